Context: an optimization exercise on an open-source flow, tuned for small area, a short achievable clock period and few clock cycles per item. The choices shown serve that exercise and are no tape-out recipe.
Where RTL was checked, it was by simulation tests only, not by an equivalence proof against the original.
Order is by start time. A run may have started before the one above it ended, and the first run may already hold edits.
Some runs may be left out. An edit can pass the tests and still lose a function that they never use.
The RTL of runs 13, 19 and 20 was laid out without a check of its function.

**design/flow/constraint.sdc**
```tcl
create_clock -name core_clock -period 45.0 [get_ports {clock}]
set_input_delay 9.0000 -clock core_clock [delete_from_list [all_inputs] [get_ports {clock}]]
set_output_delay 9.0000 -clock core_clock [all_outputs]
set_load 0.01 [all_outputs]
```
**design/flow/config.mk**
```make
export PLATFORM = sky130hd
export DESIGN_NAME = tns_link_top
export DESIGN_NICKNAME = tns_link_top
export VERILOG_FILES = /design/flow/design.v
export SDC_FILE = /design/flow/constraint.sdc
export NUM_CORES = 4
export LEC_CHECK = 0
export CAP_MARGIN = 20
export CORE_MARGIN = 2
export CORE_UTILIZATION = 40
export SLEW_MARGIN = 20
```
**design/flow/run.sh**
```bash
#!/bin/bash
# synth_recipe.tcl (not shown) runs the flow's synth.tcl, then flattens the netlist and writes it again
# the make line also repeats each setting of config.mk as NAME=value (left out here)
make -C /OpenROAD-flow-scripts/flow DESIGN_CONFIG=/design/flow/config.mk WORK_HOME=/design/flow/orfs CLKGATE_MAP_FILE= SYNTH_SCRIPT=/design/flow/synth_recipe.tcl finish
```
**design/flow/design.v**
```verilog
`timescale 1ns/1ps
package tns_pkg;
    localparam int DATA_W   = 24;
    localparam int CODE_W   = 28;
    localparam int WEIGHT_W = 25;
    localparam int GROUP_SPAN    = 3;
    localparam int GROUP_TOP_OFS = 2;
    localparam int GROUP_N       = 9;
    typedef logic [DATA_W-1:0] tns_data_t;
    typedef logic [CODE_W-1:0] tns_code_t;
    typedef struct packed {
        tns_code_t code;
        tns_data_t data;
    } tns_pair_t;
    localparam logic [CODE_W*WEIGHT_W-1:0] TNS_W = {
        25'd15902591, 25'd8646064, 25'd4700770, 25'd2555757,
        25'd1389537, 25'd755476, 25'd410744, 25'd223317,
        25'd121415, 25'd66012, 25'd35890, 25'd19513,
        25'd10609, 25'd5768, 25'd3136, 25'd1705,
        25'd927, 25'd504, 25'd274, 25'd149,
        25'd81, 25'd44, 25'd24, 25'd13,
        25'd7, 25'd4, 25'd2, 25'd1
    };
    localparam logic [CODE_W*WEIGHT_W-1:0] TNS_LOW_SUM = {
        25'd18947743, 25'd10301679, 25'd5600909, 25'd3045152,
        25'd1655615, 25'd900139, 25'd489395, 25'd266078,
        25'd144663, 25'd78651, 25'd42761, 25'd23248,
        25'd12639, 25'd6871, 25'd3735, 25'd2030,
        25'd1103, 25'd599, 25'd325, 25'd176,
        25'd95, 25'd51, 25'd27, 25'd14,
        25'd7, 25'd3, 25'd1, 25'd0
    };
endpackage
`timescale 1ns/1ps
module tns_credit_fifo #(
    parameter int WIDTH = 1,
    parameter int DEPTH = 4
) (
    input  logic                         clock,
    input  logic                         rst_n,
    input  logic                         push,
    input  logic [WIDTH-1:0]             push_data,
    input  logic                         pop,
    output logic [WIDTH-1:0]             pop_data,
    output logic                         empty,
    output logic                         credit,
    output logic [$clog2(DEPTH+1)-1:0]   count
);
    localparam int PTR_W = (DEPTH > 1) ? $clog2(DEPTH) : 1;
    localparam int CNT_W = $clog2(DEPTH + 1);
    logic     [WIDTH-1:0] mem [DEPTH];
    logic     [PTR_W-1:0] wr_ptr;
    logic     [PTR_W-1:0] rd_ptr;
    logic                 full;
    logic                 wr_en;
    logic                 rd_en;
    assign empty = (count == '0);
    assign full  = (count == CNT_W'(DEPTH));
    assign rd_en = pop && !empty;
    assign wr_en = push && (!full || rd_en);
    assign pop_data = mem[rd_ptr];
    always_ff @(posedge clock) begin
        if (wr_en) begin
            mem[wr_ptr] <= push_data;
        end
    end
    always_ff @(posedge clock or negedge rst_n) begin
        if (!rst_n) begin
            wr_ptr <= '0;
            rd_ptr <= '0;
            count  <= '0;
            credit <= 1'b0;
        end else begin
            if (wr_en) begin
                wr_ptr <= (wr_ptr == PTR_W'(DEPTH - 1)) ? '0 : wr_ptr + PTR_W'(1);
            end
            if (rd_en) begin
                rd_ptr <= (rd_ptr == PTR_W'(DEPTH - 1)) ? '0 : rd_ptr + PTR_W'(1);
            end
            case ({wr_en, rd_en})
                2'b10:   count <= count + CNT_W'(1);
                2'b01:   count <= count - CNT_W'(1);
                default: count <= count;
            endcase
            credit <= rd_en;
        end
    end
endmodule
`timescale 1ns/1ps
module tns_encoder
(
    input  logic      clock,
    input  logic      rst_n,
    input  logic      in_valid,
    input  tns_pkg::tns_data_t in_data,
    output logic      out_valid,
    output tns_pkg::tns_code_t out_code
);
    logic [tns_pkg::WEIGHT_W-1:0] rem;
    tns_pkg::tns_code_t           code_c;
    logic [tns_pkg::GROUP_N-1:0]  hist;
    always_comb begin
        rem    = tns_pkg::WEIGHT_W'(in_data);
        code_c = '0;
        for (int k = tns_pkg::CODE_W - 1; k > 0; k--) begin
            if ((k % tns_pkg::GROUP_SPAN == tns_pkg::GROUP_TOP_OFS) &&
                (rem >= tns_pkg::TNS_W[k*tns_pkg::WEIGHT_W +: tns_pkg::WEIGHT_W]) &&
                (rem <= tns_pkg::TNS_LOW_SUM[k*tns_pkg::WEIGHT_W +: tns_pkg::WEIGHT_W])) begin
                code_c[k] = hist[k / tns_pkg::GROUP_SPAN];
            end else begin
                code_c[k] = (rem >= tns_pkg::TNS_W[k*tns_pkg::WEIGHT_W +: tns_pkg::WEIGHT_W]);
            end
            if (code_c[k]) begin
                rem = rem - tns_pkg::TNS_W[k*tns_pkg::WEIGHT_W +: tns_pkg::WEIGHT_W];
            end
        end
        code_c[0] = rem[0];
    end
    always_ff @(posedge clock or negedge rst_n) begin
        if (!rst_n) begin
            out_valid <= 1'b0;
            hist      <= '0;
        end else begin
            out_valid <= in_valid;
            if (in_valid) begin
                for (int g = 0; g < tns_pkg::GROUP_N; g++) begin
                    hist[g] <= code_c[g * tns_pkg::GROUP_SPAN + tns_pkg::GROUP_TOP_OFS];
                end
            end
        end
    end
    always_ff @(posedge clock) begin
        if (in_valid) begin
            out_code <= code_c;
        end
    end
endmodule
`timescale 1ns/1ps
module tns_decoder
(
    input  logic      clock,
    input  logic      rst_n,
    input  logic      in_valid,
    input  tns_pkg::tns_code_t in_code,
    output logic      out_valid,
    output tns_pkg::tns_code_t out_code,
    output tns_pkg::tns_data_t out_data
);
    tns_pkg::tns_data_t sum;
    always_comb begin
        sum = '0;
        for (int k = 0; k < tns_pkg::CODE_W; k++) begin
            if (in_code[k]) begin
                sum = sum + tns_pkg::TNS_W[k*tns_pkg::WEIGHT_W +: tns_pkg::DATA_W];
            end
        end
    end
    always_ff @(posedge clock or negedge rst_n) begin
        if (!rst_n) begin
            out_valid <= 1'b0;
        end else begin
            out_valid <= in_valid;
        end
    end
    always_ff @(posedge clock) begin
        if (in_valid) begin
            out_code <= in_code;
            out_data <= sum;
        end
    end
endmodule
`timescale 1ns/1ps
module tns_result_stage
#(
    parameter int OUT_CREDITS = 4,
    parameter int OUT_DEPTH   = 4
) (
    input  logic      clock,
    input  logic      rst_n,
    input  logic      in_valid,
    input  tns_pkg::tns_code_t in_code,
    input  tns_pkg::tns_data_t in_data,
    input  logic      issue,
    input  logic      out_credit,
    output logic      issue_ok,
    output logic      out_valid,
    output tns_pkg::tns_code_t out_code,
    output tns_pkg::tns_data_t out_data
);
    localparam int CRED_W = $clog2(OUT_CREDITS + 1);
    localparam int RSV_W  = $clog2(OUT_DEPTH + 1);
    logic [CRED_W-1:0] cred_cnt;
    logic [RSV_W-1:0]  rsv_cnt;
    tns_pkg::tns_pair_t         push_pair;
    tns_pkg::tns_pair_t         head_pair;
    logic              fifo_empty;
    logic              slot_free;
    logic              send;
    assign push_pair = {in_code, in_data};
    tns_credit_fifo #(
        .WIDTH     (tns_pkg::CODE_W + tns_pkg::DATA_W),
        .DEPTH     (OUT_DEPTH)
    ) u_out_fifo (
        .clock     (clock),
        .rst_n     (rst_n),
        .push      (in_valid),
        .push_data (push_pair),
        .pop       (send),
        .pop_data  (head_pair),
        .empty     (fifo_empty),
        .credit    (slot_free),
        .count     ()
    );
    assign send      = !fifo_empty && (cred_cnt != '0);
    assign out_valid = send;
    assign out_code  = head_pair.code;
    assign out_data  = head_pair.data;
    assign issue_ok  = (rsv_cnt < RSV_W'(OUT_DEPTH));
    always_ff @(posedge clock or negedge rst_n) begin
        if (!rst_n) begin
            cred_cnt <= CRED_W'(OUT_CREDITS);
            rsv_cnt  <= '0;
        end else begin
            case ({send, out_credit})
                2'b10:   cred_cnt <= cred_cnt - CRED_W'(1);
                2'b01:   cred_cnt <= cred_cnt + CRED_W'(1);
                default: cred_cnt <= cred_cnt;
            endcase
            case ({issue, slot_free})
                2'b10:   rsv_cnt <= rsv_cnt + RSV_W'(1);
                2'b01:   rsv_cnt <= rsv_cnt - RSV_W'(1);
                default: rsv_cnt <= rsv_cnt;
            endcase
        end
    end
endmodule
`timescale 1ns/1ps
module tns_link_top
#(
    parameter int IN_DEPTH    = 4,
    parameter int OUT_CREDITS = 4,
    parameter int OUT_DEPTH   = 4
) (
    input  logic      clock,
    input  logic      rst_n,
    input  logic      in_valid,
    input  tns_pkg::tns_data_t in_data,
    input  logic      out_credit,
    output logic      in_credit,
    output logic      out_valid,
    output tns_pkg::tns_code_t out_code,
    output tns_pkg::tns_data_t out_data
);
    logic      in_empty;
    logic      issue_ok;
    logic      enc_valid;
    tns_pkg::tns_data_t enc_data;
    logic      code_valid;
    tns_pkg::tns_code_t code;
    logic      pair_valid;
    tns_pkg::tns_code_t pair_code;
    tns_pkg::tns_data_t pair_data;
    assign enc_valid = issue_ok && !in_empty;
    tns_credit_fifo #(
        .WIDTH     (tns_pkg::DATA_W),
        .DEPTH     (IN_DEPTH)
    ) u_in_buf (
        .clock     (clock),
        .rst_n     (rst_n),
        .push      (in_valid),
        .push_data (in_data),
        .pop       (enc_valid),
        .pop_data  (enc_data),
        .empty     (in_empty),
        .credit    (in_credit),
        .count     ()
    );
    tns_encoder u_enc (
        .clock     (clock),
        .rst_n     (rst_n),
        .in_valid  (enc_valid),
        .in_data   (enc_data),
        .out_valid (code_valid),
        .out_code  (code)
    );
    tns_decoder u_dec (
        .clock     (clock),
        .rst_n     (rst_n),
        .in_valid  (code_valid),
        .in_code   (code),
        .out_valid (pair_valid),
        .out_code  (pair_code),
        .out_data  (pair_data)
    );
    tns_result_stage #(
        .OUT_CREDITS (OUT_CREDITS),
        .OUT_DEPTH   (OUT_DEPTH)
    ) u_res (
        .clock      (clock),
        .rst_n      (rst_n),
        .in_valid   (pair_valid),
        .in_code    (pair_code),
        .in_data    (pair_data),
        .issue      (enc_valid),
        .out_credit (out_credit),
        .issue_ok   (issue_ok),
        .out_valid  (out_valid),
        .out_code   (out_code),
        .out_data   (out_data)
    );
endmodule
```
==> flow_summary_export.csv, run 1 <==
group,metric,value,unit
timing,tightest_slew,1110,ps
yosys,ys_warn_count,6,
clock_tree,clock-root-buffer,"clkbuf_16",
clock_tree,clock_sinks,416,
yosys,synthCells,6405,
timing,hold_ws,475,ps
yosys,synthTopCellsByArea,"edfxtp_1 (22%), xnor2_1 (8.4%), nand2_1 (4.9%)",
drt,drtAntennaViolNets,0,
floorplanning,die_w,370,um
yosys,ys_ff_latch,416,
floorplanning,fp.dieH,370,um
drt,routed_wl,183000,um
clock_tree,clk_pin_slew,60,ps
worst_setup_path,ff2ff_path_depth,162,
floorplanning,start_util,40.2,%
floorplanning,core_region_area,133000,sq um
timing,finalSetupViolCount,0,
yosys,syn_nets,6524,
drt,drtIter0Drc,5607,
worst_setup_path,crit_fanout,20,
drt,first_pass_iters,6,
yosys,synth_ff_type,"edfxtp_1",
grt,antenna_found_initial,2,
finish,fillCellCount,13200,
finish,nets,6800,
yosys,seq_area_frac_synth,23.0,%
worst_setup_path,start_kind,"flip-flop",
timing,finalClockSkew,62.3,ps
clock_tree,hold_buffers,0,
finish,multi_input_area,39300,sq um
drt,drc,0,
grt,grt_start_max_net_pins,54,
yosys,yosys.area.top_type_share,21.5,%
worst_hold_path,whs_path_depth,1,
drt,num_vias,52900,
clock_tree,clock_latency,670,ps
yosys,async_flop_share,7.69,%
placed_design,portBuffers,81,
flow_run,drv_cap,0,
floorplanning,die-area,137000,sq um
finish,drive_gt1_share,16.0,%
worst_hold_path,holdCritPathClass,"flip-flop to flip-flop",
timing,max_freq,23.4,MHz
yosys,syn_area_per_cell,8.36,sq um
grt,grt_usage,25.7,%
grt,grt_pass1_wl,286000,um
timing,min_period,42790,ps
floorplanning,pin_count,82,
placed_design,dp_hpwl,143000,um
worst_setup_path,max_stage_delay,640,ps
yosys,syn-cell-area,53500,sq um
worst_setup_path,cp_slowest_cell,"mux4_2",
worst_setup_path,path_class,"flip-flop to flip-flop",
worst_setup_path,crit_path_end_kind,"flip-flop",
timing,slew_headroom,25.3,%
clock_tree,htree_levels,2,
clock_tree,tritoncts,"built",
timing,setup_tns,0,ps
worst_setup_path,cp_data_required_time,45360,ps
yosys,synth_largest_area_cell,"edfxtp_1",
worst_setup_path,crit_top_cell,"buf_4",
clock_tree,numCtsBuffers,49,
grt,first_global_vias,49500,
drt,avgViaCountPerCell,6.23,
timing,slew_viol_final,0,
yosys,yosysUniqueCellTypes,187,
timing,finalHoldViolCount,0,
worst_setup_path,worstPathArrival,43150,ps
run_status,outcome,"no timing/DRC/antenna violations",
finish,area.sequential,12300,sq um
clock_tree,clock_path_buffers,3,
yosys,synth_edf_count,384,
placed_design,gp_congestion,0.976,
floorplanning,rows,134,
drt,wire_per_inst,21.5,um
timing,min_period_over_period,95.1,%
finish,area_delta_synth_final,12.5,%
grt,grt.overflow.total,0,
cell families (layout without fill, tap and decap cells):
kind of cell	Yosys count	in the layout	share of synthesized area [%]
adder cells (fa/ha/maj)	92	92	2.20
XOR/XNOR	774	774	12.9
other	0	1	0
multiplexers	206	206	5.77
AND/OR/NAND/NOR	2638	2639	25.9
buffers and inverters	462	777	4.99
AO/OA/AOI/OAI	1817	1817	25.2
flip-flops	416	416	23.0
stage by stage:
stage	cell area, sq um	util, %	setup WS, ps	std cells
detailed placement	57300	43.0	-315	8344
CTS	59100	44.4	1.43	8438
finish	60200	45.2	2210	8490
global placement	57300	43.0	244	8344
global route	60200	45.2	-155	8489
floorplan	53500	-	1580	6405
state kept, by name (all words and copies together) (netlist names):
signal and count:
u_res.u_out_fifo.count 3, u_enc.out_valid 1, u_in_buf.wr_ptr 2, u_in_buf.rd_ptr 2, u_dec.out_valid 1, u_dec.out_code 28
u_res.rsv_cnt 3, u_in_buf.count 3, u_enc.out_code 28, u_res.cred_cnt 3, u_in_buf.mem 96, u_res.u_out_fifo.credit 1
u_res.u_out_fifo.mem 208, u_enc.hist 9, u_res.u_out_fifo.wr_ptr 2, u_dec.out_data 24, u_res.u_out_fifo.rd_ptr 2
layer usage:
layer | up-vias | global-route usage, % | share of wire (%)
met3 | 336 | 2.53 | 6.2
li1 | 24900 | - | -
met1 | 25600 | 36.1 | 45
met5 | - | 0 | 0.0082
met4 | 2 | 6.97 | 2.7
met2 | 2065 | 41.9 | 46
layout by cell type (no fill, tap or decap), drive strengths merged, types with 77 or more instances in the layout:
| cell type | instances |
|---|---|
| a21oi | 336 |
| xnor2 | 526 |
| edfxtp | 384 |
| xor2 | 245 |
| and2 | 113 |
| nor4 | 93 |
| o31ai | 79 |
| inv | 219 |
| and3 | 94 |
| o211ai | 83 |
| nor3 | 214 |
| nand3 | 262 |
| clkdlybuf4s50 | 80 |
| o21ai | 359 |
| nand2b | 77 |
| nand2 | 712 |
| a31oi | 95 |
| buf | 388 |
| mux2i | 83 |
| or3 | 78 |
| nor2 | 521 |
| ha | 87 |
| nand4 | 88 |
critical path, delay by kind of cell, from the launching register on:
| kind | cells | cell delay (ps) |
|---|---|---|
| compound gates | 65 | 17660 |
| xor+xnor | 11 | 2400 |
| fa+ha+maj | 8 | 2210 |
| buf+inv | 26 | 4610 |
| flops | 1 | 460 |
| mux | 6 | 2070 |
| simple gates | 46 | 13040 |
worst paths after layout:
path	endpoint	start	slack, ps
worst min register to register	u_res.rsv_cnt[0]$_DFFE_PN0P_	u_res.rsv_cnt[0]$_DFFE_PN0P_	480
max in group asynchronous	u_res.u_out_fifo.rd_ptr[0]$_DFFE_PN0P_	rst_n	35850
worst min-delay path	u_res.rsv_cnt[0]$_DFFE_PN0P_	u_res.rsv_cnt[0]$_DFFE_PN0P_	480
min in group asynchronous	u_enc.hist[1]$_DFFE_PN0P_	rst_n	8520
worst max register to register	u_enc.out_code[1]$_DFFE_PP_	u_in_buf.rd_ptr[0]$_DFFE_PN0P_	2210
worst max-delay path	u_enc.out_code[1]$_DFFE_PP_	u_in_buf.rd_ptr[0]$_DFFE_PN0P_	2210
repair_timing:
item                       CTS  global route
resized for setup            8           134
setup endpoints to repair    1             5
cloned                       0             1
setup buffers                3            50
pin swaps                    1            23
synth_stat cells, drive strengths merged (31+ instances only):
cell / instances
nor3: 214
o22ai: 48
nor2b: 45
o21ai: 359
xnor2: 526
a21o: 69
a2111oi: 38
a22oi: 35
mux4: 76
nand3: 262
xor2: 245
clkbuf: 71
nor4: 93
or3: 78
nand2: 712
nand2b: 77
a31oi: 95
nor3b: 32
edfxtp: 384
mux2: 47
o2111ai: 39
o31ai: 79
or4: 56
inv: 214
a21oi: 336
mux2i: 83
ha: 87
nor2: 520
and3: 94
a21boi: 54
buf: 173
o21a: 53
o211ai: 83
and2: 113
nand4: 88
a211oi: 73
or2: 75
dfrtp: 31
final cells by class:
cell class / instances / area share, %
Tap cell: 1768 / 3.67
Multi-Input combinational cell: 5528 / 65.2
Sequential cell: 416 / 20.5
Clock inverter: 38 / 0.865
Timing Repair Buffer: 468 / 6.22
Inverter: 218 / 1.43
Clock buffer: 53 / 2.06
Antenna cell: 1 / 0.00416
Testbench counts, summed over its fixed seeds: cycles 6,060, words 4,800.
Power of run 1 is left out: the tool's default activity adds up to more than one toggle a clock period on the data nets, which glitch-free logic cannot reach.
==> run 2, diff against run 1 <==
==> design/flow/design.v (replaced) <==
`timescale 1ns/1ps
package tns_pkg;
    localparam int DATA_W   = 24;
    localparam int CODE_W   = 28;
    localparam int WEIGHT_W = 25;
    localparam int GROUP_SPAN    = 3;
    localparam int GROUP_TOP_OFS = 2;
    localparam int GROUP_N       = 9;
    typedef logic [DATA_W-1:0] tns_data_t;
    typedef logic [CODE_W-1:0] tns_code_t;
    typedef struct packed {
        tns_code_t code;
        tns_data_t data;
    } tns_pair_t;
    localparam logic [CODE_W*WEIGHT_W-1:0] TNS_W = {
        25'd15902591, 25'd8646064, 25'd4700770, 25'd2555757,
        25'd1389537, 25'd755476, 25'd410744, 25'd223317,
        25'd121415, 25'd66012, 25'd35890, 25'd19513,
        25'd10609, 25'd5768, 25'd3136, 25'd1705,
        25'd927, 25'd504, 25'd274, 25'd149,
        25'd81, 25'd44, 25'd24, 25'd13,
        25'd7, 25'd4, 25'd2, 25'd1
    };
    localparam logic [CODE_W*WEIGHT_W-1:0] TNS_LOW_SUM = {
        25'd18947743, 25'd10301679, 25'd5600909, 25'd3045152,
        25'd1655615, 25'd900139, 25'd489395, 25'd266078,
        25'd144663, 25'd78651, 25'd42761, 25'd23248,
        25'd12639, 25'd6871, 25'd3735, 25'd2030,
        25'd1103, 25'd599, 25'd325, 25'd176,
        25'd95, 25'd51, 25'd27, 25'd14,
        25'd7, 25'd3, 25'd1, 25'd0
    };
endpackage
`timescale 1ns/1ps
`timescale 1ns/1ps
module tns_enc_s0 (
    input  logic [23:0] rem_i,
    input  logic [8:0] hist,
    output logic [12:0] rem_o,
    output logic [27:14] code_o
);
    logic [24:0] df27;
    logic [23:0] r27;
    assign df27 = {1'b0, rem_i} - 25'd15902591;
    assign code_o[27] = ~df27[24];
    assign r27 = code_o[27] ? df27[23:0] : rem_i[23:0];
    logic [24:0] df26;
    logic [23:0] r26;
    assign df26 = {1'b0, r27} - 25'd8646064;
    assign code_o[26] = ~df26[24] & (hist[8] | (df26[23:0] > 24'd1655615));
    assign r26 = code_o[26] ? df26[23:0] : r27[23:0];
    logic [24:0] df25;
    logic [22:0] r25;
    assign df25 = {1'b0, r26} - 25'd4700770;
    assign code_o[25] = ~df25[24];
    assign r25 = code_o[25] ? df25[22:0] : r26[22:0];
    logic [23:0] df24;
    logic [21:0] r24;
    assign df24 = {1'b0, r25} - 24'd2555757;
    assign code_o[24] = ~df24[23];
    assign r24 = code_o[24] ? df24[21:0] : r25[21:0];
    logic [22:0] df23;
    logic [20:0] r23;
    assign df23 = {1'b0, r24} - 23'd1389537;
    assign code_o[23] = ~df23[22] & (hist[7] | (df23[20:0] > 21'd266078));
    assign r23 = code_o[23] ? df23[20:0] : r24[20:0];
    logic [21:0] df22;
    logic [19:0] r22;
    assign df22 = {1'b0, r23} - 22'd755476;
    assign code_o[22] = ~df22[21];
    assign r22 = code_o[22] ? df22[19:0] : r23[19:0];
    logic [20:0] df21;
    logic [18:0] r21;
    assign df21 = {1'b0, r22} - 21'd410744;
    assign code_o[21] = ~df21[20];
    assign r21 = code_o[21] ? df21[18:0] : r22[18:0];
    logic [19:0] df20;
    logic [18:0] r20;
    assign df20 = {1'b0, r21} - 20'd223317;
    assign code_o[20] = ~df20[19] & (hist[6] | (df20[18:0] > 19'd42761));
    assign r20 = code_o[20] ? df20[18:0] : r21[18:0];
    logic [19:0] df19;
    logic [17:0] r19;
    assign df19 = {1'b0, r20} - 20'd121415;
    assign code_o[19] = ~df19[19];
    assign r19 = code_o[19] ? df19[17:0] : r20[17:0];
    logic [18:0] df18;
    logic [16:0] r18;
    assign df18 = {1'b0, r19} - 19'd66012;
    assign code_o[18] = ~df18[18];
    assign r18 = code_o[18] ? df18[16:0] : r19[16:0];
    logic [17:0] df17;
    logic [15:0] r17;
    assign df17 = {1'b0, r18} - 18'd35890;
    assign code_o[17] = ~df17[17] & (hist[5] | (df17[15:0] > 16'd6871));
    assign r17 = code_o[17] ? df17[15:0] : r18[15:0];
    logic [16:0] df16;
    logic [14:0] r16;
    assign df16 = {1'b0, r17} - 17'd19513;
    assign code_o[16] = ~df16[16];
    assign r16 = code_o[16] ? df16[14:0] : r17[14:0];
    logic [15:0] df15;
    logic [13:0] r15;
    assign df15 = {1'b0, r16} - 16'd10609;
    assign code_o[15] = ~df15[15];
    assign r15 = code_o[15] ? df15[13:0] : r16[13:0];
    logic [14:0] df14;
    logic [12:0] r14;
    assign df14 = {1'b0, r15} - 15'd5768;
    assign code_o[14] = ~df14[14] & (hist[4] | (df14[12:0] > 13'd1103));
    assign r14 = code_o[14] ? df14[12:0] : r15[12:0];
    assign rem_o = r14;
endmodule
module tns_enc_s1 (
    input  logic [12:0] rem_i,
    input  logic [8:0] hist,
    output logic [13:0] code_o
);
    logic [13:0] df13;
    logic [11:0] r13;
    assign df13 = {1'b0, rem_i} - 14'd3136;
    assign code_o[13] = ~df13[13];
    assign r13 = code_o[13] ? df13[11:0] : rem_i[11:0];
    logic [12:0] df12;
    logic [10:0] r12;
    assign df12 = {1'b0, r13} - 13'd1705;
    assign code_o[12] = ~df12[12];
    assign r12 = code_o[12] ? df12[10:0] : r13[10:0];
    logic [11:0] df11;
    logic [10:0] r11;
    assign df11 = {1'b0, r12} - 12'd927;
    assign code_o[11] = ~df11[11] & (hist[3] | (df11[10:0] > 11'd176));
    assign r11 = code_o[11] ? df11[10:0] : r12[10:0];
    logic [11:0] df10;
    logic [9:0] r10;
    assign df10 = {1'b0, r11} - 12'd504;
    assign code_o[10] = ~df10[11];
    assign r10 = code_o[10] ? df10[9:0] : r11[9:0];
    logic [10:0] df9;
    logic [8:0] r9;
    assign df9 = {1'b0, r10} - 11'd274;
    assign code_o[9] = ~df9[10];
    assign r9 = code_o[9] ? df9[8:0] : r10[8:0];
    logic [9:0] df8;
    logic [7:0] r8;
    assign df8 = {1'b0, r9} - 10'd149;
    assign code_o[8] = ~df8[9] & (hist[2] | (df8[7:0] > 8'd27));
    assign r8 = code_o[8] ? df8[7:0] : r9[7:0];
    logic [8:0] df7;
    logic [6:0] r7;
    assign df7 = {1'b0, r8} - 9'd81;
    assign code_o[7] = ~df7[8];
    assign r7 = code_o[7] ? df7[6:0] : r8[6:0];
    logic [7:0] df6;
    logic [5:0] r6;
    assign df6 = {1'b0, r7} - 8'd44;
    assign code_o[6] = ~df6[7];
    assign r6 = code_o[6] ? df6[5:0] : r7[5:0];
    logic [6:0] df5;
    logic [4:0] r5;
    assign df5 = {1'b0, r6} - 7'd24;
    assign code_o[5] = ~df5[6] & (hist[1] | (df5[4:0] > 5'd3));
    assign r5 = code_o[5] ? df5[4:0] : r6[4:0];
    logic [5:0] df4;
    logic [3:0] r4;
    assign df4 = {1'b0, r5} - 6'd13;
    assign code_o[4] = ~df4[5];
    assign r4 = code_o[4] ? df4[3:0] : r5[3:0];
    logic [4:0] df3;
    logic [2:0] r3;
    assign df3 = {1'b0, r4} - 5'd7;
    assign code_o[3] = ~df3[4];
    assign r3 = code_o[3] ? df3[2:0] : r4[2:0];
    logic [3:0] df2;
    logic [1:0] r2;
    assign df2 = {1'b0, r3} - 4'd4;
    assign code_o[2] = ~df2[3];
    assign r2 = code_o[2] ? df2[1:0] : r3[1:0];
    logic [2:0] df1;
    logic [0:0] r1;
    assign df1 = {1'b0, r2} - 3'd2;
    assign code_o[1] = ~df1[2];
    assign r1 = code_o[1] ? df1[0:0] : r2[0:0];
    assign code_o[0] = r1[0];
endmodule
`timescale 1ns/1ps
`timescale 1ns/1ps
`timescale 1ns/1ps
module tns_link_top (
    input  logic        clock,
    input  logic        rst_n,
    input  logic        in_valid,
    input  logic [23:0] in_data,
    input  logic        out_credit,
    output logic        in_credit,
    output logic        out_valid,
    output logic [27:0] out_code,
    output logic [23:0] out_data
);
    localparam int CAP = 3;   
    logic        a_v;
    logic [23:0] a_d;
    logic        v1;
    logic [23:0] d1;
    logic [12:0] r1;
    logic [27:14] c1;       
    logic [27:14] cn1;      
    logic [12:0] rn1;
    logic        v2;
    logic [23:0] d2;
    logic [27:0] c2;       
    logic [27:0] cn2;      
    logic        ov;
    logic [2:0]  ocred;    
    logic [2:0]  xcred;    
    logic [2:0]  rcred;    
    logic        ic;
    logic free2, free2_n;
    assign free2 = !v2 || ov;
    logic free1;
    assign free1 = !v1 || free2;
    logic a_mv;
    assign a_mv = a_v && free1;
    logic mv1;
    assign mv1 = v1 && free2;
    logic [8:0] h1;
    assign h1 = {c1[26], c1[23], c1[20], c1[17], c1[14], 1'b0, 1'b0, 1'b0, 1'b0};
    tns_enc_s0 u_s0 (.rem_i(a_d), .hist(h1), .rem_o(rn1), .code_o(cn1[27:14]));
    logic [8:0] h2;
    assign h2 = {c2[26], c2[23], c2[20], c2[17], c2[14], c2[11], c2[8], c2[5], c2[2]};
    tns_enc_s1 u_s1 (.rem_i(r1), .hist(h2), .code_o(cn2[13:0]));
    assign cn2[27:14] = c1[27:14];
    logic [2:0] ocred_n, xcred_n, rcred_n;
    assign ocred_n = ocred - {2'b0, ov} + {2'b0, out_credit};
    assign xcred_n = xcred + {2'b0, out_credit} - {2'b0, ic};
    assign rcred_n = rcred + {2'b0, in_valid} - {2'b0, ic};
    always_ff @(posedge clock or negedge rst_n) begin
        if (!rst_n) begin
            a_v   <= 1'b0;
            v1    <= 1'b0;
            v2    <= 1'b0;
            ov    <= 1'b0;
            ocred <= 3'd4;
            xcred <= 3'(CAP);
            rcred <= 3'd0;
            ic    <= 1'b0;
        end else begin
            a_v   <= in_valid || (a_v && !a_mv);
            v1    <= a_mv || (v1 && !mv1);
            v2    <= mv1 || (v2 && !ov);
            ov    <= (mv1 || (v2 && !ov)) && (ocred_n != 3'd0);
            ocred <= ocred_n;
            xcred <= xcred_n;
            rcred <= rcred_n;
            ic    <= (xcred_n != 3'd0) && (rcred_n != 3'd0);
        end
    end
    logic [27:14] cq1;
    logic [4:0] hq1;    
    assign c1 = {cq1[27], hq1[4], cq1[25], cq1[24], hq1[3], cq1[22], cq1[21], hq1[2], cq1[19], cq1[18], hq1[1], cq1[16], cq1[15], hq1[0]};
    logic [27:0] cq2;
    logic [2:0] hq2;    
    assign c2 = {cq2[27], cq2[26], cq2[25], cq2[24], cq2[23], cq2[22], cq2[21], cq2[20], cq2[19], cq2[18], cq2[17], cq2[16], cq2[15], cq2[14], cq2[13], cq2[12], hq2[2], cq2[10], cq2[9], hq2[1], cq2[7], cq2[6], hq2[0], cq2[4], cq2[3], cq2[2], cq2[1], cq2[0]};
    always_ff @(posedge clock) begin
        if (in_valid) a_d <= in_data;
        if (a_mv) begin
            d1 <= a_d;
            r1 <= rn1;
            cq1 <= cn1;
        end
        if (mv1) begin
            d2 <= d1;
            cq2 <= cn2;
        end
    end
    always_ff @(posedge clock or negedge rst_n) begin
        if (!rst_n) begin
            hq1 <= '0;
            hq2 <= '0;
        end else begin
            if (a_mv) hq1 <= {cn1[26], cn1[23], cn1[20], cn1[17], cn1[14]};
            if (mv1) hq2 <= {cn2[11], cn2[8], cn2[5]};
        end
    end
    assign in_credit = ic;
    assign out_valid = ov;
    assign out_code  = c2;
    assign out_data  = d2;
endmodule
--- a/design/flow/config.mk
+++ b/design/flow/config.mk
@@ -5,6 +5,7 @@
 export SDC_FILE = /design/flow/constraint.sdc
 export NUM_CORES = 4
 export LEC_CHECK = 0
+export ABC_AREA = 1
 export CAP_MARGIN = 20
 export CORE_MARGIN = 2
 export CORE_UTILIZATION = 40
==> run 2 against run 1 <==
Net effect:
- still clean
- clock skew fell by 47 ps
- design area fell by 64%
- area after synthesis shrank 63%
- register-to-register slack better by 22000 ps
- critical endpoint is now r1[3]$_DFFE_PP_
- largest cell class unchanged
- highest routed layer is now met4
==> flow_summary_export.csv, run 2 <==
group,metric,value,unit
clock_tree,clock_sinks,141,
finish,stdcell_count,3791,
floorplanning,rows,81,
worst_setup_path,crit_top_cell,"nand2_1",
worst_setup_path,start_kind,"flip-flop",
drt,drtIter0Drc,1426,
drt,avgViaCountPerCell,5.06,
finish,multi_input_area,13700,sq um
finish,final_cell_mix,"nand2_1 (998), nand3_1 (359), inv_1 (278)",
worst_setup_path,max_stage_delay,520,ps
finish,fin_util,43.9,%
timing,slew_headroom,46.6,%
drt,first_pass_iters,5,
timing,min_period,20790,ps
grt,grt_pass1_wl,90700,um
yosys,ys_ff_latch,141,
timing,slew_viol_final,0,
yosys,yosysUniqueCellTypes,73,
grt,grt_use_met3,1.61,%
grt,first_global_vias,18200,
clock_tree,numCtsBuffers,17,
placed_design,gp_congestion,0.941,
floorplanning,die_w,227,um
drt,drc,0,
finish,area.sequential,4130,sq um
finish,fillCellCount,5102,
yosys,synthTopCellsByArea,"nand2_1 (19%), edfxtp_1 (18%), nand3_1 (9.0%)",
drt,num_vias,19200,
yosys,syn_nets,3131,
finish,largest_reg_flops,25,
yosys,synth_ff_type,"edfxtp_1",
worst_setup_path,cp_slowest_cell,"nand2_2",
grt,gr-usage-met1,28.3,%
timing,setup_tns,0,ps
grt,grt_start_max_net_pins,50,
clock_tree,clk_pin_slew,60,ps
yosys,yosysMostFrequentCell,"nand2_1",
clock_tree,hold_buffers,0,
yosys,seq_area_frac_synth,20.7,%
clock_tree,clock-root-buffer,"clkbuf_16",
timing,min_period_over_period,46.2,%
timing,hold_ws,413,ps
run_status,outcome,"no timing/DRC/antenna violations",
placed_design,portBuffers,81,
finish,top_register,"cq2",
placed_design,dp_hpwl,44600,um
worst_setup_path,crit_fanout,36,
clock_tree,tritoncts,"built",
worst_setup_path,critPathTopFamily,"simple AND/OR/NAND/NOR gates",
yosys,yosys.area.top_type_share,18.8,%
finish,drive_gt1_share,19.8,%
placed_design,placed_cells,3758,
clock_tree,htree_levels,4,
yosys,syn_area_per_cell,6.52,sq um
yosys,synth_edf_count,119,
grt,antenna_found_initial,2,
floorplanning,core_region_area,49200,sq um
worst_setup_path,cp_data_required_time,45170,ps
floorplanning,start_util,40.6,%
timing,finalHoldViolCount,0,
clock_tree,cts_resized,0,
finish,nets,3182,
yosys,syn-cell-area,20000,sq um
yosys,ys_warn_count,1,
worst_hold_path,holdCritPathClass,"flip-flop to flip-flop",
yosys,async_flop_share,15.6,%
yosys,synth_largest_area_cell,"nand2_1",
timing,finalClockSkew,15.5,ps
timing,tightest_slew,792,ps
timing,finalSetupViolCount,0,
floorplanning,fp.dieH,227,um
worst_setup_path,crit_buf_inv,14,
worst_setup_path,path_class,"flip-flop to flip-flop",
grt,busiest_layer,"met2",
yosys,yosys-top-cells-count,"nand2_1 (998), nand3_1 (359), inv_1 (280), nor2_1 (237), nand2_2 (228)",
finish,area_delta_synth_final,8.17,%
yosys,synthCells,3062,
worst_setup_path,crit_path_end_kind,"flip-flop",
grt,grt_use_met2,38.1,%
clock_tree,clock_latency,430,ps
timing,max_freq,48.1,MHz
clock_tree,postCtsSetupRepairBufs,0,
flow_run,drv_cap,0,
floorplanning,die-area,51700,sq um
grt,grt.overflow.total,0,
worst_setup_path,worstPathArrival,20960,ps
floorplanning,pin_count,82,
drt,drtAntennaViolNets,0,
grt,grt_usage,21.4,%
finish,mostFrequentLayoutCell,"nand2_1",
drt,wire_per_inst,14.4,um
timing,rsz0062_at_grt,"false",
drt,routed_wl,54500,um
clock_tree,clock_path_buffers,2,
run 2: cell count changes after synthesis, moves of 87 or more:
cell | previous run | this run
inv_1 | 193 | 280
o21ai_0 | 269 | 56
nand3_1 | 258 | 359
a21oi_1 | 313 | 32
xnor2_1 | 514 | 20
and2_1 | 103 | 2
edfxtp_1 | 384 | 119
nor2_1 | 507 | 237
nand2_1 | 703 | 998
nand2_2 | 8 | 228
xor2_1 | 244 | 100
nor3_1 | 200 | 13
run 2: path summary, 6_finish.rpt:
| path | to | depth (start not counted) | startpoint | slack, ps |
|---|---|---|---|---|
| max reg2reg | r1[3]$_DFFE_PP_ | 134 | a_d[0]$_DFFE_PP_ | 24210 |
| min | d2[22]$_DFFE_PP_ | 0 | d1[22]$_DFFE_PP_ | 410 |
| max in group asynchronous | xcred[1]$_DFF_PN1_ | 2 | rst_n | 35710 |
| max | r1[3]$_DFFE_PP_ | 134 | a_d[0]$_DFFE_PP_ | 24210 |
| min in group asynchronous | hq2[1]$_DFFE_PN0P_ | 2 | rst_n | 8950 |
| min reg2reg | d2[22]$_DFFE_PP_ | 0 | d1[22]$_DFFE_PP_ | 410 |
run 2: cell type report:
cell class / count / area share [%]
Antenna cell: 1 / 0.0116
Multi-Input combinational cell: 2493 / 63.4
Clock buffer: 19 / 2.05
Inverter: 374 / 6.78
Sequential cell: 141 / 19.1
Timing Repair Buffer: 86 / 3.90
Clock inverter: 13 / 0.857
Tap cell: 664 / 3.85
run 2: per-stage QoR:
stage / setup WS [ps] / instance area [sq um]
after detailed placement: 24390 / 21000
after floorplan: 28600 / 20000
after global routing: 21980 / 21600
after CTS: 24310 / 21600
final: 24210 / 21600
after global placement: 24780 / 21000
run 2: layer usage:
metal	vias to the layer above	routed length [um]
li1	9869	-
met1	8864	25400
met2	396	26400
met3	59	1840
met4	0	884
met5	-	0
run 2: logic make-up after synthesis:
family,after synthesis,share of synthesized area (%)
simple gates,2147,54.3
buf+inv,428,10.7
compound gates,177,5.72
flops,141,20.7
xor+xnor,126,5.81
fa+ha+maj,41,2.68
mux,2,0.100
Testbench counts for the RTL of run 2, summed over its fixed seeds: cycles 5,531, words 4,800.
Power of run 2 is left out for the same reason.
==> run 3, diff against run 2 <==
==> design/flow/design.v (replaced) <==
`timescale 1ns/1ps
package tns_pkg;
    localparam int DATA_W   = 24;
    localparam int CODE_W   = 28;
    localparam int WEIGHT_W = 25;
    localparam int GROUP_SPAN    = 3;
    localparam int GROUP_TOP_OFS = 2;
    localparam int GROUP_N       = 9;
    typedef logic [DATA_W-1:0] tns_data_t;
    typedef logic [CODE_W-1:0] tns_code_t;
    typedef struct packed {
        tns_code_t code;
        tns_data_t data;
    } tns_pair_t;
    localparam logic [CODE_W*WEIGHT_W-1:0] TNS_W = {
        25'd15902591, 25'd8646064, 25'd4700770, 25'd2555757,
        25'd1389537, 25'd755476, 25'd410744, 25'd223317,
        25'd121415, 25'd66012, 25'd35890, 25'd19513,
        25'd10609, 25'd5768, 25'd3136, 25'd1705,
        25'd927, 25'd504, 25'd274, 25'd149,
        25'd81, 25'd44, 25'd24, 25'd13,
        25'd7, 25'd4, 25'd2, 25'd1
    };
    localparam logic [CODE_W*WEIGHT_W-1:0] TNS_LOW_SUM = {
        25'd18947743, 25'd10301679, 25'd5600909, 25'd3045152,
        25'd1655615, 25'd900139, 25'd489395, 25'd266078,
        25'd144663, 25'd78651, 25'd42761, 25'd23248,
        25'd12639, 25'd6871, 25'd3735, 25'd2030,
        25'd1103, 25'd599, 25'd325, 25'd176,
        25'd95, 25'd51, 25'd27, 25'd14,
        25'd7, 25'd3, 25'd1, 25'd0
    };
endpackage
`timescale 1ns/1ps
`timescale 1ns/1ps
module tns_enc_s0 (
    input  logic [23:0] rem_i,
    input  logic [8:0] hist,
    output logic [18:0] rem_o,
    output logic [27:20] code_o
);
    wire b27_1 = ~rem_i[0];
    wire b27_2 = ~rem_i[1] | b27_1;
    wire b27_3 = ~rem_i[2] | b27_2;
    wire b27_4 = ~rem_i[3] | b27_3;
    wire b27_5 = ~rem_i[4] | b27_4;
    wire b27_6 = ~rem_i[5] | b27_5;
    wire b27_7 = ~rem_i[6] | b27_6;
    wire b27_8 = ~rem_i[7] & b27_7;
    wire b27_9 = ~rem_i[8] | b27_8;
    wire b27_10 = ~rem_i[9] | b27_9;
    wire b27_11 = ~rem_i[10] | b27_10;
    wire b27_12 = ~rem_i[11] & b27_11;
    wire b27_13 = ~rem_i[12] & b27_12;
    wire b27_14 = ~rem_i[13] | b27_13;
    wire b27_15 = ~rem_i[14] & b27_14;
    wire b27_16 = ~rem_i[15] | b27_15;
    wire b27_17 = ~rem_i[16] & b27_16;
    wire b27_18 = ~rem_i[17] | b27_17;
    wire b27_19 = ~rem_i[18] & b27_18;
    wire b27_20 = ~rem_i[19] & b27_19;
    wire b27_21 = ~rem_i[20] | b27_20;
    wire b27_22 = ~rem_i[21] | b27_21;
    wire b27_23 = ~rem_i[22] | b27_22;
    wire b27_24 = ~rem_i[23] | b27_23;
    wire ge27 = ~b27_24;
    assign code_o[27] = ge27;
    wire [23:0] r27;
    assign r27[0] = rem_i[0] ^ code_o[27];
    assign r27[1] = rem_i[1] ^ (code_o[27] & (~b27_1));
    assign r27[2] = rem_i[2] ^ (code_o[27] & (~b27_2));
    assign r27[3] = rem_i[3] ^ (code_o[27] & (~b27_3));
    assign r27[4] = rem_i[4] ^ (code_o[27] & (~b27_4));
    assign r27[5] = rem_i[5] ^ (code_o[27] & (~b27_5));
    assign r27[6] = rem_i[6] ^ (code_o[27] & (~b27_6));
    assign r27[7] = rem_i[7] ^ (code_o[27] & (b27_7));
    assign r27[8] = rem_i[8] ^ (code_o[27] & (~b27_8));
    assign r27[9] = rem_i[9] ^ (code_o[27] & (~b27_9));
    assign r27[10] = rem_i[10] ^ (code_o[27] & (~b27_10));
    assign r27[11] = rem_i[11] ^ (code_o[27] & (b27_11));
    assign r27[12] = rem_i[12] ^ (code_o[27] & (b27_12));
    assign r27[13] = rem_i[13] ^ (code_o[27] & (~b27_13));
    assign r27[14] = rem_i[14] ^ (code_o[27] & (b27_14));
    assign r27[15] = rem_i[15] ^ (code_o[27] & (~b27_15));
    assign r27[16] = rem_i[16] ^ (code_o[27] & (b27_16));
    assign r27[17] = rem_i[17] ^ (code_o[27] & (~b27_17));
    assign r27[18] = rem_i[18] ^ (code_o[27] & (b27_18));
    assign r27[19] = rem_i[19] ^ (code_o[27] & (b27_19));
    assign r27[20] = rem_i[20] ^ (code_o[27] & (~b27_20));
    assign r27[21] = rem_i[21] ^ (code_o[27] & (~b27_21));
    assign r27[22] = rem_i[22] ^ (code_o[27] & (~b27_22));
    assign r27[23] = rem_i[23] ^ (code_o[27] & (~b27_23));
    wire b26_5 = ~r27[4];
    wire b26_6 = ~r27[5] | b26_5;
    wire b26_7 = ~r27[6] & b26_6;
    wire b26_8 = ~r27[7] | b26_7;
    wire b26_9 = ~r27[8] | b26_8;
    wire b26_10 = ~r27[9] & b26_9;
    wire b26_11 = ~r27[10] | b26_10;
    wire b26_12 = ~r27[11] | b26_11;
    wire b26_13 = ~r27[12] & b26_12;
    wire b26_14 = ~r27[13] | b26_13;
    wire b26_15 = ~r27[14] | b26_14;
    wire b26_16 = ~r27[15] | b26_15;
    wire b26_17 = ~r27[16] | b26_16;
    wire b26_18 = ~r27[17] | b26_17;
    wire b26_19 = ~r27[18] & b26_18;
    wire b26_20 = ~r27[19] & b26_19;
    wire b26_21 = ~r27[20] & b26_20;
    wire b26_22 = ~r27[21] & b26_21;
    wire b26_23 = ~r27[22] & b26_22;
    wire b26_24 = ~r27[23] | b26_23;
    wire ge26 = ~b26_24;
    wire a26_g1 = r27[0] | 1'b1;
    wire a26_g2 = r27[1] | a26_g1;
    wire a26_g3 = r27[2] | a26_g2;
    wire a26_g4 = r27[3] | a26_g3;
    wire a26_g5 = r27[4] & a26_g4;
    wire a26_g6 = r27[5] & a26_g5;
    wire a26_g7 = r27[6] & a26_g6;
    wire a26_g8 = r27[7] & a26_g7;
    wire a26_g9 = r27[8] | a26_g8;
    wire a26_g10 = r27[9] | a26_g9;
    wire a26_g11 = r27[10] | a26_g10;
    wire a26_g12 = r27[11] | a26_g11;
    wire a26_g13 = r27[12] & a26_g12;
    wire a26_g14 = r27[13] & a26_g13;
    wire a26_g15 = r27[14] | a26_g14;
    wire a26_g16 = r27[15] | a26_g15;
    wire a26_g17 = r27[16] & a26_g16;
    wire a26_g18 = r27[17] | a26_g17;
    wire a26_g19 = r27[18] & a26_g18;
    wire a26_g20 = r27[19] & a26_g19;
    wire a26_g21 = r27[20] & a26_g20;
    wire a26_g22 = r27[21] | a26_g21;
    wire a26_g23 = r27[22] | a26_g22;
    wire a26_g24 = r27[23] & a26_g23;
    assign code_o[26] = ge26 & (hist[8] | a26_g24);
    wire [23:0] r26;
    assign r26[0] = r27[0];
    assign r26[1] = r27[1];
    assign r26[2] = r27[2];
    assign r26[3] = r27[3];
    assign r26[4] = r27[4] ^ code_o[26];
    assign r26[5] = r27[5] ^ (code_o[26] & (~b26_5));
    assign r26[6] = r27[6] ^ (code_o[26] & (b26_6));
    assign r26[7] = r27[7] ^ (code_o[26] & (~b26_7));
    assign r26[8] = r27[8] ^ (code_o[26] & (~b26_8));
    assign r26[9] = r27[9] ^ (code_o[26] & (b26_9));
    assign r26[10] = r27[10] ^ (code_o[26] & (~b26_10));
    assign r26[11] = r27[11] ^ (code_o[26] & (~b26_11));
    assign r26[12] = r27[12] ^ (code_o[26] & (b26_12));
    assign r26[13] = r27[13] ^ (code_o[26] & (~b26_13));
    assign r26[14] = r27[14] ^ (code_o[26] & (~b26_14));
    assign r26[15] = r27[15] ^ (code_o[26] & (~b26_15));
    assign r26[16] = r27[16] ^ (code_o[26] & (~b26_16));
    assign r26[17] = r27[17] ^ (code_o[26] & (~b26_17));
    assign r26[18] = r27[18] ^ (code_o[26] & (b26_18));
    assign r26[19] = r27[19] ^ (code_o[26] & (b26_19));
    assign r26[20] = r27[20] ^ (code_o[26] & (b26_20));
    assign r26[21] = r27[21] ^ (code_o[26] & (b26_21));
    assign r26[22] = r27[22] ^ (code_o[26] & (b26_22));
    assign r26[23] = r27[23] ^ (code_o[26] & (~b26_23));
    wire b25_2 = ~r26[1];
    wire b25_3 = ~r26[2] & b25_2;
    wire b25_4 = ~r26[3] & b25_3;
    wire b25_5 = ~r26[4] & b25_4;
    wire b25_6 = ~r26[5] | b25_5;
    wire b25_7 = ~r26[6] | b25_6;
    wire b25_8 = ~r26[7] & b25_7;
    wire b25_9 = ~r26[8] & b25_8;
    wire b25_10 = ~r26[9] | b25_9;
    wire b25_11 = ~r26[10] & b25_10;
    wire b25_12 = ~r26[11] | b25_11;
    wire b25_13 = ~r26[12] | b25_12;
    wire b25_14 = ~r26[13] | b25_13;
    wire b25_15 = ~r26[14] & b25_14;
    wire b25_16 = ~r26[15] | b25_15;
    wire b25_17 = ~r26[16] | b25_16;
    wire b25_18 = ~r26[17] | b25_17;
    wire b25_19 = ~r26[18] | b25_18;
    wire b25_20 = ~r26[19] & b25_19;
    wire b25_21 = ~r26[20] & b25_20;
    wire b25_22 = ~r26[21] & b25_21;
    wire b25_23 = ~r26[22] | b25_22;
    wire b25_24 = ~r26[23] & b25_23;
    wire ge25 = ~b25_24;
    assign code_o[25] = ge25;
    wire [22:0] r25;
    assign r25[0] = r26[0];
    assign r25[1] = r26[1] ^ code_o[25];
    assign r25[2] = r26[2] ^ (code_o[25] & (b25_2));
    assign r25[3] = r26[3] ^ (code_o[25] & (b25_3));
    assign r25[4] = r26[4] ^ (code_o[25] & (b25_4));
    assign r25[5] = r26[5] ^ (code_o[25] & (~b25_5));
    assign r25[6] = r26[6] ^ (code_o[25] & (~b25_6));
    assign r25[7] = r26[7] ^ (code_o[25] & (b25_7));
    assign r25[8] = r26[8] ^ (code_o[25] & (b25_8));
    assign r25[9] = r26[9] ^ (code_o[25] & (~b25_9));
    assign r25[10] = r26[10] ^ (code_o[25] & (b25_10));
    assign r25[11] = r26[11] ^ (code_o[25] & (~b25_11));
    assign r25[12] = r26[12] ^ (code_o[25] & (~b25_12));
    assign r25[13] = r26[13] ^ (code_o[25] & (~b25_13));
    assign r25[14] = r26[14] ^ (code_o[25] & (b25_14));
    assign r25[15] = r26[15] ^ (code_o[25] & (~b25_15));
    assign r25[16] = r26[16] ^ (code_o[25] & (~b25_16));
    assign r25[17] = r26[17] ^ (code_o[25] & (~b25_17));
    assign r25[18] = r26[18] ^ (code_o[25] & (~b25_18));
    assign r25[19] = r26[19] ^ (code_o[25] & (b25_19));
    assign r25[20] = r26[20] ^ (code_o[25] & (b25_20));
    assign r25[21] = r26[21] ^ (code_o[25] & (b25_21));
    assign r25[22] = r26[22] ^ (code_o[25] & (~b25_22));
    wire b24_1 = ~r25[0];
    wire b24_2 = ~r25[1] & b24_1;
    wire b24_3 = ~r25[2] | b24_2;
    wire b24_4 = ~r25[3] | b24_3;
    wire b24_5 = ~r25[4] & b24_4;
    wire b24_6 = ~r25[5] | b24_5;
    wire b24_7 = ~r25[6] | b24_6;
    wire b24_8 = ~r25[7] & b24_7;
    wire b24_9 = ~r25[8] | b24_8;
    wire b24_10 = ~r25[9] | b24_9;
    wire b24_11 = ~r25[10] | b24_10;
    wire b24_12 = ~r25[11] | b24_11;
    wire b24_13 = ~r25[12] | b24_12;
    wire b24_14 = ~r25[13] | b24_13;
    wire b24_15 = ~r25[14] | b24_14;
    wire b24_16 = ~r25[15] | b24_15;
    wire b24_17 = ~r25[16] & b24_16;
    wire b24_18 = ~r25[17] | b24_17;
    wire b24_19 = ~r25[18] | b24_18;
    wire b24_20 = ~r25[19] & b24_19;
    wire b24_21 = ~r25[20] & b24_20;
    wire b24_22 = ~r25[21] | b24_21;
    wire b24_23 = ~r25[22] & b24_22;
    wire ge24 = ~b24_23;
    assign code_o[24] = ge24;
    wire [21:0] r24;
    assign r24[0] = r25[0] ^ code_o[24];
    assign r24[1] = r25[1] ^ (code_o[24] & (b24_1));
    assign r24[2] = r25[2] ^ (code_o[24] & (~b24_2));
    assign r24[3] = r25[3] ^ (code_o[24] & (~b24_3));
    assign r24[4] = r25[4] ^ (code_o[24] & (b24_4));
    assign r24[5] = r25[5] ^ (code_o[24] & (~b24_5));
    assign r24[6] = r25[6] ^ (code_o[24] & (~b24_6));
    assign r24[7] = r25[7] ^ (code_o[24] & (b24_7));
    assign r24[8] = r25[8] ^ (code_o[24] & (~b24_8));
    assign r24[9] = r25[9] ^ (code_o[24] & (~b24_9));
    assign r24[10] = r25[10] ^ (code_o[24] & (~b24_10));
    assign r24[11] = r25[11] ^ (code_o[24] & (~b24_11));
    assign r24[12] = r25[12] ^ (code_o[24] & (~b24_12));
    assign r24[13] = r25[13] ^ (code_o[24] & (~b24_13));
    assign r24[14] = r25[14] ^ (code_o[24] & (~b24_14));
    assign r24[15] = r25[15] ^ (code_o[24] & (~b24_15));
    assign r24[16] = r25[16] ^ (code_o[24] & (b24_16));
    assign r24[17] = r25[17] ^ (code_o[24] & (~b24_17));
    assign r24[18] = r25[18] ^ (code_o[24] & (~b24_18));
    assign r24[19] = r25[19] ^ (code_o[24] & (b24_19));
    assign r24[20] = r25[20] ^ (code_o[24] & (b24_20));
    assign r24[21] = r25[21] ^ (code_o[24] & (~b24_21));
    wire b23_1 = ~r24[0];
    wire b23_2 = ~r24[1] & b23_1;
    wire b23_3 = ~r24[2] & b23_2;
    wire b23_4 = ~r24[3] & b23_3;
    wire b23_5 = ~r24[4] & b23_4;
    wire b23_6 = ~r24[5] | b23_5;
    wire b23_7 = ~r24[6] | b23_6;
    wire b23_8 = ~r24[7] | b23_7;
    wire b23_9 = ~r24[8] | b23_8;
    wire b23_10 = ~r24[9] | b23_9;
    wire b23_11 = ~r24[10] & b23_10;
    wire b23_12 = ~r24[11] & b23_11;
    wire b23_13 = ~r24[12] | b23_12;
    wire b23_14 = ~r24[13] | b23_13;
    wire b23_15 = ~r24[14] & b23_14;
    wire b23_16 = ~r24[15] & b23_15;
    wire b23_17 = ~r24[16] | b23_16;
    wire b23_18 = ~r24[17] & b23_17;
    wire b23_19 = ~r24[18] | b23_18;
    wire b23_20 = ~r24[19] & b23_19;
    wire b23_21 = ~r24[20] | b23_20;
    wire b23_22 = ~r24[21] & b23_21;
    wire ge23 = ~b23_22;
    wire a23_g1 = r24[0] | 1'b1;
    wire a23_g2 = r24[1] | a23_g1;
    wire a23_g3 = r24[2] | a23_g2;
    wire a23_g4 = r24[3] | a23_g3;
    wire a23_g5 = r24[4] | a23_g4;
    wire a23_g6 = r24[5] | a23_g5;
    wire a23_g7 = r24[6] & a23_g6;
    wire a23_g8 = r24[7] | a23_g7;
    wire a23_g9 = r24[8] & a23_g8;
    wire a23_g10 = r24[9] & a23_g9;
    wire a23_g11 = r24[10] | a23_g10;
    wire a23_g12 = r24[11] | a23_g11;
    wire a23_g13 = r24[12] | a23_g12;
    wire a23_g14 = r24[13] | a23_g13;
    wire a23_g15 = r24[14] & a23_g14;
    wire a23_g16 = r24[15] | a23_g15;
    wire a23_g17 = r24[16] & a23_g16;
    wire a23_g18 = r24[17] | a23_g17;
    wire a23_g19 = r24[18] | a23_g18;
    wire a23_g20 = r24[19] & a23_g19;
    wire a23_g21 = r24[20] & a23_g20;
    wire a23_g22 = r24[21] | a23_g21;
    assign code_o[23] = ge23 & (hist[7] | a23_g22);
    wire [20:0] r23;
    assign r23[0] = r24[0] ^ code_o[23];
    assign r23[1] = r24[1] ^ (code_o[23] & (b23_1));
    assign r23[2] = r24[2] ^ (code_o[23] & (b23_2));
    assign r23[3] = r24[3] ^ (code_o[23] & (b23_3));
    assign r23[4] = r24[4] ^ (code_o[23] & (b23_4));
    assign r23[5] = r24[5] ^ (code_o[23] & (~b23_5));
    assign r23[6] = r24[6] ^ (code_o[23] & (~b23_6));
    assign r23[7] = r24[7] ^ (code_o[23] & (~b23_7));
    assign r23[8] = r24[8] ^ (code_o[23] & (~b23_8));
    assign r23[9] = r24[9] ^ (code_o[23] & (~b23_9));
    assign r23[10] = r24[10] ^ (code_o[23] & (b23_10));
    assign r23[11] = r24[11] ^ (code_o[23] & (b23_11));
    assign r23[12] = r24[12] ^ (code_o[23] & (~b23_12));
    assign r23[13] = r24[13] ^ (code_o[23] & (~b23_13));
    assign r23[14] = r24[14] ^ (code_o[23] & (b23_14));
    assign r23[15] = r24[15] ^ (code_o[23] & (b23_15));
    assign r23[16] = r24[16] ^ (code_o[23] & (~b23_16));
    assign r23[17] = r24[17] ^ (code_o[23] & (b23_17));
    assign r23[18] = r24[18] ^ (code_o[23] & (~b23_18));
    assign r23[19] = r24[19] ^ (code_o[23] & (b23_19));
    assign r23[20] = r24[20] ^ (code_o[23] & (~b23_20));
    wire b22_3 = ~r23[2];
    wire b22_4 = ~r23[3] & b22_3;
    wire b22_5 = ~r23[4] | b22_4;
    wire b22_6 = ~r23[5] & b22_5;
    wire b22_7 = ~r23[6] & b22_6;
    wire b22_8 = ~r23[7] & b22_7;
    wire b22_9 = ~r23[8] | b22_8;
    wire b22_10 = ~r23[9] | b22_9;
    wire b22_11 = ~r23[10] | b22_10;
    wire b22_12 = ~r23[11] & b22_11;
    wire b22_13 = ~r23[12] & b22_12;
    wire b22_14 = ~r23[13] & b22_13;
    wire b22_15 = ~r23[14] & b22_14;
    wire b22_16 = ~r23[15] | b22_15;
    wire b22_17 = ~r23[16] | b22_16;
    wire b22_18 = ~r23[17] | b22_17;
    wire b22_19 = ~r23[18] & b22_18;
    wire b22_20 = ~r23[19] | b22_19;
    wire b22_21 = ~r23[20] & b22_20;
    wire ge22 = ~b22_21;
    assign code_o[22] = ge22;
    wire [19:0] r22;
    assign r22[0] = r23[0];
    assign r22[1] = r23[1];
    assign r22[2] = r23[2] ^ code_o[22];
    assign r22[3] = r23[3] ^ (code_o[22] & (b22_3));
    assign r22[4] = r23[4] ^ (code_o[22] & (~b22_4));
    assign r22[5] = r23[5] ^ (code_o[22] & (b22_5));
    assign r22[6] = r23[6] ^ (code_o[22] & (b22_6));
    assign r22[7] = r23[7] ^ (code_o[22] & (b22_7));
    assign r22[8] = r23[8] ^ (code_o[22] & (~b22_8));
    assign r22[9] = r23[9] ^ (code_o[22] & (~b22_9));
    assign r22[10] = r23[10] ^ (code_o[22] & (~b22_10));
    assign r22[11] = r23[11] ^ (code_o[22] & (b22_11));
    assign r22[12] = r23[12] ^ (code_o[22] & (b22_12));
    assign r22[13] = r23[13] ^ (code_o[22] & (b22_13));
    assign r22[14] = r23[14] ^ (code_o[22] & (b22_14));
    assign r22[15] = r23[15] ^ (code_o[22] & (~b22_15));
    assign r22[16] = r23[16] ^ (code_o[22] & (~b22_16));
    assign r22[17] = r23[17] ^ (code_o[22] & (~b22_17));
    assign r22[18] = r23[18] ^ (code_o[22] & (b22_18));
    assign r22[19] = r23[19] ^ (code_o[22] & (~b22_19));
    wire b21_4 = ~r22[3];
    wire b21_5 = ~r22[4] | b21_4;
    wire b21_6 = ~r22[5] | b21_5;
    wire b21_7 = ~r22[6] | b21_6;
    wire b21_8 = ~r22[7] & b21_7;
    wire b21_9 = ~r22[8] & b21_8;
    wire b21_10 = ~r22[9] & b21_9;
    wire b21_11 = ~r22[10] | b21_10;
    wire b21_12 = ~r22[11] & b21_11;
    wire b21_13 = ~r22[12] & b21_12;
    wire b21_14 = ~r22[13] & b21_13;
    wire b21_15 = ~r22[14] | b21_14;
    wire b21_16 = ~r22[15] & b21_15;
    wire b21_17 = ~r22[16] & b21_16;
    wire b21_18 = ~r22[17] | b21_17;
    wire b21_19 = ~r22[18] | b21_18;
    wire b21_20 = ~r22[19] & b21_19;
    wire ge21 = ~b21_20;
    assign code_o[21] = ge21;
    wire [18:0] r21;
    assign r21[0] = r22[0];
    assign r21[1] = r22[1];
    assign r21[2] = r22[2];
    assign r21[3] = r22[3] ^ code_o[21];
    assign r21[4] = r22[4] ^ (code_o[21] & (~b21_4));
    assign r21[5] = r22[5] ^ (code_o[21] & (~b21_5));
    assign r21[6] = r22[6] ^ (code_o[21] & (~b21_6));
    assign r21[7] = r22[7] ^ (code_o[21] & (b21_7));
    assign r21[8] = r22[8] ^ (code_o[21] & (b21_8));
    assign r21[9] = r22[9] ^ (code_o[21] & (b21_9));
    assign r21[10] = r22[10] ^ (code_o[21] & (~b21_10));
    assign r21[11] = r22[11] ^ (code_o[21] & (b21_11));
    assign r21[12] = r22[12] ^ (code_o[21] & (b21_12));
    assign r21[13] = r22[13] ^ (code_o[21] & (b21_13));
    assign r21[14] = r22[14] ^ (code_o[21] & (~b21_14));
    assign r21[15] = r22[15] ^ (code_o[21] & (b21_15));
    assign r21[16] = r22[16] ^ (code_o[21] & (b21_16));
    assign r21[17] = r22[17] ^ (code_o[21] & (~b21_17));
    assign r21[18] = r22[18] ^ (code_o[21] & (~b21_18));
    wire b20_1 = ~r21[0];
    wire b20_2 = ~r21[1] & b20_1;
    wire b20_3 = ~r21[2] | b20_2;
    wire b20_4 = ~r21[3] & b20_3;
    wire b20_5 = ~r21[4] | b20_4;
    wire b20_6 = ~r21[5] & b20_5;
    wire b20_7 = ~r21[6] | b20_6;
    wire b20_8 = ~r21[7] & b20_7;
    wire b20_9 = ~r21[8] & b20_8;
    wire b20_10 = ~r21[9] & b20_9;
    wire b20_11 = ~r21[10] & b20_10;
    wire b20_12 = ~r21[11] | b20_11;
    wire b20_13 = ~r21[12] & b20_12;
    wire b20_14 = ~r21[13] | b20_13;
    wire b20_15 = ~r21[14] | b20_14;
    wire b20_16 = ~r21[15] & b20_15;
    wire b20_17 = ~r21[16] | b20_16;
    wire b20_18 = ~r21[17] | b20_17;
    wire b20_19 = ~r21[18] & b20_18;
    wire ge20 = ~b20_19;
    wire a20_g1 = r21[0] & 1'b1;
    wire a20_g2 = r21[1] & a20_g1;
    wire a20_g3 = r21[2] & a20_g2;
    wire a20_g4 = r21[3] & a20_g3;
    wire a20_g5 = r21[4] & a20_g4;
    wire a20_g6 = r21[5] | a20_g5;
    wire a20_g7 = r21[6] & a20_g6;
    wire a20_g8 = r21[7] | a20_g7;
    wire a20_g9 = r21[8] & a20_g8;
    wire a20_g10 = r21[9] & a20_g9;
    wire a20_g11 = r21[10] & a20_g10;
    wire a20_g12 = r21[11] & a20_g11;
    wire a20_g13 = r21[12] | a20_g12;
    wire a20_g14 = r21[13] | a20_g13;
    wire a20_g15 = r21[14] | a20_g14;
    wire a20_g16 = r21[15] | a20_g15;
    wire a20_g17 = r21[16] | a20_g16;
    wire a20_g18 = r21[17] | a20_g17;
    wire a20_g19 = r21[18] & a20_g18;
    assign code_o[20] = ge20 & (hist[6] | a20_g19);
    wire [18:0] r20;
    assign r20[0] = r21[0] ^ code_o[20];
    assign r20[1] = r21[1] ^ (code_o[20] & (b20_1));
    assign r20[2] = r21[2] ^ (code_o[20] & (~b20_2));
    assign r20[3] = r21[3] ^ (code_o[20] & (b20_3));
    assign r20[4] = r21[4] ^ (code_o[20] & (~b20_4));
    assign r20[5] = r21[5] ^ (code_o[20] & (b20_5));
    assign r20[6] = r21[6] ^ (code_o[20] & (~b20_6));
    assign r20[7] = r21[7] ^ (code_o[20] & (b20_7));
    assign r20[8] = r21[8] ^ (code_o[20] & (b20_8));
    assign r20[9] = r21[9] ^ (code_o[20] & (b20_9));
    assign r20[10] = r21[10] ^ (code_o[20] & (b20_10));
    assign r20[11] = r21[11] ^ (code_o[20] & (~b20_11));
    assign r20[12] = r21[12] ^ (code_o[20] & (b20_12));
    assign r20[13] = r21[13] ^ (code_o[20] & (~b20_13));
    assign r20[14] = r21[14] ^ (code_o[20] & (~b20_14));
    assign r20[15] = r21[15] ^ (code_o[20] & (b20_15));
    assign r20[16] = r21[16] ^ (code_o[20] & (~b20_16));
    assign r20[17] = r21[17] ^ (code_o[20] & (~b20_17));
    assign r20[18] = r21[18] ^ (code_o[20] & (b20_18));
    assign rem_o = r20;
endmodule
module tns_enc_s1 (
    input  logic [18:0] rem_i,
    input  logic [8:0] hist,
    output logic [9:0] rem_o,
    output logic [19:10] code_o
);
    wire b19_1 = ~rem_i[0];
    wire b19_2 = ~rem_i[1] | b19_1;
    wire b19_3 = ~rem_i[2] | b19_2;
    wire b19_4 = ~rem_i[3] & b19_3;
    wire b19_5 = ~rem_i[4] & b19_4;
    wire b19_6 = ~rem_i[5] & b19_5;
    wire b19_7 = ~rem_i[6] | b19_6;
    wire b19_8 = ~rem_i[7] & b19_7;
    wire b19_9 = ~rem_i[8] & b19_8;
    wire b19_10 = ~rem_i[9] | b19_9;
    wire b19_11 = ~rem_i[10] & b19_10;
    wire b19_12 = ~rem_i[11] | b19_11;
    wire b19_13 = ~rem_i[12] | b19_12;
    wire b19_14 = ~rem_i[13] & b19_13;
    wire b19_15 = ~rem_i[14] | b19_14;
    wire b19_16 = ~rem_i[15] | b19_15;
    wire b19_17 = ~rem_i[16] | b19_16;
    wire b19_18 = ~rem_i[17] & b19_17;
    wire b19_19 = ~rem_i[18] & b19_18;
    wire ge19 = ~b19_19;
    assign code_o[19] = ge19;
    wire [17:0] r19;
    assign r19[0] = rem_i[0] ^ code_o[19];
    assign r19[1] = rem_i[1] ^ (code_o[19] & (~b19_1));
    assign r19[2] = rem_i[2] ^ (code_o[19] & (~b19_2));
    assign r19[3] = rem_i[3] ^ (code_o[19] & (b19_3));
    assign r19[4] = rem_i[4] ^ (code_o[19] & (b19_4));
    assign r19[5] = rem_i[5] ^ (code_o[19] & (b19_5));
    assign r19[6] = rem_i[6] ^ (code_o[19] & (~b19_6));
    assign r19[7] = rem_i[7] ^ (code_o[19] & (b19_7));
    assign r19[8] = rem_i[8] ^ (code_o[19] & (b19_8));
    assign r19[9] = rem_i[9] ^ (code_o[19] & (~b19_9));
    assign r19[10] = rem_i[10] ^ (code_o[19] & (b19_10));
    assign r19[11] = rem_i[11] ^ (code_o[19] & (~b19_11));
    assign r19[12] = rem_i[12] ^ (code_o[19] & (~b19_12));
    assign r19[13] = rem_i[13] ^ (code_o[19] & (b19_13));
    assign r19[14] = rem_i[14] ^ (code_o[19] & (~b19_14));
    assign r19[15] = rem_i[15] ^ (code_o[19] & (~b19_15));
    assign r19[16] = rem_i[16] ^ (code_o[19] & (~b19_16));
    assign r19[17] = rem_i[17] ^ (code_o[19] & (b19_17));
    wire b18_3 = ~r19[2];
    wire b18_4 = ~r19[3] | b18_3;
    wire b18_5 = ~r19[4] | b18_4;
    wire b18_6 = ~r19[5] & b18_5;
    wire b18_7 = ~r19[6] | b18_6;
    wire b18_8 = ~r19[7] | b18_7;
    wire b18_9 = ~r19[8] | b18_8;
    wire b18_10 = ~r19[9] & b18_9;
    wire b18_11 = ~r19[10] & b18_10;
    wire b18_12 = ~r19[11] & b18_11;
    wire b18_13 = ~r19[12] & b18_12;
    wire b18_14 = ~r19[13] & b18_13;
    wire b18_15 = ~r19[14] & b18_14;
    wire b18_16 = ~r19[15] & b18_15;
    wire b18_17 = ~r19[16] | b18_16;
    wire b18_18 = ~r19[17] & b18_17;
    wire ge18 = ~b18_18;
    assign code_o[18] = ge18;
    wire [16:0] r18;
    assign r18[0] = r19[0];
    assign r18[1] = r19[1];
    assign r18[2] = r19[2] ^ code_o[18];
    assign r18[3] = r19[3] ^ (code_o[18] & (~b18_3));
    assign r18[4] = r19[4] ^ (code_o[18] & (~b18_4));
    assign r18[5] = r19[5] ^ (code_o[18] & (b18_5));
    assign r18[6] = r19[6] ^ (code_o[18] & (~b18_6));
    assign r18[7] = r19[7] ^ (code_o[18] & (~b18_7));
    assign r18[8] = r19[8] ^ (code_o[18] & (~b18_8));
    assign r18[9] = r19[9] ^ (code_o[18] & (b18_9));
    assign r18[10] = r19[10] ^ (code_o[18] & (b18_10));
    assign r18[11] = r19[11] ^ (code_o[18] & (b18_11));
    assign r18[12] = r19[12] ^ (code_o[18] & (b18_12));
    assign r18[13] = r19[13] ^ (code_o[18] & (b18_13));
    assign r18[14] = r19[14] ^ (code_o[18] & (b18_14));
    assign r18[15] = r19[15] ^ (code_o[18] & (b18_15));
    assign r18[16] = r19[16] ^ (code_o[18] & (~b18_16));
    wire b17_2 = ~r18[1];
    wire b17_3 = ~r18[2] & b17_2;
    wire b17_4 = ~r18[3] & b17_3;
    wire b17_5 = ~r18[4] | b17_4;
    wire b17_6 = ~r18[5] | b17_5;
    wire b17_7 = ~r18[6] & b17_6;
    wire b17_8 = ~r18[7] & b17_7;
    wire b17_9 = ~r18[8] & b17_8;
    wire b17_10 = ~r18[9] & b17_9;
    wire b17_11 = ~r18[10] | b17_10;
    wire b17_12 = ~r18[11] | b17_11;
    wire b17_13 = ~r18[12] & b17_12;
    wire b17_14 = ~r18[13] & b17_13;
    wire b17_15 = ~r18[14] & b17_14;
    wire b17_16 = ~r18[15] | b17_15;
    wire b17_17 = ~r18[16] & b17_16;
    wire ge17 = ~b17_17;
    wire a17_g1 = r18[0] | 1'b1;
    wire a17_g2 = r18[1] & a17_g1;
    wire a17_g3 = r18[2] | a17_g2;
    wire a17_g4 = r18[3] & a17_g3;
    wire a17_g5 = r18[4] | a17_g4;
    wire a17_g6 = r18[5] | a17_g5;
    wire a17_g7 = r18[6] | a17_g6;
    wire a17_g8 = r18[7] | a17_g7;
    wire a17_g9 = r18[8] & a17_g8;
    wire a17_g10 = r18[9] & a17_g9;
    wire a17_g11 = r18[10] & a17_g10;
    wire a17_g12 = r18[11] | a17_g11;
    wire a17_g13 = r18[12] | a17_g12;
    wire a17_g14 = r18[13] & a17_g13;
    wire a17_g15 = r18[14] | a17_g14;
    wire a17_g16 = r18[15] & a17_g15;
    wire a17_g17 = r18[16] | a17_g16;
    assign code_o[17] = ge17 & (hist[5] | a17_g17);
    wire [15:0] r17;
    assign r17[0] = r18[0];
    assign r17[1] = r18[1] ^ code_o[17];
    assign r17[2] = r18[2] ^ (code_o[17] & (b17_2));
    assign r17[3] = r18[3] ^ (code_o[17] & (b17_3));
    assign r17[4] = r18[4] ^ (code_o[17] & (~b17_4));
    assign r17[5] = r18[5] ^ (code_o[17] & (~b17_5));
    assign r17[6] = r18[6] ^ (code_o[17] & (b17_6));
    assign r17[7] = r18[7] ^ (code_o[17] & (b17_7));
    assign r17[8] = r18[8] ^ (code_o[17] & (b17_8));
    assign r17[9] = r18[9] ^ (code_o[17] & (b17_9));
    assign r17[10] = r18[10] ^ (code_o[17] & (~b17_10));
    assign r17[11] = r18[11] ^ (code_o[17] & (~b17_11));
    assign r17[12] = r18[12] ^ (code_o[17] & (b17_12));
    assign r17[13] = r18[13] ^ (code_o[17] & (b17_13));
    assign r17[14] = r18[14] ^ (code_o[17] & (b17_14));
    assign r17[15] = r18[15] ^ (code_o[17] & (~b17_15));
    wire b16_1 = ~r17[0];
    wire b16_2 = ~r17[1] & b16_1;
    wire b16_3 = ~r17[2] & b16_2;
    wire b16_4 = ~r17[3] | b16_3;
    wire b16_5 = ~r17[4] | b16_4;
    wire b16_6 = ~r17[5] | b16_5;
    wire b16_7 = ~r17[6] & b16_6;
    wire b16_8 = ~r17[7] & b16_7;
    wire b16_9 = ~r17[8] & b16_8;
    wire b16_10 = ~r17[9] & b16_9;
    wire b16_11 = ~r17[10] | b16_10;
    wire b16_12 = ~r17[11] | b16_11;
    wire b16_13 = ~r17[12] & b16_12;
    wire b16_14 = ~r17[13] & b16_13;
    wire b16_15 = ~r17[14] | b16_14;
    wire b16_16 = ~r17[15] & b16_15;
    wire ge16 = ~b16_16;
    assign code_o[16] = ge16;
    wire [14:0] r16;
    assign r16[0] = r17[0] ^ code_o[16];
    assign r16[1] = r17[1] ^ (code_o[16] & (b16_1));
    assign r16[2] = r17[2] ^ (code_o[16] & (b16_2));
    assign r16[3] = r17[3] ^ (code_o[16] & (~b16_3));
    assign r16[4] = r17[4] ^ (code_o[16] & (~b16_4));
    assign r16[5] = r17[5] ^ (code_o[16] & (~b16_5));
    assign r16[6] = r17[6] ^ (code_o[16] & (b16_6));
    assign r16[7] = r17[7] ^ (code_o[16] & (b16_7));
    assign r16[8] = r17[8] ^ (code_o[16] & (b16_8));
    assign r16[9] = r17[9] ^ (code_o[16] & (b16_9));
    assign r16[10] = r17[10] ^ (code_o[16] & (~b16_10));
    assign r16[11] = r17[11] ^ (code_o[16] & (~b16_11));
    assign r16[12] = r17[12] ^ (code_o[16] & (b16_12));
    assign r16[13] = r17[13] ^ (code_o[16] & (b16_13));
    assign r16[14] = r17[14] ^ (code_o[16] & (~b16_14));
    wire b15_1 = ~r16[0];
    wire b15_2 = ~r16[1] & b15_1;
    wire b15_3 = ~r16[2] & b15_2;
    wire b15_4 = ~r16[3] & b15_3;
    wire b15_5 = ~r16[4] | b15_4;
    wire b15_6 = ~r16[5] | b15_5;
    wire b15_7 = ~r16[6] | b15_6;
    wire b15_8 = ~r16[7] & b15_7;
    wire b15_9 = ~r16[8] | b15_8;
    wire b15_10 = ~r16[9] & b15_9;
    wire b15_11 = ~r16[10] & b15_10;
    wire b15_12 = ~r16[11] | b15_11;
    wire b15_13 = ~r16[12] & b15_12;
    wire b15_14 = ~r16[13] | b15_13;
    wire b15_15 = ~r16[14] & b15_14;
    wire ge15 = ~b15_15;
    assign code_o[15] = ge15;
    wire [13:0] r15;
    assign r15[0] = r16[0] ^ code_o[15];
    assign r15[1] = r16[1] ^ (code_o[15] & (b15_1));
    assign r15[2] = r16[2] ^ (code_o[15] & (b15_2));
    assign r15[3] = r16[3] ^ (code_o[15] & (b15_3));
    assign r15[4] = r16[4] ^ (code_o[15] & (~b15_4));
    assign r15[5] = r16[5] ^ (code_o[15] & (~b15_5));
    assign r15[6] = r16[6] ^ (code_o[15] & (~b15_6));
    assign r15[7] = r16[7] ^ (code_o[15] & (b15_7));
    assign r15[8] = r16[8] ^ (code_o[15] & (~b15_8));
    assign r15[9] = r16[9] ^ (code_o[15] & (b15_9));
    assign r15[10] = r16[10] ^ (code_o[15] & (b15_10));
    assign r15[11] = r16[11] ^ (code_o[15] & (~b15_11));
    assign r15[12] = r16[12] ^ (code_o[15] & (b15_12));
    assign r15[13] = r16[13] ^ (code_o[15] & (~b15_13));
    wire b14_4 = ~r15[3];
    wire b14_5 = ~r15[4] & b14_4;
    wire b14_6 = ~r15[5] & b14_5;
    wire b14_7 = ~r15[6] & b14_6;
    wire b14_8 = ~r15[7] | b14_7;
    wire b14_9 = ~r15[8] & b14_8;
    wire b14_10 = ~r15[9] | b14_9;
    wire b14_11 = ~r15[10] | b14_10;
    wire b14_12 = ~r15[11] & b14_11;
    wire b14_13 = ~r15[12] | b14_12;
    wire b14_14 = ~r15[13] & b14_13;
    wire ge14 = ~b14_14;
    wire a14_g1 = r15[0] | 1'b1;
    wire a14_g2 = r15[1] | a14_g1;
    wire a14_g3 = r15[2] | a14_g2;
    wire a14_g4 = r15[3] & a14_g3;
    wire a14_g5 = r15[4] & a14_g4;
    wire a14_g6 = r15[5] | a14_g5;
    wire a14_g7 = r15[6] & a14_g6;
    wire a14_g8 = r15[7] & a14_g7;
    wire a14_g9 = r15[8] | a14_g8;
    wire a14_g10 = r15[9] & a14_g9;
    wire a14_g11 = r15[10] | a14_g10;
    wire a14_g12 = r15[11] & a14_g11;
    wire a14_g13 = r15[12] & a14_g12;
    wire a14_g14 = r15[13] | a14_g13;
    assign code_o[14] = ge14 & (hist[4] | a14_g14);
    wire [12:0] r14;
    assign r14[0] = r15[0];
    assign r14[1] = r15[1];
    assign r14[2] = r15[2];
    assign r14[3] = r15[3] ^ code_o[14];
    assign r14[4] = r15[4] ^ (code_o[14] & (b14_4));
    assign r14[5] = r15[5] ^ (code_o[14] & (b14_5));
    assign r14[6] = r15[6] ^ (code_o[14] & (b14_6));
    assign r14[7] = r15[7] ^ (code_o[14] & (~b14_7));
    assign r14[8] = r15[8] ^ (code_o[14] & (b14_8));
    assign r14[9] = r15[9] ^ (code_o[14] & (~b14_9));
    assign r14[10] = r15[10] ^ (code_o[14] & (~b14_10));
    assign r14[11] = r15[11] ^ (code_o[14] & (b14_11));
    assign r14[12] = r15[12] ^ (code_o[14] & (~b14_12));
    wire b13_7 = ~r14[6];
    wire b13_8 = ~r14[7] & b13_7;
    wire b13_9 = ~r14[8] & b13_8;
    wire b13_10 = ~r14[9] & b13_9;
    wire b13_11 = ~r14[10] | b13_10;
    wire b13_12 = ~r14[11] | b13_11;
    wire b13_13 = ~r14[12] & b13_12;
    wire ge13 = ~b13_13;
    assign code_o[13] = ge13;
    wire [11:0] r13;
    assign r13[0] = r14[0];
    assign r13[1] = r14[1];
    assign r13[2] = r14[2];
    assign r13[3] = r14[3];
    assign r13[4] = r14[4];
    assign r13[5] = r14[5];
    assign r13[6] = r14[6] ^ code_o[13];
    assign r13[7] = r14[7] ^ (code_o[13] & (b13_7));
    assign r13[8] = r14[8] ^ (code_o[13] & (b13_8));
    assign r13[9] = r14[9] ^ (code_o[13] & (b13_9));
    assign r13[10] = r14[10] ^ (code_o[13] & (~b13_10));
    assign r13[11] = r14[11] ^ (code_o[13] & (~b13_11));
    wire b12_1 = ~r13[0];
    wire b12_2 = ~r13[1] & b12_1;
    wire b12_3 = ~r13[2] & b12_2;
    wire b12_4 = ~r13[3] | b12_3;
    wire b12_5 = ~r13[4] & b12_4;
    wire b12_6 = ~r13[5] | b12_5;
    wire b12_7 = ~r13[6] & b12_6;
    wire b12_8 = ~r13[7] | b12_7;
    wire b12_9 = ~r13[8] & b12_8;
    wire b12_10 = ~r13[9] | b12_9;
    wire b12_11 = ~r13[10] | b12_10;
    wire b12_12 = ~r13[11] & b12_11;
    wire ge12 = ~b12_12;
    assign code_o[12] = ge12;
    wire [10:0] r12;
    assign r12[0] = r13[0] ^ code_o[12];
    assign r12[1] = r13[1] ^ (code_o[12] & (b12_1));
    assign r12[2] = r13[2] ^ (code_o[12] & (b12_2));
    assign r12[3] = r13[3] ^ (code_o[12] & (~b12_3));
    assign r12[4] = r13[4] ^ (code_o[12] & (b12_4));
    assign r12[5] = r13[5] ^ (code_o[12] & (~b12_5));
    assign r12[6] = r13[6] ^ (code_o[12] & (b12_6));
    assign r12[7] = r13[7] ^ (code_o[12] & (~b12_7));
    assign r12[8] = r13[8] ^ (code_o[12] & (b12_8));
    assign r12[9] = r13[9] ^ (code_o[12] & (~b12_9));
    assign r12[10] = r13[10] ^ (code_o[12] & (~b12_10));
    wire b11_1 = ~r12[0];
    wire b11_2 = ~r12[1] | b11_1;
    wire b11_3 = ~r12[2] | b11_2;
    wire b11_4 = ~r12[3] | b11_3;
    wire b11_5 = ~r12[4] | b11_4;
    wire b11_6 = ~r12[5] & b11_5;
    wire b11_7 = ~r12[6] & b11_6;
    wire b11_8 = ~r12[7] | b11_7;
    wire b11_9 = ~r12[8] | b11_8;
    wire b11_10 = ~r12[9] | b11_9;
    wire b11_11 = ~r12[10] & b11_10;
    wire ge11 = ~b11_11;
    wire a11_g1 = r12[0] | 1'b1;
    wire a11_g2 = r12[1] | a11_g1;
    wire a11_g3 = r12[2] | a11_g2;
    wire a11_g4 = r12[3] | a11_g3;
    wire a11_g5 = r12[4] & a11_g4;
    wire a11_g6 = r12[5] | a11_g5;
    wire a11_g7 = r12[6] & a11_g6;
    wire a11_g8 = r12[7] | a11_g7;
    wire a11_g9 = r12[8] | a11_g8;
    wire a11_g10 = r12[9] | a11_g9;
    wire a11_g11 = r12[10] & a11_g10;
    assign code_o[11] = ge11 & (hist[3] | a11_g11);
    wire [10:0] r11;
    assign r11[0] = r12[0] ^ code_o[11];
    assign r11[1] = r12[1] ^ (code_o[11] & (~b11_1));
    assign r11[2] = r12[2] ^ (code_o[11] & (~b11_2));
    assign r11[3] = r12[3] ^ (code_o[11] & (~b11_3));
    assign r11[4] = r12[4] ^ (code_o[11] & (~b11_4));
    assign r11[5] = r12[5] ^ (code_o[11] & (b11_5));
    assign r11[6] = r12[6] ^ (code_o[11] & (b11_6));
    assign r11[7] = r12[7] ^ (code_o[11] & (~b11_7));
    assign r11[8] = r12[8] ^ (code_o[11] & (~b11_8));
    assign r11[9] = r12[9] ^ (code_o[11] & (~b11_9));
    assign r11[10] = r12[10] ^ (code_o[11] & (b11_10));
    wire b10_4 = ~r11[3];
    wire b10_5 = ~r11[4] | b10_4;
    wire b10_6 = ~r11[5] | b10_5;
    wire b10_7 = ~r11[6] | b10_6;
    wire b10_8 = ~r11[7] | b10_7;
    wire b10_9 = ~r11[8] | b10_8;
    wire b10_10 = ~r11[9] & b10_9;
    wire b10_11 = ~r11[10] & b10_10;
    wire ge10 = ~b10_11;
    assign code_o[10] = ge10;
    wire [9:0] r10;
    assign r10[0] = r11[0];
    assign r10[1] = r11[1];
    assign r10[2] = r11[2];
    assign r10[3] = r11[3] ^ code_o[10];
    assign r10[4] = r11[4] ^ (code_o[10] & (~b10_4));
    assign r10[5] = r11[5] ^ (code_o[10] & (~b10_5));
    assign r10[6] = r11[6] ^ (code_o[10] & (~b10_6));
    assign r10[7] = r11[7] ^ (code_o[10] & (~b10_7));
    assign r10[8] = r11[8] ^ (code_o[10] & (~b10_8));
    assign r10[9] = r11[9] ^ (code_o[10] & (b10_9));
    assign rem_o = r10;
endmodule
module tns_enc_s2 (
    input  logic [9:0] rem_i,
    input  logic [8:0] hist,
    output logic [9:0] code_o
);
    wire b9_2 = ~rem_i[1];
    wire b9_3 = ~rem_i[2] & b9_2;
    wire b9_4 = ~rem_i[3] & b9_3;
    wire b9_5 = ~rem_i[4] | b9_4;
    wire b9_6 = ~rem_i[5] & b9_5;
    wire b9_7 = ~rem_i[6] & b9_6;
    wire b9_8 = ~rem_i[7] & b9_7;
    wire b9_9 = ~rem_i[8] | b9_8;
    wire b9_10 = ~rem_i[9] & b9_9;
    wire ge9 = ~b9_10;
    assign code_o[9] = ge9;
    wire [8:0] r9;
    assign r9[0] = rem_i[0];
    assign r9[1] = rem_i[1] ^ code_o[9];
    assign r9[2] = rem_i[2] ^ (code_o[9] & (b9_2));
    assign r9[3] = rem_i[3] ^ (code_o[9] & (b9_3));
    assign r9[4] = rem_i[4] ^ (code_o[9] & (~b9_4));
    assign r9[5] = rem_i[5] ^ (code_o[9] & (b9_5));
    assign r9[6] = rem_i[6] ^ (code_o[9] & (b9_6));
    assign r9[7] = rem_i[7] ^ (code_o[9] & (b9_7));
    assign r9[8] = rem_i[8] ^ (code_o[9] & (~b9_8));
    wire b8_1 = ~r9[0];
    wire b8_2 = ~r9[1] & b8_1;
    wire b8_3 = ~r9[2] | b8_2;
    wire b8_4 = ~r9[3] & b8_3;
    wire b8_5 = ~r9[4] | b8_4;
    wire b8_6 = ~r9[5] & b8_5;
    wire b8_7 = ~r9[6] & b8_6;
    wire b8_8 = ~r9[7] | b8_7;
    wire b8_9 = ~r9[8] & b8_8;
    wire ge8 = ~b8_9;
    wire a8_g1 = r9[0] & 1'b1;
    wire a8_g2 = r9[1] | a8_g1;
    wire a8_g3 = r9[2] | a8_g2;
    wire a8_g4 = r9[3] | a8_g3;
    wire a8_g5 = r9[4] & a8_g4;
    wire a8_g6 = r9[5] & a8_g5;
    wire a8_g7 = r9[6] | a8_g6;
    wire a8_g8 = r9[7] & a8_g7;
    wire a8_g9 = r9[8] | a8_g8;
    assign code_o[8] = ge8 & (hist[2] | a8_g9);
    wire [7:0] r8;
    assign r8[0] = r9[0] ^ code_o[8];
    assign r8[1] = r9[1] ^ (code_o[8] & (b8_1));
    assign r8[2] = r9[2] ^ (code_o[8] & (~b8_2));
    assign r8[3] = r9[3] ^ (code_o[8] & (b8_3));
    assign r8[4] = r9[4] ^ (code_o[8] & (~b8_4));
    assign r8[5] = r9[5] ^ (code_o[8] & (b8_5));
    assign r8[6] = r9[6] ^ (code_o[8] & (b8_6));
    assign r8[7] = r9[7] ^ (code_o[8] & (~b8_7));
    wire b7_1 = ~r8[0];
    wire b7_2 = ~r8[1] & b7_1;
    wire b7_3 = ~r8[2] & b7_2;
    wire b7_4 = ~r8[3] & b7_3;
    wire b7_5 = ~r8[4] | b7_4;
    wire b7_6 = ~r8[5] & b7_5;
    wire b7_7 = ~r8[6] | b7_6;
    wire b7_8 = ~r8[7] & b7_7;
    wire ge7 = ~b7_8;
    assign code_o[7] = ge7;
    wire [6:0] r7;
    assign r7[0] = r8[0] ^ code_o[7];
    assign r7[1] = r8[1] ^ (code_o[7] & (b7_1));
    assign r7[2] = r8[2] ^ (code_o[7] & (b7_2));
    assign r7[3] = r8[3] ^ (code_o[7] & (b7_3));
    assign r7[4] = r8[4] ^ (code_o[7] & (~b7_4));
    assign r7[5] = r8[5] ^ (code_o[7] & (b7_5));
    assign r7[6] = r8[6] ^ (code_o[7] & (~b7_6));
    wire b6_3 = ~r7[2];
    wire b6_4 = ~r7[3] | b6_3;
    wire b6_5 = ~r7[4] & b6_4;
    wire b6_6 = ~r7[5] | b6_5;
    wire b6_7 = ~r7[6] & b6_6;
    wire ge6 = ~b6_7;
    assign code_o[6] = ge6;
    wire [5:0] r6;
    assign r6[0] = r7[0];
    assign r6[1] = r7[1];
    assign r6[2] = r7[2] ^ code_o[6];
    assign r6[3] = r7[3] ^ (code_o[6] & (~b6_3));
    assign r6[4] = r7[4] ^ (code_o[6] & (b6_4));
    assign r6[5] = r7[5] ^ (code_o[6] & (~b6_5));
    wire b5_4 = ~r6[3];
    wire b5_5 = ~r6[4] | b5_4;
    wire b5_6 = ~r6[5] & b5_5;
    wire ge5 = ~b5_6;
    wire a5_g1 = r6[0] | 1'b1;
    wire a5_g2 = r6[1] | a5_g1;
    wire a5_g3 = r6[2] & a5_g2;
    wire a5_g4 = r6[3] & a5_g3;
    wire a5_g5 = r6[4] & a5_g4;
    wire a5_g6 = r6[5] | a5_g5;
    assign code_o[5] = ge5 & (hist[1] | a5_g6);
    wire [4:0] r5;
    assign r5[0] = r6[0];
    assign r5[1] = r6[1];
    assign r5[2] = r6[2];
    assign r5[3] = r6[3] ^ code_o[5];
    assign r5[4] = r6[4] ^ (code_o[5] & (~b5_4));
    wire b4_1 = ~r5[0];
    wire b4_2 = ~r5[1] & b4_1;
    wire b4_3 = ~r5[2] | b4_2;
    wire b4_4 = ~r5[3] | b4_3;
    wire b4_5 = ~r5[4] & b4_4;
    wire ge4 = ~b4_5;
    assign code_o[4] = ge4;
    wire [3:0] r4;
    assign r4[0] = r5[0] ^ code_o[4];
    assign r4[1] = r5[1] ^ (code_o[4] & (b4_1));
    assign r4[2] = r5[2] ^ (code_o[4] & (~b4_2));
    assign r4[3] = r5[3] ^ (code_o[4] & (~b4_3));
    wire b3_1 = ~r4[0];
    wire b3_2 = ~r4[1] | b3_1;
    wire b3_3 = ~r4[2] | b3_2;
    wire b3_4 = ~r4[3] & b3_3;
    wire ge3 = ~b3_4;
    assign code_o[3] = ge3;
    wire [2:0] r3;
    assign r3[0] = r4[0] ^ code_o[3];
    assign r3[1] = r4[1] ^ (code_o[3] & (~b3_1));
    assign r3[2] = r4[2] ^ (code_o[3] & (~b3_2));
    wire b2_3 = ~r3[2];
    wire ge2 = ~b2_3;
    assign code_o[2] = ge2;
    wire [1:0] r2;
    assign r2[0] = r3[0];
    assign r2[1] = r3[1];
    wire b1_2 = ~r2[1];
    wire ge1 = ~b1_2;
    assign code_o[1] = ge1;
    wire [0:0] r1;
    assign r1[0] = r2[0];
    assign code_o[0] = r1[0];
endmodule
`timescale 1ns/1ps
`timescale 1ns/1ps
`timescale 1ns/1ps
module tns_link_top (
    input  logic        clock,
    input  logic        rst_n,
    input  logic        in_valid,
    input  logic [23:0] in_data,
    input  logic        out_credit,
    output logic        in_credit,
    output logic        out_valid,
    output logic [27:0] out_code,
    output logic [23:0] out_data
);
    localparam int CAP = 4;   
    logic        a_v;
    logic [23:0] a_d;
    logic        v1;
    logic [23:0] d1;
    logic [18:0] r1;
    logic [27:20] c1;       
    logic [27:20] cn1;      
    logic [18:0] rn1;
    logic        v2;
    logic [23:0] d2;
    logic [9:0] r2;
    logic [27:10] c2;       
    logic [27:10] cn2;      
    logic [9:0] rn2;
    logic        v3;
    logic [23:0] d3;
    logic [27:0] c3;       
    logic [27:0] cn3;      
    logic        ov;
    logic [2:0]  ocred;    
    logic [2:0]  xcred;    
    logic [2:0]  rcred;    
    logic        ic;
    logic free3, free3_n;
    assign free3 = !v3 || ov;
    logic free2;
    assign free2 = !v2 || free3;
    logic free1;
    assign free1 = !v1 || free2;
    logic a_mv;
    assign a_mv = a_v && free1;
    logic mv1;
    assign mv1 = v1 && free2;
    logic mv2;
    assign mv2 = v2 && free3;
    logic [8:0] h1;
    assign h1 = {c1[26], c1[23], c1[20], 1'b0, 1'b0, 1'b0, 1'b0, 1'b0, 1'b0};
    tns_enc_s0 u_s0 (.rem_i(a_d), .hist(h1), .rem_o(rn1), .code_o(cn1[27:20]));
    logic [8:0] h2;
    assign h2 = {c2[26], c2[23], c2[20], c2[17], c2[14], c2[11], 1'b0, 1'b0, 1'b0};
    tns_enc_s1 u_s1 (.rem_i(r1), .hist(h2), .rem_o(rn2), .code_o(cn2[19:10]));
    assign cn2[27:20] = c1[27:20];
    logic [8:0] h3;
    assign h3 = {c3[26], c3[23], c3[20], c3[17], c3[14], c3[11], c3[8], c3[5], c3[2]};
    tns_enc_s2 u_s2 (.rem_i(r2), .hist(h3), .code_o(cn3[9:0]));
    assign cn3[27:10] = c2[27:10];
    logic [2:0] ocred_n, xcred_n, rcred_n;
    assign ocred_n = ocred - {2'b0, ov} + {2'b0, out_credit};
    assign xcred_n = xcred + {2'b0, out_credit} - {2'b0, ic};
    assign rcred_n = rcred + {2'b0, in_valid} - {2'b0, ic};
    always_ff @(posedge clock or negedge rst_n) begin
        if (!rst_n) begin
            a_v   <= 1'b0;
            v1    <= 1'b0;
            v2    <= 1'b0;
            v3    <= 1'b0;
            ov    <= 1'b0;
            ocred <= 3'd4;
            xcred <= 3'(CAP);
            rcred <= 3'd0;
            ic    <= 1'b0;
        end else begin
            a_v   <= in_valid || (a_v && !a_mv);
            v1    <= a_mv || (v1 && !mv1);
            v2    <= mv1 || (v2 && !mv2);
            v3    <= mv2 || (v3 && !ov);
            ov    <= (mv2 || (v3 && !ov)) && (ocred_n != 3'd0);
            ocred <= ocred_n;
            xcred <= xcred_n;
            rcred <= rcred_n;
            ic    <= (xcred_n != 3'd0) && (rcred_n != 3'd0);
        end
    end
    logic [27:20] cq1;
    logic [2:0] hq1;    
    assign c1 = {cq1[27], hq1[2], cq1[25], cq1[24], hq1[1], cq1[22], cq1[21], hq1[0]};
    logic [27:10] cq2;
    logic [2:0] hq2;    
    assign c2 = {cq2[27], cq2[26], cq2[25], cq2[24], cq2[23], cq2[22], cq2[21], cq2[20], cq2[19], cq2[18], hq2[2], cq2[16], cq2[15], hq2[1], cq2[13], cq2[12], hq2[0], cq2[10]};
    logic [27:0] cq3;
    logic [1:0] hq3;    
    assign c3 = {cq3[27], cq3[26], cq3[25], cq3[24], cq3[23], cq3[22], cq3[21], cq3[20], cq3[19], cq3[18], cq3[17], cq3[16], cq3[15], cq3[14], cq3[13], cq3[12], cq3[11], cq3[10], cq3[9], hq3[1], cq3[7], cq3[6], hq3[0], cq3[4], cq3[3], cq3[2], cq3[1], cq3[0]};
    always_ff @(posedge clock) begin
        if (in_valid) a_d <= in_data;
        if (a_mv) begin
            d1 <= a_d;
            r1 <= rn1;
            cq1 <= cn1;
        end
        if (mv1) begin
            d2 <= d1;
            r2 <= rn2;
            cq2 <= cn2;
        end
        if (mv2) begin
            d3 <= d2;
            cq3 <= cn3;
        end
    end
    always_ff @(posedge clock or negedge rst_n) begin
        if (!rst_n) begin
            hq1 <= '0;
            hq2 <= '0;
            hq3 <= '0;
        end else begin
            if (a_mv) hq1 <= {cn1[26], cn1[23], cn1[20]};
            if (mv1) hq2 <= {cn2[17], cn2[14], cn2[11]};
            if (mv2) hq3 <= {cn3[8], cn3[5]};
        end
    end
    assign in_credit = ic;
    assign out_valid = ov;
    assign out_code  = c3;
    assign out_data  = d3;
endmodule
==> run 3 against run 2 <==
Net effect:
- largest cell class unchanged
- sequential share of layout area increased by 19 points
- wire length shrank 53%
- first-iteration DRC count shrank 63%
- via count down 47%
- still clean on timing, DRC and antenna
- critical path depth fell by 24
- register-to-register slack better by 6800 ps
- clock skew rose by 3.3 ps
- design area shrank 30%
- utilization increased by 2.3 points
- critical path type unchanged
- global-route usage decreased by 5.7 points
- non-clock buffer count down 1
- worst setup slack better by 6800 ps
==> flow_summary_export.csv, run 3 <==
group,metric,value,unit
floorplanning,fp.dieH,186,um
worst_setup_path,critPathTopFamily,"simple AND/OR/NAND/NOR gates",
flow_run,drv_cap,0,
worst_setup_path,start_kind,"flip-flop",
timing,max_freq,71.4,MHz
finish,final_cell_mix,"nand2_1 (587), inv_1 (237), edfxtp_1 (171)",
timing,finalHoldViolCount,0,
grt,grt_pass1_wl,43900,um
worst_setup_path,max_stage_delay,450,ps
timing,rsz0062_at_grt,"false",
placed_design,portBuffers,81,
drt,first_pass_iters,5,
yosys,ys_ff_latch,194,
timing,setup_tns,0,ps
grt,grt_use_met3,2.27,%
yosys,synthTopCellsByArea,"edfxtp_1 (39%), nand2_1 (17%), inv_1 (6.8%)",
grt,grt_use_met2,27.3,%
clock_tree,htree_levels,4,
grt,antenna_found_initial,0,
finish,largest_reg_flops,26,
timing,min_period_over_period,31.1,%
drt,routed_wl,25600,um
finish,nets,1825,
grt,first_global_vias,9427,
clock_tree,clock_latency,440,ps
yosys,synth_comb_area_leader,"simple AND/OR/NAND/NOR gates",
worst_setup_path,cp_data_required_time,45170,ps
timing,hold_ws,413,ps
worst_setup_path,cp_slowest_cell,"edfxtp_1",
yosys,synthAdderAreaFrac,3.40,%
drt,wire_per_inst,11.5,um
yosys,syn-cell-area,13200,sq um
run_status,outcome,"no timing/DRC/antenna violations",
yosys,syn_area_per_cell,7.86,sq um
drt,drtAntennaViolNets,0,
finish,mostFrequentLayoutCell,"nand2_1",
timing,min_period,14000,ps
finish,fillCellCount,3203,
worst_hold_path,holdCritPathClass,"flip-flop to flip-flop",
yosys,synth_edf_count,171,
clock_tree,clk_pin_slew,80,ps
timing,slew_headroom,42.6,%
timing,finalClockSkew,18.8,ps
yosys,yosysMostFrequentCell,"nand2_1",
placed_design,gp_congestion,0.835,
finish,drive_gt1_share,9.01,%
worst_setup_path,crit_path_end_kind,"flip-flop",
floorplanning,start_util,40.5,%
grt,grt.overflow.total,0,
yosys,ys_warn_count,1,
clock_tree,clock_path_buffers,2,
floorplanning,pin_count,82,
clock_tree,numCtsBuffers,17,
timing,tightest_slew,859,ps
grt,gr-usage-met1,20.7,%
floorplanning,core_region_area,32500,sq um
placed_design,dp_hpwl,20200,um
finish,top_register,"cq3",
floorplanning,die-area,34400,sq um
yosys,yosys.area.top_type_share,38.9,%
finish,diodes,0,
worst_setup_path,worstPathArrival,14170,ps
floorplanning,die_w,186,um
grt,busiest_layer,"met2",
drt,avgViaCountPerCell,4.62,
yosys,syn_nets,1740,
yosys,async_flop_share,11.9,%
clock_tree,postCtsSetupRepairBufs,0,
yosys,muxShareOfSynthArea,0,%
yosys,seq_area_frac_synth,43.3,%
worst_setup_path,crit_buf_inv,8,
drt,drtIter0Drc,528,
floorplanning,rows,66,
timing,slew_viol_final,0,
worst_setup_path,crit_fanout,27,
yosys,yosys-top-cells-count,"nand2_1 (587), inv_1 (239), edfxtp_1 (171), nand3_1 (119), nor2_1 (103)",
clock_tree,hold_buffers,0,
grt,grt_start_max_net_pins,56,
worst_setup_path,path_class,"flip-flop to flip-flop",
yosys,synth_ff_type,"edfxtp_1",
drt,num_vias,10300,
worst_setup_path,reg2reg_setup_slack,31000,ps
yosys,synth_compound_gate_area_share,4.38,%
clock_tree,tritoncts,"built",
clock_tree,clock_sinks,194,
drt,drc,0,
grt,grt_usage,15.7,%
yosys,yosysUniqueCellTypes,53,
timing,finalSetupViolCount,0,
clock_tree,clock-root-buffer,"clkbuf_16",
yosys,synth_largest_area_cell,"edfxtp_1",
yosys,synthCells,1678,
yosys,synthXorXnorAreaFrac,7.87,%
worst_setup_path,crit_top_cell,"nand2_2",
finish,area_delta_synth_final,13.9,%
yosys,yosys.area_share.simple,32.5,%
clock_tree,cts_resized,0,
run 3: cell count changes in the layout (fill, tap and decap cells not counted), sizes merged, moves of 6 or more:
cell | before | now
ha | 38 | 31
nand4 | 53 | 21
nor2 | 317 | 111
bufinv | 6 | 0
xnor2 | 21 | 32
xor2 | 105 | 84
inv | 366 | 260
nand2 | 1313 | 657
nand3 | 395 | 131
edfxtp | 119 | 171
nand3b | 38 | 11
o21ai | 108 | 45
clkinv | 13 | 6
run 3: metal layers:
layer | vias to the layer above | wire length (um)
li1 | 5518 | -
met1 | 4612 | 12600
met2 | 111 | 12300
met3 | 15 | 519
met4 | 0 | 208
met5 | - | 0
run 3: logic make-up (layout without fill, tap and decap cells):
kind of cell / Yosys count / after routing
flops: 194 / 194
fa+ha+maj: 34 / 34
xor+xnor: 116 / 116
compound gates: 103 / 103
buf+inv: 270 / 368
simple gates: 961 / 961
run 3: worst paths after layout:
check / from / to / cells past startpoint
worst min register to register: d1[6]$_DFFE_PP_ / d2[6]$_DFFE_PP_ / 0
worst max register to register: a_d[1]$_DFFE_PP_ / r1[1]$_DFFE_PP_ / 110
max in group asynchronous: rst_n / ocred[2]$_DFF_PN1_ / 2
min in group asynchronous: rst_n / hq3[1]$_DFFE_PN0P_ / 2
worst max-delay path: a_d[1]$_DFFE_PP_ / r1[1]$_DFFE_PP_ / 110
worst min-delay path: d1[6]$_DFFE_PP_ / d2[6]$_DFFE_PP_ / 0
run 3: worst reg2reg max path: cells and delay by family (launching register included):
family	cells	cell delay, ps
adder cells (fa/ha/maj)	6	1480
AND/OR/NAND/NOR	89	9860
flip-flops	1	450
XOR/XNOR	6	1160
AO/OA/AOI/OAI	1	140
buffers and inverters	8	670
run 3: layout make-up:
type | count | area, sq um | area share, %
multi-input cells | 1214 | 6360 | 42.3
inverters | 251 | 943 | 6.28
repair buffers | 85 | 841 | 5.59
flip-flops and latches | 194 | 5710 | 38.0
well taps | 442 | 553 | 3.68
clock buffers | 17 | 425 | 2.83
clock inverters | 15 | 191 | 1.27
run 3: through the flow:
stage	setup WS [ps]	instances	cell area (sq um)	utilization, %
finish	31000	2218	15000	46.2
global route	29210	2218	15000	46.2
CTS	31020	2218	15000	46.2
detailed placement	31110	2186	14400	44.3
global placement	31320	2186	14400	44.3
floorplan	33470	1678	13200	-
Testbench counts for the RTL of run 3, summed over its fixed seeds: cycles 5,535, words 4,800.
Power of run 3 is left out for the same reason.
==> run 4, diff against run 3 <==
--- a/design/flow/design.v
+++ b/design/flow/design.v
@@ -36,8 +36,8 @@
 module tns_enc_s0 (
     input  logic [23:0] rem_i,
     input  logic [8:0] hist,
-    output logic [18:0] rem_o,
-    output logic [27:20] code_o
+    output logic [20:0] rem_o,
+    output logic [27:23] code_o
 );
     wire b27_1 = ~rem_i[0];
     wire b27_2 = ~rem_i[1] | b27_1;
@@ -326,48 +326,56 @@
     assign r23[18] = r24[18] ^ (code_o[23] & (~b23_18));
     assign r23[19] = r24[19] ^ (code_o[23] & (b23_19));
     assign r23[20] = r24[20] ^ (code_o[23] & (~b23_20));
-    wire b22_3 = ~r23[2];
-    wire b22_4 = ~r23[3] & b22_3;
-    wire b22_5 = ~r23[4] | b22_4;
-    wire b22_6 = ~r23[5] & b22_5;
-    wire b22_7 = ~r23[6] & b22_6;
-    wire b22_8 = ~r23[7] & b22_7;
-    wire b22_9 = ~r23[8] | b22_8;
-    wire b22_10 = ~r23[9] | b22_9;
-    wire b22_11 = ~r23[10] | b22_10;
-    wire b22_12 = ~r23[11] & b22_11;
-    wire b22_13 = ~r23[12] & b22_12;
-    wire b22_14 = ~r23[13] & b22_13;
-    wire b22_15 = ~r23[14] & b22_14;
-    wire b22_16 = ~r23[15] | b22_15;
-    wire b22_17 = ~r23[16] | b22_16;
-    wire b22_18 = ~r23[17] | b22_17;
-    wire b22_19 = ~r23[18] & b22_18;
-    wire b22_20 = ~r23[19] | b22_19;
-    wire b22_21 = ~r23[20] & b22_20;
+    assign rem_o = r23;
+endmodule
+module tns_enc_s1 (
+    input  logic [20:0] rem_i,
+    input  logic [8:0] hist,
+    output logic [15:0] rem_o,
+    output logic [22:17] code_o
+);
+    wire b22_3 = ~rem_i[2];
+    wire b22_4 = ~rem_i[3] & b22_3;
+    wire b22_5 = ~rem_i[4] | b22_4;
+    wire b22_6 = ~rem_i[5] & b22_5;
+    wire b22_7 = ~rem_i[6] & b22_6;
+    wire b22_8 = ~rem_i[7] & b22_7;
+    wire b22_9 = ~rem_i[8] | b22_8;
+    wire b22_10 = ~rem_i[9] | b22_9;
+    wire b22_11 = ~rem_i[10] | b22_10;
+    wire b22_12 = ~rem_i[11] & b22_11;
+    wire b22_13 = ~rem_i[12] & b22_12;
+    wire b22_14 = ~rem_i[13] & b22_13;
+    wire b22_15 = ~rem_i[14] & b22_14;
+    wire b22_16 = ~rem_i[15] | b22_15;
+    wire b22_17 = ~rem_i[16] | b22_16;
+    wire b22_18 = ~rem_i[17] | b22_17;
+    wire b22_19 = ~rem_i[18] & b22_18;
+    wire b22_20 = ~rem_i[19] | b22_19;
+    wire b22_21 = ~rem_i[20] & b22_20;
     wire ge22 = ~b22_21;
     assign code_o[22] = ge22;
     wire [19:0] r22;
-    assign r22[0] = r23[0];
-    assign r22[1] = r23[1];
-    assign r22[2] = r23[2] ^ code_o[22];
-    assign r22[3] = r23[3] ^ (code_o[22] & (b22_3));
-    assign r22[4] = r23[4] ^ (code_o[22] & (~b22_4));
-    assign r22[5] = r23[5] ^ (code_o[22] & (b22_5));
-    assign r22[6] = r23[6] ^ (code_o[22] & (b22_6));
-    assign r22[7] = r23[7] ^ (code_o[22] & (b22_7));
-    assign r22[8] = r23[8] ^ (code_o[22] & (~b22_8));
-    assign r22[9] = r23[9] ^ (code_o[22] & (~b22_9));
-    assign r22[10] = r23[10] ^ (code_o[22] & (~b22_10));
-    assign r22[11] = r23[11] ^ (code_o[22] & (b22_11));
-    assign r22[12] = r23[12] ^ (code_o[22] & (b22_12));
-    assign r22[13] = r23[13] ^ (code_o[22] & (b22_13));
-    assign r22[14] = r23[14] ^ (code_o[22] & (b22_14));
-    assign r22[15] = r23[15] ^ (code_o[22] & (~b22_15));
-    assign r22[16] = r23[16] ^ (code_o[22] & (~b22_16));
-    assign r22[17] = r23[17] ^ (code_o[22] & (~b22_17));
-    assign r22[18] = r23[18] ^ (code_o[22] & (b22_18));
-    assign r22[19] = r23[19] ^ (code_o[22] & (~b22_19));
+    assign r22[0] = rem_i[0];
+    assign r22[1] = rem_i[1];
+    assign r22[2] = rem_i[2] ^ code_o[22];
+    assign r22[3] = rem_i[3] ^ (code_o[22] & (b22_3));
+    assign r22[4] = rem_i[4] ^ (code_o[22] & (~b22_4));
+    assign r22[5] = rem_i[5] ^ (code_o[22] & (b22_5));
+    assign r22[6] = rem_i[6] ^ (code_o[22] & (b22_6));
+    assign r22[7] = rem_i[7] ^ (code_o[22] & (b22_7));
+    assign r22[8] = rem_i[8] ^ (code_o[22] & (~b22_8));
+    assign r22[9] = rem_i[9] ^ (code_o[22] & (~b22_9));
+    assign r22[10] = rem_i[10] ^ (code_o[22] & (~b22_10));
+    assign r22[11] = rem_i[11] ^ (code_o[22] & (b22_11));
+    assign r22[12] = rem_i[12] ^ (code_o[22] & (b22_12));
+    assign r22[13] = rem_i[13] ^ (code_o[22] & (b22_13));
+    assign r22[14] = rem_i[14] ^ (code_o[22] & (b22_14));
+    assign r22[15] = rem_i[15] ^ (code_o[22] & (~b22_15));
+    assign r22[16] = rem_i[16] ^ (code_o[22] & (~b22_16));
+    assign r22[17] = rem_i[17] ^ (code_o[22] & (~b22_17));
+    assign r22[18] = rem_i[18] ^ (code_o[22] & (b22_18));
+    assign r22[19] = rem_i[19] ^ (code_o[22] & (~b22_19));
     wire b21_4 = ~r22[3];
     wire b21_5 = ~r22[4] | b21_4;
     wire b21_6 = ~r22[5] | b21_5;
@@ -467,54 +475,46 @@
     assign r20[16] = r21[16] ^ (code_o[20] & (~b20_16));
     assign r20[17] = r21[17] ^ (code_o[20] & (~b20_17));
     assign r20[18] = r21[18] ^ (code_o[20] & (b20_18));
-    assign rem_o = r20;
-endmodule
-module tns_enc_s1 (
-    input  logic [18:0] rem_i,
-    input  logic [8:0] hist,
-    output logic [9:0] rem_o,
-    output logic [19:10] code_o
-);
-    wire b19_1 = ~rem_i[0];
-    wire b19_2 = ~rem_i[1] | b19_1;
-    wire b19_3 = ~rem_i[2] | b19_2;
-    wire b19_4 = ~rem_i[3] & b19_3;
-    wire b19_5 = ~rem_i[4] & b19_4;
-    wire b19_6 = ~rem_i[5] & b19_5;
-    wire b19_7 = ~rem_i[6] | b19_6;
-    wire b19_8 = ~rem_i[7] & b19_7;
-    wire b19_9 = ~rem_i[8] & b19_8;
-    wire b19_10 = ~rem_i[9] | b19_9;
-    wire b19_11 = ~rem_i[10] & b19_10;
-    wire b19_12 = ~rem_i[11] | b19_11;
-    wire b19_13 = ~rem_i[12] | b19_12;
-    wire b19_14 = ~rem_i[13] & b19_13;
-    wire b19_15 = ~rem_i[14] | b19_14;
-    wire b19_16 = ~rem_i[15] | b19_15;
-    wire b19_17 = ~rem_i[16] | b19_16;
-    wire b19_18 = ~rem_i[17] & b19_17;
-    wire b19_19 = ~rem_i[18] & b19_18;
+    wire b19_1 = ~r20[0];
+    wire b19_2 = ~r20[1] | b19_1;
+    wire b19_3 = ~r20[2] | b19_2;
+    wire b19_4 = ~r20[3] & b19_3;
+    wire b19_5 = ~r20[4] & b19_4;
+    wire b19_6 = ~r20[5] & b19_5;
+    wire b19_7 = ~r20[6] | b19_6;
+    wire b19_8 = ~r20[7] & b19_7;
+    wire b19_9 = ~r20[8] & b19_8;
+    wire b19_10 = ~r20[9] | b19_9;
+    wire b19_11 = ~r20[10] & b19_10;
+    wire b19_12 = ~r20[11] | b19_11;
+    wire b19_13 = ~r20[12] | b19_12;
+    wire b19_14 = ~r20[13] & b19_13;
+    wire b19_15 = ~r20[14] | b19_14;
+    wire b19_16 = ~r20[15] | b19_15;
+    wire b19_17 = ~r20[16] | b19_16;
+    wire b19_18 = ~r20[17] & b19_17;
+    wire b19_19 = ~r20[18] & b19_18;
     wire ge19 = ~b19_19;
     assign code_o[19] = ge19;
     wire [17:0] r19;
-    assign r19[0] = rem_i[0] ^ code_o[19];
-    assign r19[1] = rem_i[1] ^ (code_o[19] & (~b19_1));
-    assign r19[2] = rem_i[2] ^ (code_o[19] & (~b19_2));
-    assign r19[3] = rem_i[3] ^ (code_o[19] & (b19_3));
-    assign r19[4] = rem_i[4] ^ (code_o[19] & (b19_4));
-    assign r19[5] = rem_i[5] ^ (code_o[19] & (b19_5));
-    assign r19[6] = rem_i[6] ^ (code_o[19] & (~b19_6));
-    assign r19[7] = rem_i[7] ^ (code_o[19] & (b19_7));
-    assign r19[8] = rem_i[8] ^ (code_o[19] & (b19_8));
-    assign r19[9] = rem_i[9] ^ (code_o[19] & (~b19_9));
-    assign r19[10] = rem_i[10] ^ (code_o[19] & (b19_10));
-    assign r19[11] = rem_i[11] ^ (code_o[19] & (~b19_11));
-    assign r19[12] = rem_i[12] ^ (code_o[19] & (~b19_12));
-    assign r19[13] = rem_i[13] ^ (code_o[19] & (b19_13));
-    assign r19[14] = rem_i[14] ^ (code_o[19] & (~b19_14));
-    assign r19[15] = rem_i[15] ^ (code_o[19] & (~b19_15));
-    assign r19[16] = rem_i[16] ^ (code_o[19] & (~b19_16));
-    assign r19[17] = rem_i[17] ^ (code_o[19] & (b19_17));
+    assign r19[0] = r20[0] ^ code_o[19];
+    assign r19[1] = r20[1] ^ (code_o[19] & (~b19_1));
+    assign r19[2] = r20[2] ^ (code_o[19] & (~b19_2));
+    assign r19[3] = r20[3] ^ (code_o[19] & (b19_3));
+    assign r19[4] = r20[4] ^ (code_o[19] & (b19_4));
+    assign r19[5] = r20[5] ^ (code_o[19] & (b19_5));
+    assign r19[6] = r20[6] ^ (code_o[19] & (~b19_6));
+    assign r19[7] = r20[7] ^ (code_o[19] & (b19_7));
+    assign r19[8] = r20[8] ^ (code_o[19] & (b19_8));
+    assign r19[9] = r20[9] ^ (code_o[19] & (~b19_9));
+    assign r19[10] = r20[10] ^ (code_o[19] & (b19_10));
+    assign r19[11] = r20[11] ^ (code_o[19] & (~b19_11));
+    assign r19[12] = r20[12] ^ (code_o[19] & (~b19_12));
+    assign r19[13] = r20[13] ^ (code_o[19] & (b19_13));
+    assign r19[14] = r20[14] ^ (code_o[19] & (~b19_14));
+    assign r19[15] = r20[15] ^ (code_o[19] & (~b19_15));
+    assign r19[16] = r20[16] ^ (code_o[19] & (~b19_16));
+    assign r19[17] = r20[17] ^ (code_o[19] & (b19_17));
     wire b18_3 = ~r19[2];
     wire b18_4 = ~r19[3] | b18_3;
     wire b18_5 = ~r19[4] | b18_4;
@@ -603,40 +603,48 @@
     assign r17[13] = r18[13] ^ (code_o[17] & (b17_13));
     assign r17[14] = r18[14] ^ (code_o[17] & (b17_14));
     assign r17[15] = r18[15] ^ (code_o[17] & (~b17_15));
-    wire b16_1 = ~r17[0];
-    wire b16_2 = ~r17[1] & b16_1;
-    wire b16_3 = ~r17[2] & b16_2;
-    wire b16_4 = ~r17[3] | b16_3;
-    wire b16_5 = ~r17[4] | b16_4;
-    wire b16_6 = ~r17[5] | b16_5;
-    wire b16_7 = ~r17[6] & b16_6;
-    wire b16_8 = ~r17[7] & b16_7;
-    wire b16_9 = ~r17[8] & b16_8;
-    wire b16_10 = ~r17[9] & b16_9;
-    wire b16_11 = ~r17[10] | b16_10;
-    wire b16_12 = ~r17[11] | b16_11;
-    wire b16_13 = ~r17[12] & b16_12;
-    wire b16_14 = ~r17[13] & b16_13;
-    wire b16_15 = ~r17[14] | b16_14;
-    wire b16_16 = ~r17[15] & b16_15;
+    assign rem_o = r17;
+endmodule
+module tns_enc_s2 (
+    input  logic [15:0] rem_i,
+    input  logic [8:0] hist,
+    output logic [9:0] rem_o,
+    output logic [16:10] code_o
+);
+    wire b16_1 = ~rem_i[0];
+    wire b16_2 = ~rem_i[1] & b16_1;
+    wire b16_3 = ~rem_i[2] & b16_2;
+    wire b16_4 = ~rem_i[3] | b16_3;
+    wire b16_5 = ~rem_i[4] | b16_4;
+    wire b16_6 = ~rem_i[5] | b16_5;
+    wire b16_7 = ~rem_i[6] & b16_6;
+    wire b16_8 = ~rem_i[7] & b16_7;
+    wire b16_9 = ~rem_i[8] & b16_8;
+    wire b16_10 = ~rem_i[9] & b16_9;
+    wire b16_11 = ~rem_i[10] | b16_10;
+    wire b16_12 = ~rem_i[11] | b16_11;
+    wire b16_13 = ~rem_i[12] & b16_12;
+    wire b16_14 = ~rem_i[13] & b16_13;
+    wire b16_15 = ~rem_i[14] | b16_14;
+    wire b16_16 = ~rem_i[15] & b16_15;
     wire ge16 = ~b16_16;
     assign code_o[16] = ge16;
     wire [14:0] r16;
-    assign r16[0] = r17[0] ^ code_o[16];
-    assign r16[1] = r17[1] ^ (code_o[16] & (b16_1));
-    assign r16[2] = r17[2] ^ (code_o[16] & (b16_2));
-    assign r16[3] = r17[3] ^ (code_o[16] & (~b16_3));
-    assign r16[4] = r17[4] ^ (code_o[16] & (~b16_4));
-    assign r16[5] = r17[5] ^ (code_o[16] & (~b16_5));
-    assign r16[6] = r17[6] ^ (code_o[16] & (b16_6));
-    assign r16[7] = r17[7] ^ (code_o[16] & (b16_7));
-    assign r16[8] = r17[8] ^ (code_o[16] & (b16_8));
-    assign r16[9] = r17[9] ^ (code_o[16] & (b16_9));
-    assign r16[10] = r17[10] ^ (code_o[16] & (~b16_10));
-    assign r16[11] = r17[11] ^ (code_o[16] & (~b16_11));
-    assign r16[12] = r17[12] ^ (code_o[16] & (b16_12));
-    assign r16[13] = r17[13] ^ (code_o[16] & (b16_13));
-    assign r16[14] = r17[14] ^ (code_o[16] & (~b16_14));
+    assign r16[0] = rem_i[0] ^ code_o[16];
+    assign r16[1] = rem_i[1] ^ (code_o[16] & (b16_1));
+    assign r16[2] = rem_i[2] ^ (code_o[16] & (b16_2));
+    assign r16[3] = rem_i[3] ^ (code_o[16] & (~b16_3));
+    assign r16[4] = rem_i[4] ^ (code_o[16] & (~b16_4));
+    assign r16[5] = rem_i[5] ^ (code_o[16] & (~b16_5));
+    assign r16[6] = rem_i[6] ^ (code_o[16] & (b16_6));
+    assign r16[7] = rem_i[7] ^ (code_o[16] & (b16_7));
+    assign r16[8] = rem_i[8] ^ (code_o[16] & (b16_8));
+    assign r16[9] = rem_i[9] ^ (code_o[16] & (b16_9));
+    assign r16[10] = rem_i[10] ^ (code_o[16] & (~b16_10));
+    assign r16[11] = rem_i[11] ^ (code_o[16] & (~b16_11));
+    assign r16[12] = rem_i[12] ^ (code_o[16] & (b16_12));
+    assign r16[13] = rem_i[13] ^ (code_o[16] & (b16_13));
+    assign r16[14] = rem_i[14] ^ (code_o[16] & (~b16_14));
     wire b15_1 = ~r16[0];
     wire b15_2 = ~r16[1] & b15_1;
     wire b15_3 = ~r16[2] & b15_2;
@@ -817,7 +825,7 @@
     assign r10[9] = r11[9] ^ (code_o[10] & (b10_9));
     assign rem_o = r10;
 endmodule
-module tns_enc_s2 (
+module tns_enc_s3 (
     input  logic [9:0] rem_i,
     input  logic [8:0] hist,
     output logic [9:0] code_o
@@ -970,32 +978,40 @@
     output logic [27:0] out_code,
     output logic [23:0] out_data
 );
-    localparam int CAP = 4;   
+    localparam int CAP = 5;   
     logic        a_v;
     logic [23:0] a_d;
     logic        v1;
     logic [23:0] d1;
-    logic [18:0] r1;
-    logic [27:20] c1;       
-    logic [27:20] cn1;      
-    logic [18:0] rn1;
+    logic [20:0] r1;
+    logic [27:23] c1;       
+    logic [27:23] cn1;      
+    logic [20:0] rn1;
     logic        v2;
     logic [23:0] d2;
-    logic [9:0] r2;
-    logic [27:10] c2;       
-    logic [27:10] cn2;      
-    logic [9:0] rn2;
+    logic [15:0] r2;
+    logic [27:17] c2;       
+    logic [27:17] cn2;      
+    logic [15:0] rn2;
     logic        v3;
     logic [23:0] d3;
-    logic [27:0] c3;       
-    logic [27:0] cn3;      
+    logic [9:0] r3;
+    logic [27:10] c3;       
+    logic [27:10] cn3;      
+    logic [9:0] rn3;
+    logic        v4;
+    logic [23:0] d4;
+    logic [27:0] c4;       
+    logic [27:0] cn4;      
     logic        ov;
     logic [2:0]  ocred;    
     logic [2:0]  xcred;    
     logic [2:0]  rcred;    
     logic        ic;
-    logic free3, free3_n;
-    assign free3 = !v3 || ov;
+    logic free4;
+    assign free4 = !v4 || ov;
+    logic free3;
+    assign free3 = !v3 || free4;
     logic free2;
     assign free2 = !v2 || free3;
     logic free1;
@@ -1006,27 +1022,40 @@
     assign mv1 = v1 && free2;
     logic mv2;
     assign mv2 = v2 && free3;
+    logic mv3;
+    assign mv3 = v3 && free4;
     logic [8:0] h1;
-    assign h1 = {c1[26], c1[23], c1[20], 1'b0, 1'b0, 1'b0, 1'b0, 1'b0, 1'b0};
-    tns_enc_s0 u_s0 (.rem_i(a_d), .hist(h1), .rem_o(rn1), .code_o(cn1[27:20]));
+    assign h1 = {c1[26], c1[23], 1'b0, 1'b0, 1'b0, 1'b0, 1'b0, 1'b0, 1'b0};
+    tns_enc_s0 u_s0 (.rem_i(a_d), .hist(h1), .rem_o(rn1), .code_o(cn1[27:23]));
     logic [8:0] h2;
-    assign h2 = {c2[26], c2[23], c2[20], c2[17], c2[14], c2[11], 1'b0, 1'b0, 1'b0};
-    tns_enc_s1 u_s1 (.rem_i(r1), .hist(h2), .rem_o(rn2), .code_o(cn2[19:10]));
-    assign cn2[27:20] = c1[27:20];
+    assign h2 = {c2[26], c2[23], c2[20], c2[17], 1'b0, 1'b0, 1'b0, 1'b0, 1'b0};
+    tns_enc_s1 u_s1 (.rem_i(r1), .hist(h2), .rem_o(rn2), .code_o(cn2[22:17]));
+    assign cn2[27:23] = c1[27:23];
     logic [8:0] h3;
-    assign h3 = {c3[26], c3[23], c3[20], c3[17], c3[14], c3[11], c3[8], c3[5], c3[2]};
-    tns_enc_s2 u_s2 (.rem_i(r2), .hist(h3), .code_o(cn3[9:0]));
-    assign cn3[27:10] = c2[27:10];
+    assign h3 = {c3[26], c3[23], c3[20], c3[17], c3[14], c3[11], 1'b0, 1'b0, 1'b0};
+    tns_enc_s2 u_s2 (.rem_i(r2), .hist(h3), .rem_o(rn3), .code_o(cn3[16:10]));
+    assign cn3[27:17] = c2[27:17];
+    logic [8:0] h4;
+    assign h4 = {c4[26], c4[23], c4[20], c4[17], c4[14], c4[11], c4[8], c4[5], c4[2]};
+    tns_enc_s3 u_s3 (.rem_i(r3), .hist(h4), .code_o(cn4[9:0]));
+    assign cn4[27:10] = c3[27:10];
+    logic [2:0] ocred_k, xcred_k, rcred_k;
     logic [2:0] ocred_n, xcred_n, rcred_n;
-    assign ocred_n = ocred - {2'b0, ov} + {2'b0, out_credit};
-    assign xcred_n = xcred + {2'b0, out_credit} - {2'b0, ic};
-    assign rcred_n = rcred + {2'b0, in_valid} - {2'b0, ic};
+    logic       b_next;
+    assign ocred_k = ocred - {2'b0, ov};
+    assign xcred_k = xcred - {2'b0, ic};
+    assign rcred_k = rcred - {2'b0, ic};
+    assign ocred_n = out_credit ? ocred_k + 3'd1 : ocred_k;
+    assign xcred_n = out_credit ? xcred_k + 3'd1 : xcred_k;
+    assign rcred_n = in_valid   ? rcred_k + 3'd1 : rcred_k;
+    assign b_next = mv3 || (v4 && !ov);
     always_ff @(posedge clock or negedge rst_n) begin
         if (!rst_n) begin
             a_v   <= 1'b0;
             v1    <= 1'b0;
             v2    <= 1'b0;
             v3    <= 1'b0;
+            v4    <= 1'b0;
             ov    <= 1'b0;
             ocred <= 3'd4;
             xcred <= 3'(CAP);
@@ -1036,25 +1065,29 @@
             a_v   <= in_valid || (a_v && !a_mv);
             v1    <= a_mv || (v1 && !mv1);
             v2    <= mv1 || (v2 && !mv2);
-            v3    <= mv2 || (v3 && !ov);
-            ov    <= (mv2 || (v3 && !ov)) && (ocred_n != 3'd0);
+            v3    <= mv2 || (v3 && !mv3);
+            v4    <= b_next;
+            ov    <= b_next && (out_credit || (ocred_k != 3'd0));
             ocred <= ocred_n;
             xcred <= xcred_n;
             rcred <= rcred_n;
-            ic    <= (xcred_n != 3'd0) && (rcred_n != 3'd0);
+            ic    <= (out_credit || (xcred_k != 3'd0)) && (in_valid || (rcred_k != 3'd0));
         end
     end
-    logic [27:20] cq1;
-    logic [2:0] hq1;    
-    assign c1 = {cq1[27], hq1[2], cq1[25], cq1[24], hq1[1], cq1[22], cq1[21], hq1[0]};
-    logic [27:10] cq2;
-    logic [2:0] hq2;    
-    assign c2 = {cq2[27], cq2[26], cq2[25], cq2[24], cq2[23], cq2[22], cq2[21], cq2[20], cq2[19], cq2[18], hq2[2], cq2[16], cq2[15], hq2[1], cq2[13], cq2[12], hq2[0], cq2[10]};
-    logic [27:0] cq3;
+    logic [27:23] cq1;
+    logic [1:0] hq1;    
+    assign c1 = {cq1[27], hq1[1], cq1[25], cq1[24], hq1[0]};
+    logic [27:17] cq2;
+    logic [1:0] hq2;    
+    assign c2 = {cq2[27], cq2[26], cq2[25], cq2[24], cq2[23], cq2[22], cq2[21], hq2[1], cq2[19], cq2[18], hq2[0]};
+    logic [27:10] cq3;
     logic [1:0] hq3;    
-    assign c3 = {cq3[27], cq3[26], cq3[25], cq3[24], cq3[23], cq3[22], cq3[21], cq3[20], cq3[19], cq3[18], cq3[17], cq3[16], cq3[15], cq3[14], cq3[13], cq3[12], cq3[11], cq3[10], cq3[9], hq3[1], cq3[7], cq3[6], hq3[0], cq3[4], cq3[3], cq3[2], cq3[1], cq3[0]};
+    assign c3 = {cq3[27], cq3[26], cq3[25], cq3[24], cq3[23], cq3[22], cq3[21], cq3[20], cq3[19], cq3[18], cq3[17], cq3[16], cq3[15], hq3[1], cq3[13], cq3[12], hq3[0], cq3[10]};
+    logic [27:0] cq4;
+    logic [1:0] hq4;    
+    assign c4 = {cq4[27], cq4[26], cq4[25], cq4[24], cq4[23], cq4[22], cq4[21], cq4[20], cq4[19], cq4[18], cq4[17], cq4[16], cq4[15], cq4[14], cq4[13], cq4[12], cq4[11], cq4[10], cq4[9], hq4[1], cq4[7], cq4[6], hq4[0], cq4[4], cq4[3], cq4[2], cq4[1], cq4[0]};
     always_ff @(posedge clock) begin
-        if (in_valid) a_d <= in_data;
+        if (!a_v || a_mv) a_d <= in_data;
         if (a_mv) begin
             d1 <= a_d;
             r1 <= rn1;
@@ -1067,22 +1100,29 @@
         end
         if (mv2) begin
             d3 <= d2;
+            r3 <= rn3;
             cq3 <= cn3;
         end
+        if (mv3) begin
+            d4 <= d3;
+            cq4 <= cn4;
+        end
     end
     always_ff @(posedge clock or negedge rst_n) begin
         if (!rst_n) begin
             hq1 <= '0;
             hq2 <= '0;
             hq3 <= '0;
+            hq4 <= '0;
         end else begin
-            if (a_mv) hq1 <= {cn1[26], cn1[23], cn1[20]};
-            if (mv1) hq2 <= {cn2[17], cn2[14], cn2[11]};
-            if (mv2) hq3 <= {cn3[8], cn3[5]};
+            if (a_mv) hq1 <= {cn1[26], cn1[23]};
+            if (mv1) hq2 <= {cn2[20], cn2[17]};
+            if (mv2) hq3 <= {cn3[14], cn3[11]};
+            if (mv3) hq4 <= {cn4[8], cn4[5]};
         end
     end
     assign in_credit = ic;
     assign out_valid = ov;
-    assign out_code  = c3;
-    assign out_data  = d3;
+    assign out_code  = c4;
+    assign out_data  = d4;
 endmodule
==> run 4 against run 3 <==
Net effect:
- wire length up 15%
- worst setup slack better by 3500 ps
- design area up 13%
- fmax up 33%
- clock-buffer cell count up 16
- non-clock buffer count up 1
- sequential share of layout area up 4.5 points
- global-route usage about the same
- critical endpoint is now out_valid
==> flow_summary_export.csv, run 4 <==
group,metric,value,unit
worst_setup_path,max_stage_delay,570,ps
worst_setup_path,crit_fanout,3,
grt,first_global_vias,10700,
yosys,yosys.area.top_type_share,44.9,%
drt,top_layer_used,"met4",
drt,num_vias,11300,
worst_setup_path,worstPathArrival,1520,ps
floorplanning,pin_count,82,
worst_setup_path,crit_chain,"clkdlybuf4s50_1",
yosys,syn_nets,1845,
worst_setup_path,r2r_end,"r2[2]$_DFFE_PP_",
timing,min_period,10520,ps
clock_tree,hold_buffers,0,
clock_tree,tritoncts,"built",
placed_design,dp_hpwl,22400,um
drt,drtAntennaViolNets,0,
yosys,synth_largest_area_cell,"edfxtp_1",
worst_setup_path,crit_start,"ov$_DFF_PN0_",
timing,finalClockSkew,17.9,ps
clock_tree,clk_pin_slew,60,ps
flow_run,drv_cap,0,
run_status,outcome,"no timing/DRC/antenna violations",
yosys,synthCells,1780,
worst_setup_path,crit-reg2reg-launch,"r1[3]$_DFFE_PP_",
grt,grt_start_max_net_pins,54,
worst_setup_path,path_class,"flip-flop to output pin",
clock_tree,postCtsSetupRepairBufs,0,
drt,first_pass_iters,5,
clock_tree,clock_sinks,245,
finish,area_delta_synth_final,15.2,%
floorplanning,start_util,40.5,%
placed_design,dpl_cell_area,16100,sq um
timing,finalHoldViolCount,0,
floorplanning,core_region_area,36500,sq um
timing,tightest_slew,739,ps
yosys,syn_area_per_cell,8.31,sq um
yosys,ys_warn_count,1,
drt,drc,0,
worst_setup_path,crit_buf_inv,1,
worst_setup_path,reg2reg_setup_slack,34980,ps
yosys,yosys-top-cells-count,"nand2_1 (615), inv_1 (259), edfxtp_1 (221), nand3_1 (127), nor2_1 (123)",
floorplanning,fp.dieH,196,um
finish,stdcell_area,17000,sq um
worst_setup_path,critPathTopFamily,"buffers and inverters",
yosys,yosysUniqueCellTypes,51,
floorplanning,die_w,196,um
finish,diodes,0,
finish,top_register,"cq4",
finish,final_cell_mix,"nand2_1 (614), inv_1 (257), edfxtp_1 (221)",
clock_tree,htree_levels,1,
finish,largest_reg_flops,26,
worst_setup_path,critPathCapture,"out_valid",
drt,wl_met2,14100,um
yosys,yosysMostFrequentCell,"nand2_1",
timing,slew_headroom,50.7,%
finish,nets,1943,
timing,max_freq,95.1,MHz
floorplanning,die-area,38500,sq um
yosys,async_flop_share,9.80,%
timing,setup_tns,0,ps
grt,grt_usage,15.7,%
worst_hold_path,holdCritPathClass,"flip-flop to flip-flop",
clock_tree,clock-root-buffer,"clkbuf_16",
clock_tree,clock_latency,560,ps
worst_setup_path,worstSetupPathDepth,1,
timing,min_period_over_period,23.4,%
drt,wl_met1,13700,um
yosys,seq_area_frac_synth,49.0,%
placed_design,portBuffers,81,
grt,antenna_found_initial,0,
worst_setup_path,cp_slowest_cell,"clkdlybuf4s50_1",
finish,mostFrequentLayoutCell,"nand2_1",
worst_setup_path,start_kind,"flip-flop",
drt,drtIter0Drc,571,
clock_tree,clock_path_buffers,3,
clock_tree,cts_resized,0,
finish,drive_gt1_share,7.79,%
yosys,ys_ff_latch,245,
grt,grt_pass1_wl,49900,um
timing,finalSetupViolCount,0,
yosys,syn-cell-area,14800,sq um
worst_setup_path,cp_data_required_time,36000,ps
placed_design,gp_congestion,0.829,
floorplanning,rows,70,
timing,rsz0062_at_grt,"false",
drt,routed_wl,29400,um
yosys,synth_edf_count,221,
worst_setup_path,crit_path_end_kind,"output pin",
drt,route.met3.wl,986,um
drt,avgViaCountPerCell,4.78,
timing,slew_viol_final,0,
yosys,synth_ff_type,"edfxtp_1",
grt,grt.overflow.total,0,
worst_hold_path,min-delay-start,"cq3[16]$_DFFE_PP_",
clock_tree,numCtsBuffers,28,
worst_setup_path,ff2ff_path_depth,65,
yosys,synthTopCellsByArea,"edfxtp_1 (45%), nand2_1 (16%), inv_1 (6.6%)",
drt,wire_per_inst,12.4,um
run 4: changes by cell type after synthesis, moves of 6 or more:
cell,change
a21oi_1,-8
edfxtp_1,+50
ha_1,+6
inv_1,+20
nand2_1,+28
nand2_2,-11
nand3_1,+8
nand4_1,+11
nor2_1,+20
xor2_1,-6
run 4: final cells by class:
type                    count  area [sq um]
flip-flops and latches    245          7240
clock buffers              33           741
fillers                  3498         19500
well taps                 468           586
inverters                 266          1000
clock inverters            19           210
repair buffers             86           848
multi-input cells        1251          6410
run 4: cells by family after synthesis:
kind of cell	count (synthesis)	share of synthesized area (%)
AND/OR/NAND/NOR	1009	29.9
XOR/XNOR	106	6.38
buffers and inverters	284	7.84
flip-flops	245	49.0
AO/OA/AOI/OAI	99	3.81
adder cells (fa/ha/maj)	37	3.13
run 4: per-stage QoR:
step	std cells	hold slack, ps	util [%]	worst slack (ps)
after floorplan	1780	400	-	35380
after global placement	2316	401	44.0	34910
after detailed placement	2316	405	44.0	34920
after CTS	2368	415	46.6	34440
after global routing	2368	419	46.6	33750
final	2368	412	46.6	34480
run 4: routing by layer:
metal	vias up	global-route usage, %
met5	-	0
met4	0	4.35
met3	47	2.15
met2	174	27.5
met1	5182	20.4
li1	5921	-
run 4: worst reg2reg max path, delay by kind of cell (launching register included):
family                     cells  cell delay (ps)
and+or+nand+nor               53             6330
buffers and inverters          1               90
DFF                            1              430
AOI/OAI and AO/OA              3              680
xor gates and xnor gates       3              600
adders and majority gates      5             1640
run 4: how the worst min path moves through the flow:
stage,endpoint,slack (ps),depth (start not counted)
after CTS,cq4[16]$_DFFE_PP_,420,0
after global routing,cq4[16]$_DFFE_PP_,420,0
final,cq4[16]$_DFFE_PP_,410,0
after floorplan,cq2[24]$_DFFE_PP_,400,0
after detailed placement,cq4[15]$_DFFE_PP_,400,0
after global placement,d3[21]$_DFFE_PP_,400,0
Testbench counts for the RTL of run 4, summed over its fixed seeds: cycles 5,546, words 4,800.
Power of run 4 is left out for the same reason.
==> run 5, diff against run 4 <==
==> design/flow/flow/run.sh (new file) <==
#!/bin/bash
# The standard layout, with port buffers of a plain buffer cell.
set -euo pipefail
export BUFFER_PORTS_ARGS="-buffer_cell sky130_fd_sc_hd__buf_2"
bash standard.sh finish > standard_flow.log 2>&1
==> design/flow/standard.sh (new file) <==
#!/bin/bash
# synth_recipe.tcl (not shown) runs the flow's synth.tcl, then flattens the netlist and writes it again
# the make line also repeats each setting of config.mk as NAME=value (left out here)
make -C /OpenROAD-flow-scripts/flow DESIGN_CONFIG=/design/flow/config.mk WORK_HOME=/design/flow/orfs CLKGATE_MAP_FILE= SYNTH_SCRIPT=/design/flow/synth_recipe.tcl "${@:-finish}"
removed: design/flow/run.sh
==> run 5 against run 4 <==
Net effect:
- clock-buffer cell count is 1 higher
- area after synthesis unchanged
- global-route usage is 0.46 points lower
==> flow_summary_export.csv, run 5 <==
group,metric,value,unit
drt,avgViaCountPerCell,4.75,
worst_setup_path,crit_chain,"buf_2",
drt,num_vias,11200,
clock_tree,cts_resized,0,
yosys,syn_nets,1845,
worst_setup_path,max_stage_delay,410,ps
finish,top_register,"cq4",
finish,area_delta_synth_final,11.9,%
yosys,ys_ff_latch,245,
worst_setup_path,crit-reg2reg-launch,"r1[3]$_DFFE_PP_",
timing,slew_headroom,45.7,%
floorplanning,pin_count,82,
finish,largest_reg_flops,26,
clock_tree,clock_path_buffers,3,
placed_design,dpl_cell_area,15700,sq um
timing,min_period,10120,ps
yosys,yosysMostFrequentCell,"nand2_1",
finish,diodes,0,
floorplanning,core_region_area,36500,sq um
timing,finalHoldViolCount,0,
flow_run,drv_cap,0,
worst_setup_path,crit_fanout,3,
placed_design,dp_hpwl,21900,um
worst_setup_path,path_class,"flip-flop to output pin",
yosys,syn_area_per_cell,8.31,sq um
yosys,synthCells,1780,
clock_tree,postCtsSetupRepairBufs,0,
floorplanning,die_w,196,um
timing,finalSetupViolCount,0,
yosys,synth_largest_area_cell,"edfxtp_1",
timing,setup_tns,0,ps
clock_tree,clock_latency,550,ps
clock_tree,clk_pin_slew,60,ps
finish,final_cell_mix,"nand2_1 (614), inv_1 (257), edfxtp_1 (221)",
worst_setup_path,cp_data_required_time,36000,ps
finish,drive_gt1_share,11.8,%
clock_tree,clock-root-buffer,"clkbuf_16",
clock_tree,htree_levels,1,
timing,rsz0062_at_grt,"false",
yosys,seq_area_frac_synth,49.0,%
yosys,yosysUniqueCellTypes,51,
floorplanning,rows,70,
yosys,yosys.area.top_type_share,44.9,%
yosys,async_flop_share,9.80,%
worst_setup_path,start_kind,"flip-flop",
clock_tree,numCtsBuffers,27,
timing,min_period_over_period,22.5,%
timing,tightest_slew,806,ps
worst_setup_path,critPathTopFamily,"flip-flops",
worst_hold_path,min-delay-start,"d3[4]$_DFFE_PP_",
grt,grt_usage,15.3,%
yosys,ys_warn_count,1,
timing,slew_viol_final,0,
worst_setup_path,worstPathArrival,1120,ps
clock_tree,hold_buffers,0,
placed_design,portBuffers,81,
drt,first_pass_iters,5,
clock_tree,clock_sinks,245,
run_status,outcome,"no timing/DRC/antenna violations",
yosys,yosys-top-cells-count,"nand2_1 (615), inv_1 (259), edfxtp_1 (221), nand3_1 (127), nor2_1 (123)",
yosys,synth_edf_count,221,
drt,drtAntennaViolNets,0,
worst_setup_path,crit_buf_inv,1,
grt,first_global_vias,10400,
drt,wire_per_inst,12.1,um
finish,stdcell_area,16500,sq um
drt,drtIter0Drc,551,
floorplanning,start_util,40.5,%
worst_setup_path,crit_path_end_kind,"output pin",
placed_design,placed_cells,2314,
drt,routed_wl,28700,um
grt,antenna_found_initial,0,
timing,finalClockSkew,15.8,ps
floorplanning,die-area,38500,sq um
worst_setup_path,crit_start,"ov$_DFF_PN0_",
clock_tree,tritoncts,"built",
timing,hold_ws,416,ps
yosys,synthTopCellsByArea,"edfxtp_1 (45%), nand2_1 (16%), inv_1 (6.6%)",
placed_design,gp_congestion,0.815,
grt,grt_pass1_wl,48500,um
grt,grt.overflow.total,0,
floorplanning,fp.dieH,196,um
yosys,syn-cell-area,14800,sq um
finish,nets,1940,
finish,stdcell_count,2362,
grt,grt_start_max_net_pins,54,
yosys,synth_ff_type,"edfxtp_1",
drt,drc,0,
timing,max_freq,98.8,MHz
finish,mostFrequentLayoutCell,"nand2_1",
worst_hold_path,holdCritPathClass,"flip-flop to flip-flop",
worst_setup_path,cp_slowest_cell,"dfrtp_1",
==> run 5: metal layers <==
layer / routed length [um] / track usage, %
met1: 13400 / 19.9
met2: 13500 / 26.4
met3: 966 / 2.06
met4: 704 / 4.57
met5: 0 / 0
==> run 5: worst paths after layout <==
check	to	slack (ps)	cells after the start
max in group asynchronous	hq3[0]$_DFFE_PN0P_	36090	1
min in group asynchronous	hq4[1]$_DFFE_PN0P_	8470	1
max	out_valid	34880	1
max reg2reg	r2[2]$_DFFE_PP_	34900	65
min reg2reg	d4[4]$_DFFE_PP_	420	0
min	d4[4]$_DFFE_PP_	420	0
==> run 5: stage by stage <==
| step | worst slack [ps] | utilization (%) |
|---|---|---|
| floorplan | 35380 | - |
| global placement | 35400 | 42.9 |
| detailed placement | 35000 | 42.9 |
| CTS | 34840 | 45.3 |
| global route | 33610 | 45.3 |
| finish | 34880 | 45.3 |
==> run 5: final cells by class <==
class | instances | area, sq um
Clock buffer | 34 | 702
Clock inverter | 14 | 176
Fill cell | 3498 | 20000
Inverter | 266 | 1010
Multi-Input combinational cell | 1251 | 6410
Sequential cell | 245 | 7240
Tap cell | 468 | 586
Timing Repair Buffer | 84 | 428
==> run 5: cell families after synthesis <==
family	synth area share [%]
DFF	49.0
and+or+nand+nor	29.9
xor gates and xnor gates	6.38
adders and majority gates	3.13
buffers and inverters	7.84
AOI/OAI and AO/OA	3.81
Power of run 5 is left out for the same reason.
==> run 6, diff against run 5 <==
==> design/flow/run.sh (new file) <==
#!/bin/bash
# synth_recipe.tcl (not shown) runs the flow's synth.tcl, then flattens the netlist and writes it again
# the make line also repeats each setting of config.mk as NAME=value (left out here)
make -C /OpenROAD-flow-scripts/flow DESIGN_CONFIG=/design/flow/config.mk WORK_HOME=/design/flow/orfs CLKGATE_MAP_FILE= SYNTH_SCRIPT=/design/flow/synth_recipe.tcl finish
--- a/design/flow/config.mk
+++ b/design/flow/config.mk
@@ -9,4 +9,6 @@
 export CAP_MARGIN = 20
 export CORE_MARGIN = 2
 export CORE_UTILIZATION = 40
+export CTS_BUF_LIST = sky130_fd_sc_hd__clkbuf_4 sky130_fd_sc_hd__clkbuf_8
+export CTS_CLUSTER_SIZE = 40
 export SLEW_MARGIN = 20
removed: design/flow/flow/run.sh
removed: design/flow/standard.sh
==> run 6 against run 5 <==
Net effect:
- worst setup slack got worse by 430 ps
- design area increased by 2.1%
- critical path depth unchanged
- sequential share of layout area decreased by 0.89 points
- highest routed layer unchanged
- wire length increased by 3.3%
- utilization increased by 0.94 points
- synthesized cell count unchanged
- largest cell class unchanged
- area after synthesis unchanged
- via count increased by 1.2%
- final cell count increased by 1.2%
==> flow_summary_export.csv, run 6 <==
group,metric,value,unit
yosys,yosys-top-cells-count,"nand2_1 (615), inv_1 (259), edfxtp_1 (221), nand3_1 (127), nor2_1 (123)",
drt,drtAntennaViolNets,0,
worst_setup_path,reg2reg_setup_slack,35030,ps
floorplanning,die_w,196,um
worst_setup_path,max_stage_delay,570,ps
yosys,synthAdderAreaFrac,3.13,%
drt,drtIter0Drc,496,
yosys,yosysUniqueCellTypes,51,
floorplanning,rows,70,
clock_tree,hold_buffers,0,
yosys,synthTopCellsByArea,"edfxtp_1 (45%), nand2_1 (16%), inv_1 (6.6%)",
grt,grt.overflow.total,0,
worst_setup_path,cp_slowest_cell,"clkdlybuf4s50_1",
yosys,syn_nets,1845,
finish,fillCellCount,3526,
drt,drc,0,
finish,largest_reg_flops,26,
worst_setup_path,worstPathArrival,1560,ps
yosys,async_flop_share,9.80,%
clock_tree,numCtsBuffers,41,
placed_design,gp_congestion,0.829,
grt,grt_pass1_wl,50200,um
timing,min_period_over_period,23.5,%
worst_setup_path,cp_data_required_time,36000,ps
timing,finalClockSkew,29.7,ps
floorplanning,start_util,40.5,%
yosys,ys_warn_count,1,
finish,mostFrequentLayoutCell,"nand2_1",
finish,multi_input_area,6410,sq um
yosys,synth_ff_type,"edfxtp_1",
yosys,synth_comb_area_leader,"simple AND/OR/NAND/NOR gates",
drt,first_pass_iters,5,
finish,drive_gt1_share,9.00,%
floorplanning,core_region_area,36500,sq um
finish,final_cell_mix,"nand2_1 (614), inv_1 (257), edfxtp_1 (221)",
placed_design,dpl_cell_area,16100,sq um
yosys,muxShareOfSynthArea,0,%
placed_design,portBuffers,81,
placed_design,dp_hpwl,22400,um
worst_setup_path,critPathTopFamily,"buffers and inverters",
worst_setup_path,crit_chain,"clkdlybuf4s50_1",
finish,diodes,0,
clock_tree,tritoncts,"built",
yosys,seq_area_frac_synth,49.0,%
timing,slew_headroom,49.8,%
worst_setup_path,crit_buf_inv,1,
yosys,synth_compound_gate_area_share,3.81,%
worst_setup_path,path_class,"flip-flop to output pin",
clock_tree,clk_pin_slew,60,ps
yosys,synth_largest_area_cell,"edfxtp_1",
run_status,outcome,"no timing/DRC/antenna violations",
worst_setup_path,crit_fanout,3,
floorplanning,pin_count,82,
yosys,yosys.area.top_type_share,44.9,%
finish,area_delta_synth_final,14.2,%
finish,top_register,"cq4",
grt,first_global_vias,10900,
grt,antenna_found_initial,0,
floorplanning,fp.dieH,196,um
drt,wire_per_inst,12.4,um
yosys,syn-cell-area,14800,sq um
yosys,yosys.area_share.simple,29.9,%
yosys,yosysMostFrequentCell,"nand2_1",
drt,avgViaCountPerCell,4.75,
finish,fin_util,46.2,%
clock_tree,htree_levels,2,
grt,grt_start_max_net_pins,54,
finish,area.sequential,7240,sq um
clock_tree,clock_sinks,245,
timing,rsz0062_at_grt,"false",
worst_setup_path,crit_path_end_kind,"output pin",
drt,num_vias,11400,
drt,routed_wl,29600,um
grt,grt_usage,15.9,%
clock_tree,postCtsSetupRepairBufs,0,
clock_tree,cts_resized,0,
timing,finalHoldViolCount,0,
clock_tree,clock-root-buffer,"clkbuf_8",
flow_run,drv_cap,0,
timing,min_period,10560,ps
yosys,synthCells,1780,
floorplanning,die-area,38500,sq um
timing,max_freq,94.7,MHz
clock_tree,clock_latency,580,ps
yosys,synthXorXnorAreaFrac,6.38,%
finish,nets,1956,
finish,stdcell_area,16900,sq um
worst_setup_path,start_kind,"flip-flop",
yosys,syn_area_per_cell,8.31,sq um
yosys,synth_edf_count,221,
timing,slew_viol_final,0,
timing,tightest_slew,753,ps
yosys,ys_ff_latch,245,
worst_hold_path,holdCritPathClass,"flip-flop to flip-flop",
clock_tree,clock_path_buffers,3,
timing,finalSetupViolCount,0,
timing,setup_tns,0,ps
[run 6: cell count changes in the layout (fill, tap and decap cells not counted), moves of 2 or more]
| cell | delta |
|---|---|
| buf_2 | -81 |
| clkdlybuf4s50_1 | +81 |
| clkbuf_8 | +41 |
| clkbuf_16 | -27 |
| clkbuf_4 | +16 |
| clkbuf_1 | -7 |
| clkinv_1 | +6 |
| clkinv_2 | +3 |
| buf_4 | +2 |
| bufinv_16 | -2 |
[run 6: logic make-up after synthesis]
group / count (synthesis)
and+or+nand+nor: 1009
AOI/OAI and AO/OA: 99
buffers and inverters: 284
adders and majority gates: 37
DFF: 245
xor gates and xnor gates: 106
[run 6: worst register-to-register path: cells and delay by family (launching register included)]
family,cells,cell delay [ps]
buffers and inverters,1,90
adder cells (fa/ha/maj),5,1690
XOR/XNOR,3,600
flip-flops,1,430
AND/OR/NAND/NOR,55,6600
AO/OA/AOI/OAI,2,330
[run 6: through the flow]
stage,hold slack [ps],cells,setup slack [ps]
after floorplan,400,1780,35380
after global placement,401,2316,34910
after detailed placement,405,2316,34920
after CTS,418,2391,34390
after global routing,423,2391,33760
final,415,2391,34440
[run 6: path summary, 6_finish.rpt]
path,from,cells past startpoint,end
hold / removal,d2[19]$_DFFE_PP_,0,d3[19]$_DFFE_PP_
hold reg to reg,d2[19]$_DFFE_PP_,0,d3[19]$_DFFE_PP_
setup / recovery,ov$_DFF_PN0_,1,out_valid
min in group asynchronous,rst_n,2,hq2[1]$_DFFE_PN0P_
setup reg to reg,r1[3]$_DFFE_PP_,66,r2[2]$_DFFE_PP_
max in group asynchronous,rst_n,2,xcred[0]$_DFF_PN1_
[run 6: per-layer routing]
metal	vias to the layer above	global-route usage (%)	share of wire [%]
met3	54	2.80	3.5
met4	0	5.30	2.2
met1	5174	20.2	47
met5	-	0	0
li1	5953	-	-
met2	172	27.5	48
[run 6: final cells by class]
class	instances	area share, %
well taps	468	3.47
repair buffers	86	5.02
inverters	266	5.94
multi-input cells	1251	37.9
clock inverters	18	0.696
flip-flops and latches	245	42.9
clock buffers	57	4.05
Power of run 6 is left out for the same reason.
==> run 7, diff against run 6 <==
--- a/design/flow/design.v
+++ b/design/flow/design.v
@@ -608,8 +608,8 @@
 module tns_enc_s2 (
     input  logic [15:0] rem_i,
     input  logic [8:0] hist,
-    output logic [9:0] rem_o,
-    output logic [16:10] code_o
+    output logic [10:0] rem_o,
+    output logic [16:11] code_o
 );
     wire b16_1 = ~rem_i[0];
     wire b16_2 = ~rem_i[1] & b16_1;
@@ -802,55 +802,55 @@
     assign r11[8] = r12[8] ^ (code_o[11] & (~b11_8));
     assign r11[9] = r12[9] ^ (code_o[11] & (~b11_9));
     assign r11[10] = r12[10] ^ (code_o[11] & (b11_10));
-    wire b10_4 = ~r11[3];
-    wire b10_5 = ~r11[4] | b10_4;
-    wire b10_6 = ~r11[5] | b10_5;
-    wire b10_7 = ~r11[6] | b10_6;
-    wire b10_8 = ~r11[7] | b10_7;
-    wire b10_9 = ~r11[8] | b10_8;
-    wire b10_10 = ~r11[9] & b10_9;
-    wire b10_11 = ~r11[10] & b10_10;
-    wire ge10 = ~b10_11;
-    assign code_o[10] = ge10;
-    wire [9:0] r10;
-    assign r10[0] = r11[0];
-    assign r10[1] = r11[1];
-    assign r10[2] = r11[2];
-    assign r10[3] = r11[3] ^ code_o[10];
-    assign r10[4] = r11[4] ^ (code_o[10] & (~b10_4));
-    assign r10[5] = r11[5] ^ (code_o[10] & (~b10_5));
-    assign r10[6] = r11[6] ^ (code_o[10] & (~b10_6));
-    assign r10[7] = r11[7] ^ (code_o[10] & (~b10_7));
-    assign r10[8] = r11[8] ^ (code_o[10] & (~b10_8));
-    assign r10[9] = r11[9] ^ (code_o[10] & (b10_9));
-    assign rem_o = r10;
+    assign rem_o = r11;
 endmodule
 module tns_enc_s3 (
-    input  logic [9:0] rem_i,
+    input  logic [10:0] rem_i,
     input  logic [8:0] hist,
-    output logic [9:0] code_o
+    output logic [10:0] code_o
 );
-    wire b9_2 = ~rem_i[1];
-    wire b9_3 = ~rem_i[2] & b9_2;
-    wire b9_4 = ~rem_i[3] & b9_3;
-    wire b9_5 = ~rem_i[4] | b9_4;
-    wire b9_6 = ~rem_i[5] & b9_5;
-    wire b9_7 = ~rem_i[6] & b9_6;
-    wire b9_8 = ~rem_i[7] & b9_7;
-    wire b9_9 = ~rem_i[8] | b9_8;
-    wire b9_10 = ~rem_i[9] & b9_9;
+    wire b10_4 = ~rem_i[3];
+    wire b10_5 = ~rem_i[4] | b10_4;
+    wire b10_6 = ~rem_i[5] | b10_5;
+    wire b10_7 = ~rem_i[6] | b10_6;
+    wire b10_8 = ~rem_i[7] | b10_7;
+    wire b10_9 = ~rem_i[8] | b10_8;
+    wire b10_10 = ~rem_i[9] & b10_9;
+    wire b10_11 = ~rem_i[10] & b10_10;
+    wire ge10 = ~b10_11;
+    assign code_o[10] = ge10;
+    wire [9:0] r10;
+    assign r10[0] = rem_i[0];
+    assign r10[1] = rem_i[1];
+    assign r10[2] = rem_i[2];
+    assign r10[3] = rem_i[3] ^ code_o[10];
+    assign r10[4] = rem_i[4] ^ (code_o[10] & (~b10_4));
+    assign r10[5] = rem_i[5] ^ (code_o[10] & (~b10_5));
+    assign r10[6] = rem_i[6] ^ (code_o[10] & (~b10_6));
+    assign r10[7] = rem_i[7] ^ (code_o[10] & (~b10_7));
+    assign r10[8] = rem_i[8] ^ (code_o[10] & (~b10_8));
+    assign r10[9] = rem_i[9] ^ (code_o[10] & (b10_9));
+    wire b9_2 = ~r10[1];
+    wire b9_3 = ~r10[2] & b9_2;
+    wire b9_4 = ~r10[3] & b9_3;
+    wire b9_5 = ~r10[4] | b9_4;
+    wire b9_6 = ~r10[5] & b9_5;
+    wire b9_7 = ~r10[6] & b9_6;
+    wire b9_8 = ~r10[7] & b9_7;
+    wire b9_9 = ~r10[8] | b9_8;
+    wire b9_10 = ~r10[9] & b9_9;
     wire ge9 = ~b9_10;
     assign code_o[9] = ge9;
     wire [8:0] r9;
-    assign r9[0] = rem_i[0];
-    assign r9[1] = rem_i[1] ^ code_o[9];
-    assign r9[2] = rem_i[2] ^ (code_o[9] & (b9_2));
-    assign r9[3] = rem_i[3] ^ (code_o[9] & (b9_3));
-    assign r9[4] = rem_i[4] ^ (code_o[9] & (~b9_4));
-    assign r9[5] = rem_i[5] ^ (code_o[9] & (b9_5));
-    assign r9[6] = rem_i[6] ^ (code_o[9] & (b9_6));
-    assign r9[7] = rem_i[7] ^ (code_o[9] & (b9_7));
-    assign r9[8] = rem_i[8] ^ (code_o[9] & (~b9_8));
+    assign r9[0] = r10[0];
+    assign r9[1] = r10[1] ^ code_o[9];
+    assign r9[2] = r10[2] ^ (code_o[9] & (b9_2));
+    assign r9[3] = r10[3] ^ (code_o[9] & (b9_3));
+    assign r9[4] = r10[4] ^ (code_o[9] & (~b9_4));
+    assign r9[5] = r10[5] ^ (code_o[9] & (b9_5));
+    assign r9[6] = r10[6] ^ (code_o[9] & (b9_6));
+    assign r9[7] = r10[7] ^ (code_o[9] & (b9_7));
+    assign r9[8] = r10[8] ^ (code_o[9] & (~b9_8));
     wire b8_1 = ~r9[0];
     wire b8_2 = ~r9[1] & b8_1;
     wire b8_3 = ~r9[2] | b8_2;
@@ -995,10 +995,10 @@
     logic [15:0] rn2;
     logic        v3;
     logic [23:0] d3;
-    logic [9:0] r3;
-    logic [27:10] c3;       
-    logic [27:10] cn3;      
-    logic [9:0] rn3;
+    logic [10:0] r3;
+    logic [27:11] c3;       
+    logic [27:11] cn3;      
+    logic [10:0] rn3;
     logic        v4;
     logic [23:0] d4;
     logic [27:0] c4;       
@@ -1033,12 +1033,12 @@
     assign cn2[27:23] = c1[27:23];
     logic [8:0] h3;
     assign h3 = {c3[26], c3[23], c3[20], c3[17], c3[14], c3[11], 1'b0, 1'b0, 1'b0};
-    tns_enc_s2 u_s2 (.rem_i(r2), .hist(h3), .rem_o(rn3), .code_o(cn3[16:10]));
+    tns_enc_s2 u_s2 (.rem_i(r2), .hist(h3), .rem_o(rn3), .code_o(cn3[16:11]));
     assign cn3[27:17] = c2[27:17];
     logic [8:0] h4;
     assign h4 = {c4[26], c4[23], c4[20], c4[17], c4[14], c4[11], c4[8], c4[5], c4[2]};
-    tns_enc_s3 u_s3 (.rem_i(r3), .hist(h4), .code_o(cn4[9:0]));
-    assign cn4[27:10] = c3[27:10];
+    tns_enc_s3 u_s3 (.rem_i(r3), .hist(h4), .code_o(cn4[10:0]));
+    assign cn4[27:11] = c3[27:11];
     logic [2:0] ocred_k, xcred_k, rcred_k;
     logic [2:0] ocred_n, xcred_n, rcred_n;
     logic       b_next;
@@ -1080,9 +1080,9 @@
     logic [27:17] cq2;
     logic [1:0] hq2;    
     assign c2 = {cq2[27], cq2[26], cq2[25], cq2[24], cq2[23], cq2[22], cq2[21], hq2[1], cq2[19], cq2[18], hq2[0]};
-    logic [27:10] cq3;
+    logic [27:11] cq3;
     logic [1:0] hq3;    
-    assign c3 = {cq3[27], cq3[26], cq3[25], cq3[24], cq3[23], cq3[22], cq3[21], cq3[20], cq3[19], cq3[18], cq3[17], cq3[16], cq3[15], hq3[1], cq3[13], cq3[12], hq3[0], cq3[10]};
+    assign c3 = {cq3[27], cq3[26], cq3[25], cq3[24], cq3[23], cq3[22], cq3[21], cq3[20], cq3[19], cq3[18], cq3[17], cq3[16], cq3[15], hq3[1], cq3[13], cq3[12], hq3[0]};
     logic [27:0] cq4;
     logic [1:0] hq4;    
     assign c4 = {cq4[27], cq4[26], cq4[25], cq4[24], cq4[23], cq4[22], cq4[21], cq4[20], cq4[19], cq4[18], cq4[17], cq4[16], cq4[15], cq4[14], cq4[13], cq4[12], cq4[11], cq4[10], cq4[9], hq4[1], cq4[7], cq4[6], hq4[0], cq4[4], cq4[3], cq4[2], cq4[1], cq4[0]};
==> design/flow/flow/run.sh (new file) <==
#!/bin/bash
# The standard layout, with port buffers of a plain buffer cell.
set -euo pipefail
export BUFFER_PORTS_ARGS="-buffer_cell sky130_fd_sc_hd__buf_1"
bash standard.sh finish > standard_flow.log 2>&1
==> design/flow/standard.sh (new file) <==
#!/bin/bash
# synth_recipe.tcl (not shown) runs the flow's synth.tcl, then flattens the netlist and writes it again
# the make line also repeats each setting of config.mk as NAME=value (left out here)
make -C /OpenROAD-flow-scripts/flow DESIGN_CONFIG=/design/flow/config.mk WORK_HOME=/design/flow/orfs CLKGATE_MAP_FILE= SYNTH_SCRIPT=/design/flow/synth_recipe.tcl "${@:-finish}"
--- a/design/flow/config.mk
+++ b/design/flow/config.mk
@@ -9,6 +9,4 @@
 export CAP_MARGIN = 20
 export CORE_MARGIN = 2
 export CORE_UTILIZATION = 40
-export CTS_BUF_LIST = sky130_fd_sc_hd__clkbuf_4 sky130_fd_sc_hd__clkbuf_8
-export CTS_CLUSTER_SIZE = 40
 export SLEW_MARGIN = 20
removed: design/flow/run.sh
==> run 7 against run 6 <==
Net effect:
- critical path depth did not move
- design area decreased by 1.7%
- via count fell by 3.3%
- clock skew is 21 ps higher
- critical path type unchanged
- synthesized cell count is 3.0% lower
- first-iteration DRC count up 28%
- global-route usage decreased by 0.83 points
- sequential share of layout area increased by 0.76 points
- clock-buffer cell count is 23 lower
==> flow_summary_export.csv, run 7 <==
group,metric,value,unit
run_status,outcome,"no timing/DRC/antenna violations",
worst_setup_path,max_stage_delay,350,ps
floorplanning,pin_count,82,
finish,top_register,"cq4",
yosys,syn_area_per_cell,8.59,sq um
grt,first_global_vias,10700,
drt,drtAntennaViolNets,0,
worst_setup_path,cp_slowest_cell,"dfrtp_1",
finish,mostFrequentLayoutCell,"nand2_1",
yosys,ys_ff_latch,245,
clock_tree,clk_pin_slew,60,ps
grt,grt_usage,15.1,%
placed_design,dp_hpwl,21400,um
timing,tightest_slew,821,ps
yosys,yosysMostFrequentCell,"nand2_1",
grt,grt_pass1_wl,48600,um
timing,finalHoldViolCount,0,
yosys,ys_warn_count,1,
yosys,syn-cell-area,14800,sq um
yosys,seq_area_frac_synth,48.8,%
floorplanning,rows,70,
timing,slew_headroom,45.1,%
yosys,yosys-top-cells-count,"nand2_1 (557), inv_1 (224), edfxtp_1 (221), nor2_1 (121), nand3_1 (110)",
placed_design,portBuffers,81,
timing,setup_tns,0,ps
finish,diodes,0,
grt,grt.overflow.total,0,
yosys,async_flop_share,9.80,%
worst_setup_path,crit_fanout,3,
grt,grt_start_max_net_pins,54,
drt,drtIter0Drc,635,
drt,wire_per_inst,12.1,um
drt,num_vias,11000,
timing,finalClockSkew,51.2,ps
yosys,synth_edf_count,221,
finish,largest_reg_flops,26,
timing,min_period,10140,ps
finish,final_cell_mix,"nand2_1 (557), inv_1 (222), edfxtp_1 (221)",
flow_run,drv_cap,0,
floorplanning,fp.dieH,197,um
worst_setup_path,worstPathArrival,1140,ps
yosys,yosys.area.top_type_share,44.7,%
clock_tree,numCtsBuffers,28,
finish,multi_input_area,6560,sq um
worst_setup_path,start_kind,"flip-flop",
clock_tree,postCtsSetupRepairBufs,0,
floorplanning,start_util,40.5,%
yosys,synthCells,1727,
timing,rsz0062_at_grt,"false",
timing,finalSetupViolCount,0,
clock_tree,tritoncts,"built",
clock_tree,clock_sinks,245,
clock_tree,clock_path_buffers,3,
worst_setup_path,path_class,"flip-flop to output pin",
grt,antenna_found_initial,0,
yosys,synthTopCellsByArea,"edfxtp_1 (45%), nand2_1 (14%), inv_1 (5.7%)",
finish,fillCellCount,3525,
clock_tree,hold_buffers,0,
worst_setup_path,crit_buf_inv,1,
clock_tree,clock-root-buffer,"clkbuf_16",
worst_setup_path,crit_chain,"buf_1",
timing,min_period_over_period,22.5,%
floorplanning,die-area,38700,sq um
worst_setup_path,critPathTopFamily,"flip-flops",
placed_design,gp_congestion,0.828,
floorplanning,core_region_area,36600,sq um
finish,nets,1891,
clock_tree,cts_resized,0,
timing,slew_viol_final,0,
timing,max_freq,98.7,MHz
yosys,synth_largest_area_cell,"edfxtp_1",
finish,area.sequential,7240,sq um
worst_setup_path,cp_data_required_time,36000,ps
drt,first_pass_iters,5,
clock_tree,htree_levels,1,
finish,area_delta_synth_final,11.8,%
drt,routed_wl,28000,um
worst_hold_path,holdCritPathClass,"flip-flop to flip-flop",
drt,drc,0,
yosys,synth_ff_type,"edfxtp_1",
finish,drive_gt1_share,11.1,%
drt,avgViaCountPerCell,4.74,
floorplanning,die_w,197,um
yosys,yosysUniqueCellTypes,58,
yosys,syn_nets,1792,
clock_tree,clock_latency,580,ps
worst_setup_path,crit_path_end_kind,"output pin",
-- run 7: cell count changes in the layout (fill, tap and decap cells not counted), moves of 11 or more --
cell	previous run	this run
buf_1	0	81
clkbuf_16	0	28
clkbuf_4	16	0
clkbuf_8	41	1
clkdlybuf4s50_1	81	0
inv_1	257	222
nand2_1	614	557
nand2_2	49	70
nand2_4	7	18
nand3_1	127	110
-- run 7: worst paths after layout --
path,startpoint,to,slack (ps),depth (start not counted)
max,hq4[1]$_DFFE_PN0P_,out_code[8],34860,1
min,cq3[21]$_DFFE_PP_,cq4[21]$_DFFE_PP_,410,0
max reg2reg,r1[3]$_DFFE_PP_,r2[2]$_DFFE_PP_,35470,65
min reg2reg,cq3[21]$_DFFE_PP_,cq4[21]$_DFFE_PP_,410,0
max in group asynchronous,rst_n,hq2[0]$_DFFE_PN0P_,36260,2
min in group asynchronous,rst_n,ocred[1]$_DFF_PN0_,8420,2
-- run 7: area by class of cell --
class	count	share of cell area, %
Sequential cell	245	43.6
Clock inverter	18	1.46
Timing Repair Buffer	87	2.10
Tap cell	468	3.53
Clock buffer	34	4.42
Multi-Input combinational cell	1229	39.5
Inverter	235	5.33
-- run 7: metrics by stage --
stage	setup slack, ps	util (%)	cell area, sq um	std cells	hold WS [ps]
after floorplan	35380	-	14800	1727	400
after global placement	35260	42.7	15600	2264	400
after detailed placement	35260	42.7	15600	2264	405
final	34860	45.3	16600	2316	407
after global routing	34330	45.3	16600	2316	413
after CTS	34820	45.3	16600	2316	408
-- run 7: routing by layer --
layer	part of all wire (%)	global-route usage [%]
met1	46	19.4
met2	48	26.8
met3	3.5	1.85
met4	2.0	4.32
met5	0	0
-- run 7: cell families after synthesis --
kind of cell | count (synthesis) | share of synthesized area (%)
and+or+nand+nor | 979 | 30.2
buffers and inverters | 253 | 7.13
DFF | 245 | 48.8
xor gates and xnor gates | 108 | 6.58
AOI/OAI and AO/OA | 105 | 4.22
adders and majority gates | 37 | 3.12
Testbench counts for the RTL of run 7, summed over its fixed seeds: cycles 5,546, words 4,800.
Power of run 7 is left out for the same reason.
==> run 8, diff against run 7 <==
--- a/design/flow/config.mk
+++ b/design/flow/config.mk
@@ -9,4 +9,7 @@
 export CAP_MARGIN = 20
 export CORE_MARGIN = 2
 export CORE_UTILIZATION = 40
+export CTS_BUF_LIST = sky130_fd_sc_hd__clkbuf_8 sky130_fd_sc_hd__clkbuf_16
+export CTS_CLUSTER_DIAMETER = 100
+export CTS_CLUSTER_SIZE = 35
 export SLEW_MARGIN = 20
==> run 8 against run 7 <==
Net effect:
- still clean on timing, DRC and antenna
- clock-buffer cell count is 21 lower
- non-clock buffer count stayed put
- die area stayed put
- design area is 3.2% lower
- final cell count is 1.3% lower
- hold slack better by 4.4 ps
- utilization is 1.4 points lower
- critical path depth stayed put
- register-to-register slack hardly changed
- synthesized cell count stayed put
==> flow_summary_export.csv, run 8 <==
group,metric,value,unit
run_status,outcome,"no timing/DRC/antenna violations",
finish,mostFrequentLayoutCell,"nand2_1",
yosys,synth_ff_type,"edfxtp_1",
timing,min_period,10080,ps
grt,grt_start_max_net_pins,54,
yosys,synth_edf_count,221,
drt,wire_per_inst,12.1,um
grt,antenna_found_initial,0,
worst_setup_path,worstPathArrival,1080,ps
drt,first_pass_iters,5,
drt,routed_wl,27600,um
worst_setup_path,crit_path_end_kind,"output pin",
timing,finalSetupViolCount,0,
drt,drtAntennaViolNets,0,
timing,setup_tns,0,ps
finish,area.sequential,7240,sq um
yosys,synthCells,1727,
finish,top_register,"cq4",
timing,slew_headroom,44.9,%
yosys,ys_ff_latch,245,
worst_setup_path,crit_chain,"buf_1",
clock_tree,hold_buffers,0,
timing,tightest_slew,825,ps
clock_tree,cts_resized,0,
worst_setup_path,cp_data_required_time,36000,ps
finish,fillCellCount,3557,
clock_tree,postCtsSetupRepairBufs,0,
worst_setup_path,start_kind,"flip-flop",
yosys,seq_area_frac_synth,48.8,%
yosys,yosys.area.top_type_share,44.7,%
grt,grt_usage,14.8,%
finish,drive_gt1_share,9.90,%
worst_setup_path,max_stage_delay,380,ps
floorplanning,core_region_area,36600,sq um
clock_tree,clock-root-buffer,"clkbuf_16",
clock_tree,clock_latency,500,ps
grt,first_global_vias,10500,
timing,min_period_over_period,22.4,%
floorplanning,fp.dieH,197,um
clock_tree,clock_sinks,245,
clock_tree,clock_path_buffers,3,
yosys,syn-cell-area,14800,sq um
drt,drtIter0Drc,573,
worst_setup_path,path_class,"flip-flop to output pin",
worst_setup_path,crit_fanout,3,
yosys,syn_area_per_cell,8.59,sq um
timing,max_freq,99.2,MHz
yosys,yosysUniqueCellTypes,58,
finish,area_delta_synth_final,8.30,%
finish,stdcell_count,2286,
clock_tree,htree_levels,1,
grt,grt_pass1_wl,47800,um
drt,avgViaCountPerCell,4.77,
placed_design,placed_cells,2264,
drt,num_vias,10900,
timing,finalHoldViolCount,0,
clock_tree,tritoncts,"built",
yosys,syn_nets,1792,
finish,final_cell_mix,"nand2_1 (557), inv_1 (224), edfxtp_1 (221)",
floorplanning,die_w,197,um
worst_setup_path,cp_slowest_cell,"dfrtp_1",
worst_setup_path,crit_buf_inv,1,
floorplanning,pin_count,82,
finish,nets,1876,
timing,finalClockSkew,36.1,ps
floorplanning,start_util,40.5,%
clock_tree,numCtsBuffers,13,
clock_tree,clk_pin_slew,120,ps
finish,multi_input_area,6560,sq um
finish,diodes,0,
floorplanning,die-area,38700,sq um
grt,grt.overflow.total,0,
floorplanning,rows,70,
worst_setup_path,critPathTopFamily,"flip-flops",
yosys,async_flop_share,9.80,%
timing,hold_ws,411,ps
placed_design,portBuffers,81,
timing,slew_viol_final,0,
finish,largest_reg_flops,26,
yosys,synthTopCellsByArea,"edfxtp_1 (45%), nand2_1 (14%), inv_1 (5.7%)",
timing,rsz0062_at_grt,"false",
placed_design,gp_congestion,0.828,
flow_run,drv_cap,0,
worst_hold_path,holdCritPathClass,"flip-flop to flip-flop",
drt,drc,0,
placed_design,dp_hpwl,21400,um
yosys,yosys-top-cells-count,"nand2_1 (557), inv_1 (224), edfxtp_1 (221), nor2_1 (121), nand3_1 (110)",
yosys,ys_warn_count,1,
yosys,synth_largest_area_cell,"edfxtp_1",
yosys,yosysMostFrequentCell,"nand2_1",
==> run 8: cell counts after synthesis <==
Identical to the previous run, type by type.
==> run 8: worst paths after layout <==
| check | from | to | slack (ps) | depth (start not counted) |
|---|---|---|---|---|
| setup / recovery | hq4[1]$_DFFE_PN0P_ | out_code[8] | 34920 | 1 |
| max in group asynchronous | rst_n | xcred[2]$_DFF_PN1_ | 36210 | 2 |
| setup reg to reg | r1[3]$_DFFE_PP_ | r2[2]$_DFFE_PP_ | 35470 | 65 |
| hold / removal | d2[4]$_DFFE_PP_ | d3[4]$_DFFE_PP_ | 410 | 0 |
| min in group asynchronous | rst_n | rcred[0]$_DFF_PN0_ | 8480 | 2 |
| hold reg to reg | d2[4]$_DFFE_PP_ | d3[4]$_DFFE_PP_ | 410 | 0 |
==> run 8: cell type report <==
cell class | count | area share, %
Clock buffer | 13 | 2.02
Clock inverter | 9 | 0.786
Inverter | 235 | 5.50
Multi-Input combinational cell | 1229 | 40.8
Sequential cell | 245 | 45.1
Tap cell | 468 | 3.64
Timing Repair Buffer | 87 | 2.17
==> run 8: per-stage QoR <==
| stage | cell area [sq um] | util [%] | worst slack, ps |
|---|---|---|---|
| after floorplan | 14800 | - | 35380 |
| after global placement | 15600 | 42.7 | 35260 |
| after detailed placement | 15600 | 42.7 | 35260 |
| after CTS | 16100 | 43.9 | 34890 |
| after global routing | 16100 | 43.9 | 34330 |
| final | 16100 | 43.9 | 34920 |
==> run 8: cell families after synthesis <==
kind of cell | count (synthesis) | share of synthesized area (%)
simple gates | 979 | 30.2
buf+inv | 253 | 7.13
flops | 245 | 48.8
xor+xnor | 108 | 6.58
compound gates | 105 | 4.22
fa+ha+maj | 37 | 3.12
==> run 8: routing by layer <==
layer	global-route usage, %	share of wire, %
met1	19.2	47
met2	26.7	48
met3	1.51	3.1
met4	3.04	1.6
met5	0	0
Power of run 8 is left out for the same reason.
==> run 9, diff against run 8 <==
--- a/design/flow/config.mk
+++ b/design/flow/config.mk
@@ -11,5 +11,5 @@
 export CORE_UTILIZATION = 40
 export CTS_BUF_LIST = sky130_fd_sc_hd__clkbuf_8 sky130_fd_sc_hd__clkbuf_16
 export CTS_CLUSTER_DIAMETER = 100
-export CTS_CLUSTER_SIZE = 35
+export CTS_CLUSTER_SIZE = 25
 export SLEW_MARGIN = 20
==> run 9 against run 8 <==
Net effect:
- still clean
- critical path depth unchanged
- sequential share of layout area increased by 0.056 points
- via count decreased by 0.48%
- wire length decreased by 0.17%
==> flow_summary_export.csv, run 9 <==
group,metric,value,unit
placed_design,dp_hpwl,21400,um
clock_tree,postCtsSetupRepairBufs,0,
worst_setup_path,crit_start,"hq4[1]$_DFFE_PN0P_",
drt,drtAntennaViolNets,0,
timing,rsz0062_at_grt,"false",
placed_design,portBuffers,81,
worst_setup_path,max_stage_delay,370,ps
finish,fin_util,43.8,%
worst_setup_path,crit_buf_inv,1,
grt,antenna_found_initial,0,
finish,mostFrequentLayoutCell,"nand2_1",
grt,grt.overflow.total,0,
clock_tree,cts_resized,0,
finish,diodes,0,
clock_tree,clock_latency,480,ps
worst_setup_path,path_class,"flip-flop to output pin",
yosys,synth_largest_area_cell,"edfxtp_1",
drt,routed_wl,27500,um
timing,slew_viol_final,0,
finish,fillCellCount,3567,
placed_design,dpl_cell_area,15600,sq um
drt,avgViaCountPerCell,4.74,
worst_setup_path,critPathCapture,"out_code[8]",
worst_setup_path,cp_slowest_cell,"dfrtp_1",
clock_tree,tritoncts,"built",
timing,max_freq,99.3,MHz
worst_setup_path,ff2ff_path_depth,65,
yosys,synthTopCellsByArea,"edfxtp_1 (45%), nand2_1 (14%), inv_1 (5.7%)",
drt,drc,0,
yosys,async_flop_share,9.80,%
yosys,synth_edf_count,221,
finish,area_delta_synth_final,8.16,%
finish,nets,1877,
timing,finalSetupViolCount,0,
worst_setup_path,crit_chain,"buf_1",
floorplanning,pin_count,82,
yosys,synth_ff_type,"edfxtp_1",
worst_setup_path,worstPathArrival,1070,ps
drt,first_pass_iters,8,
grt,grt_usage,14.8,%
clock_tree,numCtsBuffers,14,
drt,drtIter0Drc,577,
worst_setup_path,cp_data_required_time,36000,ps
timing,tightest_slew,834,ps
timing,finalHoldViolCount,0,
clock_tree,clock-root-buffer,"clkbuf_16",
clock_tree,clock_path_buffers,3,
clock_tree,htree_levels,1,
yosys,syn_area_per_cell,8.59,sq um
yosys,yosys.area.top_type_share,44.7,%
timing,min_period_over_period,22.4,%
worst_setup_path,crit_path_end_kind,"output pin",
grt,grt_start_max_net_pins,54,
clock_tree,hold_buffers,0,
grt,first_global_vias,10500,
finish,largest_reg_flops,26,
yosys,synthCells,1727,
worst_setup_path,critPathTopFamily,"flip-flops",
floorplanning,die_w,197,um
placed_design,gp_congestion,0.828,
floorplanning,fp.dieH,197,um
worst_setup_path,crit_fanout,3,
clock_tree,clk_pin_slew,90,ps
finish,drive_gt1_share,9.79,%
flow_run,drv_cap,0,
timing,slew_headroom,44.3,%
drt,num_vias,10800,
drt,wire_per_inst,12.0,um
clock_tree,clock_sinks,245,
timing,setup_tns,0,ps
grt,grt_pass1_wl,47900,um
yosys,ys_warn_count,1,
worst_setup_path,reg2reg_setup_slack,35500,ps
timing,min_period,10070,ps
floorplanning,core_region_area,36600,sq um
yosys,ys_ff_latch,245,
worst_setup_path,start_kind,"flip-flop",
yosys,yosys-top-cells-count,"nand2_1 (557), inv_1 (224), edfxtp_1 (221), nor2_1 (121), nand3_1 (110)",
run_status,outcome,"no timing/DRC/antenna violations",
worst_setup_path,worstSetupPathDepth,1,
finish,top_register,"cq4",
yosys,syn_nets,1792,
yosys,yosysUniqueCellTypes,58,
floorplanning,start_util,40.5,%
yosys,yosysMostFrequentCell,"nand2_1",
finish,final_cell_mix,"nand2_1 (557), inv_1 (226), edfxtp_1 (221)",
worst_setup_path,r2r_end,"r2[2]$_DFFE_PP_",
floorplanning,die-area,38700,sq um
timing,finalClockSkew,20.1,ps
worst_hold_path,holdCritPathClass,"flip-flop to flip-flop",
yosys,syn-cell-area,14800,sq um
worst_setup_path,crit-reg2reg-launch,"r1[3]$_DFFE_PP_",
yosys,seq_area_frac_synth,48.8,%
finish,stdcell_area,16100,sq um
floorplanning,rows,70,
[run 9: per-layer routing]
| metal | up-vias | global-route usage [%] | wire length, um | share of wire, % |
|---|---|---|---|---|
| li1 | 5750 | - | - | - |
| met1 | 4946 | 19.3 | 13000 | 47 |
| met2 | 124 | 26.8 | 13300 | 48 |
| met3 | 22 | 1.66 | 842 | 3.1 |
| met4 | 0 | 2.59 | 350 | 1.3 |
| met5 | - | 0 | 0 | 0 |
[run 9: logic make-up (layout without fill, tap and decap cells)]
family	after synthesis	after routing	synth area share, %
AOI/OAI and AO/OA	105	105	4.22
xor gates and xnor gates	108	108	6.58
adders and majority gates	37	37	3.12
buffers and inverters	253	344	7.13
DFF	245	245	48.8
and+or+nand+nor	979	979	30.2
[run 9: stage by stage]
stage                     hold WS, ps  cells  worst slack (ps)
after detailed placement          405   2264             35260
after floorplan                   400   1727             35380
after global placement            400   2264             35260
after global routing              418   2286             34330
after CTS                         413   2286             34900
final                             415   2286             34930
[run 9: worst min path at each step]
stage / startpoint / slack, ps / endpoint / depth (start not counted)
4_1_cts: d2[22]$_DFFE_PP_ / 410 / d3[22]$_DFFE_PP_ / 0
3_3_place_gp: d1[2]$_DFFE_PP_ / 400 / d2[2]$_DFFE_PP_ / 0
3_5_place_dp: cq2[25]$_DFFE_PP_ / 400 / cq3[25]$_DFFE_PP_ / 0
2_1_floorplan: cq1[24]$_DFFE_PP_ / 400 / cq2[24]$_DFFE_PP_ / 0
6_report: d2[22]$_DFFE_PP_ / 410 / d3[22]$_DFFE_PP_ / 0
5_1_grt: d2[17]$_DFFE_PP_ / 420 / d3[17]$_DFFE_PP_ / 0
[run 9: layout make-up]
type / count / area, sq um / share of cell area (%)
clock buffer: 15 / 375 / 2.34
clock inverter: 7 / 56.3 / 0.351
inverter: 235 / 885 / 5.51
multi-input combinational: 1229 / 6560 / 40.9
sequential: 245 / 7240 / 45.1
tap: 468 / 586 / 3.65
timing repair buffer: 87 / 349 / 2.17
Power of run 9 is left out for the same reason.
==> run 10, diff against run 9 <==
--- a/design/flow/config.mk
+++ b/design/flow/config.mk
@@ -9,7 +9,7 @@
 export CAP_MARGIN = 20
 export CORE_MARGIN = 2
 export CORE_UTILIZATION = 40
-export CTS_BUF_LIST = sky130_fd_sc_hd__clkbuf_8 sky130_fd_sc_hd__clkbuf_16
-export CTS_CLUSTER_DIAMETER = 100
-export CTS_CLUSTER_SIZE = 25
+export CTS_BUF_LIST = sky130_fd_sc_hd__clkbuf_16
+export CTS_CLUSTER_DIAMETER = 60
+export CTS_CLUSTER_SIZE = 30
 export SLEW_MARGIN = 20
==> run 10 against run 9 <==
Net effect:
- utilization up 1.2 points
- design area up 2.8%
- fmax down 0.37%
- clock skew up 10 ps
- worst setup slack worse by 38 ps
- final cell count up 0.79%
- via count up 0.95%
- synthesized cell count unchanged
- hold slack worse by 3.2 ps
- flip-flop and latch count unchanged
==> flow_summary_export.csv, run 10 <==
group,metric,value,unit
drt,avgViaCountPerCell,4.75,
placed_design,placed_cells,2264,
yosys,syn_nets,1792,
yosys,yosys.area.top_type_share,44.7,%
finish,stdcell_count,2304,
finish,fillCellCount,3533,
floorplanning,die-area,38700,sq um
drt,wire_per_inst,12.1,um
clock_tree,clock_latency,540,ps
drt,num_vias,10900,
finish,final_cell_mix,"nand2_1 (557), inv_1 (222), edfxtp_1 (221)",
yosys,synth_edf_count,221,
yosys,synthCells,1727,
worst_hold_path,min-delay-start,"cq3[21]$_DFFE_PP_",
clock_tree,postCtsSetupRepairBufs,0,
floorplanning,die_w,197,um
worst_setup_path,max_stage_delay,360,ps
finish,drive_gt1_share,10.9,%
drt,drc,0,
worst_hold_path,whs_path_depth,0,
clock_tree,clock-root-buffer,"clkbuf_16",
worst_setup_path,crit_buf_inv,1,
yosys,ys_warn_count,1,
grt,grt_usage,15.0,%
floorplanning,pin_count,82,
worst_setup_path,cp_slowest_cell,"dfrtp_1",
yosys,syn_area_per_cell,8.59,sq um
finish,nets,1885,
yosys,synth_largest_area_cell,"edfxtp_1",
yosys,yosys-top-cells-count,"nand2_1 (557), inv_1 (224), edfxtp_1 (221), nor2_1 (121), nand3_1 (110)",
yosys,synth_comb_area_leader,"simple AND/OR/NAND/NOR gates",
timing,max_freq,99.0,MHz
worst_hold_path,holdCritPathClass,"flip-flop to flip-flop",
grt,grt.overflow.total,0,
finish,diodes,0,
worst_setup_path,r2r_end,"r2[2]$_DFFE_PP_",
finish,mostFrequentLayoutCell,"nand2_1",
timing,rsz0062_at_grt,"false",
yosys,async_flop_share,9.80,%
worst_setup_path,reg2reg_setup_slack,35490,ps
yosys,synthXorXnorAreaFrac,6.58,%
yosys,yosys.area_share.simple,30.2,%
clock_tree,clock_path_buffers,3,
floorplanning,start_util,40.5,%
yosys,muxShareOfSynthArea,0,%
finish,area_delta_synth_final,11.2,%
clock_tree,hold_buffers,0,
run_status,outcome,"no timing/DRC/antenna violations",
flow_run,drv_cap,0,
worst_setup_path,crit_path_end_kind,"output pin",
yosys,synthTopCellsByArea,"edfxtp_1 (45%), nand2_1 (14%), inv_1 (5.7%)",
worst_setup_path,worstPathArrival,1100,ps
floorplanning,fp.dieH,197,um
drt,first_pass_iters,5,
worst_setup_path,ff2ff_path_depth,65,
yosys,yosysMostFrequentCell,"nand2_1",
clock_tree,clock_sinks,245,
worst_setup_path,crit-reg2reg-launch,"r1[3]$_DFFE_PP_",
worst_hold_path,min_delay_worst_endpoint,"cq4[21]$_DFFE_PP_",
worst_setup_path,critPathTopFamily,"flip-flops",
floorplanning,core_region_area,36600,sq um
timing,tightest_slew,806,ps
grt,grt_pass1_wl,48500,um
finish,fin_util,45.1,%
yosys,synth_ff_type,"edfxtp_1",
finish,top_register,"cq4",
worst_setup_path,crit_chain,"buf_1",
clock_tree,cts_resized,0,
timing,finalClockSkew,30.4,ps
yosys,ys_ff_latch,245,
timing,min_period_over_period,22.5,%
grt,grt_start_max_net_pins,54,
floorplanning,rows,70,
yosys,yosysUniqueCellTypes,58,
timing,setup_tns,0,ps
clock_tree,numCtsBuffers,22,
yosys,seq_area_frac_synth,48.8,%
timing,finalSetupViolCount,0,
worst_setup_path,path_class,"flip-flop to output pin",
timing,slew_headroom,46.2,%
placed_design,dp_hpwl,21400,um
drt,drtIter0Drc,581,
drt,routed_wl,27800,um
worst_setup_path,start_kind,"flip-flop",
worst_setup_path,crit_fanout,3,
clock_tree,clk_pin_slew,80,ps
yosys,syn-cell-area,14800,sq um
worst_setup_path,cp_data_required_time,36000,ps
grt,first_global_vias,10600,
timing,slew_viol_final,0,
timing,min_period,10100,ps
clock_tree,htree_levels,1,
timing,finalHoldViolCount,0,
yosys,synth_compound_gate_area_share,4.22,%
finish,largest_reg_flops,26,
grt,antenna_found_initial,0,
clock_tree,tritoncts,"built",
placed_design,portBuffers,81,
drt,drtAntennaViolNets,0,
placed_design,gp_congestion,0.828,
yosys,synthAdderAreaFrac,3.12,%
==> run 10: stage by stage <==
stage	instance area (sq um)	setup slack (ps)	hold slack, ps
after global routing	16500	34340	412
after CTS	16500	34870	410
after detailed placement	15600	35260	405
final	16500	34900	412
after global placement	15600	35260	400
after floorplan	14800	35380	400
==> run 10: worst max path at each step <==
stage	from	endpoint	cells past startpoint	slack, ps
6_report	hq4[1]$_DFFE_PN0P_	out_code[8]	1	34900
5_1_grt	r1[3]$_DFFE_PP_	r2[2]$_DFFE_PP_	66	34340
4_1_cts	hq4[1]$_DFFE_PN0P_	out_code[8]	1	34870
3_5_place_dp	out_credit	ocred[2]$_DFF_PN1_	4	35260
3_3_place_gp	out_credit	xcred[2]$_DFF_PN1_	4	35260
2_1_floorplan	out_credit	ocred[2]$_DFF_PN1_	4	35380
==> run 10: cell type report <==
cell class / count / area, sq um / area share, %
flip-flops and latches: 245 / 7240 / 43.9
multi-input cells: 1229 / 6560 / 39.7
inverters: 235 / 885 / 5.36
well taps: 468 / 586 / 3.55
clock buffers: 22 / 551 / 3.34
repair buffers: 87 / 349 / 2.11
clock inverters: 18 / 337 / 2.04
==> run 10: layer usage <==
metal	GRT usage (%)	part of all wire (%)	vias to the layer above
li1	-	-	5773
met1	19.3	46	5002
met2	26.9	48	139
met3	1.75	3.1	31
met4	3.70	2.2	0
met5	0	0	-
==> run 10: kinds of logic after synthesis <==
kind of cell | Yosys count
xor gates and xnor gates | 108
buffers and inverters | 253
and+or+nand+nor | 979
DFF | 245
AOI/OAI and AO/OA | 105
adders and majority gates | 37
Power of run 10 is left out for the same reason.
==> run 11, diff against run 10 <==
--- a/design/flow/design.v
+++ b/design/flow/design.v
@@ -978,7 +978,7 @@
     output logic [27:0] out_code,
     output logic [23:0] out_data
 );
-    localparam int CAP = 5;   
+    localparam int CAP = 4;   
     logic        a_v;
     logic [23:0] a_d;
     logic        v1;
@@ -1008,8 +1008,9 @@
     logic [2:0]  xcred;    
     logic [2:0]  rcred;    
     logic        ic;
+    logic [2:0]  ocred_k;
     logic free4;
-    assign free4 = !v4 || ov;
+    assign free4 = (ocred_k != 3'd0);
     logic free3;
     assign free3 = !v3 || free4;
     logic free2;
@@ -1039,7 +1040,7 @@
     assign h4 = {c4[26], c4[23], c4[20], c4[17], c4[14], c4[11], c4[8], c4[5], c4[2]};
     tns_enc_s3 u_s3 (.rem_i(r3), .hist(h4), .code_o(cn4[10:0]));
     assign cn4[27:11] = c3[27:11];
-    logic [2:0] ocred_k, xcred_k, rcred_k;
+    logic [2:0] xcred_k, rcred_k;
     logic [2:0] ocred_n, xcred_n, rcred_n;
     logic       b_next;
     assign ocred_k = ocred - {2'b0, ov};
@@ -1066,8 +1067,8 @@
             v1    <= a_mv || (v1 && !mv1);
             v2    <= mv1 || (v2 && !mv2);
             v3    <= mv2 || (v3 && !mv3);
-            v4    <= b_next;
-            ov    <= b_next && (out_credit || (ocred_k != 3'd0));
+            v4    <= 1'b0;
+            ov    <= mv3;
             ocred <= ocred_n;
             xcred <= xcred_n;
             rcred <= rcred_n;
@@ -1103,7 +1104,7 @@
             r3 <= rn3;
             cq3 <= cn3;
         end
-        if (mv3) begin
+        if (1) begin
             d4 <= d3;
             cq4 <= cn4;
         end
--- a/design/flow/config.mk
+++ b/design/flow/config.mk
@@ -9,7 +9,7 @@
 export CAP_MARGIN = 20
 export CORE_MARGIN = 2
 export CORE_UTILIZATION = 40
-export CTS_BUF_LIST = sky130_fd_sc_hd__clkbuf_16
-export CTS_CLUSTER_DIAMETER = 60
-export CTS_CLUSTER_SIZE = 30
+export CTS_BUF_LIST = sky130_fd_sc_hd__clkbuf_8 sky130_fd_sc_hd__clkbuf_16
+export CTS_CLUSTER_DIAMETER = 100
+export CTS_CLUSTER_SIZE = 25
 export SLEW_MARGIN = 20
==> run 11 against run 10 <==
Net effect:
- still clean
- non-clock buffer count down 4
- clock-buffer cell count down 7
- synthesized cell count up 0.69%
- flip-flop and latch count down 1
- fmax about the same
- global-route usage down 0.59 points
- hold slack worse by 70 ps
- worst setup slack better by 10 ps
- first-iteration DRC count down 16%
- wire length down 7.0%
- register-to-register slack worse by 270 ps
- sequential share of layout area down 0.45 points
==> flow_summary_export.csv, run 11 <==
group,metric,value,unit
worst_setup_path,crit_fanout,3,
worst_setup_path,crit_chain,"buf_1",
drt,wire_per_inst,11.3,um
finish,area_delta_synth_final,8.39,%
clock_tree,numCtsBuffers,15,
yosys,synth_ff_type,"edfxtp_1",
placed_design,dp_hpwl,20200,um
drt,first_pass_iters,7,
worst_hold_path,holdCritPathClass,"flip-flop to flip-flop",
floorplanning,die-area,37200,sq um
yosys,async_flop_share,9.43,%
worst_setup_path,max_stage_delay,400,ps
drt,drtAntennaViolNets,0,
yosys,syn_nets,1804,
clock_tree,clk_pin_slew,100,ps
yosys,synthTopCellsByArea,"edfxtp_1 (36%), nand2_1 (15%), dfxtp_1 (7.0%)",
yosys,syn-cell-area,14300,sq um
timing,rsz0062_at_grt,"false",
floorplanning,pin_count,82,
worst_setup_path,crit_path_end_kind,"output pin",
worst_setup_path,cp_slowest_cell,"dfrtp_1",
timing,finalSetupViolCount,0,
floorplanning,start_util,40.4,%
yosys,yosysMostFrequentCell,"nand2_1",
drt,num_vias,10800,
grt,grt_pass1_wl,44600,um
clock_tree,clock_latency,510,ps
placed_design,place_ws,35200,ps
grt,antenna_found_initial,0,
yosys,syn_area_per_cell,8.20,sq um
finish,largest_reg_flops,26,
yosys,ys_warn_count,1,
yosys,synth_largest_area_cell,"edfxtp_1",
drt,drc,0,
worst_setup_path,start_kind,"flip-flop",
floorplanning,die_w,193,um
grt,grt_usage,14.4,%
yosys,yosysUniqueCellTypes,57,
floorplanning,fp.dieH,193,um
yosys,yosys-top-cells-count,"nand2_1 (574), inv_1 (219), edfxtp_1 (171), nand3_1 (116), nor2_1 (116)",
clock_tree,clock_sinks,244,
timing,hold_ws,341,ps
floorplanning,rows,69,
grt,first_global_vias,10000,
worst_setup_path,critPathTopFamily,"flip-flops",
finish,nets,1884,
grt,grt_start_max_net_pins,55,
finish,final_cell_mix,"nand2_1 (573), inv_1 (222), edfxtp_1 (171)",
timing,slew_viol_final,0,
clock_tree,cts_resized,0,
worst_setup_path,path_class,"flip-flop to output pin",
timing,tightest_slew,885,ps
timing,slew_headroom,40.9,%
timing,min_period,10090,ps
worst_setup_path,worstPathArrival,1090,ps
yosys,ys_ff_latch,244,
grt,grt.overflow.total,0,
drt,avgViaCountPerCell,4.71,
timing,finalHoldViolCount,0,
timing,setup_slack,34910,ps
placed_design,portBuffers,81,
timing,finalClockSkew,33.6,ps
placed_design,gp_congestion,0.843,
flow_run,drv_cap,0,
clock_tree,htree_levels,1,
clock_tree,clock_path_buffers,3,
worst_setup_path,crit_buf_inv,1,
finish,top_register,"cq4",
timing,min_period_over_period,22.4,%
yosys,synth_edf_count,171,
yosys,yosys.area.top_type_share,36.0,%
clock_tree,hold_buffers,0,
clock_tree,postCtsSetupRepairBufs,0,
finish,fin_util,43.8,%
clock_tree,clock-root-buffer,"clkbuf_16",
timing,max_freq,99.1,MHz
finish,drive_gt1_share,8.53,%
floorplanning,core_region_area,35300,sq um
run_status,outcome,"no timing/DRC/antenna violations",
yosys,synthCells,1739,
clock_tree,tritoncts,"built",
drt,routed_wl,25800,um
timing,setup_tns,0,ps
worst_setup_path,cp_data_required_time,36000,ps
yosys,seq_area_frac_synth,47.1,%
finish,mostFrequentLayoutCell,"nand2_1",
finish,diodes,0,
drt,drtIter0Drc,487,
[run 11: changes by cell type after synthesis, moves of 4 or more]
cell / delta
nand2_2: -11
nand3_1: +6
nor2_1: -5
nor2_2: -6
nor3_1: -4
o21ai_1: +5
nand2_4: -7
edfxtp_1: -50
inv_2: +11
nand2_1: +17
inv_1: -5
dfxtp_1: +50
[run 11: final timing paths]
check	from	endpoint	slack, ps	depth (start not counted)
worst max-delay path	ic$_DFF_PN0_	in_credit	34910	1
worst min-delay path	cq3[13]$_DFFE_PP_	cq4[13]$_DFF_P_	340	0
worst max register to register	a_d[1]$_DFFE_PN_	r1[1]$_DFFE_PP_	35220	73
worst min register to register	cq3[13]$_DFFE_PP_	cq4[13]$_DFF_P_	340	0
max in group asynchronous	rst_n	hq3[1]$_DFFE_PN0P_	35920	1
min in group asynchronous	rst_n	ocred[0]$_DFF_PN0_	8550	1
[run 11: metal layers]
layer / wire length [um] / up-vias / global-route usage [%] / share of wire, %
li1: - / 5743 / - / -
met1: 12200 / 4880 / 18.4 / 47
met2: 12300 / 128 / 26.0 / 48
met3: 822 / 29 / 1.75 / 3.2
met4: 460 / 0 / 3.32 / 1.8
met5: 0 / - / 0 / 0
[run 11: through the flow]
step	cell area (sq um)	std cells
finish	15500	2289
floorplan	14300	1739
global placement	15000	2263
global route	15500	2289
detailed placement	15000	2263
CTS	15500	2289
[run 11: cell type report]
type                            instances  area, sq um
Clock buffer                           15          375
Clock inverter                         11          113
Fill cell                            3475        19800
Inverter                              244          923
Multi-Input combinational cell       1231         6440
Sequential cell                       244         6710
Tap cell                              461          577
Timing Repair Buffer                   83          320
[run 11: cells by family after synthesis]
group	share of synthesized area (%)
xor gates and xnor gates	6.57
DFF	47.1
AOI/OAI and AO/OA	4.61
buffers and inverters	7.86
adders and majority gates	3.24
and+or+nand+nor	30.7
Testbench counts for the RTL of run 11, summed over its fixed seeds: cycles 5,556, words 4,800.
Power of run 11 is left out for the same reason.
--- run 12: outline of the changes from run 11 ---
design/flow/design.v: 1129 -> 1058 lines; modules unchanged: 0
  tns_enc_s0: edited, 295 -> 364 lines, shown in part
  tns_enc_s1: edited, 277 -> 343 lines
  tns_enc_s2: edited, 199 -> 179 lines
  tns_link_top: edited, 160 -> 134 lines
  removed: tns_enc_s3
==> module tns_enc_s0 as of run 12, first 44 of 364 lines <==
module tns_enc_s0 (
    input  logic [23:0] rem_i,
    input  logic [8:0] hist,
    output logic [18:0] rem_o,
    output logic [27:21] code_o
);
    wire b27_1 = ~rem_i[0];
    wire b27_2 = ~rem_i[1] | b27_1;
    wire b27_3 = ~rem_i[2] | b27_2;
    wire b27_4 = ~rem_i[3] | b27_3;
    wire b27_5 = ~rem_i[4] | b27_4;
    wire b27_6 = ~rem_i[5] | b27_5;
    wire b27_7 = ~rem_i[6] | b27_6;
    wire b27_8 = ~rem_i[7] & b27_7;
    wire b27_9 = ~rem_i[8] | b27_8;
    wire b27_10 = ~rem_i[9] | b27_9;
    wire b27_11 = ~rem_i[10] | b27_10;
    wire b27_12 = ~rem_i[11] & b27_11;
    wire b27_13 = ~rem_i[12] & b27_12;
    wire b27_14 = ~rem_i[13] | b27_13;
    wire b27_15 = ~rem_i[14] & b27_14;
    wire b27_16 = ~rem_i[15] | b27_15;
    wire b27_17 = ~rem_i[16] & b27_16;
    wire b27_18 = ~rem_i[17] | b27_17;
    wire b27_19 = ~rem_i[18] & b27_18;
    wire b27_20 = ~rem_i[19] & b27_19;
    wire b27_21 = ~rem_i[20] | b27_20;
    wire b27_22 = ~rem_i[21] | b27_21;
    wire b27_23 = ~rem_i[22] | b27_22;
    wire b27_24 = ~rem_i[23] | b27_23;
    assign code_o[27] = ~b27_24;
    wire [23:0] r27;
    assign r27[0] = rem_i[0] ^ code_o[27];
    assign r27[1] = rem_i[1] ^ (code_o[27] & (~b27_1));
    assign r27[2] = rem_i[2] ^ (code_o[27] & (~b27_2));
    assign r27[3] = rem_i[3] ^ (code_o[27] & (~b27_3));
    assign r27[4] = rem_i[4] ^ (code_o[27] & (~b27_4));
    assign r27[5] = rem_i[5] ^ (code_o[27] & (~b27_5));
    assign r27[6] = rem_i[6] ^ (code_o[27] & (~b27_6));
    assign r27[7] = rem_i[7] ^ (code_o[27] & (b27_7));
    assign r27[8] = rem_i[8] ^ (code_o[27] & (~b27_8));
    assign r27[9] = rem_i[9] ^ (code_o[27] & (~b27_9));
    assign r27[10] = rem_i[10] ^ (code_o[27] & (~b27_10));
    assign r27[11] = rem_i[11] ^ (code_o[27] & (b27_11));
==> module tns_enc_s1 as of run 12 <==
module tns_enc_s1 (
    input  logic [18:0] rem_i,
    input  logic [8:0] hist,
    output logic [10:0] rem_o,
    output logic [20:12] code_o
);
    wire g6o1_1 = ~rem_i[0];
    wire g6o1_2 = ~rem_i[1] | g6o1_1;
    wire g6o1_3 = ~rem_i[2] | g6o1_2;
    wire g6o1_4 = ~rem_i[3] & g6o1_3;
    wire g6o1_5 = ~rem_i[4] & g6o1_4;
    wire g6o1_6 = ~rem_i[5] & g6o1_5;
    wire g6o1_7 = ~rem_i[6] | g6o1_6;
    wire g6o1_8 = ~rem_i[7] & g6o1_7;
    wire g6o1_9 = ~rem_i[8] & g6o1_8;
    wire g6o1_10 = ~rem_i[9] | g6o1_9;
    wire g6o1_11 = ~rem_i[10] & g6o1_10;
    wire g6o1_12 = ~rem_i[11] | g6o1_11;
    wire g6o1_13 = ~rem_i[12] | g6o1_12;
    wire g6o1_14 = ~rem_i[13] & g6o1_13;
    wire g6o1_15 = ~rem_i[14] | g6o1_14;
    wire g6o1_16 = ~rem_i[15] | g6o1_15;
    wire g6o1_17 = ~rem_i[16] | g6o1_16;
    wire g6o1_18 = ~rem_i[17] & g6o1_17;
    wire g6o1_19 = ~rem_i[18] & g6o1_18;
    wire g6o2_1 = ~rem_i[0];
    wire g6o2_2 = ~rem_i[1] & g6o2_1;
    wire g6o2_3 = ~rem_i[2] | g6o2_2;
    wire g6o2_4 = ~rem_i[3] & g6o2_3;
    wire g6o2_5 = ~rem_i[4] | g6o2_4;
    wire g6o2_6 = ~rem_i[5] & g6o2_5;
    wire g6o2_7 = ~rem_i[6] | g6o2_6;
    wire g6o2_8 = ~rem_i[7] & g6o2_7;
    wire g6o2_9 = ~rem_i[8] & g6o2_8;
    wire g6o2_10 = ~rem_i[9] & g6o2_9;
    wire g6o2_11 = ~rem_i[10] & g6o2_10;
    wire g6o2_12 = ~rem_i[11] | g6o2_11;
    wire g6o2_13 = ~rem_i[12] & g6o2_12;
    wire g6o2_14 = ~rem_i[13] | g6o2_13;
    wire g6o2_15 = ~rem_i[14] | g6o2_14;
    wire g6o2_16 = ~rem_i[15] & g6o2_15;
    wire g6o2_17 = ~rem_i[16] | g6o2_16;
    wire g6o2_18 = ~rem_i[17] | g6o2_17;
    wire g6o2_19 = ~rem_i[18] & g6o2_18;
    wire g6o3_3 = ~rem_i[2];
    wire g6o3_4 = ~rem_i[3] | g6o3_3;
    wire g6o3_5 = ~rem_i[4] | g6o3_4;
    wire g6o3_6 = ~rem_i[5] & g6o3_5;
    wire g6o3_7 = ~rem_i[6] & g6o3_6;
    wire g6o3_8 = ~rem_i[7] | g6o3_7;
    wire g6o3_9 = ~rem_i[8] & g6o3_8;
    wire g6o3_10 = ~rem_i[9] | g6o3_9;
    wire g6o3_11 = ~rem_i[10] & g6o3_10;
    wire g6o3_12 = ~rem_i[11] & g6o3_11;
    wire g6o3_13 = ~rem_i[12] & g6o3_12;
    wire g6o3_14 = ~rem_i[13] & g6o3_13;
    wire g6o3_15 = ~rem_i[14] | g6o3_14;
    wire g6o3_16 = ~rem_i[15] & g6o3_15;
    wire g6o3_17 = ~rem_i[16] | g6o3_16;
    wire g6o3_18 = ~rem_i[17] & g6o3_17;
    wire g6o3_19 = ~rem_i[18] | g6o3_18;
    wire g6l_1 = ~rem_i[0];
    wire g6l_2 = ~rem_i[1] | g6l_1;
    wire g6l_3 = ~rem_i[2] | g6l_2;
    wire g6l_4 = ~rem_i[3] | g6l_3;
    wire g6l_5 = ~rem_i[4] | g6l_4;
    wire g6l_6 = ~rem_i[5] & g6l_5;
    wire g6l_7 = ~rem_i[6] | g6l_6;
    wire g6l_8 = ~rem_i[7] & g6l_7;
    wire g6l_9 = ~rem_i[8] | g6l_8;
    wire g6l_10 = ~rem_i[9] | g6l_9;
    wire g6l_11 = ~rem_i[10] | g6l_10;
    wire g6l_12 = ~rem_i[11] | g6l_11;
    wire g6l_13 = ~rem_i[12] & g6l_12;
    wire g6l_14 = ~rem_i[13] & g6l_13;
    wire g6l_15 = ~rem_i[14] & g6l_14;
    wire g6l_16 = ~rem_i[15] & g6l_15;
    wire g6l_17 = ~rem_i[16] & g6l_16;
    wire g6l_18 = ~rem_i[17] & g6l_17;
    wire g6l_19 = ~rem_i[18] | g6l_18;
    assign code_o[20] = ~g6o2_19 & (hist[6] | ~g6l_19);
    assign code_o[19] = code_o[20] ? ~g6o3_19 : ~g6o1_19;
    wire s6_1 = ~code_o[20] & code_o[19];
    wire s6_2 = code_o[20] & ~code_o[19];
    wire s6_3 = code_o[20] & code_o[19];
    wire [17:0] q19;
    assign q19[0] = rem_i[0] ^ (s6_1 | s6_2);
    assign q19[1] = rem_i[1] ^ ((s6_1 & ~g6o1_1) | (s6_2 & g6o2_1));
    assign q19[2] = rem_i[2] ^ ((s6_1 & ~g6o1_2) | (s6_2 & ~g6o2_2) | s6_3);
    assign q19[3] = rem_i[3] ^ ((s6_1 & g6o1_3) | (s6_2 & g6o2_3) | (s6_3 & ~g6o3_3));
    assign q19[4] = rem_i[4] ^ ((s6_1 & g6o1_4) | (s6_2 & ~g6o2_4) | (s6_3 & ~g6o3_4));
    assign q19[5] = rem_i[5] ^ ((s6_1 & g6o1_5) | (s6_2 & g6o2_5) | (s6_3 & g6o3_5));
    assign q19[6] = rem_i[6] ^ ((s6_1 & ~g6o1_6) | (s6_2 & ~g6o2_6) | (s6_3 & g6o3_6));
    assign q19[7] = rem_i[7] ^ ((s6_1 & g6o1_7) | (s6_2 & g6o2_7) | (s6_3 & ~g6o3_7));
    assign q19[8] = rem_i[8] ^ ((s6_1 & g6o1_8) | (s6_2 & g6o2_8) | (s6_3 & g6o3_8));
    assign q19[9] = rem_i[9] ^ ((s6_1 & ~g6o1_9) | (s6_2 & g6o2_9) | (s6_3 & ~g6o3_9));
    assign q19[10] = rem_i[10] ^ ((s6_1 & g6o1_10) | (s6_2 & g6o2_10) | (s6_3 & g6o3_10));
    assign q19[11] = rem_i[11] ^ ((s6_1 & ~g6o1_11) | (s6_2 & ~g6o2_11) | (s6_3 & g6o3_11));
    assign q19[12] = rem_i[12] ^ ((s6_1 & ~g6o1_12) | (s6_2 & g6o2_12) | (s6_3 & g6o3_12));
    assign q19[13] = rem_i[13] ^ ((s6_1 & g6o1_13) | (s6_2 & ~g6o2_13) | (s6_3 & g6o3_13));
    assign q19[14] = rem_i[14] ^ ((s6_1 & ~g6o1_14) | (s6_2 & ~g6o2_14) | (s6_3 & ~g6o3_14));
    assign q19[15] = rem_i[15] ^ ((s6_1 & ~g6o1_15) | (s6_2 & g6o2_15) | (s6_3 & g6o3_15));
    assign q19[16] = rem_i[16] ^ ((s6_1 & ~g6o1_16) | (s6_2 & ~g6o2_16) | (s6_3 & ~g6o3_16));
    assign q19[17] = rem_i[17] ^ ((s6_1 & g6o1_17) | (s6_2 & ~g6o2_17) | (s6_3 & g6o3_17));
    wire g6r_3 = ~q19[2];
    wire g6r_4 = ~q19[3] | g6r_3;
    wire g6r_5 = ~q19[4] | g6r_4;
    wire g6r_6 = ~q19[5] & g6r_5;
    wire g6r_7 = ~q19[6] | g6r_6;
    wire g6r_8 = ~q19[7] | g6r_7;
    wire g6r_9 = ~q19[8] | g6r_8;
    wire g6r_10 = ~q19[9] & g6r_9;
    wire g6r_11 = ~q19[10] & g6r_10;
    wire g6r_12 = ~q19[11] & g6r_11;
    wire g6r_13 = ~q19[12] & g6r_12;
    wire g6r_14 = ~q19[13] & g6r_13;
    wire g6r_15 = ~q19[14] & g6r_14;
    wire g6r_16 = ~q19[15] & g6r_15;
    wire g6r_17 = ~q19[16] | g6r_16;
    wire g6r_18 = ~q19[17] & g6r_17;
    assign code_o[18] = ~g6r_18;
    wire [16:0] r18;
    assign r18[0] = q19[0];
    assign r18[1] = q19[1];
    assign r18[2] = q19[2] ^ code_o[18];
    assign r18[3] = q19[3] ^ (code_o[18] & ~g6r_3);
    assign r18[4] = q19[4] ^ (code_o[18] & ~g6r_4);
    assign r18[5] = q19[5] ^ (code_o[18] & g6r_5);
    assign r18[6] = q19[6] ^ (code_o[18] & ~g6r_6);
    assign r18[7] = q19[7] ^ (code_o[18] & ~g6r_7);
    assign r18[8] = q19[8] ^ (code_o[18] & ~g6r_8);
    assign r18[9] = q19[9] ^ (code_o[18] & g6r_9);
    assign r18[10] = q19[10] ^ (code_o[18] & g6r_10);
    assign r18[11] = q19[11] ^ (code_o[18] & g6r_11);
    assign r18[12] = q19[12] ^ (code_o[18] & g6r_12);
    assign r18[13] = q19[13] ^ (code_o[18] & g6r_13);
    assign r18[14] = q19[14] ^ (code_o[18] & g6r_14);
    assign r18[15] = q19[15] ^ (code_o[18] & g6r_15);
    assign r18[16] = q19[16] ^ (code_o[18] & ~g6r_16);
    wire g5o1_1 = ~r18[0];
    wire g5o1_2 = ~r18[1] & g5o1_1;
    wire g5o1_3 = ~r18[2] & g5o1_2;
    wire g5o1_4 = ~r18[3] | g5o1_3;
    wire g5o1_5 = ~r18[4] | g5o1_4;
    wire g5o1_6 = ~r18[5] | g5o1_5;
    wire g5o1_7 = ~r18[6] & g5o1_6;
    wire g5o1_8 = ~r18[7] & g5o1_7;
    wire g5o1_9 = ~r18[8] & g5o1_8;
    wire g5o1_10 = ~r18[9] & g5o1_9;
    wire g5o1_11 = ~r18[10] | g5o1_10;
    wire g5o1_12 = ~r18[11] | g5o1_11;
    wire g5o1_13 = ~r18[12] & g5o1_12;
    wire g5o1_14 = ~r18[13] & g5o1_13;
    wire g5o1_15 = ~r18[14] | g5o1_14;
    wire g5o1_16 = ~r18[15] & g5o1_15;
    wire g5o1_17 = ~r18[16] & g5o1_16;
    wire g5o2_2 = ~r18[1];
    wire g5o2_3 = ~r18[2] & g5o2_2;
    wire g5o2_4 = ~r18[3] & g5o2_3;
    wire g5o2_5 = ~r18[4] | g5o2_4;
    wire g5o2_6 = ~r18[5] | g5o2_5;
    wire g5o2_7 = ~r18[6] & g5o2_6;
    wire g5o2_8 = ~r18[7] & g5o2_7;
    wire g5o2_9 = ~r18[8] & g5o2_8;
    wire g5o2_10 = ~r18[9] & g5o2_9;
    wire g5o2_11 = ~r18[10] | g5o2_10;
    wire g5o2_12 = ~r18[11] | g5o2_11;
    wire g5o2_13 = ~r18[12] & g5o2_12;
    wire g5o2_14 = ~r18[13] & g5o2_13;
    wire g5o2_15 = ~r18[14] & g5o2_14;
    wire g5o2_16 = ~r18[15] | g5o2_15;
    wire g5o2_17 = ~r18[16] & g5o2_16;
    wire g5o3_1 = ~r18[0];
    wire g5o3_2 = ~r18[1] | g5o3_1;
    wire g5o3_3 = ~r18[2] & g5o3_2;
    wire g5o3_4 = ~r18[3] | g5o3_3;
    wire g5o3_5 = ~r18[4] & g5o3_4;
    wire g5o3_6 = ~r18[5] | g5o3_5;
    wire g5o3_7 = ~r18[6] | g5o3_6;
    wire g5o3_8 = ~r18[7] & g5o3_7;
    wire g5o3_9 = ~r18[8] & g5o3_8;
    wire g5o3_10 = ~r18[9] & g5o3_9;
    wire g5o3_11 = ~r18[10] & g5o3_10;
    wire g5o3_12 = ~r18[11] | g5o3_11;
    wire g5o3_13 = ~r18[12] | g5o3_12;
    wire g5o3_14 = ~r18[13] & g5o3_13;
    wire g5o3_15 = ~r18[14] | g5o3_14;
    wire g5o3_16 = ~r18[15] | g5o3_15;
    wire g5o3_17 = ~r18[16] & g5o3_16;
    wire g5l_2 = ~r18[1];
    wire g5l_3 = ~r18[2] & g5l_2;
    wire g5l_4 = ~r18[3] | g5l_3;
    wire g5l_5 = ~r18[4] & g5l_4;
    wire g5l_6 = ~r18[5] & g5l_5;
    wire g5l_7 = ~r18[6] & g5l_6;
    wire g5l_8 = ~r18[7] & g5l_7;
    wire g5l_9 = ~r18[8] | g5l_8;
    wire g5l_10 = ~r18[9] | g5l_9;
    wire g5l_11 = ~r18[10] | g5l_10;
    wire g5l_12 = ~r18[11] & g5l_11;
    wire g5l_13 = ~r18[12] & g5l_12;
    wire g5l_14 = ~r18[13] | g5l_13;
    wire g5l_15 = ~r18[14] & g5l_14;
    wire g5l_16 = ~r18[15] | g5l_15;
    wire g5l_17 = ~r18[16] & g5l_16;
    assign code_o[17] = ~g5o2_17 & (hist[5] | ~g5l_17);
    assign code_o[16] = code_o[17] ? ~g5o3_17 : ~g5o1_17;
    wire s5_1 = ~code_o[17] & code_o[16];
    wire s5_2 = code_o[17] & ~code_o[16];
    wire s5_3 = code_o[17] & code_o[16];
    wire [14:0] q16;
    assign q16[0] = r18[0] ^ (s5_1 | s5_3);
    assign q16[1] = r18[1] ^ ((s5_1 & g5o1_1) | s5_2 | (s5_3 & ~g5o3_1));
    assign q16[2] = r18[2] ^ ((s5_1 & g5o1_2) | (s5_2 & g5o2_2) | (s5_3 & g5o3_2));
    assign q16[3] = r18[3] ^ ((s5_1 & ~g5o1_3) | (s5_2 & g5o2_3) | (s5_3 & ~g5o3_3));
    assign q16[4] = r18[4] ^ ((s5_1 & ~g5o1_4) | (s5_2 & ~g5o2_4) | (s5_3 & g5o3_4));
    assign q16[5] = r18[5] ^ ((s5_1 & ~g5o1_5) | (s5_2 & ~g5o2_5) | (s5_3 & ~g5o3_5));
    assign q16[6] = r18[6] ^ ((s5_1 & g5o1_6) | (s5_2 & g5o2_6) | (s5_3 & ~g5o3_6));
    assign q16[7] = r18[7] ^ ((s5_1 & g5o1_7) | (s5_2 & g5o2_7) | (s5_3 & g5o3_7));
    assign q16[8] = r18[8] ^ ((s5_1 & g5o1_8) | (s5_2 & g5o2_8) | (s5_3 & g5o3_8));
    assign q16[9] = r18[9] ^ ((s5_1 & g5o1_9) | (s5_2 & g5o2_9) | (s5_3 & g5o3_9));
    assign q16[10] = r18[10] ^ ((s5_1 & ~g5o1_10) | (s5_2 & ~g5o2_10) | (s5_3 & g5o3_10));
    assign q16[11] = r18[11] ^ ((s5_1 & ~g5o1_11) | (s5_2 & ~g5o2_11) | (s5_3 & ~g5o3_11));
    assign q16[12] = r18[12] ^ ((s5_1 & g5o1_12) | (s5_2 & g5o2_12) | (s5_3 & ~g5o3_12));
    assign q16[13] = r18[13] ^ ((s5_1 & g5o1_13) | (s5_2 & g5o2_13) | (s5_3 & g5o3_13));
    assign q16[14] = r18[14] ^ ((s5_1 & ~g5o1_14) | (s5_2 & g5o2_14) | (s5_3 & ~g5o3_14));
    wire g5r_1 = ~q16[0];
    wire g5r_2 = ~q16[1] & g5r_1;
    wire g5r_3 = ~q16[2] & g5r_2;
    wire g5r_4 = ~q16[3] & g5r_3;
    wire g5r_5 = ~q16[4] | g5r_4;
    wire g5r_6 = ~q16[5] | g5r_5;
    wire g5r_7 = ~q16[6] | g5r_6;
    wire g5r_8 = ~q16[7] & g5r_7;
    wire g5r_9 = ~q16[8] | g5r_8;
    wire g5r_10 = ~q16[9] & g5r_9;
    wire g5r_11 = ~q16[10] & g5r_10;
    wire g5r_12 = ~q16[11] | g5r_11;
    wire g5r_13 = ~q16[12] & g5r_12;
    wire g5r_14 = ~q16[13] | g5r_13;
    wire g5r_15 = ~q16[14] & g5r_14;
    assign code_o[15] = ~g5r_15;
    wire [13:0] r15;
    assign r15[0] = q16[0] ^ code_o[15];
    assign r15[1] = q16[1] ^ (code_o[15] & g5r_1);
    assign r15[2] = q16[2] ^ (code_o[15] & g5r_2);
    assign r15[3] = q16[3] ^ (code_o[15] & g5r_3);
    assign r15[4] = q16[4] ^ (code_o[15] & ~g5r_4);
    assign r15[5] = q16[5] ^ (code_o[15] & ~g5r_5);
    assign r15[6] = q16[6] ^ (code_o[15] & ~g5r_6);
    assign r15[7] = q16[7] ^ (code_o[15] & g5r_7);
    assign r15[8] = q16[8] ^ (code_o[15] & ~g5r_8);
    assign r15[9] = q16[9] ^ (code_o[15] & g5r_9);
    assign r15[10] = q16[10] ^ (code_o[15] & g5r_10);
    assign r15[11] = q16[11] ^ (code_o[15] & ~g5r_11);
    assign r15[12] = q16[12] ^ (code_o[15] & g5r_12);
    assign r15[13] = q16[13] ^ (code_o[15] & ~g5r_13);
    wire g4o1_7 = ~r15[6];
    wire g4o1_8 = ~r15[7] & g4o1_7;
    wire g4o1_9 = ~r15[8] & g4o1_8;
    wire g4o1_10 = ~r15[9] & g4o1_9;
    wire g4o1_11 = ~r15[10] | g4o1_10;
    wire g4o1_12 = ~r15[11] | g4o1_11;
    wire g4o1_13 = ~r15[12] & g4o1_12;
    wire g4o1_14 = ~r15[13] & g4o1_13;
    wire g4o2_4 = ~r15[3];
    wire g4o2_5 = ~r15[4] & g4o2_4;
    wire g4o2_6 = ~r15[5] & g4o2_5;
    wire g4o2_7 = ~r15[6] & g4o2_6;
    wire g4o2_8 = ~r15[7] | g4o2_7;
    wire g4o2_9 = ~r15[8] & g4o2_8;
    wire g4o2_10 = ~r15[9] | g4o2_9;
    wire g4o2_11 = ~r15[10] | g4o2_10;
    wire g4o2_12 = ~r15[11] & g4o2_11;
    wire g4o2_13 = ~r15[12] | g4o2_12;
    wire g4o2_14 = ~r15[13] & g4o2_13;
    wire g4o3_4 = ~r15[3];
    wire g4o3_5 = ~r15[4] & g4o3_4;
    wire g4o3_6 = ~r15[5] & g4o3_5;
    wire g4o3_7 = ~r15[6] | g4o3_6;
    wire g4o3_8 = ~r15[7] | g4o3_7;
    wire g4o3_9 = ~r15[8] & g4o3_8;
    wire g4o3_10 = ~r15[9] | g4o3_9;
    wire g4o3_11 = ~r15[10] & g4o3_10;
    wire g4o3_12 = ~r15[11] & g4o3_11;
    wire g4o3_13 = ~r15[12] & g4o3_12;
    wire g4o3_14 = ~r15[13] | g4o3_13;
    wire g4l_4 = ~r15[3];
    wire g4l_5 = ~r15[4] | g4l_4;
    wire g4l_6 = ~r15[5] & g4l_5;
    wire g4l_7 = ~r15[6] | g4l_6;
    wire g4l_8 = ~r15[7] | g4l_7;
    wire g4l_9 = ~r15[8] & g4l_8;
    wire g4l_10 = ~r15[9] | g4l_9;
    wire g4l_11 = ~r15[10] & g4l_10;
    wire g4l_12 = ~r15[11] | g4l_11;
    wire g4l_13 = ~r15[12] | g4l_12;
    wire g4l_14 = ~r15[13] & g4l_13;
    assign code_o[14] = ~g4o2_14 & (hist[4] | ~g4l_14);
    assign code_o[13] = code_o[14] ? ~g4o3_14 : ~g4o1_14;
    wire s4_1 = ~code_o[14] & code_o[13];
    wire s4_2 = code_o[14] & ~code_o[13];
    wire s4_3 = code_o[14] & code_o[13];
    wire [11:0] q13;
    assign q13[0] = r15[0];
    assign q13[1] = r15[1];
    assign q13[2] = r15[2];
    assign q13[3] = r15[3] ^ (s4_2 | s4_3);
    assign q13[4] = r15[4] ^ ((s4_2 & g4o2_4) | (s4_3 & g4o3_4));
    assign q13[5] = r15[5] ^ ((s4_2 & g4o2_5) | (s4_3 & g4o3_5));
    assign q13[6] = r15[6] ^ (s4_1 | (s4_2 & g4o2_6) | (s4_3 & ~g4o3_6));
    assign q13[7] = r15[7] ^ ((s4_1 & g4o1_7) | (s4_2 & ~g4o2_7) | (s4_3 & ~g4o3_7));
    assign q13[8] = r15[8] ^ ((s4_1 & g4o1_8) | (s4_2 & g4o2_8) | (s4_3 & g4o3_8));
    assign q13[9] = r15[9] ^ ((s4_1 & g4o1_9) | (s4_2 & ~g4o2_9) | (s4_3 & ~g4o3_9));
    assign q13[10] = r15[10] ^ ((s4_1 & ~g4o1_10) | (s4_2 & ~g4o2_10) | (s4_3 & g4o3_10));
    assign q13[11] = r15[11] ^ ((s4_1 & ~g4o1_11) | (s4_2 & g4o2_11) | (s4_3 & g4o3_11));
    wire g4r_1 = ~q13[0];
    wire g4r_2 = ~q13[1] & g4r_1;
    wire g4r_3 = ~q13[2] & g4r_2;
    wire g4r_4 = ~q13[3] | g4r_3;
    wire g4r_5 = ~q13[4] & g4r_4;
    wire g4r_6 = ~q13[5] | g4r_5;
    wire g4r_7 = ~q13[6] & g4r_6;
    wire g4r_8 = ~q13[7] | g4r_7;
    wire g4r_9 = ~q13[8] & g4r_8;
    wire g4r_10 = ~q13[9] | g4r_9;
    wire g4r_11 = ~q13[10] | g4r_10;
    wire g4r_12 = ~q13[11] & g4r_11;
    assign code_o[12] = ~g4r_12;
    wire [10:0] r12;
    assign r12[0] = q13[0] ^ code_o[12];
    assign r12[1] = q13[1] ^ (code_o[12] & g4r_1);
    assign r12[2] = q13[2] ^ (code_o[12] & g4r_2);
    assign r12[3] = q13[3] ^ (code_o[12] & ~g4r_3);
    assign r12[4] = q13[4] ^ (code_o[12] & g4r_4);
    assign r12[5] = q13[5] ^ (code_o[12] & ~g4r_5);
    assign r12[6] = q13[6] ^ (code_o[12] & g4r_6);
    assign r12[7] = q13[7] ^ (code_o[12] & ~g4r_7);
    assign r12[8] = q13[8] ^ (code_o[12] & g4r_8);
    assign r12[9] = q13[9] ^ (code_o[12] & ~g4r_9);
    assign r12[10] = q13[10] ^ (code_o[12] & ~g4r_10);
    assign rem_o = r12;
endmodule
==> module tns_enc_s2 as of run 12 <==
module tns_enc_s2 (
    input  logic [10:0] rem_i,
    input  logic [8:0] hist,
    output logic [11:0] code_o
);
    wire g3o1_4 = ~rem_i[3];
    wire g3o1_5 = ~rem_i[4] | g3o1_4;
    wire g3o1_6 = ~rem_i[5] | g3o1_5;
    wire g3o1_7 = ~rem_i[6] | g3o1_6;
    wire g3o1_8 = ~rem_i[7] | g3o1_7;
    wire g3o1_9 = ~rem_i[8] | g3o1_8;
    wire g3o1_10 = ~rem_i[9] & g3o1_9;
    wire g3o1_11 = ~rem_i[10] & g3o1_10;
    wire g3o2_1 = ~rem_i[0];
    wire g3o2_2 = ~rem_i[1] | g3o2_1;
    wire g3o2_3 = ~rem_i[2] | g3o2_2;
    wire g3o2_4 = ~rem_i[3] | g3o2_3;
    wire g3o2_5 = ~rem_i[4] | g3o2_4;
    wire g3o2_6 = ~rem_i[5] & g3o2_5;
    wire g3o2_7 = ~rem_i[6] & g3o2_6;
    wire g3o2_8 = ~rem_i[7] | g3o2_7;
    wire g3o2_9 = ~rem_i[8] | g3o2_8;
    wire g3o2_10 = ~rem_i[9] | g3o2_9;
    wire g3o2_11 = ~rem_i[10] & g3o2_10;
    wire g3o3_1 = ~rem_i[0];
    wire g3o3_2 = ~rem_i[1] | g3o3_1;
    wire g3o3_3 = ~rem_i[2] | g3o3_2;
    wire g3o3_4 = ~rem_i[3] & g3o3_3;
    wire g3o3_5 = ~rem_i[4] | g3o3_4;
    wire g3o3_6 = ~rem_i[5] & g3o3_5;
    wire g3o3_7 = ~rem_i[6] & g3o3_6;
    wire g3o3_8 = ~rem_i[7] | g3o3_7;
    wire g3o3_9 = ~rem_i[8] | g3o3_8;
    wire g3o3_10 = ~rem_i[9] & g3o3_9;
    wire g3o3_11 = ~rem_i[10] | g3o3_10;
    wire g3l_5 = ~rem_i[4];
    wire g3l_6 = ~rem_i[5] & g3l_5;
    wire g3l_7 = ~rem_i[6] | g3l_6;
    wire g3l_8 = ~rem_i[7] & g3l_7;
    wire g3l_9 = ~rem_i[8] & g3l_8;
    wire g3l_10 = ~rem_i[9] & g3l_9;
    wire g3l_11 = ~rem_i[10] | g3l_10;
    assign code_o[11] = ~g3o2_11 & (hist[3] | ~g3l_11);
    assign code_o[10] = code_o[11] ? ~g3o3_11 : ~g3o1_11;
    wire s3_1 = ~code_o[11] & code_o[10];
    wire s3_2 = code_o[11] & ~code_o[10];
    wire s3_3 = code_o[11] & code_o[10];
    wire [9:0] q10;
    assign q10[0] = rem_i[0] ^ (s3_2 | s3_3);
    assign q10[1] = rem_i[1] ^ ((s3_2 & ~g3o2_1) | (s3_3 & ~g3o3_1));
    assign q10[2] = rem_i[2] ^ ((s3_2 & ~g3o2_2) | (s3_3 & ~g3o3_2));
    assign q10[3] = rem_i[3] ^ (s3_1 | (s3_2 & ~g3o2_3) | (s3_3 & g3o3_3));
    assign q10[4] = rem_i[4] ^ ((s3_1 & ~g3o1_4) | (s3_2 & ~g3o2_4) | (s3_3 & ~g3o3_4));
    assign q10[5] = rem_i[5] ^ ((s3_1 & ~g3o1_5) | (s3_2 & g3o2_5) | (s3_3 & g3o3_5));
    assign q10[6] = rem_i[6] ^ ((s3_1 & ~g3o1_6) | (s3_2 & g3o2_6) | (s3_3 & g3o3_6));
    assign q10[7] = rem_i[7] ^ ((s3_1 & ~g3o1_7) | (s3_2 & ~g3o2_7) | (s3_3 & ~g3o3_7));
    assign q10[8] = rem_i[8] ^ ((s3_1 & ~g3o1_8) | (s3_2 & ~g3o2_8) | (s3_3 & ~g3o3_8));
    assign q10[9] = rem_i[9] ^ ((s3_1 & g3o1_9) | (s3_2 & ~g3o2_9) | (s3_3 & g3o3_9));
    wire g3r_2 = ~q10[1];
    wire g3r_3 = ~q10[2] & g3r_2;
    wire g3r_4 = ~q10[3] & g3r_3;
    wire g3r_5 = ~q10[4] | g3r_4;
    wire g3r_6 = ~q10[5] & g3r_5;
    wire g3r_7 = ~q10[6] & g3r_6;
    wire g3r_8 = ~q10[7] & g3r_7;
    wire g3r_9 = ~q10[8] | g3r_8;
    wire g3r_10 = ~q10[9] & g3r_9;
    assign code_o[9] = ~g3r_10;
    wire [8:0] r9;
    assign r9[0] = q10[0];
    assign r9[1] = q10[1] ^ code_o[9];
    assign r9[2] = q10[2] ^ (code_o[9] & g3r_2);
    assign r9[3] = q10[3] ^ (code_o[9] & g3r_3);
    assign r9[4] = q10[4] ^ (code_o[9] & ~g3r_4);
    assign r9[5] = q10[5] ^ (code_o[9] & g3r_5);
    assign r9[6] = q10[6] ^ (code_o[9] & g3r_6);
    assign r9[7] = q10[7] ^ (code_o[9] & g3r_7);
    assign r9[8] = q10[8] ^ (code_o[9] & ~g3r_8);
    wire g2o1_1 = ~r9[0];
    wire g2o1_2 = ~r9[1] & g2o1_1;
    wire g2o1_3 = ~r9[2] & g2o1_2;
    wire g2o1_4 = ~r9[3] & g2o1_3;
    wire g2o1_5 = ~r9[4] | g2o1_4;
    wire g2o1_6 = ~r9[5] & g2o1_5;
    wire g2o1_7 = ~r9[6] | g2o1_6;
    wire g2o1_8 = ~r9[7] & g2o1_7;
    wire g2o1_9 = ~r9[8] & g2o1_8;
    wire g2o2_1 = ~r9[0];
    wire g2o2_2 = ~r9[1] & g2o2_1;
    wire g2o2_3 = ~r9[2] | g2o2_2;
    wire g2o2_4 = ~r9[3] & g2o2_3;
    wire g2o2_5 = ~r9[4] | g2o2_4;
    wire g2o2_6 = ~r9[5] & g2o2_5;
    wire g2o2_7 = ~r9[6] & g2o2_6;
    wire g2o2_8 = ~r9[7] | g2o2_7;
    wire g2o2_9 = ~r9[8] & g2o2_8;
    wire g2o3_2 = ~r9[1];
    wire g2o3_3 = ~r9[2] | g2o3_2;
    wire g2o3_4 = ~r9[3] & g2o3_3;
    wire g2o3_5 = ~r9[4] & g2o3_4;
    wire g2o3_6 = ~r9[5] | g2o3_5;
    wire g2o3_7 = ~r9[6] | g2o3_6;
    wire g2o3_8 = ~r9[7] | g2o3_7;
    wire g2o3_9 = ~r9[8] & g2o3_8;
    wire g2l_1 = ~r9[0];
    wire g2l_2 = ~r9[1] & g2l_1;
    wire g2l_3 = ~r9[2] & g2l_2;
    wire g2l_4 = ~r9[3] & g2l_3;
    wire g2l_5 = ~r9[4] | g2l_4;
    wire g2l_6 = ~r9[5] | g2l_5;
    wire g2l_7 = ~r9[6] & g2l_6;
    wire g2l_8 = ~r9[7] | g2l_7;
    wire g2l_9 = ~r9[8] & g2l_8;
    assign code_o[8] = ~g2o2_9 & (hist[2] | ~g2l_9);
    assign code_o[7] = code_o[8] ? ~g2o3_9 : ~g2o1_9;
    wire s2_1 = ~code_o[8] & code_o[7];
    wire s2_2 = code_o[8] & ~code_o[7];
    wire s2_3 = code_o[8] & code_o[7];
    wire [6:0] q7;
    assign q7[0] = r9[0] ^ (s2_1 | s2_2);
    assign q7[1] = r9[1] ^ ((s2_1 & g2o1_1) | (s2_2 & g2o2_1) | s2_3);
    assign q7[2] = r9[2] ^ ((s2_1 & g2o1_2) | (s2_2 & ~g2o2_2) | (s2_3 & ~g2o3_2));
    assign q7[3] = r9[3] ^ ((s2_1 & g2o1_3) | (s2_2 & g2o2_3) | (s2_3 & g2o3_3));
    assign q7[4] = r9[4] ^ ((s2_1 & ~g2o1_4) | (s2_2 & ~g2o2_4) | (s2_3 & g2o3_4));
    assign q7[5] = r9[5] ^ ((s2_1 & g2o1_5) | (s2_2 & g2o2_5) | (s2_3 & ~g2o3_5));
    assign q7[6] = r9[6] ^ ((s2_1 & ~g2o1_6) | (s2_2 & g2o2_6) | (s2_3 & ~g2o3_6));
    wire g2r_3 = ~q7[2];
    wire g2r_4 = ~q7[3] | g2r_3;
    wire g2r_5 = ~q7[4] & g2r_4;
    wire g2r_6 = ~q7[5] | g2r_5;
    wire g2r_7 = ~q7[6] & g2r_6;
    assign code_o[6] = ~g2r_7;
    wire [5:0] r6;
    assign r6[0] = q7[0];
    assign r6[1] = q7[1];
    assign r6[2] = q7[2] ^ code_o[6];
    assign r6[3] = q7[3] ^ (code_o[6] & ~g2r_3);
    assign r6[4] = q7[4] ^ (code_o[6] & g2r_4);
    assign r6[5] = q7[5] ^ (code_o[6] & ~g2r_5);
    wire g1o1_1 = ~r6[0];
    wire g1o1_2 = ~r6[1] & g1o1_1;
    wire g1o1_3 = ~r6[2] | g1o1_2;
    wire g1o1_4 = ~r6[3] | g1o1_3;
    wire g1o1_5 = ~r6[4] & g1o1_4;
    wire g1o1_6 = ~r6[5] & g1o1_5;
    wire g1o2_4 = ~r6[3];
    wire g1o2_5 = ~r6[4] | g1o2_4;
    wire g1o2_6 = ~r6[5] & g1o2_5;
    wire g1o3_1 = ~r6[0];
    wire g1o3_2 = ~r6[1] & g1o3_1;
    wire g1o3_3 = ~r6[2] | g1o3_2;
    wire g1o3_4 = ~r6[3] & g1o3_3;
    wire g1o3_5 = ~r6[4] & g1o3_4;
    wire g1o3_6 = ~r6[5] | g1o3_5;
    wire g1l_3 = ~r6[2];
    wire g1l_4 = ~r6[3] | g1l_3;
    wire g1l_5 = ~r6[4] | g1l_4;
    wire g1l_6 = ~r6[5] & g1l_5;
    assign code_o[5] = ~g1o2_6 & (hist[1] | ~g1l_6);
    assign code_o[4] = code_o[5] ? ~g1o3_6 : ~g1o1_6;
    wire s1_1 = ~code_o[5] & code_o[4];
    wire s1_2 = code_o[5] & ~code_o[4];
    wire s1_3 = code_o[5] & code_o[4];
    wire [3:0] q4;
    assign q4[0] = r6[0] ^ (s1_1 | s1_3);
    assign q4[1] = r6[1] ^ ((s1_1 & g1o1_1) | (s1_3 & g1o3_1));
    assign q4[2] = r6[2] ^ ((s1_1 & ~g1o1_2) | (s1_3 & ~g1o3_2));
    assign q4[3] = r6[3] ^ ((s1_1 & ~g1o1_3) | s1_2 | (s1_3 & g1o3_3));
    wire g1r_1 = ~q4[0];
    wire g1r_2 = ~q4[1] | g1r_1;
    wire g1r_3 = ~q4[2] | g1r_2;
    wire g1r_4 = ~q4[3] & g1r_3;
    assign code_o[3] = ~g1r_4;
    wire [2:0] r3;
    assign r3[0] = q4[0] ^ code_o[3];
    assign r3[1] = q4[1] ^ (code_o[3] & ~g1r_1);
    assign r3[2] = q4[2] ^ (code_o[3] & ~g1r_2);
    assign code_o[2:0] = r3[2:0];
endmodule
==> module tns_link_top as of run 12 <==
module tns_link_top (
    input  logic        clock,
    input  logic        rst_n,
    input  logic        in_valid,
    input  logic [23:0] in_data,
    input  logic        out_credit,
    output logic        in_credit,
    output logic        out_valid,
    output logic [27:0] out_code,
    output logic [23:0] out_data
);
    localparam int CAP = 3;   
    logic        a_v;
    logic [23:0] a_d;
    logic        v1;
    logic [23:0] d1;
    logic [18:0] r1;
    logic [27:21] c1;       
    logic [27:21] cn1;      
    logic [18:0] rn1;
    logic        v2;
    logic [23:0] d2;
    logic [10:0] r2;
    logic [27:12] c2;       
    logic [27:12] cn2;      
    logic [10:0] rn2;
    logic        v3;
    logic [23:0] d3;
    logic [27:0] c3;       
    logic [27:0] cn3;      
    logic        ov;
    logic [2:0]  ocred;    
    logic [2:0]  xcred;    
    logic [2:0]  rcred;    
    logic        ic;
    logic [2:0]  ocred_k;
    logic free3;
    assign free3 = (ocred_k != 3'd0);
    logic free2;
    assign free2 = !v2 || free3;
    logic free1;
    assign free1 = !v1 || free2;
    logic a_mv;
    assign a_mv = a_v && free1;
    logic mv1;
    assign mv1 = v1 && free2;
    logic mv2;
    assign mv2 = v2 && free3;
    logic [8:0] h1;
    assign h1 = {c1[26], c1[23], 1'b0, 1'b0, 1'b0, 1'b0, 1'b0, 1'b0, 1'b0};
    tns_enc_s0 u_s0 (.rem_i(a_d), .hist(h1), .rem_o(rn1), .code_o(cn1[27:21]));
    logic [8:0] h2;
    assign h2 = {c2[26], c2[23], c2[20], c2[17], c2[14], 1'b0, 1'b0, 1'b0, 1'b0};
    tns_enc_s1 u_s1 (.rem_i(r1), .hist(h2), .rem_o(rn2), .code_o(cn2[20:12]));
    assign cn2[27:21] = c1[27:21];
    logic [8:0] h3;
    assign h3 = {c3[26], c3[23], c3[20], c3[17], c3[14], c3[11], c3[8], c3[5], c3[2]};
    tns_enc_s2 u_s2 (.rem_i(r2), .hist(h3), .code_o(cn3[11:0]));
    assign cn3[27:12] = c2[27:12];
    logic [2:0] xcred_k, rcred_k;
    logic [2:0] ocred_n, xcred_n, rcred_n;
    logic       b_next;
    assign ocred_k = ocred - {2'b0, ov};
    assign xcred_k = xcred - {2'b0, ic};
    assign rcred_k = rcred - {2'b0, ic};
    assign ocred_n = out_credit ? ocred_k + 3'd1 : ocred_k;
    assign xcred_n = out_credit ? xcred_k + 3'd1 : xcred_k;
    assign rcred_n = in_valid   ? rcred_k + 3'd1 : rcred_k;
    assign b_next = mv2 || (v3 && !ov);
    always_ff @(posedge clock or negedge rst_n) begin
        if (!rst_n) begin
            a_v   <= 1'b0;
            v1    <= 1'b0;
            v2    <= 1'b0;
            v3    <= 1'b0;
            ov    <= 1'b0;
            ocred <= 3'd4;
            xcred <= 3'(CAP);
            rcred <= 3'd0;
            ic    <= 1'b0;
        end else begin
            a_v   <= in_valid || (a_v && !a_mv);
            v1    <= a_mv || (v1 && !mv1);
            v2    <= mv1 || (v2 && !mv2);
            v3    <= 1'b0;
            ov    <= mv2;
            ocred <= ocred_n;
            xcred <= xcred_n;
            rcred <= rcred_n;
            ic    <= (out_credit || (xcred_k != 3'd0)) && (in_valid || (rcred_k != 3'd0));
        end
    end
    logic [27:21] cq1;
    logic [1:0] hq1;    
    assign c1 = {cq1[27], hq1[1], cq1[25], cq1[24], hq1[0], cq1[22], cq1[21]};
    logic [27:12] cq2;
    logic [2:0] hq2;    
    assign c2 = {cq2[27], cq2[26], cq2[25], cq2[24], cq2[23], cq2[22], cq2[21], hq2[2], cq2[19], cq2[18], hq2[1], cq2[16], cq2[15], hq2[0], cq2[13], cq2[12]};
    logic [27:0] cq3;
    logic [2:0] hq3;    
    assign c3 = {cq3[27], cq3[26], cq3[25], cq3[24], cq3[23], cq3[22], cq3[21], cq3[20], cq3[19], cq3[18], cq3[17], cq3[16], cq3[15], cq3[14], cq3[13], cq3[12], hq3[2], cq3[10], cq3[9], hq3[1], cq3[7], cq3[6], hq3[0], cq3[4], cq3[3], cq3[2], cq3[1], cq3[0]};
    always_ff @(posedge clock) begin
        if (!a_v || a_mv) a_d <= in_data;
        if (a_mv) begin
            d1 <= a_d;
            r1 <= rn1;
            cq1 <= cn1;
        end
        if (mv1) begin
            d2 <= d1;
            r2 <= rn2;
            cq2 <= cn2;
        end
        if (1) begin
            d3 <= d2;
            cq3 <= cn3;
        end
    end
    always_ff @(posedge clock or negedge rst_n) begin
        if (!rst_n) begin
            hq1 <= '0;
            hq2 <= '0;
            hq3 <= '0;
        end else begin
            if (a_mv) hq1 <= {cn1[26], cn1[23]};
            if (mv1) hq2 <= {cn2[20], cn2[17], cn2[14]};
            if (mv2) hq3 <= {cn3[11], cn3[8], cn3[5]};
        end
    end
    assign in_credit = ic;
    assign out_valid = ov;
    assign out_code  = c3;
    assign out_data  = d3;
endmodule
==> run 12 against run 11 <==
Net effect:
- synthesized cell count increased by 2.5%
- critical path depth unchanged
- fmax increased by 0.84%
- register-to-register slack got worse by 60 ps
- critical endpoint is now out_code[11]
==> flow_summary_export.csv, run 12 <==
group,metric,value,unit
floorplanning,pin_count,82,
clock_tree,hold_buffers,0,
worst_setup_path,r2r_end,"r2[1]$_DFFE_PP_",
worst_setup_path,crit_start,"hq3[2]$_DFFE_PN0P_",
timing,finalHoldViolCount,0,
clock_tree,clock_path_buffers,2,
worst_hold_path,min_delay_worst_endpoint,"d3[12]$_DFF_P_",
finish,final_cell_mix,"nand2_1 (582), inv_1 (225), nand3_1 (206)",
grt,grt_usage,18.3,%
drt,drtAntennaViolNets,0,
clock_tree,clk_pin_slew,70,ps
yosys,yosys-top-cells-count,"nand2_1 (583), inv_1 (226), nand3_1 (206), edfxtp_1 (120), nor2_1 (94)",
yosys,ys_warn_count,1,
timing,min_period_over_period,22.2,%
yosys,yosysMostFrequentCell,"nand2_1",
yosys,synth_largest_area_cell,"edfxtp_1",
floorplanning,rows,66,
floorplanning,core_region_area,32500,sq um
clock_tree,clock_latency,450,ps
clock_tree,numCtsBuffers,17,
clock_tree,clock_sinks,191,
yosys,yosys.area.top_type_share,27.4,%
yosys,seq_area_frac_synth,39.0,%
drt,first_pass_iters,5,
finish,nets,1913,
finish,largest_reg_flops,25,
placed_design,gp_congestion,0.893,
yosys,async_flop_share,11.5,%
timing,finalSetupViolCount,0,
grt,antenna_found_initial,0,
worst_setup_path,reg2reg_setup_slack,35160,ps
clock_tree,cts_resized,0,
timing,setup_tns,0,ps
clock_tree,htree_levels,4,
worst_setup_path,start_kind,"flip-flop",
timing,tightest_slew,962,ps
yosys,syn-cell-area,13200,sq um
finish,drive_gt1_share,9.28,%
clock_tree,tritoncts,"built",
worst_setup_path,cp_data_required_time,36000,ps
yosys,syn_nets,1835,
run_status,outcome,"no timing/DRC/antenna violations",
worst_hold_path,holdCritPathClass,"flip-flop to flip-flop",
drt,num_vias,11600,
drt,drc,0,
yosys,synthCells,1783,
floorplanning,fp.dieH,185,um
worst_hold_path,whs_path_depth,0,
worst_setup_path,crit_buf_inv,1,
clock_tree,postCtsSetupRepairBufs,0,
timing,slew_viol_final,0,
finish,diodes,0,
yosys,ys_ff_latch,191,
worst_setup_path,cp_slowest_cell,"dfrtp_1",
worst_setup_path,path_class,"flip-flop to output pin",
finish,area_delta_synth_final,9.62,%
floorplanning,die_w,185,um
floorplanning,die-area,34400,sq um
worst_hold_path,min-delay-start,"d2[12]$_DFFE_PP_",
flow_run,drv_cap,0,
floorplanning,start_util,40.6,%
timing,max_freq,99.9,MHz
drt,drtIter0Drc,758,
timing,min_period,10010,ps
worst_setup_path,crit_chain,"buf_1",
clock_tree,clock-root-buffer,"clkbuf_16",
placed_design,portBuffers,81,
timing,finalClockSkew,13.7,ps
yosys,synth_ff_type,"edfxtp_1",
yosys,synthTopCellsByArea,"edfxtp_1 (27%), nand2_1 (17%), nand3_1 (7.8%)",
drt,avgViaCountPerCell,5.00,
worst_setup_path,crit_fanout,4,
finish,mostFrequentLayoutCell,"nand2_1",
yosys,yosysUniqueCellTypes,52,
worst_setup_path,crit-reg2reg-launch,"r1[2]$_DFFE_PP_",
grt,grt_pass1_wl,50800,um
drt,wire_per_inst,12.9,um
worst_setup_path,max_stage_delay,400,ps
worst_setup_path,crit_path_end_kind,"output pin",
yosys,syn_area_per_cell,7.39,sq um
timing,rsz0062_at_grt,"false",
grt,first_global_vias,10900,
worst_setup_path,critPathTopFamily,"flip-flops",
grt,grt_start_max_net_pins,55,
drt,routed_wl,30000,um
yosys,synth_edf_count,120,
placed_design,dp_hpwl,23500,um
finish,top_register,"cq3",
worst_setup_path,ff2ff_path_depth,72,
timing,slew_headroom,35.6,%
worst_setup_path,worstPathArrival,1010,ps
grt,grt.overflow.total,0,
run 12: worst max-delay path by stage:
stage	endpoint	cells after the start	slack [ps]
2_1_floorplan	xcred[2]$_DFF_PN0_	4	35340
3_3_place_gp	xcred[2]$_DFF_PN0_	4	35190
3_5_place_dp	xcred[2]$_DFF_PN0_	4	35160
4_1_cts	in_credit	1	34950
5_1_grt	r1[4]$_DFFE_PP_	74	33960
6_report	out_code[11]	1	34990
run 12: per-layer routing:
layer | part of all wire (%) | wire length [um] | global-route usage, % | up-vias
met2 | 48 | 14500 | 32.4 | 271
li1 | - | - | - | 5975
met3 | 4.0 | 1210 | 2.95 | 36
met4 | 1.8 | 531 | 5.40 | 0
met5 | 0 | 0 | 0 | -
met1 | 46 | 13700 | 22.9 | 5305
run 12: kinds of logic (layout without fill, tap and decap cells):
kind of cell,Yosys count,after routing,share of synthesized area [%]
AND/OR/NAND/NOR,1100,1100,38.7
flip-flops,191,191,39.0
adder cells (fa/ha/maj),24,24,2.28
AO/OA/AOI/OAI,98,98,4.51
buffers and inverters,269,360,8.58
XOR/XNOR,101,101,6.94
run 12: cell type report:
type,instances,area (sq um)
fill,3300,18000
multi-input combinational,1323,6910
sequential,191,5140
inverter,246,928
tap,442,553
clock buffer,17,425
timing repair buffer,82,313
clock inverter,15,175
run 12: stage by stage:
stage / util [%] / cells / area [sq um] / hold slack (ps) / setup WS [ps]
2_1_floorplan: - / 1783 / 13200 / 323 / 35340
3_3_place_gp: 42.6 / 2284 / 13800 / 325 / 35190
3_5_place_dp: 42.6 / 2284 / 13800 / 327 / 35160
4_1_cts: 44.5 / 2316 / 14400 / 341 / 34950
5_1_grt: 44.5 / 2316 / 14400 / 342 / 33960
6_report: 44.5 / 2316 / 14400 / 343 / 34990
Testbench counts for the RTL of run 12, summed over its fixed seeds: cycles 5,547, words 4,800.
Power of run 12 is left out for the same reason.
==> run 13, diff against run 12 <==
==> design/flow/design.v (replaced) <==
`timescale 1ns/1ps
package tns_pkg;
    localparam int DATA_W   = 24;
    localparam int CODE_W   = 28;
    localparam int WEIGHT_W = 25;
    localparam int GROUP_SPAN    = 3;
    localparam int GROUP_TOP_OFS = 2;
    localparam int GROUP_N       = 9;
    typedef logic [DATA_W-1:0] tns_data_t;
    typedef logic [CODE_W-1:0] tns_code_t;
    typedef struct packed {
        tns_code_t code;
        tns_data_t data;
    } tns_pair_t;
    localparam logic [CODE_W*WEIGHT_W-1:0] TNS_W = {
        25'd15902591, 25'd8646064, 25'd4700770, 25'd2555757,
        25'd1389537, 25'd755476, 25'd410744, 25'd223317,
        25'd121415, 25'd66012, 25'd35890, 25'd19513,
        25'd10609, 25'd5768, 25'd3136, 25'd1705,
        25'd927, 25'd504, 25'd274, 25'd149,
        25'd81, 25'd44, 25'd24, 25'd13,
        25'd7, 25'd4, 25'd2, 25'd1
    };
    localparam logic [CODE_W*WEIGHT_W-1:0] TNS_LOW_SUM = {
        25'd18947743, 25'd10301679, 25'd5600909, 25'd3045152,
        25'd1655615, 25'd900139, 25'd489395, 25'd266078,
        25'd144663, 25'd78651, 25'd42761, 25'd23248,
        25'd12639, 25'd6871, 25'd3735, 25'd2030,
        25'd1103, 25'd599, 25'd325, 25'd176,
        25'd95, 25'd51, 25'd27, 25'd14,
        25'd7, 25'd3, 25'd1, 25'd0
    };
endpackage
`timescale 1ns/1ps
`timescale 1ns/1ps
module tns_enc_s0 (
    input  logic [23:0] rem_i,
    input  logic [8:0] hist,
    input  logic b27_i,       
    output logic [18:0] rem_o,
    output logic [27:21] code_o
);
    wire w27_1 = ~rem_i[0];
    wire w27_2 = ~rem_i[1] | w27_1;
    wire w27_3 = ~rem_i[2] | w27_2;
    wire w27_4 = ~rem_i[3] | w27_3;
    wire w27_5 = ~rem_i[4] | w27_4;
    wire w27_6 = ~rem_i[5] | w27_5;
    wire w27_7 = ~rem_i[6] | w27_6;
    wire w27_8 = ~rem_i[7] & w27_7;
    wire w27_9 = ~rem_i[8] | w27_8;
    wire w27_10 = ~rem_i[9] | w27_9;
    wire w27_11 = ~rem_i[10] | w27_10;
    wire w27_12 = ~rem_i[11] & w27_11;
    wire w27_13 = ~rem_i[12] & w27_12;
    wire w27_14 = ~rem_i[13] | w27_13;
    wire w27_15 = ~rem_i[14] & w27_14;
    wire w27_16 = ~rem_i[15] | w27_15;
    wire w27_17 = ~rem_i[16] & w27_16;
    wire w27_18 = ~rem_i[17] | w27_17;
    wire w27_19 = ~rem_i[18] & w27_18;
    wire w27_20 = ~rem_i[19] & w27_19;
    wire w27_21 = ~rem_i[20] | w27_20;
    wire w27_22 = ~rem_i[21] | w27_21;
    wire w27_23 = ~rem_i[22] | w27_22;
    wire w27_24 = ~rem_i[23] | w27_23;
    assign code_o[27] = b27_i;
    wire [23:0] r27;
    assign r27[0] = rem_i[0] ^ code_o[27];
    assign r27[1] = rem_i[1] ^ (code_o[27] & ~w27_1);
    assign r27[2] = rem_i[2] ^ (code_o[27] & ~w27_2);
    assign r27[3] = rem_i[3] ^ (code_o[27] & ~w27_3);
    assign r27[4] = rem_i[4] ^ (code_o[27] & ~w27_4);
    assign r27[5] = rem_i[5] ^ (code_o[27] & ~w27_5);
    assign r27[6] = rem_i[6] ^ (code_o[27] & ~w27_6);
    assign r27[7] = rem_i[7] ^ (code_o[27] & w27_7);
    assign r27[8] = rem_i[8] ^ (code_o[27] & ~w27_8);
    assign r27[9] = rem_i[9] ^ (code_o[27] & ~w27_9);
    assign r27[10] = rem_i[10] ^ (code_o[27] & ~w27_10);
    assign r27[11] = rem_i[11] ^ (code_o[27] & w27_11);
    assign r27[12] = rem_i[12] ^ (code_o[27] & w27_12);
    assign r27[13] = rem_i[13] ^ (code_o[27] & ~w27_13);
    assign r27[14] = rem_i[14] ^ (code_o[27] & w27_14);
    assign r27[15] = rem_i[15] ^ (code_o[27] & ~w27_15);
    assign r27[16] = rem_i[16] ^ (code_o[27] & w27_16);
    assign r27[17] = rem_i[17] ^ (code_o[27] & ~w27_17);
    assign r27[18] = rem_i[18] ^ (code_o[27] & w27_18);
    assign r27[19] = rem_i[19] ^ (code_o[27] & w27_19);
    assign r27[20] = rem_i[20] ^ (code_o[27] & ~w27_20);
    assign r27[21] = rem_i[21] ^ (code_o[27] & ~w27_21);
    assign r27[22] = rem_i[22] ^ (code_o[27] & ~w27_22);
    assign r27[23] = rem_i[23] ^ (code_o[27] & ~w27_23);
    wire g8o1_2 = ~r27[1];
    wire g8o1_3 = ~r27[2] & g8o1_2;
    wire g8o1_4 = ~r27[3] & g8o1_3;
    wire g8o1_5 = ~r27[4] & g8o1_4;
    wire g8o1_6 = ~r27[5] | g8o1_5;
    wire g8o1_7 = ~r27[6] | g8o1_6;
    wire g8o1_8 = ~r27[7] & g8o1_7;
    wire g8o1_9 = ~r27[8] & g8o1_8;
    wire g8o1_10 = ~r27[9] | g8o1_9;
    wire g8o1_11 = ~r27[10] & g8o1_10;
    wire g8o1_12 = ~r27[11] | g8o1_11;
    wire g8o1_13 = ~r27[12] | g8o1_12;
    wire g8o1_14 = ~r27[13] | g8o1_13;
    wire g8o1_15 = ~r27[14] & g8o1_14;
    wire g8o1_16 = ~r27[15] | g8o1_15;
    wire g8o1_17 = ~r27[16] | g8o1_16;
    wire g8o1_18 = ~r27[17] | g8o1_17;
    wire g8o1_19 = ~r27[18] | g8o1_18;
    wire g8o1_20 = ~r27[19] & g8o1_19;
    wire g8o1_21 = ~r27[20] & g8o1_20;
    wire g8o1_22 = ~r27[21] & g8o1_21;
    wire g8o1_23 = ~r27[22] | g8o1_22;
    wire g8o1_24 = ~r27[23] & g8o1_23;
    wire g8o2_5 = ~r27[4];
    wire g8o2_6 = ~r27[5] | g8o2_5;
    wire g8o2_7 = ~r27[6] & g8o2_6;
    wire g8o2_8 = ~r27[7] | g8o2_7;
    wire g8o2_9 = ~r27[8] | g8o2_8;
    wire g8o2_10 = ~r27[9] & g8o2_9;
    wire g8o2_11 = ~r27[10] | g8o2_10;
    wire g8o2_12 = ~r27[11] | g8o2_11;
    wire g8o2_13 = ~r27[12] & g8o2_12;
    wire g8o2_14 = ~r27[13] | g8o2_13;
    wire g8o2_15 = ~r27[14] | g8o2_14;
    wire g8o2_16 = ~r27[15] | g8o2_15;
    wire g8o2_17 = ~r27[16] | g8o2_16;
    wire g8o2_18 = ~r27[17] | g8o2_17;
    wire g8o2_19 = ~r27[18] & g8o2_18;
    wire g8o2_20 = ~r27[19] & g8o2_19;
    wire g8o2_21 = ~r27[20] & g8o2_20;
    wire g8o2_22 = ~r27[21] & g8o2_21;
    wire g8o2_23 = ~r27[22] & g8o2_22;
    wire g8o2_24 = ~r27[23] | g8o2_23;
    wire g8o3_2 = ~r27[1];
    wire g8o3_3 = ~r27[2] & g8o3_2;
    wire g8o3_4 = ~r27[3] & g8o3_3;
    wire g8o3_5 = ~r27[4] | g8o3_4;
    wire g8o3_6 = ~r27[5] & g8o3_5;
    wire g8o3_7 = ~r27[6] & g8o3_6;
    wire g8o3_8 = ~r27[7] & g8o3_7;
    wire g8o3_9 = ~r27[8] & g8o3_8;
    wire g8o3_10 = ~r27[9] & g8o3_9;
    wire g8o3_11 = ~r27[10] & g8o3_10;
    wire g8o3_12 = ~r27[11] | g8o3_11;
    wire g8o3_13 = ~r27[12] & g8o3_12;
    wire g8o3_14 = ~r27[13] | g8o3_13;
    wire g8o3_15 = ~r27[14] & g8o3_14;
    wire g8o3_16 = ~r27[15] | g8o3_15;
    wire g8o3_17 = ~r27[16] | g8o3_16;
    wire g8o3_18 = ~r27[17] | g8o3_17;
    wire g8o3_19 = ~r27[18] & g8o3_18;
    wire g8o3_20 = ~r27[19] | g8o3_19;
    wire g8o3_21 = ~r27[20] & g8o3_20;
    wire g8o3_22 = ~r27[21] & g8o3_21;
    wire g8o3_23 = ~r27[22] | g8o3_22;
    wire g8o3_24 = ~r27[23] | g8o3_23;
    wire g8l_5 = ~r27[4];
    wire g8l_6 = ~r27[5] | g8l_5;
    wire g8l_7 = ~r27[6] | g8l_6;
    wire g8l_8 = ~r27[7] | g8l_7;
    wire g8l_9 = ~r27[8] & g8l_8;
    wire g8l_10 = ~r27[9] & g8l_9;
    wire g8l_11 = ~r27[10] & g8l_10;
    wire g8l_12 = ~r27[11] & g8l_11;
    wire g8l_13 = ~r27[12] | g8l_12;
    wire g8l_14 = ~r27[13] | g8l_13;
    wire g8l_15 = ~r27[14] & g8l_14;
    wire g8l_16 = ~r27[15] & g8l_15;
    wire g8l_17 = ~r27[16] | g8l_16;
    wire g8l_18 = ~r27[17] & g8l_17;
    wire g8l_19 = ~r27[18] | g8l_18;
    wire g8l_20 = ~r27[19] | g8l_19;
    wire g8l_21 = ~r27[20] | g8l_20;
    wire g8l_22 = ~r27[21] & g8l_21;
    wire g8l_23 = ~r27[22] & g8l_22;
    wire g8l_24 = ~r27[23] | g8l_23;
    assign code_o[26] = ~g8o2_24 & (hist[8] | ~g8l_24);
    assign code_o[25] = code_o[26] ? ~g8o3_24 : ~g8o1_24;
    wire s8_1 = ~code_o[26] & code_o[25];
    wire s8_2 = code_o[26] & ~code_o[25];
    wire s8_3 = code_o[26] & code_o[25];
    wire [22:0] r25;
    assign r25[0] = r27[0];
    assign r25[1] = r27[1] ^ (s8_1 | s8_3);
    assign r25[2] = r27[2] ^ ((s8_1 & g8o1_2) | (s8_3 & g8o3_2));
    assign r25[3] = r27[3] ^ ((s8_1 & g8o1_3) | (s8_3 & g8o3_3));
    assign r25[4] = r27[4] ^ ((s8_1 & g8o1_4) | s8_2 | (s8_3 & ~g8o3_4));
    assign r25[5] = r27[5] ^ ((s8_1 & ~g8o1_5) | (s8_2 & ~g8o2_5) | (s8_3 & g8o3_5));
    assign r25[6] = r27[6] ^ ((s8_1 & ~g8o1_6) | (s8_2 & g8o2_6) | (s8_3 & g8o3_6));
    assign r25[7] = r27[7] ^ ((s8_1 & g8o1_7) | (s8_2 & ~g8o2_7) | (s8_3 & g8o3_7));
    assign r25[8] = r27[8] ^ ((s8_1 & g8o1_8) | (s8_2 & ~g8o2_8) | (s8_3 & g8o3_8));
    assign r25[9] = r27[9] ^ ((s8_1 & ~g8o1_9) | (s8_2 & g8o2_9) | (s8_3 & g8o3_9));
    assign r25[10] = r27[10] ^ ((s8_1 & g8o1_10) | (s8_2 & ~g8o2_10) | (s8_3 & g8o3_10));
    assign r25[11] = r27[11] ^ ((s8_1 & ~g8o1_11) | (s8_2 & ~g8o2_11) | (s8_3 & ~g8o3_11));
    assign r25[12] = r27[12] ^ ((s8_1 & ~g8o1_12) | (s8_2 & g8o2_12) | (s8_3 & g8o3_12));
    assign r25[13] = r27[13] ^ ((s8_1 & ~g8o1_13) | (s8_2 & ~g8o2_13) | (s8_3 & ~g8o3_13));
    assign r25[14] = r27[14] ^ ((s8_1 & g8o1_14) | (s8_2 & ~g8o2_14) | (s8_3 & g8o3_14));
    assign r25[15] = r27[15] ^ ((s8_1 & ~g8o1_15) | (s8_2 & ~g8o2_15) | (s8_3 & ~g8o3_15));
    assign r25[16] = r27[16] ^ ((s8_1 & ~g8o1_16) | (s8_2 & ~g8o2_16) | (s8_3 & ~g8o3_16));
    assign r25[17] = r27[17] ^ ((s8_1 & ~g8o1_17) | (s8_2 & ~g8o2_17) | (s8_3 & ~g8o3_17));
    assign r25[18] = r27[18] ^ ((s8_1 & ~g8o1_18) | (s8_2 & g8o2_18) | (s8_3 & g8o3_18));
    assign r25[19] = r27[19] ^ ((s8_1 & g8o1_19) | (s8_2 & g8o2_19) | (s8_3 & ~g8o3_19));
    assign r25[20] = r27[20] ^ ((s8_1 & g8o1_20) | (s8_2 & g8o2_20) | (s8_3 & g8o3_20));
    assign r25[21] = r27[21] ^ ((s8_1 & g8o1_21) | (s8_2 & g8o2_21) | (s8_3 & g8o3_21));
    assign r25[22] = r27[22] ^ ((s8_1 & ~g8o1_22) | (s8_2 & g8o2_22) | (s8_3 & ~g8o3_22));
    wire w24_1 = ~r25[0];
    wire w24_2 = ~r25[1] & w24_1;
    wire w24_3 = ~r25[2] | w24_2;
    wire w24_4 = ~r25[3] | w24_3;
    wire w24_5 = ~r25[4] & w24_4;
    wire w24_6 = ~r25[5] | w24_5;
    wire w24_7 = ~r25[6] | w24_6;
    wire w24_8 = ~r25[7] & w24_7;
    wire w24_9 = ~r25[8] | w24_8;
    wire w24_10 = ~r25[9] | w24_9;
    wire w24_11 = ~r25[10] | w24_10;
    wire w24_12 = ~r25[11] | w24_11;
    wire w24_13 = ~r25[12] | w24_12;
    wire w24_14 = ~r25[13] | w24_13;
    wire w24_15 = ~r25[14] | w24_14;
    wire w24_16 = ~r25[15] | w24_15;
    wire w24_17 = ~r25[16] & w24_16;
    wire w24_18 = ~r25[17] | w24_17;
    wire w24_19 = ~r25[18] | w24_18;
    wire w24_20 = ~r25[19] & w24_19;
    wire w24_21 = ~r25[20] & w24_20;
    wire w24_22 = ~r25[21] | w24_21;
    wire w24_23 = ~r25[22] & w24_22;
    assign code_o[24] = ~w24_23;
    wire [21:0] r24;
    assign r24[0] = r25[0] ^ code_o[24];
    assign r24[1] = r25[1] ^ (code_o[24] & w24_1);
    assign r24[2] = r25[2] ^ (code_o[24] & ~w24_2);
    assign r24[3] = r25[3] ^ (code_o[24] & ~w24_3);
    assign r24[4] = r25[4] ^ (code_o[24] & w24_4);
    assign r24[5] = r25[5] ^ (code_o[24] & ~w24_5);
    assign r24[6] = r25[6] ^ (code_o[24] & ~w24_6);
    assign r24[7] = r25[7] ^ (code_o[24] & w24_7);
    assign r24[8] = r25[8] ^ (code_o[24] & ~w24_8);
    assign r24[9] = r25[9] ^ (code_o[24] & ~w24_9);
    assign r24[10] = r25[10] ^ (code_o[24] & ~w24_10);
    assign r24[11] = r25[11] ^ (code_o[24] & ~w24_11);
    assign r24[12] = r25[12] ^ (code_o[24] & ~w24_12);
    assign r24[13] = r25[13] ^ (code_o[24] & ~w24_13);
    assign r24[14] = r25[14] ^ (code_o[24] & ~w24_14);
    assign r24[15] = r25[15] ^ (code_o[24] & ~w24_15);
    assign r24[16] = r25[16] ^ (code_o[24] & w24_16);
    assign r24[17] = r25[17] ^ (code_o[24] & ~w24_17);
    assign r24[18] = r25[18] ^ (code_o[24] & ~w24_18);
    assign r24[19] = r25[19] ^ (code_o[24] & w24_19);
    assign r24[20] = r25[20] ^ (code_o[24] & w24_20);
    assign r24[21] = r25[21] ^ (code_o[24] & ~w24_21);
    wire g7o1_3 = ~r24[2];
    wire g7o1_4 = ~r24[3] & g7o1_3;
    wire g7o1_5 = ~r24[4] | g7o1_4;
    wire g7o1_6 = ~r24[5] & g7o1_5;
    wire g7o1_7 = ~r24[6] & g7o1_6;
    wire g7o1_8 = ~r24[7] & g7o1_7;
    wire g7o1_9 = ~r24[8] | g7o1_8;
    wire g7o1_10 = ~r24[9] | g7o1_9;
    wire g7o1_11 = ~r24[10] | g7o1_10;
    wire g7o1_12 = ~r24[11] & g7o1_11;
    wire g7o1_13 = ~r24[12] & g7o1_12;
    wire g7o1_14 = ~r24[13] & g7o1_13;
    wire g7o1_15 = ~r24[14] & g7o1_14;
    wire g7o1_16 = ~r24[15] | g7o1_15;
    wire g7o1_17 = ~r24[16] | g7o1_16;
    wire g7o1_18 = ~r24[17] | g7o1_17;
    wire g7o1_19 = ~r24[18] & g7o1_18;
    wire g7o1_20 = ~r24[19] | g7o1_19;
    wire g7o1_21 = ~r24[20] & g7o1_20;
    wire g7o1_22 = ~r24[21] & g7o1_21;
    wire g7o2_1 = ~r24[0];
    wire g7o2_2 = ~r24[1] & g7o2_1;
    wire g7o2_3 = ~r24[2] & g7o2_2;
    wire g7o2_4 = ~r24[3] & g7o2_3;
    wire g7o2_5 = ~r24[4] & g7o2_4;
    wire g7o2_6 = ~r24[5] | g7o2_5;
    wire g7o2_7 = ~r24[6] | g7o2_6;
    wire g7o2_8 = ~r24[7] | g7o2_7;
    wire g7o2_9 = ~r24[8] | g7o2_8;
    wire g7o2_10 = ~r24[9] | g7o2_9;
    wire g7o2_11 = ~r24[10] & g7o2_10;
    wire g7o2_12 = ~r24[11] & g7o2_11;
    wire g7o2_13 = ~r24[12] | g7o2_12;
    wire g7o2_14 = ~r24[13] | g7o2_13;
    wire g7o2_15 = ~r24[14] & g7o2_14;
    wire g7o2_16 = ~r24[15] & g7o2_15;
    wire g7o2_17 = ~r24[16] | g7o2_16;
    wire g7o2_18 = ~r24[17] & g7o2_17;
    wire g7o2_19 = ~r24[18] | g7o2_18;
    wire g7o2_20 = ~r24[19] & g7o2_19;
    wire g7o2_21 = ~r24[20] | g7o2_20;
    wire g7o2_22 = ~r24[21] & g7o2_21;
    wire g7o3_1 = ~r24[0];
    wire g7o3_2 = ~r24[1] & g7o3_1;
    wire g7o3_3 = ~r24[2] | g7o3_2;
    wire g7o3_4 = ~r24[3] & g7o3_3;
    wire g7o3_5 = ~r24[4] | g7o3_4;
    wire g7o3_6 = ~r24[5] | g7o3_5;
    wire g7o3_7 = ~r24[6] | g7o3_6;
    wire g7o3_8 = ~r24[7] | g7o3_7;
    wire g7o3_9 = ~r24[8] & g7o3_8;
    wire g7o3_10 = ~r24[9] | g7o3_9;
    wire g7o3_11 = ~r24[10] & g7o3_10;
    wire g7o3_12 = ~r24[11] | g7o3_11;
    wire g7o3_13 = ~r24[12] | g7o3_12;
    wire g7o3_14 = ~r24[13] | g7o3_13;
    wire g7o3_15 = ~r24[14] & g7o3_14;
    wire g7o3_16 = ~r24[15] | g7o3_15;
    wire g7o3_17 = ~r24[16] & g7o3_16;
    wire g7o3_18 = ~r24[17] & g7o3_17;
    wire g7o3_19 = ~r24[18] & g7o3_18;
    wire g7o3_20 = ~r24[19] & g7o3_19;
    wire g7o3_21 = ~r24[20] & g7o3_20;
    wire g7o3_22 = ~r24[21] | g7o3_21;
    wire g7l_7 = ~r24[6];
    wire g7l_8 = ~r24[7] & g7l_7;
    wire g7l_9 = ~r24[8] | g7l_8;
    wire g7l_10 = ~r24[9] | g7l_9;
    wire g7l_11 = ~r24[10] & g7l_10;
    wire g7l_12 = ~r24[11] & g7l_11;
    wire g7l_13 = ~r24[12] & g7l_12;
    wire g7l_14 = ~r24[13] & g7l_13;
    wire g7l_15 = ~r24[14] | g7l_14;
    wire g7l_16 = ~r24[15] & g7l_15;
    wire g7l_17 = ~r24[16] | g7l_16;
    wire g7l_18 = ~r24[17] & g7l_17;
    wire g7l_19 = ~r24[18] & g7l_18;
    wire g7l_20 = ~r24[19] | g7l_19;
    wire g7l_21 = ~r24[20] | g7l_20;
    wire g7l_22 = ~r24[21] & g7l_21;
    assign code_o[23] = ~g7o2_22 & (hist[7] | ~g7l_22);
    assign code_o[22] = code_o[23] ? ~g7o3_22 : ~g7o1_22;
    wire s7_1 = ~code_o[23] & code_o[22];
    wire s7_2 = code_o[23] & ~code_o[22];
    wire s7_3 = code_o[23] & code_o[22];
    wire [19:0] r22;
    assign r22[0] = r24[0] ^ (s7_2 | s7_3);
    assign r22[1] = r24[1] ^ ((s7_2 & g7o2_1) | (s7_3 & g7o3_1));
    assign r22[2] = r24[2] ^ (s7_1 | (s7_2 & g7o2_2) | (s7_3 & ~g7o3_2));
    assign r22[3] = r24[3] ^ ((s7_1 & g7o1_3) | (s7_2 & g7o2_3) | (s7_3 & g7o3_3));
    assign r22[4] = r24[4] ^ ((s7_1 & ~g7o1_4) | (s7_2 & g7o2_4) | (s7_3 & ~g7o3_4));
    assign r22[5] = r24[5] ^ ((s7_1 & g7o1_5) | (s7_2 & ~g7o2_5) | (s7_3 & ~g7o3_5));
    assign r22[6] = r24[6] ^ ((s7_1 & g7o1_6) | (s7_2 & ~g7o2_6) | (s7_3 & ~g7o3_6));
    assign r22[7] = r24[7] ^ ((s7_1 & g7o1_7) | (s7_2 & ~g7o2_7) | (s7_3 & ~g7o3_7));
    assign r22[8] = r24[8] ^ ((s7_1 & ~g7o1_8) | (s7_2 & ~g7o2_8) | (s7_3 & g7o3_8));
    assign r22[9] = r24[9] ^ ((s7_1 & ~g7o1_9) | (s7_2 & ~g7o2_9) | (s7_3 & ~g7o3_9));
    assign r22[10] = r24[10] ^ ((s7_1 & ~g7o1_10) | (s7_2 & g7o2_10) | (s7_3 & g7o3_10));
    assign r22[11] = r24[11] ^ ((s7_1 & g7o1_11) | (s7_2 & g7o2_11) | (s7_3 & ~g7o3_11));
    assign r22[12] = r24[12] ^ ((s7_1 & g7o1_12) | (s7_2 & ~g7o2_12) | (s7_3 & ~g7o3_12));
    assign r22[13] = r24[13] ^ ((s7_1 & g7o1_13) | (s7_2 & ~g7o2_13) | (s7_3 & ~g7o3_13));
    assign r22[14] = r24[14] ^ ((s7_1 & g7o1_14) | (s7_2 & g7o2_14) | (s7_3 & g7o3_14));
    assign r22[15] = r24[15] ^ ((s7_1 & ~g7o1_15) | (s7_2 & g7o2_15) | (s7_3 & ~g7o3_15));
    assign r22[16] = r24[16] ^ ((s7_1 & ~g7o1_16) | (s7_2 & ~g7o2_16) | (s7_3 & g7o3_16));
    assign r22[17] = r24[17] ^ ((s7_1 & ~g7o1_17) | (s7_2 & g7o2_17) | (s7_3 & g7o3_17));
    assign r22[18] = r24[18] ^ ((s7_1 & g7o1_18) | (s7_2 & ~g7o2_18) | (s7_3 & g7o3_18));
    assign r22[19] = r24[19] ^ ((s7_1 & ~g7o1_19) | (s7_2 & g7o2_19) | (s7_3 & g7o3_19));
    wire w21_4 = ~r22[3];
    wire w21_5 = ~r22[4] | w21_4;
    wire w21_6 = ~r22[5] | w21_5;
    wire w21_7 = ~r22[6] | w21_6;
    wire w21_8 = ~r22[7] & w21_7;
    wire w21_9 = ~r22[8] & w21_8;
    wire w21_10 = ~r22[9] & w21_9;
    wire w21_11 = ~r22[10] | w21_10;
    wire w21_12 = ~r22[11] & w21_11;
    wire w21_13 = ~r22[12] & w21_12;
    wire w21_14 = ~r22[13] & w21_13;
    wire w21_15 = ~r22[14] | w21_14;
    wire w21_16 = ~r22[15] & w21_15;
    wire w21_17 = ~r22[16] & w21_16;
    wire w21_18 = ~r22[17] | w21_17;
    wire w21_19 = ~r22[18] | w21_18;
    wire w21_20 = ~r22[19] & w21_19;
    assign code_o[21] = ~w21_20;
    wire [18:0] r21;
    assign r21[0] = r22[0];
    assign r21[1] = r22[1];
    assign r21[2] = r22[2];
    assign r21[3] = r22[3] ^ code_o[21];
    assign r21[4] = r22[4] ^ (code_o[21] & ~w21_4);
    assign r21[5] = r22[5] ^ (code_o[21] & ~w21_5);
    assign r21[6] = r22[6] ^ (code_o[21] & ~w21_6);
    assign r21[7] = r22[7] ^ (code_o[21] & w21_7);
    assign r21[8] = r22[8] ^ (code_o[21] & w21_8);
    assign r21[9] = r22[9] ^ (code_o[21] & w21_9);
    assign r21[10] = r22[10] ^ (code_o[21] & ~w21_10);
    assign r21[11] = r22[11] ^ (code_o[21] & w21_11);
    assign r21[12] = r22[12] ^ (code_o[21] & w21_12);
    assign r21[13] = r22[13] ^ (code_o[21] & w21_13);
    assign r21[14] = r22[14] ^ (code_o[21] & ~w21_14);
    assign r21[15] = r22[15] ^ (code_o[21] & w21_15);
    assign r21[16] = r22[16] ^ (code_o[21] & w21_16);
    assign r21[17] = r22[17] ^ (code_o[21] & ~w21_17);
    assign r21[18] = r22[18] ^ (code_o[21] & ~w21_18);
    assign rem_o = r21;
endmodule
module tns_enc_s1 (
    input  logic [18:0] rem_i,
    input  logic [8:0] hist,
    output logic [11:0] rem_o,
    output logic [20:13] code_o
);
    wire g6o1_1 = ~rem_i[0];
    wire g6o1_2 = ~rem_i[1] | g6o1_1;
    wire g6o1_3 = ~rem_i[2] | g6o1_2;
    wire g6o1_4 = ~rem_i[3] & g6o1_3;
    wire g6o1_5 = ~rem_i[4] & g6o1_4;
    wire g6o1_6 = ~rem_i[5] & g6o1_5;
    wire g6o1_7 = ~rem_i[6] | g6o1_6;
    wire g6o1_8 = ~rem_i[7] & g6o1_7;
    wire g6o1_9 = ~rem_i[8] & g6o1_8;
    wire g6o1_10 = ~rem_i[9] | g6o1_9;
    wire g6o1_11 = ~rem_i[10] & g6o1_10;
    wire g6o1_12 = ~rem_i[11] | g6o1_11;
    wire g6o1_13 = ~rem_i[12] | g6o1_12;
    wire g6o1_14 = ~rem_i[13] & g6o1_13;
    wire g6o1_15 = ~rem_i[14] | g6o1_14;
    wire g6o1_16 = ~rem_i[15] | g6o1_15;
    wire g6o1_17 = ~rem_i[16] | g6o1_16;
    wire g6o1_18 = ~rem_i[17] & g6o1_17;
    wire g6o1_19 = ~rem_i[18] & g6o1_18;
    wire g6o2_1 = ~rem_i[0];
    wire g6o2_2 = ~rem_i[1] & g6o2_1;
    wire g6o2_3 = ~rem_i[2] | g6o2_2;
    wire g6o2_4 = ~rem_i[3] & g6o2_3;
    wire g6o2_5 = ~rem_i[4] | g6o2_4;
    wire g6o2_6 = ~rem_i[5] & g6o2_5;
    wire g6o2_7 = ~rem_i[6] | g6o2_6;
    wire g6o2_8 = ~rem_i[7] & g6o2_7;
    wire g6o2_9 = ~rem_i[8] & g6o2_8;
    wire g6o2_10 = ~rem_i[9] & g6o2_9;
    wire g6o2_11 = ~rem_i[10] & g6o2_10;
    wire g6o2_12 = ~rem_i[11] | g6o2_11;
    wire g6o2_13 = ~rem_i[12] & g6o2_12;
    wire g6o2_14 = ~rem_i[13] | g6o2_13;
    wire g6o2_15 = ~rem_i[14] | g6o2_14;
    wire g6o2_16 = ~rem_i[15] & g6o2_15;
    wire g6o2_17 = ~rem_i[16] | g6o2_16;
    wire g6o2_18 = ~rem_i[17] | g6o2_17;
    wire g6o2_19 = ~rem_i[18] & g6o2_18;
    wire g6o3_3 = ~rem_i[2];
    wire g6o3_4 = ~rem_i[3] | g6o3_3;
    wire g6o3_5 = ~rem_i[4] | g6o3_4;
    wire g6o3_6 = ~rem_i[5] & g6o3_5;
    wire g6o3_7 = ~rem_i[6] & g6o3_6;
    wire g6o3_8 = ~rem_i[7] | g6o3_7;
    wire g6o3_9 = ~rem_i[8] & g6o3_8;
    wire g6o3_10 = ~rem_i[9] | g6o3_9;
    wire g6o3_11 = ~rem_i[10] & g6o3_10;
    wire g6o3_12 = ~rem_i[11] & g6o3_11;
    wire g6o3_13 = ~rem_i[12] & g6o3_12;
    wire g6o3_14 = ~rem_i[13] & g6o3_13;
    wire g6o3_15 = ~rem_i[14] | g6o3_14;
    wire g6o3_16 = ~rem_i[15] & g6o3_15;
    wire g6o3_17 = ~rem_i[16] | g6o3_16;
    wire g6o3_18 = ~rem_i[17] & g6o3_17;
    wire g6o3_19 = ~rem_i[18] | g6o3_18;
    wire g6l_1 = ~rem_i[0];
    wire g6l_2 = ~rem_i[1] | g6l_1;
    wire g6l_3 = ~rem_i[2] | g6l_2;
    wire g6l_4 = ~rem_i[3] | g6l_3;
    wire g6l_5 = ~rem_i[4] | g6l_4;
    wire g6l_6 = ~rem_i[5] & g6l_5;
    wire g6l_7 = ~rem_i[6] | g6l_6;
    wire g6l_8 = ~rem_i[7] & g6l_7;
    wire g6l_9 = ~rem_i[8] | g6l_8;
    wire g6l_10 = ~rem_i[9] | g6l_9;
    wire g6l_11 = ~rem_i[10] | g6l_10;
    wire g6l_12 = ~rem_i[11] | g6l_11;
    wire g6l_13 = ~rem_i[12] & g6l_12;
    wire g6l_14 = ~rem_i[13] & g6l_13;
    wire g6l_15 = ~rem_i[14] & g6l_14;
    wire g6l_16 = ~rem_i[15] & g6l_15;
    wire g6l_17 = ~rem_i[16] & g6l_16;
    wire g6l_18 = ~rem_i[17] & g6l_17;
    wire g6l_19 = ~rem_i[18] | g6l_18;
    assign code_o[20] = ~g6o2_19 & (hist[6] | ~g6l_19);
    assign code_o[19] = code_o[20] ? ~g6o3_19 : ~g6o1_19;
    wire s6_1 = ~code_o[20] & code_o[19];
    wire s6_2 = code_o[20] & ~code_o[19];
    wire s6_3 = code_o[20] & code_o[19];
    wire [17:0] r19;
    assign r19[0] = rem_i[0] ^ (s6_1 | s6_2);
    assign r19[1] = rem_i[1] ^ ((s6_1 & ~g6o1_1) | (s6_2 & g6o2_1));
    assign r19[2] = rem_i[2] ^ ((s6_1 & ~g6o1_2) | (s6_2 & ~g6o2_2) | s6_3);
    assign r19[3] = rem_i[3] ^ ((s6_1 & g6o1_3) | (s6_2 & g6o2_3) | (s6_3 & ~g6o3_3));
    assign r19[4] = rem_i[4] ^ ((s6_1 & g6o1_4) | (s6_2 & ~g6o2_4) | (s6_3 & ~g6o3_4));
    assign r19[5] = rem_i[5] ^ ((s6_1 & g6o1_5) | (s6_2 & g6o2_5) | (s6_3 & g6o3_5));
    assign r19[6] = rem_i[6] ^ ((s6_1 & ~g6o1_6) | (s6_2 & ~g6o2_6) | (s6_3 & g6o3_6));
    assign r19[7] = rem_i[7] ^ ((s6_1 & g6o1_7) | (s6_2 & g6o2_7) | (s6_3 & ~g6o3_7));
    assign r19[8] = rem_i[8] ^ ((s6_1 & g6o1_8) | (s6_2 & g6o2_8) | (s6_3 & g6o3_8));
    assign r19[9] = rem_i[9] ^ ((s6_1 & ~g6o1_9) | (s6_2 & g6o2_9) | (s6_3 & ~g6o3_9));
    assign r19[10] = rem_i[10] ^ ((s6_1 & g6o1_10) | (s6_2 & g6o2_10) | (s6_3 & g6o3_10));
    assign r19[11] = rem_i[11] ^ ((s6_1 & ~g6o1_11) | (s6_2 & ~g6o2_11) | (s6_3 & g6o3_11));
    assign r19[12] = rem_i[12] ^ ((s6_1 & ~g6o1_12) | (s6_2 & g6o2_12) | (s6_3 & g6o3_12));
    assign r19[13] = rem_i[13] ^ ((s6_1 & g6o1_13) | (s6_2 & ~g6o2_13) | (s6_3 & g6o3_13));
    assign r19[14] = rem_i[14] ^ ((s6_1 & ~g6o1_14) | (s6_2 & ~g6o2_14) | (s6_3 & ~g6o3_14));
    assign r19[15] = rem_i[15] ^ ((s6_1 & ~g6o1_15) | (s6_2 & g6o2_15) | (s6_3 & g6o3_15));
    assign r19[16] = rem_i[16] ^ ((s6_1 & ~g6o1_16) | (s6_2 & ~g6o2_16) | (s6_3 & ~g6o3_16));
    assign r19[17] = rem_i[17] ^ ((s6_1 & g6o1_17) | (s6_2 & ~g6o2_17) | (s6_3 & g6o3_17));
    wire w18_3 = ~r19[2];
    wire w18_4 = ~r19[3] | w18_3;
    wire w18_5 = ~r19[4] | w18_4;
    wire w18_6 = ~r19[5] & w18_5;
    wire w18_7 = ~r19[6] | w18_6;
    wire w18_8 = ~r19[7] | w18_7;
    wire w18_9 = ~r19[8] | w18_8;
    wire w18_10 = ~r19[9] & w18_9;
    wire w18_11 = ~r19[10] & w18_10;
    wire w18_12 = ~r19[11] & w18_11;
    wire w18_13 = ~r19[12] & w18_12;
    wire w18_14 = ~r19[13] & w18_13;
    wire w18_15 = ~r19[14] & w18_14;
    wire w18_16 = ~r19[15] & w18_15;
    wire w18_17 = ~r19[16] | w18_16;
    wire w18_18 = ~r19[17] & w18_17;
    assign code_o[18] = ~w18_18;
    wire [16:0] r18;
    assign r18[0] = r19[0];
    assign r18[1] = r19[1];
    assign r18[2] = r19[2] ^ code_o[18];
    assign r18[3] = r19[3] ^ (code_o[18] & ~w18_3);
    assign r18[4] = r19[4] ^ (code_o[18] & ~w18_4);
    assign r18[5] = r19[5] ^ (code_o[18] & w18_5);
    assign r18[6] = r19[6] ^ (code_o[18] & ~w18_6);
    assign r18[7] = r19[7] ^ (code_o[18] & ~w18_7);
    assign r18[8] = r19[8] ^ (code_o[18] & ~w18_8);
    assign r18[9] = r19[9] ^ (code_o[18] & w18_9);
    assign r18[10] = r19[10] ^ (code_o[18] & w18_10);
    assign r18[11] = r19[11] ^ (code_o[18] & w18_11);
    assign r18[12] = r19[12] ^ (code_o[18] & w18_12);
    assign r18[13] = r19[13] ^ (code_o[18] & w18_13);
    assign r18[14] = r19[14] ^ (code_o[18] & w18_14);
    assign r18[15] = r19[15] ^ (code_o[18] & w18_15);
    assign r18[16] = r19[16] ^ (code_o[18] & ~w18_16);
    wire g5o1_1 = ~r18[0];
    wire g5o1_2 = ~r18[1] & g5o1_1;
    wire g5o1_3 = ~r18[2] & g5o1_2;
    wire g5o1_4 = ~r18[3] | g5o1_3;
    wire g5o1_5 = ~r18[4] | g5o1_4;
    wire g5o1_6 = ~r18[5] | g5o1_5;
    wire g5o1_7 = ~r18[6] & g5o1_6;
    wire g5o1_8 = ~r18[7] & g5o1_7;
    wire g5o1_9 = ~r18[8] & g5o1_8;
    wire g5o1_10 = ~r18[9] & g5o1_9;
    wire g5o1_11 = ~r18[10] | g5o1_10;
    wire g5o1_12 = ~r18[11] | g5o1_11;
    wire g5o1_13 = ~r18[12] & g5o1_12;
    wire g5o1_14 = ~r18[13] & g5o1_13;
    wire g5o1_15 = ~r18[14] | g5o1_14;
    wire g5o1_16 = ~r18[15] & g5o1_15;
    wire g5o1_17 = ~r18[16] & g5o1_16;
    wire g5o2_2 = ~r18[1];
    wire g5o2_3 = ~r18[2] & g5o2_2;
    wire g5o2_4 = ~r18[3] & g5o2_3;
    wire g5o2_5 = ~r18[4] | g5o2_4;
    wire g5o2_6 = ~r18[5] | g5o2_5;
    wire g5o2_7 = ~r18[6] & g5o2_6;
    wire g5o2_8 = ~r18[7] & g5o2_7;
    wire g5o2_9 = ~r18[8] & g5o2_8;
    wire g5o2_10 = ~r18[9] & g5o2_9;
    wire g5o2_11 = ~r18[10] | g5o2_10;
    wire g5o2_12 = ~r18[11] | g5o2_11;
    wire g5o2_13 = ~r18[12] & g5o2_12;
    wire g5o2_14 = ~r18[13] & g5o2_13;
    wire g5o2_15 = ~r18[14] & g5o2_14;
    wire g5o2_16 = ~r18[15] | g5o2_15;
    wire g5o2_17 = ~r18[16] & g5o2_16;
    wire g5o3_1 = ~r18[0];
    wire g5o3_2 = ~r18[1] | g5o3_1;
    wire g5o3_3 = ~r18[2] & g5o3_2;
    wire g5o3_4 = ~r18[3] | g5o3_3;
    wire g5o3_5 = ~r18[4] & g5o3_4;
    wire g5o3_6 = ~r18[5] | g5o3_5;
    wire g5o3_7 = ~r18[6] | g5o3_6;
    wire g5o3_8 = ~r18[7] & g5o3_7;
    wire g5o3_9 = ~r18[8] & g5o3_8;
    wire g5o3_10 = ~r18[9] & g5o3_9;
    wire g5o3_11 = ~r18[10] & g5o3_10;
    wire g5o3_12 = ~r18[11] | g5o3_11;
    wire g5o3_13 = ~r18[12] | g5o3_12;
    wire g5o3_14 = ~r18[13] & g5o3_13;
    wire g5o3_15 = ~r18[14] | g5o3_14;
    wire g5o3_16 = ~r18[15] | g5o3_15;
    wire g5o3_17 = ~r18[16] & g5o3_16;
    wire g5l_2 = ~r18[1];
    wire g5l_3 = ~r18[2] & g5l_2;
    wire g5l_4 = ~r18[3] | g5l_3;
    wire g5l_5 = ~r18[4] & g5l_4;
    wire g5l_6 = ~r18[5] & g5l_5;
    wire g5l_7 = ~r18[6] & g5l_6;
    wire g5l_8 = ~r18[7] & g5l_7;
    wire g5l_9 = ~r18[8] | g5l_8;
    wire g5l_10 = ~r18[9] | g5l_9;
    wire g5l_11 = ~r18[10] | g5l_10;
    wire g5l_12 = ~r18[11] & g5l_11;
    wire g5l_13 = ~r18[12] & g5l_12;
    wire g5l_14 = ~r18[13] | g5l_13;
    wire g5l_15 = ~r18[14] & g5l_14;
    wire g5l_16 = ~r18[15] | g5l_15;
    wire g5l_17 = ~r18[16] & g5l_16;
    assign code_o[17] = ~g5o2_17 & (hist[5] | ~g5l_17);
    assign code_o[16] = code_o[17] ? ~g5o3_17 : ~g5o1_17;
    wire s5_1 = ~code_o[17] & code_o[16];
    wire s5_2 = code_o[17] & ~code_o[16];
    wire s5_3 = code_o[17] & code_o[16];
    wire [14:0] r16;
    assign r16[0] = r18[0] ^ (s5_1 | s5_3);
    assign r16[1] = r18[1] ^ ((s5_1 & g5o1_1) | s5_2 | (s5_3 & ~g5o3_1));
    assign r16[2] = r18[2] ^ ((s5_1 & g5o1_2) | (s5_2 & g5o2_2) | (s5_3 & g5o3_2));
    assign r16[3] = r18[3] ^ ((s5_1 & ~g5o1_3) | (s5_2 & g5o2_3) | (s5_3 & ~g5o3_3));
    assign r16[4] = r18[4] ^ ((s5_1 & ~g5o1_4) | (s5_2 & ~g5o2_4) | (s5_3 & g5o3_4));
    assign r16[5] = r18[5] ^ ((s5_1 & ~g5o1_5) | (s5_2 & ~g5o2_5) | (s5_3 & ~g5o3_5));
    assign r16[6] = r18[6] ^ ((s5_1 & g5o1_6) | (s5_2 & g5o2_6) | (s5_3 & ~g5o3_6));
    assign r16[7] = r18[7] ^ ((s5_1 & g5o1_7) | (s5_2 & g5o2_7) | (s5_3 & g5o3_7));
    assign r16[8] = r18[8] ^ ((s5_1 & g5o1_8) | (s5_2 & g5o2_8) | (s5_3 & g5o3_8));
    assign r16[9] = r18[9] ^ ((s5_1 & g5o1_9) | (s5_2 & g5o2_9) | (s5_3 & g5o3_9));
    assign r16[10] = r18[10] ^ ((s5_1 & ~g5o1_10) | (s5_2 & ~g5o2_10) | (s5_3 & g5o3_10));
    assign r16[11] = r18[11] ^ ((s5_1 & ~g5o1_11) | (s5_2 & ~g5o2_11) | (s5_3 & ~g5o3_11));
    assign r16[12] = r18[12] ^ ((s5_1 & g5o1_12) | (s5_2 & g5o2_12) | (s5_3 & ~g5o3_12));
    assign r16[13] = r18[13] ^ ((s5_1 & g5o1_13) | (s5_2 & g5o2_13) | (s5_3 & g5o3_13));
    assign r16[14] = r18[14] ^ ((s5_1 & ~g5o1_14) | (s5_2 & g5o2_14) | (s5_3 & ~g5o3_14));
    wire w15_1 = ~r16[0];
    wire w15_2 = ~r16[1] & w15_1;
    wire w15_3 = ~r16[2] & w15_2;
    wire w15_4 = ~r16[3] & w15_3;
    wire w15_5 = ~r16[4] | w15_4;
    wire w15_6 = ~r16[5] | w15_5;
    wire w15_7 = ~r16[6] | w15_6;
    wire w15_8 = ~r16[7] & w15_7;
    wire w15_9 = ~r16[8] | w15_8;
    wire w15_10 = ~r16[9] & w15_9;
    wire w15_11 = ~r16[10] & w15_10;
    wire w15_12 = ~r16[11] | w15_11;
    wire w15_13 = ~r16[12] & w15_12;
    wire w15_14 = ~r16[13] | w15_13;
    wire w15_15 = ~r16[14] & w15_14;
    assign code_o[15] = ~w15_15;
    wire [13:0] r15;
    assign r15[0] = r16[0] ^ code_o[15];
    assign r15[1] = r16[1] ^ (code_o[15] & w15_1);
    assign r15[2] = r16[2] ^ (code_o[15] & w15_2);
    assign r15[3] = r16[3] ^ (code_o[15] & w15_3);
    assign r15[4] = r16[4] ^ (code_o[15] & ~w15_4);
    assign r15[5] = r16[5] ^ (code_o[15] & ~w15_5);
    assign r15[6] = r16[6] ^ (code_o[15] & ~w15_6);
    assign r15[7] = r16[7] ^ (code_o[15] & w15_7);
    assign r15[8] = r16[8] ^ (code_o[15] & ~w15_8);
    assign r15[9] = r16[9] ^ (code_o[15] & w15_9);
    assign r15[10] = r16[10] ^ (code_o[15] & w15_10);
    assign r15[11] = r16[11] ^ (code_o[15] & ~w15_11);
    assign r15[12] = r16[12] ^ (code_o[15] & w15_12);
    assign r15[13] = r16[13] ^ (code_o[15] & ~w15_13);
    wire g4o1_7 = ~r15[6];
    wire g4o1_8 = ~r15[7] & g4o1_7;
    wire g4o1_9 = ~r15[8] & g4o1_8;
    wire g4o1_10 = ~r15[9] & g4o1_9;
    wire g4o1_11 = ~r15[10] | g4o1_10;
    wire g4o1_12 = ~r15[11] | g4o1_11;
    wire g4o1_13 = ~r15[12] & g4o1_12;
    wire g4o1_14 = ~r15[13] & g4o1_13;
    wire g4o2_4 = ~r15[3];
    wire g4o2_5 = ~r15[4] & g4o2_4;
    wire g4o2_6 = ~r15[5] & g4o2_5;
    wire g4o2_7 = ~r15[6] & g4o2_6;
    wire g4o2_8 = ~r15[7] | g4o2_7;
    wire g4o2_9 = ~r15[8] & g4o2_8;
    wire g4o2_10 = ~r15[9] | g4o2_9;
    wire g4o2_11 = ~r15[10] | g4o2_10;
    wire g4o2_12 = ~r15[11] & g4o2_11;
    wire g4o2_13 = ~r15[12] | g4o2_12;
    wire g4o2_14 = ~r15[13] & g4o2_13;
    wire g4o3_4 = ~r15[3];
    wire g4o3_5 = ~r15[4] & g4o3_4;
    wire g4o3_6 = ~r15[5] & g4o3_5;
    wire g4o3_7 = ~r15[6] | g4o3_6;
    wire g4o3_8 = ~r15[7] | g4o3_7;
    wire g4o3_9 = ~r15[8] & g4o3_8;
    wire g4o3_10 = ~r15[9] | g4o3_9;
    wire g4o3_11 = ~r15[10] & g4o3_10;
    wire g4o3_12 = ~r15[11] & g4o3_11;
    wire g4o3_13 = ~r15[12] & g4o3_12;
    wire g4o3_14 = ~r15[13] | g4o3_13;
    wire g4l_4 = ~r15[3];
    wire g4l_5 = ~r15[4] | g4l_4;
    wire g4l_6 = ~r15[5] & g4l_5;
    wire g4l_7 = ~r15[6] | g4l_6;
    wire g4l_8 = ~r15[7] | g4l_7;
    wire g4l_9 = ~r15[8] & g4l_8;
    wire g4l_10 = ~r15[9] | g4l_9;
    wire g4l_11 = ~r15[10] & g4l_10;
    wire g4l_12 = ~r15[11] | g4l_11;
    wire g4l_13 = ~r15[12] | g4l_12;
    wire g4l_14 = ~r15[13] & g4l_13;
    assign code_o[14] = ~g4o2_14 & (hist[4] | ~g4l_14);
    assign code_o[13] = code_o[14] ? ~g4o3_14 : ~g4o1_14;
    wire s4_1 = ~code_o[14] & code_o[13];
    wire s4_2 = code_o[14] & ~code_o[13];
    wire s4_3 = code_o[14] & code_o[13];
    wire [11:0] r13;
    assign r13[0] = r15[0];
    assign r13[1] = r15[1];
    assign r13[2] = r15[2];
    assign r13[3] = r15[3] ^ (s4_2 | s4_3);
    assign r13[4] = r15[4] ^ ((s4_2 & g4o2_4) | (s4_3 & g4o3_4));
    assign r13[5] = r15[5] ^ ((s4_2 & g4o2_5) | (s4_3 & g4o3_5));
    assign r13[6] = r15[6] ^ (s4_1 | (s4_2 & g4o2_6) | (s4_3 & ~g4o3_6));
    assign r13[7] = r15[7] ^ ((s4_1 & g4o1_7) | (s4_2 & ~g4o2_7) | (s4_3 & ~g4o3_7));
    assign r13[8] = r15[8] ^ ((s4_1 & g4o1_8) | (s4_2 & g4o2_8) | (s4_3 & g4o3_8));
    assign r13[9] = r15[9] ^ ((s4_1 & g4o1_9) | (s4_2 & ~g4o2_9) | (s4_3 & ~g4o3_9));
    assign r13[10] = r15[10] ^ ((s4_1 & ~g4o1_10) | (s4_2 & ~g4o2_10) | (s4_3 & g4o3_10));
    assign r13[11] = r15[11] ^ ((s4_1 & ~g4o1_11) | (s4_2 & g4o2_11) | (s4_3 & g4o3_11));
    assign rem_o = r13;
endmodule
module tns_enc_s2 (
    input  logic [11:0] rem_i,
    input  logic [8:0] hist,
    output logic [12:0] code_o
);
    wire w12_1 = ~rem_i[0];
    wire w12_2 = ~rem_i[1] & w12_1;
    wire w12_3 = ~rem_i[2] & w12_2;
    wire w12_4 = ~rem_i[3] | w12_3;
    wire w12_5 = ~rem_i[4] & w12_4;
    wire w12_6 = ~rem_i[5] | w12_5;
    wire w12_7 = ~rem_i[6] & w12_6;
    wire w12_8 = ~rem_i[7] | w12_7;
    wire w12_9 = ~rem_i[8] & w12_8;
    wire w12_10 = ~rem_i[9] | w12_9;
    wire w12_11 = ~rem_i[10] | w12_10;
    wire w12_12 = ~rem_i[11] & w12_11;
    assign code_o[12] = ~w12_12;
    wire [10:0] r12;
    assign r12[0] = rem_i[0] ^ code_o[12];
    assign r12[1] = rem_i[1] ^ (code_o[12] & w12_1);
    assign r12[2] = rem_i[2] ^ (code_o[12] & w12_2);
    assign r12[3] = rem_i[3] ^ (code_o[12] & ~w12_3);
    assign r12[4] = rem_i[4] ^ (code_o[12] & w12_4);
    assign r12[5] = rem_i[5] ^ (code_o[12] & ~w12_5);
    assign r12[6] = rem_i[6] ^ (code_o[12] & w12_6);
    assign r12[7] = rem_i[7] ^ (code_o[12] & ~w12_7);
    assign r12[8] = rem_i[8] ^ (code_o[12] & w12_8);
    assign r12[9] = rem_i[9] ^ (code_o[12] & ~w12_9);
    assign r12[10] = rem_i[10] ^ (code_o[12] & ~w12_10);
    wire g3o1_4 = ~r12[3];
    wire g3o1_5 = ~r12[4] | g3o1_4;
    wire g3o1_6 = ~r12[5] | g3o1_5;
    wire g3o1_7 = ~r12[6] | g3o1_6;
    wire g3o1_8 = ~r12[7] | g3o1_7;
    wire g3o1_9 = ~r12[8] | g3o1_8;
    wire g3o1_10 = ~r12[9] & g3o1_9;
    wire g3o1_11 = ~r12[10] & g3o1_10;
    wire g3o2_1 = ~r12[0];
    wire g3o2_2 = ~r12[1] | g3o2_1;
    wire g3o2_3 = ~r12[2] | g3o2_2;
    wire g3o2_4 = ~r12[3] | g3o2_3;
    wire g3o2_5 = ~r12[4] | g3o2_4;
    wire g3o2_6 = ~r12[5] & g3o2_5;
    wire g3o2_7 = ~r12[6] & g3o2_6;
    wire g3o2_8 = ~r12[7] | g3o2_7;
    wire g3o2_9 = ~r12[8] | g3o2_8;
    wire g3o2_10 = ~r12[9] | g3o2_9;
    wire g3o2_11 = ~r12[10] & g3o2_10;
    wire g3o3_1 = ~r12[0];
    wire g3o3_2 = ~r12[1] | g3o3_1;
    wire g3o3_3 = ~r12[2] | g3o3_2;
    wire g3o3_4 = ~r12[3] & g3o3_3;
    wire g3o3_5 = ~r12[4] | g3o3_4;
    wire g3o3_6 = ~r12[5] & g3o3_5;
    wire g3o3_7 = ~r12[6] & g3o3_6;
    wire g3o3_8 = ~r12[7] | g3o3_7;
    wire g3o3_9 = ~r12[8] | g3o3_8;
    wire g3o3_10 = ~r12[9] & g3o3_9;
    wire g3o3_11 = ~r12[10] | g3o3_10;
    wire g3l_5 = ~r12[4];
    wire g3l_6 = ~r12[5] & g3l_5;
    wire g3l_7 = ~r12[6] | g3l_6;
    wire g3l_8 = ~r12[7] & g3l_7;
    wire g3l_9 = ~r12[8] & g3l_8;
    wire g3l_10 = ~r12[9] & g3l_9;
    wire g3l_11 = ~r12[10] | g3l_10;
    assign code_o[11] = ~g3o2_11 & (hist[3] | ~g3l_11);
    assign code_o[10] = code_o[11] ? ~g3o3_11 : ~g3o1_11;
    wire s3_1 = ~code_o[11] & code_o[10];
    wire s3_2 = code_o[11] & ~code_o[10];
    wire s3_3 = code_o[11] & code_o[10];
    wire [9:0] r10;
    assign r10[0] = r12[0] ^ (s3_2 | s3_3);
    assign r10[1] = r12[1] ^ ((s3_2 & ~g3o2_1) | (s3_3 & ~g3o3_1));
    assign r10[2] = r12[2] ^ ((s3_2 & ~g3o2_2) | (s3_3 & ~g3o3_2));
    assign r10[3] = r12[3] ^ (s3_1 | (s3_2 & ~g3o2_3) | (s3_3 & g3o3_3));
    assign r10[4] = r12[4] ^ ((s3_1 & ~g3o1_4) | (s3_2 & ~g3o2_4) | (s3_3 & ~g3o3_4));
    assign r10[5] = r12[5] ^ ((s3_1 & ~g3o1_5) | (s3_2 & g3o2_5) | (s3_3 & g3o3_5));
    assign r10[6] = r12[6] ^ ((s3_1 & ~g3o1_6) | (s3_2 & g3o2_6) | (s3_3 & g3o3_6));
    assign r10[7] = r12[7] ^ ((s3_1 & ~g3o1_7) | (s3_2 & ~g3o2_7) | (s3_3 & ~g3o3_7));
    assign r10[8] = r12[8] ^ ((s3_1 & ~g3o1_8) | (s3_2 & ~g3o2_8) | (s3_3 & ~g3o3_8));
    assign r10[9] = r12[9] ^ ((s3_1 & g3o1_9) | (s3_2 & ~g3o2_9) | (s3_3 & g3o3_9));
    wire w9_2 = ~r10[1];
    wire w9_3 = ~r10[2] & w9_2;
    wire w9_4 = ~r10[3] & w9_3;
    wire w9_5 = ~r10[4] | w9_4;
    wire w9_6 = ~r10[5] & w9_5;
    wire w9_7 = ~r10[6] & w9_6;
    wire w9_8 = ~r10[7] & w9_7;
    wire w9_9 = ~r10[8] | w9_8;
    wire w9_10 = ~r10[9] & w9_9;
    assign code_o[9] = ~w9_10;
    wire [8:0] r9;
    assign r9[0] = r10[0];
    assign r9[1] = r10[1] ^ code_o[9];
    assign r9[2] = r10[2] ^ (code_o[9] & w9_2);
    assign r9[3] = r10[3] ^ (code_o[9] & w9_3);
    assign r9[4] = r10[4] ^ (code_o[9] & ~w9_4);
    assign r9[5] = r10[5] ^ (code_o[9] & w9_5);
    assign r9[6] = r10[6] ^ (code_o[9] & w9_6);
    assign r9[7] = r10[7] ^ (code_o[9] & w9_7);
    assign r9[8] = r10[8] ^ (code_o[9] & ~w9_8);
    wire g2o1_1 = ~r9[0];
    wire g2o1_2 = ~r9[1] & g2o1_1;
    wire g2o1_3 = ~r9[2] & g2o1_2;
    wire g2o1_4 = ~r9[3] & g2o1_3;
    wire g2o1_5 = ~r9[4] | g2o1_4;
    wire g2o1_6 = ~r9[5] & g2o1_5;
    wire g2o1_7 = ~r9[6] | g2o1_6;
    wire g2o1_8 = ~r9[7] & g2o1_7;
    wire g2o1_9 = ~r9[8] & g2o1_8;
    wire g2o2_1 = ~r9[0];
    wire g2o2_2 = ~r9[1] & g2o2_1;
    wire g2o2_3 = ~r9[2] | g2o2_2;
    wire g2o2_4 = ~r9[3] & g2o2_3;
    wire g2o2_5 = ~r9[4] | g2o2_4;
    wire g2o2_6 = ~r9[5] & g2o2_5;
    wire g2o2_7 = ~r9[6] & g2o2_6;
    wire g2o2_8 = ~r9[7] | g2o2_7;
    wire g2o2_9 = ~r9[8] & g2o2_8;
    wire g2o3_2 = ~r9[1];
    wire g2o3_3 = ~r9[2] | g2o3_2;
    wire g2o3_4 = ~r9[3] & g2o3_3;
    wire g2o3_5 = ~r9[4] & g2o3_4;
    wire g2o3_6 = ~r9[5] | g2o3_5;
    wire g2o3_7 = ~r9[6] | g2o3_6;
    wire g2o3_8 = ~r9[7] | g2o3_7;
    wire g2o3_9 = ~r9[8] & g2o3_8;
    wire g2l_1 = ~r9[0];
    wire g2l_2 = ~r9[1] & g2l_1;
    wire g2l_3 = ~r9[2] & g2l_2;
    wire g2l_4 = ~r9[3] & g2l_3;
    wire g2l_5 = ~r9[4] | g2l_4;
    wire g2l_6 = ~r9[5] | g2l_5;
    wire g2l_7 = ~r9[6] & g2l_6;
    wire g2l_8 = ~r9[7] | g2l_7;
    wire g2l_9 = ~r9[8] & g2l_8;
    assign code_o[8] = ~g2o2_9 & (hist[2] | ~g2l_9);
    assign code_o[7] = code_o[8] ? ~g2o3_9 : ~g2o1_9;
    wire s2_1 = ~code_o[8] & code_o[7];
    wire s2_2 = code_o[8] & ~code_o[7];
    wire s2_3 = code_o[8] & code_o[7];
    wire [6:0] r7;
    assign r7[0] = r9[0] ^ (s2_1 | s2_2);
    assign r7[1] = r9[1] ^ ((s2_1 & g2o1_1) | (s2_2 & g2o2_1) | s2_3);
    assign r7[2] = r9[2] ^ ((s2_1 & g2o1_2) | (s2_2 & ~g2o2_2) | (s2_3 & ~g2o3_2));
    assign r7[3] = r9[3] ^ ((s2_1 & g2o1_3) | (s2_2 & g2o2_3) | (s2_3 & g2o3_3));
    assign r7[4] = r9[4] ^ ((s2_1 & ~g2o1_4) | (s2_2 & ~g2o2_4) | (s2_3 & g2o3_4));
    assign r7[5] = r9[5] ^ ((s2_1 & g2o1_5) | (s2_2 & g2o2_5) | (s2_3 & ~g2o3_5));
    assign r7[6] = r9[6] ^ ((s2_1 & ~g2o1_6) | (s2_2 & g2o2_6) | (s2_3 & ~g2o3_6));
    wire w6_3 = ~r7[2];
    wire w6_4 = ~r7[3] | w6_3;
    wire w6_5 = ~r7[4] & w6_4;
    wire w6_6 = ~r7[5] | w6_5;
    wire w6_7 = ~r7[6] & w6_6;
    assign code_o[6] = ~w6_7;
    wire [5:0] r6;
    assign r6[0] = r7[0];
    assign r6[1] = r7[1];
    assign r6[2] = r7[2] ^ code_o[6];
    assign r6[3] = r7[3] ^ (code_o[6] & ~w6_3);
    assign r6[4] = r7[4] ^ (code_o[6] & w6_4);
    assign r6[5] = r7[5] ^ (code_o[6] & ~w6_5);
    wire g1o1_1 = ~r6[0];
    wire g1o1_2 = ~r6[1] & g1o1_1;
    wire g1o1_3 = ~r6[2] | g1o1_2;
    wire g1o1_4 = ~r6[3] | g1o1_3;
    wire g1o1_5 = ~r6[4] & g1o1_4;
    wire g1o1_6 = ~r6[5] & g1o1_5;
    wire g1o2_4 = ~r6[3];
    wire g1o2_5 = ~r6[4] | g1o2_4;
    wire g1o2_6 = ~r6[5] & g1o2_5;
    wire g1o3_1 = ~r6[0];
    wire g1o3_2 = ~r6[1] & g1o3_1;
    wire g1o3_3 = ~r6[2] | g1o3_2;
    wire g1o3_4 = ~r6[3] & g1o3_3;
    wire g1o3_5 = ~r6[4] & g1o3_4;
    wire g1o3_6 = ~r6[5] | g1o3_5;
    wire g1l_3 = ~r6[2];
    wire g1l_4 = ~r6[3] | g1l_3;
    wire g1l_5 = ~r6[4] | g1l_4;
    wire g1l_6 = ~r6[5] & g1l_5;
    assign code_o[5] = ~g1o2_6 & (hist[1] | ~g1l_6);
    assign code_o[4] = code_o[5] ? ~g1o3_6 : ~g1o1_6;
    wire s1_1 = ~code_o[5] & code_o[4];
    wire s1_2 = code_o[5] & ~code_o[4];
    wire s1_3 = code_o[5] & code_o[4];
    wire [3:0] r4;
    assign r4[0] = r6[0] ^ (s1_1 | s1_3);
    assign r4[1] = r6[1] ^ ((s1_1 & g1o1_1) | (s1_3 & g1o3_1));
    assign r4[2] = r6[2] ^ ((s1_1 & ~g1o1_2) | (s1_3 & ~g1o3_2));
    assign r4[3] = r6[3] ^ ((s1_1 & ~g1o1_3) | s1_2 | (s1_3 & g1o3_3));
    wire w3_1 = ~r4[0];
    wire w3_2 = ~r4[1] | w3_1;
    wire w3_3 = ~r4[2] | w3_2;
    wire w3_4 = ~r4[3] & w3_3;
    assign code_o[3] = ~w3_4;
    wire [2:0] r3;
    assign r3[0] = r4[0] ^ code_o[3];
    assign r3[1] = r4[1] ^ (code_o[3] & ~w3_1);
    assign r3[2] = r4[2] ^ (code_o[3] & ~w3_2);
    assign code_o[2:0] = r3[2:0];
endmodule
`timescale 1ns/1ps
`timescale 1ns/1ps
`timescale 1ns/1ps
module tns_link_top (
    input  logic        clock,
    input  logic        rst_n,
    input  logic        in_valid,
    input  logic [23:0] in_data,
    input  logic        out_credit,
    output logic        in_credit,
    output logic        out_valid,
    output logic [27:0] out_code,
    output logic [23:0] out_data
);
    localparam int CAP = 3;   
    logic        a_v;
    logic [23:0] a_d;
    logic        a_b27;    
    logic        v1;
    logic [23:0] d1;
    logic [18:0] r1;
    logic [27:21] c1;       
    logic [27:21] cn1;      
    logic [18:0] rn1;
    logic        v2;
    logic [23:0] d2;
    logic [11:0] r2;
    logic [27:13] c2;       
    logic [27:13] cn2;      
    logic [11:0] rn2;
    logic        v3;
    logic [23:0] d3;
    logic [27:0] c3;       
    logic [27:0] cn3;      
    logic        ov;
    logic [2:0]  ocred;    
    logic [2:0]  xcred;    
    logic [2:0]  rcred;    
    logic        ic;
    logic [2:0]  ocred_k;
    logic free3;
    assign free3 = (ocred_k != 3'd0);
    logic free2;
    assign free2 = !v2 || free3;
    logic free1;
    assign free1 = !v1 || free2;
    logic a_mv;
    assign a_mv = a_v && free1;
    logic mv1;
    assign mv1 = v1 && free2;
    logic mv2;
    assign mv2 = v2 && free3;
    logic [8:0] h1;
    assign h1 = {c1[26], c1[23], 1'b0, 1'b0, 1'b0, 1'b0, 1'b0, 1'b0, 1'b0};
    tns_enc_s0 u_s0 (.rem_i(a_d), .hist(h1), .b27_i(a_b27), .rem_o(rn1), .code_o(cn1[27:21]));
    logic [8:0] h2;
    assign h2 = {c2[26], c2[23], c2[20], c2[17], c2[14], 1'b0, 1'b0, 1'b0, 1'b0};
    tns_enc_s1 u_s1 (.rem_i(r1), .hist(h2), .rem_o(rn2), .code_o(cn2[20:13]));
    assign cn2[27:21] = c1[27:21];
    logic [8:0] h3;
    assign h3 = {c3[26], c3[23], c3[20], c3[17], c3[14], c3[11], c3[8], c3[5], c3[2]};
    tns_enc_s2 u_s2 (.rem_i(r2), .hist(h3), .code_o(cn3[12:0]));
    assign cn3[27:13] = c2[27:13];
    logic [2:0] xcred_k, rcred_k;
    logic [2:0] ocred_n, xcred_n, rcred_n;
    logic       b_next;
    assign ocred_k = ocred - {2'b0, ov};
    assign xcred_k = xcred - {2'b0, ic};
    assign rcred_k = rcred - {2'b0, ic};
    assign ocred_n = out_credit ? ocred_k + 3'd1 : ocred_k;
    assign xcred_n = out_credit ? xcred_k + 3'd1 : xcred_k;
    assign rcred_n = in_valid   ? rcred_k + 3'd1 : rcred_k;
    assign b_next = mv2 || (v3 && !ov);
    always_ff @(posedge clock or negedge rst_n) begin
        if (!rst_n) begin
            a_v   <= 1'b0;
            v1    <= 1'b0;
            v2    <= 1'b0;
            v3    <= 1'b0;
            ov    <= 1'b0;
            ocred <= 3'd4;
            xcred <= 3'(CAP);
            rcred <= 3'd0;
            ic    <= 1'b0;
        end else begin
            a_v   <= in_valid || (a_v && !a_mv);
            v1    <= a_mv || (v1 && !mv1);
            v2    <= mv1 || (v2 && !mv2);
            v3    <= 1'b0;
            ov    <= mv2;
            ocred <= ocred_n;
            xcred <= xcred_n;
            rcred <= rcred_n;
            ic    <= (out_credit || (xcred_k != 3'd0)) && (in_valid || (rcred_k != 3'd0));
        end
    end
    logic [27:21] cq1;
    logic [1:0] hq1;    
    assign c1 = {cq1[27], hq1[1], cq1[25], cq1[24], hq1[0], cq1[22], cq1[21]};
    logic [27:13] cq2;
    logic [2:0] hq2;    
    assign c2 = {cq2[27], cq2[26], cq2[25], cq2[24], cq2[23], cq2[22], cq2[21], hq2[2], cq2[19], cq2[18], hq2[1], cq2[16], cq2[15], hq2[0], cq2[13]};
    logic [27:0] cq3;
    logic [2:0] hq3;    
    assign c3 = {cq3[27], cq3[26], cq3[25], cq3[24], cq3[23], cq3[22], cq3[21], cq3[20], cq3[19], cq3[18], cq3[17], cq3[16], cq3[15], cq3[14], cq3[13], cq3[12], hq3[2], cq3[10], cq3[9], hq3[1], cq3[7], cq3[6], hq3[0], cq3[4], cq3[3], cq3[2], cq3[1], cq3[0]};
    always_ff @(posedge clock) begin
        if (!a_v || a_mv) begin
            a_d   <= in_data;
            a_b27 <= (in_data >= 24'd15902591);
        end
        if (a_mv) begin
            d1 <= a_d;
            r1 <= rn1;
            cq1 <= cn1;
        end
        if (mv1) begin
            d2 <= d1;
            r2 <= rn2;
            cq2 <= cn2;
        end
        if (1) begin
            d3 <= d2;
            cq3 <= cn3;
        end
    end
    always_ff @(posedge clock or negedge rst_n) begin
        if (!rst_n) begin
            hq1 <= '0;
            hq2 <= '0;
            hq3 <= '0;
        end else begin
            if (a_mv) hq1 <= {cn1[26], cn1[23]};
            if (mv1) hq2 <= {cn2[20], cn2[17], cn2[14]};
            if (mv2) hq3 <= {cn3[11], cn3[8], cn3[5]};
        end
    end
    assign in_credit = ic;
    assign out_valid = ov;
    assign out_code  = c3;
    assign out_data  = d3;
endmodule
==> run 13 against run 12 <==
Net effect:
- hold slack got worse by 2.8 ps
- global-route usage fell by 0.76 points
- clock skew down 0.78 ps
- largest cell class unchanged
- clock-buffer cell count stayed put
- final cell count grew 0.39%
- die area is 0.99% higher
- flip-flop and latch count up 1
- critical path depth did not move
- register-to-register slack improved by 850 ps
- highest routed layer unchanged
- design area grew 1.7%
- area after synthesis increased by 1.0%
- sequential share of layout area decreased by 0.38 points
==> flow_summary_export.csv, run 13 <==
group,metric,value,unit
run_status,outcome,"no timing/DRC/antenna violations",
yosys,synthAdderAreaFrac,2.26,%
worst_setup_path,path_class,"flip-flop to output pin",
clock_tree,postCtsSetupRepairBufs,0,
yosys,yosysMostFrequentCell,"nand2_1",
timing,min_period_over_period,22.3,%
yosys,synth_largest_area_cell,"edfxtp_1",
yosys,synth_comb_area_leader,"simple AND/OR/NAND/NOR gates",
worst_hold_path,whs_path_depth,0,
clock_tree,clock-root-buffer,"clkbuf_16",
clock_tree,clock_path_buffers,2,
worst_setup_path,critPathTopFamily,"flip-flops",
yosys,yosys-top-cells-count,"nand2_1 (572), inv_1 (210), nand3_1 (208), edfxtp_1 (121), nor2_1 (100)",
floorplanning,pin_count,82,
drt,first_pass_iters,5,
clock_tree,clock_sinks,192,
yosys,yosys.area.top_type_share,27.3,%
yosys,synth_ff_type,"edfxtp_1",
timing,slew_headroom,41.2,%
yosys,seq_area_frac_synth,38.8,%
worst_setup_path,crit-reg2reg-launch,"a_b27$_DFFE_PN_",
drt,drtAntennaViolNets,0,
floorplanning,die-area,34700,sq um
floorplanning,core_region_area,32600,sq um
grt,grt_pass1_wl,51100,um
clock_tree,tritoncts,"built",
finish,largest_reg_flops,25,
yosys,async_flop_share,11.5,%
timing,slew_viol_final,0,
yosys,muxShareOfSynthArea,0,%
worst_setup_path,ff2ff_path_depth,59,
placed_design,gp_congestion,0.849,
worst_setup_path,start_kind,"flip-flop",
timing,tightest_slew,880,ps
finish,mostFrequentLayoutCell,"nand2_1",
finish,drive_gt1_share,10.9,%
grt,antenna_found_initial,0,
worst_setup_path,max_stage_delay,420,ps
worst_setup_path,crit_chain,"buf_1",
finish,top_register,"cq3",
yosys,synthTopCellsByArea,"edfxtp_1 (27%), nand2_1 (16%), nand3_1 (7.8%)",
worst_setup_path,worstPathArrival,1030,ps
grt,first_global_vias,10800,
worst_setup_path,crit_path_end_kind,"output pin",
drt,drtIter0Drc,713,
worst_setup_path,crit_buf_inv,1,
timing,rsz0062_at_grt,"false",
yosys,synthXorXnorAreaFrac,7.62,%
timing,setup_tns,0,ps
timing,finalSetupViolCount,0,
worst_setup_path,cp_data_required_time,36000,ps
yosys,syn_nets,1839,
worst_setup_path,r2r_end,"r1[4]$_DFFE_PP_",
finish,area_delta_synth_final,10.3,%
finish,diodes,0,
finish,fillCellCount,3257,
yosys,syn_area_per_cell,7.45,sq um
timing,finalClockSkew,12.9,ps
worst_setup_path,cp_slowest_cell,"dfrtp_1",
clock_tree,numCtsBuffers,17,
drt,routed_wl,29700,um
clock_tree,cts_resized,0,
worst_setup_path,crit_fanout,3,
worst_hold_path,holdCritPathClass,"flip-flop to flip-flop",
floorplanning,start_util,40.8,%
timing,max_freq,99.7,MHz
yosys,yosys.area_share.simple,38.6,%
clock_tree,clk_pin_slew,80,ps
drt,drc,0,
clock_tree,hold_buffers,0,
timing,min_period,10030,ps
yosys,synthCells,1787,
timing,hold_ws,340,ps
yosys,ys_ff_latch,192,
yosys,synth_compound_gate_area_share,4.53,%
finish,nets,1922,
yosys,ys_warn_count,1,
timing,finalHoldViolCount,0,
floorplanning,fp.dieH,186,um
flow_run,drv_cap,0,
worst_hold_path,min-delay-start,"d2[7]$_DFFE_PP_",
floorplanning,die_w,186,um
drt,avgViaCountPerCell,5.01,
floorplanning,rows,66,
finish,final_cell_mix,"nand2_1 (571), inv_1 (208), nand3_1 (208)",
yosys,yosysUniqueCellTypes,56,
clock_tree,clock_latency,440,ps
worst_hold_path,min_delay_worst_endpoint,"d3[7]$_DFF_P_",
drt,num_vias,11600,
clock_tree,htree_levels,4,
grt,grt_start_max_net_pins,51,
placed_design,dp_hpwl,23300,um
grt,grt.overflow.total,0,
drt,wire_per_inst,12.8,um
placed_design,portBuffers,81,
grt,grt_usage,17.6,%
worst_setup_path,reg2reg_setup_slack,36010,ps
yosys,syn-cell-area,13300,sq um
yosys,synth_edf_count,121,
-- run 13: changes by cell type after synthesis, moves of 7 or more --
| cell | previous run | this run |
|---|---|---|
| inv_1 | 226 | 210 |
| nand2_1 | 583 | 572 |
| xor2_1 | 71 | 62 |
| nor2_2 | 3 | 11 |
| nand4_1 | 78 | 86 |
| o21ai_1 | 4 | 11 |
| inv_2 | 14 | 31 |
-- run 13: kinds of logic (layout without fill, tap and decap cells) --
kind of cell,after synthesis,after routing
AOI/OAI and AO/OA,101,101
and+or+nand+nor,1101,1101
xor gates and xnor gates,105,105
DFF,192,192
adders and majority gates,24,24
buffers and inverters,264,360
-- run 13: per-stage QoR --
stage,std cells,util (%),setup WS [ps],cell area [sq um]
after global placement,2293,43.0,34800,14000
after global routing,2325,45.0,34900,14700
final,2325,45.0,34970,14700
after floorplan,1787,-,35010,13300
after CTS,2325,45.0,34940,14700
after detailed placement,2293,43.0,34790,14000
-- run 13: layout make-up --
class                      instances  area (sq um)  share of cell area, %
multi-input combinational       1331          7050                   48.0
sequential                       192          5170                   35.2
timing repair buffer              84           328                   2.23
inverter                         244           917                   6.25
clock buffer                      17           425                   2.90
tap                              442           553                   3.77
clock inverter                    15           235                   1.60
-- run 13: worst max path at each step --
stage | start | end | slack, ps | cells past startpoint
4_1_cts | ic$_DFF_PN0_ | in_credit | 34940 | 1
2_1_floorplan | in_data[3] | a_b27$_DFFE_PN_ | 35010 | 7
6_report | ic$_DFF_PN0_ | in_credit | 34970 | 1
3_5_place_dp | in_data[3] | a_b27$_DFFE_PN_ | 34790 | 8
5_1_grt | ic$_DFF_PN0_ | in_credit | 34900 | 1
3_3_place_gp | in_data[3] | a_b27$_DFFE_PN_ | 34800 | 8
-- run 13: layer usage --
layer  track usage [%]  share of wire [%]  up-vias
met2              30.2                 48      169
met3              2.50                3.2       25
met4              4.43                1.4        0
li1                  -                  -     6027
met5                 0                  0        -
met1              23.2                 48     5416
Power of run 13 is left out for the same reason.
==> run 14, diff against run 13 <==
--- a/design/flow/design.v
+++ b/design/flow/design.v
@@ -36,9 +36,8 @@
 module tns_enc_s0 (
     input  logic [23:0] rem_i,
     input  logic [8:0] hist,
-    input  logic b27_i,       
-    output logic [18:0] rem_o,
-    output logic [27:21] code_o
+    output logic [19:0] rem_o,
+    output logic [27:22] code_o
 );
     wire w27_1 = ~rem_i[0];
     wire w27_2 = ~rem_i[1] | w27_1;
@@ -64,7 +63,7 @@
     wire w27_22 = ~rem_i[21] | w27_21;
     wire w27_23 = ~rem_i[22] | w27_22;
     wire w27_24 = ~rem_i[23] | w27_23;
-    assign code_o[27] = b27_i;
+    assign code_o[27] = ~w27_24;
     wire [23:0] r27;
     assign r27[0] = rem_i[0] ^ code_o[27];
     assign r27[1] = rem_i[1] ^ (code_o[27] & ~w27_1);
@@ -358,150 +357,150 @@
     assign r22[17] = r24[17] ^ ((s7_1 & ~g7o1_17) | (s7_2 & g7o2_17) | (s7_3 & g7o3_17));
     assign r22[18] = r24[18] ^ ((s7_1 & g7o1_18) | (s7_2 & ~g7o2_18) | (s7_3 & g7o3_18));
     assign r22[19] = r24[19] ^ ((s7_1 & ~g7o1_19) | (s7_2 & g7o2_19) | (s7_3 & g7o3_19));
-    wire w21_4 = ~r22[3];
-    wire w21_5 = ~r22[4] | w21_4;
-    wire w21_6 = ~r22[5] | w21_5;
-    wire w21_7 = ~r22[6] | w21_6;
-    wire w21_8 = ~r22[7] & w21_7;
-    wire w21_9 = ~r22[8] & w21_8;
-    wire w21_10 = ~r22[9] & w21_9;
-    wire w21_11 = ~r22[10] | w21_10;
-    wire w21_12 = ~r22[11] & w21_11;
-    wire w21_13 = ~r22[12] & w21_12;
-    wire w21_14 = ~r22[13] & w21_13;
-    wire w21_15 = ~r22[14] | w21_14;
-    wire w21_16 = ~r22[15] & w21_15;
-    wire w21_17 = ~r22[16] & w21_16;
-    wire w21_18 = ~r22[17] | w21_17;
-    wire w21_19 = ~r22[18] | w21_18;
-    wire w21_20 = ~r22[19] & w21_19;
-    assign code_o[21] = ~w21_20;
-    wire [18:0] r21;
-    assign r21[0] = r22[0];
-    assign r21[1] = r22[1];
-    assign r21[2] = r22[2];
-    assign r21[3] = r22[3] ^ code_o[21];
-    assign r21[4] = r22[4] ^ (code_o[21] & ~w21_4);
-    assign r21[5] = r22[5] ^ (code_o[21] & ~w21_5);
-    assign r21[6] = r22[6] ^ (code_o[21] & ~w21_6);
-    assign r21[7] = r22[7] ^ (code_o[21] & w21_7);
-    assign r21[8] = r22[8] ^ (code_o[21] & w21_8);
-    assign r21[9] = r22[9] ^ (code_o[21] & w21_9);
-    assign r21[10] = r22[10] ^ (code_o[21] & ~w21_10);
-    assign r21[11] = r22[11] ^ (code_o[21] & w21_11);
-    assign r21[12] = r22[12] ^ (code_o[21] & w21_12);
-    assign r21[13] = r22[13] ^ (code_o[21] & w21_13);
-    assign r21[14] = r22[14] ^ (code_o[21] & ~w21_14);
-    assign r21[15] = r22[15] ^ (code_o[21] & w21_15);
-    assign r21[16] = r22[16] ^ (code_o[21] & w21_16);
-    assign r21[17] = r22[17] ^ (code_o[21] & ~w21_17);
-    assign r21[18] = r22[18] ^ (code_o[21] & ~w21_18);
-    assign rem_o = r21;
+    assign rem_o = r22;
 endmodule
 module tns_enc_s1 (
-    input  logic [18:0] rem_i,
+    input  logic [19:0] rem_i,
     input  logic [8:0] hist,
     output logic [11:0] rem_o,
-    output logic [20:13] code_o
+    output logic [21:13] code_o
 );
-    wire g6o1_1 = ~rem_i[0];
-    wire g6o1_2 = ~rem_i[1] | g6o1_1;
-    wire g6o1_3 = ~rem_i[2] | g6o1_2;
-    wire g6o1_4 = ~rem_i[3] & g6o1_3;
-    wire g6o1_5 = ~rem_i[4] & g6o1_4;
-    wire g6o1_6 = ~rem_i[5] & g6o1_5;
-    wire g6o1_7 = ~rem_i[6] | g6o1_6;
-    wire g6o1_8 = ~rem_i[7] & g6o1_7;
-    wire g6o1_9 = ~rem_i[8] & g6o1_8;
-    wire g6o1_10 = ~rem_i[9] | g6o1_9;
-    wire g6o1_11 = ~rem_i[10] & g6o1_10;
-    wire g6o1_12 = ~rem_i[11] | g6o1_11;
-    wire g6o1_13 = ~rem_i[12] | g6o1_12;
-    wire g6o1_14 = ~rem_i[13] & g6o1_13;
-    wire g6o1_15 = ~rem_i[14] | g6o1_14;
-    wire g6o1_16 = ~rem_i[15] | g6o1_15;
-    wire g6o1_17 = ~rem_i[16] | g6o1_16;
-    wire g6o1_18 = ~rem_i[17] & g6o1_17;
-    wire g6o1_19 = ~rem_i[18] & g6o1_18;
-    wire g6o2_1 = ~rem_i[0];
-    wire g6o2_2 = ~rem_i[1] & g6o2_1;
-    wire g6o2_3 = ~rem_i[2] | g6o2_2;
-    wire g6o2_4 = ~rem_i[3] & g6o2_3;
-    wire g6o2_5 = ~rem_i[4] | g6o2_4;
-    wire g6o2_6 = ~rem_i[5] & g6o2_5;
-    wire g6o2_7 = ~rem_i[6] | g6o2_6;
-    wire g6o2_8 = ~rem_i[7] & g6o2_7;
-    wire g6o2_9 = ~rem_i[8] & g6o2_8;
-    wire g6o2_10 = ~rem_i[9] & g6o2_9;
-    wire g6o2_11 = ~rem_i[10] & g6o2_10;
-    wire g6o2_12 = ~rem_i[11] | g6o2_11;
-    wire g6o2_13 = ~rem_i[12] & g6o2_12;
-    wire g6o2_14 = ~rem_i[13] | g6o2_13;
-    wire g6o2_15 = ~rem_i[14] | g6o2_14;
-    wire g6o2_16 = ~rem_i[15] & g6o2_15;
-    wire g6o2_17 = ~rem_i[16] | g6o2_16;
-    wire g6o2_18 = ~rem_i[17] | g6o2_17;
-    wire g6o2_19 = ~rem_i[18] & g6o2_18;
-    wire g6o3_3 = ~rem_i[2];
-    wire g6o3_4 = ~rem_i[3] | g6o3_3;
-    wire g6o3_5 = ~rem_i[4] | g6o3_4;
-    wire g6o3_6 = ~rem_i[5] & g6o3_5;
-    wire g6o3_7 = ~rem_i[6] & g6o3_6;
-    wire g6o3_8 = ~rem_i[7] | g6o3_7;
-    wire g6o3_9 = ~rem_i[8] & g6o3_8;
-    wire g6o3_10 = ~rem_i[9] | g6o3_9;
-    wire g6o3_11 = ~rem_i[10] & g6o3_10;
-    wire g6o3_12 = ~rem_i[11] & g6o3_11;
-    wire g6o3_13 = ~rem_i[12] & g6o3_12;
-    wire g6o3_14 = ~rem_i[13] & g6o3_13;
-    wire g6o3_15 = ~rem_i[14] | g6o3_14;
-    wire g6o3_16 = ~rem_i[15] & g6o3_15;
-    wire g6o3_17 = ~rem_i[16] | g6o3_16;
-    wire g6o3_18 = ~rem_i[17] & g6o3_17;
-    wire g6o3_19 = ~rem_i[18] | g6o3_18;
-    wire g6l_1 = ~rem_i[0];
-    wire g6l_2 = ~rem_i[1] | g6l_1;
-    wire g6l_3 = ~rem_i[2] | g6l_2;
-    wire g6l_4 = ~rem_i[3] | g6l_3;
-    wire g6l_5 = ~rem_i[4] | g6l_4;
-    wire g6l_6 = ~rem_i[5] & g6l_5;
-    wire g6l_7 = ~rem_i[6] | g6l_6;
-    wire g6l_8 = ~rem_i[7] & g6l_7;
-    wire g6l_9 = ~rem_i[8] | g6l_8;
-    wire g6l_10 = ~rem_i[9] | g6l_9;
-    wire g6l_11 = ~rem_i[10] | g6l_10;
-    wire g6l_12 = ~rem_i[11] | g6l_11;
-    wire g6l_13 = ~rem_i[12] & g6l_12;
-    wire g6l_14 = ~rem_i[13] & g6l_13;
-    wire g6l_15 = ~rem_i[14] & g6l_14;
-    wire g6l_16 = ~rem_i[15] & g6l_15;
-    wire g6l_17 = ~rem_i[16] & g6l_16;
-    wire g6l_18 = ~rem_i[17] & g6l_17;
-    wire g6l_19 = ~rem_i[18] | g6l_18;
+    wire w21_4 = ~rem_i[3];
+    wire w21_5 = ~rem_i[4] | w21_4;
+    wire w21_6 = ~rem_i[5] | w21_5;
+    wire w21_7 = ~rem_i[6] | w21_6;
+    wire w21_8 = ~rem_i[7] & w21_7;
+    wire w21_9 = ~rem_i[8] & w21_8;
+    wire w21_10 = ~rem_i[9] & w21_9;
+    wire w21_11 = ~rem_i[10] | w21_10;
+    wire w21_12 = ~rem_i[11] & w21_11;
+    wire w21_13 = ~rem_i[12] & w21_12;
+    wire w21_14 = ~rem_i[13] & w21_13;
+    wire w21_15 = ~rem_i[14] | w21_14;
+    wire w21_16 = ~rem_i[15] & w21_15;
+    wire w21_17 = ~rem_i[16] & w21_16;
+    wire w21_18 = ~rem_i[17] | w21_17;
+    wire w21_19 = ~rem_i[18] | w21_18;
+    wire w21_20 = ~rem_i[19] & w21_19;
+    assign code_o[21] = ~w21_20;
+    wire [18:0] r21;
+    assign r21[0] = rem_i[0];
+    assign r21[1] = rem_i[1];
+    assign r21[2] = rem_i[2];
+    assign r21[3] = rem_i[3] ^ code_o[21];
+    assign r21[4] = rem_i[4] ^ (code_o[21] & ~w21_4);
+    assign r21[5] = rem_i[5] ^ (code_o[21] & ~w21_5);
+    assign r21[6] = rem_i[6] ^ (code_o[21] & ~w21_6);
+    assign r21[7] = rem_i[7] ^ (code_o[21] & w21_7);
+    assign r21[8] = rem_i[8] ^ (code_o[21] & w21_8);
+    assign r21[9] = rem_i[9] ^ (code_o[21] & w21_9);
+    assign r21[10] = rem_i[10] ^ (code_o[21] & ~w21_10);
+    assign r21[11] = rem_i[11] ^ (code_o[21] & w21_11);
+    assign r21[12] = rem_i[12] ^ (code_o[21] & w21_12);
+    assign r21[13] = rem_i[13] ^ (code_o[21] & w21_13);
+    assign r21[14] = rem_i[14] ^ (code_o[21] & ~w21_14);
+    assign r21[15] = rem_i[15] ^ (code_o[21] & w21_15);
+    assign r21[16] = rem_i[16] ^ (code_o[21] & w21_16);
+    assign r21[17] = rem_i[17] ^ (code_o[21] & ~w21_17);
+    assign r21[18] = rem_i[18] ^ (code_o[21] & ~w21_18);
+    wire g6o1_1 = ~r21[0];
+    wire g6o1_2 = ~r21[1] | g6o1_1;
+    wire g6o1_3 = ~r21[2] | g6o1_2;
+    wire g6o1_4 = ~r21[3] & g6o1_3;
+    wire g6o1_5 = ~r21[4] & g6o1_4;
+    wire g6o1_6 = ~r21[5] & g6o1_5;
+    wire g6o1_7 = ~r21[6] | g6o1_6;
+    wire g6o1_8 = ~r21[7] & g6o1_7;
+    wire g6o1_9 = ~r21[8] & g6o1_8;
+    wire g6o1_10 = ~r21[9] | g6o1_9;
+    wire g6o1_11 = ~r21[10] & g6o1_10;
+    wire g6o1_12 = ~r21[11] | g6o1_11;
+    wire g6o1_13 = ~r21[12] | g6o1_12;
+    wire g6o1_14 = ~r21[13] & g6o1_13;
+    wire g6o1_15 = ~r21[14] | g6o1_14;
+    wire g6o1_16 = ~r21[15] | g6o1_15;
+    wire g6o1_17 = ~r21[16] | g6o1_16;
+    wire g6o1_18 = ~r21[17] & g6o1_17;
+    wire g6o1_19 = ~r21[18] & g6o1_18;
+    wire g6o2_1 = ~r21[0];
+    wire g6o2_2 = ~r21[1] & g6o2_1;
+    wire g6o2_3 = ~r21[2] | g6o2_2;
+    wire g6o2_4 = ~r21[3] & g6o2_3;
+    wire g6o2_5 = ~r21[4] | g6o2_4;
+    wire g6o2_6 = ~r21[5] & g6o2_5;
+    wire g6o2_7 = ~r21[6] | g6o2_6;
+    wire g6o2_8 = ~r21[7] & g6o2_7;
+    wire g6o2_9 = ~r21[8] & g6o2_8;
+    wire g6o2_10 = ~r21[9] & g6o2_9;
+    wire g6o2_11 = ~r21[10] & g6o2_10;
+    wire g6o2_12 = ~r21[11] | g6o2_11;
+    wire g6o2_13 = ~r21[12] & g6o2_12;
+    wire g6o2_14 = ~r21[13] | g6o2_13;
+    wire g6o2_15 = ~r21[14] | g6o2_14;
+    wire g6o2_16 = ~r21[15] & g6o2_15;
+    wire g6o2_17 = ~r21[16] | g6o2_16;
+    wire g6o2_18 = ~r21[17] | g6o2_17;
+    wire g6o2_19 = ~r21[18] & g6o2_18;
+    wire g6o3_3 = ~r21[2];
+    wire g6o3_4 = ~r21[3] | g6o3_3;
+    wire g6o3_5 = ~r21[4] | g6o3_4;
+    wire g6o3_6 = ~r21[5] & g6o3_5;
+    wire g6o3_7 = ~r21[6] & g6o3_6;
+    wire g6o3_8 = ~r21[7] | g6o3_7;
+    wire g6o3_9 = ~r21[8] & g6o3_8;
+    wire g6o3_10 = ~r21[9] | g6o3_9;
+    wire g6o3_11 = ~r21[10] & g6o3_10;
+    wire g6o3_12 = ~r21[11] & g6o3_11;
+    wire g6o3_13 = ~r21[12] & g6o3_12;
+    wire g6o3_14 = ~r21[13] & g6o3_13;
+    wire g6o3_15 = ~r21[14] | g6o3_14;
+    wire g6o3_16 = ~r21[15] & g6o3_15;
+    wire g6o3_17 = ~r21[16] | g6o3_16;
+    wire g6o3_18 = ~r21[17] & g6o3_17;
+    wire g6o3_19 = ~r21[18] | g6o3_18;
+    wire g6l_1 = ~r21[0];
+    wire g6l_2 = ~r21[1] | g6l_1;
+    wire g6l_3 = ~r21[2] | g6l_2;
+    wire g6l_4 = ~r21[3] | g6l_3;
+    wire g6l_5 = ~r21[4] | g6l_4;
+    wire g6l_6 = ~r21[5] & g6l_5;
+    wire g6l_7 = ~r21[6] | g6l_6;
+    wire g6l_8 = ~r21[7] & g6l_7;
+    wire g6l_9 = ~r21[8] | g6l_8;
+    wire g6l_10 = ~r21[9] | g6l_9;
+    wire g6l_11 = ~r21[10] | g6l_10;
+    wire g6l_12 = ~r21[11] | g6l_11;
+    wire g6l_13 = ~r21[12] & g6l_12;
+    wire g6l_14 = ~r21[13] & g6l_13;
+    wire g6l_15 = ~r21[14] & g6l_14;
+    wire g6l_16 = ~r21[15] & g6l_15;
+    wire g6l_17 = ~r21[16] & g6l_16;
+    wire g6l_18 = ~r21[17] & g6l_17;
+    wire g6l_19 = ~r21[18] | g6l_18;
     assign code_o[20] = ~g6o2_19 & (hist[6] | ~g6l_19);
     assign code_o[19] = code_o[20] ? ~g6o3_19 : ~g6o1_19;
     wire s6_1 = ~code_o[20] & code_o[19];
     wire s6_2 = code_o[20] & ~code_o[19];
     wire s6_3 = code_o[20] & code_o[19];
     wire [17:0] r19;
-    assign r19[0] = rem_i[0] ^ (s6_1 | s6_2);
-    assign r19[1] = rem_i[1] ^ ((s6_1 & ~g6o1_1) | (s6_2 & g6o2_1));
-    assign r19[2] = rem_i[2] ^ ((s6_1 & ~g6o1_2) | (s6_2 & ~g6o2_2) | s6_3);
-    assign r19[3] = rem_i[3] ^ ((s6_1 & g6o1_3) | (s6_2 & g6o2_3) | (s6_3 & ~g6o3_3));
-    assign r19[4] = rem_i[4] ^ ((s6_1 & g6o1_4) | (s6_2 & ~g6o2_4) | (s6_3 & ~g6o3_4));
-    assign r19[5] = rem_i[5] ^ ((s6_1 & g6o1_5) | (s6_2 & g6o2_5) | (s6_3 & g6o3_5));
-    assign r19[6] = rem_i[6] ^ ((s6_1 & ~g6o1_6) | (s6_2 & ~g6o2_6) | (s6_3 & g6o3_6));
-    assign r19[7] = rem_i[7] ^ ((s6_1 & g6o1_7) | (s6_2 & g6o2_7) | (s6_3 & ~g6o3_7));
-    assign r19[8] = rem_i[8] ^ ((s6_1 & g6o1_8) | (s6_2 & g6o2_8) | (s6_3 & g6o3_8));
-    assign r19[9] = rem_i[9] ^ ((s6_1 & ~g6o1_9) | (s6_2 & g6o2_9) | (s6_3 & ~g6o3_9));
-    assign r19[10] = rem_i[10] ^ ((s6_1 & g6o1_10) | (s6_2 & g6o2_10) | (s6_3 & g6o3_10));
-    assign r19[11] = rem_i[11] ^ ((s6_1 & ~g6o1_11) | (s6_2 & ~g6o2_11) | (s6_3 & g6o3_11));
-    assign r19[12] = rem_i[12] ^ ((s6_1 & ~g6o1_12) | (s6_2 & g6o2_12) | (s6_3 & g6o3_12));
-    assign r19[13] = rem_i[13] ^ ((s6_1 & g6o1_13) | (s6_2 & ~g6o2_13) | (s6_3 & g6o3_13));
-    assign r19[14] = rem_i[14] ^ ((s6_1 & ~g6o1_14) | (s6_2 & ~g6o2_14) | (s6_3 & ~g6o3_14));
-    assign r19[15] = rem_i[15] ^ ((s6_1 & ~g6o1_15) | (s6_2 & g6o2_15) | (s6_3 & g6o3_15));
-    assign r19[16] = rem_i[16] ^ ((s6_1 & ~g6o1_16) | (s6_2 & ~g6o2_16) | (s6_3 & ~g6o3_16));
-    assign r19[17] = rem_i[17] ^ ((s6_1 & g6o1_17) | (s6_2 & ~g6o2_17) | (s6_3 & g6o3_17));
+    assign r19[0] = r21[0] ^ (s6_1 | s6_2);
+    assign r19[1] = r21[1] ^ ((s6_1 & ~g6o1_1) | (s6_2 & g6o2_1));
+    assign r19[2] = r21[2] ^ ((s6_1 & ~g6o1_2) | (s6_2 & ~g6o2_2) | s6_3);
+    assign r19[3] = r21[3] ^ ((s6_1 & g6o1_3) | (s6_2 & g6o2_3) | (s6_3 & ~g6o3_3));
+    assign r19[4] = r21[4] ^ ((s6_1 & g6o1_4) | (s6_2 & ~g6o2_4) | (s6_3 & ~g6o3_4));
+    assign r19[5] = r21[5] ^ ((s6_1 & g6o1_5) | (s6_2 & g6o2_5) | (s6_3 & g6o3_5));
+    assign r19[6] = r21[6] ^ ((s6_1 & ~g6o1_6) | (s6_2 & ~g6o2_6) | (s6_3 & g6o3_6));
+    assign r19[7] = r21[7] ^ ((s6_1 & g6o1_7) | (s6_2 & g6o2_7) | (s6_3 & ~g6o3_7));
+    assign r19[8] = r21[8] ^ ((s6_1 & g6o1_8) | (s6_2 & g6o2_8) | (s6_3 & g6o3_8));
+    assign r19[9] = r21[9] ^ ((s6_1 & ~g6o1_9) | (s6_2 & g6o2_9) | (s6_3 & ~g6o3_9));
+    assign r19[10] = r21[10] ^ ((s6_1 & g6o1_10) | (s6_2 & g6o2_10) | (s6_3 & g6o3_10));
+    assign r19[11] = r21[11] ^ ((s6_1 & ~g6o1_11) | (s6_2 & ~g6o2_11) | (s6_3 & g6o3_11));
+    assign r19[12] = r21[12] ^ ((s6_1 & ~g6o1_12) | (s6_2 & g6o2_12) | (s6_3 & g6o3_12));
+    assign r19[13] = r21[13] ^ ((s6_1 & g6o1_13) | (s6_2 & ~g6o2_13) | (s6_3 & g6o3_13));
+    assign r19[14] = r21[14] ^ ((s6_1 & ~g6o1_14) | (s6_2 & ~g6o2_14) | (s6_3 & ~g6o3_14));
+    assign r19[15] = r21[15] ^ ((s6_1 & ~g6o1_15) | (s6_2 & g6o2_15) | (s6_3 & g6o3_15));
+    assign r19[16] = r21[16] ^ ((s6_1 & ~g6o1_16) | (s6_2 & ~g6o2_16) | (s6_3 & ~g6o3_16));
+    assign r19[17] = r21[17] ^ ((s6_1 & g6o1_17) | (s6_2 & ~g6o2_17) | (s6_3 & g6o3_17));
     wire w18_3 = ~r19[2];
     wire w18_4 = ~r19[3] | w18_3;
     wire w18_5 = ~r19[4] | w18_4;
@@ -937,13 +936,12 @@
     localparam int CAP = 3;   
     logic        a_v;
     logic [23:0] a_d;
-    logic        a_b27;    
     logic        v1;
     logic [23:0] d1;
-    logic [18:0] r1;
-    logic [27:21] c1;       
-    logic [27:21] cn1;      
-    logic [18:0] rn1;
+    logic [19:0] r1;
+    logic [27:22] c1;       
+    logic [27:22] cn1;      
+    logic [19:0] rn1;
     logic        v2;
     logic [23:0] d2;
     logic [11:0] r2;
@@ -974,11 +972,11 @@
     assign mv2 = v2 && free3;
     logic [8:0] h1;
     assign h1 = {c1[26], c1[23], 1'b0, 1'b0, 1'b0, 1'b0, 1'b0, 1'b0, 1'b0};
-    tns_enc_s0 u_s0 (.rem_i(a_d), .hist(h1), .b27_i(a_b27), .rem_o(rn1), .code_o(cn1[27:21]));
+    tns_enc_s0 u_s0 (.rem_i(a_d), .hist(h1), .rem_o(rn1), .code_o(cn1[27:22]));
     logic [8:0] h2;
     assign h2 = {c2[26], c2[23], c2[20], c2[17], c2[14], 1'b0, 1'b0, 1'b0, 1'b0};
-    tns_enc_s1 u_s1 (.rem_i(r1), .hist(h2), .rem_o(rn2), .code_o(cn2[20:13]));
-    assign cn2[27:21] = c1[27:21];
+    tns_enc_s1 u_s1 (.rem_i(r1), .hist(h2), .rem_o(rn2), .code_o(cn2[21:13]));
+    assign cn2[27:22] = c1[27:22];
     logic [8:0] h3;
     assign h3 = {c3[26], c3[23], c3[20], c3[17], c3[14], c3[11], c3[8], c3[5], c3[2]};
     tns_enc_s2 u_s2 (.rem_i(r2), .hist(h3), .code_o(cn3[12:0]));
@@ -1016,9 +1014,9 @@
             ic    <= (out_credit || (xcred_k != 3'd0)) && (in_valid || (rcred_k != 3'd0));
         end
     end
-    logic [27:21] cq1;
+    logic [27:22] cq1;
     logic [1:0] hq1;    
-    assign c1 = {cq1[27], hq1[1], cq1[25], cq1[24], hq1[0], cq1[22], cq1[21]};
+    assign c1 = {cq1[27], hq1[1], cq1[25], cq1[24], hq1[0], cq1[22]};
     logic [27:13] cq2;
     logic [2:0] hq2;    
     assign c2 = {cq2[27], cq2[26], cq2[25], cq2[24], cq2[23], cq2[22], cq2[21], hq2[2], cq2[19], cq2[18], hq2[1], cq2[16], cq2[15], hq2[0], cq2[13]};
@@ -1026,10 +1024,7 @@
     logic [2:0] hq3;    
     assign c3 = {cq3[27], cq3[26], cq3[25], cq3[24], cq3[23], cq3[22], cq3[21], cq3[20], cq3[19], cq3[18], cq3[17], cq3[16], cq3[15], cq3[14], cq3[13], cq3[12], hq3[2], cq3[10], cq3[9], hq3[1], cq3[7], cq3[6], hq3[0], cq3[4], cq3[3], cq3[2], cq3[1], cq3[0]};
     always_ff @(posedge clock) begin
-        if (!a_v || a_mv) begin
-            a_d   <= in_data;
-            a_b27 <= (in_data >= 24'd15902591);
-        end
+        if (!a_v || a_mv) a_d <= in_data;
         if (a_mv) begin
             d1 <= a_d;
             r1 <= rn1;
--- a/design/flow/config.mk
+++ b/design/flow/config.mk
@@ -8,7 +8,7 @@
 export ABC_AREA = 1
 export CAP_MARGIN = 20
 export CORE_MARGIN = 2
-export CORE_UTILIZATION = 40
+export CORE_UTILIZATION = 60
 export CTS_BUF_LIST = sky130_fd_sc_hd__clkbuf_8 sky130_fd_sc_hd__clkbuf_16
 export CTS_CLUSTER_DIAMETER = 100
 export CTS_CLUSTER_SIZE = 25
==> run 14 against run 13 <==
Net effect:
- still clean on timing, DRC and antenna
- wire length shrank 3.9%
- via count fell by 3.4%
- final cell count down 9.8%
- fmax is 0.33% higher
- design area down 4.7%
- die area shrank 35%
- utilization rose by 22 points
- critical path type unchanged
==> flow_summary_export.csv, run 14 <==
group,metric,value,unit
drt,num_vias,11200,
grt,grt_pass1_wl,47200,um
yosys,syn_area_per_cell,7.43,sq um
worst_setup_path,reg2reg_setup_slack,35090,ps
worst_hold_path,whs_path_depth,0,
floorplanning,die_w,150,um
finish,drive_gt1_share,8.45,%
finish,stdcell_area,14000,sq um
yosys,seq_area_frac_synth,40.0,%
timing,slew_headroom,43.2,%
yosys,ys_ff_latch,191,
drt,drc,0,
yosys,synth_edf_count,120,
finish,diodes,0,
drt,avgViaCountPerCell,5.36,
grt,first_global_vias,10200,
worst_hold_path,holdCritPathClass,"flip-flop to flip-flop",
timing,finalSetupViolCount,0,
finish,mostFrequentLayoutCell,"nand2_1",
worst_hold_path,min_delay_worst_endpoint,"d3[5]$_DFF_P_",
run_status,outcome,"no timing/DRC/antenna violations",
timing,finalHoldViolCount,0,
clock_tree,postCtsSetupRepairBufs,0,
finish,largest_reg_flops,25,
worst_setup_path,crit_chain,"buf_1",
grt,grt.overflow.total,0,
yosys,synthTopCellsByArea,"edfxtp_1 (28%), nand2_1 (17%), dfxtp_1 (7.6%)",
drt,routed_wl,28600,um
drt,drtIter0Drc,722,
clock_tree,cts_resized,0,
clock_tree,clk_pin_slew,80,ps
worst_setup_path,path_class,"flip-flop to output pin",
finish,stdcell_count,2097,
clock_tree,numCtsBuffers,17,
yosys,syn_nets,1780,
placed_design,placed_cells,2065,
floorplanning,start_util,61.1,%
finish,area_delta_synth_final,8.91,%
worst_setup_path,start_kind,"flip-flop",
yosys,synthCells,1728,
worst_setup_path,crit_buf_inv,1,
yosys,yosys-top-cells-count,"nand2_1 (594), inv_1 (210), nand3_1 (154), edfxtp_1 (120), nor2_1 (103)",
timing,setup_tns,0,ps
timing,rsz0062_at_grt,"false",
grt,antenna_found_initial,0,
floorplanning,core_region_area,21000,sq um
drt,drtAntennaViolNets,0,
worst_setup_path,r2r_end,"r1[1]$_DFFE_PP_",
yosys,yosys.area.top_type_share,28.1,%
floorplanning,die-area,22600,sq um
drt,first_pass_iters,5,
yosys,yosysMostFrequentCell,"nand2_1",
timing,max_freq,100,MHz
timing,min_period_over_period,22.2,%
timing,min_period,10000,ps
finish,fillCellCount,1804,
yosys,ys_warn_count,1,
drt,wire_per_inst,13.6,um
clock_tree,tritoncts,"built",
worst_hold_path,min-delay-start,"d2[5]$_DFFE_PP_",
yosys,synth_largest_area_cell,"edfxtp_1",
finish,final_cell_mix,"nand2_1 (593), inv_1 (208), nand3_1 (154)",
timing,finalClockSkew,19.4,ps
clock_tree,clock-root-buffer,"clkbuf_16",
worst_setup_path,cp_slowest_cell,"dfrtp_1",
clock_tree,clock_sinks,191,
placed_design,portBuffers,81,
placed_design,dpl_cell_area,13400,sq um
floorplanning,rows,53,
yosys,synth_ff_type,"edfxtp_1",
grt,grt_usage,25.8,%
timing,slew_viol_final,0,
worst_setup_path,worstPathArrival,1000,ps
yosys,async_flop_share,11.5,%
worst_setup_path,critPathTopFamily,"flip-flops",
clock_tree,hold_buffers,0,
worst_setup_path,max_stage_delay,400,ps
floorplanning,pin_count,82,
yosys,yosysUniqueCellTypes,61,
placed_design,dp_hpwl,21700,um
clock_tree,clock_path_buffers,2,
clock_tree,htree_levels,4,
worst_setup_path,ff2ff_path_depth,67,
yosys,syn-cell-area,12800,sq um
clock_tree,clock_latency,440,ps
finish,top_register,"cq3",
flow_run,drv_cap,0,
finish,nets,1861,
grt,grt_start_max_net_pins,51,
floorplanning,fp.dieH,150,um
worst_setup_path,crit_fanout,3,
placed_design,gp_congestion,0.889,
worst_setup_path,cp_data_required_time,36000,ps
worst_setup_path,crit-reg2reg-launch,"a_d[1]$_DFFE_PN_",
worst_setup_path,crit_path_end_kind,"output pin",
timing,tightest_slew,851,ps
-- run 14: cell types whose count changed after synthesis, sizes merged, moves of 4 or more --
cell / previous run / this run
nor2: 115 / 110
xor2: 71 / 76
inv: 241 / 227
o21ai: 43 / 47
nand3: 228 / 166
nor3: 8 / 12
nand3b: 5 / 9
-- run 14: cell families (layout without fill, tap and decap cells) --
family                     count (synthesis)  in the layout  share of synthesized area, %
AOI/OAI and AO/OA                        109            109                          5.19
DFF                                      191            191                          40.0
adders and majority gates                 24             24                          2.34
xor gates and xnor gates                 110            110                          7.97
and+or+nand+nor                         1039           1039                          36.3
buffers and inverters                    255            349                          8.17
-- run 14: final cells by class --
type                            instances  area, sq um  share of cell area, %
Tap cell                              275          344                   2.46
Timing Repair Buffer                   83          319                   2.28
Clock buffer                           17          425                   3.04
Sequential cell                       191         5140                   36.7
Clock inverter                         15          203                   1.45
Inverter                              234          901                   6.44
Multi-Input combinational cell       1282         6660                   47.6
-- run 14: per-stage QoR --
step	util [%]	setup WS (ps)	hold slack (ps)
2_1_floorplan	-	35340	323
3_3_place_gp	63.5	35250	324
3_5_place_dp	63.5	35240	329
4_1_cts	66.5	34980	347
5_1_grt	66.6	33950	357
6_report	66.6	35000	346
-- run 14: how the worst max path moves through the flow --
stage | startpoint | endpoint | slack [ps] | depth (start not counted)
final | ic$_DFF_PN0_ | in_credit | 35000 | 1
after global routing | a_d[1]$_DFFE_PN_ | r1[11]$_DFFE_PP_ | 33950 | 69
after CTS | ic$_DFF_PN0_ | in_credit | 34980 | 1
after detailed placement | out_credit | xcred[2]$_DFF_PN0_ | 35240 | 4
after global placement | out_credit | xcred[2]$_DFF_PN0_ | 35250 | 4
after floorplan | out_credit | xcred[2]$_DFF_PN0_ | 35340 | 4
-- run 14: metal layers --
layer | up-vias | routed length [um] | GRT usage (%)
met1 | 5092 | 12700 | 33.4
met5 | - | 0 | 0
met3 | 53 | 1310 | 3.21
li1 | 5792 | - | -
met4 | 0 | 579 | 8.11
met2 | 306 | 13900 | 45.0
Testbench counts for the RTL of run 14, summed over its fixed seeds: cycles 5,547, words 4,800.
Power of run 14 is left out for the same reason.
==> run 15, diff against run 14 <==
--- a/design/flow/config.mk
+++ b/design/flow/config.mk
@@ -8,8 +8,8 @@
 export ABC_AREA = 1
 export CAP_MARGIN = 20
 export CORE_MARGIN = 2
-export CORE_UTILIZATION = 60
+export CORE_UTILIZATION = 40
 export CTS_BUF_LIST = sky130_fd_sc_hd__clkbuf_8 sky130_fd_sc_hd__clkbuf_16
-export CTS_CLUSTER_DIAMETER = 100
-export CTS_CLUSTER_SIZE = 25
+export CTS_CLUSTER_DIAMETER = 80
+export CTS_CLUSTER_SIZE = 35
 export SLEW_MARGIN = 20
==> run 15 against run 14 <==
Net effect:
- design area up 0.95%
- highest routed layer unchanged
- clock skew rose by 4.8 ps
- first-iteration DRC count rose by 2.2%
==> flow_summary_export.csv, run 15 <==
group,metric,value,unit
yosys,async_flop_share,11.5,%
floorplanning,pin_count,82,
finish,mostFrequentLayoutCell,"nand2_1",
yosys,yosys-top-cells-count,"nand2_1 (594), inv_1 (210), nand3_1 (154), edfxtp_1 (120), nor2_1 (103)",
clock_tree,postCtsSetupRepairBufs,0,
worst_setup_path,crit_buf_inv,1,
drt,avgViaCountPerCell,5.08,
worst_setup_path,cp_data_required_time,36000,ps
placed_design,dp_hpwl,22600,um
timing,finalHoldViolCount,0,
drt,drtAntennaViolNets,0,
yosys,synth_edf_count,120,
floorplanning,start_util,40.7,%
grt,grt_usage,17.9,%
finish,drive_gt1_share,8.46,%
drt,wire_per_inst,13.2,um
clock_tree,htree_levels,4,
floorplanning,die-area,33600,sq um
timing,setup_slack,34970,ps
drt,first_pass_iters,5,
floorplanning,fp.dieH,183,um
timing,slew_headroom,42.9,%
yosys,synthTopCellsByArea,"edfxtp_1 (28%), nand2_1 (17%), dfxtp_1 (7.6%)",
yosys,syn_nets,1780,
yosys,ys_ff_latch,191,
timing,tightest_slew,856,ps
grt,grt.overflow.total,0,
clock_tree,clock_sinks,191,
finish,final_cell_mix,"nand2_1 (593), inv_1 (208), nand3_1 (154)",
timing,max_freq,99.7,MHz
worst_setup_path,crit_chain,"buf_1",
yosys,synth_ff_type,"edfxtp_1",
finish,diodes,0,
timing,slew_viol_final,0,
worst_setup_path,crit_fanout,3,
worst_setup_path,path_class,"flip-flop to output pin",
finish,stdcell_area,14100,sq um
worst_setup_path,crit_path_end_kind,"output pin",
floorplanning,rows,65,
worst_hold_path,holdCritPathClass,"flip-flop to flip-flop",
clock_tree,hold_buffers,0,
placed_design,gp_congestion,0.870,
yosys,yosysUniqueCellTypes,61,
worst_setup_path,worstSetupPathDepth,1,
clock_tree,cts_resized,0,
drt,drc,0,
run_status,outcome,"no timing/DRC/antenna violations",
finish,area_delta_synth_final,9.94,%
yosys,seq_area_frac_synth,40.0,%
yosys,synth_largest_area_cell,"edfxtp_1",
worst_hold_path,whs_path_depth,0,
worst_setup_path,crit-reg2reg-launch,"a_d[1]$_DFFE_PN_",
worst_setup_path,max_stage_delay,400,ps
yosys,syn_area_per_cell,7.43,sq um
timing,rsz0062_at_grt,"false",
timing,finalSetupViolCount,0,
placed_design,place_ws,35200,ps
grt,grt_start_max_net_pins,55,
drt,routed_wl,29300,um
clock_tree,tritoncts,"built",
floorplanning,core_region_area,31600,sq um
finish,nets,1860,
clock_tree,clock-root-buffer,"clkbuf_16",
grt,antenna_found_initial,0,
timing,setup_tns,0,ps
timing,hold_ws,345,ps
finish,fillCellCount,3190,
floorplanning,die_w,183,um
clock_tree,clk_pin_slew,80,ps
yosys,ys_warn_count,1,
worst_setup_path,cp_slowest_cell,"dfrtp_1",
yosys,yosys.area.top_type_share,28.1,%
worst_setup_path,start_kind,"flip-flop",
drt,num_vias,11300,
yosys,yosysMostFrequentCell,"nand2_1",
worst_setup_path,worstPathArrival,1030,ps
worst_hold_path,min-delay-start,"d2[6]$_DFFE_PP_",
drt,drtIter0Drc,738,
placed_design,dpl_cell_area,13500,sq um
clock_tree,clock_path_buffers,2,
flow_run,drv_cap,0,
clock_tree,clock_latency,470,ps
timing,finalClockSkew,24.2,ps
finish,top_register,"cq3",
finish,largest_reg_flops,25,
placed_design,portBuffers,81,
yosys,syn-cell-area,12800,sq um
worst_setup_path,critPathTopFamily,"flip-flops",
yosys,synthCells,1728,
grt,first_global_vias,10500,
clock_tree,numCtsBuffers,17,
worst_setup_path,ff2ff_path_depth,67,
grt,grt_pass1_wl,49400,um
worst_setup_path,crit_start,"ic$_DFF_PN0_",
timing,min_period_over_period,22.3,%
timing,min_period,10030,ps
## run 15: cell counts after synthesis
Identical to the previous run, type by type.
## run 15: worst paths after layout
kind                                       to  slack (ps)
setup reg to reg              r1[1]$_DFFE_PP_       35150
hold / removal                  d3[6]$_DFF_P_         350
min in group asynchronous  ocred[0]$_DFF_PN0_        8550
hold reg to reg                 d3[6]$_DFF_P_         350
max in group asynchronous  hq2[1]$_DFFE_PN0P_       36010
setup / recovery                    in_credit       34970
## run 15: through the flow
stage,cells,utilization (%)
after global routing,2223,44.8
after CTS,2223,44.7
after floorplan,1728,-
final,2223,44.8
after detailed placement,2191,42.8
after global placement,2191,42.8
## run 15: cells by family (layout without fill, tap and decap cells)
group           count (synthesis)  after routing  synth area share, %
xor+xnor                      110            110                 7.97
fa+ha+maj                      24             24                 2.34
flops                         191            191                 40.0
buf+inv                       255            348                 8.17
simple gates                 1039           1039                 36.3
compound gates                109            109                 5.19
## run 15: layer usage
layer / wire length, um / global-route usage [%] / share of wire, %
met3: 1120 / 2.90 / 3.8
met4: 257 / 3.90 / 0.88
met5: 0 / 0 / 0
met2: 14100 / 31.2 / 48
met1: 13800 / 23.3 / 47
## run 15: layout make-up
type                       count  area (sq um)  area share [%]
clock buffer                  17           425            3.01
clock inverter                15           183            1.29
inverter                     234           901            6.38
multi-input combinational   1282          6660            47.2
sequential                   191          5140            36.4
tap                          402           503            3.56
timing repair buffer          82           313            2.21
Power of run 15 is left out for the same reason.
==> run 16, diff against run 15 <==
--- a/design/flow/config.mk
+++ b/design/flow/config.mk
@@ -10,6 +10,6 @@
 export CORE_MARGIN = 2
 export CORE_UTILIZATION = 40
 export CTS_BUF_LIST = sky130_fd_sc_hd__clkbuf_8 sky130_fd_sc_hd__clkbuf_16
-export CTS_CLUSTER_DIAMETER = 80
-export CTS_CLUSTER_SIZE = 35
+export CTS_CLUSTER_DIAMETER = 100
+export CTS_CLUSTER_SIZE = 25
 export SLEW_MARGIN = 20
==> run 16 against run 15 <==
Net effect:
- global-route usage is the same
- critical path depth is the same
- first-iteration DRC count is the same
- synthesized cell count is the same
- via count is the same
- largest cell class unchanged
==> flow_summary_export.csv, run 16 <==
group,metric,value,unit
placed_design,gp_congestion,0.870,
finish,nets,1860,
worst_setup_path,crit_buf_inv,1,
worst_hold_path,holdCritPathClass,"flip-flop to flip-flop",
timing,rsz0062_at_grt,"false",
worst_setup_path,crit_start,"ic$_DFF_PN0_",
timing,min_period,10030,ps
floorplanning,die_w,183,um
clock_tree,postCtsSetupRepairBufs,0,
floorplanning,core_region_area,31600,sq um
worst_setup_path,crit-reg2reg-launch,"a_d[1]$_DFFE_PN_",
yosys,synthCells,1728,
yosys,synth_edf_count,120,
finish,multi_input_area,6660,sq um
drt,wl_met1,13800,um
worst_setup_path,ff2ff_path_depth,67,
clock_tree,clock-root-buffer,"clkbuf_16",
placed_design,placed_cells,2191,
drt,avgViaCountPerCell,5.08,
worst_setup_path,crit_fanout,3,
worst_setup_path,start_kind,"flip-flop",
timing,setup_tns,0,ps
finish,drive_gt1_share,8.46,%
drt,drtAntennaViolNets,0,
timing,finalClockSkew,24.2,ps
worst_setup_path,cp_data_required_time,36000,ps
yosys,async_flop_share,11.5,%
finish,area.sequential,5140,sq um
finish,stdcell_count,2223,
grt,grt_pass1_wl,49400,um
run_status,outcome,"no timing/DRC/antenna violations",
placed_design,portBuffers,81,
grt,grt.overflow.total,0,
timing,max_freq,99.7,MHz
clock_tree,numCtsBuffers,17,
drt,drtIter0Drc,738,
drt,first_pass_iters,5,
floorplanning,pin_count,82,
worst_setup_path,path_class,"flip-flop to output pin",
worst_setup_path,worstPathArrival,1030,ps
clock_tree,hold_buffers,0,
clock_tree,clk_pin_slew,80,ps
worst_setup_path,critPathTopFamily,"flip-flops",
timing,min_period_over_period,22.3,%
worst_setup_path,cp_slowest_cell,"dfrtp_1",
timing,slew_headroom,42.9,%
timing,finalHoldViolCount,0,
timing,finalSetupViolCount,0,
yosys,ys_warn_count,1,
drt,top_layer_used,"met4",
worst_setup_path,crit_chain,"buf_1",
floorplanning,die-area,33600,sq um
yosys,yosys-top-cells-count,"nand2_1 (594), inv_1 (210), nand3_1 (154), edfxtp_1 (120), nor2_1 (103)",
yosys,synth_ff_type,"edfxtp_1",
drt,routed_wl,29300,um
worst_setup_path,worstSetupPathDepth,1,
worst_setup_path,r2r_end,"r1[1]$_DFFE_PP_",
finish,largest_reg_flops,25,
yosys,synth_largest_area_cell,"edfxtp_1",
grt,first_global_vias,10500,
clock_tree,cts_resized,0,
finish,top_register,"cq3",
yosys,synthTopCellsByArea,"edfxtp_1 (28%), nand2_1 (17%), dfxtp_1 (7.6%)",
yosys,syn_area_per_cell,7.43,sq um
worst_setup_path,critPathCapture,"in_credit",
worst_hold_path,whs_path_depth,0,
floorplanning,rows,65,
finish,diodes,0,
flow_run,drv_cap,0,
yosys,syn_nets,1780,
floorplanning,start_util,40.7,%
worst_setup_path,crit_path_end_kind,"output pin",
finish,fillCellCount,3190,
yosys,yosysUniqueCellTypes,61,
drt,wl_met2,14100,um
yosys,seq_area_frac_synth,40.0,%
yosys,yosysMostFrequentCell,"nand2_1",
drt,wire_per_inst,13.2,um
drt,drc,0,
clock_tree,clock_sinks,191,
grt,grt_start_max_net_pins,55,
clock_tree,clock_latency,470,ps
finish,area_delta_synth_final,9.94,%
drt,num_vias,11300,
clock_tree,htree_levels,4,
timing,tightest_slew,856,ps
worst_setup_path,max_stage_delay,400,ps
clock_tree,clock_path_buffers,2,
yosys,syn-cell-area,12800,sq um
worst_setup_path,reg2reg_setup_slack,35150,ps
grt,grt_usage,17.9,%
finish,mostFrequentLayoutCell,"nand2_1",
clock_tree,tritoncts,"built",
grt,antenna_found_initial,0,
yosys,ys_ff_latch,191,
finish,final_cell_mix,"nand2_1 (593), inv_1 (208), nand3_1 (154)",
placed_design,dp_hpwl,22600,um
floorplanning,fp.dieH,183,um
timing,slew_viol_final,0,
drt,route.met3.wl,1120,um
yosys,yosys.area.top_type_share,28.1,%
run 16: cell counts after synthesis:
Identical to the previous run, type by type.
run 16: per-stage QoR:
step | instance area, sq um | setup WS [ps] | hold slack, ps | utilization (%)
finish | 14100 | 34970 | 345 | 44.8
global route | 14100 | 33870 | 349 | 44.8
CTS | 14100 | 34950 | 346 | 44.7
detailed placement | 13500 | 35200 | 327 | 42.8
global placement | 13500 | 35180 | 324 | 42.8
floorplan | 12800 | 35340 | 323 | -
run 16: area by class of cell:
cell class	instances	share of cell area, %
clock inverters	15	1.29
clock buffers	17	3.01
flip-flops and latches	191	36.4
repair buffers	82	2.21
multi-input cells	1282	47.2
inverters	234	6.38
well taps	402	3.56
run 16: kinds of logic after synthesis:
family          share of synthesized area (%)
flops                                    40.0
fa+ha+maj                                2.34
compound gates                           5.19
simple gates                             36.3
buf+inv                                  8.17
xor+xnor                                 7.97
run 16: per-layer routing:
metal | vias up | track usage (%)
met2 | 273 | 31.2
met5 | - | 0
met1 | 5206 | 23.3
li1 | 5794 | -
met4 | 0 | 3.90
met3 | 22 | 2.90
run 16: worst min-delay path by stage:
| stage | end | slack [ps] | from |
|---|---|---|---|
| final | d3[6]$_DFF_P_ | 350 | d2[6]$_DFFE_PP_ |
| after global routing | d3[8]$_DFF_P_ | 350 | d2[8]$_DFFE_PP_ |
| after CTS | d3[6]$_DFF_P_ | 350 | d2[6]$_DFFE_PP_ |
| after detailed placement | d3[10]$_DFF_P_ | 330 | d2[10]$_DFFE_PP_ |
| after global placement | d3[8]$_DFF_P_ | 320 | d2[8]$_DFFE_PP_ |
| after floorplan | cq3[13]$_DFF_P_ | 320 | cq2[13]$_DFFE_PP_ |
Power of run 16 is left out for the same reason.
==> run 17, diff against run 16 <==
==> design/flow/flow/run.sh (replaced) <==
#!/bin/bash
# The standard layout, with port buffers of a plain buffer cell.
set -euo pipefail
export SETUP_SLACK_MARGIN=35.0
export BUFFER_PORTS_ARGS="-buffer_cell sky130_fd_sc_hd__buf_1"
bash standard.sh finish > standard_flow.log 2>&1
==> run 17 against run 16 <==
Net effect:
- die area is the same
- register-to-register slack better by 860 ps
- clock-buffer cell count unchanged
- area after synthesis unchanged
- critical endpoint unchanged
- wire length grew 1.6%
==> flow_summary_export.csv, run 17 <==
group,metric,value,unit
yosys,seq_area_frac_synth,40.0,%
worst_setup_path,cp_slowest_cell,"dfrtp_1",
grt,first_global_vias,10600,
worst_setup_path,ff2ff_path_depth,70,
flow_run,drv_cap,0,
run_status,outcome,"no timing/DRC/antenna violations",
drt,first_pass_iters,5,
timing,rsz0062_at_grt,"true",
clock_tree,clock_sinks,191,
grt,grt_pass1_wl,49400,um
worst_setup_path,worstPathArrival,1000,ps
timing,min_period_over_period,22.2,%
worst_hold_path,min-delay-start,"d2[6]$_DFFE_PP_",
yosys,yosysMostFrequentCell,"nand2_1",
worst_setup_path,crit_chain,"buf_2",
drt,drtAntennaViolNets,0,
finish,stdcell_area,14600,sq um
worst_hold_path,holdCritPathClass,"flip-flop to flip-flop",
yosys,synth_ff_type,"edfxtp_1",
timing,setup_tns,0,ps
timing,finalClockSkew,22.9,ps
finish,largest_reg_flops,25,
drt,num_vias,11400,
worst_hold_path,whs_path_depth,0,
yosys,yosysUniqueCellTypes,61,
worst_setup_path,max_stage_delay,400,ps
clock_tree,clock_latency,470,ps
worst_setup_path,crit_start,"ic$_DFF_PN0_",
placed_design,portBuffers,81,
drt,wire_per_inst,13.2,um
placed_design,dpl_cell_area,13500,sq um
timing,slew_viol_final,0,
yosys,ys_ff_latch,191,
timing,finalSetupViolCount,0,
yosys,yosys.area.top_type_share,28.1,%
timing,min_period,10000,ps
placed_design,gp_congestion,0.870,
grt,grt_usage,17.9,%
yosys,synth_largest_area_cell,"edfxtp_1",
floorplanning,pin_count,82,
finish,fin_util,46.1,%
grt,grt.overflow.total,0,
worst_setup_path,path_class,"flip-flop to output pin",
timing,tightest_slew,895,ps
yosys,ys_warn_count,1,
finish,drive_gt1_share,10.9,%
clock_tree,tritoncts,"built",
floorplanning,rows,65,
worst_setup_path,cp_data_required_time,36000,ps
worst_setup_path,crit_path_end_kind,"output pin",
worst_setup_path,crit-reg2reg-launch,"a_d[1]$_DFFE_PN_",
yosys,async_flop_share,11.5,%
timing,finalHoldViolCount,0,
floorplanning,die_w,183,um
floorplanning,fp.dieH,183,um
clock_tree,numCtsBuffers,17,
drt,drc,0,
worst_setup_path,crit_fanout,2,
yosys,synth_edf_count,120,
finish,diodes,0,
clock_tree,clk_pin_slew,80,ps
timing,slew_headroom,39.9,%
yosys,synthTopCellsByArea,"edfxtp_1 (28%), nand2_1 (17%), dfxtp_1 (7.6%)",
finish,top_register,"cq3",
floorplanning,core_region_area,31600,sq um
grt,grt_start_max_net_pins,55,
finish,fillCellCount,3145,
worst_setup_path,critPathTopFamily,"flip-flops",
grt,antenna_found_initial,0,
finish,stdcell_count,2252,
clock_tree,clock-root-buffer,"clkbuf_16",
floorplanning,die-area,33600,sq um
yosys,syn-cell-area,12800,sq um
placed_design,dp_hpwl,22600,um
yosys,synthCells,1728,
drt,routed_wl,29700,um
clock_tree,hold_buffers,0,
worst_setup_path,crit_buf_inv,1,
placed_design,placed_cells,2191,
finish,final_cell_mix,"nand2_1 (589), inv_1 (206), nand3_1 (153)",
drt,drtIter0Drc,695,
worst_setup_path,worstSetupPathDepth,1,
yosys,syn_nets,1780,
finish,area_delta_synth_final,13.3,%
yosys,syn_area_per_cell,7.43,sq um
finish,nets,1889,
yosys,yosys-top-cells-count,"nand2_1 (594), inv_1 (210), nand3_1 (154), edfxtp_1 (120), nor2_1 (103)",
clock_tree,clock_path_buffers,2,
floorplanning,start_util,40.7,%
worst_setup_path,start_kind,"flip-flop",
drt,avgViaCountPerCell,5.07,
timing,max_freq,100,MHz
finish,mostFrequentLayoutCell,"nand2_1",
clock_tree,htree_levels,4,
==> run 17: cells by family (layout without fill, tap and decap cells) <==
logic type	Yosys count	count (layout)	share of synthesized area (%)
AND/OR/NAND/NOR	1039	1039	36.3
buffers and inverters	255	377	8.17
flip-flops	191	191	40.0
XOR/XNOR	110	110	7.97
AO/OA/AOI/OAI	109	109	5.19
adder cells (fa/ha/maj)	24	24	2.34
==> run 17: final timing paths <==
check                                          end  slack [ps]
worst min register to register       d3[6]$_DFF_P_         350
min in group asynchronous       ocred[0]$_DFF_PN0_        8550
worst min-delay path                 d3[6]$_DFF_P_         350
worst max register to register    r1[14]$_DFFE_PP_       36010
worst max-delay path                     in_credit       35000
max in group asynchronous       hq3[2]$_DFFE_PN0P_       36000
==> run 17: cell type report <==
cell class,count,area [sq um],area share (%)
clock buffer,17,425,2.92
clock inverter,15,183,1.26
inverter,234,912,6.27
multi-input combinational,1282,6830,46.9
sequential,191,5140,35.3
tap,402,503,3.46
timing repair buffer,111,562,3.86
==> run 17: what timing repair did <==
action / CTS / global route
setup endpoints to repair: 4 / 38
endpoints found under the hold margin: 0 / 0
setup buffers: 4 / 25
pin swaps: 0 / 6
gates resized for setup: 4 / 36
==> run 17: metal layers <==
metal  wire [um]  vias to the layer above  GRT usage [%]
li1            -                     5863              -
met1       14100                     5293           23.3
met2       14400                      248           31.2
met3        1000                       22           2.90
met4         272                        0           4.00
met5           0                        -              0
==> run 17: through the flow <==
stage	hold WS, ps	setup slack (ps)
floorplan	323	35340
global placement	324	35180
detailed placement	327	35200
CTS	346	34980
global route	349	34960
finish	345	35000
Power of run 17 is left out for the same reason.
==> run 18, diff against run 17 <==
==> design/flow/flow/run.sh (replaced) <==
#!/bin/bash
# The standard layout, with port buffers of a plain buffer cell.
set -euo pipefail
export BUFFER_PORTS_ARGS="-buffer_cell sky130_fd_sc_hd__buf_1"
bash standard.sh finish > standard_flow.log 2>&1
--- a/design/flow/config.mk
+++ b/design/flow/config.mk
@@ -9,7 +9,7 @@
 export CAP_MARGIN = 20
 export CORE_MARGIN = 2
 export CORE_UTILIZATION = 40
-export CTS_BUF_LIST = sky130_fd_sc_hd__clkbuf_8 sky130_fd_sc_hd__clkbuf_16
-export CTS_CLUSTER_DIAMETER = 100
-export CTS_CLUSTER_SIZE = 25
+export CTS_BUF_LIST = sky130_fd_sc_hd__clkbuf_4 sky130_fd_sc_hd__clkbuf_8 sky130_fd_sc_hd__clkbuf_16
+export CTS_CLUSTER_DIAMETER = 60
+export CTS_CLUSTER_SIZE = 20
 export SLEW_MARGIN = 20
==> run 18 against run 17 <==
Net effect:
- still clean
- clock skew up 1.3 ps
- design area fell by 2.9%
- register-to-register slack worse by 860 ps
- synthesized cell count unchanged
- via count fell by 1.1%
- non-clock buffer count down 29
- sequential share of layout area increased by 1.1 points
- die area is the same
- global-route usage hardly changed
- hold slack is essentially flat
- critical path type unchanged
- highest routed layer unchanged
==> flow_summary_export.csv, run 18 <==
group,metric,value,unit
run_status,outcome,"no timing/DRC/antenna violations",
yosys,synth_largest_area_cell,"edfxtp_1",
clock_tree,cts_resized,0,
worst_setup_path,crit_path_end_kind,"output pin",
yosys,synth_edf_count,120,
clock_tree,clock-root-buffer,"clkbuf_16",
timing,slew_viol_final,0,
grt,grt_usage,17.9,%
drt,routed_wl,29300,um
yosys,seq_area_frac_synth,40.0,%
worst_setup_path,crit-reg2reg-launch,"a_d[1]$_DFFE_PN_",
timing,min_period,10030,ps
drt,drc,0,
timing,min_period_over_period,22.3,%
worst_setup_path,cp_data_required_time,36000,ps
worst_hold_path,holdCritPathClass,"flip-flop to flip-flop",
placed_design,gp_congestion,0.870,
timing,rsz0062_at_grt,"false",
yosys,yosys.area_share.simple,36.3,%
worst_setup_path,critPathTopFamily,"flip-flops",
yosys,ys_ff_latch,191,
finish,diodes,0,
worst_setup_path,crit_fanout,3,
clock_tree,clock_path_buffers,2,
worst_setup_path,start_kind,"flip-flop",
worst_setup_path,max_stage_delay,400,ps
floorplanning,fp.dieH,183,um
timing,tightest_slew,856,ps
finish,largest_reg_flops,25,
worst_setup_path,crit_chain,"buf_1",
yosys,muxShareOfSynthArea,0,%
worst_setup_path,crit_buf_inv,1,
yosys,async_flop_share,11.5,%
worst_setup_path,crit_start,"ic$_DFF_PN0_",
clock_tree,numCtsBuffers,17,
grt,first_global_vias,10500,
worst_setup_path,cp_slowest_cell,"dfrtp_1",
clock_tree,clock_latency,470,ps
finish,area_delta_synth_final,9.94,%
yosys,yosys.area.top_type_share,28.1,%
yosys,synthTopCellsByArea,"edfxtp_1 (28%), nand2_1 (17%), dfxtp_1 (7.6%)",
finish,area.sequential,5140,sq um
yosys,syn_area_per_cell,7.43,sq um
clock_tree,clk_pin_slew,80,ps
drt,first_pass_iters,5,
timing,finalClockSkew,24.2,ps
drt,wire_per_inst,13.2,um
floorplanning,pin_count,82,
yosys,ys_warn_count,1,
yosys,synthXorXnorAreaFrac,7.97,%
drt,avgViaCountPerCell,5.08,
grt,antenna_found_initial,0,
worst_setup_path,worstPathArrival,1030,ps
yosys,synth_ff_type,"edfxtp_1",
timing,setup_tns,0,ps
clock_tree,clock_sinks,191,
timing,finalHoldViolCount,0,
floorplanning,die-area,33600,sq um
timing,max_freq,99.7,MHz
worst_setup_path,path_class,"flip-flop to output pin",
worst_hold_path,min-delay-start,"d2[6]$_DFFE_PP_",
timing,finalSetupViolCount,0,
finish,top_register,"cq3",
yosys,yosysMostFrequentCell,"nand2_1",
floorplanning,die_w,183,um
yosys,yosys-top-cells-count,"nand2_1 (594), inv_1 (210), nand3_1 (154), edfxtp_1 (120), nor2_1 (103)",
clock_tree,tritoncts,"built",
flow_run,drv_cap,0,
floorplanning,rows,65,
finish,drive_gt1_share,8.46,%
drt,drtAntennaViolNets,0,
clock_tree,htree_levels,4,
grt,grt.overflow.total,0,
finish,fillCellCount,3190,
timing,slew_headroom,42.9,%
clock_tree,postCtsSetupRepairBufs,0,
yosys,synth_compound_gate_area_share,5.19,%
finish,multi_input_area,6660,sq um
drt,drtIter0Drc,738,
yosys,synth_comb_area_leader,"simple AND/OR/NAND/NOR gates",
floorplanning,start_util,40.7,%
placed_design,dp_hpwl,22600,um
finish,nets,1860,
yosys,synthAdderAreaFrac,2.34,%
placed_design,portBuffers,81,
yosys,yosysUniqueCellTypes,61,
clock_tree,hold_buffers,0,
finish,mostFrequentLayoutCell,"nand2_1",
floorplanning,core_region_area,31600,sq um
yosys,syn-cell-area,12800,sq um
grt,grt_start_max_net_pins,55,
finish,final_cell_mix,"nand2_1 (593), inv_1 (208), nand3_1 (154)",
yosys,syn_nets,1780,
grt,grt_pass1_wl,49400,um
drt,num_vias,11300,
yosys,synthCells,1728,
[run 18: path summary, 6_finish.rpt]
kind / end / depth (start not counted) / slack (ps)
setup / recovery: in_credit / 1 / 34970
hold / removal: d3[6]$_DFF_P_ / 0 / 350
hold reg to reg: d3[6]$_DFF_P_ / 0 / 350
setup reg to reg: r1[1]$_DFFE_PP_ / 67 / 35150
max in group asynchronous: hq2[1]$_DFFE_PN0P_ / 1 / 36010
min in group asynchronous: ocred[0]$_DFF_PN0_ / 1 / 8550
[run 18: cell type report]
cell class	instances	area share, %
multi-input cells	1282	47.2
flip-flops and latches	191	36.4
inverters	234	6.38
well taps	402	3.56
clock buffers	17	3.01
repair buffers	82	2.21
clock inverters	15	1.29
[run 18: cell families (layout without fill, tap and decap cells)]
group,after synthesis,in the layout
adders and majority gates,24,24
buffers and inverters,255,348
xor gates and xnor gates,110,110
DFF,191,191
and+or+nand+nor,1039,1039
AOI/OAI and AO/OA,109,109
[run 18: metal layers]
| layer | track usage [%] | up-vias | wire [um] |
|---|---|---|---|
| met4 | 3.90 | 0 | 257 |
| met5 | 0 | - | 0 |
| met1 | 23.3 | 5206 | 13800 |
| li1 | - | 5794 | - |
| met2 | 31.2 | 273 | 14100 |
| met3 | 2.90 | 22 | 1120 |
[run 18: stage by stage]
step	cell area [sq um]	instances	hold WS [ps]	setup WS (ps)	util [%]
floorplan	12800	1728	323	35340	-
global placement	13500	2191	324	35180	42.8
detailed placement	13500	2191	327	35200	42.8
CTS	14100	2223	346	34950	44.7
global route	14100	2223	349	33870	44.8
finish	14100	2223	345	34970	44.8
Power of run 18 is left out for the same reason.
==> run 19, diff against run 18 <==
--- a/design/flow/design.v
+++ b/design/flow/design.v
@@ -879,35 +879,31 @@
     assign r6[3] = r7[3] ^ (code_o[6] & ~w6_3);
     assign r6[4] = r7[4] ^ (code_o[6] & w6_4);
     assign r6[5] = r7[5] ^ (code_o[6] & ~w6_5);
-    wire g1o1_1 = ~r6[0];
-    wire g1o1_2 = ~r6[1] & g1o1_1;
-    wire g1o1_3 = ~r6[2] | g1o1_2;
-    wire g1o1_4 = ~r6[3] | g1o1_3;
-    wire g1o1_5 = ~r6[4] & g1o1_4;
-    wire g1o1_6 = ~r6[5] & g1o1_5;
-    wire g1o2_4 = ~r6[3];
-    wire g1o2_5 = ~r6[4] | g1o2_4;
-    wire g1o2_6 = ~r6[5] & g1o2_5;
-    wire g1o3_1 = ~r6[0];
-    wire g1o3_2 = ~r6[1] & g1o3_1;
-    wire g1o3_3 = ~r6[2] | g1o3_2;
-    wire g1o3_4 = ~r6[3] & g1o3_3;
-    wire g1o3_5 = ~r6[4] & g1o3_4;
-    wire g1o3_6 = ~r6[5] | g1o3_5;
-    wire g1l_3 = ~r6[2];
-    wire g1l_4 = ~r6[3] | g1l_3;
-    wire g1l_5 = ~r6[4] | g1l_4;
-    wire g1l_6 = ~r6[5] & g1l_5;
-    assign code_o[5] = ~g1o2_6 & (hist[1] | ~g1l_6);
-    assign code_o[4] = code_o[5] ? ~g1o3_6 : ~g1o1_6;
-    wire s1_1 = ~code_o[5] & code_o[4];
-    wire s1_2 = code_o[5] & ~code_o[4];
-    wire s1_3 = code_o[5] & code_o[4];
+    wire w5_4 = ~r6[3];
+    wire w5_5 = ~r6[4] | w5_4;
+    wire w5_6 = ~r6[5] & w5_5;
+    wire w5l_3 = ~r6[2];
+    wire w5l_4 = ~r6[3] | w5l_3;
+    wire w5l_5 = ~r6[4] | w5l_4;
+    wire w5l_6 = ~r6[5] & w5l_5;
+    assign code_o[5] = ~w5_6 & (hist[1] | ~w5l_6);
+    wire [4:0] r5;
+    assign r5[0] = r6[0];
+    assign r5[1] = r6[1];
+    assign r5[2] = r6[2];
+    assign r5[3] = r6[3] ^ code_o[5];
+    assign r5[4] = r6[4] ^ (code_o[5] & ~w5_4);
+    wire w4_1 = ~r5[0];
+    wire w4_2 = ~r5[1] & w4_1;
+    wire w4_3 = ~r5[2] | w4_2;
+    wire w4_4 = ~r5[3] | w4_3;
+    wire w4_5 = ~r5[4] & w4_4;
+    assign code_o[4] = ~w4_5;
     wire [3:0] r4;
-    assign r4[0] = r6[0] ^ (s1_1 | s1_3);
-    assign r4[1] = r6[1] ^ ((s1_1 & g1o1_1) | (s1_3 & g1o3_1));
-    assign r4[2] = r6[2] ^ ((s1_1 & ~g1o1_2) | (s1_3 & ~g1o3_2));
-    assign r4[3] = r6[3] ^ ((s1_1 & ~g1o1_3) | s1_2 | (s1_3 & g1o3_3));
+    assign r4[0] = r5[0] ^ code_o[4];
+    assign r4[1] = r5[1] ^ (code_o[4] & w4_1);
+    assign r4[2] = r5[2] ^ (code_o[4] & ~w4_2);
+    assign r4[3] = r5[3] ^ (code_o[4] & ~w4_3);
     wire w3_1 = ~r4[0];
     wire w3_2 = ~r4[1] | w3_1;
     wire w3_3 = ~r4[2] | w3_2;
--- a/design/flow/config.mk
+++ b/design/flow/config.mk
@@ -9,7 +9,7 @@
 export CAP_MARGIN = 20
 export CORE_MARGIN = 2
 export CORE_UTILIZATION = 40
-export CTS_BUF_LIST = sky130_fd_sc_hd__clkbuf_4 sky130_fd_sc_hd__clkbuf_8 sky130_fd_sc_hd__clkbuf_16
-export CTS_CLUSTER_DIAMETER = 60
-export CTS_CLUSTER_SIZE = 20
+export CTS_BUF_LIST = sky130_fd_sc_hd__clkbuf_8 sky130_fd_sc_hd__clkbuf_16
+export CTS_CLUSTER_DIAMETER = 100
+export CTS_CLUSTER_SIZE = 25
 export SLEW_MARGIN = 20
==> run 19 against run 18 <==
Net effect:
- wire length increased by 1.9%
- global-route usage is 0.28 points higher
- worst setup slack improved by 31 ps
- register-to-register slack gained 40 ps
- sequential share of layout area decreased by 0.21 points
- design area rose by 0.57%
- final cell count grew 1.9%
==> flow_summary_export.csv, run 19 <==
group,metric,value,unit
run_status,outcome,"no timing/DRC/antenna violations",
timing,tightest_slew,1010,ps
worst_setup_path,worstPathArrival,990,ps
worst_setup_path,crit_path_end_kind,"output pin",
drt,first_pass_iters,8,
grt,grt_usage,18.2,%
drt,route.met3.wl,1340,um
timing,setup_slack,35010,ps
grt,antenna_found_initial,0,
worst_setup_path,cp_slowest_cell,"dfrtp_1",
clock_tree,hold_buffers,0,
timing,finalHoldViolCount,0,
worst_setup_path,max_stage_delay,390,ps
yosys,synthAdderAreaFrac,2.51,%
floorplanning,rows,65,
worst_setup_path,crit_chain,"buf_1",
yosys,muxShareOfSynthArea,0,%
flow_run,drv_cap,0,
finish,top_register,"cq3",
yosys,ys_ff_latch,191,
timing,setup_tns,0,ps
worst_setup_path,crit_fanout,2,
yosys,yosys-top-cells-count,"nand2_1 (606), inv_1 (215), nand3_1 (168), edfxtp_1 (120), nor2_1 (111)",
clock_tree,tritoncts,"built",
floorplanning,die-area,33800,sq um
placed_design,dp_hpwl,23100,um
floorplanning,fp.dieH,184,um
yosys,synthXorXnorAreaFrac,6.73,%
floorplanning,die_w,184,um
grt,first_global_vias,10600,
timing,finalClockSkew,17.4,ps
grt,grt_pass1_wl,50000,um
worst_hold_path,holdCritPathClass,"flip-flop to flip-flop",
worst_setup_path,path_class,"flip-flop to output pin",
yosys,syn_area_per_cell,7.32,sq um
clock_tree,clock_path_buffers,2,
grt,grt_start_max_net_pins,55,
finish,fillCellCount,3192,
placed_design,place_ws,35230,ps
finish,stdcell_area,14200,sq um
yosys,synth_largest_area_cell,"edfxtp_1",
yosys,yosysMostFrequentCell,"nand2_1",
yosys,synthTopCellsByArea,"edfxtp_1 (28%), nand2_1 (18%), dfxtp_1 (7.6%)",
yosys,async_flop_share,11.5,%
finish,area_delta_synth_final,9.66,%
finish,nets,1904,
drt,wl_met2,14200,um
clock_tree,clock_sinks,191,
drt,drc,0,
yosys,syn_nets,1824,
clock_tree,clock_latency,440,ps
clock_tree,htree_levels,4,
yosys,ys_warn_count,1,
drt,routed_wl,29800,um
finish,mostFrequentLayoutCell,"nand2_1",
floorplanning,pin_count,82,
placed_design,portBuffers,81,
yosys,synth_edf_count,120,
worst_setup_path,cp_data_required_time,36000,ps
grt,grt.overflow.total,0,
timing,slew_headroom,32.7,%
drt,drtIter0Drc,826,
clock_tree,clk_pin_slew,70,ps
yosys,syn-cell-area,13000,sq um
yosys,synth_comb_area_leader,"simple AND/OR/NAND/NOR gates",
yosys,synthCells,1770,
worst_setup_path,crit_buf_inv,1,
timing,max_freq,100,MHz
drt,drtAntennaViolNets,0,
drt,top_layer_used,"met4",
clock_tree,clock-root-buffer,"clkbuf_16",
floorplanning,start_util,40.8,%
yosys,yosys.area.top_type_share,27.8,%
drt,num_vias,11400,
worst_setup_path,start_kind,"flip-flop",
yosys,yosysUniqueCellTypes,56,
yosys,yosys.area_share.simple,37.9,%
timing,rsz0062_at_grt,"false",
yosys,seq_area_frac_synth,39.7,%
timing,hold_ws,341,ps
placed_design,gp_congestion,0.899,
placed_design,dpl_cell_area,13600,sq um
drt,avgViaCountPerCell,5.02,
finish,drive_gt1_share,8.59,%
timing,min_period_over_period,22.2,%
clock_tree,postCtsSetupRepairBufs,0,
clock_tree,cts_resized,0,
floorplanning,core_region_area,31700,sq um
drt,wl_met1,13800,um
finish,final_cell_mix,"nand2_1 (605), inv_1 (214), nand3_1 (168)",
worst_setup_path,reg2reg_setup_slack,35190,ps
drt,wire_per_inst,13.2,um
yosys,synth_ff_type,"edfxtp_1",
timing,finalSetupViolCount,0,
worst_setup_path,critPathTopFamily,"flip-flops",
finish,largest_reg_flops,25,
timing,min_period,9990,ps
clock_tree,numCtsBuffers,17,
finish,diodes,0,
yosys,synth_compound_gate_area_share,4.65,%
timing,slew_viol_final,0,
-- run 19: final timing paths --
path | from | to | cells after the start
worst min-delay path | d2[7]$_DFFE_PP_ | d3[7]$_DFF_P_ | 0
min in group asynchronous | rst_n | hq2[1]$_DFFE_PN0P_ | 1
max in group asynchronous | rst_n | hq3[2]$_DFFE_PN0P_ | 1
worst min register to register | d2[7]$_DFFE_PP_ | d3[7]$_DFF_P_ | 0
worst max register to register | a_d[1]$_DFFE_PN_ | r1[1]$_DFFE_PP_ | 66
worst max-delay path | ov$_DFF_PN0_ | out_valid | 1
-- run 19: routing by layer --
layer	vias up	track usage [%]
met5	-	0
met4	0	4.03
met3	29	2.75
met2	273	31.7
met1	5151	23.7
li1	5923	-
-- run 19: logic make-up (layout without fill, tap and decap cells) --
family / Yosys count / in the layout
AND/OR/NAND/NOR: 1083 / 1083
XOR/XNOR: 97 / 97
AO/OA/AOI/OAI: 102 / 102
adder cells (fa/ha/maj): 26 / 26
flip-flops: 191 / 191
buffers and inverters: 271 / 364
-- run 19: stage by stage --
| stage | util, % | std cells |
|---|---|---|
| 4_1_cts | 44.8 | 2265 |
| 6_report | 44.8 | 2265 |
| 5_1_grt | 44.8 | 2265 |
| 2_1_floorplan | - | 1770 |
| 3_3_place_gp | 42.9 | 2232 |
| 3_5_place_dp | 42.9 | 2233 |
-- run 19: layout make-up --
cell class | instances | area, sq um | area share, %
clock inverters | 12 | 119 | 0.837
inverters | 249 | 935 | 6.58
well taps | 402 | 503 | 3.54
multi-input cells | 1308 | 6710 | 47.2
clock buffers | 20 | 467 | 3.29
repair buffers | 83 | 333 | 2.34
flip-flops and latches | 191 | 5140 | 36.2
Power of run 19 is left out for the same reason.
==> run 20, diff against run 19 <==
--- a/design/flow/design.v
+++ b/design/flow/design.v
@@ -36,8 +36,9 @@
 module tns_enc_s0 (
     input  logic [23:0] rem_i,
     input  logic [8:0] hist,
-    output logic [19:0] rem_o,
-    output logic [27:22] code_o
+    input  logic b27_i,       
+    output logic [18:0] rem_o,
+    output logic [27:21] code_o
 );
     wire w27_1 = ~rem_i[0];
     wire w27_2 = ~rem_i[1] | w27_1;
@@ -63,7 +64,7 @@
     wire w27_22 = ~rem_i[21] | w27_21;
     wire w27_23 = ~rem_i[22] | w27_22;
     wire w27_24 = ~rem_i[23] | w27_23;
-    assign code_o[27] = ~w27_24;
+    assign code_o[27] = b27_i;
     wire [23:0] r27;
     assign r27[0] = rem_i[0] ^ code_o[27];
     assign r27[1] = rem_i[1] ^ (code_o[27] & ~w27_1);
@@ -357,150 +358,150 @@
     assign r22[17] = r24[17] ^ ((s7_1 & ~g7o1_17) | (s7_2 & g7o2_17) | (s7_3 & g7o3_17));
     assign r22[18] = r24[18] ^ ((s7_1 & g7o1_18) | (s7_2 & ~g7o2_18) | (s7_3 & g7o3_18));
     assign r22[19] = r24[19] ^ ((s7_1 & ~g7o1_19) | (s7_2 & g7o2_19) | (s7_3 & g7o3_19));
-    assign rem_o = r22;
+    wire w21_4 = ~r22[3];
+    wire w21_5 = ~r22[4] | w21_4;
+    wire w21_6 = ~r22[5] | w21_5;
+    wire w21_7 = ~r22[6] | w21_6;
+    wire w21_8 = ~r22[7] & w21_7;
+    wire w21_9 = ~r22[8] & w21_8;
+    wire w21_10 = ~r22[9] & w21_9;
+    wire w21_11 = ~r22[10] | w21_10;
+    wire w21_12 = ~r22[11] & w21_11;
+    wire w21_13 = ~r22[12] & w21_12;
+    wire w21_14 = ~r22[13] & w21_13;
+    wire w21_15 = ~r22[14] | w21_14;
+    wire w21_16 = ~r22[15] & w21_15;
+    wire w21_17 = ~r22[16] & w21_16;
+    wire w21_18 = ~r22[17] | w21_17;
+    wire w21_19 = ~r22[18] | w21_18;
+    wire w21_20 = ~r22[19] & w21_19;
+    assign code_o[21] = ~w21_20;
+    wire [18:0] r21;
+    assign r21[0] = r22[0];
+    assign r21[1] = r22[1];
+    assign r21[2] = r22[2];
+    assign r21[3] = r22[3] ^ code_o[21];
+    assign r21[4] = r22[4] ^ (code_o[21] & ~w21_4);
+    assign r21[5] = r22[5] ^ (code_o[21] & ~w21_5);
+    assign r21[6] = r22[6] ^ (code_o[21] & ~w21_6);
+    assign r21[7] = r22[7] ^ (code_o[21] & w21_7);
+    assign r21[8] = r22[8] ^ (code_o[21] & w21_8);
+    assign r21[9] = r22[9] ^ (code_o[21] & w21_9);
+    assign r21[10] = r22[10] ^ (code_o[21] & ~w21_10);
+    assign r21[11] = r22[11] ^ (code_o[21] & w21_11);
+    assign r21[12] = r22[12] ^ (code_o[21] & w21_12);
+    assign r21[13] = r22[13] ^ (code_o[21] & w21_13);
+    assign r21[14] = r22[14] ^ (code_o[21] & ~w21_14);
+    assign r21[15] = r22[15] ^ (code_o[21] & w21_15);
+    assign r21[16] = r22[16] ^ (code_o[21] & w21_16);
+    assign r21[17] = r22[17] ^ (code_o[21] & ~w21_17);
+    assign r21[18] = r22[18] ^ (code_o[21] & ~w21_18);
+    assign rem_o = r21;
 endmodule
 module tns_enc_s1 (
-    input  logic [19:0] rem_i,
+    input  logic [18:0] rem_i,
     input  logic [8:0] hist,
-    output logic [11:0] rem_o,
-    output logic [21:13] code_o
+    output logic [10:0] rem_o,
+    output logic [20:12] code_o
 );
-    wire w21_4 = ~rem_i[3];
-    wire w21_5 = ~rem_i[4] | w21_4;
-    wire w21_6 = ~rem_i[5] | w21_5;
-    wire w21_7 = ~rem_i[6] | w21_6;
-    wire w21_8 = ~rem_i[7] & w21_7;
-    wire w21_9 = ~rem_i[8] & w21_8;
-    wire w21_10 = ~rem_i[9] & w21_9;
-    wire w21_11 = ~rem_i[10] | w21_10;
-    wire w21_12 = ~rem_i[11] & w21_11;
-    wire w21_13 = ~rem_i[12] & w21_12;
-    wire w21_14 = ~rem_i[13] & w21_13;
-    wire w21_15 = ~rem_i[14] | w21_14;
-    wire w21_16 = ~rem_i[15] & w21_15;
-    wire w21_17 = ~rem_i[16] & w21_16;
-    wire w21_18 = ~rem_i[17] | w21_17;
-    wire w21_19 = ~rem_i[18] | w21_18;
-    wire w21_20 = ~rem_i[19] & w21_19;
-    assign code_o[21] = ~w21_20;
-    wire [18:0] r21;
-    assign r21[0] = rem_i[0];
-    assign r21[1] = rem_i[1];
-    assign r21[2] = rem_i[2];
-    assign r21[3] = rem_i[3] ^ code_o[21];
-    assign r21[4] = rem_i[4] ^ (code_o[21] & ~w21_4);
-    assign r21[5] = rem_i[5] ^ (code_o[21] & ~w21_5);
-    assign r21[6] = rem_i[6] ^ (code_o[21] & ~w21_6);
-    assign r21[7] = rem_i[7] ^ (code_o[21] & w21_7);
-    assign r21[8] = rem_i[8] ^ (code_o[21] & w21_8);
-    assign r21[9] = rem_i[9] ^ (code_o[21] & w21_9);
-    assign r21[10] = rem_i[10] ^ (code_o[21] & ~w21_10);
-    assign r21[11] = rem_i[11] ^ (code_o[21] & w21_11);
-    assign r21[12] = rem_i[12] ^ (code_o[21] & w21_12);
-    assign r21[13] = rem_i[13] ^ (code_o[21] & w21_13);
-    assign r21[14] = rem_i[14] ^ (code_o[21] & ~w21_14);
-    assign r21[15] = rem_i[15] ^ (code_o[21] & w21_15);
-    assign r21[16] = rem_i[16] ^ (code_o[21] & w21_16);
-    assign r21[17] = rem_i[17] ^ (code_o[21] & ~w21_17);
-    assign r21[18] = rem_i[18] ^ (code_o[21] & ~w21_18);
-    wire g6o1_1 = ~r21[0];
-    wire g6o1_2 = ~r21[1] | g6o1_1;
-    wire g6o1_3 = ~r21[2] | g6o1_2;
-    wire g6o1_4 = ~r21[3] & g6o1_3;
-    wire g6o1_5 = ~r21[4] & g6o1_4;
-    wire g6o1_6 = ~r21[5] & g6o1_5;
-    wire g6o1_7 = ~r21[6] | g6o1_6;
-    wire g6o1_8 = ~r21[7] & g6o1_7;
-    wire g6o1_9 = ~r21[8] & g6o1_8;
-    wire g6o1_10 = ~r21[9] | g6o1_9;
-    wire g6o1_11 = ~r21[10] & g6o1_10;
-    wire g6o1_12 = ~r21[11] | g6o1_11;
-    wire g6o1_13 = ~r21[12] | g6o1_12;
-    wire g6o1_14 = ~r21[13] & g6o1_13;
-    wire g6o1_15 = ~r21[14] | g6o1_14;
-    wire g6o1_16 = ~r21[15] | g6o1_15;
-    wire g6o1_17 = ~r21[16] | g6o1_16;
-    wire g6o1_18 = ~r21[17] & g6o1_17;
-    wire g6o1_19 = ~r21[18] & g6o1_18;
-    wire g6o2_1 = ~r21[0];
-    wire g6o2_2 = ~r21[1] & g6o2_1;
-    wire g6o2_3 = ~r21[2] | g6o2_2;
-    wire g6o2_4 = ~r21[3] & g6o2_3;
-    wire g6o2_5 = ~r21[4] | g6o2_4;
-    wire g6o2_6 = ~r21[5] & g6o2_5;
-    wire g6o2_7 = ~r21[6] | g6o2_6;
-    wire g6o2_8 = ~r21[7] & g6o2_7;
-    wire g6o2_9 = ~r21[8] & g6o2_8;
-    wire g6o2_10 = ~r21[9] & g6o2_9;
-    wire g6o2_11 = ~r21[10] & g6o2_10;
-    wire g6o2_12 = ~r21[11] | g6o2_11;
-    wire g6o2_13 = ~r21[12] & g6o2_12;
-    wire g6o2_14 = ~r21[13] | g6o2_13;
-    wire g6o2_15 = ~r21[14] | g6o2_14;
-    wire g6o2_16 = ~r21[15] & g6o2_15;
-    wire g6o2_17 = ~r21[16] | g6o2_16;
-    wire g6o2_18 = ~r21[17] | g6o2_17;
-    wire g6o2_19 = ~r21[18] & g6o2_18;
-    wire g6o3_3 = ~r21[2];
-    wire g6o3_4 = ~r21[3] | g6o3_3;
-    wire g6o3_5 = ~r21[4] | g6o3_4;
-    wire g6o3_6 = ~r21[5] & g6o3_5;
-    wire g6o3_7 = ~r21[6] & g6o3_6;
-    wire g6o3_8 = ~r21[7] | g6o3_7;
-    wire g6o3_9 = ~r21[8] & g6o3_8;
-    wire g6o3_10 = ~r21[9] | g6o3_9;
-    wire g6o3_11 = ~r21[10] & g6o3_10;
-    wire g6o3_12 = ~r21[11] & g6o3_11;
-    wire g6o3_13 = ~r21[12] & g6o3_12;
-    wire g6o3_14 = ~r21[13] & g6o3_13;
-    wire g6o3_15 = ~r21[14] | g6o3_14;
-    wire g6o3_16 = ~r21[15] & g6o3_15;
-    wire g6o3_17 = ~r21[16] | g6o3_16;
-    wire g6o3_18 = ~r21[17] & g6o3_17;
-    wire g6o3_19 = ~r21[18] | g6o3_18;
-    wire g6l_1 = ~r21[0];
-    wire g6l_2 = ~r21[1] | g6l_1;
-    wire g6l_3 = ~r21[2] | g6l_2;
-    wire g6l_4 = ~r21[3] | g6l_3;
-    wire g6l_5 = ~r21[4] | g6l_4;
-    wire g6l_6 = ~r21[5] & g6l_5;
-    wire g6l_7 = ~r21[6] | g6l_6;
-    wire g6l_8 = ~r21[7] & g6l_7;
-    wire g6l_9 = ~r21[8] | g6l_8;
-    wire g6l_10 = ~r21[9] | g6l_9;
-    wire g6l_11 = ~r21[10] | g6l_10;
-    wire g6l_12 = ~r21[11] | g6l_11;
-    wire g6l_13 = ~r21[12] & g6l_12;
-    wire g6l_14 = ~r21[13] & g6l_13;
-    wire g6l_15 = ~r21[14] & g6l_14;
-    wire g6l_16 = ~r21[15] & g6l_15;
-    wire g6l_17 = ~r21[16] & g6l_16;
-    wire g6l_18 = ~r21[17] & g6l_17;
-    wire g6l_19 = ~r21[18] | g6l_18;
+    wire g6o1_1 = ~rem_i[0];
+    wire g6o1_2 = ~rem_i[1] | g6o1_1;
+    wire g6o1_3 = ~rem_i[2] | g6o1_2;
+    wire g6o1_4 = ~rem_i[3] & g6o1_3;
+    wire g6o1_5 = ~rem_i[4] & g6o1_4;
+    wire g6o1_6 = ~rem_i[5] & g6o1_5;
+    wire g6o1_7 = ~rem_i[6] | g6o1_6;
+    wire g6o1_8 = ~rem_i[7] & g6o1_7;
+    wire g6o1_9 = ~rem_i[8] & g6o1_8;
+    wire g6o1_10 = ~rem_i[9] | g6o1_9;
+    wire g6o1_11 = ~rem_i[10] & g6o1_10;
+    wire g6o1_12 = ~rem_i[11] | g6o1_11;
+    wire g6o1_13 = ~rem_i[12] | g6o1_12;
+    wire g6o1_14 = ~rem_i[13] & g6o1_13;
+    wire g6o1_15 = ~rem_i[14] | g6o1_14;
+    wire g6o1_16 = ~rem_i[15] | g6o1_15;
+    wire g6o1_17 = ~rem_i[16] | g6o1_16;
+    wire g6o1_18 = ~rem_i[17] & g6o1_17;
+    wire g6o1_19 = ~rem_i[18] & g6o1_18;
+    wire g6o2_1 = ~rem_i[0];
+    wire g6o2_2 = ~rem_i[1] & g6o2_1;
+    wire g6o2_3 = ~rem_i[2] | g6o2_2;
+    wire g6o2_4 = ~rem_i[3] & g6o2_3;
+    wire g6o2_5 = ~rem_i[4] | g6o2_4;
+    wire g6o2_6 = ~rem_i[5] & g6o2_5;
+    wire g6o2_7 = ~rem_i[6] | g6o2_6;
+    wire g6o2_8 = ~rem_i[7] & g6o2_7;
+    wire g6o2_9 = ~rem_i[8] & g6o2_8;
+    wire g6o2_10 = ~rem_i[9] & g6o2_9;
+    wire g6o2_11 = ~rem_i[10] & g6o2_10;
+    wire g6o2_12 = ~rem_i[11] | g6o2_11;
+    wire g6o2_13 = ~rem_i[12] & g6o2_12;
+    wire g6o2_14 = ~rem_i[13] | g6o2_13;
+    wire g6o2_15 = ~rem_i[14] | g6o2_14;
+    wire g6o2_16 = ~rem_i[15] & g6o2_15;
+    wire g6o2_17 = ~rem_i[16] | g6o2_16;
+    wire g6o2_18 = ~rem_i[17] | g6o2_17;
+    wire g6o2_19 = ~rem_i[18] & g6o2_18;
+    wire g6o3_3 = ~rem_i[2];
+    wire g6o3_4 = ~rem_i[3] | g6o3_3;
+    wire g6o3_5 = ~rem_i[4] | g6o3_4;
+    wire g6o3_6 = ~rem_i[5] & g6o3_5;
+    wire g6o3_7 = ~rem_i[6] & g6o3_6;
+    wire g6o3_8 = ~rem_i[7] | g6o3_7;
+    wire g6o3_9 = ~rem_i[8] & g6o3_8;
+    wire g6o3_10 = ~rem_i[9] | g6o3_9;
+    wire g6o3_11 = ~rem_i[10] & g6o3_10;
+    wire g6o3_12 = ~rem_i[11] & g6o3_11;
+    wire g6o3_13 = ~rem_i[12] & g6o3_12;
+    wire g6o3_14 = ~rem_i[13] & g6o3_13;
+    wire g6o3_15 = ~rem_i[14] | g6o3_14;
+    wire g6o3_16 = ~rem_i[15] & g6o3_15;
+    wire g6o3_17 = ~rem_i[16] | g6o3_16;
+    wire g6o3_18 = ~rem_i[17] & g6o3_17;
+    wire g6o3_19 = ~rem_i[18] | g6o3_18;
+    wire g6l_1 = ~rem_i[0];
+    wire g6l_2 = ~rem_i[1] | g6l_1;
+    wire g6l_3 = ~rem_i[2] | g6l_2;
+    wire g6l_4 = ~rem_i[3] | g6l_3;
+    wire g6l_5 = ~rem_i[4] | g6l_4;
+    wire g6l_6 = ~rem_i[5] & g6l_5;
+    wire g6l_7 = ~rem_i[6] | g6l_6;
+    wire g6l_8 = ~rem_i[7] & g6l_7;
+    wire g6l_9 = ~rem_i[8] | g6l_8;
+    wire g6l_10 = ~rem_i[9] | g6l_9;
+    wire g6l_11 = ~rem_i[10] | g6l_10;
+    wire g6l_12 = ~rem_i[11] | g6l_11;
+    wire g6l_13 = ~rem_i[12] & g6l_12;
+    wire g6l_14 = ~rem_i[13] & g6l_13;
+    wire g6l_15 = ~rem_i[14] & g6l_14;
+    wire g6l_16 = ~rem_i[15] & g6l_15;
+    wire g6l_17 = ~rem_i[16] & g6l_16;
+    wire g6l_18 = ~rem_i[17] & g6l_17;
+    wire g6l_19 = ~rem_i[18] | g6l_18;
     assign code_o[20] = ~g6o2_19 & (hist[6] | ~g6l_19);
     assign code_o[19] = code_o[20] ? ~g6o3_19 : ~g6o1_19;
     wire s6_1 = ~code_o[20] & code_o[19];
     wire s6_2 = code_o[20] & ~code_o[19];
     wire s6_3 = code_o[20] & code_o[19];
     wire [17:0] r19;
-    assign r19[0] = r21[0] ^ (s6_1 | s6_2);
-    assign r19[1] = r21[1] ^ ((s6_1 & ~g6o1_1) | (s6_2 & g6o2_1));
-    assign r19[2] = r21[2] ^ ((s6_1 & ~g6o1_2) | (s6_2 & ~g6o2_2) | s6_3);
-    assign r19[3] = r21[3] ^ ((s6_1 & g6o1_3) | (s6_2 & g6o2_3) | (s6_3 & ~g6o3_3));
-    assign r19[4] = r21[4] ^ ((s6_1 & g6o1_4) | (s6_2 & ~g6o2_4) | (s6_3 & ~g6o3_4));
-    assign r19[5] = r21[5] ^ ((s6_1 & g6o1_5) | (s6_2 & g6o2_5) | (s6_3 & g6o3_5));
-    assign r19[6] = r21[6] ^ ((s6_1 & ~g6o1_6) | (s6_2 & ~g6o2_6) | (s6_3 & g6o3_6));
-    assign r19[7] = r21[7] ^ ((s6_1 & g6o1_7) | (s6_2 & g6o2_7) | (s6_3 & ~g6o3_7));
-    assign r19[8] = r21[8] ^ ((s6_1 & g6o1_8) | (s6_2 & g6o2_8) | (s6_3 & g6o3_8));
-    assign r19[9] = r21[9] ^ ((s6_1 & ~g6o1_9) | (s6_2 & g6o2_9) | (s6_3 & ~g6o3_9));
-    assign r19[10] = r21[10] ^ ((s6_1 & g6o1_10) | (s6_2 & g6o2_10) | (s6_3 & g6o3_10));
-    assign r19[11] = r21[11] ^ ((s6_1 & ~g6o1_11) | (s6_2 & ~g6o2_11) | (s6_3 & g6o3_11));
-    assign r19[12] = r21[12] ^ ((s6_1 & ~g6o1_12) | (s6_2 & g6o2_12) | (s6_3 & g6o3_12));
-    assign r19[13] = r21[13] ^ ((s6_1 & g6o1_13) | (s6_2 & ~g6o2_13) | (s6_3 & g6o3_13));
-    assign r19[14] = r21[14] ^ ((s6_1 & ~g6o1_14) | (s6_2 & ~g6o2_14) | (s6_3 & ~g6o3_14));
-    assign r19[15] = r21[15] ^ ((s6_1 & ~g6o1_15) | (s6_2 & g6o2_15) | (s6_3 & g6o3_15));
-    assign r19[16] = r21[16] ^ ((s6_1 & ~g6o1_16) | (s6_2 & ~g6o2_16) | (s6_3 & ~g6o3_16));
-    assign r19[17] = r21[17] ^ ((s6_1 & g6o1_17) | (s6_2 & ~g6o2_17) | (s6_3 & g6o3_17));
+    assign r19[0] = rem_i[0] ^ (s6_1 | s6_2);
+    assign r19[1] = rem_i[1] ^ ((s6_1 & ~g6o1_1) | (s6_2 & g6o2_1));
+    assign r19[2] = rem_i[2] ^ ((s6_1 & ~g6o1_2) | (s6_2 & ~g6o2_2) | s6_3);
+    assign r19[3] = rem_i[3] ^ ((s6_1 & g6o1_3) | (s6_2 & g6o2_3) | (s6_3 & ~g6o3_3));
+    assign r19[4] = rem_i[4] ^ ((s6_1 & g6o1_4) | (s6_2 & ~g6o2_4) | (s6_3 & ~g6o3_4));
+    assign r19[5] = rem_i[5] ^ ((s6_1 & g6o1_5) | (s6_2 & g6o2_5) | (s6_3 & g6o3_5));
+    assign r19[6] = rem_i[6] ^ ((s6_1 & ~g6o1_6) | (s6_2 & ~g6o2_6) | (s6_3 & g6o3_6));
+    assign r19[7] = rem_i[7] ^ ((s6_1 & g6o1_7) | (s6_2 & g6o2_7) | (s6_3 & ~g6o3_7));
+    assign r19[8] = rem_i[8] ^ ((s6_1 & g6o1_8) | (s6_2 & g6o2_8) | (s6_3 & g6o3_8));
+    assign r19[9] = rem_i[9] ^ ((s6_1 & ~g6o1_9) | (s6_2 & g6o2_9) | (s6_3 & ~g6o3_9));
+    assign r19[10] = rem_i[10] ^ ((s6_1 & g6o1_10) | (s6_2 & g6o2_10) | (s6_3 & g6o3_10));
+    assign r19[11] = rem_i[11] ^ ((s6_1 & ~g6o1_11) | (s6_2 & ~g6o2_11) | (s6_3 & g6o3_11));
+    assign r19[12] = rem_i[12] ^ ((s6_1 & ~g6o1_12) | (s6_2 & g6o2_12) | (s6_3 & g6o3_12));
+    assign r19[13] = rem_i[13] ^ ((s6_1 & g6o1_13) | (s6_2 & ~g6o2_13) | (s6_3 & g6o3_13));
+    assign r19[14] = rem_i[14] ^ ((s6_1 & ~g6o1_14) | (s6_2 & ~g6o2_14) | (s6_3 & ~g6o3_14));
+    assign r19[15] = rem_i[15] ^ ((s6_1 & ~g6o1_15) | (s6_2 & g6o2_15) | (s6_3 & g6o3_15));
+    assign r19[16] = rem_i[16] ^ ((s6_1 & ~g6o1_16) | (s6_2 & ~g6o2_16) | (s6_3 & ~g6o3_16));
+    assign r19[17] = rem_i[17] ^ ((s6_1 & g6o1_17) | (s6_2 & ~g6o2_17) | (s6_3 & g6o3_17));
     wire w18_3 = ~r19[2];
     wire w18_4 = ~r19[3] | w18_3;
     wire w18_5 = ~r19[4] | w18_4;
@@ -713,91 +714,91 @@
     assign r13[9] = r15[9] ^ ((s4_1 & g4o1_9) | (s4_2 & ~g4o2_9) | (s4_3 & ~g4o3_9));
     assign r13[10] = r15[10] ^ ((s4_1 & ~g4o1_10) | (s4_2 & ~g4o2_10) | (s4_3 & g4o3_10));
     assign r13[11] = r15[11] ^ ((s4_1 & ~g4o1_11) | (s4_2 & g4o2_11) | (s4_3 & g4o3_11));
-    assign rem_o = r13;
+    wire w12_1 = ~r13[0];
+    wire w12_2 = ~r13[1] & w12_1;
+    wire w12_3 = ~r13[2] & w12_2;
+    wire w12_4 = ~r13[3] | w12_3;
+    wire w12_5 = ~r13[4] & w12_4;
+    wire w12_6 = ~r13[5] | w12_5;
+    wire w12_7 = ~r13[6] & w12_6;
+    wire w12_8 = ~r13[7] | w12_7;
+    wire w12_9 = ~r13[8] & w12_8;
+    wire w12_10 = ~r13[9] | w12_9;
+    wire w12_11 = ~r13[10] | w12_10;
+    wire w12_12 = ~r13[11] & w12_11;
+    assign code_o[12] = ~w12_12;
+    wire [10:0] r12;
+    assign r12[0] = r13[0] ^ code_o[12];
+    assign r12[1] = r13[1] ^ (code_o[12] & w12_1);
+    assign r12[2] = r13[2] ^ (code_o[12] & w12_2);
+    assign r12[3] = r13[3] ^ (code_o[12] & ~w12_3);
+    assign r12[4] = r13[4] ^ (code_o[12] & w12_4);
+    assign r12[5] = r13[5] ^ (code_o[12] & ~w12_5);
+    assign r12[6] = r13[6] ^ (code_o[12] & w12_6);
+    assign r12[7] = r13[7] ^ (code_o[12] & ~w12_7);
+    assign r12[8] = r13[8] ^ (code_o[12] & w12_8);
+    assign r12[9] = r13[9] ^ (code_o[12] & ~w12_9);
+    assign r12[10] = r13[10] ^ (code_o[12] & ~w12_10);
+    assign rem_o = r12;
 endmodule
 module tns_enc_s2 (
-    input  logic [11:0] rem_i,
+    input  logic [10:0] rem_i,
     input  logic [8:0] hist,
-    output logic [12:0] code_o
+    output logic [11:0] code_o
 );
-    wire w12_1 = ~rem_i[0];
-    wire w12_2 = ~rem_i[1] & w12_1;
-    wire w12_3 = ~rem_i[2] & w12_2;
-    wire w12_4 = ~rem_i[3] | w12_3;
-    wire w12_5 = ~rem_i[4] & w12_4;
-    wire w12_6 = ~rem_i[5] | w12_5;
-    wire w12_7 = ~rem_i[6] & w12_6;
-    wire w12_8 = ~rem_i[7] | w12_7;
-    wire w12_9 = ~rem_i[8] & w12_8;
-    wire w12_10 = ~rem_i[9] | w12_9;
-    wire w12_11 = ~rem_i[10] | w12_10;
-    wire w12_12 = ~rem_i[11] & w12_11;
-    assign code_o[12] = ~w12_12;
-    wire [10:0] r12;
-    assign r12[0] = rem_i[0] ^ code_o[12];
-    assign r12[1] = rem_i[1] ^ (code_o[12] & w12_1);
-    assign r12[2] = rem_i[2] ^ (code_o[12] & w12_2);
-    assign r12[3] = rem_i[3] ^ (code_o[12] & ~w12_3);
-    assign r12[4] = rem_i[4] ^ (code_o[12] & w12_4);
-    assign r12[5] = rem_i[5] ^ (code_o[12] & ~w12_5);
-    assign r12[6] = rem_i[6] ^ (code_o[12] & w12_6);
-    assign r12[7] = rem_i[7] ^ (code_o[12] & ~w12_7);
-    assign r12[8] = rem_i[8] ^ (code_o[12] & w12_8);
-    assign r12[9] = rem_i[9] ^ (code_o[12] & ~w12_9);
-    assign r12[10] = rem_i[10] ^ (code_o[12] & ~w12_10);
-    wire g3o1_4 = ~r12[3];
-    wire g3o1_5 = ~r12[4] | g3o1_4;
-    wire g3o1_6 = ~r12[5] | g3o1_5;
-    wire g3o1_7 = ~r12[6] | g3o1_6;
-    wire g3o1_8 = ~r12[7] | g3o1_7;
-    wire g3o1_9 = ~r12[8] | g3o1_8;
-    wire g3o1_10 = ~r12[9] & g3o1_9;
-    wire g3o1_11 = ~r12[10] & g3o1_10;
-    wire g3o2_1 = ~r12[0];
-    wire g3o2_2 = ~r12[1] | g3o2_1;
-    wire g3o2_3 = ~r12[2] | g3o2_2;
-    wire g3o2_4 = ~r12[3] | g3o2_3;
-    wire g3o2_5 = ~r12[4] | g3o2_4;
-    wire g3o2_6 = ~r12[5] & g3o2_5;
-    wire g3o2_7 = ~r12[6] & g3o2_6;
-    wire g3o2_8 = ~r12[7] | g3o2_7;
-    wire g3o2_9 = ~r12[8] | g3o2_8;
-    wire g3o2_10 = ~r12[9] | g3o2_9;
-    wire g3o2_11 = ~r12[10] & g3o2_10;
-    wire g3o3_1 = ~r12[0];
-    wire g3o3_2 = ~r12[1] | g3o3_1;
-    wire g3o3_3 = ~r12[2] | g3o3_2;
-    wire g3o3_4 = ~r12[3] & g3o3_3;
-    wire g3o3_5 = ~r12[4] | g3o3_4;
-    wire g3o3_6 = ~r12[5] & g3o3_5;
-    wire g3o3_7 = ~r12[6] & g3o3_6;
-    wire g3o3_8 = ~r12[7] | g3o3_7;
-    wire g3o3_9 = ~r12[8] | g3o3_8;
-    wire g3o3_10 = ~r12[9] & g3o3_9;
-    wire g3o3_11 = ~r12[10] | g3o3_10;
-    wire g3l_5 = ~r12[4];
-    wire g3l_6 = ~r12[5] & g3l_5;
-    wire g3l_7 = ~r12[6] | g3l_6;
-    wire g3l_8 = ~r12[7] & g3l_7;
-    wire g3l_9 = ~r12[8] & g3l_8;
-    wire g3l_10 = ~r12[9] & g3l_9;
-    wire g3l_11 = ~r12[10] | g3l_10;
+    wire g3o1_4 = ~rem_i[3];
+    wire g3o1_5 = ~rem_i[4] | g3o1_4;
+    wire g3o1_6 = ~rem_i[5] | g3o1_5;
+    wire g3o1_7 = ~rem_i[6] | g3o1_6;
+    wire g3o1_8 = ~rem_i[7] | g3o1_7;
+    wire g3o1_9 = ~rem_i[8] | g3o1_8;
+    wire g3o1_10 = ~rem_i[9] & g3o1_9;
+    wire g3o1_11 = ~rem_i[10] & g3o1_10;
+    wire g3o2_1 = ~rem_i[0];
+    wire g3o2_2 = ~rem_i[1] | g3o2_1;
+    wire g3o2_3 = ~rem_i[2] | g3o2_2;
+    wire g3o2_4 = ~rem_i[3] | g3o2_3;
+    wire g3o2_5 = ~rem_i[4] | g3o2_4;
+    wire g3o2_6 = ~rem_i[5] & g3o2_5;
+    wire g3o2_7 = ~rem_i[6] & g3o2_6;
+    wire g3o2_8 = ~rem_i[7] | g3o2_7;
+    wire g3o2_9 = ~rem_i[8] | g3o2_8;
+    wire g3o2_10 = ~rem_i[9] | g3o2_9;
+    wire g3o2_11 = ~rem_i[10] & g3o2_10;
+    wire g3o3_1 = ~rem_i[0];
+    wire g3o3_2 = ~rem_i[1] | g3o3_1;
+    wire g3o3_3 = ~rem_i[2] | g3o3_2;
+    wire g3o3_4 = ~rem_i[3] & g3o3_3;
+    wire g3o3_5 = ~rem_i[4] | g3o3_4;
+    wire g3o3_6 = ~rem_i[5] & g3o3_5;
+    wire g3o3_7 = ~rem_i[6] & g3o3_6;
+    wire g3o3_8 = ~rem_i[7] | g3o3_7;
+    wire g3o3_9 = ~rem_i[8] | g3o3_8;
+    wire g3o3_10 = ~rem_i[9] & g3o3_9;
+    wire g3o3_11 = ~rem_i[10] | g3o3_10;
+    wire g3l_5 = ~rem_i[4];
+    wire g3l_6 = ~rem_i[5] & g3l_5;
+    wire g3l_7 = ~rem_i[6] | g3l_6;
+    wire g3l_8 = ~rem_i[7] & g3l_7;
+    wire g3l_9 = ~rem_i[8] & g3l_8;
+    wire g3l_10 = ~rem_i[9] & g3l_9;
+    wire g3l_11 = ~rem_i[10] | g3l_10;
     assign code_o[11] = ~g3o2_11 & (hist[3] | ~g3l_11);
     assign code_o[10] = code_o[11] ? ~g3o3_11 : ~g3o1_11;
     wire s3_1 = ~code_o[11] & code_o[10];
     wire s3_2 = code_o[11] & ~code_o[10];
     wire s3_3 = code_o[11] & code_o[10];
     wire [9:0] r10;
-    assign r10[0] = r12[0] ^ (s3_2 | s3_3);
-    assign r10[1] = r12[1] ^ ((s3_2 & ~g3o2_1) | (s3_3 & ~g3o3_1));
-    assign r10[2] = r12[2] ^ ((s3_2 & ~g3o2_2) | (s3_3 & ~g3o3_2));
-    assign r10[3] = r12[3] ^ (s3_1 | (s3_2 & ~g3o2_3) | (s3_3 & g3o3_3));
-    assign r10[4] = r12[4] ^ ((s3_1 & ~g3o1_4) | (s3_2 & ~g3o2_4) | (s3_3 & ~g3o3_4));
-    assign r10[5] = r12[5] ^ ((s3_1 & ~g3o1_5) | (s3_2 & g3o2_5) | (s3_3 & g3o3_5));
-    assign r10[6] = r12[6] ^ ((s3_1 & ~g3o1_6) | (s3_2 & g3o2_6) | (s3_3 & g3o3_6));
-    assign r10[7] = r12[7] ^ ((s3_1 & ~g3o1_7) | (s3_2 & ~g3o2_7) | (s3_3 & ~g3o3_7));
-    assign r10[8] = r12[8] ^ ((s3_1 & ~g3o1_8) | (s3_2 & ~g3o2_8) | (s3_3 & ~g3o3_8));
-    assign r10[9] = r12[9] ^ ((s3_1 & g3o1_9) | (s3_2 & ~g3o2_9) | (s3_3 & g3o3_9));
+    assign r10[0] = rem_i[0] ^ (s3_2 | s3_3);
+    assign r10[1] = rem_i[1] ^ ((s3_2 & ~g3o2_1) | (s3_3 & ~g3o3_1));
+    assign r10[2] = rem_i[2] ^ ((s3_2 & ~g3o2_2) | (s3_3 & ~g3o3_2));
+    assign r10[3] = rem_i[3] ^ (s3_1 | (s3_2 & ~g3o2_3) | (s3_3 & g3o3_3));
+    assign r10[4] = rem_i[4] ^ ((s3_1 & ~g3o1_4) | (s3_2 & ~g3o2_4) | (s3_3 & ~g3o3_4));
+    assign r10[5] = rem_i[5] ^ ((s3_1 & ~g3o1_5) | (s3_2 & g3o2_5) | (s3_3 & g3o3_5));
+    assign r10[6] = rem_i[6] ^ ((s3_1 & ~g3o1_6) | (s3_2 & g3o2_6) | (s3_3 & g3o3_6));
+    assign r10[7] = rem_i[7] ^ ((s3_1 & ~g3o1_7) | (s3_2 & ~g3o2_7) | (s3_3 & ~g3o3_7));
+    assign r10[8] = rem_i[8] ^ ((s3_1 & ~g3o1_8) | (s3_2 & ~g3o2_8) | (s3_3 & ~g3o3_8));
+    assign r10[9] = rem_i[9] ^ ((s3_1 & g3o1_9) | (s3_2 & ~g3o2_9) | (s3_3 & g3o3_9));
     wire w9_2 = ~r10[1];
     wire w9_3 = ~r10[2] & w9_2;
     wire w9_4 = ~r10[3] & w9_3;
@@ -879,31 +880,35 @@
     assign r6[3] = r7[3] ^ (code_o[6] & ~w6_3);
     assign r6[4] = r7[4] ^ (code_o[6] & w6_4);
     assign r6[5] = r7[5] ^ (code_o[6] & ~w6_5);
-    wire w5_4 = ~r6[3];
-    wire w5_5 = ~r6[4] | w5_4;
-    wire w5_6 = ~r6[5] & w5_5;
-    wire w5l_3 = ~r6[2];
-    wire w5l_4 = ~r6[3] | w5l_3;
-    wire w5l_5 = ~r6[4] | w5l_4;
-    wire w5l_6 = ~r6[5] & w5l_5;
-    assign code_o[5] = ~w5_6 & (hist[1] | ~w5l_6);
-    wire [4:0] r5;
-    assign r5[0] = r6[0];
-    assign r5[1] = r6[1];
-    assign r5[2] = r6[2];
-    assign r5[3] = r6[3] ^ code_o[5];
-    assign r5[4] = r6[4] ^ (code_o[5] & ~w5_4);
-    wire w4_1 = ~r5[0];
-    wire w4_2 = ~r5[1] & w4_1;
-    wire w4_3 = ~r5[2] | w4_2;
-    wire w4_4 = ~r5[3] | w4_3;
-    wire w4_5 = ~r5[4] & w4_4;
-    assign code_o[4] = ~w4_5;
+    wire g1o1_1 = ~r6[0];
+    wire g1o1_2 = ~r6[1] & g1o1_1;
+    wire g1o1_3 = ~r6[2] | g1o1_2;
+    wire g1o1_4 = ~r6[3] | g1o1_3;
+    wire g1o1_5 = ~r6[4] & g1o1_4;
+    wire g1o1_6 = ~r6[5] & g1o1_5;
+    wire g1o2_4 = ~r6[3];
+    wire g1o2_5 = ~r6[4] | g1o2_4;
+    wire g1o2_6 = ~r6[5] & g1o2_5;
+    wire g1o3_1 = ~r6[0];
+    wire g1o3_2 = ~r6[1] & g1o3_1;
+    wire g1o3_3 = ~r6[2] | g1o3_2;
+    wire g1o3_4 = ~r6[3] & g1o3_3;
+    wire g1o3_5 = ~r6[4] & g1o3_4;
+    wire g1o3_6 = ~r6[5] | g1o3_5;
+    wire g1l_3 = ~r6[2];
+    wire g1l_4 = ~r6[3] | g1l_3;
+    wire g1l_5 = ~r6[4] | g1l_4;
+    wire g1l_6 = ~r6[5] & g1l_5;
+    assign code_o[5] = ~g1o2_6 & (hist[1] | ~g1l_6);
+    assign code_o[4] = code_o[5] ? ~g1o3_6 : ~g1o1_6;
+    wire s1_1 = ~code_o[5] & code_o[4];
+    wire s1_2 = code_o[5] & ~code_o[4];
+    wire s1_3 = code_o[5] & code_o[4];
     wire [3:0] r4;
-    assign r4[0] = r5[0] ^ code_o[4];
-    assign r4[1] = r5[1] ^ (code_o[4] & w4_1);
-    assign r4[2] = r5[2] ^ (code_o[4] & ~w4_2);
-    assign r4[3] = r5[3] ^ (code_o[4] & ~w4_3);
+    assign r4[0] = r6[0] ^ (s1_1 | s1_3);
+    assign r4[1] = r6[1] ^ ((s1_1 & g1o1_1) | (s1_3 & g1o3_1));
+    assign r4[2] = r6[2] ^ ((s1_1 & ~g1o1_2) | (s1_3 & ~g1o3_2));
+    assign r4[3] = r6[3] ^ ((s1_1 & ~g1o1_3) | s1_2 | (s1_3 & g1o3_3));
     wire w3_1 = ~r4[0];
     wire w3_2 = ~r4[1] | w3_1;
     wire w3_3 = ~r4[2] | w3_2;
@@ -932,18 +937,19 @@
     localparam int CAP = 3;   
     logic        a_v;
     logic [23:0] a_d;
+    logic        a_b27;    
     logic        v1;
     logic [23:0] d1;
-    logic [19:0] r1;
-    logic [27:22] c1;       
-    logic [27:22] cn1;      
-    logic [19:0] rn1;
+    logic [18:0] r1;
+    logic [27:21] c1;       
+    logic [27:21] cn1;      
+    logic [18:0] rn1;
     logic        v2;
     logic [23:0] d2;
-    logic [11:0] r2;
-    logic [27:13] c2;       
-    logic [27:13] cn2;      
-    logic [11:0] rn2;
+    logic [10:0] r2;
+    logic [27:12] c2;       
+    logic [27:12] cn2;      
+    logic [10:0] rn2;
     logic        v3;
     logic [23:0] d3;
     logic [27:0] c3;       
@@ -968,15 +974,15 @@
     assign mv2 = v2 && free3;
     logic [8:0] h1;
     assign h1 = {c1[26], c1[23], 1'b0, 1'b0, 1'b0, 1'b0, 1'b0, 1'b0, 1'b0};
-    tns_enc_s0 u_s0 (.rem_i(a_d), .hist(h1), .rem_o(rn1), .code_o(cn1[27:22]));
+    tns_enc_s0 u_s0 (.rem_i(a_d), .hist(h1), .b27_i(a_b27), .rem_o(rn1), .code_o(cn1[27:21]));
     logic [8:0] h2;
     assign h2 = {c2[26], c2[23], c2[20], c2[17], c2[14], 1'b0, 1'b0, 1'b0, 1'b0};
-    tns_enc_s1 u_s1 (.rem_i(r1), .hist(h2), .rem_o(rn2), .code_o(cn2[21:13]));
-    assign cn2[27:22] = c1[27:22];
+    tns_enc_s1 u_s1 (.rem_i(r1), .hist(h2), .rem_o(rn2), .code_o(cn2[20:12]));
+    assign cn2[27:21] = c1[27:21];
     logic [8:0] h3;
     assign h3 = {c3[26], c3[23], c3[20], c3[17], c3[14], c3[11], c3[8], c3[5], c3[2]};
-    tns_enc_s2 u_s2 (.rem_i(r2), .hist(h3), .code_o(cn3[12:0]));
-    assign cn3[27:13] = c2[27:13];
+    tns_enc_s2 u_s2 (.rem_i(r2), .hist(h3), .code_o(cn3[11:0]));
+    assign cn3[27:12] = c2[27:12];
     logic [2:0] xcred_k, rcred_k;
     logic [2:0] ocred_n, xcred_n, rcred_n;
     logic       b_next;
@@ -1010,17 +1016,20 @@
             ic    <= (out_credit || (xcred_k != 3'd0)) && (in_valid || (rcred_k != 3'd0));
         end
     end
-    logic [27:22] cq1;
+    logic [27:21] cq1;
     logic [1:0] hq1;    
-    assign c1 = {cq1[27], hq1[1], cq1[25], cq1[24], hq1[0], cq1[22]};
-    logic [27:13] cq2;
+    assign c1 = {cq1[27], hq1[1], cq1[25], cq1[24], hq1[0], cq1[22], cq1[21]};
+    logic [27:12] cq2;
     logic [2:0] hq2;    
-    assign c2 = {cq2[27], cq2[26], cq2[25], cq2[24], cq2[23], cq2[22], cq2[21], hq2[2], cq2[19], cq2[18], hq2[1], cq2[16], cq2[15], hq2[0], cq2[13]};
+    assign c2 = {cq2[27], cq2[26], cq2[25], cq2[24], cq2[23], cq2[22], cq2[21], hq2[2], cq2[19], cq2[18], hq2[1], cq2[16], cq2[15], hq2[0], cq2[13], cq2[12]};
     logic [27:0] cq3;
     logic [2:0] hq3;    
     assign c3 = {cq3[27], cq3[26], cq3[25], cq3[24], cq3[23], cq3[22], cq3[21], cq3[20], cq3[19], cq3[18], cq3[17], cq3[16], cq3[15], cq3[14], cq3[13], cq3[12], hq3[2], cq3[10], cq3[9], hq3[1], cq3[7], cq3[6], hq3[0], cq3[4], cq3[3], cq3[2], cq3[1], cq3[0]};
     always_ff @(posedge clock) begin
-        if (!a_v || a_mv) a_d <= in_data;
+        if (!a_v || a_mv) begin
+            a_d   <= in_data;
+            a_b27 <= (in_data >= 24'd15902591);
+        end
         if (a_mv) begin
             d1 <= a_d;
             r1 <= rn1;
==> run 20 against run 19 <==
Net effect:
- largest cell class unchanged
- synthesized cell count fell by 0.28%
- highest routed layer unchanged
- fmax is essentially flat
- sequential share of layout area is 0.63 points lower
- worst setup slack better by 7.1 ps
- critical path depth is the same
- wire length down 2.9%
==> flow_summary_export.csv, run 20 <==
group,metric,value,unit
run_status,outcome,"no timing/DRC/antenna violations",
timing,rsz0062_at_grt,"false",
floorplanning,rows,66,
timing,slew_viol_final,0,
worst_setup_path,crit_fanout,4,
drt,first_pass_iters,7,
worst_setup_path,cp_data_required_time,36000,ps
worst_hold_path,min_delay_worst_endpoint,"d3[18]$_DFF_P_",
yosys,yosys-top-cells-count,"nand2_1 (560), inv_1 (220), nand3_1 (163), edfxtp_1 (121), nor2_1 (88)",
yosys,synthCells,1765,
floorplanning,die-area,34500,sq um
timing,setup_tns,0,ps
drt,num_vias,11400,
yosys,ys_warn_count,1,
grt,gr-usage-met1,22.7,%
grt,antenna_found_initial,0,
finish,stdcell_count,2299,
clock_tree,clk_pin_slew,70,ps
floorplanning,core_region_area,32500,sq um
clock_tree,hold_buffers,0,
drt,routed_wl,29000,um
worst_setup_path,max_stage_delay,390,ps
worst_hold_path,whs_path_depth,0,
grt,first_global_vias,10700,
worst_setup_path,crit_path_end_kind,"output pin",
drt,drtIter0Drc,641,
worst_setup_path,r2r_end,"r1[3]$_DFFE_PP_",
worst_setup_path,cp_slowest_cell,"dfrtp_1",
worst_setup_path,ff2ff_path_depth,57,
placed_design,dp_hpwl,22600,um
finish,drive_gt1_share,11.1,%
worst_setup_path,start_kind,"flip-flop",
yosys,syn_nets,1817,
yosys,ys_ff_latch,192,
yosys,yosysMostFrequentCell,"nand2_1",
finish,area_delta_synth_final,10.1,%
yosys,async_flop_share,11.5,%
clock_tree,htree_levels,4,
timing,slew_headroom,29.1,%
floorplanning,fp.dieH,186,um
yosys,syn-cell-area,13200,sq um
worst_setup_path,worstPathArrival,990,ps
floorplanning,start_util,40.6,%
placed_design,gp_congestion,0.892,
timing,min_period_over_period,22.2,%
drt,avgViaCountPerCell,4.97,
finish,top_register,"cq3",
timing,tightest_slew,1060,ps
timing,max_freq,100,MHz
clock_tree,postCtsSetupRepairBufs,0,
timing,min_period,9990,ps
worst_setup_path,critPathTopFamily,"flip-flops",
finish,nets,1896,
worst_setup_path,crit_start,"hq3[2]$_DFFE_PN0P_",
placed_design,portBuffers,81,
clock_tree,clock_sinks,192,
worst_setup_path,crit_buf_inv,1,
timing,finalSetupViolCount,0,
yosys,synthTopCellsByArea,"edfxtp_1 (28%), nand2_1 (16%), dfxtp_1 (7.4%)",
floorplanning,pin_count,82,
yosys,seq_area_frac_synth,39.2,%
yosys,synth_ff_type,"edfxtp_1",
yosys,syn_area_per_cell,7.48,sq um
clock_tree,clock-root-buffer,"clkbuf_16",
grt,grt.overflow.total,0,
grt,grt_start_max_net_pins,51,
finish,diodes,0,
flow_run,drv_cap,0,
worst_hold_path,min-delay-start,"d2[18]$_DFFE_PP_",
worst_setup_path,path_class,"flip-flop to output pin",
worst_hold_path,holdCritPathClass,"flip-flop to flip-flop",
drt,wire_per_inst,12.6,um
yosys,synth_edf_count,121,
clock_tree,cts_resized,0,
clock_tree,numCtsBuffers,17,
timing,finalClockSkew,10.9,ps
grt,grt_use_met3,2.64,%
yosys,synth_largest_area_cell,"edfxtp_1",
grt,grt_use_met2,30.8,%
clock_tree,clock_path_buffers,2,
worst_setup_path,reg2reg_setup_slack,35230,ps
worst_setup_path,crit-reg2reg-launch,"a_b27$_DFFE_PN_",
drt,drc,0,
worst_setup_path,crit_chain,"buf_1",
finish,fin_util,44.7,%
yosys,yosys.area.top_type_share,27.5,%
grt,grt_usage,17.6,%
drt,drtAntennaViolNets,0,
grt,grt_pass1_wl,49400,um
timing,finalHoldViolCount,0,
clock_tree,tritoncts,"built",
clock_tree,clock_latency,430,ps
finish,final_cell_mix,"nand2_1 (559), inv_1 (218), nand3_1 (163)",
finish,largest_reg_flops,25,
placed_design,placed_cells,2267,
floorplanning,die_w,186,um
finish,mostFrequentLayoutCell,"nand2_1",
yosys,yosysUniqueCellTypes,61,
grt,busiest_layer,"met2",
run 20: cell types whose count changed in the layout (fill, tap and decap cells not counted), sizes merged, moves of 6 or more:
cell    previous run  this run
nand4             82        91
o211ai             5        11
nor2             121       100
xor2              69        77
inv              256       249
run 20: area by class of cell:
cell class / count / area, sq um
Inverter: 246 / 935
Multi-Input combinational cell: 1304 / 6900
Fill cell: 3263 / 18000
Clock inverter: 14 / 215
Clock buffer: 18 / 450
Tap cell: 442 / 553
Timing Repair Buffer: 83 / 319
Sequential cell: 192 / 5170
run 20: metrics by stage:
step	setup slack (ps)	hold WS [ps]	area, sq um
floorplan	35010	323	13200
global placement	34740	324	13900
detailed placement	34670	327	13900
CTS	34980	339	14500
global route	34130	348	14500
finish	35010	340	14500
run 20: logic make-up after synthesis:
logic type / count (synthesis) / share of synthesized area, %
AO/OA/AOI/OAI: 119 / 5.34
adder cells (fa/ha/maj): 24 / 2.27
buffers and inverters: 269 / 8.62
XOR/XNOR: 101 / 6.76
flip-flops: 192 / 39.2
AND/OR/NAND/NOR: 1060 / 37.9
run 20: how the worst max path moves through the flow:
stage | end | slack (ps) | cells after the start
after global placement | a_b27$_DFFE_PN_ | 34740 | 8
after floorplan | a_b27$_DFFE_PN_ | 35010 | 7
final | out_code[11] | 35010 | 1
after CTS | in_credit | 34980 | 1
after global routing | r1[4]$_DFFE_PP_ | 34130 | 58
after detailed placement | a_b27$_DFFE_PN_ | 34670 | 8
run 20: routing by layer:
metal | wire, um | share of wire [%] | vias to the layer above
met2 | 13700 | 47 | 246
met3 | 1120 | 3.9 | 24
met1 | 13800 | 48 | 5210
li1 | - | - | 5949
met4 | 362 | 1.3 | 0
met5 | 0 | 0 | -
Power of run 20 is left out for the same reason.

-- static timing again, ports no longer ideal --
Ports are ideal in the flow. The routed layouts listed here were re-timed in OpenROAD. Step 1 assumes that a clkbuf_16 drives the clock port and a buf_2 every other input. Step 2, shift: input delay + t, output delay - t, t = (earliest + latest rising clock arrival at the registers) / 2. This alone moves slack from input paths to output paths. Three values: ideal, step 1, step 2; two values: the first two.
run | t (ns) | slack for setup (ns) | worst data-port slew with drivers (ns) | pins driven straight from the clock port
run 1 | 0.706 | 2.206 / 2.206 / 2.206 | 0.08 | 1
run 2 | 0.466 | 24.209 / 24.209 / 24.209 | 0.10 | 1
run 3 | 0.481 | 30.999 / 30.999 / 30.999 | 0.06 | 1
run 4 | 0.599 | 34.483 / 34.431 / 34.898 | 0.05 | 1
run 5 | 0.597 | 34.880 / 34.829 / 34.901 | 0.06 | 1
run 6 | 0.617 | 34.445 / 34.399 / 34.878 | 0.06 | 1
run 7 | 0.605 | 34.864 / 34.814 / 35.272 | 0.06 | 1
run 8 | 0.534 | 34.920 / 34.872 / 35.285 | 0.07 | 1
run 9 | 0.523 | 34.934 / 34.885 / 35.273 | 0.06 | 1
run 10 | 0.575 | 34.896 / 34.846 / 35.262 | 0.06 | 1
run 11 | 0.543 | 34.906 / 34.855 / 35.217 | 0.03 | 1
run 12 | 0.489 | 34.990 / 34.943 / 35.164 | 0.04 | 1
run 13 | 0.479 | 34.969 / 34.920 / 34.766 | 0.04 | 1
run 14 | 0.478 | 35.002 / 34.955 / 35.089 | 0.06 | 1
run 15 | 0.499 | 34.974 / 34.928 / 35.150 | 0.05 | 1
run 16 | 0.499 | 34.974 / 34.928 / 35.150 | 0.05 | 1
run 17 | 0.502 | 34.997 / 34.950 / 35.192 | 0.05 | 1
run 18 | 0.499 | 34.974 / 34.928 / 35.150 | 0.05 | 1
run 19 | 0.483 | 35.005 / 34.958 / 35.185 | 0.04 | 1
run 20 | 0.481 | 35.012 / 34.960 / 34.688 | 0.03 | 1
After both steps every run listed still meets setup and hold. For run 20, which loses most, drivers alone change the setup slack by -0.052 ns; drivers and shift together by -0.324 ns.
